From an optimization exercise on the open Yosys and OpenROAD flow, aimed at small area, a short achievable clock period and few clock cycles per item; shortcuts taken in it are not production practice. At most, simulation tests tie the RTL to the original design; equivalence was not proved. Runs are listed by start time; runs that overlapped did not see each other's results, and the first one shown may already differ from the original design. Some runs may be left out. An edit can pass the tests and still lose a function that they never use. No functional check of the RTL was part of runs 1 and 3. Power figures rest on the tool's default switching activity, not on a simulated workload.

==> flow/design.v <==
`timescale 1ns/1ps
package md_lr_pkg;
  localparam int GSIZE1D = 4;                      
  localparam int NNN1D   = 2;                      
  localparam int NNN3D   = NNN1D * NNN1D * NNN1D;  
  localparam int GADDRW  = 2;                      
  localparam int BADDRW  = 3;                      
  localparam int MAXNUMP = 16;                     
  localparam int PADDRW  = 4;                      
  localparam int QW      = 8;                      
  localparam int GELEW   = 16;                     
  localparam int FW      = 18;                     
  typedef struct packed {
    logic        [GADDRW-1:0] z;
    logic        [GADDRW-1:0] y;
    logic        [GADDRW-1:0] x;
    logic signed [QW-1:0]     q;                   
  } particle_t;
  typedef logic signed [GELEW-1:0] grid_elem_t;
  typedef struct packed {
    logic signed [FW-1:0] fz;
    logic signed [FW-1:0] fy;
    logic signed [FW-1:0] fx;
  } force_t;
  function automatic logic [BADDRW-1:0] bank_of(
    input logic [GADDRW-1:0] x,
    input logic [GADDRW-1:0] y,
    input logic [GADDRW-1:0] z
  );
    bank_of = {z[0], y[0], x[0]};
  endfunction
  function automatic logic [BADDRW-1:0] bank_addr_of(
    input logic [GADDRW-1:0] x,
    input logic [GADDRW-1:0] y,
    input logic [GADDRW-1:0] z
  );
    bank_addr_of = {z[GADDRW-1], y[GADDRW-1], x[GADDRW-1]};
  endfunction
  function automatic logic [GADDRW-1:0] neighbour_coord(
    input logic [GADDRW-1:0] c,
    input logic              off
  );
    neighbour_coord = c + {{(GADDRW-1){1'b0}}, off};      
  endfunction
endpackage
`timescale 1ns/1ps
`timescale 1ns/1ps
`timescale 1ns/1ps
`timescale 1ns/1ps
module force_gather (
  input  logic [16*14-1:0] parts,       
  input  logic [15:0]      valid,       
  input  logic [5:0]       pos,         
  output logic [13:0]      fx_a,        
  output logic [13:0]      fx_b,
  output logic [13:0]      fy_a,
  output logic [13:0]      fy_b,
  output logic [13:0]      fz_a,
  output logic [13:0]      fz_b
);
  logic [160-1:0] wx, wy, wz;         
  logic [15:0]      nx, ny, nz;         
  for (genvar j = 0; j < 16; j++) begin : g_term
    logic [7:0] q;
    logic [1:0] ex, ey, ez;              
    logic       zx, zy, zz;              
    logic       act;                     
    logic [1:0] s;                       
    logic [9:0] m;                       
    logic       px, py, pz, mx, my, mz;
    assign q   = parts[j*14 +: 8];
    assign ex  = parts[j*14 + 8  +: 2] - pos[1:0];
    assign ey  = parts[j*14 + 10 +: 2] - pos[3:2];
    assign ez  = parts[j*14 + 12 +: 2] - pos[5:4];
    assign zx  = (ex == 2'd0);
    assign zy  = (ey == 2'd0);
    assign zz  = (ez == 2'd0);
    assign act = valid[j] & (ex != 2'd2) & (ey != 2'd2) & (ez != 2'd2);
    assign s   = 2'(zx) + 2'(zy) + 2'(zz);
    assign m   = (s == 2'd0) ? {{2{q[7]}}, q} :
                 (s == 2'd1) ? {q[7], q, 1'b0} : {q, 2'b00};
    assign px  = act & (ex == 2'd1);
    assign mx  = act & (ex == 2'd3);
    assign py  = act & (ey == 2'd1);
    assign my  = act & (ey == 2'd3);
    assign pz  = act & (ez == 2'd1);
    assign mz  = act & (ez == 2'd3);
    assign wx[j*10 +: 10] = ({10{px}} & m) | ({10{mx}} & ~m);
    assign wy[j*10 +: 10] = ({10{py}} & m) | ({10{my}} & ~m);
    assign wz[j*10 +: 10] = ({10{pz}} & m) | ({10{mz}} & ~m);
    assign nx[j] = mx;
    assign ny[j] = my;
    assign nz[j] = mz;
  end
  logic tx_s0, tx_c0;
  assign tx_s0 = nx[0] ^ nx[10] ^ nx[11];
  assign tx_c0 = (nx[0] & nx[10]) | (nx[0] & nx[11]) | (nx[10] & nx[11]);
  logic tx_s1, tx_c1;
  assign tx_s1 = nx[12] ^ nx[13] ^ nx[14];
  assign tx_c1 = (nx[12] & nx[13]) | (nx[12] & nx[14]) | (nx[13] & nx[14]);
  logic tx_s2, tx_c2;
  assign tx_s2 = nx[15] ^ nx[1] ^ nx[2];
  assign tx_c2 = (nx[15] & nx[1]) | (nx[15] & nx[2]) | (nx[1] & nx[2]);
  logic tx_s3, tx_c3;
  assign tx_s3 = nx[3] ^ nx[4] ^ nx[5];
  assign tx_c3 = (nx[3] & nx[4]) | (nx[3] & nx[5]) | (nx[4] & nx[5]);
  logic tx_s4, tx_c4;
  assign tx_s4 = nx[6] ^ nx[7] ^ nx[8];
  assign tx_c4 = (nx[6] & nx[7]) | (nx[6] & nx[8]) | (nx[7] & nx[8]);
  logic tx_s5, tx_c5;
  assign tx_s5 = nx[9] ^ tx_s0 ^ tx_s1;
  assign tx_c5 = (nx[9] & tx_s0) | (nx[9] & tx_s1) | (tx_s0 & tx_s1);
  logic tx_s6, tx_c6;
  assign tx_s6 = wx[0] ^ wx[100];
  assign tx_c6 = wx[0] & wx[100];
  logic tx_s7, tx_c7;
  assign tx_s7 = tx_c0 ^ tx_c1 ^ wx[101];
  assign tx_c7 = (tx_c0 & tx_c1) | (tx_c0 & wx[101]) | (tx_c1 & wx[101]);
  logic tx_s8, tx_c8;
  assign tx_s8 = wx[111] ^ wx[11] ^ wx[121];
  assign tx_c8 = (wx[111] & wx[11]) | (wx[111] & wx[121]) | (wx[11] & wx[121]);
  logic tx_s9, tx_c9;
  assign tx_s9 = tx_s2 ^ tx_s3 ^ tx_s4;
  assign tx_c9 = (tx_s2 & tx_s3) | (tx_s2 & tx_s4) | (tx_s3 & tx_s4);
  logic tx_s10, tx_c10;
  assign tx_s10 = wx[10] ^ wx[110] ^ wx[120];
  assign tx_c10 = (wx[10] & wx[110]) | (wx[10] & wx[120]) | (wx[110] & wx[120]);
  logic tx_s11, tx_c11;
  assign tx_s11 = wx[130] ^ wx[140] ^ wx[150];
  assign tx_c11 = (wx[130] & wx[140]) | (wx[130] & wx[150]) | (wx[140] & wx[150]);
  logic tx_s12, tx_c12;
  assign tx_s12 = tx_c2 ^ tx_c3 ^ tx_c4;
  assign tx_c12 = (tx_c2 & tx_c3) | (tx_c2 & tx_c4) | (tx_c3 & tx_c4);
  logic tx_s13, tx_c13;
  assign tx_s13 = wx[131] ^ wx[141] ^ wx[151];
  assign tx_c13 = (wx[131] & wx[141]) | (wx[131] & wx[151]) | (wx[141] & wx[151]);
  logic tx_s14, tx_c14;
  assign tx_s14 = wx[1] ^ wx[21] ^ wx[31];
  assign tx_c14 = (wx[1] & wx[21]) | (wx[1] & wx[31]) | (wx[21] & wx[31]);
  logic tx_s15, tx_c15;
  assign tx_s15 = wx[41] ^ wx[51] ^ wx[61];
  assign tx_c15 = (wx[41] & wx[51]) | (wx[41] & wx[61]) | (wx[51] & wx[61]);
  logic tx_s16, tx_c16;
  assign tx_s16 = wx[71] ^ wx[81];
  assign tx_c16 = wx[71] & wx[81];
  logic tx_s17, tx_c17;
  assign tx_s17 = wx[102] ^ wx[112] ^ wx[122];
  assign tx_c17 = (wx[102] & wx[112]) | (wx[102] & wx[122]) | (wx[112] & wx[122]);
  logic tx_s18, tx_c18;
  assign tx_s18 = wx[12] ^ wx[132] ^ wx[142];
  assign tx_c18 = (wx[12] & wx[132]) | (wx[12] & wx[142]) | (wx[132] & wx[142]);
  logic tx_s19, tx_c19;
  assign tx_s19 = wx[152] ^ wx[22] ^ wx[2];
  assign tx_c19 = (wx[152] & wx[22]) | (wx[152] & wx[2]) | (wx[22] & wx[2]);
  logic tx_s20, tx_c20;
  assign tx_s20 = wx[32] ^ wx[42] ^ wx[52];
  assign tx_c20 = (wx[32] & wx[42]) | (wx[32] & wx[52]) | (wx[42] & wx[52]);
  logic tx_s21, tx_c21;
  assign tx_s21 = wx[62] ^ wx[72] ^ wx[82];
  assign tx_c21 = (wx[62] & wx[72]) | (wx[62] & wx[82]) | (wx[72] & wx[82]);
  logic tx_s22, tx_c22;
  assign tx_s22 = wx[103] ^ wx[113] ^ wx[123];
  assign tx_c22 = (wx[103] & wx[113]) | (wx[103] & wx[123]) | (wx[113] & wx[123]);
  logic tx_s23, tx_c23;
  assign tx_s23 = wx[133] ^ wx[13] ^ wx[143];
  assign tx_c23 = (wx[133] & wx[13]) | (wx[133] & wx[143]) | (wx[13] & wx[143]);
  logic tx_s24, tx_c24;
  assign tx_s24 = wx[153] ^ wx[23] ^ wx[33];
  assign tx_c24 = (wx[153] & wx[23]) | (wx[153] & wx[33]) | (wx[23] & wx[33]);
  logic tx_s25, tx_c25;
  assign tx_s25 = wx[3] ^ wx[43] ^ wx[53];
  assign tx_c25 = (wx[3] & wx[43]) | (wx[3] & wx[53]) | (wx[43] & wx[53]);
  logic tx_s26, tx_c26;
  assign tx_s26 = wx[104] ^ wx[114] ^ wx[124];
  assign tx_c26 = (wx[104] & wx[114]) | (wx[104] & wx[124]) | (wx[114] & wx[124]);
  logic tx_s27, tx_c27;
  assign tx_s27 = wx[134] ^ wx[144] ^ wx[14];
  assign tx_c27 = (wx[134] & wx[144]) | (wx[134] & wx[14]) | (wx[144] & wx[14]);
  logic tx_s28, tx_c28;
  assign tx_s28 = wx[154] ^ wx[24] ^ wx[34];
  assign tx_c28 = (wx[154] & wx[24]) | (wx[154] & wx[34]) | (wx[24] & wx[34]);
  logic tx_s29, tx_c29;
  assign tx_s29 = wx[44] ^ wx[4];
  assign tx_c29 = wx[44] & wx[4];
  logic tx_s30, tx_c30;
  assign tx_s30 = wx[105] ^ wx[115] ^ wx[125];
  assign tx_c30 = (wx[105] & wx[115]) | (wx[105] & wx[125]) | (wx[115] & wx[125]);
  logic tx_s31, tx_c31;
  assign tx_s31 = wx[135] ^ wx[145] ^ wx[155];
  assign tx_c31 = (wx[135] & wx[145]) | (wx[135] & wx[155]) | (wx[145] & wx[155]);
  logic tx_s32, tx_c32;
  assign tx_s32 = wx[15] ^ wx[25] ^ wx[35];
  assign tx_c32 = (wx[15] & wx[25]) | (wx[15] & wx[35]) | (wx[25] & wx[35]);
  logic tx_s33, tx_c33;
  assign tx_s33 = wx[45] ^ wx[55];
  assign tx_c33 = wx[45] & wx[55];
  logic tx_s34, tx_c34;
  assign tx_s34 = wx[106] ^ wx[116] ^ wx[126];
  assign tx_c34 = (wx[106] & wx[116]) | (wx[106] & wx[126]) | (wx[116] & wx[126]);
  logic tx_s35, tx_c35;
  assign tx_s35 = wx[136] ^ wx[146] ^ wx[156];
  assign tx_c35 = (wx[136] & wx[146]) | (wx[136] & wx[156]) | (wx[146] & wx[156]);
  logic tx_s36, tx_c36;
  assign tx_s36 = wx[16] ^ wx[26] ^ wx[36];
  assign tx_c36 = (wx[16] & wx[26]) | (wx[16] & wx[36]) | (wx[26] & wx[36]);
  logic tx_s37, tx_c37;
  assign tx_s37 = wx[46] ^ wx[56];
  assign tx_c37 = wx[46] & wx[56];
  logic tx_s38, tx_c38;
  assign tx_s38 = wx[107] ^ wx[117] ^ wx[127];
  assign tx_c38 = (wx[107] & wx[117]) | (wx[107] & wx[127]) | (wx[117] & wx[127]);
  logic tx_s39, tx_c39;
  assign tx_s39 = wx[137] ^ wx[147] ^ wx[157];
  assign tx_c39 = (wx[137] & wx[147]) | (wx[137] & wx[157]) | (wx[147] & wx[157]);
  logic tx_s40, tx_c40;
  assign tx_s40 = wx[17] ^ wx[27] ^ wx[37];
  assign tx_c40 = (wx[17] & wx[27]) | (wx[17] & wx[37]) | (wx[27] & wx[37]);
  logic tx_s41, tx_c41;
  assign tx_s41 = wx[47] ^ wx[57];
  assign tx_c41 = wx[47] & wx[57];
  logic tx_s42, tx_c42;
  assign tx_s42 = wx[108] ^ wx[118] ^ wx[128];
  assign tx_c42 = (wx[108] & wx[118]) | (wx[108] & wx[128]) | (wx[118] & wx[128]);
  logic tx_s43, tx_c43;
  assign tx_s43 = wx[138] ^ wx[148] ^ wx[158];
  assign tx_c43 = (wx[138] & wx[148]) | (wx[138] & wx[158]) | (wx[148] & wx[158]);
  logic tx_s44, tx_c44;
  assign tx_s44 = wx[18] ^ wx[28] ^ wx[38];
  assign tx_c44 = (wx[18] & wx[28]) | (wx[18] & wx[38]) | (wx[28] & wx[38]);
  logic tx_s45, tx_c45;
  assign tx_s45 = wx[48] ^ wx[58];
  assign tx_c45 = wx[48] & wx[58];
  logic tx_s46, tx_c46;
  assign tx_s46 = ~wx[109] ^ ~wx[119] ^ ~wx[129];
  assign tx_c46 = (~wx[109] & ~wx[119]) | (~wx[109] & ~wx[129]) | (~wx[119] & ~wx[129]);
  logic tx_s47, tx_c47;
  assign tx_s47 = ~wx[139] ^ ~wx[149] ^ ~wx[159];
  assign tx_c47 = (~wx[139] & ~wx[149]) | (~wx[139] & ~wx[159]) | (~wx[149] & ~wx[159]);
  logic tx_s48, tx_c48;
  assign tx_s48 = ~wx[19] ^ ~wx[29] ^ ~wx[39];
  assign tx_c48 = (~wx[19] & ~wx[29]) | (~wx[19] & ~wx[39]) | (~wx[29] & ~wx[39]);
  logic tx_s49, tx_c49;
  assign tx_s49 = ~wx[49] ^ ~wx[59];
  assign tx_c49 = ~wx[49] & ~wx[59];
  logic tx_s50, tx_c50;
  assign tx_s50 = wx[20] ^ wx[30] ^ wx[40];
  assign tx_c50 = (wx[20] & wx[30]) | (wx[20] & wx[40]) | (wx[30] & wx[40]);
  logic tx_s51, tx_c51;
  assign tx_s51 = wx[50] ^ wx[60] ^ wx[70];
  assign tx_c51 = (wx[50] & wx[60]) | (wx[50] & wx[70]) | (wx[60] & wx[70]);
  logic tx_s52, tx_c52;
  assign tx_s52 = wx[91] ^ tx_c10 ^ tx_c11;
  assign tx_c52 = (wx[91] & tx_c10) | (wx[91] & tx_c11) | (tx_c10 & tx_c11);
  logic tx_s53, tx_c53;
  assign tx_s53 = tx_c5 ^ tx_c6 ^ tx_c9;
  assign tx_c53 = (tx_c5 & tx_c6) | (tx_c5 & tx_c9) | (tx_c6 & tx_c9);
  logic tx_s54, tx_c54;
  assign tx_s54 = tx_s12 ^ tx_s13 ^ tx_s14;
  assign tx_c54 = (tx_s12 & tx_s13) | (tx_s12 & tx_s14) | (tx_s13 & tx_s14);
  logic tx_s55, tx_c55;
  assign tx_s55 = wx[92] ^ tx_c12 ^ tx_c13;
  assign tx_c55 = (wx[92] & tx_c12) | (wx[92] & tx_c13) | (tx_c12 & tx_c13);
  logic tx_s56, tx_c56;
  assign tx_s56 = tx_c14 ^ tx_c15 ^ tx_c16;
  assign tx_c56 = (tx_c14 & tx_c15) | (tx_c14 & tx_c16) | (tx_c15 & tx_c16);
  logic tx_s57, tx_c57;
  assign tx_s57 = tx_c7 ^ tx_c8 ^ tx_s17;
  assign tx_c57 = (tx_c7 & tx_c8) | (tx_c7 & tx_s17) | (tx_c8 & tx_s17);
  logic tx_s58, tx_c58;
  assign tx_s58 = tx_s18 ^ tx_s19;
  assign tx_c58 = tx_s18 & tx_s19;
  logic tx_s59, tx_c59;
  assign tx_s59 = wx[63] ^ wx[73] ^ wx[83];
  assign tx_c59 = (wx[63] & wx[73]) | (wx[63] & wx[83]) | (wx[73] & wx[83]);
  logic tx_s60, tx_c60;
  assign tx_s60 = wx[93] ^ tx_c17 ^ tx_c18;
  assign tx_c60 = (wx[93] & tx_c17) | (wx[93] & tx_c18) | (tx_c17 & tx_c18);
  logic tx_s61, tx_c61;
  assign tx_s61 = tx_c19 ^ tx_c20 ^ tx_c21;
  assign tx_c61 = (tx_c19 & tx_c20) | (tx_c19 & tx_c21) | (tx_c20 & tx_c21);
  logic tx_s62, tx_c62;
  assign tx_s62 = tx_s22 ^ tx_s23 ^ tx_s24;
  assign tx_c62 = (tx_s22 & tx_s23) | (tx_s22 & tx_s24) | (tx_s23 & tx_s24);
  logic tx_s63, tx_c63;
  assign tx_s63 = wx[54] ^ wx[64] ^ wx[74];
  assign tx_c63 = (wx[54] & wx[64]) | (wx[54] & wx[74]) | (wx[64] & wx[74]);
  logic tx_s64, tx_c64;
  assign tx_s64 = wx[84] ^ wx[94] ^ tx_c22;
  assign tx_c64 = (wx[84] & wx[94]) | (wx[84] & tx_c22) | (wx[94] & tx_c22);
  logic tx_s65, tx_c65;
  assign tx_s65 = tx_c23 ^ tx_c24 ^ tx_c25;
  assign tx_c65 = (tx_c23 & tx_c24) | (tx_c23 & tx_c25) | (tx_c24 & tx_c25);
  logic tx_s66, tx_c66;
  assign tx_s66 = tx_s26 ^ tx_s27 ^ tx_s28;
  assign tx_c66 = (tx_s26 & tx_s27) | (tx_s26 & tx_s28) | (tx_s27 & tx_s28);
  logic tx_s67, tx_c67;
  assign tx_s67 = wx[5] ^ wx[65] ^ wx[75];
  assign tx_c67 = (wx[5] & wx[65]) | (wx[5] & wx[75]) | (wx[65] & wx[75]);
  logic tx_s68, tx_c68;
  assign tx_s68 = wx[85] ^ wx[95] ^ tx_c26;
  assign tx_c68 = (wx[85] & wx[95]) | (wx[85] & tx_c26) | (wx[95] & tx_c26);
  logic tx_s69, tx_c69;
  assign tx_s69 = tx_c27 ^ tx_c28 ^ tx_c29;
  assign tx_c69 = (tx_c27 & tx_c28) | (tx_c27 & tx_c29) | (tx_c28 & tx_c29);
  logic tx_s70, tx_c70;
  assign tx_s70 = tx_s30 ^ tx_s31 ^ tx_s32;
  assign tx_c70 = (tx_s30 & tx_s31) | (tx_s30 & tx_s32) | (tx_s31 & tx_s32);
  logic tx_s71, tx_c71;
  assign tx_s71 = wx[66] ^ wx[6] ^ wx[76];
  assign tx_c71 = (wx[66] & wx[6]) | (wx[66] & wx[76]) | (wx[6] & wx[76]);
  logic tx_s72, tx_c72;
  assign tx_s72 = wx[86] ^ wx[96] ^ tx_c30;
  assign tx_c72 = (wx[86] & wx[96]) | (wx[86] & tx_c30) | (wx[96] & tx_c30);
  logic tx_s73, tx_c73;
  assign tx_s73 = tx_c31 ^ tx_c32 ^ tx_c33;
  assign tx_c73 = (tx_c31 & tx_c32) | (tx_c31 & tx_c33) | (tx_c32 & tx_c33);
  logic tx_s74, tx_c74;
  assign tx_s74 = tx_s34 ^ tx_s35 ^ tx_s36;
  assign tx_c74 = (tx_s34 & tx_s35) | (tx_s34 & tx_s36) | (tx_s35 & tx_s36);
  logic tx_s75, tx_c75;
  assign tx_s75 = wx[67] ^ wx[77] ^ wx[7];
  assign tx_c75 = (wx[67] & wx[77]) | (wx[67] & wx[7]) | (wx[77] & wx[7]);
  logic tx_s76, tx_c76;
  assign tx_s76 = wx[87] ^ wx[97] ^ tx_c34;
  assign tx_c76 = (wx[87] & wx[97]) | (wx[87] & tx_c34) | (wx[97] & tx_c34);
  logic tx_s77, tx_c77;
  assign tx_s77 = tx_c35 ^ tx_c36 ^ tx_c37;
  assign tx_c77 = (tx_c35 & tx_c36) | (tx_c35 & tx_c37) | (tx_c36 & tx_c37);
  logic tx_s78, tx_c78;
  assign tx_s78 = tx_s38 ^ tx_s39 ^ tx_s40;
  assign tx_c78 = (tx_s38 & tx_s39) | (tx_s38 & tx_s40) | (tx_s39 & tx_s40);
  logic tx_s79, tx_c79;
  assign tx_s79 = wx[68] ^ wx[78] ^ wx[88];
  assign tx_c79 = (wx[68] & wx[78]) | (wx[68] & wx[88]) | (wx[78] & wx[88]);
  logic tx_s80, tx_c80;
  assign tx_s80 = wx[8] ^ wx[98] ^ tx_c38;
  assign tx_c80 = (wx[8] & wx[98]) | (wx[8] & tx_c38) | (wx[98] & tx_c38);
  logic tx_s81, tx_c81;
  assign tx_s81 = tx_c39 ^ tx_c40 ^ tx_c41;
  assign tx_c81 = (tx_c39 & tx_c40) | (tx_c39 & tx_c41) | (tx_c40 & tx_c41);
  logic tx_s82, tx_c82;
  assign tx_s82 = tx_s42 ^ tx_s43 ^ tx_s44;
  assign tx_c82 = (tx_s42 & tx_s43) | (tx_s42 & tx_s44) | (tx_s43 & tx_s44);
  logic tx_s83, tx_c83;
  assign tx_s83 = ~wx[69] ^ ~wx[79] ^ ~wx[89];
  assign tx_c83 = (~wx[69] & ~wx[79]) | (~wx[69] & ~wx[89]) | (~wx[79] & ~wx[89]);
  logic tx_s84, tx_c84;
  assign tx_s84 = ~wx[99] ^ ~wx[9] ^ tx_c42;
  assign tx_c84 = (~wx[99] & ~wx[9]) | (~wx[99] & tx_c42) | (~wx[9] & tx_c42);
  logic tx_s85, tx_c85;
  assign tx_s85 = tx_c43 ^ tx_c44 ^ tx_c45;
  assign tx_c85 = (tx_c43 & tx_c44) | (tx_c43 & tx_c45) | (tx_c44 & tx_c45);
  logic tx_s86, tx_c86;
  assign tx_s86 = tx_s46 ^ tx_s47 ^ tx_s48;
  assign tx_c86 = (tx_s46 & tx_s47) | (tx_s46 & tx_s48) | (tx_s47 & tx_s48);
  logic tx_s87, tx_c87;
  assign tx_s87 = wx[80] ^ wx[90] ^ tx_s10;
  assign tx_c87 = (wx[80] & wx[90]) | (wx[80] & tx_s10) | (wx[90] & tx_s10);
  logic tx_s88, tx_c88;
  assign tx_s88 = tx_s11 ^ tx_s5;
  assign tx_c88 = tx_s11 & tx_s5;
  logic tx_s89, tx_c89;
  assign tx_s89 = tx_c50 ^ tx_c51 ^ tx_s15;
  assign tx_c89 = (tx_c50 & tx_c51) | (tx_c50 & tx_s15) | (tx_c51 & tx_s15);
  logic tx_s90, tx_c90;
  assign tx_s90 = tx_s16 ^ tx_s7 ^ tx_s8;
  assign tx_c90 = (tx_s16 & tx_s7) | (tx_s16 & tx_s8) | (tx_s7 & tx_s8);
  logic tx_s91, tx_c91;
  assign tx_s91 = tx_s52 ^ tx_s53;
  assign tx_c91 = tx_s52 & tx_s53;
  logic tx_s92, tx_c92;
  assign tx_s92 = tx_s20 ^ tx_s21 ^ tx_c52;
  assign tx_c92 = (tx_s20 & tx_s21) | (tx_s20 & tx_c52) | (tx_s21 & tx_c52);
  logic tx_s93, tx_c93;
  assign tx_s93 = tx_c53 ^ tx_c54 ^ tx_s55;
  assign tx_c93 = (tx_c53 & tx_c54) | (tx_c53 & tx_s55) | (tx_c54 & tx_s55);
  logic tx_s94, tx_c94;
  assign tx_s94 = tx_s56 ^ tx_s57 ^ tx_s58;
  assign tx_c94 = (tx_s56 & tx_s57) | (tx_s56 & tx_s58) | (tx_s57 & tx_s58);
  logic tx_s95, tx_c95;
  assign tx_s95 = tx_s25 ^ tx_s59 ^ tx_c55;
  assign tx_c95 = (tx_s25 & tx_s59) | (tx_s25 & tx_c55) | (tx_s59 & tx_c55);
  logic tx_s96, tx_c96;
  assign tx_s96 = tx_c56 ^ tx_c57 ^ tx_c58;
  assign tx_c96 = (tx_c56 & tx_c57) | (tx_c56 & tx_c58) | (tx_c57 & tx_c58);
  logic tx_s97, tx_c97;
  assign tx_s97 = tx_s60 ^ tx_s61 ^ tx_s62;
  assign tx_c97 = (tx_s60 & tx_s61) | (tx_s60 & tx_s62) | (tx_s61 & tx_s62);
  logic tx_s98, tx_c98;
  assign tx_s98 = tx_c59 ^ tx_s29 ^ tx_s63;
  assign tx_c98 = (tx_c59 & tx_s29) | (tx_c59 & tx_s63) | (tx_s29 & tx_s63);
  logic tx_s99, tx_c99;
  assign tx_s99 = tx_c60 ^ tx_c61 ^ tx_c62;
  assign tx_c99 = (tx_c60 & tx_c61) | (tx_c60 & tx_c62) | (tx_c61 & tx_c62);
  logic tx_s100, tx_c100;
  assign tx_s100 = tx_s64 ^ tx_s65 ^ tx_s66;
  assign tx_c100 = (tx_s64 & tx_s65) | (tx_s64 & tx_s66) | (tx_s65 & tx_s66);
  logic tx_s101, tx_c101;
  assign tx_s101 = tx_c63 ^ tx_s33 ^ tx_s67;
  assign tx_c101 = (tx_c63 & tx_s33) | (tx_c63 & tx_s67) | (tx_s33 & tx_s67);
  logic tx_s102, tx_c102;
  assign tx_s102 = tx_c64 ^ tx_c65 ^ tx_c66;
  assign tx_c102 = (tx_c64 & tx_c65) | (tx_c64 & tx_c66) | (tx_c65 & tx_c66);
  logic tx_s103, tx_c103;
  assign tx_s103 = tx_s68 ^ tx_s69 ^ tx_s70;
  assign tx_c103 = (tx_s68 & tx_s69) | (tx_s68 & tx_s70) | (tx_s69 & tx_s70);
  logic tx_s104, tx_c104;
  assign tx_s104 = tx_c67 ^ tx_s37 ^ tx_s71;
  assign tx_c104 = (tx_c67 & tx_s37) | (tx_c67 & tx_s71) | (tx_s37 & tx_s71);
  logic tx_s105, tx_c105;
  assign tx_s105 = tx_c68 ^ tx_c69 ^ tx_c70;
  assign tx_c105 = (tx_c68 & tx_c69) | (tx_c68 & tx_c70) | (tx_c69 & tx_c70);
  logic tx_s106, tx_c106;
  assign tx_s106 = tx_s72 ^ tx_s73 ^ tx_s74;
  assign tx_c106 = (tx_s72 & tx_s73) | (tx_s72 & tx_s74) | (tx_s73 & tx_s74);
  logic tx_s107, tx_c107;
  assign tx_s107 = tx_c71 ^ tx_s41 ^ tx_s75;
  assign tx_c107 = (tx_c71 & tx_s41) | (tx_c71 & tx_s75) | (tx_s41 & tx_s75);
  logic tx_s108, tx_c108;
  assign tx_s108 = tx_c72 ^ tx_c73 ^ tx_c74;
  assign tx_c108 = (tx_c72 & tx_c73) | (tx_c72 & tx_c74) | (tx_c73 & tx_c74);
  logic tx_s109, tx_c109;
  assign tx_s109 = tx_s76 ^ tx_s77 ^ tx_s78;
  assign tx_c109 = (tx_s76 & tx_s77) | (tx_s76 & tx_s78) | (tx_s77 & tx_s78);
  logic tx_s110, tx_c110;
  assign tx_s110 = tx_c75 ^ tx_s45 ^ tx_s79;
  assign tx_c110 = (tx_c75 & tx_s45) | (tx_c75 & tx_s79) | (tx_s45 & tx_s79);
  logic tx_s111, tx_c111;
  assign tx_s111 = tx_c76 ^ tx_c77 ^ tx_c78;
  assign tx_c111 = (tx_c76 & tx_c77) | (tx_c76 & tx_c78) | (tx_c77 & tx_c78);
  logic tx_s112, tx_c112;
  assign tx_s112 = tx_s80 ^ tx_s81 ^ tx_s82;
  assign tx_c112 = (tx_s80 & tx_s81) | (tx_s80 & tx_s82) | (tx_s81 & tx_s82);
  logic tx_s113, tx_c113;
  assign tx_s113 = tx_c79 ^ tx_s49 ^ tx_s83;
  assign tx_c113 = (tx_c79 & tx_s49) | (tx_c79 & tx_s83) | (tx_s49 & tx_s83);
  logic tx_s114, tx_c114;
  assign tx_s114 = tx_c80 ^ tx_c81 ^ tx_c82;
  assign tx_c114 = (tx_c80 & tx_c81) | (tx_c80 & tx_c82) | (tx_c81 & tx_c82);
  logic tx_s115, tx_c115;
  assign tx_s115 = tx_s84 ^ tx_s85 ^ tx_s86;
  assign tx_c115 = (tx_s84 & tx_s85) | (tx_s84 & tx_s86) | (tx_s85 & tx_s86);
  logic tx_s116, tx_c116;
  assign tx_s116 = tx_c46 ^ tx_c47 ^ tx_c48;
  assign tx_c116 = (tx_c46 & tx_c47) | (tx_c46 & tx_c48) | (tx_c47 & tx_c48);
  logic tx_s117, tx_c117;
  assign tx_s117 = tx_c49 ^ tx_c83 ^ tx_c84;
  assign tx_c117 = (tx_c49 & tx_c83) | (tx_c49 & tx_c84) | (tx_c83 & tx_c84);
  logic tx_s118, tx_c118;
  assign tx_s118 = tx_c85 ^ tx_c86;
  assign tx_c118 = tx_c85 & tx_c86;
  logic tx_s119, tx_c119;
  assign tx_s119 = tx_s50 ^ tx_s51 ^ tx_s6;
  assign tx_c119 = (tx_s50 & tx_s51) | (tx_s50 & tx_s6) | (tx_s51 & tx_s6);
  logic tx_s120, tx_c120;
  assign tx_s120 = tx_c87 ^ tx_c88 ^ tx_s54;
  assign tx_c120 = (tx_c87 & tx_c88) | (tx_c87 & tx_s54) | (tx_c88 & tx_s54);
  logic tx_s121, tx_c121;
  assign tx_s121 = tx_s89 ^ tx_s90;
  assign tx_c121 = tx_s89 & tx_s90;
  logic tx_s122, tx_c122;
  assign tx_s122 = tx_c89 ^ tx_c90 ^ tx_c91;
  assign tx_c122 = (tx_c89 & tx_c90) | (tx_c89 & tx_c91) | (tx_c90 & tx_c91);
  logic tx_s123, tx_c123;
  assign tx_s123 = tx_s92 ^ tx_s93 ^ tx_s94;
  assign tx_c123 = (tx_s92 & tx_s93) | (tx_s92 & tx_s94) | (tx_s93 & tx_s94);
  logic tx_s124, tx_c124;
  assign tx_s124 = tx_c92 ^ tx_c93 ^ tx_c94;
  assign tx_c124 = (tx_c92 & tx_c93) | (tx_c92 & tx_c94) | (tx_c93 & tx_c94);
  logic tx_s125, tx_c125;
  assign tx_s125 = tx_s95 ^ tx_s96 ^ tx_s97;
  assign tx_c125 = (tx_s95 & tx_s96) | (tx_s95 & tx_s97) | (tx_s96 & tx_s97);
  logic tx_s126, tx_c126;
  assign tx_s126 = tx_s98 ^ tx_c95 ^ tx_c96;
  assign tx_c126 = (tx_s98 & tx_c95) | (tx_s98 & tx_c96) | (tx_c95 & tx_c96);
  logic tx_s127, tx_c127;
  assign tx_s127 = tx_c97 ^ tx_s100 ^ tx_s99;
  assign tx_c127 = (tx_c97 & tx_s100) | (tx_c97 & tx_s99) | (tx_s100 & tx_s99);
  logic tx_s128, tx_c128;
  assign tx_s128 = tx_c98 ^ tx_s101 ^ tx_c100;
  assign tx_c128 = (tx_c98 & tx_s101) | (tx_c98 & tx_c100) | (tx_s101 & tx_c100);
  logic tx_s129, tx_c129;
  assign tx_s129 = tx_c99 ^ tx_s102 ^ tx_s103;
  assign tx_c129 = (tx_c99 & tx_s102) | (tx_c99 & tx_s103) | (tx_s102 & tx_s103);
  logic tx_s130, tx_c130;
  assign tx_s130 = tx_c101 ^ tx_s104 ^ tx_c102;
  assign tx_c130 = (tx_c101 & tx_s104) | (tx_c101 & tx_c102) | (tx_s104 & tx_c102);
  logic tx_s131, tx_c131;
  assign tx_s131 = tx_c103 ^ tx_s105 ^ tx_s106;
  assign tx_c131 = (tx_c103 & tx_s105) | (tx_c103 & tx_s106) | (tx_s105 & tx_s106);
  logic tx_s132, tx_c132;
  assign tx_s132 = tx_c104 ^ tx_s107 ^ tx_c105;
  assign tx_c132 = (tx_c104 & tx_s107) | (tx_c104 & tx_c105) | (tx_s107 & tx_c105);
  logic tx_s133, tx_c133;
  assign tx_s133 = tx_c106 ^ tx_s108 ^ tx_s109;
  assign tx_c133 = (tx_c106 & tx_s108) | (tx_c106 & tx_s109) | (tx_s108 & tx_s109);
  logic tx_s134, tx_c134;
  assign tx_s134 = tx_c107 ^ tx_s110 ^ tx_c108;
  assign tx_c134 = (tx_c107 & tx_s110) | (tx_c107 & tx_c108) | (tx_s110 & tx_c108);
  logic tx_s135, tx_c135;
  assign tx_s135 = tx_c109 ^ tx_s111 ^ tx_s112;
  assign tx_c135 = (tx_c109 & tx_s111) | (tx_c109 & tx_s112) | (tx_s111 & tx_s112);
  logic tx_s136, tx_c136;
  assign tx_s136 = tx_c110 ^ tx_s113 ^ tx_c111;
  assign tx_c136 = (tx_c110 & tx_s113) | (tx_c110 & tx_c111) | (tx_s113 & tx_c111);
  logic tx_s137, tx_c137;
  assign tx_s137 = tx_c112 ^ tx_s114 ^ tx_s115;
  assign tx_c137 = (tx_c112 & tx_s114) | (tx_c112 & tx_s115) | (tx_s114 & tx_s115);
  logic tx_s138, tx_c138;
  assign tx_s138 = tx_c113 ^ tx_s116 ^ tx_c114;
  assign tx_c138 = (tx_c113 & tx_s116) | (tx_c113 & tx_c114) | (tx_s116 & tx_c114);
  logic tx_s139, tx_c139;
  assign tx_s139 = tx_c115 ^ tx_s117 ^ tx_s118;
  assign tx_c139 = (tx_c115 & tx_s117) | (tx_c115 & tx_s118) | (tx_s117 & tx_s118);
  logic tx_s140, tx_c140;
  assign tx_s140 = tx_c116 ^ tx_c117;
  assign tx_c140 = tx_c116 & tx_c117;
  logic tx_s141, tx_c141;
  assign tx_s141 = tx_s9 ^ tx_s119;
  assign tx_c141 = tx_s9 & tx_s119;
  logic tx_s142, tx_c142;
  assign tx_s142 = tx_c119 ^ tx_s120 ^ tx_s121;
  assign tx_c142 = (tx_c119 & tx_s120) | (tx_c119 & tx_s121) | (tx_s120 & tx_s121);
  logic tx_s143, tx_c143;
  assign tx_s143 = tx_c120 ^ tx_c121 ^ tx_s122;
  assign tx_c143 = (tx_c120 & tx_c121) | (tx_c120 & tx_s122) | (tx_c121 & tx_s122);
  logic tx_s144, tx_c144;
  assign tx_s144 = tx_c122 ^ tx_c123 ^ tx_s124;
  assign tx_c144 = (tx_c122 & tx_c123) | (tx_c122 & tx_s124) | (tx_c123 & tx_s124);
  logic tx_s145, tx_c145;
  assign tx_s145 = tx_c124 ^ tx_c125 ^ tx_s126;
  assign tx_c145 = (tx_c124 & tx_c125) | (tx_c124 & tx_s126) | (tx_c125 & tx_s126);
  logic tx_s146, tx_c146;
  assign tx_s146 = tx_c126 ^ tx_c127 ^ tx_s128;
  assign tx_c146 = (tx_c126 & tx_c127) | (tx_c126 & tx_s128) | (tx_c127 & tx_s128);
  logic tx_s147, tx_c147;
  assign tx_s147 = tx_c128 ^ tx_c129 ^ tx_s130;
  assign tx_c147 = (tx_c128 & tx_c129) | (tx_c128 & tx_s130) | (tx_c129 & tx_s130);
  logic tx_s148, tx_c148;
  assign tx_s148 = tx_c130 ^ tx_c131 ^ tx_s132;
  assign tx_c148 = (tx_c130 & tx_c131) | (tx_c130 & tx_s132) | (tx_c131 & tx_s132);
  logic tx_s149, tx_c149;
  assign tx_s149 = tx_c132 ^ tx_c133 ^ tx_s134;
  assign tx_c149 = (tx_c132 & tx_c133) | (tx_c132 & tx_s134) | (tx_c133 & tx_s134);
  logic tx_s150, tx_c150;
  assign tx_s150 = tx_c134 ^ tx_c135 ^ tx_s136;
  assign tx_c150 = (tx_c134 & tx_c135) | (tx_c134 & tx_s136) | (tx_c135 & tx_s136);
  logic tx_s151, tx_c151;
  assign tx_s151 = tx_c136 ^ tx_c137 ^ tx_s138;
  assign tx_c151 = (tx_c136 & tx_c137) | (tx_c136 & tx_s138) | (tx_c137 & tx_s138);
  logic tx_s152, tx_c152;
  assign tx_s152 = tx_c118 ^ tx_c138 ^ tx_c139;
  assign tx_c152 = (tx_c118 & tx_c138) | (tx_c118 & tx_c139) | (tx_c138 & tx_c139);
  logic tx_s153, tx_c153;
  assign tx_s153 = tx_s87 ^ tx_s88;
  assign tx_c153 = tx_s87 & tx_s88;
  logic tx_s154, tx_c154;
  assign tx_s154 = tx_c141 ^ tx_s91 ^ tx_s142;
  assign tx_c154 = (tx_c141 & tx_s91) | (tx_c141 & tx_s142) | (tx_s91 & tx_s142);
  logic tx_s155, tx_c155;
  assign tx_s155 = tx_c142 ^ tx_s123 ^ tx_s143;
  assign tx_c155 = (tx_c142 & tx_s123) | (tx_c142 & tx_s143) | (tx_s123 & tx_s143);
  logic tx_s156, tx_c156;
  assign tx_s156 = tx_s125 ^ tx_c143 ^ tx_s144;
  assign tx_c156 = (tx_s125 & tx_c143) | (tx_s125 & tx_s144) | (tx_c143 & tx_s144);
  logic tx_s157, tx_c157;
  assign tx_s157 = tx_s127 ^ tx_c144 ^ tx_s145;
  assign tx_c157 = (tx_s127 & tx_c144) | (tx_s127 & tx_s145) | (tx_c144 & tx_s145);
  logic tx_s158, tx_c158;
  assign tx_s158 = tx_s129 ^ tx_c145 ^ tx_s146;
  assign tx_c158 = (tx_s129 & tx_c145) | (tx_s129 & tx_s146) | (tx_c145 & tx_s146);
  logic tx_s159, tx_c159;
  assign tx_s159 = tx_s131 ^ tx_c146 ^ tx_s147;
  assign tx_c159 = (tx_s131 & tx_c146) | (tx_s131 & tx_s147) | (tx_c146 & tx_s147);
  logic tx_s160, tx_c160;
  assign tx_s160 = tx_s133 ^ tx_c147 ^ tx_s148;
  assign tx_c160 = (tx_s133 & tx_c147) | (tx_s133 & tx_s148) | (tx_c147 & tx_s148);
  logic tx_s161, tx_c161;
  assign tx_s161 = tx_s135 ^ tx_c148 ^ tx_s149;
  assign tx_c161 = (tx_s135 & tx_c148) | (tx_s135 & tx_s149) | (tx_c148 & tx_s149);
  logic tx_s162, tx_c162;
  assign tx_s162 = tx_s137 ^ tx_c149 ^ tx_s150;
  assign tx_c162 = (tx_s137 & tx_c149) | (tx_s137 & tx_s150) | (tx_c149 & tx_s150);
  logic tx_s163, tx_c163;
  assign tx_s163 = tx_s139 ^ tx_c150 ^ tx_s151;
  assign tx_c163 = (tx_s139 & tx_c150) | (tx_s139 & tx_s151) | (tx_c150 & tx_s151);
  logic tx_s164, tx_c164;
  assign tx_s164 = tx_s140 ^ tx_c151 ^ tx_s152;
  assign tx_c164 = (tx_s140 & tx_c151) | (tx_s140 & tx_s152) | (tx_c151 & tx_s152);
  logic tx_s165, tx_c165;
  assign tx_s165 = tx_c140 ^ tx_c152;
  assign tx_c165 = tx_c140 & tx_c152;
  assign fx_a = {~tx_c165, tx_c164, tx_c163, tx_c162, tx_c161, tx_c160, tx_c159, tx_c158, tx_c157, tx_c156, tx_c155, tx_c154, tx_c153, tx_s153};
  assign fx_b = {1'b0, tx_s165, tx_s164, tx_s163, tx_s162, tx_s161, tx_s160, tx_s159, tx_s158, tx_s157, tx_s156, tx_s155, tx_s154, tx_s141};
  logic ty_s0, ty_c0;
  assign ty_s0 = ny[0] ^ ny[10] ^ ny[11];
  assign ty_c0 = (ny[0] & ny[10]) | (ny[0] & ny[11]) | (ny[10] & ny[11]);
  logic ty_s1, ty_c1;
  assign ty_s1 = ny[12] ^ ny[13] ^ ny[14];
  assign ty_c1 = (ny[12] & ny[13]) | (ny[12] & ny[14]) | (ny[13] & ny[14]);
  logic ty_s2, ty_c2;
  assign ty_s2 = ny[15] ^ ny[1] ^ ny[2];
  assign ty_c2 = (ny[15] & ny[1]) | (ny[15] & ny[2]) | (ny[1] & ny[2]);
  logic ty_s3, ty_c3;
  assign ty_s3 = ny[3] ^ ny[4] ^ ny[5];
  assign ty_c3 = (ny[3] & ny[4]) | (ny[3] & ny[5]) | (ny[4] & ny[5]);
  logic ty_s4, ty_c4;
  assign ty_s4 = ny[6] ^ ny[7] ^ ny[8];
  assign ty_c4 = (ny[6] & ny[7]) | (ny[6] & ny[8]) | (ny[7] & ny[8]);
  logic ty_s5, ty_c5;
  assign ty_s5 = ny[9] ^ ty_s0 ^ ty_s1;
  assign ty_c5 = (ny[9] & ty_s0) | (ny[9] & ty_s1) | (ty_s0 & ty_s1);
  logic ty_s6, ty_c6;
  assign ty_s6 = wy[0] ^ wy[100];
  assign ty_c6 = wy[0] & wy[100];
  logic ty_s7, ty_c7;
  assign ty_s7 = ty_c0 ^ ty_c1 ^ wy[101];
  assign ty_c7 = (ty_c0 & ty_c1) | (ty_c0 & wy[101]) | (ty_c1 & wy[101]);
  logic ty_s8, ty_c8;
  assign ty_s8 = wy[111] ^ wy[11] ^ wy[121];
  assign ty_c8 = (wy[111] & wy[11]) | (wy[111] & wy[121]) | (wy[11] & wy[121]);
  logic ty_s9, ty_c9;
  assign ty_s9 = ty_s2 ^ ty_s3 ^ ty_s4;
  assign ty_c9 = (ty_s2 & ty_s3) | (ty_s2 & ty_s4) | (ty_s3 & ty_s4);
  logic ty_s10, ty_c10;
  assign ty_s10 = wy[10] ^ wy[110] ^ wy[120];
  assign ty_c10 = (wy[10] & wy[110]) | (wy[10] & wy[120]) | (wy[110] & wy[120]);
  logic ty_s11, ty_c11;
  assign ty_s11 = wy[130] ^ wy[140] ^ wy[150];
  assign ty_c11 = (wy[130] & wy[140]) | (wy[130] & wy[150]) | (wy[140] & wy[150]);
  logic ty_s12, ty_c12;
  assign ty_s12 = ty_c2 ^ ty_c3 ^ ty_c4;
  assign ty_c12 = (ty_c2 & ty_c3) | (ty_c2 & ty_c4) | (ty_c3 & ty_c4);
  logic ty_s13, ty_c13;
  assign ty_s13 = wy[131] ^ wy[141] ^ wy[151];
  assign ty_c13 = (wy[131] & wy[141]) | (wy[131] & wy[151]) | (wy[141] & wy[151]);
  logic ty_s14, ty_c14;
  assign ty_s14 = wy[1] ^ wy[21] ^ wy[31];
  assign ty_c14 = (wy[1] & wy[21]) | (wy[1] & wy[31]) | (wy[21] & wy[31]);
  logic ty_s15, ty_c15;
  assign ty_s15 = wy[41] ^ wy[51] ^ wy[61];
  assign ty_c15 = (wy[41] & wy[51]) | (wy[41] & wy[61]) | (wy[51] & wy[61]);
  logic ty_s16, ty_c16;
  assign ty_s16 = wy[71] ^ wy[81];
  assign ty_c16 = wy[71] & wy[81];
  logic ty_s17, ty_c17;
  assign ty_s17 = wy[102] ^ wy[112] ^ wy[122];
  assign ty_c17 = (wy[102] & wy[112]) | (wy[102] & wy[122]) | (wy[112] & wy[122]);
  logic ty_s18, ty_c18;
  assign ty_s18 = wy[12] ^ wy[132] ^ wy[142];
  assign ty_c18 = (wy[12] & wy[132]) | (wy[12] & wy[142]) | (wy[132] & wy[142]);
  logic ty_s19, ty_c19;
  assign ty_s19 = wy[152] ^ wy[22] ^ wy[2];
  assign ty_c19 = (wy[152] & wy[22]) | (wy[152] & wy[2]) | (wy[22] & wy[2]);
  logic ty_s20, ty_c20;
  assign ty_s20 = wy[32] ^ wy[42] ^ wy[52];
  assign ty_c20 = (wy[32] & wy[42]) | (wy[32] & wy[52]) | (wy[42] & wy[52]);
  logic ty_s21, ty_c21;
  assign ty_s21 = wy[62] ^ wy[72] ^ wy[82];
  assign ty_c21 = (wy[62] & wy[72]) | (wy[62] & wy[82]) | (wy[72] & wy[82]);
  logic ty_s22, ty_c22;
  assign ty_s22 = wy[103] ^ wy[113] ^ wy[123];
  assign ty_c22 = (wy[103] & wy[113]) | (wy[103] & wy[123]) | (wy[113] & wy[123]);
  logic ty_s23, ty_c23;
  assign ty_s23 = wy[133] ^ wy[13] ^ wy[143];
  assign ty_c23 = (wy[133] & wy[13]) | (wy[133] & wy[143]) | (wy[13] & wy[143]);
  logic ty_s24, ty_c24;
  assign ty_s24 = wy[153] ^ wy[23] ^ wy[33];
  assign ty_c24 = (wy[153] & wy[23]) | (wy[153] & wy[33]) | (wy[23] & wy[33]);
  logic ty_s25, ty_c25;
  assign ty_s25 = wy[3] ^ wy[43] ^ wy[53];
  assign ty_c25 = (wy[3] & wy[43]) | (wy[3] & wy[53]) | (wy[43] & wy[53]);
  logic ty_s26, ty_c26;
  assign ty_s26 = wy[104] ^ wy[114] ^ wy[124];
  assign ty_c26 = (wy[104] & wy[114]) | (wy[104] & wy[124]) | (wy[114] & wy[124]);
  logic ty_s27, ty_c27;
  assign ty_s27 = wy[134] ^ wy[144] ^ wy[14];
  assign ty_c27 = (wy[134] & wy[144]) | (wy[134] & wy[14]) | (wy[144] & wy[14]);
  logic ty_s28, ty_c28;
  assign ty_s28 = wy[154] ^ wy[24] ^ wy[34];
  assign ty_c28 = (wy[154] & wy[24]) | (wy[154] & wy[34]) | (wy[24] & wy[34]);
  logic ty_s29, ty_c29;
  assign ty_s29 = wy[44] ^ wy[4];
  assign ty_c29 = wy[44] & wy[4];
  logic ty_s30, ty_c30;
  assign ty_s30 = wy[105] ^ wy[115] ^ wy[125];
  assign ty_c30 = (wy[105] & wy[115]) | (wy[105] & wy[125]) | (wy[115] & wy[125]);
  logic ty_s31, ty_c31;
  assign ty_s31 = wy[135] ^ wy[145] ^ wy[155];
  assign ty_c31 = (wy[135] & wy[145]) | (wy[135] & wy[155]) | (wy[145] & wy[155]);
  logic ty_s32, ty_c32;
  assign ty_s32 = wy[15] ^ wy[25] ^ wy[35];
  assign ty_c32 = (wy[15] & wy[25]) | (wy[15] & wy[35]) | (wy[25] & wy[35]);
  logic ty_s33, ty_c33;
  assign ty_s33 = wy[45] ^ wy[55];
  assign ty_c33 = wy[45] & wy[55];
  logic ty_s34, ty_c34;
  assign ty_s34 = wy[106] ^ wy[116] ^ wy[126];
  assign ty_c34 = (wy[106] & wy[116]) | (wy[106] & wy[126]) | (wy[116] & wy[126]);
  logic ty_s35, ty_c35;
  assign ty_s35 = wy[136] ^ wy[146] ^ wy[156];
  assign ty_c35 = (wy[136] & wy[146]) | (wy[136] & wy[156]) | (wy[146] & wy[156]);
  logic ty_s36, ty_c36;
  assign ty_s36 = wy[16] ^ wy[26] ^ wy[36];
  assign ty_c36 = (wy[16] & wy[26]) | (wy[16] & wy[36]) | (wy[26] & wy[36]);
  logic ty_s37, ty_c37;
  assign ty_s37 = wy[46] ^ wy[56];
  assign ty_c37 = wy[46] & wy[56];
  logic ty_s38, ty_c38;
  assign ty_s38 = wy[107] ^ wy[117] ^ wy[127];
  assign ty_c38 = (wy[107] & wy[117]) | (wy[107] & wy[127]) | (wy[117] & wy[127]);
  logic ty_s39, ty_c39;
  assign ty_s39 = wy[137] ^ wy[147] ^ wy[157];
  assign ty_c39 = (wy[137] & wy[147]) | (wy[137] & wy[157]) | (wy[147] & wy[157]);
  logic ty_s40, ty_c40;
  assign ty_s40 = wy[17] ^ wy[27] ^ wy[37];
  assign ty_c40 = (wy[17] & wy[27]) | (wy[17] & wy[37]) | (wy[27] & wy[37]);
  logic ty_s41, ty_c41;
  assign ty_s41 = wy[47] ^ wy[57];
  assign ty_c41 = wy[47] & wy[57];
  logic ty_s42, ty_c42;
  assign ty_s42 = wy[108] ^ wy[118] ^ wy[128];
  assign ty_c42 = (wy[108] & wy[118]) | (wy[108] & wy[128]) | (wy[118] & wy[128]);
  logic ty_s43, ty_c43;
  assign ty_s43 = wy[138] ^ wy[148] ^ wy[158];
  assign ty_c43 = (wy[138] & wy[148]) | (wy[138] & wy[158]) | (wy[148] & wy[158]);
  logic ty_s44, ty_c44;
  assign ty_s44 = wy[18] ^ wy[28] ^ wy[38];
  assign ty_c44 = (wy[18] & wy[28]) | (wy[18] & wy[38]) | (wy[28] & wy[38]);
  logic ty_s45, ty_c45;
  assign ty_s45 = wy[48] ^ wy[58];
  assign ty_c45 = wy[48] & wy[58];
  logic ty_s46, ty_c46;
  assign ty_s46 = ~wy[109] ^ ~wy[119] ^ ~wy[129];
  assign ty_c46 = (~wy[109] & ~wy[119]) | (~wy[109] & ~wy[129]) | (~wy[119] & ~wy[129]);
  logic ty_s47, ty_c47;
  assign ty_s47 = ~wy[139] ^ ~wy[149] ^ ~wy[159];
  assign ty_c47 = (~wy[139] & ~wy[149]) | (~wy[139] & ~wy[159]) | (~wy[149] & ~wy[159]);
  logic ty_s48, ty_c48;
  assign ty_s48 = ~wy[19] ^ ~wy[29] ^ ~wy[39];
  assign ty_c48 = (~wy[19] & ~wy[29]) | (~wy[19] & ~wy[39]) | (~wy[29] & ~wy[39]);
  logic ty_s49, ty_c49;
  assign ty_s49 = ~wy[49] ^ ~wy[59];
  assign ty_c49 = ~wy[49] & ~wy[59];
  logic ty_s50, ty_c50;
  assign ty_s50 = wy[20] ^ wy[30] ^ wy[40];
  assign ty_c50 = (wy[20] & wy[30]) | (wy[20] & wy[40]) | (wy[30] & wy[40]);
  logic ty_s51, ty_c51;
  assign ty_s51 = wy[50] ^ wy[60] ^ wy[70];
  assign ty_c51 = (wy[50] & wy[60]) | (wy[50] & wy[70]) | (wy[60] & wy[70]);
  logic ty_s52, ty_c52;
  assign ty_s52 = wy[91] ^ ty_c10 ^ ty_c11;
  assign ty_c52 = (wy[91] & ty_c10) | (wy[91] & ty_c11) | (ty_c10 & ty_c11);
  logic ty_s53, ty_c53;
  assign ty_s53 = ty_c5 ^ ty_c6 ^ ty_c9;
  assign ty_c53 = (ty_c5 & ty_c6) | (ty_c5 & ty_c9) | (ty_c6 & ty_c9);
  logic ty_s54, ty_c54;
  assign ty_s54 = ty_s12 ^ ty_s13 ^ ty_s14;
  assign ty_c54 = (ty_s12 & ty_s13) | (ty_s12 & ty_s14) | (ty_s13 & ty_s14);
  logic ty_s55, ty_c55;
  assign ty_s55 = wy[92] ^ ty_c12 ^ ty_c13;
  assign ty_c55 = (wy[92] & ty_c12) | (wy[92] & ty_c13) | (ty_c12 & ty_c13);
  logic ty_s56, ty_c56;
  assign ty_s56 = ty_c14 ^ ty_c15 ^ ty_c16;
  assign ty_c56 = (ty_c14 & ty_c15) | (ty_c14 & ty_c16) | (ty_c15 & ty_c16);
  logic ty_s57, ty_c57;
  assign ty_s57 = ty_c7 ^ ty_c8 ^ ty_s17;
  assign ty_c57 = (ty_c7 & ty_c8) | (ty_c7 & ty_s17) | (ty_c8 & ty_s17);
  logic ty_s58, ty_c58;
  assign ty_s58 = ty_s18 ^ ty_s19;
  assign ty_c58 = ty_s18 & ty_s19;
  logic ty_s59, ty_c59;
  assign ty_s59 = wy[63] ^ wy[73] ^ wy[83];
  assign ty_c59 = (wy[63] & wy[73]) | (wy[63] & wy[83]) | (wy[73] & wy[83]);
  logic ty_s60, ty_c60;
  assign ty_s60 = wy[93] ^ ty_c17 ^ ty_c18;
  assign ty_c60 = (wy[93] & ty_c17) | (wy[93] & ty_c18) | (ty_c17 & ty_c18);
  logic ty_s61, ty_c61;
  assign ty_s61 = ty_c19 ^ ty_c20 ^ ty_c21;
  assign ty_c61 = (ty_c19 & ty_c20) | (ty_c19 & ty_c21) | (ty_c20 & ty_c21);
  logic ty_s62, ty_c62;
  assign ty_s62 = ty_s22 ^ ty_s23 ^ ty_s24;
  assign ty_c62 = (ty_s22 & ty_s23) | (ty_s22 & ty_s24) | (ty_s23 & ty_s24);
  logic ty_s63, ty_c63;
  assign ty_s63 = wy[54] ^ wy[64] ^ wy[74];
  assign ty_c63 = (wy[54] & wy[64]) | (wy[54] & wy[74]) | (wy[64] & wy[74]);
  logic ty_s64, ty_c64;
  assign ty_s64 = wy[84] ^ wy[94] ^ ty_c22;
  assign ty_c64 = (wy[84] & wy[94]) | (wy[84] & ty_c22) | (wy[94] & ty_c22);
  logic ty_s65, ty_c65;
  assign ty_s65 = ty_c23 ^ ty_c24 ^ ty_c25;
  assign ty_c65 = (ty_c23 & ty_c24) | (ty_c23 & ty_c25) | (ty_c24 & ty_c25);
  logic ty_s66, ty_c66;
  assign ty_s66 = ty_s26 ^ ty_s27 ^ ty_s28;
  assign ty_c66 = (ty_s26 & ty_s27) | (ty_s26 & ty_s28) | (ty_s27 & ty_s28);
  logic ty_s67, ty_c67;
  assign ty_s67 = wy[5] ^ wy[65] ^ wy[75];
  assign ty_c67 = (wy[5] & wy[65]) | (wy[5] & wy[75]) | (wy[65] & wy[75]);
  logic ty_s68, ty_c68;
  assign ty_s68 = wy[85] ^ wy[95] ^ ty_c26;
  assign ty_c68 = (wy[85] & wy[95]) | (wy[85] & ty_c26) | (wy[95] & ty_c26);
  logic ty_s69, ty_c69;
  assign ty_s69 = ty_c27 ^ ty_c28 ^ ty_c29;
  assign ty_c69 = (ty_c27 & ty_c28) | (ty_c27 & ty_c29) | (ty_c28 & ty_c29);
  logic ty_s70, ty_c70;
  assign ty_s70 = ty_s30 ^ ty_s31 ^ ty_s32;
  assign ty_c70 = (ty_s30 & ty_s31) | (ty_s30 & ty_s32) | (ty_s31 & ty_s32);
  logic ty_s71, ty_c71;
  assign ty_s71 = wy[66] ^ wy[6] ^ wy[76];
  assign ty_c71 = (wy[66] & wy[6]) | (wy[66] & wy[76]) | (wy[6] & wy[76]);
  logic ty_s72, ty_c72;
  assign ty_s72 = wy[86] ^ wy[96] ^ ty_c30;
  assign ty_c72 = (wy[86] & wy[96]) | (wy[86] & ty_c30) | (wy[96] & ty_c30);
  logic ty_s73, ty_c73;
  assign ty_s73 = ty_c31 ^ ty_c32 ^ ty_c33;
  assign ty_c73 = (ty_c31 & ty_c32) | (ty_c31 & ty_c33) | (ty_c32 & ty_c33);
  logic ty_s74, ty_c74;
  assign ty_s74 = ty_s34 ^ ty_s35 ^ ty_s36;
  assign ty_c74 = (ty_s34 & ty_s35) | (ty_s34 & ty_s36) | (ty_s35 & ty_s36);
  logic ty_s75, ty_c75;
  assign ty_s75 = wy[67] ^ wy[77] ^ wy[7];
  assign ty_c75 = (wy[67] & wy[77]) | (wy[67] & wy[7]) | (wy[77] & wy[7]);
  logic ty_s76, ty_c76;
  assign ty_s76 = wy[87] ^ wy[97] ^ ty_c34;
  assign ty_c76 = (wy[87] & wy[97]) | (wy[87] & ty_c34) | (wy[97] & ty_c34);
  logic ty_s77, ty_c77;
  assign ty_s77 = ty_c35 ^ ty_c36 ^ ty_c37;
  assign ty_c77 = (ty_c35 & ty_c36) | (ty_c35 & ty_c37) | (ty_c36 & ty_c37);
  logic ty_s78, ty_c78;
  assign ty_s78 = ty_s38 ^ ty_s39 ^ ty_s40;
  assign ty_c78 = (ty_s38 & ty_s39) | (ty_s38 & ty_s40) | (ty_s39 & ty_s40);
  logic ty_s79, ty_c79;
  assign ty_s79 = wy[68] ^ wy[78] ^ wy[88];
  assign ty_c79 = (wy[68] & wy[78]) | (wy[68] & wy[88]) | (wy[78] & wy[88]);
  logic ty_s80, ty_c80;
  assign ty_s80 = wy[8] ^ wy[98] ^ ty_c38;
  assign ty_c80 = (wy[8] & wy[98]) | (wy[8] & ty_c38) | (wy[98] & ty_c38);
  logic ty_s81, ty_c81;
  assign ty_s81 = ty_c39 ^ ty_c40 ^ ty_c41;
  assign ty_c81 = (ty_c39 & ty_c40) | (ty_c39 & ty_c41) | (ty_c40 & ty_c41);
  logic ty_s82, ty_c82;
  assign ty_s82 = ty_s42 ^ ty_s43 ^ ty_s44;
  assign ty_c82 = (ty_s42 & ty_s43) | (ty_s42 & ty_s44) | (ty_s43 & ty_s44);
  logic ty_s83, ty_c83;
  assign ty_s83 = ~wy[69] ^ ~wy[79] ^ ~wy[89];
  assign ty_c83 = (~wy[69] & ~wy[79]) | (~wy[69] & ~wy[89]) | (~wy[79] & ~wy[89]);
  logic ty_s84, ty_c84;
  assign ty_s84 = ~wy[99] ^ ~wy[9] ^ ty_c42;
  assign ty_c84 = (~wy[99] & ~wy[9]) | (~wy[99] & ty_c42) | (~wy[9] & ty_c42);
  logic ty_s85, ty_c85;
  assign ty_s85 = ty_c43 ^ ty_c44 ^ ty_c45;
  assign ty_c85 = (ty_c43 & ty_c44) | (ty_c43 & ty_c45) | (ty_c44 & ty_c45);
  logic ty_s86, ty_c86;
  assign ty_s86 = ty_s46 ^ ty_s47 ^ ty_s48;
  assign ty_c86 = (ty_s46 & ty_s47) | (ty_s46 & ty_s48) | (ty_s47 & ty_s48);
  logic ty_s87, ty_c87;
  assign ty_s87 = wy[80] ^ wy[90] ^ ty_s10;
  assign ty_c87 = (wy[80] & wy[90]) | (wy[80] & ty_s10) | (wy[90] & ty_s10);
  logic ty_s88, ty_c88;
  assign ty_s88 = ty_s11 ^ ty_s5;
  assign ty_c88 = ty_s11 & ty_s5;
  logic ty_s89, ty_c89;
  assign ty_s89 = ty_c50 ^ ty_c51 ^ ty_s15;
  assign ty_c89 = (ty_c50 & ty_c51) | (ty_c50 & ty_s15) | (ty_c51 & ty_s15);
  logic ty_s90, ty_c90;
  assign ty_s90 = ty_s16 ^ ty_s7 ^ ty_s8;
  assign ty_c90 = (ty_s16 & ty_s7) | (ty_s16 & ty_s8) | (ty_s7 & ty_s8);
  logic ty_s91, ty_c91;
  assign ty_s91 = ty_s52 ^ ty_s53;
  assign ty_c91 = ty_s52 & ty_s53;
  logic ty_s92, ty_c92;
  assign ty_s92 = ty_s20 ^ ty_s21 ^ ty_c52;
  assign ty_c92 = (ty_s20 & ty_s21) | (ty_s20 & ty_c52) | (ty_s21 & ty_c52);
  logic ty_s93, ty_c93;
  assign ty_s93 = ty_c53 ^ ty_c54 ^ ty_s55;
  assign ty_c93 = (ty_c53 & ty_c54) | (ty_c53 & ty_s55) | (ty_c54 & ty_s55);
  logic ty_s94, ty_c94;
  assign ty_s94 = ty_s56 ^ ty_s57 ^ ty_s58;
  assign ty_c94 = (ty_s56 & ty_s57) | (ty_s56 & ty_s58) | (ty_s57 & ty_s58);
  logic ty_s95, ty_c95;
  assign ty_s95 = ty_s25 ^ ty_s59 ^ ty_c55;
  assign ty_c95 = (ty_s25 & ty_s59) | (ty_s25 & ty_c55) | (ty_s59 & ty_c55);
  logic ty_s96, ty_c96;
  assign ty_s96 = ty_c56 ^ ty_c57 ^ ty_c58;
  assign ty_c96 = (ty_c56 & ty_c57) | (ty_c56 & ty_c58) | (ty_c57 & ty_c58);
  logic ty_s97, ty_c97;
  assign ty_s97 = ty_s60 ^ ty_s61 ^ ty_s62;
  assign ty_c97 = (ty_s60 & ty_s61) | (ty_s60 & ty_s62) | (ty_s61 & ty_s62);
  logic ty_s98, ty_c98;
  assign ty_s98 = ty_c59 ^ ty_s29 ^ ty_s63;
  assign ty_c98 = (ty_c59 & ty_s29) | (ty_c59 & ty_s63) | (ty_s29 & ty_s63);
  logic ty_s99, ty_c99;
  assign ty_s99 = ty_c60 ^ ty_c61 ^ ty_c62;
  assign ty_c99 = (ty_c60 & ty_c61) | (ty_c60 & ty_c62) | (ty_c61 & ty_c62);
  logic ty_s100, ty_c100;
  assign ty_s100 = ty_s64 ^ ty_s65 ^ ty_s66;
  assign ty_c100 = (ty_s64 & ty_s65) | (ty_s64 & ty_s66) | (ty_s65 & ty_s66);
  logic ty_s101, ty_c101;
  assign ty_s101 = ty_c63 ^ ty_s33 ^ ty_s67;
  assign ty_c101 = (ty_c63 & ty_s33) | (ty_c63 & ty_s67) | (ty_s33 & ty_s67);
  logic ty_s102, ty_c102;
  assign ty_s102 = ty_c64 ^ ty_c65 ^ ty_c66;
  assign ty_c102 = (ty_c64 & ty_c65) | (ty_c64 & ty_c66) | (ty_c65 & ty_c66);
  logic ty_s103, ty_c103;
  assign ty_s103 = ty_s68 ^ ty_s69 ^ ty_s70;
  assign ty_c103 = (ty_s68 & ty_s69) | (ty_s68 & ty_s70) | (ty_s69 & ty_s70);
  logic ty_s104, ty_c104;
  assign ty_s104 = ty_c67 ^ ty_s37 ^ ty_s71;
  assign ty_c104 = (ty_c67 & ty_s37) | (ty_c67 & ty_s71) | (ty_s37 & ty_s71);
  logic ty_s105, ty_c105;
  assign ty_s105 = ty_c68 ^ ty_c69 ^ ty_c70;
  assign ty_c105 = (ty_c68 & ty_c69) | (ty_c68 & ty_c70) | (ty_c69 & ty_c70);
  logic ty_s106, ty_c106;
  assign ty_s106 = ty_s72 ^ ty_s73 ^ ty_s74;
  assign ty_c106 = (ty_s72 & ty_s73) | (ty_s72 & ty_s74) | (ty_s73 & ty_s74);
  logic ty_s107, ty_c107;
  assign ty_s107 = ty_c71 ^ ty_s41 ^ ty_s75;
  assign ty_c107 = (ty_c71 & ty_s41) | (ty_c71 & ty_s75) | (ty_s41 & ty_s75);
  logic ty_s108, ty_c108;
  assign ty_s108 = ty_c72 ^ ty_c73 ^ ty_c74;
  assign ty_c108 = (ty_c72 & ty_c73) | (ty_c72 & ty_c74) | (ty_c73 & ty_c74);
  logic ty_s109, ty_c109;
  assign ty_s109 = ty_s76 ^ ty_s77 ^ ty_s78;
  assign ty_c109 = (ty_s76 & ty_s77) | (ty_s76 & ty_s78) | (ty_s77 & ty_s78);
  logic ty_s110, ty_c110;
  assign ty_s110 = ty_c75 ^ ty_s45 ^ ty_s79;
  assign ty_c110 = (ty_c75 & ty_s45) | (ty_c75 & ty_s79) | (ty_s45 & ty_s79);
  logic ty_s111, ty_c111;
  assign ty_s111 = ty_c76 ^ ty_c77 ^ ty_c78;
  assign ty_c111 = (ty_c76 & ty_c77) | (ty_c76 & ty_c78) | (ty_c77 & ty_c78);
  logic ty_s112, ty_c112;
  assign ty_s112 = ty_s80 ^ ty_s81 ^ ty_s82;
  assign ty_c112 = (ty_s80 & ty_s81) | (ty_s80 & ty_s82) | (ty_s81 & ty_s82);
  logic ty_s113, ty_c113;
  assign ty_s113 = ty_c79 ^ ty_s49 ^ ty_s83;
  assign ty_c113 = (ty_c79 & ty_s49) | (ty_c79 & ty_s83) | (ty_s49 & ty_s83);
  logic ty_s114, ty_c114;
  assign ty_s114 = ty_c80 ^ ty_c81 ^ ty_c82;
  assign ty_c114 = (ty_c80 & ty_c81) | (ty_c80 & ty_c82) | (ty_c81 & ty_c82);
  logic ty_s115, ty_c115;
  assign ty_s115 = ty_s84 ^ ty_s85 ^ ty_s86;
  assign ty_c115 = (ty_s84 & ty_s85) | (ty_s84 & ty_s86) | (ty_s85 & ty_s86);
  logic ty_s116, ty_c116;
  assign ty_s116 = ty_c46 ^ ty_c47 ^ ty_c48;
  assign ty_c116 = (ty_c46 & ty_c47) | (ty_c46 & ty_c48) | (ty_c47 & ty_c48);
  logic ty_s117, ty_c117;
  assign ty_s117 = ty_c49 ^ ty_c83 ^ ty_c84;
  assign ty_c117 = (ty_c49 & ty_c83) | (ty_c49 & ty_c84) | (ty_c83 & ty_c84);
  logic ty_s118, ty_c118;
  assign ty_s118 = ty_c85 ^ ty_c86;
  assign ty_c118 = ty_c85 & ty_c86;
  logic ty_s119, ty_c119;
  assign ty_s119 = ty_s50 ^ ty_s51 ^ ty_s6;
  assign ty_c119 = (ty_s50 & ty_s51) | (ty_s50 & ty_s6) | (ty_s51 & ty_s6);
  logic ty_s120, ty_c120;
  assign ty_s120 = ty_c87 ^ ty_c88 ^ ty_s54;
  assign ty_c120 = (ty_c87 & ty_c88) | (ty_c87 & ty_s54) | (ty_c88 & ty_s54);
  logic ty_s121, ty_c121;
  assign ty_s121 = ty_s89 ^ ty_s90;
  assign ty_c121 = ty_s89 & ty_s90;
  logic ty_s122, ty_c122;
  assign ty_s122 = ty_c89 ^ ty_c90 ^ ty_c91;
  assign ty_c122 = (ty_c89 & ty_c90) | (ty_c89 & ty_c91) | (ty_c90 & ty_c91);
  logic ty_s123, ty_c123;
  assign ty_s123 = ty_s92 ^ ty_s93 ^ ty_s94;
  assign ty_c123 = (ty_s92 & ty_s93) | (ty_s92 & ty_s94) | (ty_s93 & ty_s94);
  logic ty_s124, ty_c124;
  assign ty_s124 = ty_c92 ^ ty_c93 ^ ty_c94;
  assign ty_c124 = (ty_c92 & ty_c93) | (ty_c92 & ty_c94) | (ty_c93 & ty_c94);
  logic ty_s125, ty_c125;
  assign ty_s125 = ty_s95 ^ ty_s96 ^ ty_s97;
  assign ty_c125 = (ty_s95 & ty_s96) | (ty_s95 & ty_s97) | (ty_s96 & ty_s97);
  logic ty_s126, ty_c126;
  assign ty_s126 = ty_s98 ^ ty_c95 ^ ty_c96;
  assign ty_c126 = (ty_s98 & ty_c95) | (ty_s98 & ty_c96) | (ty_c95 & ty_c96);
  logic ty_s127, ty_c127;
  assign ty_s127 = ty_c97 ^ ty_s100 ^ ty_s99;
  assign ty_c127 = (ty_c97 & ty_s100) | (ty_c97 & ty_s99) | (ty_s100 & ty_s99);
  logic ty_s128, ty_c128;
  assign ty_s128 = ty_c98 ^ ty_s101 ^ ty_c100;
  assign ty_c128 = (ty_c98 & ty_s101) | (ty_c98 & ty_c100) | (ty_s101 & ty_c100);
  logic ty_s129, ty_c129;
  assign ty_s129 = ty_c99 ^ ty_s102 ^ ty_s103;
  assign ty_c129 = (ty_c99 & ty_s102) | (ty_c99 & ty_s103) | (ty_s102 & ty_s103);
  logic ty_s130, ty_c130;
  assign ty_s130 = ty_c101 ^ ty_s104 ^ ty_c102;
  assign ty_c130 = (ty_c101 & ty_s104) | (ty_c101 & ty_c102) | (ty_s104 & ty_c102);
  logic ty_s131, ty_c131;
  assign ty_s131 = ty_c103 ^ ty_s105 ^ ty_s106;
  assign ty_c131 = (ty_c103 & ty_s105) | (ty_c103 & ty_s106) | (ty_s105 & ty_s106);
  logic ty_s132, ty_c132;
  assign ty_s132 = ty_c104 ^ ty_s107 ^ ty_c105;
  assign ty_c132 = (ty_c104 & ty_s107) | (ty_c104 & ty_c105) | (ty_s107 & ty_c105);
  logic ty_s133, ty_c133;
  assign ty_s133 = ty_c106 ^ ty_s108 ^ ty_s109;
  assign ty_c133 = (ty_c106 & ty_s108) | (ty_c106 & ty_s109) | (ty_s108 & ty_s109);
  logic ty_s134, ty_c134;
  assign ty_s134 = ty_c107 ^ ty_s110 ^ ty_c108;
  assign ty_c134 = (ty_c107 & ty_s110) | (ty_c107 & ty_c108) | (ty_s110 & ty_c108);
  logic ty_s135, ty_c135;
  assign ty_s135 = ty_c109 ^ ty_s111 ^ ty_s112;
  assign ty_c135 = (ty_c109 & ty_s111) | (ty_c109 & ty_s112) | (ty_s111 & ty_s112);
  logic ty_s136, ty_c136;
  assign ty_s136 = ty_c110 ^ ty_s113 ^ ty_c111;
  assign ty_c136 = (ty_c110 & ty_s113) | (ty_c110 & ty_c111) | (ty_s113 & ty_c111);
  logic ty_s137, ty_c137;
  assign ty_s137 = ty_c112 ^ ty_s114 ^ ty_s115;
  assign ty_c137 = (ty_c112 & ty_s114) | (ty_c112 & ty_s115) | (ty_s114 & ty_s115);
  logic ty_s138, ty_c138;
  assign ty_s138 = ty_c113 ^ ty_s116 ^ ty_c114;
  assign ty_c138 = (ty_c113 & ty_s116) | (ty_c113 & ty_c114) | (ty_s116 & ty_c114);
  logic ty_s139, ty_c139;
  assign ty_s139 = ty_c115 ^ ty_s117 ^ ty_s118;
  assign ty_c139 = (ty_c115 & ty_s117) | (ty_c115 & ty_s118) | (ty_s117 & ty_s118);
  logic ty_s140, ty_c140;
  assign ty_s140 = ty_c116 ^ ty_c117;
  assign ty_c140 = ty_c116 & ty_c117;
  logic ty_s141, ty_c141;
  assign ty_s141 = ty_s9 ^ ty_s119;
  assign ty_c141 = ty_s9 & ty_s119;
  logic ty_s142, ty_c142;
  assign ty_s142 = ty_c119 ^ ty_s120 ^ ty_s121;
  assign ty_c142 = (ty_c119 & ty_s120) | (ty_c119 & ty_s121) | (ty_s120 & ty_s121);
  logic ty_s143, ty_c143;
  assign ty_s143 = ty_c120 ^ ty_c121 ^ ty_s122;
  assign ty_c143 = (ty_c120 & ty_c121) | (ty_c120 & ty_s122) | (ty_c121 & ty_s122);
  logic ty_s144, ty_c144;
  assign ty_s144 = ty_c122 ^ ty_c123 ^ ty_s124;
  assign ty_c144 = (ty_c122 & ty_c123) | (ty_c122 & ty_s124) | (ty_c123 & ty_s124);
  logic ty_s145, ty_c145;
  assign ty_s145 = ty_c124 ^ ty_c125 ^ ty_s126;
  assign ty_c145 = (ty_c124 & ty_c125) | (ty_c124 & ty_s126) | (ty_c125 & ty_s126);
  logic ty_s146, ty_c146;
  assign ty_s146 = ty_c126 ^ ty_c127 ^ ty_s128;
  assign ty_c146 = (ty_c126 & ty_c127) | (ty_c126 & ty_s128) | (ty_c127 & ty_s128);
  logic ty_s147, ty_c147;
  assign ty_s147 = ty_c128 ^ ty_c129 ^ ty_s130;
  assign ty_c147 = (ty_c128 & ty_c129) | (ty_c128 & ty_s130) | (ty_c129 & ty_s130);
  logic ty_s148, ty_c148;
  assign ty_s148 = ty_c130 ^ ty_c131 ^ ty_s132;
  assign ty_c148 = (ty_c130 & ty_c131) | (ty_c130 & ty_s132) | (ty_c131 & ty_s132);
  logic ty_s149, ty_c149;
  assign ty_s149 = ty_c132 ^ ty_c133 ^ ty_s134;
  assign ty_c149 = (ty_c132 & ty_c133) | (ty_c132 & ty_s134) | (ty_c133 & ty_s134);
  logic ty_s150, ty_c150;
  assign ty_s150 = ty_c134 ^ ty_c135 ^ ty_s136;
  assign ty_c150 = (ty_c134 & ty_c135) | (ty_c134 & ty_s136) | (ty_c135 & ty_s136);
  logic ty_s151, ty_c151;
  assign ty_s151 = ty_c136 ^ ty_c137 ^ ty_s138;
  assign ty_c151 = (ty_c136 & ty_c137) | (ty_c136 & ty_s138) | (ty_c137 & ty_s138);
  logic ty_s152, ty_c152;
  assign ty_s152 = ty_c118 ^ ty_c138 ^ ty_c139;
  assign ty_c152 = (ty_c118 & ty_c138) | (ty_c118 & ty_c139) | (ty_c138 & ty_c139);
  logic ty_s153, ty_c153;
  assign ty_s153 = ty_s87 ^ ty_s88;
  assign ty_c153 = ty_s87 & ty_s88;
  logic ty_s154, ty_c154;
  assign ty_s154 = ty_c141 ^ ty_s91 ^ ty_s142;
  assign ty_c154 = (ty_c141 & ty_s91) | (ty_c141 & ty_s142) | (ty_s91 & ty_s142);
  logic ty_s155, ty_c155;
  assign ty_s155 = ty_c142 ^ ty_s123 ^ ty_s143;
  assign ty_c155 = (ty_c142 & ty_s123) | (ty_c142 & ty_s143) | (ty_s123 & ty_s143);
  logic ty_s156, ty_c156;
  assign ty_s156 = ty_s125 ^ ty_c143 ^ ty_s144;
  assign ty_c156 = (ty_s125 & ty_c143) | (ty_s125 & ty_s144) | (ty_c143 & ty_s144);
  logic ty_s157, ty_c157;
  assign ty_s157 = ty_s127 ^ ty_c144 ^ ty_s145;
  assign ty_c157 = (ty_s127 & ty_c144) | (ty_s127 & ty_s145) | (ty_c144 & ty_s145);
  logic ty_s158, ty_c158;
  assign ty_s158 = ty_s129 ^ ty_c145 ^ ty_s146;
  assign ty_c158 = (ty_s129 & ty_c145) | (ty_s129 & ty_s146) | (ty_c145 & ty_s146);
  logic ty_s159, ty_c159;
  assign ty_s159 = ty_s131 ^ ty_c146 ^ ty_s147;
  assign ty_c159 = (ty_s131 & ty_c146) | (ty_s131 & ty_s147) | (ty_c146 & ty_s147);
  logic ty_s160, ty_c160;
  assign ty_s160 = ty_s133 ^ ty_c147 ^ ty_s148;
  assign ty_c160 = (ty_s133 & ty_c147) | (ty_s133 & ty_s148) | (ty_c147 & ty_s148);
  logic ty_s161, ty_c161;
  assign ty_s161 = ty_s135 ^ ty_c148 ^ ty_s149;
  assign ty_c161 = (ty_s135 & ty_c148) | (ty_s135 & ty_s149) | (ty_c148 & ty_s149);
  logic ty_s162, ty_c162;
  assign ty_s162 = ty_s137 ^ ty_c149 ^ ty_s150;
  assign ty_c162 = (ty_s137 & ty_c149) | (ty_s137 & ty_s150) | (ty_c149 & ty_s150);
  logic ty_s163, ty_c163;
  assign ty_s163 = ty_s139 ^ ty_c150 ^ ty_s151;
  assign ty_c163 = (ty_s139 & ty_c150) | (ty_s139 & ty_s151) | (ty_c150 & ty_s151);
  logic ty_s164, ty_c164;
  assign ty_s164 = ty_s140 ^ ty_c151 ^ ty_s152;
  assign ty_c164 = (ty_s140 & ty_c151) | (ty_s140 & ty_s152) | (ty_c151 & ty_s152);
  logic ty_s165, ty_c165;
  assign ty_s165 = ty_c140 ^ ty_c152;
  assign ty_c165 = ty_c140 & ty_c152;
  assign fy_a = {~ty_c165, ty_c164, ty_c163, ty_c162, ty_c161, ty_c160, ty_c159, ty_c158, ty_c157, ty_c156, ty_c155, ty_c154, ty_c153, ty_s153};
  assign fy_b = {1'b0, ty_s165, ty_s164, ty_s163, ty_s162, ty_s161, ty_s160, ty_s159, ty_s158, ty_s157, ty_s156, ty_s155, ty_s154, ty_s141};
  logic tz_s0, tz_c0;
  assign tz_s0 = nz[0] ^ nz[10] ^ nz[11];
  assign tz_c0 = (nz[0] & nz[10]) | (nz[0] & nz[11]) | (nz[10] & nz[11]);
  logic tz_s1, tz_c1;
  assign tz_s1 = nz[12] ^ nz[13] ^ nz[14];
  assign tz_c1 = (nz[12] & nz[13]) | (nz[12] & nz[14]) | (nz[13] & nz[14]);
  logic tz_s2, tz_c2;
  assign tz_s2 = nz[15] ^ nz[1] ^ nz[2];
  assign tz_c2 = (nz[15] & nz[1]) | (nz[15] & nz[2]) | (nz[1] & nz[2]);
  logic tz_s3, tz_c3;
  assign tz_s3 = nz[3] ^ nz[4] ^ nz[5];
  assign tz_c3 = (nz[3] & nz[4]) | (nz[3] & nz[5]) | (nz[4] & nz[5]);
  logic tz_s4, tz_c4;
  assign tz_s4 = nz[6] ^ nz[7] ^ nz[8];
  assign tz_c4 = (nz[6] & nz[7]) | (nz[6] & nz[8]) | (nz[7] & nz[8]);
  logic tz_s5, tz_c5;
  assign tz_s5 = nz[9] ^ tz_s0 ^ tz_s1;
  assign tz_c5 = (nz[9] & tz_s0) | (nz[9] & tz_s1) | (tz_s0 & tz_s1);
  logic tz_s6, tz_c6;
  assign tz_s6 = wz[0] ^ wz[100];
  assign tz_c6 = wz[0] & wz[100];
  logic tz_s7, tz_c7;
  assign tz_s7 = tz_c0 ^ tz_c1 ^ wz[101];
  assign tz_c7 = (tz_c0 & tz_c1) | (tz_c0 & wz[101]) | (tz_c1 & wz[101]);
  logic tz_s8, tz_c8;
  assign tz_s8 = wz[111] ^ wz[11] ^ wz[121];
  assign tz_c8 = (wz[111] & wz[11]) | (wz[111] & wz[121]) | (wz[11] & wz[121]);
  logic tz_s9, tz_c9;
  assign tz_s9 = tz_s2 ^ tz_s3 ^ tz_s4;
  assign tz_c9 = (tz_s2 & tz_s3) | (tz_s2 & tz_s4) | (tz_s3 & tz_s4);
  logic tz_s10, tz_c10;
  assign tz_s10 = wz[10] ^ wz[110] ^ wz[120];
  assign tz_c10 = (wz[10] & wz[110]) | (wz[10] & wz[120]) | (wz[110] & wz[120]);
  logic tz_s11, tz_c11;
  assign tz_s11 = wz[130] ^ wz[140] ^ wz[150];
  assign tz_c11 = (wz[130] & wz[140]) | (wz[130] & wz[150]) | (wz[140] & wz[150]);
  logic tz_s12, tz_c12;
  assign tz_s12 = tz_c2 ^ tz_c3 ^ tz_c4;
  assign tz_c12 = (tz_c2 & tz_c3) | (tz_c2 & tz_c4) | (tz_c3 & tz_c4);
  logic tz_s13, tz_c13;
  assign tz_s13 = wz[131] ^ wz[141] ^ wz[151];
  assign tz_c13 = (wz[131] & wz[141]) | (wz[131] & wz[151]) | (wz[141] & wz[151]);
  logic tz_s14, tz_c14;
  assign tz_s14 = wz[1] ^ wz[21] ^ wz[31];
  assign tz_c14 = (wz[1] & wz[21]) | (wz[1] & wz[31]) | (wz[21] & wz[31]);
  logic tz_s15, tz_c15;
  assign tz_s15 = wz[41] ^ wz[51] ^ wz[61];
  assign tz_c15 = (wz[41] & wz[51]) | (wz[41] & wz[61]) | (wz[51] & wz[61]);
  logic tz_s16, tz_c16;
  assign tz_s16 = wz[71] ^ wz[81];
  assign tz_c16 = wz[71] & wz[81];
  logic tz_s17, tz_c17;
  assign tz_s17 = wz[102] ^ wz[112] ^ wz[122];
  assign tz_c17 = (wz[102] & wz[112]) | (wz[102] & wz[122]) | (wz[112] & wz[122]);
  logic tz_s18, tz_c18;
  assign tz_s18 = wz[12] ^ wz[132] ^ wz[142];
  assign tz_c18 = (wz[12] & wz[132]) | (wz[12] & wz[142]) | (wz[132] & wz[142]);
  logic tz_s19, tz_c19;
  assign tz_s19 = wz[152] ^ wz[22] ^ wz[2];
  assign tz_c19 = (wz[152] & wz[22]) | (wz[152] & wz[2]) | (wz[22] & wz[2]);
  logic tz_s20, tz_c20;
  assign tz_s20 = wz[32] ^ wz[42] ^ wz[52];
  assign tz_c20 = (wz[32] & wz[42]) | (wz[32] & wz[52]) | (wz[42] & wz[52]);
  logic tz_s21, tz_c21;
  assign tz_s21 = wz[62] ^ wz[72] ^ wz[82];
  assign tz_c21 = (wz[62] & wz[72]) | (wz[62] & wz[82]) | (wz[72] & wz[82]);
  logic tz_s22, tz_c22;
  assign tz_s22 = wz[103] ^ wz[113] ^ wz[123];
  assign tz_c22 = (wz[103] & wz[113]) | (wz[103] & wz[123]) | (wz[113] & wz[123]);
  logic tz_s23, tz_c23;
  assign tz_s23 = wz[133] ^ wz[13] ^ wz[143];
  assign tz_c23 = (wz[133] & wz[13]) | (wz[133] & wz[143]) | (wz[13] & wz[143]);
  logic tz_s24, tz_c24;
  assign tz_s24 = wz[153] ^ wz[23] ^ wz[33];
  assign tz_c24 = (wz[153] & wz[23]) | (wz[153] & wz[33]) | (wz[23] & wz[33]);
  logic tz_s25, tz_c25;
  assign tz_s25 = wz[3] ^ wz[43] ^ wz[53];
  assign tz_c25 = (wz[3] & wz[43]) | (wz[3] & wz[53]) | (wz[43] & wz[53]);
  logic tz_s26, tz_c26;
  assign tz_s26 = wz[104] ^ wz[114] ^ wz[124];
  assign tz_c26 = (wz[104] & wz[114]) | (wz[104] & wz[124]) | (wz[114] & wz[124]);
  logic tz_s27, tz_c27;
  assign tz_s27 = wz[134] ^ wz[144] ^ wz[14];
  assign tz_c27 = (wz[134] & wz[144]) | (wz[134] & wz[14]) | (wz[144] & wz[14]);
  logic tz_s28, tz_c28;
  assign tz_s28 = wz[154] ^ wz[24] ^ wz[34];
  assign tz_c28 = (wz[154] & wz[24]) | (wz[154] & wz[34]) | (wz[24] & wz[34]);
  logic tz_s29, tz_c29;
  assign tz_s29 = wz[44] ^ wz[4];
  assign tz_c29 = wz[44] & wz[4];
  logic tz_s30, tz_c30;
  assign tz_s30 = wz[105] ^ wz[115] ^ wz[125];
  assign tz_c30 = (wz[105] & wz[115]) | (wz[105] & wz[125]) | (wz[115] & wz[125]);
  logic tz_s31, tz_c31;
  assign tz_s31 = wz[135] ^ wz[145] ^ wz[155];
  assign tz_c31 = (wz[135] & wz[145]) | (wz[135] & wz[155]) | (wz[145] & wz[155]);
  logic tz_s32, tz_c32;
  assign tz_s32 = wz[15] ^ wz[25] ^ wz[35];
  assign tz_c32 = (wz[15] & wz[25]) | (wz[15] & wz[35]) | (wz[25] & wz[35]);
  logic tz_s33, tz_c33;
  assign tz_s33 = wz[45] ^ wz[55];
  assign tz_c33 = wz[45] & wz[55];
  logic tz_s34, tz_c34;
  assign tz_s34 = wz[106] ^ wz[116] ^ wz[126];
  assign tz_c34 = (wz[106] & wz[116]) | (wz[106] & wz[126]) | (wz[116] & wz[126]);
  logic tz_s35, tz_c35;
  assign tz_s35 = wz[136] ^ wz[146] ^ wz[156];
  assign tz_c35 = (wz[136] & wz[146]) | (wz[136] & wz[156]) | (wz[146] & wz[156]);
  logic tz_s36, tz_c36;
  assign tz_s36 = wz[16] ^ wz[26] ^ wz[36];
  assign tz_c36 = (wz[16] & wz[26]) | (wz[16] & wz[36]) | (wz[26] & wz[36]);
  logic tz_s37, tz_c37;
  assign tz_s37 = wz[46] ^ wz[56];
  assign tz_c37 = wz[46] & wz[56];
  logic tz_s38, tz_c38;
  assign tz_s38 = wz[107] ^ wz[117] ^ wz[127];
  assign tz_c38 = (wz[107] & wz[117]) | (wz[107] & wz[127]) | (wz[117] & wz[127]);
  logic tz_s39, tz_c39;
  assign tz_s39 = wz[137] ^ wz[147] ^ wz[157];
  assign tz_c39 = (wz[137] & wz[147]) | (wz[137] & wz[157]) | (wz[147] & wz[157]);
  logic tz_s40, tz_c40;
  assign tz_s40 = wz[17] ^ wz[27] ^ wz[37];
  assign tz_c40 = (wz[17] & wz[27]) | (wz[17] & wz[37]) | (wz[27] & wz[37]);
  logic tz_s41, tz_c41;
  assign tz_s41 = wz[47] ^ wz[57];
  assign tz_c41 = wz[47] & wz[57];
  logic tz_s42, tz_c42;
  assign tz_s42 = wz[108] ^ wz[118] ^ wz[128];
  assign tz_c42 = (wz[108] & wz[118]) | (wz[108] & wz[128]) | (wz[118] & wz[128]);
  logic tz_s43, tz_c43;
  assign tz_s43 = wz[138] ^ wz[148] ^ wz[158];
  assign tz_c43 = (wz[138] & wz[148]) | (wz[138] & wz[158]) | (wz[148] & wz[158]);
  logic tz_s44, tz_c44;
  assign tz_s44 = wz[18] ^ wz[28] ^ wz[38];
  assign tz_c44 = (wz[18] & wz[28]) | (wz[18] & wz[38]) | (wz[28] & wz[38]);
  logic tz_s45, tz_c45;
  assign tz_s45 = wz[48] ^ wz[58];
  assign tz_c45 = wz[48] & wz[58];
  logic tz_s46, tz_c46;
  assign tz_s46 = ~wz[109] ^ ~wz[119] ^ ~wz[129];
  assign tz_c46 = (~wz[109] & ~wz[119]) | (~wz[109] & ~wz[129]) | (~wz[119] & ~wz[129]);
  logic tz_s47, tz_c47;
  assign tz_s47 = ~wz[139] ^ ~wz[149] ^ ~wz[159];
  assign tz_c47 = (~wz[139] & ~wz[149]) | (~wz[139] & ~wz[159]) | (~wz[149] & ~wz[159]);
  logic tz_s48, tz_c48;
  assign tz_s48 = ~wz[19] ^ ~wz[29] ^ ~wz[39];
  assign tz_c48 = (~wz[19] & ~wz[29]) | (~wz[19] & ~wz[39]) | (~wz[29] & ~wz[39]);
  logic tz_s49, tz_c49;
  assign tz_s49 = ~wz[49] ^ ~wz[59];
  assign tz_c49 = ~wz[49] & ~wz[59];
  logic tz_s50, tz_c50;
  assign tz_s50 = wz[20] ^ wz[30] ^ wz[40];
  assign tz_c50 = (wz[20] & wz[30]) | (wz[20] & wz[40]) | (wz[30] & wz[40]);
  logic tz_s51, tz_c51;
  assign tz_s51 = wz[50] ^ wz[60] ^ wz[70];
  assign tz_c51 = (wz[50] & wz[60]) | (wz[50] & wz[70]) | (wz[60] & wz[70]);
  logic tz_s52, tz_c52;
  assign tz_s52 = wz[91] ^ tz_c10 ^ tz_c11;
  assign tz_c52 = (wz[91] & tz_c10) | (wz[91] & tz_c11) | (tz_c10 & tz_c11);
  logic tz_s53, tz_c53;
  assign tz_s53 = tz_c5 ^ tz_c6 ^ tz_c9;
  assign tz_c53 = (tz_c5 & tz_c6) | (tz_c5 & tz_c9) | (tz_c6 & tz_c9);
  logic tz_s54, tz_c54;
  assign tz_s54 = tz_s12 ^ tz_s13 ^ tz_s14;
  assign tz_c54 = (tz_s12 & tz_s13) | (tz_s12 & tz_s14) | (tz_s13 & tz_s14);
  logic tz_s55, tz_c55;
  assign tz_s55 = wz[92] ^ tz_c12 ^ tz_c13;
  assign tz_c55 = (wz[92] & tz_c12) | (wz[92] & tz_c13) | (tz_c12 & tz_c13);
  logic tz_s56, tz_c56;
  assign tz_s56 = tz_c14 ^ tz_c15 ^ tz_c16;
  assign tz_c56 = (tz_c14 & tz_c15) | (tz_c14 & tz_c16) | (tz_c15 & tz_c16);
  logic tz_s57, tz_c57;
  assign tz_s57 = tz_c7 ^ tz_c8 ^ tz_s17;
  assign tz_c57 = (tz_c7 & tz_c8) | (tz_c7 & tz_s17) | (tz_c8 & tz_s17);
  logic tz_s58, tz_c58;
  assign tz_s58 = tz_s18 ^ tz_s19;
  assign tz_c58 = tz_s18 & tz_s19;
  logic tz_s59, tz_c59;
  assign tz_s59 = wz[63] ^ wz[73] ^ wz[83];
  assign tz_c59 = (wz[63] & wz[73]) | (wz[63] & wz[83]) | (wz[73] & wz[83]);
  logic tz_s60, tz_c60;
  assign tz_s60 = wz[93] ^ tz_c17 ^ tz_c18;
  assign tz_c60 = (wz[93] & tz_c17) | (wz[93] & tz_c18) | (tz_c17 & tz_c18);
  logic tz_s61, tz_c61;
  assign tz_s61 = tz_c19 ^ tz_c20 ^ tz_c21;
  assign tz_c61 = (tz_c19 & tz_c20) | (tz_c19 & tz_c21) | (tz_c20 & tz_c21);
  logic tz_s62, tz_c62;
  assign tz_s62 = tz_s22 ^ tz_s23 ^ tz_s24;
  assign tz_c62 = (tz_s22 & tz_s23) | (tz_s22 & tz_s24) | (tz_s23 & tz_s24);
  logic tz_s63, tz_c63;
  assign tz_s63 = wz[54] ^ wz[64] ^ wz[74];
  assign tz_c63 = (wz[54] & wz[64]) | (wz[54] & wz[74]) | (wz[64] & wz[74]);
  logic tz_s64, tz_c64;
  assign tz_s64 = wz[84] ^ wz[94] ^ tz_c22;
  assign tz_c64 = (wz[84] & wz[94]) | (wz[84] & tz_c22) | (wz[94] & tz_c22);
  logic tz_s65, tz_c65;
  assign tz_s65 = tz_c23 ^ tz_c24 ^ tz_c25;
  assign tz_c65 = (tz_c23 & tz_c24) | (tz_c23 & tz_c25) | (tz_c24 & tz_c25);
  logic tz_s66, tz_c66;
  assign tz_s66 = tz_s26 ^ tz_s27 ^ tz_s28;
  assign tz_c66 = (tz_s26 & tz_s27) | (tz_s26 & tz_s28) | (tz_s27 & tz_s28);
  logic tz_s67, tz_c67;
  assign tz_s67 = wz[5] ^ wz[65] ^ wz[75];
  assign tz_c67 = (wz[5] & wz[65]) | (wz[5] & wz[75]) | (wz[65] & wz[75]);
  logic tz_s68, tz_c68;
  assign tz_s68 = wz[85] ^ wz[95] ^ tz_c26;
  assign tz_c68 = (wz[85] & wz[95]) | (wz[85] & tz_c26) | (wz[95] & tz_c26);
  logic tz_s69, tz_c69;
  assign tz_s69 = tz_c27 ^ tz_c28 ^ tz_c29;
  assign tz_c69 = (tz_c27 & tz_c28) | (tz_c27 & tz_c29) | (tz_c28 & tz_c29);
  logic tz_s70, tz_c70;
  assign tz_s70 = tz_s30 ^ tz_s31 ^ tz_s32;
  assign tz_c70 = (tz_s30 & tz_s31) | (tz_s30 & tz_s32) | (tz_s31 & tz_s32);
  logic tz_s71, tz_c71;
  assign tz_s71 = wz[66] ^ wz[6] ^ wz[76];
  assign tz_c71 = (wz[66] & wz[6]) | (wz[66] & wz[76]) | (wz[6] & wz[76]);
  logic tz_s72, tz_c72;
  assign tz_s72 = wz[86] ^ wz[96] ^ tz_c30;
  assign tz_c72 = (wz[86] & wz[96]) | (wz[86] & tz_c30) | (wz[96] & tz_c30);
  logic tz_s73, tz_c73;
  assign tz_s73 = tz_c31 ^ tz_c32 ^ tz_c33;
  assign tz_c73 = (tz_c31 & tz_c32) | (tz_c31 & tz_c33) | (tz_c32 & tz_c33);
  logic tz_s74, tz_c74;
  assign tz_s74 = tz_s34 ^ tz_s35 ^ tz_s36;
  assign tz_c74 = (tz_s34 & tz_s35) | (tz_s34 & tz_s36) | (tz_s35 & tz_s36);
  logic tz_s75, tz_c75;
  assign tz_s75 = wz[67] ^ wz[77] ^ wz[7];
  assign tz_c75 = (wz[67] & wz[77]) | (wz[67] & wz[7]) | (wz[77] & wz[7]);
  logic tz_s76, tz_c76;
  assign tz_s76 = wz[87] ^ wz[97] ^ tz_c34;
  assign tz_c76 = (wz[87] & wz[97]) | (wz[87] & tz_c34) | (wz[97] & tz_c34);
  logic tz_s77, tz_c77;
  assign tz_s77 = tz_c35 ^ tz_c36 ^ tz_c37;
  assign tz_c77 = (tz_c35 & tz_c36) | (tz_c35 & tz_c37) | (tz_c36 & tz_c37);
  logic tz_s78, tz_c78;
  assign tz_s78 = tz_s38 ^ tz_s39 ^ tz_s40;
  assign tz_c78 = (tz_s38 & tz_s39) | (tz_s38 & tz_s40) | (tz_s39 & tz_s40);
  logic tz_s79, tz_c79;
  assign tz_s79 = wz[68] ^ wz[78] ^ wz[88];
  assign tz_c79 = (wz[68] & wz[78]) | (wz[68] & wz[88]) | (wz[78] & wz[88]);
  logic tz_s80, tz_c80;
  assign tz_s80 = wz[8] ^ wz[98] ^ tz_c38;
  assign tz_c80 = (wz[8] & wz[98]) | (wz[8] & tz_c38) | (wz[98] & tz_c38);
  logic tz_s81, tz_c81;
  assign tz_s81 = tz_c39 ^ tz_c40 ^ tz_c41;
  assign tz_c81 = (tz_c39 & tz_c40) | (tz_c39 & tz_c41) | (tz_c40 & tz_c41);
  logic tz_s82, tz_c82;
  assign tz_s82 = tz_s42 ^ tz_s43 ^ tz_s44;
  assign tz_c82 = (tz_s42 & tz_s43) | (tz_s42 & tz_s44) | (tz_s43 & tz_s44);
  logic tz_s83, tz_c83;
  assign tz_s83 = ~wz[69] ^ ~wz[79] ^ ~wz[89];
  assign tz_c83 = (~wz[69] & ~wz[79]) | (~wz[69] & ~wz[89]) | (~wz[79] & ~wz[89]);
  logic tz_s84, tz_c84;
  assign tz_s84 = ~wz[99] ^ ~wz[9] ^ tz_c42;
  assign tz_c84 = (~wz[99] & ~wz[9]) | (~wz[99] & tz_c42) | (~wz[9] & tz_c42);
  logic tz_s85, tz_c85;
  assign tz_s85 = tz_c43 ^ tz_c44 ^ tz_c45;
  assign tz_c85 = (tz_c43 & tz_c44) | (tz_c43 & tz_c45) | (tz_c44 & tz_c45);
  logic tz_s86, tz_c86;
  assign tz_s86 = tz_s46 ^ tz_s47 ^ tz_s48;
  assign tz_c86 = (tz_s46 & tz_s47) | (tz_s46 & tz_s48) | (tz_s47 & tz_s48);
  logic tz_s87, tz_c87;
  assign tz_s87 = wz[80] ^ wz[90] ^ tz_s10;
  assign tz_c87 = (wz[80] & wz[90]) | (wz[80] & tz_s10) | (wz[90] & tz_s10);
  logic tz_s88, tz_c88;
  assign tz_s88 = tz_s11 ^ tz_s5;
  assign tz_c88 = tz_s11 & tz_s5;
  logic tz_s89, tz_c89;
  assign tz_s89 = tz_c50 ^ tz_c51 ^ tz_s15;
  assign tz_c89 = (tz_c50 & tz_c51) | (tz_c50 & tz_s15) | (tz_c51 & tz_s15);
  logic tz_s90, tz_c90;
  assign tz_s90 = tz_s16 ^ tz_s7 ^ tz_s8;
  assign tz_c90 = (tz_s16 & tz_s7) | (tz_s16 & tz_s8) | (tz_s7 & tz_s8);
  logic tz_s91, tz_c91;
  assign tz_s91 = tz_s52 ^ tz_s53;
  assign tz_c91 = tz_s52 & tz_s53;
  logic tz_s92, tz_c92;
  assign tz_s92 = tz_s20 ^ tz_s21 ^ tz_c52;
  assign tz_c92 = (tz_s20 & tz_s21) | (tz_s20 & tz_c52) | (tz_s21 & tz_c52);
  logic tz_s93, tz_c93;
  assign tz_s93 = tz_c53 ^ tz_c54 ^ tz_s55;
  assign tz_c93 = (tz_c53 & tz_c54) | (tz_c53 & tz_s55) | (tz_c54 & tz_s55);
  logic tz_s94, tz_c94;
  assign tz_s94 = tz_s56 ^ tz_s57 ^ tz_s58;
  assign tz_c94 = (tz_s56 & tz_s57) | (tz_s56 & tz_s58) | (tz_s57 & tz_s58);
  logic tz_s95, tz_c95;
  assign tz_s95 = tz_s25 ^ tz_s59 ^ tz_c55;
  assign tz_c95 = (tz_s25 & tz_s59) | (tz_s25 & tz_c55) | (tz_s59 & tz_c55);
  logic tz_s96, tz_c96;
  assign tz_s96 = tz_c56 ^ tz_c57 ^ tz_c58;
  assign tz_c96 = (tz_c56 & tz_c57) | (tz_c56 & tz_c58) | (tz_c57 & tz_c58);
  logic tz_s97, tz_c97;
  assign tz_s97 = tz_s60 ^ tz_s61 ^ tz_s62;
  assign tz_c97 = (tz_s60 & tz_s61) | (tz_s60 & tz_s62) | (tz_s61 & tz_s62);
  logic tz_s98, tz_c98;
  assign tz_s98 = tz_c59 ^ tz_s29 ^ tz_s63;
  assign tz_c98 = (tz_c59 & tz_s29) | (tz_c59 & tz_s63) | (tz_s29 & tz_s63);
  logic tz_s99, tz_c99;
  assign tz_s99 = tz_c60 ^ tz_c61 ^ tz_c62;
  assign tz_c99 = (tz_c60 & tz_c61) | (tz_c60 & tz_c62) | (tz_c61 & tz_c62);
  logic tz_s100, tz_c100;
  assign tz_s100 = tz_s64 ^ tz_s65 ^ tz_s66;
  assign tz_c100 = (tz_s64 & tz_s65) | (tz_s64 & tz_s66) | (tz_s65 & tz_s66);
  logic tz_s101, tz_c101;
  assign tz_s101 = tz_c63 ^ tz_s33 ^ tz_s67;
  assign tz_c101 = (tz_c63 & tz_s33) | (tz_c63 & tz_s67) | (tz_s33 & tz_s67);
  logic tz_s102, tz_c102;
  assign tz_s102 = tz_c64 ^ tz_c65 ^ tz_c66;
  assign tz_c102 = (tz_c64 & tz_c65) | (tz_c64 & tz_c66) | (tz_c65 & tz_c66);
  logic tz_s103, tz_c103;
  assign tz_s103 = tz_s68 ^ tz_s69 ^ tz_s70;
  assign tz_c103 = (tz_s68 & tz_s69) | (tz_s68 & tz_s70) | (tz_s69 & tz_s70);
  logic tz_s104, tz_c104;
  assign tz_s104 = tz_c67 ^ tz_s37 ^ tz_s71;
  assign tz_c104 = (tz_c67 & tz_s37) | (tz_c67 & tz_s71) | (tz_s37 & tz_s71);
  logic tz_s105, tz_c105;
  assign tz_s105 = tz_c68 ^ tz_c69 ^ tz_c70;
  assign tz_c105 = (tz_c68 & tz_c69) | (tz_c68 & tz_c70) | (tz_c69 & tz_c70);
  logic tz_s106, tz_c106;
  assign tz_s106 = tz_s72 ^ tz_s73 ^ tz_s74;
  assign tz_c106 = (tz_s72 & tz_s73) | (tz_s72 & tz_s74) | (tz_s73 & tz_s74);
  logic tz_s107, tz_c107;
  assign tz_s107 = tz_c71 ^ tz_s41 ^ tz_s75;
  assign tz_c107 = (tz_c71 & tz_s41) | (tz_c71 & tz_s75) | (tz_s41 & tz_s75);
  logic tz_s108, tz_c108;
  assign tz_s108 = tz_c72 ^ tz_c73 ^ tz_c74;
  assign tz_c108 = (tz_c72 & tz_c73) | (tz_c72 & tz_c74) | (tz_c73 & tz_c74);
  logic tz_s109, tz_c109;
  assign tz_s109 = tz_s76 ^ tz_s77 ^ tz_s78;
  assign tz_c109 = (tz_s76 & tz_s77) | (tz_s76 & tz_s78) | (tz_s77 & tz_s78);
  logic tz_s110, tz_c110;
  assign tz_s110 = tz_c75 ^ tz_s45 ^ tz_s79;
  assign tz_c110 = (tz_c75 & tz_s45) | (tz_c75 & tz_s79) | (tz_s45 & tz_s79);
  logic tz_s111, tz_c111;
  assign tz_s111 = tz_c76 ^ tz_c77 ^ tz_c78;
  assign tz_c111 = (tz_c76 & tz_c77) | (tz_c76 & tz_c78) | (tz_c77 & tz_c78);
  logic tz_s112, tz_c112;
  assign tz_s112 = tz_s80 ^ tz_s81 ^ tz_s82;
  assign tz_c112 = (tz_s80 & tz_s81) | (tz_s80 & tz_s82) | (tz_s81 & tz_s82);
  logic tz_s113, tz_c113;
  assign tz_s113 = tz_c79 ^ tz_s49 ^ tz_s83;
  assign tz_c113 = (tz_c79 & tz_s49) | (tz_c79 & tz_s83) | (tz_s49 & tz_s83);
  logic tz_s114, tz_c114;
  assign tz_s114 = tz_c80 ^ tz_c81 ^ tz_c82;
  assign tz_c114 = (tz_c80 & tz_c81) | (tz_c80 & tz_c82) | (tz_c81 & tz_c82);
  logic tz_s115, tz_c115;
  assign tz_s115 = tz_s84 ^ tz_s85 ^ tz_s86;
  assign tz_c115 = (tz_s84 & tz_s85) | (tz_s84 & tz_s86) | (tz_s85 & tz_s86);
  logic tz_s116, tz_c116;
  assign tz_s116 = tz_c46 ^ tz_c47 ^ tz_c48;
  assign tz_c116 = (tz_c46 & tz_c47) | (tz_c46 & tz_c48) | (tz_c47 & tz_c48);
  logic tz_s117, tz_c117;
  assign tz_s117 = tz_c49 ^ tz_c83 ^ tz_c84;
  assign tz_c117 = (tz_c49 & tz_c83) | (tz_c49 & tz_c84) | (tz_c83 & tz_c84);
  logic tz_s118, tz_c118;
  assign tz_s118 = tz_c85 ^ tz_c86;
  assign tz_c118 = tz_c85 & tz_c86;
  logic tz_s119, tz_c119;
  assign tz_s119 = tz_s50 ^ tz_s51 ^ tz_s6;
  assign tz_c119 = (tz_s50 & tz_s51) | (tz_s50 & tz_s6) | (tz_s51 & tz_s6);
  logic tz_s120, tz_c120;
  assign tz_s120 = tz_c87 ^ tz_c88 ^ tz_s54;
  assign tz_c120 = (tz_c87 & tz_c88) | (tz_c87 & tz_s54) | (tz_c88 & tz_s54);
  logic tz_s121, tz_c121;
  assign tz_s121 = tz_s89 ^ tz_s90;
  assign tz_c121 = tz_s89 & tz_s90;
  logic tz_s122, tz_c122;
  assign tz_s122 = tz_c89 ^ tz_c90 ^ tz_c91;
  assign tz_c122 = (tz_c89 & tz_c90) | (tz_c89 & tz_c91) | (tz_c90 & tz_c91);
  logic tz_s123, tz_c123;
  assign tz_s123 = tz_s92 ^ tz_s93 ^ tz_s94;
  assign tz_c123 = (tz_s92 & tz_s93) | (tz_s92 & tz_s94) | (tz_s93 & tz_s94);
  logic tz_s124, tz_c124;
  assign tz_s124 = tz_c92 ^ tz_c93 ^ tz_c94;
  assign tz_c124 = (tz_c92 & tz_c93) | (tz_c92 & tz_c94) | (tz_c93 & tz_c94);
  logic tz_s125, tz_c125;
  assign tz_s125 = tz_s95 ^ tz_s96 ^ tz_s97;
  assign tz_c125 = (tz_s95 & tz_s96) | (tz_s95 & tz_s97) | (tz_s96 & tz_s97);
  logic tz_s126, tz_c126;
  assign tz_s126 = tz_s98 ^ tz_c95 ^ tz_c96;
  assign tz_c126 = (tz_s98 & tz_c95) | (tz_s98 & tz_c96) | (tz_c95 & tz_c96);
  logic tz_s127, tz_c127;
  assign tz_s127 = tz_c97 ^ tz_s100 ^ tz_s99;
  assign tz_c127 = (tz_c97 & tz_s100) | (tz_c97 & tz_s99) | (tz_s100 & tz_s99);
  logic tz_s128, tz_c128;
  assign tz_s128 = tz_c98 ^ tz_s101 ^ tz_c100;
  assign tz_c128 = (tz_c98 & tz_s101) | (tz_c98 & tz_c100) | (tz_s101 & tz_c100);
  logic tz_s129, tz_c129;
  assign tz_s129 = tz_c99 ^ tz_s102 ^ tz_s103;
  assign tz_c129 = (tz_c99 & tz_s102) | (tz_c99 & tz_s103) | (tz_s102 & tz_s103);
  logic tz_s130, tz_c130;
  assign tz_s130 = tz_c101 ^ tz_s104 ^ tz_c102;
  assign tz_c130 = (tz_c101 & tz_s104) | (tz_c101 & tz_c102) | (tz_s104 & tz_c102);
  logic tz_s131, tz_c131;
  assign tz_s131 = tz_c103 ^ tz_s105 ^ tz_s106;
  assign tz_c131 = (tz_c103 & tz_s105) | (tz_c103 & tz_s106) | (tz_s105 & tz_s106);
  logic tz_s132, tz_c132;
  assign tz_s132 = tz_c104 ^ tz_s107 ^ tz_c105;
  assign tz_c132 = (tz_c104 & tz_s107) | (tz_c104 & tz_c105) | (tz_s107 & tz_c105);
  logic tz_s133, tz_c133;
  assign tz_s133 = tz_c106 ^ tz_s108 ^ tz_s109;
  assign tz_c133 = (tz_c106 & tz_s108) | (tz_c106 & tz_s109) | (tz_s108 & tz_s109);
  logic tz_s134, tz_c134;
  assign tz_s134 = tz_c107 ^ tz_s110 ^ tz_c108;
  assign tz_c134 = (tz_c107 & tz_s110) | (tz_c107 & tz_c108) | (tz_s110 & tz_c108);
  logic tz_s135, tz_c135;
  assign tz_s135 = tz_c109 ^ tz_s111 ^ tz_s112;
  assign tz_c135 = (tz_c109 & tz_s111) | (tz_c109 & tz_s112) | (tz_s111 & tz_s112);
  logic tz_s136, tz_c136;
  assign tz_s136 = tz_c110 ^ tz_s113 ^ tz_c111;
  assign tz_c136 = (tz_c110 & tz_s113) | (tz_c110 & tz_c111) | (tz_s113 & tz_c111);
  logic tz_s137, tz_c137;
  assign tz_s137 = tz_c112 ^ tz_s114 ^ tz_s115;
  assign tz_c137 = (tz_c112 & tz_s114) | (tz_c112 & tz_s115) | (tz_s114 & tz_s115);
  logic tz_s138, tz_c138;
  assign tz_s138 = tz_c113 ^ tz_s116 ^ tz_c114;
  assign tz_c138 = (tz_c113 & tz_s116) | (tz_c113 & tz_c114) | (tz_s116 & tz_c114);
  logic tz_s139, tz_c139;
  assign tz_s139 = tz_c115 ^ tz_s117 ^ tz_s118;
  assign tz_c139 = (tz_c115 & tz_s117) | (tz_c115 & tz_s118) | (tz_s117 & tz_s118);
  logic tz_s140, tz_c140;
  assign tz_s140 = tz_c116 ^ tz_c117;
  assign tz_c140 = tz_c116 & tz_c117;
  logic tz_s141, tz_c141;
  assign tz_s141 = tz_s9 ^ tz_s119;
  assign tz_c141 = tz_s9 & tz_s119;
  logic tz_s142, tz_c142;
  assign tz_s142 = tz_c119 ^ tz_s120 ^ tz_s121;
  assign tz_c142 = (tz_c119 & tz_s120) | (tz_c119 & tz_s121) | (tz_s120 & tz_s121);
  logic tz_s143, tz_c143;
  assign tz_s143 = tz_c120 ^ tz_c121 ^ tz_s122;
  assign tz_c143 = (tz_c120 & tz_c121) | (tz_c120 & tz_s122) | (tz_c121 & tz_s122);
  logic tz_s144, tz_c144;
  assign tz_s144 = tz_c122 ^ tz_c123 ^ tz_s124;
  assign tz_c144 = (tz_c122 & tz_c123) | (tz_c122 & tz_s124) | (tz_c123 & tz_s124);
  logic tz_s145, tz_c145;
  assign tz_s145 = tz_c124 ^ tz_c125 ^ tz_s126;
  assign tz_c145 = (tz_c124 & tz_c125) | (tz_c124 & tz_s126) | (tz_c125 & tz_s126);
  logic tz_s146, tz_c146;
  assign tz_s146 = tz_c126 ^ tz_c127 ^ tz_s128;
  assign tz_c146 = (tz_c126 & tz_c127) | (tz_c126 & tz_s128) | (tz_c127 & tz_s128);
  logic tz_s147, tz_c147;
  assign tz_s147 = tz_c128 ^ tz_c129 ^ tz_s130;
  assign tz_c147 = (tz_c128 & tz_c129) | (tz_c128 & tz_s130) | (tz_c129 & tz_s130);
  logic tz_s148, tz_c148;
  assign tz_s148 = tz_c130 ^ tz_c131 ^ tz_s132;
  assign tz_c148 = (tz_c130 & tz_c131) | (tz_c130 & tz_s132) | (tz_c131 & tz_s132);
  logic tz_s149, tz_c149;
  assign tz_s149 = tz_c132 ^ tz_c133 ^ tz_s134;
  assign tz_c149 = (tz_c132 & tz_c133) | (tz_c132 & tz_s134) | (tz_c133 & tz_s134);
  logic tz_s150, tz_c150;
  assign tz_s150 = tz_c134 ^ tz_c135 ^ tz_s136;
  assign tz_c150 = (tz_c134 & tz_c135) | (tz_c134 & tz_s136) | (tz_c135 & tz_s136);
  logic tz_s151, tz_c151;
  assign tz_s151 = tz_c136 ^ tz_c137 ^ tz_s138;
  assign tz_c151 = (tz_c136 & tz_c137) | (tz_c136 & tz_s138) | (tz_c137 & tz_s138);
  logic tz_s152, tz_c152;
  assign tz_s152 = tz_c118 ^ tz_c138 ^ tz_c139;
  assign tz_c152 = (tz_c118 & tz_c138) | (tz_c118 & tz_c139) | (tz_c138 & tz_c139);
  logic tz_s153, tz_c153;
  assign tz_s153 = tz_s87 ^ tz_s88;
  assign tz_c153 = tz_s87 & tz_s88;
  logic tz_s154, tz_c154;
  assign tz_s154 = tz_c141 ^ tz_s91 ^ tz_s142;
  assign tz_c154 = (tz_c141 & tz_s91) | (tz_c141 & tz_s142) | (tz_s91 & tz_s142);
  logic tz_s155, tz_c155;
  assign tz_s155 = tz_c142 ^ tz_s123 ^ tz_s143;
  assign tz_c155 = (tz_c142 & tz_s123) | (tz_c142 & tz_s143) | (tz_s123 & tz_s143);
  logic tz_s156, tz_c156;
  assign tz_s156 = tz_s125 ^ tz_c143 ^ tz_s144;
  assign tz_c156 = (tz_s125 & tz_c143) | (tz_s125 & tz_s144) | (tz_c143 & tz_s144);
  logic tz_s157, tz_c157;
  assign tz_s157 = tz_s127 ^ tz_c144 ^ tz_s145;
  assign tz_c157 = (tz_s127 & tz_c144) | (tz_s127 & tz_s145) | (tz_c144 & tz_s145);
  logic tz_s158, tz_c158;
  assign tz_s158 = tz_s129 ^ tz_c145 ^ tz_s146;
  assign tz_c158 = (tz_s129 & tz_c145) | (tz_s129 & tz_s146) | (tz_c145 & tz_s146);
  logic tz_s159, tz_c159;
  assign tz_s159 = tz_s131 ^ tz_c146 ^ tz_s147;
  assign tz_c159 = (tz_s131 & tz_c146) | (tz_s131 & tz_s147) | (tz_c146 & tz_s147);
  logic tz_s160, tz_c160;
  assign tz_s160 = tz_s133 ^ tz_c147 ^ tz_s148;
  assign tz_c160 = (tz_s133 & tz_c147) | (tz_s133 & tz_s148) | (tz_c147 & tz_s148);
  logic tz_s161, tz_c161;
  assign tz_s161 = tz_s135 ^ tz_c148 ^ tz_s149;
  assign tz_c161 = (tz_s135 & tz_c148) | (tz_s135 & tz_s149) | (tz_c148 & tz_s149);
  logic tz_s162, tz_c162;
  assign tz_s162 = tz_s137 ^ tz_c149 ^ tz_s150;
  assign tz_c162 = (tz_s137 & tz_c149) | (tz_s137 & tz_s150) | (tz_c149 & tz_s150);
  logic tz_s163, tz_c163;
  assign tz_s163 = tz_s139 ^ tz_c150 ^ tz_s151;
  assign tz_c163 = (tz_s139 & tz_c150) | (tz_s139 & tz_s151) | (tz_c150 & tz_s151);
  logic tz_s164, tz_c164;
  assign tz_s164 = tz_s140 ^ tz_c151 ^ tz_s152;
  assign tz_c164 = (tz_s140 & tz_c151) | (tz_s140 & tz_s152) | (tz_c151 & tz_s152);
  logic tz_s165, tz_c165;
  assign tz_s165 = tz_c140 ^ tz_c152;
  assign tz_c165 = tz_c140 & tz_c152;
  assign fz_a = {~tz_c165, tz_c164, tz_c163, tz_c162, tz_c161, tz_c160, tz_c159, tz_c158, tz_c157, tz_c156, tz_c155, tz_c154, tz_c153, tz_s153};
  assign fz_b = {1'b0, tz_s165, tz_s164, tz_s163, tz_s162, tz_s161, tz_s160, tz_s159, tz_s158, tz_s157, tz_s156, tz_s155, tz_s154, tz_s141};
endmodule
`timescale 1ns/1ps
`timescale 1ns/1ps
module md_lr_top (
  input  logic                         clk,
  input  logic                         rst,
  output logic                         pready,
  input  logic                         pvalid,
  input  logic [md_lr_pkg::PADDRW-1:0] paddr,
  input  md_lr_pkg::particle_t         pwdata,
  input  logic                         plast,
  input  logic                         fready,
  output logic                         fvalid,
  output logic [md_lr_pkg::PADDRW-1:0] faddr,
  output logic                         flast,
  output md_lr_pkg::force_t            fdata
);
  localparam int NP = md_lr_pkg::MAXNUMP;
  localparam int AW = md_lr_pkg::PADDRW;
  localparam int PW = 3 * md_lr_pkg::GADDRW + md_lr_pkg::QW;
  logic [PW-1:0] lb [NP];
  logic          lb_full;               
  logic [AW-1:0] lb_n;                  
  logic [PW-1:0] sk_d;
  logic [AW-1:0] sk_a;
  logic          sk_l;
  logic          sk_full;
  logic [PW-1:0] cb [NP];
  logic          cb_valid;              
  logic [AW-1:0] cb_n;
  logic [AW-1:0] idx;                   
  logic          s1_v;
  logic          s1_l;
  logic [AW-1:0] s1_a;
  logic [13:0]   s1_xa, s1_xb, s1_ya, s1_yb, s1_za, s1_zb;
  logic          accept, out_adv, s1_adv, issue, idx_last, copy;
  logic          wr_en, to_sk, drain;
  logic [AW-1:0] wr_a;
  logic [PW-1:0] wr_d;
  logic          wr_l;
  assign accept   = pvalid & pready;
  assign out_adv  = ~fvalid | fready;
  assign s1_adv   = ~s1_v | out_adv;
  assign issue    = cb_valid & s1_adv;
  assign idx_last = (idx == cb_n);
  assign copy     = lb_full & (~cb_valid | (issue & idx_last));
  assign drain = sk_full & copy;
  assign to_sk = accept & lb_full & ~copy;
  assign wr_en = (accept & ~to_sk) | drain;
  assign wr_a  = sk_full ? sk_a : paddr;
  assign wr_d  = sk_full ? sk_d : pwdata;
  assign wr_l  = sk_full ? sk_l : plast;
  always_ff @(posedge clk) begin
    if (rst) begin
      pready   <= 1'b1;
      lb_full  <= 1'b0;
      sk_full  <= 1'b0;
      cb_valid <= 1'b0;
      idx      <= '0;
      s1_v     <= 1'b0;
      fvalid   <= 1'b0;
    end else begin
      pready   <= ~(sk_full ? ~copy : to_sk);
      sk_full  <= sk_full ? ~copy : to_sk;
      lb_full  <= (lb_full & ~copy) | (wr_en & wr_l);
      cb_valid <= copy | (cb_valid & ~(issue & idx_last));
      if (issue) begin
        idx <= idx_last ? '0 : idx + 1'b1;
      end
      if (s1_adv) begin
        s1_v <= issue;
      end
      if (out_adv) begin
        fvalid <= s1_v;
      end
    end
  end
  always_ff @(posedge clk) begin
    if (to_sk) begin
      sk_d <= pwdata;
      sk_a <= paddr;
      sk_l <= plast;
    end
    if (wr_en & wr_l) begin
      lb_n <= wr_a;
    end
    for (int j = 0; j < NP; j++) begin
      if (wr_en && wr_a == AW'(j)) begin
        lb[j] <= wr_d;
      end
    end
    if (copy) begin
      for (int j = 0; j < NP; j++) begin
        cb[j] <= lb[j];
      end
      cb_n <= lb_n;
    end
  end
  logic [NP*PW-1:0] parts;
  logic [NP-1:0]    valid;
  logic [13:0]      fx_a, fx_b, fy_a, fy_b, fz_a, fz_b;
  logic [13:0]      sx, sy, sz;
  logic [PW-1:0]    cur;
  assign cur = cb[idx];
  for (genvar j = 0; j < NP; j++) begin : g_slot
    assign parts[j*PW +: PW] = cb[j];
    assign valid[j]          = (AW'(j) <= cb_n);
  end
  force_gather u_gather (
    .parts (parts),
    .valid (valid),
    .pos   (cur[PW-1:md_lr_pkg::QW]),
    .fx_a  (fx_a),
    .fx_b  (fx_b),
    .fy_a  (fy_a),
    .fy_b  (fy_b),
    .fz_a  (fz_a),
    .fz_b  (fz_b)
  );
  assign sx = s1_xa + s1_xb;
  assign sy = s1_ya + s1_yb;
  assign sz = s1_za + s1_zb;
  always_ff @(posedge clk) begin
    if (s1_adv) begin
      s1_l  <= idx_last;
      s1_a  <= idx;
      s1_xa <= fx_a;
      s1_xb <= fx_b;
      s1_ya <= fy_a;
      s1_yb <= fy_b;
      s1_za <= fz_a;
      s1_zb <= fz_b;
    end
    if (out_adv) begin
      flast    <= s1_l;
      faddr    <= s1_a;
      fdata.fx <= 18'(signed'(sx));
      fdata.fy <= 18'(signed'(sy));
      fdata.fz <= 18'(signed'(sz));
    end
  end
endmodule
==> flow/run.sh <==
#!/bin/bash
# synth_recipe.tcl (not shown) runs the flow's synth.tcl, then flattens the netlist and writes it again
# the make line also repeats each setting of config.mk as NAME=value (left out here)
make -C /OpenROAD-flow-scripts/flow DESIGN_CONFIG=/design/flow/config.mk WORK_HOME=/design/flow/orfs CLKGATE_MAP_FILE= SYNTH_SCRIPT=/design/flow/synth_recipe.tcl finish
==> flow/config.mk <==
export PLATFORM = sky130hd
export DESIGN_NAME = md_lr_top
export DESIGN_NICKNAME = md_lr_top
export VERILOG_FILES = /design/flow/design.v
export SDC_FILE = /design/flow/constraint.sdc
export NUM_CORES = 4
export LEC_CHECK = 0
export CAP_MARGIN = 20
export CORE_MARGIN = 2
export CORE_UTILIZATION = 40
export SLEW_MARGIN = 20
==> flow/constraint.sdc <==
create_clock -name core_clock -period 10.0 [get_ports {clk}]
set_input_delay 2.0000 -clock core_clock [delete_from_list [all_inputs] [get_ports {clk}]]
set_output_delay 2.0000 -clock core_clock [all_outputs]
set_load 0.01 [all_outputs]
==> summary.txt, run 1 <==
Psw = 5.14 mW
Switching Fraction = 40.6%
Die Span Y = 342 um
Max Slew Vio Count = 0
Post-synth top flop = edfxtp_1
final setup margin = 0.382 ns
Slew headroom = 20.8%
diodes inserted = 0
outcome = no timing/DRC/antenna violations
worst slack at placement = 0.582 ns
largest net degree at the start of global routing = 106
H-tree levels = 3
fin nets = 4637
post-CTS setup buffers = 0
vias in the first global route = 29000
cts repair resizes = 0
DRT antenna net count = 0
most frequent cells in the layout = 608 x edfxtp_1, 523 x inv_1, 463 x fa_1
CP Launch Type = register
CP endpoint kind = register
Final Critical Period = 9.62 ns
DIE AREA = 0.117 mm2
initial antenna violation count = 6
Placer Congestion = 1.03
Final Hold Viols = 0
asr flop ratio synth = 0%
worst slew pin tran = 1.19 ns
Worst VDD drop = 0.128 mV
Syn Nets = 4549
Root Buffer = clkbuf_16
hpwl dp = 134000 um
P per Cell Area = 248 mW/mm2
fmax = 104 MHz
Tcrit/Tclk final = 96.2%
initial core utilization = 40.2%
Tightest Hold Check Type = register to register
Remaining DRCs = 0
sequential share of the synthesized area = 40.3%
WP data required = 10.39 ns
drt first pass iters = 7
Netlist cell types = 77
Via-to-Cell Ratio = 5.20
register bit count reported by yosys = 618
CTS buffer count = 71
Setup violations, final = 0
first-pass GRT wire length = 226000 um
crit path DAT = 10.01 ns
row count = 124
crit-path max FO = 27
cts-stage hold buffer count = 0
port bufs = 83
number of flops mapped to enable cells by yosys = 608
Sequential Power Share = 28.1%
internal power = 7.52 mW
starting DRC count in detailed routing = 3280
Boundary Pins = 84
setup TNS = 0 ns
CTS tree = built
routed len/inst = 29.0 um
synthesis-to-layout area growth = 11.5%
Ys Warns = 3
GR Overflow Total = 0
Via Count = 29000
CP Class = register to register
clock tree buffer depth = 3
most common cell after layout, fill and taps aside = edfxtp_1
Max-cap violations = 0
# clock sinks = 618
worst-skew pair later-pin latency = 0.70 ns
Synth Cell Area = 0.0457 mm2
Syn Area/Cell = 11.7 um2
Clock Skew = 0.0560 ns
leak pwr = 19.7 nW
share of cells above drive strength 1 = 7.65%
combinational power share = 50.8%
Core ar. = 0.114 mm2
RSZ-0062 raised after global routing = no
clock share of power = 21.1%
Tot GR Track Use = 28.0%
DRT Wirelength = 162000 um
die span in x = 342 um
clock-pin slew on the worst setup and hold paths = 0.06 ns
cell count after synthesis = 3921
==> cells by family (layout without fill, tap and decap cells) <==
group / count (synthesis) / after routing / share of synthesized area [%]
buffers and inverters: 695 / 841 / 6.14
AOI/OAI and AO/OA: 282 / 282 / 4.06
xor gates and xnor gates: 626 / 626 / 12.5
DFF: 618 / 618 / 40.3
adders and majority gates: 608 / 608 / 24.2
and+or+nand+nor: 938 / 938 / 9.27
muxes: 154 / 154 / 3.50
==> synth_stat cells (all sizes together), types with 5 or more instances <==
cell type    n  area [um2]
xnor2      355        3190
nor3b       18         135
buf         81         505
a221oi       8        76.3
a21oi      128         641
a22oi       10        75.1
xor2       269        2470
fa         463        9270
nand2b      27         169
nand2      342        1280
nand3       23         115
nor3        27         140
mux2i      135        1350
or3         15        93.8
dfxtp       10         200
nand3b       5        37.5
and3        10        62.6
nor2       311        1170
nor4        12        81.3
a21o        12        90.1
or2         16         100
edfxtp     608       18300
ha         142        1780
a2111oi      5        68.8
a211oi      14         105
a31oi       13        96.3
o21ai       33         176
a21boi       5        37.5
a222oi      11         110
a211o        7        61.3
clkbuf      89         334
nor2b       37         231
mux2        16         180
and2        82         513
inv        525        1970
==> final timing paths <==
kind	start	to	slack, ns	cells past startpoint
max	idx[1]$_SDFFE_PP0P_	s1_xb[3]$_DFFE_PN_	0.38	27
min	lb[4][6]$_DFFE_PP_	cb[4][6]$_DFFE_PP_	0.39	0
max reg2reg	idx[1]$_SDFFE_PP0P_	s1_xb[3]$_DFFE_PN_	0.38	27
min reg2reg	lb[4][6]$_DFFE_PP_	cb[4][6]$_DFFE_PP_	0.39	0
==> worst max-delay path, stage by stage, from the launching register on <==
cell	delay (ns)
dfxtp_1	0.43
ha_1	0.94
a222oi_1	0.27
mux4_2	0.51
a31oi_1	0.17
buf_4	0.29
ha_1	0.21
xor2_1	0.31
inv_1	0.19
xnor2_1	0.83
and2_1	0.26
fa_1	0.64
mux2i_1	0.24
nor2_1	0.05
a21oi_1	0.42
xor2_1	0.18
nand2_1	0.09
fa_1	0.48
inv_1	0.07
fa_1	0.73
inv_1	0.11
fa_1	0.52
inv_1	0.05
fa_1	0.35
inv_1	0.08
fa_1	0.41
inv_1	0.08
fa_1	0.40
==> cell type report <==
type | count | area (um2)
clock inverter | 46 | 541
sequential | 618 | 18500
fill | 10600 | 62900
clock buffer | 85 | 1910
multi-input combinational | 2608 | 24600
timing repair buffer | 185 | 1600
tap | 1512 | 1890
inverter | 525 | 1980
==> registers in the layout (all words and copies together) (netlist names), 13 cells and up <==
signal,count
sk_d,14
s1_za,14
s1_yb,13
s1_zb,13
s1_xa,14
s1_ya,14
fdata,42
lb,224
s1_xb,13
cb,224
==> metal layers <==
| metal | share of wire, % | global-route usage [%] | up-vias |
|---|---|---|---|
| met3 | 6.7 | 3.74 | 235 |
| met2 | 45 | 43.0 | 1231 |
| met4 | 5.4 | 13.3 | 2 |
| met1 | 43 | 39.3 | 14700 |
| li1 | - | - | 12900 |
| met5 | 0.0062 | 0 | - |
==> power by group through the flow <==
| stage | clock (mW) | combinational [mW] | sequential, mW |
|---|---|---|---|
| detailed placement | 0 | 6.37 | 3.62 |
| floorplan | 0 | 4.02 | 3.62 |
| CTS | 2.72 | 6.39 | 3.56 |
| finish | 2.67 | 6.43 | 3.56 |
| global route | 2.83 | 7.07 | 3.58 |
| global placement | 0 | 6.25 | 3.61 |
==> per-stage QoR <==
stage	instances	hold WS, ns	total power [mW]	area [um2]	utilization, %
CTS	5578	0.389	12.7	51000	44.8
finish	5579	0.390	12.7	51000	44.8
global route	5579	0.406	13.5	51000	44.8
detailed placement	5447	0.405	9.99	48500	42.6
floorplan	3921	0.400	7.64	45700	-
global placement	5447	0.400	9.87	48500	42.6
==> inputs of run 2 (changes only) <==
--- a/flow/design.v
+++ b/flow/design.v
@@ -47,44 +47,61 @@
 `timescale 1ns/1ps
 `timescale 1ns/1ps
 `timescale 1ns/1ps
-module force_gather (
-  input  logic [16*14-1:0] parts,       
-  input  logic [15:0]      valid,       
-  input  logic [5:0]       pos,         
-  output logic [13:0]      fx_a,        
-  output logic [13:0]      fx_b,
-  output logic [13:0]      fy_a,
-  output logic [13:0]      fy_b,
-  output logic [13:0]      fz_a,
-  output logic [13:0]      fz_b
+module force_class (
+  input  logic [16*6-1:0] cells,        
+  input  logic [15:0]     valid,        
+  input  logic [5:0]      pos,          
+  output logic [16*9-1:0] cls
 );
-  logic [160-1:0] wx, wy, wz;         
-  logic [15:0]      nx, ny, nz;         
-  for (genvar j = 0; j < 16; j++) begin : g_term
-    logic [7:0] q;
+  for (genvar j = 0; j < 16; j++) begin : g_slot
+    logic [1:0] xj, yj, zj;
     logic [1:0] ex, ey, ez;              
     logic       zx, zy, zz;              
     logic       act;                     
-    logic [1:0] s;                       
-    logic [9:0] m;                       
-    logic       px, py, pz, mx, my, mz;
-    assign q   = parts[j*14 +: 8];
-    assign ex  = parts[j*14 + 8  +: 2] - pos[1:0];
-    assign ey  = parts[j*14 + 10 +: 2] - pos[3:2];
-    assign ez  = parts[j*14 + 12 +: 2] - pos[5:4];
+    assign xj  = cells[j*6     +: 2];
+    assign yj  = cells[j*6 + 2 +: 2];
+    assign zj  = cells[j*6 + 4 +: 2];
+    assign ex  = xj - pos[1:0];
+    assign ey  = yj - pos[3:2];
+    assign ez  = zj - pos[5:4];
     assign zx  = (ex == 2'd0);
     assign zy  = (ey == 2'd0);
     assign zz  = (ez == 2'd0);
     assign act = valid[j] & (ex != 2'd2) & (ey != 2'd2) & (ez != 2'd2);
-    assign s   = 2'(zx) + 2'(zy) + 2'(zz);
-    assign m   = (s == 2'd0) ? {{2{q[7]}}, q} :
-                 (s == 2'd1) ? {q[7], q, 1'b0} : {q, 2'b00};
-    assign px  = act & (ex == 2'd1);
-    assign mx  = act & (ex == 2'd3);
-    assign py  = act & (ey == 2'd1);
-    assign my  = act & (ey == 2'd3);
-    assign pz  = act & (ez == 2'd1);
-    assign mz  = act & (ez == 2'd3);
+    assign cls[j*9 + 0] = act & (ex == 2'd1);
+    assign cls[j*9 + 1] = act & (ex == 2'd3);
+    assign cls[j*9 + 2] = act & (ey == 2'd1);
+    assign cls[j*9 + 3] = act & (ey == 2'd3);
+    assign cls[j*9 + 4] = act & (ez == 2'd1);
+    assign cls[j*9 + 5] = act & (ez == 2'd3);
+    assign cls[j*9 + 6] = ~zx & ~zy & ~zz;
+    assign cls[j*9 + 7] = (zx & ~zy & ~zz) | (~zx & zy & ~zz) | (~zx & ~zy & zz);
+    assign cls[j*9 + 8] = (zx & zy & ~zz) | (zx & ~zy & zz) | (~zx & zy & zz);
+  end
+endmodule
+module force_gather (
+  input  logic             clk,
+  input  logic             en,          
+  input  logic [16*9-1:0]  cls,         
+  input  logic [16*8-1:0]  charges,     
+  output logic [13:0]      fx,          
+  output logic [13:0]      fy,
+  output logic [13:0]      fz
+);
+  logic [159:0] wx, wy, wz;           
+  logic [15:0]  nx, ny, nz;           
+  logic [48:0]  fx_cs, rx;           
+  logic [48:0]  fy_cs, ry;           
+  logic [48:0]  fz_cs, rz;           
+  for (genvar j = 0; j < 16; j++) begin : g_term
+    logic [7:0] q;
+    logic [9:0] m;                       
+    logic       px, mx, py, my, pz, mz;
+    logic       sh0, sh1, sh2;
+    assign q = charges[j*8 +: 8];
+    assign {sh2, sh1, sh0, mz, pz, my, py, mx, px} = cls[j*9 +: 9];
+    assign m = ({10{sh0}} & {{2{q[7]}}, q}) | ({10{sh1}} & {q[7], q, 1'b0}) |
+               ({10{sh2}} & {q, 2'b00});
     assign wx[j*10 +: 10] = ({10{px}} & m) | ({10{mx}} & ~m);
     assign wy[j*10 +: 10] = ({10{py}} & m) | ({10{my}} & ~m);
     assign wz[j*10 +: 10] = ({10{pz}} & m) | ({10{mz}} & ~m);
@@ -515,83 +532,7 @@
   logic tx_s140, tx_c140;
   assign tx_s140 = tx_c116 ^ tx_c117;
   assign tx_c140 = tx_c116 & tx_c117;
-  logic tx_s141, tx_c141;
-  assign tx_s141 = tx_s9 ^ tx_s119;
-  assign tx_c141 = tx_s9 & tx_s119;
-  logic tx_s142, tx_c142;
-  assign tx_s142 = tx_c119 ^ tx_s120 ^ tx_s121;
-  assign tx_c142 = (tx_c119 & tx_s120) | (tx_c119 & tx_s121) | (tx_s120 & tx_s121);
-  logic tx_s143, tx_c143;
-  assign tx_s143 = tx_c120 ^ tx_c121 ^ tx_s122;
-  assign tx_c143 = (tx_c120 & tx_c121) | (tx_c120 & tx_s122) | (tx_c121 & tx_s122);
-  logic tx_s144, tx_c144;
-  assign tx_s144 = tx_c122 ^ tx_c123 ^ tx_s124;
-  assign tx_c144 = (tx_c122 & tx_c123) | (tx_c122 & tx_s124) | (tx_c123 & tx_s124);
-  logic tx_s145, tx_c145;
-  assign tx_s145 = tx_c124 ^ tx_c125 ^ tx_s126;
-  assign tx_c145 = (tx_c124 & tx_c125) | (tx_c124 & tx_s126) | (tx_c125 & tx_s126);
-  logic tx_s146, tx_c146;
-  assign tx_s146 = tx_c126 ^ tx_c127 ^ tx_s128;
-  assign tx_c146 = (tx_c126 & tx_c127) | (tx_c126 & tx_s128) | (tx_c127 & tx_s128);
-  logic tx_s147, tx_c147;
-  assign tx_s147 = tx_c128 ^ tx_c129 ^ tx_s130;
-  assign tx_c147 = (tx_c128 & tx_c129) | (tx_c128 & tx_s130) | (tx_c129 & tx_s130);
-  logic tx_s148, tx_c148;
-  assign tx_s148 = tx_c130 ^ tx_c131 ^ tx_s132;
-  assign tx_c148 = (tx_c130 & tx_c131) | (tx_c130 & tx_s132) | (tx_c131 & tx_s132);
-  logic tx_s149, tx_c149;
-  assign tx_s149 = tx_c132 ^ tx_c133 ^ tx_s134;
-  assign tx_c149 = (tx_c132 & tx_c133) | (tx_c132 & tx_s134) | (tx_c133 & tx_s134);
-  logic tx_s150, tx_c150;
-  assign tx_s150 = tx_c134 ^ tx_c135 ^ tx_s136;
-  assign tx_c150 = (tx_c134 & tx_c135) | (tx_c134 & tx_s136) | (tx_c135 & tx_s136);
-  logic tx_s151, tx_c151;
-  assign tx_s151 = tx_c136 ^ tx_c137 ^ tx_s138;
-  assign tx_c151 = (tx_c136 & tx_c137) | (tx_c136 & tx_s138) | (tx_c137 & tx_s138);
-  logic tx_s152, tx_c152;
-  assign tx_s152 = tx_c118 ^ tx_c138 ^ tx_c139;
-  assign tx_c152 = (tx_c118 & tx_c138) | (tx_c118 & tx_c139) | (tx_c138 & tx_c139);
-  logic tx_s153, tx_c153;
-  assign tx_s153 = tx_s87 ^ tx_s88;
-  assign tx_c153 = tx_s87 & tx_s88;
-  logic tx_s154, tx_c154;
-  assign tx_s154 = tx_c141 ^ tx_s91 ^ tx_s142;
-  assign tx_c154 = (tx_c141 & tx_s91) | (tx_c141 & tx_s142) | (tx_s91 & tx_s142);
-  logic tx_s155, tx_c155;
-  assign tx_s155 = tx_c142 ^ tx_s123 ^ tx_s143;
-  assign tx_c155 = (tx_c142 & tx_s123) | (tx_c142 & tx_s143) | (tx_s123 & tx_s143);
-  logic tx_s156, tx_c156;
-  assign tx_s156 = tx_s125 ^ tx_c143 ^ tx_s144;
-  assign tx_c156 = (tx_s125 & tx_c143) | (tx_s125 & tx_s144) | (tx_c143 & tx_s144);
-  logic tx_s157, tx_c157;
-  assign tx_s157 = tx_s127 ^ tx_c144 ^ tx_s145;
-  assign tx_c157 = (tx_s127 & tx_c144) | (tx_s127 & tx_s145) | (tx_c144 & tx_s145);
-  logic tx_s158, tx_c158;
-  assign tx_s158 = tx_s129 ^ tx_c145 ^ tx_s146;
-  assign tx_c158 = (tx_s129 & tx_c145) | (tx_s129 & tx_s146) | (tx_c145 & tx_s146);
-  logic tx_s159, tx_c159;
-  assign tx_s159 = tx_s131 ^ tx_c146 ^ tx_s147;
-  assign tx_c159 = (tx_s131 & tx_c146) | (tx_s131 & tx_s147) | (tx_c146 & tx_s147);
-  logic tx_s160, tx_c160;
-  assign tx_s160 = tx_s133 ^ tx_c147 ^ tx_s148;
-  assign tx_c160 = (tx_s133 & tx_c147) | (tx_s133 & tx_s148) | (tx_c147 & tx_s148);
-  logic tx_s161, tx_c161;
-  assign tx_s161 = tx_s135 ^ tx_c148 ^ tx_s149;
-  assign tx_c161 = (tx_s135 & tx_c148) | (tx_s135 & tx_s149) | (tx_c148 & tx_s149);
-  logic tx_s162, tx_c162;
-  assign tx_s162 = tx_s137 ^ tx_c149 ^ tx_s150;
-  assign tx_c162 = (tx_s137 & tx_c149) | (tx_s137 & tx_s150) | (tx_c149 & tx_s150);
-  logic tx_s163, tx_c163;
-  assign tx_s163 = tx_s139 ^ tx_c150 ^ tx_s151;
-  assign tx_c163 = (tx_s139 & tx_c150) | (tx_s139 & tx_s151) | (tx_c150 & tx_s151);
-  logic tx_s164, tx_c164;
-  assign tx_s164 = tx_s140 ^ tx_c151 ^ tx_s152;
-  assign tx_c164 = (tx_s140 & tx_c151) | (tx_s140 & tx_s152) | (tx_c151 & tx_s152);
-  logic tx_s165, tx_c165;
-  assign tx_s165 = tx_c140 ^ tx_c152;
-  assign tx_c165 = tx_c140 & tx_c152;
-  assign fx_a = {~tx_c165, tx_c164, tx_c163, tx_c162, tx_c161, tx_c160, tx_c159, tx_c158, tx_c157, tx_c156, tx_c155, tx_c154, tx_c153, tx_s153};
-  assign fx_b = {1'b0, tx_s165, tx_s164, tx_s163, tx_s162, tx_s161, tx_s160, tx_s159, tx_s158, tx_s157, tx_s156, tx_s155, tx_s154, tx_s141};
+  assign fx_cs = {tx_c140, tx_c118, tx_s140, tx_c139, tx_c138, tx_s139, tx_s138, tx_c137, tx_c136, tx_s137, tx_s136, tx_c135, tx_c134, tx_s135, tx_s134, tx_c133, tx_c132, tx_s133, tx_s132, tx_c131, tx_c130, tx_s131, tx_s130, tx_c129, tx_c128, tx_s129, tx_s128, tx_c127, tx_c126, tx_s127, tx_s126, tx_c125, tx_c124, tx_s125, tx_s124, tx_c123, tx_c122, tx_s123, tx_s122, tx_c121, tx_c120, tx_s91, tx_s121, tx_s120, tx_c119, tx_s88, tx_s87, tx_s9, tx_s119};
   logic ty_s0, ty_c0;
   assign ty_s0 = ny[0] ^ ny[10] ^ ny[11];
   assign ty_c0 = (ny[0] & ny[10]) | (ny[0] & ny[11]) | (ny[10] & ny[11]);
@@ -1015,83 +956,7 @@
   logic ty_s140, ty_c140;
   assign ty_s140 = ty_c116 ^ ty_c117;
   assign ty_c140 = ty_c116 & ty_c117;
-  logic ty_s141, ty_c141;
-  assign ty_s141 = ty_s9 ^ ty_s119;
-  assign ty_c141 = ty_s9 & ty_s119;
-  logic ty_s142, ty_c142;
-  assign ty_s142 = ty_c119 ^ ty_s120 ^ ty_s121;
-  assign ty_c142 = (ty_c119 & ty_s120) | (ty_c119 & ty_s121) | (ty_s120 & ty_s121);
-  logic ty_s143, ty_c143;
-  assign ty_s143 = ty_c120 ^ ty_c121 ^ ty_s122;
-  assign ty_c143 = (ty_c120 & ty_c121) | (ty_c120 & ty_s122) | (ty_c121 & ty_s122);
-  logic ty_s144, ty_c144;
-  assign ty_s144 = ty_c122 ^ ty_c123 ^ ty_s124;
-  assign ty_c144 = (ty_c122 & ty_c123) | (ty_c122 & ty_s124) | (ty_c123 & ty_s124);
-  logic ty_s145, ty_c145;
-  assign ty_s145 = ty_c124 ^ ty_c125 ^ ty_s126;
-  assign ty_c145 = (ty_c124 & ty_c125) | (ty_c124 & ty_s126) | (ty_c125 & ty_s126);
-  logic ty_s146, ty_c146;
-  assign ty_s146 = ty_c126 ^ ty_c127 ^ ty_s128;
-  assign ty_c146 = (ty_c126 & ty_c127) | (ty_c126 & ty_s128) | (ty_c127 & ty_s128);
-  logic ty_s147, ty_c147;
-  assign ty_s147 = ty_c128 ^ ty_c129 ^ ty_s130;
-  assign ty_c147 = (ty_c128 & ty_c129) | (ty_c128 & ty_s130) | (ty_c129 & ty_s130);
-  logic ty_s148, ty_c148;
-  assign ty_s148 = ty_c130 ^ ty_c131 ^ ty_s132;
-  assign ty_c148 = (ty_c130 & ty_c131) | (ty_c130 & ty_s132) | (ty_c131 & ty_s132);
-  logic ty_s149, ty_c149;
-  assign ty_s149 = ty_c132 ^ ty_c133 ^ ty_s134;
-  assign ty_c149 = (ty_c132 & ty_c133) | (ty_c132 & ty_s134) | (ty_c133 & ty_s134);
-  logic ty_s150, ty_c150;
-  assign ty_s150 = ty_c134 ^ ty_c135 ^ ty_s136;
-  assign ty_c150 = (ty_c134 & ty_c135) | (ty_c134 & ty_s136) | (ty_c135 & ty_s136);
-  logic ty_s151, ty_c151;
-  assign ty_s151 = ty_c136 ^ ty_c137 ^ ty_s138;
-  assign ty_c151 = (ty_c136 & ty_c137) | (ty_c136 & ty_s138) | (ty_c137 & ty_s138);
-  logic ty_s152, ty_c152;
-  assign ty_s152 = ty_c118 ^ ty_c138 ^ ty_c139;
-  assign ty_c152 = (ty_c118 & ty_c138) | (ty_c118 & ty_c139) | (ty_c138 & ty_c139);
-  logic ty_s153, ty_c153;
-  assign ty_s153 = ty_s87 ^ ty_s88;
-  assign ty_c153 = ty_s87 & ty_s88;
-  logic ty_s154, ty_c154;
-  assign ty_s154 = ty_c141 ^ ty_s91 ^ ty_s142;
-  assign ty_c154 = (ty_c141 & ty_s91) | (ty_c141 & ty_s142) | (ty_s91 & ty_s142);
-  logic ty_s155, ty_c155;
-  assign ty_s155 = ty_c142 ^ ty_s123 ^ ty_s143;
-  assign ty_c155 = (ty_c142 & ty_s123) | (ty_c142 & ty_s143) | (ty_s123 & ty_s143);
-  logic ty_s156, ty_c156;
-  assign ty_s156 = ty_s125 ^ ty_c143 ^ ty_s144;
-  assign ty_c156 = (ty_s125 & ty_c143) | (ty_s125 & ty_s144) | (ty_c143 & ty_s144);
-  logic ty_s157, ty_c157;
-  assign ty_s157 = ty_s127 ^ ty_c144 ^ ty_s145;
-  assign ty_c157 = (ty_s127 & ty_c144) | (ty_s127 & ty_s145) | (ty_c144 & ty_s145);
-  logic ty_s158, ty_c158;
-  assign ty_s158 = ty_s129 ^ ty_c145 ^ ty_s146;
-  assign ty_c158 = (ty_s129 & ty_c145) | (ty_s129 & ty_s146) | (ty_c145 & ty_s146);
-  logic ty_s159, ty_c159;
-  assign ty_s159 = ty_s131 ^ ty_c146 ^ ty_s147;
-  assign ty_c159 = (ty_s131 & ty_c146) | (ty_s131 & ty_s147) | (ty_c146 & ty_s147);
-  logic ty_s160, ty_c160;
-  assign ty_s160 = ty_s133 ^ ty_c147 ^ ty_s148;
-  assign ty_c160 = (ty_s133 & ty_c147) | (ty_s133 & ty_s148) | (ty_c147 & ty_s148);
-  logic ty_s161, ty_c161;
-  assign ty_s161 = ty_s135 ^ ty_c148 ^ ty_s149;
-  assign ty_c161 = (ty_s135 & ty_c148) | (ty_s135 & ty_s149) | (ty_c148 & ty_s149);
-  logic ty_s162, ty_c162;
-  assign ty_s162 = ty_s137 ^ ty_c149 ^ ty_s150;
-  assign ty_c162 = (ty_s137 & ty_c149) | (ty_s137 & ty_s150) | (ty_c149 & ty_s150);
-  logic ty_s163, ty_c163;
-  assign ty_s163 = ty_s139 ^ ty_c150 ^ ty_s151;
-  assign ty_c163 = (ty_s139 & ty_c150) | (ty_s139 & ty_s151) | (ty_c150 & ty_s151);
-  logic ty_s164, ty_c164;
-  assign ty_s164 = ty_s140 ^ ty_c151 ^ ty_s152;
-  assign ty_c164 = (ty_s140 & ty_c151) | (ty_s140 & ty_s152) | (ty_c151 & ty_s152);
-  logic ty_s165, ty_c165;
-  assign ty_s165 = ty_c140 ^ ty_c152;
-  assign ty_c165 = ty_c140 & ty_c152;
-  assign fy_a = {~ty_c165, ty_c164, ty_c163, ty_c162, ty_c161, ty_c160, ty_c159, ty_c158, ty_c157, ty_c156, ty_c155, ty_c154, ty_c153, ty_s153};
-  assign fy_b = {1'b0, ty_s165, ty_s164, ty_s163, ty_s162, ty_s161, ty_s160, ty_s159, ty_s158, ty_s157, ty_s156, ty_s155, ty_s154, ty_s141};
+  assign fy_cs = {ty_c140, ty_c118, ty_s140, ty_c139, ty_c138, ty_s139, ty_s138, ty_c137, ty_c136, ty_s137, ty_s136, ty_c135, ty_c134, ty_s135, ty_s134, ty_c133, ty_c132, ty_s133, ty_s132, ty_c131, ty_c130, ty_s131, ty_s130, ty_c129, ty_c128, ty_s129, ty_s128, ty_c127, ty_c126, ty_s127, ty_s126, ty_c125, ty_c124, ty_s125, ty_s124, ty_c123, ty_c122, ty_s123, ty_s122, ty_c121, ty_c120, ty_s91, ty_s121, ty_s120, ty_c119, ty_s88, ty_s87, ty_s9, ty_s119};
   logic tz_s0, tz_c0;
   assign tz_s0 = nz[0] ^ nz[10] ^ nz[11];
   assign tz_c0 = (nz[0] & nz[10]) | (nz[0] & nz[11]) | (nz[10] & nz[11]);
@@ -1515,83 +1380,251 @@
   logic tz_s140, tz_c140;
   assign tz_s140 = tz_c116 ^ tz_c117;
   assign tz_c140 = tz_c116 & tz_c117;
-  logic tz_s141, tz_c141;
-  assign tz_s141 = tz_s9 ^ tz_s119;
-  assign tz_c141 = tz_s9 & tz_s119;
-  logic tz_s142, tz_c142;
-  assign tz_s142 = tz_c119 ^ tz_s120 ^ tz_s121;
-  assign tz_c142 = (tz_c119 & tz_s120) | (tz_c119 & tz_s121) | (tz_s120 & tz_s121);
-  logic tz_s143, tz_c143;
-  assign tz_s143 = tz_c120 ^ tz_c121 ^ tz_s122;
-  assign tz_c143 = (tz_c120 & tz_c121) | (tz_c120 & tz_s122) | (tz_c121 & tz_s122);
-  logic tz_s144, tz_c144;
-  assign tz_s144 = tz_c122 ^ tz_c123 ^ tz_s124;
-  assign tz_c144 = (tz_c122 & tz_c123) | (tz_c122 & tz_s124) | (tz_c123 & tz_s124);
-  logic tz_s145, tz_c145;
-  assign tz_s145 = tz_c124 ^ tz_c125 ^ tz_s126;
-  assign tz_c145 = (tz_c124 & tz_c125) | (tz_c124 & tz_s126) | (tz_c125 & tz_s126);
-  logic tz_s146, tz_c146;
-  assign tz_s146 = tz_c126 ^ tz_c127 ^ tz_s128;
-  assign tz_c146 = (tz_c126 & tz_c127) | (tz_c126 & tz_s128) | (tz_c127 & tz_s128);
-  logic tz_s147, tz_c147;
-  assign tz_s147 = tz_c128 ^ tz_c129 ^ tz_s130;
-  assign tz_c147 = (tz_c128 & tz_c129) | (tz_c128 & tz_s130) | (tz_c129 & tz_s130);
-  logic tz_s148, tz_c148;
-  assign tz_s148 = tz_c130 ^ tz_c131 ^ tz_s132;
-  assign tz_c148 = (tz_c130 & tz_c131) | (tz_c130 & tz_s132) | (tz_c131 & tz_s132);
-  logic tz_s149, tz_c149;
-  assign tz_s149 = tz_c132 ^ tz_c133 ^ tz_s134;
-  assign tz_c149 = (tz_c132 & tz_c133) | (tz_c132 & tz_s134) | (tz_c133 & tz_s134);
-  logic tz_s150, tz_c150;
-  assign tz_s150 = tz_c134 ^ tz_c135 ^ tz_s136;
-  assign tz_c150 = (tz_c134 & tz_c135) | (tz_c134 & tz_s136) | (tz_c135 & tz_s136);
-  logic tz_s151, tz_c151;
-  assign tz_s151 = tz_c136 ^ tz_c137 ^ tz_s138;
-  assign tz_c151 = (tz_c136 & tz_c137) | (tz_c136 & tz_s138) | (tz_c137 & tz_s138);
-  logic tz_s152, tz_c152;
-  assign tz_s152 = tz_c118 ^ tz_c138 ^ tz_c139;
-  assign tz_c152 = (tz_c118 & tz_c138) | (tz_c118 & tz_c139) | (tz_c138 & tz_c139);
-  logic tz_s153, tz_c153;
-  assign tz_s153 = tz_s87 ^ tz_s88;
-  assign tz_c153 = tz_s87 & tz_s88;
-  logic tz_s154, tz_c154;
-  assign tz_s154 = tz_c141 ^ tz_s91 ^ tz_s142;
-  assign tz_c154 = (tz_c141 & tz_s91) | (tz_c141 & tz_s142) | (tz_s91 & tz_s142);
-  logic tz_s155, tz_c155;
-  assign tz_s155 = tz_c142 ^ tz_s123 ^ tz_s143;
-  assign tz_c155 = (tz_c142 & tz_s123) | (tz_c142 & tz_s143) | (tz_s123 & tz_s143);
-  logic tz_s156, tz_c156;
-  assign tz_s156 = tz_s125 ^ tz_c143 ^ tz_s144;
-  assign tz_c156 = (tz_s125 & tz_c143) | (tz_s125 & tz_s144) | (tz_c143 & tz_s144);
-  logic tz_s157, tz_c157;
-  assign tz_s157 = tz_s127 ^ tz_c144 ^ tz_s145;
-  assign tz_c157 = (tz_s127 & tz_c144) | (tz_s127 & tz_s145) | (tz_c144 & tz_s145);
-  logic tz_s158, tz_c158;
-  assign tz_s158 = tz_s129 ^ tz_c145 ^ tz_s146;
-  assign tz_c158 = (tz_s129 & tz_c145) | (tz_s129 & tz_s146) | (tz_c145 & tz_s146);
-  logic tz_s159, tz_c159;
-  assign tz_s159 = tz_s131 ^ tz_c146 ^ tz_s147;
-  assign tz_c159 = (tz_s131 & tz_c146) | (tz_s131 & tz_s147) | (tz_c146 & tz_s147);
-  logic tz_s160, tz_c160;
-  assign tz_s160 = tz_s133 ^ tz_c147 ^ tz_s148;
-  assign tz_c160 = (tz_s133 & tz_c147) | (tz_s133 & tz_s148) | (tz_c147 & tz_s148);
-  logic tz_s161, tz_c161;
-  assign tz_s161 = tz_s135 ^ tz_c148 ^ tz_s149;
-  assign tz_c161 = (tz_s135 & tz_c148) | (tz_s135 & tz_s149) | (tz_c148 & tz_s149);
-  logic tz_s162, tz_c162;
-  assign tz_s162 = tz_s137 ^ tz_c149 ^ tz_s150;
-  assign tz_c162 = (tz_s137 & tz_c149) | (tz_s137 & tz_s150) | (tz_c149 & tz_s150);
-  logic tz_s163, tz_c163;
-  assign tz_s163 = tz_s139 ^ tz_c150 ^ tz_s151;
-  assign tz_c163 = (tz_s139 & tz_c150) | (tz_s139 & tz_s151) | (tz_c150 & tz_s151);
-  logic tz_s164, tz_c164;
-  assign tz_s164 = tz_s140 ^ tz_c151 ^ tz_s152;
-  assign tz_c164 = (tz_s140 & tz_c151) | (tz_s140 & tz_s152) | (tz_c151 & tz_s152);
-  logic tz_s165, tz_c165;
-  assign tz_s165 = tz_c140 ^ tz_c152;
-  assign tz_c165 = tz_c140 & tz_c152;
-  assign fz_a = {~tz_c165, tz_c164, tz_c163, tz_c162, tz_c161, tz_c160, tz_c159, tz_c158, tz_c157, tz_c156, tz_c155, tz_c154, tz_c153, tz_s153};
-  assign fz_b = {1'b0, tz_s165, tz_s164, tz_s163, tz_s162, tz_s161, tz_s160, tz_s159, tz_s158, tz_s157, tz_s156, tz_s155, tz_s154, tz_s141};
+  assign fz_cs = {tz_c140, tz_c118, tz_s140, tz_c139, tz_c138, tz_s139, tz_s138, tz_c137, tz_c136, tz_s137, tz_s136, tz_c135, tz_c134, tz_s135, tz_s134, tz_c133, tz_c132, tz_s133, tz_s132, tz_c131, tz_c130, tz_s131, tz_s130, tz_c129, tz_c128, tz_s129, tz_s128, tz_c127, tz_c126, tz_s127, tz_s126, tz_c125, tz_c124, tz_s125, tz_s124, tz_c123, tz_c122, tz_s123, tz_s122, tz_c121, tz_c120, tz_s91, tz_s121, tz_s120, tz_c119, tz_s88, tz_s87, tz_s9, tz_s119};
+  always_ff @(posedge clk) begin
+    if (en) begin
+      rx <= fx_cs;
+      ry <= fy_cs;
+      rz <= fz_cs;
+    end
+  end
+  logic ux_s0, ux_c0;
+  assign ux_s0 = rx[0] ^ rx[1];
+  assign ux_c0 = rx[0] & rx[1];
+  logic ux_s1, ux_c1;
+  assign ux_s1 = rx[4] ^ rx[5] ^ rx[6];
+  assign ux_c1 = (rx[4] & rx[5]) | (rx[4] & rx[6]) | (rx[5] & rx[6]);
+  logic ux_s2, ux_c2;
+  assign ux_s2 = rx[10] ^ rx[11] ^ rx[8];
+  assign ux_c2 = (rx[10] & rx[11]) | (rx[10] & rx[8]) | (rx[11] & rx[8]);
+  logic ux_s3, ux_c3;
+  assign ux_s3 = rx[12] ^ rx[13] ^ rx[14];
+  assign ux_c3 = (rx[12] & rx[13]) | (rx[12] & rx[14]) | (rx[13] & rx[14]);
+  logic ux_s4, ux_c4;
+  assign ux_s4 = rx[16] ^ rx[17] ^ rx[18];
+  assign ux_c4 = (rx[16] & rx[17]) | (rx[16] & rx[18]) | (rx[17] & rx[18]);
+  logic ux_s5, ux_c5;
+  assign ux_s5 = rx[20] ^ rx[21] ^ rx[22];
+  assign ux_c5 = (rx[20] & rx[21]) | (rx[20] & rx[22]) | (rx[21] & rx[22]);
+  logic ux_s6, ux_c6;
+  assign ux_s6 = rx[24] ^ rx[25] ^ rx[26];
+  assign ux_c6 = (rx[24] & rx[25]) | (rx[24] & rx[26]) | (rx[25] & rx[26]);
+  logic ux_s7, ux_c7;
+  assign ux_s7 = rx[28] ^ rx[29] ^ rx[30];
+  assign ux_c7 = (rx[28] & rx[29]) | (rx[28] & rx[30]) | (rx[29] & rx[30]);
+  logic ux_s8, ux_c8;
+  assign ux_s8 = rx[32] ^ rx[33] ^ rx[34];
+  assign ux_c8 = (rx[32] & rx[33]) | (rx[32] & rx[34]) | (rx[33] & rx[34]);
+  logic ux_s9, ux_c9;
+  assign ux_s9 = rx[36] ^ rx[37] ^ rx[38];
+  assign ux_c9 = (rx[36] & rx[37]) | (rx[36] & rx[38]) | (rx[37] & rx[38]);
+  logic ux_s10, ux_c10;
+  assign ux_s10 = rx[40] ^ rx[41] ^ rx[42];
+  assign ux_c10 = (rx[40] & rx[41]) | (rx[40] & rx[42]) | (rx[41] & rx[42]);
+  logic ux_s11, ux_c11;
+  assign ux_s11 = rx[44] ^ rx[45] ^ rx[46];
+  assign ux_c11 = (rx[44] & rx[45]) | (rx[44] & rx[46]) | (rx[45] & rx[46]);
+  logic ux_s12, ux_c12;
+  assign ux_s12 = rx[2] ^ rx[3];
+  assign ux_c12 = rx[2] & rx[3];
+  logic ux_s13, ux_c13;
+  assign ux_s13 = rx[7] ^ ux_c0 ^ ux_s1;
+  assign ux_c13 = (rx[7] & ux_c0) | (rx[7] & ux_s1) | (ux_c0 & ux_s1);
+  logic ux_s14, ux_c14;
+  assign ux_s14 = rx[9] ^ ux_c1 ^ ux_s2;
+  assign ux_c14 = (rx[9] & ux_c1) | (rx[9] & ux_s2) | (ux_c1 & ux_s2);
+  logic ux_s15, ux_c15;
+  assign ux_s15 = rx[15] ^ ux_c2 ^ ux_s3;
+  assign ux_c15 = (rx[15] & ux_c2) | (rx[15] & ux_s3) | (ux_c2 & ux_s3);
+  logic ux_s16, ux_c16;
+  assign ux_s16 = rx[19] ^ ux_c3 ^ ux_s4;
+  assign ux_c16 = (rx[19] & ux_c3) | (rx[19] & ux_s4) | (ux_c3 & ux_s4);
+  logic ux_s17, ux_c17;
+  assign ux_s17 = rx[23] ^ ux_c4 ^ ux_s5;
+  assign ux_c17 = (rx[23] & ux_c4) | (rx[23] & ux_s5) | (ux_c4 & ux_s5);
+  logic ux_s18, ux_c18;
+  assign ux_s18 = rx[27] ^ ux_c5 ^ ux_s6;
+  assign ux_c18 = (rx[27] & ux_c5) | (rx[27] & ux_s6) | (ux_c5 & ux_s6);
+  logic ux_s19, ux_c19;
+  assign ux_s19 = rx[31] ^ ux_c6 ^ ux_s7;
+  assign ux_c19 = (rx[31] & ux_c6) | (rx[31] & ux_s7) | (ux_c6 & ux_s7);
+  logic ux_s20, ux_c20;
+  assign ux_s20 = rx[35] ^ ux_c7 ^ ux_s8;
+  assign ux_c20 = (rx[35] & ux_c7) | (rx[35] & ux_s8) | (ux_c7 & ux_s8);
+  logic ux_s21, ux_c21;
+  assign ux_s21 = rx[39] ^ ux_c8 ^ ux_s9;
+  assign ux_c21 = (rx[39] & ux_c8) | (rx[39] & ux_s9) | (ux_c8 & ux_s9);
+  logic ux_s22, ux_c22;
+  assign ux_s22 = rx[43] ^ ux_c9 ^ ux_s10;
+  assign ux_c22 = (rx[43] & ux_c9) | (rx[43] & ux_s10) | (ux_c9 & ux_s10);
+  logic ux_s23, ux_c23;
+  assign ux_s23 = rx[47] ^ ux_c10 ^ ux_s11;
+  assign ux_c23 = (rx[47] & ux_c10) | (rx[47] & ux_s11) | (ux_c10 & ux_s11);
+  logic ux_s24, ux_c24;
+  assign ux_s24 = rx[48] ^ ux_c11;
+  assign ux_c24 = rx[48] & ux_c11;
+  logic [13:0] x_a, x_b;
+  assign x_a = {ux_c24, ux_c23, ux_c22, ux_c21, ux_c20, ux_c19, ux_c18, ux_c17, ux_c16, ux_c15, ux_c14, ux_c13, ux_c12, ux_s12};
+  assign x_b = {1'b0, ux_s24, ux_s23, ux_s22, ux_s21, ux_s20, ux_s19, ux_s18, ux_s17, ux_s16, ux_s15, ux_s14, ux_s13, ux_s0};
+  assign fx = (x_a + x_b) ^ 14'h2000;
+  logic uy_s0, uy_c0;
+  assign uy_s0 = ry[0] ^ ry[1];
+  assign uy_c0 = ry[0] & ry[1];
+  logic uy_s1, uy_c1;
+  assign uy_s1 = ry[4] ^ ry[5] ^ ry[6];
+  assign uy_c1 = (ry[4] & ry[5]) | (ry[4] & ry[6]) | (ry[5] & ry[6]);
+  logic uy_s2, uy_c2;
+  assign uy_s2 = ry[10] ^ ry[11] ^ ry[8];
+  assign uy_c2 = (ry[10] & ry[11]) | (ry[10] & ry[8]) | (ry[11] & ry[8]);
+  logic uy_s3, uy_c3;
+  assign uy_s3 = ry[12] ^ ry[13] ^ ry[14];
+  assign uy_c3 = (ry[12] & ry[13]) | (ry[12] & ry[14]) | (ry[13] & ry[14]);
+  logic uy_s4, uy_c4;
+  assign uy_s4 = ry[16] ^ ry[17] ^ ry[18];
+  assign uy_c4 = (ry[16] & ry[17]) | (ry[16] & ry[18]) | (ry[17] & ry[18]);
+  logic uy_s5, uy_c5;
+  assign uy_s5 = ry[20] ^ ry[21] ^ ry[22];
+  assign uy_c5 = (ry[20] & ry[21]) | (ry[20] & ry[22]) | (ry[21] & ry[22]);
+  logic uy_s6, uy_c6;
+  assign uy_s6 = ry[24] ^ ry[25] ^ ry[26];
+  assign uy_c6 = (ry[24] & ry[25]) | (ry[24] & ry[26]) | (ry[25] & ry[26]);
+  logic uy_s7, uy_c7;
+  assign uy_s7 = ry[28] ^ ry[29] ^ ry[30];
+  assign uy_c7 = (ry[28] & ry[29]) | (ry[28] & ry[30]) | (ry[29] & ry[30]);
+  logic uy_s8, uy_c8;
+  assign uy_s8 = ry[32] ^ ry[33] ^ ry[34];
+  assign uy_c8 = (ry[32] & ry[33]) | (ry[32] & ry[34]) | (ry[33] & ry[34]);
+  logic uy_s9, uy_c9;
+  assign uy_s9 = ry[36] ^ ry[37] ^ ry[38];
+  assign uy_c9 = (ry[36] & ry[37]) | (ry[36] & ry[38]) | (ry[37] & ry[38]);
+  logic uy_s10, uy_c10;
+  assign uy_s10 = ry[40] ^ ry[41] ^ ry[42];
+  assign uy_c10 = (ry[40] & ry[41]) | (ry[40] & ry[42]) | (ry[41] & ry[42]);
+  logic uy_s11, uy_c11;
+  assign uy_s11 = ry[44] ^ ry[45] ^ ry[46];
+  assign uy_c11 = (ry[44] & ry[45]) | (ry[44] & ry[46]) | (ry[45] & ry[46]);
+  logic uy_s12, uy_c12;
+  assign uy_s12 = ry[2] ^ ry[3];
+  assign uy_c12 = ry[2] & ry[3];
+  logic uy_s13, uy_c13;
+  assign uy_s13 = ry[7] ^ uy_c0 ^ uy_s1;
+  assign uy_c13 = (ry[7] & uy_c0) | (ry[7] & uy_s1) | (uy_c0 & uy_s1);
+  logic uy_s14, uy_c14;
+  assign uy_s14 = ry[9] ^ uy_c1 ^ uy_s2;
+  assign uy_c14 = (ry[9] & uy_c1) | (ry[9] & uy_s2) | (uy_c1 & uy_s2);
+  logic uy_s15, uy_c15;
+  assign uy_s15 = ry[15] ^ uy_c2 ^ uy_s3;
+  assign uy_c15 = (ry[15] & uy_c2) | (ry[15] & uy_s3) | (uy_c2 & uy_s3);
+  logic uy_s16, uy_c16;
+  assign uy_s16 = ry[19] ^ uy_c3 ^ uy_s4;
+  assign uy_c16 = (ry[19] & uy_c3) | (ry[19] & uy_s4) | (uy_c3 & uy_s4);
+  logic uy_s17, uy_c17;
+  assign uy_s17 = ry[23] ^ uy_c4 ^ uy_s5;
+  assign uy_c17 = (ry[23] & uy_c4) | (ry[23] & uy_s5) | (uy_c4 & uy_s5);
+  logic uy_s18, uy_c18;
+  assign uy_s18 = ry[27] ^ uy_c5 ^ uy_s6;
+  assign uy_c18 = (ry[27] & uy_c5) | (ry[27] & uy_s6) | (uy_c5 & uy_s6);
+  logic uy_s19, uy_c19;
+  assign uy_s19 = ry[31] ^ uy_c6 ^ uy_s7;
+  assign uy_c19 = (ry[31] & uy_c6) | (ry[31] & uy_s7) | (uy_c6 & uy_s7);
+  logic uy_s20, uy_c20;
+  assign uy_s20 = ry[35] ^ uy_c7 ^ uy_s8;
+  assign uy_c20 = (ry[35] & uy_c7) | (ry[35] & uy_s8) | (uy_c7 & uy_s8);
+  logic uy_s21, uy_c21;
+  assign uy_s21 = ry[39] ^ uy_c8 ^ uy_s9;
+  assign uy_c21 = (ry[39] & uy_c8) | (ry[39] & uy_s9) | (uy_c8 & uy_s9);
+  logic uy_s22, uy_c22;
+  assign uy_s22 = ry[43] ^ uy_c9 ^ uy_s10;
+  assign uy_c22 = (ry[43] & uy_c9) | (ry[43] & uy_s10) | (uy_c9 & uy_s10);
+  logic uy_s23, uy_c23;
+  assign uy_s23 = ry[47] ^ uy_c10 ^ uy_s11;
+  assign uy_c23 = (ry[47] & uy_c10) | (ry[47] & uy_s11) | (uy_c10 & uy_s11);
+  logic uy_s24, uy_c24;
+  assign uy_s24 = ry[48] ^ uy_c11;
+  assign uy_c24 = ry[48] & uy_c11;
+  logic [13:0] y_a, y_b;
+  assign y_a = {uy_c24, uy_c23, uy_c22, uy_c21, uy_c20, uy_c19, uy_c18, uy_c17, uy_c16, uy_c15, uy_c14, uy_c13, uy_c12, uy_s12};
+  assign y_b = {1'b0, uy_s24, uy_s23, uy_s22, uy_s21, uy_s20, uy_s19, uy_s18, uy_s17, uy_s16, uy_s15, uy_s14, uy_s13, uy_s0};
+  assign fy = (y_a + y_b) ^ 14'h2000;
+  logic uz_s0, uz_c0;
+  assign uz_s0 = rz[0] ^ rz[1];
+  assign uz_c0 = rz[0] & rz[1];
+  logic uz_s1, uz_c1;
+  assign uz_s1 = rz[4] ^ rz[5] ^ rz[6];
+  assign uz_c1 = (rz[4] & rz[5]) | (rz[4] & rz[6]) | (rz[5] & rz[6]);
+  logic uz_s2, uz_c2;
+  assign uz_s2 = rz[10] ^ rz[11] ^ rz[8];
+  assign uz_c2 = (rz[10] & rz[11]) | (rz[10] & rz[8]) | (rz[11] & rz[8]);
+  logic uz_s3, uz_c3;
+  assign uz_s3 = rz[12] ^ rz[13] ^ rz[14];
+  assign uz_c3 = (rz[12] & rz[13]) | (rz[12] & rz[14]) | (rz[13] & rz[14]);
+  logic uz_s4, uz_c4;
+  assign uz_s4 = rz[16] ^ rz[17] ^ rz[18];
+  assign uz_c4 = (rz[16] & rz[17]) | (rz[16] & rz[18]) | (rz[17] & rz[18]);
+  logic uz_s5, uz_c5;
+  assign uz_s5 = rz[20] ^ rz[21] ^ rz[22];
+  assign uz_c5 = (rz[20] & rz[21]) | (rz[20] & rz[22]) | (rz[21] & rz[22]);
+  logic uz_s6, uz_c6;
+  assign uz_s6 = rz[24] ^ rz[25] ^ rz[26];
+  assign uz_c6 = (rz[24] & rz[25]) | (rz[24] & rz[26]) | (rz[25] & rz[26]);
+  logic uz_s7, uz_c7;
+  assign uz_s7 = rz[28] ^ rz[29] ^ rz[30];
+  assign uz_c7 = (rz[28] & rz[29]) | (rz[28] & rz[30]) | (rz[29] & rz[30]);
+  logic uz_s8, uz_c8;
+  assign uz_s8 = rz[32] ^ rz[33] ^ rz[34];
+  assign uz_c8 = (rz[32] & rz[33]) | (rz[32] & rz[34]) | (rz[33] & rz[34]);
+  logic uz_s9, uz_c9;
+  assign uz_s9 = rz[36] ^ rz[37] ^ rz[38];
+  assign uz_c9 = (rz[36] & rz[37]) | (rz[36] & rz[38]) | (rz[37] & rz[38]);
+  logic uz_s10, uz_c10;
+  assign uz_s10 = rz[40] ^ rz[41] ^ rz[42];
+  assign uz_c10 = (rz[40] & rz[41]) | (rz[40] & rz[42]) | (rz[41] & rz[42]);
+  logic uz_s11, uz_c11;
+  assign uz_s11 = rz[44] ^ rz[45] ^ rz[46];
+  assign uz_c11 = (rz[44] & rz[45]) | (rz[44] & rz[46]) | (rz[45] & rz[46]);
+  logic uz_s12, uz_c12;
+  assign uz_s12 = rz[2] ^ rz[3];
+  assign uz_c12 = rz[2] & rz[3];
+  logic uz_s13, uz_c13;
+  assign uz_s13 = rz[7] ^ uz_c0 ^ uz_s1;
+  assign uz_c13 = (rz[7] & uz_c0) | (rz[7] & uz_s1) | (uz_c0 & uz_s1);
+  logic uz_s14, uz_c14;
+  assign uz_s14 = rz[9] ^ uz_c1 ^ uz_s2;
+  assign uz_c14 = (rz[9] & uz_c1) | (rz[9] & uz_s2) | (uz_c1 & uz_s2);
+  logic uz_s15, uz_c15;
+  assign uz_s15 = rz[15] ^ uz_c2 ^ uz_s3;
+  assign uz_c15 = (rz[15] & uz_c2) | (rz[15] & uz_s3) | (uz_c2 & uz_s3);
+  logic uz_s16, uz_c16;
+  assign uz_s16 = rz[19] ^ uz_c3 ^ uz_s4;
+  assign uz_c16 = (rz[19] & uz_c3) | (rz[19] & uz_s4) | (uz_c3 & uz_s4);
+  logic uz_s17, uz_c17;
+  assign uz_s17 = rz[23] ^ uz_c4 ^ uz_s5;
+  assign uz_c17 = (rz[23] & uz_c4) | (rz[23] & uz_s5) | (uz_c4 & uz_s5);
+  logic uz_s18, uz_c18;
+  assign uz_s18 = rz[27] ^ uz_c5 ^ uz_s6;
+  assign uz_c18 = (rz[27] & uz_c5) | (rz[27] & uz_s6) | (uz_c5 & uz_s6);
+  logic uz_s19, uz_c19;
+  assign uz_s19 = rz[31] ^ uz_c6 ^ uz_s7;
+  assign uz_c19 = (rz[31] & uz_c6) | (rz[31] & uz_s7) | (uz_c6 & uz_s7);
+  logic uz_s20, uz_c20;
+  assign uz_s20 = rz[35] ^ uz_c7 ^ uz_s8;
+  assign uz_c20 = (rz[35] & uz_c7) | (rz[35] & uz_s8) | (uz_c7 & uz_s8);
+  logic uz_s21, uz_c21;
+  assign uz_s21 = rz[39] ^ uz_c8 ^ uz_s9;
+  assign uz_c21 = (rz[39] & uz_c8) | (rz[39] & uz_s9) | (uz_c8 & uz_s9);
+  logic uz_s22, uz_c22;
+  assign uz_s22 = rz[43] ^ uz_c9 ^ uz_s10;
+  assign uz_c22 = (rz[43] & uz_c9) | (rz[43] & uz_s10) | (uz_c9 & uz_s10);
+  logic uz_s23, uz_c23;
+  assign uz_s23 = rz[47] ^ uz_c10 ^ uz_s11;
+  assign uz_c23 = (rz[47] & uz_c10) | (rz[47] & uz_s11) | (uz_c10 & uz_s11);
+  logic uz_s24, uz_c24;
+  assign uz_s24 = rz[48] ^ uz_c11;
+  assign uz_c24 = rz[48] & uz_c11;
+  logic [13:0] z_a, z_b;
+  assign z_a = {uz_c24, uz_c23, uz_c22, uz_c21, uz_c20, uz_c19, uz_c18, uz_c17, uz_c16, uz_c15, uz_c14, uz_c13, uz_c12, uz_s12};
+  assign z_b = {1'b0, uz_s24, uz_s23, uz_s22, uz_s21, uz_s20, uz_s19, uz_s18, uz_s17, uz_s16, uz_s15, uz_s14, uz_s13, uz_s0};
+  assign fz = (z_a + z_b) ^ 14'h2000;
 endmodule
 `timescale 1ns/1ps
 `timescale 1ns/1ps
@@ -1611,69 +1644,95 @@
 );
   localparam int NP = md_lr_pkg::MAXNUMP;
   localparam int AW = md_lr_pkg::PADDRW;
-  localparam int PW = 3 * md_lr_pkg::GADDRW + md_lr_pkg::QW;
+  localparam int QW = md_lr_pkg::QW;
+  localparam int CW = 3 * md_lr_pkg::GADDRW;       
+  localparam int PW = CW + QW;
+  localparam int BW = PW + AW + 1;                 
   logic [PW-1:0] lb [NP];
   logic          lb_full;               
   logic [AW-1:0] lb_n;                  
-  logic [PW-1:0] sk_d;
-  logic [AW-1:0] sk_a;
-  logic          sk_l;
-  logic          sk_full;
-  logic [PW-1:0] cb [NP];
+  logic [BW-1:0] bq0, bq1;              
+  logic [1:0]    bq_cnt;
+  logic [CW-1:0] cb_c [NP];             
+  logic [QW-1:0] cb_q [NP];             
+  logic          q_pend;                
   logic          cb_valid;              
   logic [AW-1:0] cb_n;
   logic [AW-1:0] idx;                   
-  logic          s1_v;
-  logic          s1_l;
+  logic [CW-1:0] pos;                   
+  logic          s1_v, s1_l;
   logic [AW-1:0] s1_a;
-  logic [13:0]   s1_xa, s1_xb, s1_ya, s1_yb, s1_za, s1_zb;
-  logic          accept, out_adv, s1_adv, issue, idx_last, copy;
-  logic          wr_en, to_sk, drain;
+  logic [NP*9-1:0] s1_cls;
+  logic          s2_v, s2_l;
+  logic [AW-1:0] s2_a;
+  logic          k_v, k_l;              
+  logic [AW-1:0] k_a;
+  logic [13:0]   k_x, k_y, k_z;
+  logic          accept, f_free, s2_adv, s1_adv, issue, idx_last;
+  logic          copy_c, copy_q, lb_can;
+  logic          push, pop, wr_en, wr_l;
   logic [AW-1:0] wr_a;
   logic [PW-1:0] wr_d;
-  logic          wr_l;
+  logic [1:0]    bq_nxt;
   assign accept   = pvalid & pready;
-  assign out_adv  = ~fvalid | fready;
-  assign s1_adv   = ~s1_v | out_adv;
+  assign f_free   = ~fvalid | fready;
+  assign s2_adv   = ~s2_v | ~k_v;
+  assign s1_adv   = ~s1_v | s2_adv;
   assign issue    = cb_valid & s1_adv;
   assign idx_last = (idx == cb_n);
-  assign copy     = lb_full & (~cb_valid | (issue & idx_last));
-  assign drain = sk_full & copy;
-  assign to_sk = accept & lb_full & ~copy;
-  assign wr_en = (accept & ~to_sk) | drain;
-  assign wr_a  = sk_full ? sk_a : paddr;
-  assign wr_d  = sk_full ? sk_d : pwdata;
-  assign wr_l  = sk_full ? sk_l : plast;
+  assign copy_c = lb_full & ~q_pend & (~cb_valid | (issue & idx_last));
+  assign copy_q = (q_pend | (copy_c & ~issue)) & (~s1_v | s2_adv);
+  assign lb_can = ~lb_full | copy_q;
+  assign push   = accept & ~((bq_cnt == 2'd0) & lb_can);
+  assign pop    = (bq_cnt != 2'd0) & lb_can;
+  assign wr_en  = pop | (accept & ~push);
+  assign {wr_l, wr_a, wr_d} = pop ? bq0 : {plast, paddr, pwdata};
+  assign bq_nxt = bq_cnt + 2'(push) - 2'(pop);
   always_ff @(posedge clk) begin
     if (rst) begin
       pready   <= 1'b1;
+      bq_cnt   <= '0;
       lb_full  <= 1'b0;
-      sk_full  <= 1'b0;
+      q_pend   <= 1'b0;
       cb_valid <= 1'b0;
       idx      <= '0;
       s1_v     <= 1'b0;
+      s2_v     <= 1'b0;
+      k_v      <= 1'b0;
       fvalid   <= 1'b0;
     end else begin
-      pready   <= ~(sk_full ? ~copy : to_sk);
-      sk_full  <= sk_full ? ~copy : to_sk;
-      lb_full  <= (lb_full & ~copy) | (wr_en & wr_l);
-      cb_valid <= copy | (cb_valid & ~(issue & idx_last));
+      pready   <= (bq_nxt != 2'd2);
+      bq_cnt   <= bq_nxt;
+      lb_full  <= (lb_full & ~copy_q) | (wr_en & wr_l);
+      q_pend   <= (q_pend | copy_c) & ~copy_q;
+      cb_valid <= copy_c | (cb_valid & ~(issue & idx_last));
       if (issue) begin
         idx <= idx_last ? '0 : idx + 1'b1;
       end
       if (s1_adv) begin
         s1_v <= issue;
       end
-      if (out_adv) begin
-        fvalid <= s1_v;
+      if (s2_adv) begin
+        s2_v <= s1_v;
+      end
+      if (f_free) begin
+        fvalid <= k_v | s2_v;
+        k_v    <= 1'b0;
+      end else if (!k_v) begin
+        k_v    <= s2_v;
       end
     end
   end
+  logic [CW-1:0] nxt;
+  assign nxt = cb_c[idx + 1'b1];
   always_ff @(posedge clk) begin
-    if (to_sk) begin
-      sk_d <= pwdata;
-      sk_a <= paddr;
-      sk_l <= plast;
+    if (pop) begin
+      bq0 <= (bq_cnt == 2'd2) ? bq1 : {plast, paddr, pwdata};
+    end else if (push && bq_cnt == 2'd0) begin
+      bq0 <= {plast, paddr, pwdata};
+    end
+    if (push && (bq_cnt - 2'(pop)) == 2'd1) begin
+      bq1 <= {plast, paddr, pwdata};
     end
     if (wr_en & wr_l) begin
       lb_n <= wr_a;
@@ -1683,54 +1742,68 @@
         lb[j] <= wr_d;
       end
     end
-    if (copy) begin
+    if (copy_c) begin
       for (int j = 0; j < NP; j++) begin
-        cb[j] <= lb[j];
+        cb_c[j] <= lb[j][PW-1:QW];
       end
       cb_n <= lb_n;
+      pos  <= lb[0][PW-1:QW];
+    end else if (issue) begin
+      pos <= nxt;
+    end
+    if (copy_q) begin
+      for (int j = 0; j < NP; j++) begin
+        cb_q[j] <= lb[j][QW-1:0];
+      end
     end
   end
-  logic [NP*PW-1:0] parts;
+  logic [NP*CW-1:0] cells;
+  logic [NP*QW-1:0] charges;
   logic [NP-1:0]    valid;
-  logic [13:0]      fx_a, fx_b, fy_a, fy_b, fz_a, fz_b;
-  logic [13:0]      sx, sy, sz;
-  logic [PW-1:0]    cur;
-  assign cur = cb[idx];
+  logic [NP*9-1:0]  cls;
+  logic [13:0]      fx, fy, fz;
   for (genvar j = 0; j < NP; j++) begin : g_slot
-    assign parts[j*PW +: PW] = cb[j];
-    assign valid[j]          = (AW'(j) <= cb_n);
+    assign cells[j*CW +: CW]   = cb_c[j];
+    assign charges[j*QW +: QW] = cb_q[j];
+    assign valid[j]            = (AW'(j) <= cb_n);
   end
-  force_gather u_gather (
-    .parts (parts),
+  force_class u_class (
+    .cells (cells),
     .valid (valid),
-    .pos   (cur[PW-1:md_lr_pkg::QW]),
-    .fx_a  (fx_a),
-    .fx_b  (fx_b),
-    .fy_a  (fy_a),
-    .fy_b  (fy_b),
-    .fz_a  (fz_a),
-    .fz_b  (fz_b)
+    .pos   (pos),
+    .cls   (cls)
+  );
+  force_gather u_gather (
+    .clk     (clk),
+    .en      (s2_adv),
+    .cls     (s1_cls),
+    .charges (charges),
+    .fx      (fx),
+    .fy      (fy),
+    .fz      (fz)
   );
-  assign sx = s1_xa + s1_xb;
-  assign sy = s1_ya + s1_yb;
-  assign sz = s1_za + s1_zb;
   always_ff @(posedge clk) begin
     if (s1_adv) begin
-      s1_l  <= idx_last;
-      s1_a  <= idx;
-      s1_xa <= fx_a;
-      s1_xb <= fx_b;
-      s1_ya <= fy_a;
-      s1_yb <= fy_b;
-      s1_za <= fz_a;
-      s1_zb <= fz_b;
+      s1_l   <= idx_last;
+      s1_a   <= idx;
+      s1_cls <= cls;
+    end
+    if (s2_adv) begin
+      s2_l <= s1_l;
+      s2_a <= s1_a;
     end
-    if (out_adv) begin
-      flast    <= s1_l;
-      faddr    <= s1_a;
-      fdata.fx <= 18'(signed'(sx));
-      fdata.fy <= 18'(signed'(sy));
-      fdata.fz <= 18'(signed'(sz));
+    if (f_free) begin
+      flast    <= k_v ? k_l : s2_l;
+      faddr    <= k_v ? k_a : s2_a;
+      fdata.fx <= 18'(signed'(k_v ? k_x : fx));
+      fdata.fy <= 18'(signed'(k_v ? k_y : fy));
+      fdata.fz <= 18'(signed'(k_v ? k_z : fz));
+    end else if (!k_v) begin
+      k_l <= s2_l;
+      k_a <= s2_a;
+      k_x <= fx;
+      k_y <= fy;
+      k_z <= fz;
     end
   end
 endmodule
==> summary.txt, run 2 <==
Via-to-Cell Ratio = 5.51
Via Count = 33600
CP Launch Type = register
crit path DAT = 4.89 ns
hold depth = 0
worst-skew pair later-pin latency = 0.74 ns
Core ar. = 0.136 mm2
DIE AREA = 0.140 mm2
area leader, netlist = edfxtp_1
initial antenna violation count = 3
CTS tree = built
DRT antenna net count = 0
worst slew pin tran = 1.22 ns
die span in x = 374 um
number of flops mapped to enable cells by yosys = 895
row count = 135
post-CTS setup buffers = 0
Die Span Y = 374 um
cell area after placement = 0.0575 mm2
count leader, synth = edfxtp_1
drt first pass iters = 7
Tot GR Track Use = 25.0%
share of cells above drive strength 1 = 11.5%
Final Critical Period = 4.43 ns
FF-to-FF Start = s1_cls[132]$_DFFE_PN_
Yosys top cell area share = 49.0%
# clock sinks = 909
H-tree levels = 3
most common cell after layout, fill and taps aside = edfxtp_1
Final Hold Viols = 0
Tcrit/Tclk final = 44.3%
crit-path max FO = 10
asr flop ratio synth = 0%
fin nets = 4849
diodes inserted = 0
CP Buf/Inv Count = 2
vias in the first global route = 33400
synthesis-to-layout area growth = 10.8%
initial core utilization = 40.4%
Setup violations, final = 0
clock-pin slew on the worst setup and hold paths = 0.06 ns
setup TNS = 0 ns
Boundary Pins = 84
critical path's largest stage delay = 1.05 ns
sequential share of the synthesized area = 49.5%
first-pass GRT wire length = 247000 um
DRT Wirelength = 174000 um
Ys Warns = 5
Largest Register = lb
most common library cells after synthesis = 895 x edfxtp_1, 677 x inv_1, 450 x fa_1
WHS Endpoint = cb_q[1][4]$_DFFE_PP_
register bit count reported by yosys = 909
Syn Nets = 4811
clock tree buffer depth = 3
Clock Skew = 0.0495 ns
Tightest Hold Check Type = register to register
top flop regs = lb (224), s1_cls (144), cb_q (128)
cts-stage hold buffer count = 0
CP Class = register to register
fmax = 226 MHz
Synth Cell Area = 0.0548 mm2
starting DRC count in detailed routing = 4261
CP endpoint kind = register
Worst Setup SP = s1_cls[132]$_DFFE_PN_
WP data required = 10.46 ns
largest net degree at the start of global routing = 70
max reg flops = 224
Area contributors post-synth = edfxtp_1 49%, fa_1 16%, mux2_2 5.3%
Reg2Reg Setup Slack = 5.57 ns
cell count after synthesis = 4192
fill cell count = 12300
hpwl dp = 139000 um
critical-path cell list = a222oi_1 -> mux2_2 -> fa_1 -> inv_1 -> fa_1 -> fa_1 -> inv_1 -> fa_1
Syn Area/Cell = 13.1 um2
outcome = no timing/DRC/antenna violations
GR Overflow Total = 0
cts repair resizes = 0
crit-path most repeated cell = fa_1
worst reg2reg endpoint = u_gather.rx[35]$_DFFE_PP_
Max-cap violations = 0
Netlist cell types = 70
routed len/inst = 28.7 um
CTS buffer count = 96
Placer Congestion = 1.03
post-route design area = 0.0607 mm2
Critical-path top delay cell = a222oi_1
Slew headroom = 17.9%
most frequent cells in the layout = 895 x edfxtp_1, 674 x inv_1, 450 x fa_1
cell family with most CP delay = adder cells
Max Slew Vio Count = 0
Remaining DRCs = 0
port bufs = 83
Root Buffer = clkbuf_16
RSZ-0062 raised after global routing = no
FF-to-FF path depth = 8
Post-synth top flop = edfxtp_1
min-delay src = lb[1][4]$_DFFE_PP_
==> run 2: per-layer routing <==
layer / routed length (um) / vias to the layer above / GRT usage, %
li1: - / 14800 / -
met1: 73500 / 16900 / 34.6
met2: 76400 / 1550 / 37.4
met3: 12600 / 348 / 3.99
met4: 12000 / 0 / 14.5
met5: 0 / - / 0
==> run 2: worst max path at each step <==
stage,end,slack [ns],cells past startpoint
5_1_grt,u_gather.rx[31]$_DFFE_PP_,5.47,8
3_3_place_gp,lb[14][5]$_DFFE_PP_,5.34,5
6_report,u_gather.rx[35]$_DFFE_PP_,5.57,8
4_1_cts,u_gather.rx[35]$_DFFE_PP_,5.62,8
3_5_place_dp,lb[14][4]$_DFFE_PP_,5.62,6
2_1_floorplan,cb_q[0][0]$_DFFE_PP_,3.49,2
==> run 2: cell type report <==
| type | count | area, um2 | share of cell area (%) |
|---|---|---|---|
| clock inverter | 57 | 608 | 1.00 |
| multi-input combinational | 2395 | 24300 | 40.0 |
| tap | 1781 | 2230 | 3.67 |
| timing repair buffer | 149 | 1320 | 2.18 |
| clock buffer | 120 | 2540 | 4.19 |
| sequential | 909 | 27200 | 44.7 |
| inverter | 679 | 2560 | 4.21 |
==> run 2: metrics by stage <==
step	setup slack, ns	utilization [%]	std cells	hold slack, ns
global placement	5.34	42.3	5908	0.400
CTS	5.62	44.7	6087	0.385
finish	5.57	44.7	6090	0.383
detailed placement	5.62	42.4	5910	0.405
floorplan	3.49	-	4192	0.400
global route	5.47	44.7	6090	0.387
==> run 2: cells by family (layout without fill, tap and decap cells) <==
| group | Yosys count | in the layout | share of synthesized area (%) |
|---|---|---|---|
| muxes | 508 | 508 | 9.87 |
| adders and majority gates | 596 | 596 | 19.8 |
| AOI/OAI and AO/OA | 510 | 510 | 6.77 |
| and+or+nand+nor | 610 | 610 | 5.10 |
| xor gates and xnor gates | 171 | 171 | 2.73 |
| buffers and inverters | 888 | 1005 | 6.22 |
| DFF | 909 | 909 | 49.5 |
Testbench counts for the RTL of run 2, summed over its fixed seeds: cycles 1,555, items 1,214.
Power of run 2 is not shown: the default activity estimate is doubtful for this run.
==> inputs of run 3 (changes only) <==
--- a/flow/design.v
+++ b/flow/design.v
@@ -1647,18 +1647,21 @@
   localparam int QW = md_lr_pkg::QW;
   localparam int CW = 3 * md_lr_pkg::GADDRW;       
   localparam int PW = CW + QW;
-  localparam int BW = PW + AW + 1;                 
   logic [PW-1:0] lb [NP];
-  logic          lb_full;               
-  logic [AW-1:0] lb_n;                  
-  logic [BW-1:0] bq0, bq1;              
-  logic [1:0]    bq_cnt;
+  logic [AW-1:0] wp;                    
+  logic [AW-1:0] rb;                    
+  logic [AW:0]   used;                  
+  logic [1:0]    dcnt;                  
+  logic [AW-1:0] d0_b, d0_n, d1_b, d1_n;  
   logic [CW-1:0] cb_c [NP];             
   logic [QW-1:0] cb_q [NP];             
+  logic [NP-1:0] cb_m;                  
   logic          q_pend;                
+  logic [AW-1:0] q_n;                   
   logic          cb_valid;              
   logic [AW-1:0] cb_n;
   logic [AW-1:0] idx;                   
+  logic [AW-1:0] sp;                    
   logic [CW-1:0] pos;                   
   logic          s1_v, s1_l;
   logic [AW-1:0] s1_a;
@@ -1669,30 +1672,35 @@
   logic [AW-1:0] k_a;
   logic [13:0]   k_x, k_y, k_z;
   logic          accept, f_free, s2_adv, s1_adv, issue, idx_last;
-  logic          copy_c, copy_q, lb_can;
-  logic          push, pop, wr_en, wr_l;
-  logic [AW-1:0] wr_a;
-  logic [PW-1:0] wr_d;
-  logic [1:0]    bq_nxt;
+  logic          copy_c, copy_q, done;
+  logic [AW:0]   used_nxt;
+  logic [1:0]    dcnt_nxt;
+  logic [AW-1:0] fr_n;                  
+  logic [NP-1:0] mask;                  
   assign accept   = pvalid & pready;
   assign f_free   = ~fvalid | fready;
   assign s2_adv   = ~s2_v | ~k_v;
   assign s1_adv   = ~s1_v | s2_adv;
   assign issue    = cb_valid & s1_adv;
   assign idx_last = (idx == cb_n);
-  assign copy_c = lb_full & ~q_pend & (~cb_valid | (issue & idx_last));
+  assign done     = accept & plast;     
+  assign copy_c = (dcnt != 2'd0) & ~q_pend & (~cb_valid | (issue & idx_last));
   assign copy_q = (q_pend | (copy_c & ~issue)) & (~s1_v | s2_adv);
-  assign lb_can = ~lb_full | copy_q;
-  assign push   = accept & ~((bq_cnt == 2'd0) & lb_can);
-  assign pop    = (bq_cnt != 2'd0) & lb_can;
-  assign wr_en  = pop | (accept & ~push);
-  assign {wr_l, wr_a, wr_d} = pop ? bq0 : {plast, paddr, pwdata};
-  assign bq_nxt = bq_cnt + 2'(push) - 2'(pop);
+  assign fr_n   = q_pend ? q_n : d0_n;
+  assign used_nxt = used + (AW+1)'(accept) - (copy_q ? (AW+1)'(fr_n) + 1'b1 : '0);
+  assign dcnt_nxt = dcnt + 2'(done) - 2'(copy_c);
+  for (genvar j = 0; j < NP; j++) begin : g_mask
+    logic [AW-1:0] off;
+    assign off     = AW'(j) - d0_b;
+    assign mask[j] = (off <= d0_n);
+  end
   always_ff @(posedge clk) begin
     if (rst) begin
       pready   <= 1'b1;
-      bq_cnt   <= '0;
-      lb_full  <= 1'b0;
+      wp       <= '0;
+      rb       <= '0;
+      used     <= '0;
+      dcnt     <= '0;
       q_pend   <= 1'b0;
       cb_valid <= 1'b0;
       idx      <= '0;
@@ -1701,9 +1709,15 @@
       k_v      <= 1'b0;
       fvalid   <= 1'b0;
     end else begin
-      pready   <= (bq_nxt != 2'd2);
-      bq_cnt   <= bq_nxt;
-      lb_full  <= (lb_full & ~copy_q) | (wr_en & wr_l);
+      pready   <= (used_nxt != (AW+1)'(NP)) & (dcnt_nxt != 2'd2);
+      used     <= used_nxt;
+      dcnt     <= dcnt_nxt;
+      if (accept) begin
+        wp <= wp + 1'b1;
+      end
+      if (done) begin
+        rb <= wp + 1'b1;
+      end
       q_pend   <= (q_pend | copy_c) & ~copy_q;
       cb_valid <= copy_c | (cb_valid & ~(issue & idx_last));
       if (issue) begin
@@ -1724,31 +1738,35 @@
     end
   end
   logic [CW-1:0] nxt;
-  assign nxt = cb_c[idx + 1'b1];
+  assign nxt = cb_c[sp + 1'b1];
   always_ff @(posedge clk) begin
-    if (pop) begin
-      bq0 <= (bq_cnt == 2'd2) ? bq1 : {plast, paddr, pwdata};
-    end else if (push && bq_cnt == 2'd0) begin
-      bq0 <= {plast, paddr, pwdata};
-    end
-    if (push && (bq_cnt - 2'(pop)) == 2'd1) begin
-      bq1 <= {plast, paddr, pwdata};
-    end
-    if (wr_en & wr_l) begin
-      lb_n <= wr_a;
-    end
     for (int j = 0; j < NP; j++) begin
-      if (wr_en && wr_a == AW'(j)) begin
-        lb[j] <= wr_d;
+      if (accept && wp == AW'(j)) begin
+        lb[j] <= pwdata;
       end
     end
+    if (done && (dcnt == 2'd0 || (dcnt == 2'd1 && copy_c))) begin
+      d0_b <= rb;
+      d0_n <= paddr;
+    end else if (copy_c) begin
+      d0_b <= d1_b;
+      d0_n <= d1_n;
+    end
+    if (done) begin
+      d1_b <= rb;
+      d1_n <= paddr;
+    end
     if (copy_c) begin
       for (int j = 0; j < NP; j++) begin
         cb_c[j] <= lb[j][PW-1:QW];
       end
-      cb_n <= lb_n;
-      pos  <= lb[0][PW-1:QW];
+      cb_m <= mask;
+      cb_n <= d0_n;
+      q_n  <= d0_n;
+      sp   <= d0_b;
+      pos  <= lb[d0_b][PW-1:QW];
     end else if (issue) begin
+      sp  <= sp + 1'b1;
       pos <= nxt;
     end
     if (copy_q) begin
@@ -1759,17 +1777,15 @@
   end
   logic [NP*CW-1:0] cells;
   logic [NP*QW-1:0] charges;
-  logic [NP-1:0]    valid;
   logic [NP*9-1:0]  cls;
   logic [13:0]      fx, fy, fz;
   for (genvar j = 0; j < NP; j++) begin : g_slot
     assign cells[j*CW +: CW]   = cb_c[j];
     assign charges[j*QW +: QW] = cb_q[j];
-    assign valid[j]            = (AW'(j) <= cb_n);
   end
   force_class u_class (
     .cells (cells),
-    .valid (valid),
+    .valid (cb_m),
     .pos   (pos),
     .cls   (cls)
   );
==> summary.txt, run 3 <==
Root Buffer = clkbuf_16
DIE AREA = 0.141 mm2
GR Overflow Total = 0
top flop regs = lb (224), s1_cls (144), cb_q (128)
CP endpoint kind = register
clock tree buffer depth = 3
Slew headroom = 20.2%
die span in x = 376 um
Tcrit/Tclk final = 43.8%
Netlist cell types = 72
Reg2Reg Setup Slack = 5.62 ns
Via-to-Cell Ratio = 5.63
Setup violations, final = 0
CTS tree = built
setup TNS = 0 ns
initial core utilization = 40.2%
Yosys top cell area share = 48.3%
clock-pin slew on the worst setup and hold paths = 0.06 ns
DRT antenna net count = 0
H-tree levels = 3
post-CTS setup buffers = 0
most frequent cells in the layout = 889 x edfxtp_1, 485 x inv_1, 451 x fa_1
Post-synth top flop = edfxtp_1
cts-stage hold buffer count = 0
most common library cells after synthesis = 889 x edfxtp_1, 487 x inv_1, 451 x fa_1
Core ar. = 0.137 mm2
asr flop ratio synth = 0%
Largest Register = lb
max reg flops = 224
crit path DAT = 4.83 ns
worst reg2reg endpoint = u_gather.rz[27]$_DFFE_PP_
initial antenna violation count = 5
fmax = 228 MHz
Remaining DRCs = 0
Max Slew Vio Count = 0
CP Launch Type = register
min-delay src = lb[4][4]$_DFFE_PP_
worst slew pin tran = 1.20 ns
register bit count reported by yosys = 915
synthesis-to-layout area growth = 10.2%
# clock sinks = 915
CP endpoint = u_gather.rz[27]$_DFFE_PP_
Tot GR Track Use = 25.1%
Boundary Pins = 84
CTS buffer count = 94
largest net degree at the start of global routing = 81
share of cells above drive strength 1 = 11.4%
WP data required = 10.45 ns
cell count after synthesis = 4094
area leader, netlist = edfxtp_1
Via Count = 33700
Max-cap violations = 0
port bufs = 83
Ys Warns = 5
most common cell after layout, fill and taps aside = edfxtp_1
Synth Cell Area = 0.0552 mm2
Worst Setup SP = s1_cls[105]$_DFFE_PN_
hpwl dp = 143000 um
CP Class = register to register
vias in the first global route = 33300
FF-to-FF path depth = 8
Die Span Y = 376 um
Tightest Hold Check Type = register to register
fin nets = 4795
number of flops mapped to enable cells by yosys = 889
worst-skew pair later-pin latency = 0.74 ns
Clock Skew = 0.0536 ns
Area contributors post-synth = edfxtp_1 48%, fa_1 16%, mux2_2 5.1%
first-pass GRT wire length = 249000 um
FF-to-FF Start = s1_cls[105]$_DFFE_PN_
count leader, synth = edfxtp_1
Reg area = 0.0272 mm2
Syn Nets = 4770
Final Hold Viols = 0
Placer Congestion = 1.04
drt first pass iters = 11
row count = 136
outcome = no timing/DRC/antenna violations
fill cell count = 12400
DRT Wirelength = 177000 um
Multi-input gate area = 0.0253 mm2
routed len/inst = 29.6 um
Final Critical Period = 4.38 ns
RSZ-0062 raised after global routing = no
starting DRC count in detailed routing = 4226
crit-path max FO = 10
cts repair resizes = 0
Syn Area/Cell = 13.5 um2
sequential share of the synthesized area = 49.3%
run 3: cell types whose count changed in the layout (fill, tap and decap cells not counted), sizes merged, moves of 23 or more:
cell,before,now
nand2,267,205
nor3,85,47
nor2,120,143
a21oi,81,107
xnor2,107,133
ha,146,202
nand3,15,55
inv,681,490
run 3: kinds of logic (layout without fill, tap and decap cells):
logic type,count (synthesis),count (layout),share of synthesized area [%]
flops,915,915,49.3
fa+ha+maj,653,653,20.9
xor+xnor,208,208,3.30
simple gates,529,529,4.23
buf+inv,703,799,4.90
compound gates,598,598,7.88
other cells,0,2,0
mux,488,488,9.48
run 3: critical path, cell delays in order, from the launching register on:
cell and delay, ns:
edfxtp_1 0.52, a222oi_1 0.85, mux2_2 0.43, fa_1 0.63, inv_1 0.09, fa_1 0.55, inv_1 0.05, fa_1 0.51
fa_1 0.46
run 3: cell type report:
type,instances,area share (%)
Tap cell,1794,3.69
Clock inverter,57,0.857
Timing Repair Buffer,144,2.09
Multi-Input combinational cell,2476,41.6
Clock buffer,110,3.96
Sequential cell,915,44.7
Antenna cell,2,0.00822
Inverter,488,3.02
run 3: worst min path at each step:
stage | endpoint | slack, ns | cells past startpoint
after floorplan | cb_q[0][0]$_DFFE_PP_ | 0.40 | 0
after global placement | cb_q[10][1]$_DFFE_PP_ | 0.40 | 0
after detailed placement | cb_q[0][4]$_DFFE_PP_ | 0.40 | 0
after CTS | cb_q[15][7]$_DFFE_PP_ | 0.42 | 0
after global routing | cb_q[14][2]$_DFFE_PP_ | 0.42 | 0
final | cb_q[4][4]$_DFFE_PP_ | 0.41 | 0
run 3: per-stage QoR:
| step | worst slack, ns | util [%] | cell area, um2 | std cells | hold WS (ns) |
|---|---|---|---|---|---|
| after floorplan | 1.95 | - | 55200 | 4094 | 0.400 |
| after detailed placement | 5.28 | 42.2 | 57900 | 5814 | 0.405 |
| after global placement | 5.22 | 42.2 | 57900 | 5811 | 0.401 |
| after global routing | 5.58 | 44.3 | 60900 | 5984 | 0.419 |
| after CTS | 5.72 | 44.3 | 60800 | 5981 | 0.416 |
| final | 5.62 | 44.3 | 60900 | 5986 | 0.413 |
run 3: metal layers:
metal	GRT usage [%]	part of all wire (%)	up-vias
li1	-	-	14700
met1	35.1	43	17200
met2	38.6	45	1520
met3	3.31	6.7	294
met4	12.7	5.9	0
met5	0	0	-
Power of run 3 is not shown: the default activity estimate is doubtful for this run.
==> inputs of run 4 (changes only) <==
--- a/flow/design.v
+++ b/flow/design.v
@@ -1679,10 +1679,15 @@
   logic [NP-1:0] mask;                  
   assign accept   = pvalid & pready;
   assign f_free   = ~fvalid | fready;
-  assign s2_adv   = ~s2_v | ~k_v;
-  assign s1_adv   = ~s1_v | s2_adv;
   assign issue    = cb_valid & s1_adv;
-  assign idx_last = (idx == cb_n);
+  logic          s1_v_n, s2_v_n, k_v_n, s2_adv_n;
+  logic [AW-1:0] idx_n, cb_n_n;
+  assign s1_v_n   = s1_adv ? issue : s1_v;
+  assign s2_v_n   = s2_adv ? s1_v : s2_v;
+  assign k_v_n    = ~f_free & (k_v | s2_v);
+  assign s2_adv_n = ~s2_v_n | ~k_v_n;
+  assign idx_n    = issue ? (idx_last ? '0 : idx + 1'b1) : idx;
+  assign cb_n_n   = copy_c ? d0_n : cb_n;
   assign done     = accept & plast;     
   assign copy_c = (dcnt != 2'd0) & ~q_pend & (~cb_valid | (issue & idx_last));
   assign copy_q = (q_pend | (copy_c & ~issue)) & (~s1_v | s2_adv);
@@ -1707,6 +1712,8 @@
       s1_v     <= 1'b0;
       s2_v     <= 1'b0;
       k_v      <= 1'b0;
+      s1_adv   <= 1'b1;
+      s2_adv   <= 1'b1;
       fvalid   <= 1'b0;
     end else begin
       pready   <= (used_nxt != (AW+1)'(NP)) & (dcnt_nxt != 2'd2);
@@ -1720,15 +1727,11 @@
       end
       q_pend   <= (q_pend | copy_c) & ~copy_q;
       cb_valid <= copy_c | (cb_valid & ~(issue & idx_last));
-      if (issue) begin
-        idx <= idx_last ? '0 : idx + 1'b1;
-      end
-      if (s1_adv) begin
-        s1_v <= issue;
-      end
-      if (s2_adv) begin
-        s2_v <= s1_v;
-      end
+      idx      <= idx_n;
+      s1_v     <= s1_v_n;
+      s2_v     <= s2_v_n;
+      s2_adv   <= s2_adv_n;
+      s1_adv   <= ~s1_v_n | s2_adv_n;
       if (f_free) begin
         fvalid <= k_v | s2_v;
         k_v    <= 1'b0;
@@ -1740,6 +1743,7 @@
   logic [CW-1:0] nxt;
   assign nxt = cb_c[sp + 1'b1];
   always_ff @(posedge clk) begin
+    idx_last <= (idx_n == cb_n_n);
     for (int j = 0; j < NP; j++) begin
       if (accept && wp == AW'(j)) begin
         lb[j] <= pwdata;
--- a/flow/config.mk
+++ b/flow/config.mk
@@ -5,7 +5,8 @@
 export SDC_FILE = /design/flow/constraint.sdc
 export NUM_CORES = 4
 export LEC_CHECK = 0
-export CAP_MARGIN = 20
+export ABC_AREA = 1
+export CAP_MARGIN = 50
 export CORE_MARGIN = 2
 export CORE_UTILIZATION = 40
-export SLEW_MARGIN = 20
+export SLEW_MARGIN = 70
==> summary.txt, run 4 <==
Hold Slack = 0.404 ns
Synth Cell Area = 0.0560 mm2
Max-cap violations = 0
Tcrit/Tclk final = 39.7%
Clock Skew = 0.0580 ns
Area contributors post-synth = edfxtp_1 48%, fa_1 16%, nand2_1 8.5%
Max Slew Vio Count = 0
Tot GR Track Use = 26.5%
most frequent cells in the layout = 1274 x nand2_1, 889 x edfxtp_1, 865 x inv_1
fill cell count = 13100
asr flop ratio synth = 0%
post-CTS setup buffers = 0
fin nets = 6270
clock-pin slew on the worst setup and hold paths = 0.06 ns
drt first pass iters = 6
first-pass GRT wire length = 266000 um
starting DRC count in detailed routing = 4352
hpwl dp = 156000 um
Ys Warns = 5
Final Hold Viols = 0
Slew headroom = 66.9%
max reg flops = 224
Syn Nets = 6096
H-tree levels = 3
cell count after synthesis = 5420
Syn Area/Cell = 10.3 um2
CP endpoint kind = register
row count = 137
DIE AREA = 0.143 mm2
routed len/inst = 24.9 um
Tightest Hold Check Type = register to register
most common library cells after synthesis = 1275 x nand2_1, 889 x edfxtp_1, 874 x inv_1
cts-stage hold buffer count = 0
fin cells = 7552
WP data required = 10.47 ns
CP Class = register to register
CTS tree = built
die span in x = 378 um
Largest Register = lb
cts repair resizes = 0
Setup violations, final = 0
RSZ-0062 raised after global routing = no
Core ar. = 0.139 mm2
fmax = 252 MHz
sequential share of the synthesized area = 48.8%
Reg area = 0.0274 mm2
synthesis-to-layout area growth = 12.8%
Via-to-Cell Ratio = 5.19
post-route design area = 0.0632 mm2
Multi-input gate area = 0.0252 mm2
Netlist cell types = 44
GR Overflow Total = 0
crit path DAT = 4.44 ns
most common cell after layout, fill and taps aside = nand2_1
Root Buffer = clkbuf_16
outcome = no timing/DRC/antenna violations
count leader, synth = nand2_1
Post-synth top flop = edfxtp_1
worst-skew pair later-pin latency = 0.76 ns
cell area after placement = 0.0598 mm2
area leader, netlist = edfxtp_1
setup TNS = 0 ns
clock tree buffer depth = 3
top flop regs = lb (224), s1_cls (144), cb_q (128)
crit-path max FO = 6
Yosys top cell area share = 47.7%
CP Launch Type = register
Boundary Pins = 84
largest net degree at the start of global routing = 56
CTS buffer count = 98
register bit count reported by yosys = 922
Final Critical Period = 3.97 ns
worst slew pin tran = 0.496 ns
vias in the first global route = 37400
Placer Congestion = 1.04
dpl cells = 7361
DRT antenna net count = 0
port bufs = 83
initial core utilization = 40.2%
number of flops mapped to enable cells by yosys = 889
initial antenna violation count = 4
DRT Wirelength = 188000 um
# clock sinks = 922
share of cells above drive strength 1 = 6.66%
Via Count = 39200
Remaining DRCs = 0
Die Span Y = 378 um
## run 4: cell count changes in the layout (fill, tap and decap cells not counted), moves of 99 or more
cell / delta
xnor2_1: -122
mux2i_1: -231
a222oi_1: -116
inv_1: +380
nand2_1: +1070
mux2_2: -245
o21ai_0: +346
nand3_1: +138
nor2_1: +99
## run 4: logic make-up (layout without fill, tap and decap cells)
group	count (synthesis)	count (layout)	share of synthesized area, %
AND/OR/NAND/NOR	1919	1919	14.0
buffers and inverters	1018	1273	6.99
flip-flops	922	922	48.8
AO/OA/AOI/OAI	781	781	7.50
adder cells (fa/ha/maj)	653	653	20.6
XOR/XNOR	123	123	1.92
multiplexers	4	4	0.0804
other	0	1	0
## run 4: layer usage
metal  share of wire [%]  GRT usage, %  vias to the layer above
met4                 6.3          13.8                        6
met3                 7.0          4.28                      326
li1                    -             -                    18200
met1                  42          35.9                    19000
met2                  44          41.0                     1655
met5               0.022             0                        -
## run 4: worst paths after layout
check | from | endpoint | slack, ns | depth (start not counted)
setup reg to reg | s1_cls[134]$_DFFE_PP_ | u_gather.ry[15]$_DFFE_PP_ | 6.03 | 11
hold / removal | lb[9][1]$_DFFE_PP_ | cb_q[9][1]$_DFFE_PP_ | 0.40 | 0
setup / recovery | s1_cls[134]$_DFFE_PP_ | u_gather.ry[15]$_DFFE_PP_ | 6.03 | 11
hold reg to reg | lb[9][1]$_DFFE_PP_ | cb_q[9][1]$_DFFE_PP_ | 0.40 | 0
## run 4: stage by stage
| step | util [%] | worst slack, ns |
|---|---|---|
| after floorplan | - | 0.508 |
| after global placement | 42.4 | 5.54 |
| after detailed placement | 43.0 | 5.60 |
| after CTS | 45.2 | 6.06 |
| after global routing | 45.4 | 5.96 |
| final | 45.4 | 6.03 |
## run 4: critical path, stage by stage (launching register included)
cell and delay, ns:
edfxtp_1 0.45, inv_1 0.14, o211ai_1 0.20, buf_1 0.23, buf_1 0.25, o21ai_0 0.20
fa_1 0.52, inv_1 0.05, fa_1 0.55, inv_1 0.07, fa_1 0.54, fa_1 0.47
## run 4: cell type report
type | instances | area share (%)
Multi-Input combinational cell | 3480 | 39.8
Clock inverter | 63 | 0.889
Tap cell | 1876 | 3.72
Sequential cell | 922 | 43.3
Inverter | 884 | 5.29
Clock buffer | 118 | 4.03
Antenna cell | 1 | 0.00396
Timing Repair Buffer | 208 | 2.90
Testbench counts for the RTL of run 4, summed over its fixed seeds: cycles 1,462, items 1,214.
Power of run 4 is left out: the tool's default activity adds up to more than one toggle a clock period on the data nets, which glitch-free logic cannot reach.
==> inputs of run 5 (changes only) <==
--- a/flow/config.mk
+++ b/flow/config.mk
@@ -6,7 +6,7 @@
 export NUM_CORES = 4
 export LEC_CHECK = 0
 export ABC_AREA = 1
-export CAP_MARGIN = 50
+export CAP_MARGIN = 30
 export CORE_MARGIN = 2
 export CORE_UTILIZATION = 40
-export SLEW_MARGIN = 70
+export SLEW_MARGIN = 50
==> summary.txt, run 5 <==
outcome = no timing/DRC/antenna violations
FF-to-FF Start = s1_cls[51]$_DFFE_PP_
Largest Register = lb
DRT antenna net count = 0
Core ar. = 0.139 mm2
hold depth = 0
Simple-Gate Fraction of Synth Area = 14.0%
top flop regs = lb (224), s1_cls (144), cb_q (128)
DRT Wirelength = 187000 um
complex-gate fraction of the synthesized area = 7.50%
Via-to-Cell Ratio = 5.22
worst slew pin tran = 0.774 ns
share of cells above drive strength 1 = 4.55%
Boundary Pins = 84
CTS buffer count = 99
Reg2Reg Setup Slack = 6.07 ns
cell count after synthesis = 5420
die span in x = 378 um
Adder-Cell Fraction of Synth Area = 20.6%
most common cell after layout, fill and taps aside = nand2_1
worst reg2reg endpoint = u_gather.rx[39]$_DFFE_PP_
Max-cap violations = 0
Area contributors post-synth = edfxtp_1 48%, fa_1 16%, nand2_1 8.5%
Syn Area/Cell = 10.3 um2
register bit count reported by yosys = 922
Tcrit/Tclk final = 39.3%
Final Critical Period = 3.93 ns
grt met3 use = 3.72%
Max Slew Vio Count = 0
cts-stage hold buffer count = 0
WHS Endpoint = cb_q[1][1]$_DFFE_PP_
Slew headroom = 48.1%
GR Overflow Total = 0
clock-pin slew on the worst setup and hold paths = 0.06 ns
max reg flops = 224
initial core utilization = 40.2%
RSZ-0062 raised after global routing = no
DIE AREA = 0.143 mm2
fin nets = 6199
Synth Cell Area = 0.0560 mm2
Tightest Hold Check Type = register to register
drt first pass iters = 6
min-delay src = lb[1][1]$_DFFE_PP_
CP Launch Type = register
initial antenna violation count = 3
Final Hold Viols = 0
crit-path max FO = 9
Ys Warns = 5
sequential share of the synthesized area = 48.8%
worst-skew pair later-pin latency = 0.75 ns
row count = 137
H-tree levels = 3
setup TNS = 0 ns
number of flops mapped to enable cells by yosys = 889
Setup violations, final = 0
Tot GR Track Use = 26.5%
proportion of synthesized area in mux cells = 0.0804%
CP Class = register to register
CP endpoint kind = register
cts repair resizes = 0
Die Span Y = 378 um
crit path DAT = 4.37 ns
Post-synth top flop = edfxtp_1
clock tree buffer depth = 3
starting DRC count in detailed routing = 4516
post-CTS setup buffers = 0
Worst Setup SP = s1_cls[51]$_DFFE_PP_
most common library cells after synthesis = 1275 x nand2_1, 889 x edfxtp_1, 874 x inv_1
Clock Skew = 0.0572 ns
Yosys top cell area share = 47.7%
Via Count = 39000
largest net degree at the start of global routing = 77
XOR/XNOR share of the synthesized area = 1.92%
met1 usage = 36.3%
most frequent cells in the layout = 1274 x nand2_1, 889 x edfxtp_1, 871 x inv_1
# clock sinks = 922
vias in the first global route = 37700
asr flop ratio synth = 0%
Placer Congestion = 1.04
fmax = 255 MHz
count leader, synth = nand2_1
CTS tree = built
area leader, netlist = edfxtp_1
FF-to-FF path depth = 9
Netlist cell types = 44
busiest grt layer = met2
hpwl dp = 155000 um
combinational family with the most area after synthesis = adder cells
port bufs = 83
synthesis-to-layout area growth = 11.5%
Remaining DRCs = 0
Root Buffer = clkbuf_16
routed len/inst = 25.1 um
first-pass GRT wire length = 266000 um
Syn Nets = 6096
met2 Use GR = 40.4%
WP data required = 10.44 ns
==> run 5: cell counts after synthesis <==
Identical to the previous run, type by type.
==> run 5: worst max-delay path, stage by stage (launching register included) <==
cell      delay, ns
edfxtp_1       0.53
o21ai_0        0.27
nand2_1        0.20
o21ai_0        0.61
ha_1           0.45
inv_1          0.09
fa_1           0.49
inv_1          0.05
fa_1           0.52
fa_1           0.41
==> run 5: cells by family (layout without fill, tap and decap cells) <==
kind of cell | after synthesis | in the layout
compound gates | 781 | 781
xor+xnor | 123 | 123
simple gates | 1919 | 1919
flops | 922 | 922
buf+inv | 1018 | 1198
mux | 4 | 4
fa+ha+maj | 653 | 653
other cells | 0 | 1
==> run 5: routing by layer <==
layer	vias up	wire [um]	share of wire (%)
li1	18100	-	-
met1	19100	79400	42
met2	1562	82800	44
met3	307	12900	6.9
met4	4	12200	6.5
met5	-	34	0.018
==> run 5: how the worst max path moves through the flow <==
stage                                      to  slack (ns)  depth (start not counted)
floorplan                   pready$_SDFF_PP1_        0.51                         14
global route        u_gather.rz[19]$_DFFE_PP_        5.99                          9
finish              u_gather.rx[39]$_DFFE_PP_        6.07                          9
global placement            pready$_SDFF_PP1_        5.54                         12
CTS                 u_gather.ry[15]$_DFFE_PP_        6.01                          9
detailed placement          pready$_SDFF_PP1_        5.59                         12
==> run 5: layout make-up <==
cell class	instances	area, um2
timing repair buffer	136	1240
tap	1876	2350
fill	13100	76700
sequential	922	27400
clock buffer	112	2570
inverter	884	3330
antenna	1	2.50
clock inverter	66	810
multi-input combinational	3480	24800
==> run 5: metrics by stage <==
stage                     setup WS, ns  utilization (%)  std cells  hold WS, ns  cell area [um2]
after floorplan                  0.508                -       5420        0.400            56000
after global placement            5.54             42.4       7290        0.401            59000
after detailed placement          5.59             42.4       7295        0.405            59100
after CTS                         6.01             44.9       7473        0.399            62400
after global routing              5.99             44.9       7476        0.416            62500
final                             6.07             44.9       7477        0.406            62500
Power of run 5 is left out for the same reason.
==> inputs of run 6 (changes only) <==
--- a/flow/design.v
+++ b/flow/design.v
@@ -1652,7 +1652,7 @@
   logic [AW-1:0] rb;                    
   logic [AW:0]   used;                  
   logic [1:0]    dcnt;                  
-  logic [AW-1:0] d0_b, d0_n, d1_b, d1_n;  
+  logic [AW-1:0] d0_b, d0_n, d1_b, d1_n, d2_b, d2_n;  
   logic [CW-1:0] cb_c [NP];             
   logic [QW-1:0] cb_q [NP];             
   logic [NP-1:0] cb_m;                  
@@ -1694,6 +1694,13 @@
   assign fr_n   = q_pend ? q_n : d0_n;
   assign used_nxt = used + (AW+1)'(accept) - (copy_q ? (AW+1)'(fr_n) + 1'b1 : '0);
   assign dcnt_nxt = dcnt + 2'(done) - 2'(copy_c);
+  logic          cb_valid_n, q_pend_n, issue_n, idx_last_n, copy_c_n, copy_q_n;
+  assign cb_valid_n = copy_c | (cb_valid & ~(issue & idx_last));
+  assign q_pend_n   = (q_pend | copy_c) & ~copy_q;
+  assign issue_n    = cb_valid_n & (~s1_v_n | s2_adv_n);
+  assign idx_last_n = (idx_n == cb_n_n);
+  assign copy_c_n   = (dcnt_nxt != 2'd0) & ~q_pend_n & (~cb_valid_n | (issue_n & idx_last_n));
+  assign copy_q_n   = (q_pend_n | (copy_c_n & ~issue_n)) & (~s1_v_n | s2_adv_n);
   for (genvar j = 0; j < NP; j++) begin : g_mask
     logic [AW-1:0] off;
     assign off     = AW'(j) - d0_b;
@@ -1716,7 +1723,7 @@
       s2_adv   <= 1'b1;
       fvalid   <= 1'b0;
     end else begin
-      pready   <= (used_nxt != (AW+1)'(NP)) & (dcnt_nxt != 2'd2);
+      pready   <= ((used_nxt != (AW+1)'(NP)) | copy_q_n) & ((dcnt_nxt != 2'd3) | copy_c_n);
       used     <= used_nxt;
       dcnt     <= dcnt_nxt;
       if (accept) begin
@@ -1725,8 +1732,8 @@
       if (done) begin
         rb <= wp + 1'b1;
       end
-      q_pend   <= (q_pend | copy_c) & ~copy_q;
-      cb_valid <= copy_c | (cb_valid & ~(issue & idx_last));
+      q_pend   <= q_pend_n;
+      cb_valid <= cb_valid_n;
       idx      <= idx_n;
       s1_v     <= s1_v_n;
       s2_v     <= s2_v_n;
@@ -1743,22 +1750,24 @@
   logic [CW-1:0] nxt;
   assign nxt = cb_c[sp + 1'b1];
   always_ff @(posedge clk) begin
-    idx_last <= (idx_n == cb_n_n);
+    idx_last <= idx_last_n;
     for (int j = 0; j < NP; j++) begin
       if (accept && wp == AW'(j)) begin
         lb[j] <= pwdata;
       end
     end
-    if (done && (dcnt == 2'd0 || (dcnt == 2'd1 && copy_c))) begin
-      d0_b <= rb;
-      d0_n <= paddr;
-    end else if (copy_c) begin
+    if (copy_c) begin
       d0_b <= d1_b;
       d0_n <= d1_n;
+      d1_b <= d2_b;
+      d1_n <= d2_n;
     end
     if (done) begin
-      d1_b <= rb;
-      d1_n <= paddr;
+      case (dcnt - 2'(copy_c))
+        2'd0:    begin d0_b <= rb; d0_n <= paddr; end
+        2'd1:    begin d1_b <= rb; d1_n <= paddr; end
+        default: begin d2_b <= rb; d2_n <= paddr; end
+      endcase
     end
     if (copy_c) begin
       for (int j = 0; j < NP; j++) begin
--- a/flow/config.mk
+++ b/flow/config.mk
@@ -6,7 +6,7 @@
 export NUM_CORES = 4
 export LEC_CHECK = 0
 export ABC_AREA = 1
-export CAP_MARGIN = 30
+export CAP_MARGIN = 50
 export CORE_MARGIN = 2
 export CORE_UTILIZATION = 40
-export SLEW_MARGIN = 50
+export SLEW_MARGIN = 70
==> summary.txt, run 6 <==
Setup violations, final = 0
cell count after synthesis = 5453
number of flops mapped to enable cells by yosys = 881
Tightest Hold Check Type = register to register
cts-stage hold buffer count = 0
FF-to-FF path depth = 11
routed len/inst = 24.0 um
clock-pin slew on the worst setup and hold paths = 0.06 ns
first-pass GRT wire length = 260000 um
met1 usage = 35.4%
largest net degree at the start of global routing = 70
clock tree buffer depth = 3
post-CTS setup buffers = 0
fmax = 254 MHz
grt met3 use = 4.02%
Reg2Reg Setup Slack = 6.07 ns
initial antenna violation count = 2
top flop regs = lb (224), s1_cls (144), cb_q (128)
outcome = no timing/DRC/antenna violations
DIE AREA = 0.144 mm2
WP data required = 10.48 ns
Syn Nets = 6130
Root Buffer = clkbuf_16
met2 Use GR = 38.0%
hold depth = 0
Tot GR Track Use = 25.5%
busiest grt layer = met2
fin nets = 6311
max reg flops = 224
cts repair resizes = 0
Core ar. = 0.140 mm2
most common library cells after synthesis = 1288 x nand2_1, 881 x edfxtp_1, 857 x inv_1
Slew headroom = 66.0%
crit path DAT = 4.41 ns
Area contributors post-synth = edfxtp_1 47%, fa_1 16%, nand2_1 8.6%
Post-synth top flop = edfxtp_1
DRT Wirelength = 182000 um
Via-to-Cell Ratio = 5.23
Remaining DRCs = 0
Ys Warns = 5
Boundary Pins = 84
DRT antenna net count = 0
GR Overflow Total = 0
row count = 137
Die Span Y = 379 um
# clock sinks = 930
die span in x = 379 um
most common cell after layout, fill and taps aside = nand2_1
CP endpoint kind = register
Netlist cell types = 45
count leader, synth = nand2_1
Largest Register = lb
Synth Cell Area = 0.0562 mm2
Max-cap violations = 0
drt first pass iters = 6
Clock Skew = 0.0570 ns
CP Launch Type = register
crit-path max FO = 6
register bit count reported by yosys = 930
sequential share of the synthesized area = 48.8%
CP Class = register to register
Syn Area/Cell = 10.3 um2
H-tree levels = 3
port bufs = 83
vias in the first global route = 37800
Final Hold Viols = 0
worst reg2reg endpoint = u_gather.rx[19]$_DFFE_PP_
Yosys top cell area share = 47.0%
CTS tree = built
share of cells above drive strength 1 = 6.47%
Final Critical Period = 3.93 ns
Max Slew Vio Count = 0
min-delay src = lb[2][1]$_DFFE_PP_
setup TNS = 0 ns
Via Count = 39700
synthesis-to-layout area growth = 13.0%
worst slew pin tran = 0.505 ns
Tcrit/Tclk final = 39.3%
RSZ-0062 raised after global routing = no
area leader, netlist = edfxtp_1
Placer Congestion = 1.08
asr flop ratio synth = 0%
most frequent cells in the layout = 1287 x nand2_1, 881 x edfxtp_1, 850 x inv_1
initial core utilization = 40.3%
worst-skew pair later-pin latency = 0.75 ns
starting DRC count in detailed routing = 4452
hpwl dp = 151000 um
WHS Endpoint = cb_q[2][1]$_DFFE_PP_
CTS buffer count = 100
FF-to-FF Start = s1_cls[125]$_DFFE_PP_
## run 6: cell types whose count changed in the layout (fill, tap and decap cells not counted), sizes merged, moves of 13 or more
cell,delta
a21oi,-13
o22ai,+17
inv,-18
buf,+71
nor2,+23
dfxtp,+16
## run 6: layer usage
metal  up-vias  share of wire [%]
met5         -                  0
met4         0                7.0
met3       353                8.2
met2      1767                 43
met1     19100                 42
li1      18400                  -
## run 6: layout make-up
class | instances | area [um2]
Multi-Input combinational cell | 3528 | 25400
Antenna cell | 1 | 2.50
Fill cell | 13000 | 76000
Sequential cell | 930 | 27400
Inverter | 866 | 3280
Clock buffer | 123 | 2610
Tap cell | 1876 | 2350
Timing Repair Buffer | 208 | 1820
Clock inverter | 62 | 663
## run 6: cells by family (layout without fill, tap and decap cells)
group                    after synthesis  after routing  synth area share, %
buffers and inverters                995           1259                 6.78
adder cells (fa/ha/maj)              654            654                 20.6
XOR/XNOR                             113            113                 1.77
AND/OR/NAND/NOR                     1949           1949                 14.2
AO/OA/AOI/OAI                        812            812                 7.93
other                                  0              1                    0
flip-flops                           930            930                 48.8
## run 6: through the flow
step / setup slack (ns) / instance area [um2] / hold slack (ns) / util (%) / std cells
6_report: 6.07 / 63600 / 0.402 / 45.6 / 7594
2_1_floorplan: 0.759 / 56200 / 0.400 / - / 5453
3_5_place_dp: 5.44 / 60000 / 0.405 / 43.0 / 7395
4_1_cts: 6.12 / 63300 / 0.402 / 45.4 / 7580
5_1_grt: 5.97 / 63600 / 0.417 / 45.6 / 7593
3_3_place_gp: 5.05 / 59200 / 0.401 / 42.4 / 7327
## run 6: worst max path at each step
stage | startpoint | end | cells after the start
3_3_place_gp | fready | pready$_SDFF_PP1_ | 11
6_report | s1_cls[125]$_DFFE_PP_ | u_gather.rx[19]$_DFFE_PP_ | 11
3_5_place_dp | pvalid | pready$_SDFF_PP1_ | 13
2_1_floorplan | s2_adv$_SDFF_PP1_ | pready$_SDFF_PP1_ | 14
4_1_cts | s1_cls[97]$_DFFE_PP_ | u_gather.rx[11]$_DFFE_PP_ | 11
5_1_grt | s1_cls[125]$_DFFE_PP_ | u_gather.rx[19]$_DFFE_PP_ | 11
## run 6: critical path, stage by stage (launching register included)
cell and delay (ns):
edfxtp_1 0.44, inv_1 0.13, o211ai_1 0.20, buf_1 0.24, buf_1 0.22, o21ai_0 0.20
fa_1 0.54, fa_1 0.59, inv_1 0.07, fa_1 0.51, inv_1 0.06, fa_1 0.48
Testbench counts for the RTL of run 6, summed over its fixed seeds: cycles 1,402, items 1,214.
Power of run 6 is left out for the same reason.
==> inputs of run 7 (changes only) <==
--- a/flow/design.v
+++ b/flow/design.v
@@ -1723,7 +1723,7 @@
       s2_adv   <= 1'b1;
       fvalid   <= 1'b0;
     end else begin
-      pready   <= ((used_nxt != (AW+1)'(NP)) | copy_q_n) & ((dcnt_nxt != 2'd3) | copy_c_n);
+      pready   <= (used_nxt != (AW+1)'(NP)) & (dcnt_nxt != 2'd3);
       used     <= used_nxt;
       dcnt     <= dcnt_nxt;
       if (accept) begin
==> summary.txt, run 7 <==
Core Util, Final = 45.7%
Synth Cell Area = 0.0562 mm2
Die Span Y = 379 um
register bit count reported by yosys = 930
Final Critical Period = 3.85 ns
Largest Register = lb
row count = 137
Tot GR Track Use = 26.4%
cts-stage hold buffer count = 0
count leader, synth = nand2_1
cell count after synthesis = 5464
Via-to-Cell Ratio = 5.22
initial antenna violation count = 4
RSZ-0062 raised after global routing = no
Clock Skew = 0.101 ns
CTS buffer count = 101
starting DRC count in detailed routing = 4597
worst slew pin tran = 0.521 ns
asr flop ratio synth = 0%
Remaining DRCs = 0
vias in the first global route = 37700
DRT Wirelength = 189000 um
Max-cap violations = 0
number of flops mapped to enable cells by yosys = 881
crit-path max FO = 8
largest net degree at the start of global routing = 66
Ys Warns = 5
clock tree buffer depth = 3
post-route design area = 0.0638 mm2
Via Count = 39700
most common cell after layout, fill and taps aside = nand2_1
Core ar. = 0.140 mm2
CP Launch Type = register
area leader, netlist = edfxtp_1
worst-skew pair later-pin latency = 0.78 ns
H-tree levels = 3
most common library cells after synthesis = 1290 x nand2_1, 881 x edfxtp_1, 867 x inv_1
Tcrit/Tclk final = 38.5%
outcome = no timing/DRC/antenna violations
fmax = 260 MHz
max reg flops = 224
diodes inserted = 0
synthesis-to-layout area growth = 13.5%
Boundary Pins = 84
Placer Congestion = 1.02
Syn Nets = 6141
initial core utilization = 40.3%
Final Hold Viols = 0
post-CTS setup buffers = 0
drt first pass iters = 7
cell area after placement = 0.0601 mm2
DIE AREA = 0.144 mm2
Setup violations, final = 0
crit path DAT = 4.33 ns
Post-synth top flop = edfxtp_1
fill cell count = 13000
cts repair resizes = 0
port bufs = 83
most frequent cells in the layout = 1288 x nand2_1, 881 x edfxtp_1, 858 x inv_1
GR Overflow Total = 0
Slew headroom = 65.1%
Max Slew Vio Count = 0
Tightest Hold Check Type = register to register
clock-pin slew on the worst setup and hold paths = 0.06 ns
first-pass GRT wire length = 268000 um
Hold Slack = 0.408 ns
WP data required = 10.47 ns
die span in x = 379 um
DRT antenna net count = 0
CP Class = register to register
Netlist cell types = 39
fin nets = 6316
sequential share of the synthesized area = 48.8%
share of cells above drive strength 1 = 6.82%
top flop regs = lb (224), s1_cls (144), cb_q (128)
Area contributors post-synth = edfxtp_1 47%, fa_1 16%, nand2_1 8.6%
Yosys top cell area share = 47.1%
routed len/inst = 24.8 um
Root Buffer = clkbuf_16
setup TNS = 0 ns
CP endpoint kind = register
# clock sinks = 930
CTS tree = built
Syn Area/Cell = 10.3 um2
hpwl dp = 156000 um
==> run 7: cell types whose count changed in the layout (fill, tap and decap cells not counted), sizes merged, moves of 6 or more <==
cell / previous run / this run
xnor2: 7 / 14
o21ai: 565 / 582
o31ai: 9 / 0
a21oi: 89 / 100
inv: 866 / 872
nor2: 275 / 261
o211ai: 17 / 10
a31oi: 13 / 6
==> run 7: kinds of logic (layout without fill, tap and decap cells) <==
family	after synthesis	in the layout	synth area share, %
compound gates	809	809	7.76
xor+xnor	125	125	1.96
fa+ha+maj	654	654	20.6
buf+inv	1016	1273	6.90
flops	930	930	48.8
simple gates	1930	1930	14.0
==> run 7: metrics by stage <==
step / setup WS (ns) / instances
2_1_floorplan: 0.379 / 5464
3_3_place_gp: 5.52 / 7330
3_5_place_dp: 5.54 / 7396
4_1_cts: 6.20 / 7581
5_1_grt: 6.03 / 7597
6_report: 6.15 / 7597
==> run 7: routing by layer <==
metal  up-vias  track usage (%)  share of wire [%]
met5         -                0                  0
met1     19300             36.3                 42
met4         0             15.2                6.7
met2      1680             40.6                 44
li1      18400                -                  -
met3       329             3.11                6.6
==> run 7: path summary, 6_finish.rpt <==
path | slack [ns] | endpoint | depth (start not counted) | start
min reg2reg | 0.41 | cb_q[0][6]$_DFFE_PP_ | 0 | lb[0][6]$_DFFE_PP_
max reg2reg | 6.15 | u_gather.ry[11]$_DFFE_PP_ | 11 | s1_cls[115]$_DFFE_PP_
max | 6.15 | u_gather.ry[11]$_DFFE_PP_ | 11 | s1_cls[115]$_DFFE_PP_
min | 0.41 | cb_q[0][6]$_DFFE_PP_ | 0 | lb[0][6]$_DFFE_PP_
==> run 7: final cells by class <==
type	count	area [um2]	area share (%)
Multi-Input combinational cell	3518	25400	39.7
Sequential cell	930	27400	43.0
Inverter	878	3330	5.21
Clock buffer	116	2580	4.05
Tap cell	1876	2350	3.68
Clock inverter	69	795	1.25
Timing Repair Buffer	210	1940	3.05
==> run 7: critical path: stages (launching register included) <==
cell	delay (ns)
edfxtp_1	0.53
nand2_1	0.11
nand3_1	0.29
nand2_1	0.13
o21ai_0	0.14
fa_1	0.51
inv_1	0.07
fa_1	0.66
inv_1	0.11
fa_1	0.52
inv_1	0.05
fa_1	0.46
Testbench counts for the RTL of run 7, summed over its fixed seeds: cycles 1,436, items 1,214.
Power of run 7 is left out for the same reason.
==> inputs of run 8 (changes only) <==
==> flow/flow/run.sh (new file) <==
#!/bin/bash
# The standard layout (standard.sh), with one change: the buffers that the
# flow puts on every input and output port are buf_4 cells instead of the
# resizer's default pick, a slow delay buffer. Every port still gets its own
# buffer. All of standard.sh's output goes to standard.log here.
set -euo pipefail
export BUFFER_PORTS_ARGS="-buffer_cell sky130_fd_sc_hd__buf_4"
bash standard.sh > standard.log 2>&1
==> flow/standard.sh (new file) <==
#!/bin/bash
# synth_recipe.tcl (not shown) runs the flow's synth.tcl, then flattens the netlist and writes it again
# the make line also repeats each setting of config.mk as NAME=value (left out here)
make -C /OpenROAD-flow-scripts/flow DESIGN_CONFIG=/design/flow/config.mk WORK_HOME=/design/flow/orfs CLKGATE_MAP_FILE= SYNTH_SCRIPT=/design/flow/synth_recipe.tcl "${@:-finish}"
--- a/flow/config.mk
+++ b/flow/config.mk
@@ -6,7 +6,7 @@
 export NUM_CORES = 4
 export LEC_CHECK = 0
 export ABC_AREA = 1
-export CAP_MARGIN = 50
+export CAP_MARGIN = 30
 export CORE_MARGIN = 2
 export CORE_UTILIZATION = 40
-export SLEW_MARGIN = 70
+export SLEW_MARGIN = 50
removed: flow/run.sh
==> summary.txt, run 8 <==
outcome = no timing/DRC/antenna violations
Final Hold Viols = 0
post-CTS setup buffers = 0
crit path DAT = 4.31 ns
initial core utilization = 40.3%
Area contributors post-synth = edfxtp_1 47%, fa_1 16%, nand2_1 8.6%
met1 usage = 36.8%
DIE AREA = 0.144 mm2
cts repair resizes = 0
CP Launch Type = register
largest net degree at the start of global routing = 84
grt met3 use = 3.52%
clock tree buffer depth = 3
CP Class = register to register
complex-gate fraction of the synthesized area = 7.76%
Root Buffer = clkbuf_16
routed len/inst = 25.3 um
fill cell count = 13000
hold depth = 0
number of flops mapped to enable cells by yosys = 881
Remaining DRCs = 0
cell count after synthesis = 5464
Tightest Hold Check Type = register to register
RSZ-0062 raised after global routing = no
area leader, netlist = edfxtp_1
DRT antenna net count = 0
CP endpoint kind = register
register bit count reported by yosys = 930
met2 Use GR = 41.4%
Synth Cell Area = 0.0562 mm2
diodes inserted = 0
Max-cap violations = 0
min-delay src = lb[9][7]$_DFFE_PP_
Die Span Y = 379 um
synthesis-to-layout area growth = 11.4%
Setup violations, final = 0
Netlist cell types = 39
port bufs = 83
Slew headroom = 48.0%
Reg2Reg Setup Slack = 6.15 ns
setup TNS = 0 ns
# clock sinks = 930
Worst Setup SP = s1_cls[102]$_DFFE_PP_
Clock Skew = 0.0650 ns
XOR/XNOR share of the synthesized area = 1.96%
CTS tree = built
DRT Wirelength = 190000 um
clock-pin slew on the worst setup and hold paths = 0.08 ns
Ys Warns = 5
asr flop ratio synth = 0%
FF-to-FF path depth = 7
Syn Nets = 6141
H-tree levels = 3
proportion of synthesized area in mux cells = 0%
Largest Register = lb
count leader, synth = nand2_1
starting DRC count in detailed routing = 4892
Via Count = 39700
Boundary Pins = 84
most common cell after layout, fill and taps aside = nand2_1
Adder-Cell Fraction of Synth Area = 20.6%
Via-to-Cell Ratio = 5.28
sequential share of the synthesized area = 48.8%
WHS Endpoint = cb_q[9][7]$_DFFE_PP_
combinational family with the most area after synthesis = adder cells
vias in the first global route = 37700
most common library cells after synthesis = 1290 x nand2_1, 881 x edfxtp_1, 867 x inv_1
worst slew pin tran = 0.775 ns
share of cells above drive strength 1 = 5.71%
busiest grt layer = met2
Tcrit/Tclk final = 38.5%
CTS buffer count = 100
Final Critical Period = 3.85 ns
worst-skew pair later-pin latency = 0.77 ns
FF-to-FF Start = s1_cls[102]$_DFFE_PP_
first-pass GRT wire length = 268000 um
crit-path max FO = 9
Tot GR Track Use = 26.6%
die span in x = 379 um
max reg flops = 224
worst reg2reg endpoint = u_gather.ry[11]$_DFFE_PP_
Yosys top cell area share = 47.1%
fin nets = 6231
cts-stage hold buffer count = 0
Core ar. = 0.140 mm2
most frequent cells in the layout = 1290 x nand2_1, 881 x edfxtp_1, 864 x inv_1
GR Overflow Total = 0
Simple-Gate Fraction of Synth Area = 14.0%
Post-synth top flop = edfxtp_1
Syn Area/Cell = 10.3 um2
hpwl dp = 155000 um
Max Slew Vio Count = 0
drt first pass iters = 8
row count = 137
initial antenna violation count = 0
WP data required = 10.46 ns
fmax = 260 MHz
Placer Congestion = 1.08
top flop regs = lb (224), s1_cls (144), cb_q (128)
==> run 8: worst max path at each step <==
stage                           endpoint  slack, ns  depth (start not counted)
6_report       u_gather.ry[11]$_DFFE_PP_       6.15                          7
2_1_floorplan          pready$_SDFF_PP1_       0.38                         15
3_5_place_dp           pready$_SDFF_PP1_       5.92                         13
3_3_place_gp           pready$_SDFF_PP1_       5.87                         13
5_1_grt        u_gather.rz[39]$_DFFE_PP_       6.07                          9
4_1_cts        u_gather.ry[11]$_DFFE_PP_       6.22                          9
==> run 8: layer usage <==
metal	up-vias	routed length, um	share of wire (%)
li1	18200	-	-
met1	19500	81000	43
met2	1703	85300	45
met3	279	13500	7.1
met4	0	10400	5.5
met5	-	0	0
==> run 8: kinds of logic after synthesis <==
group           count (synthesis)
xor+xnor                      125
simple gates                 1930
buf+inv                      1016
flops                         930
compound gates                809
fa+ha+maj                     654
==> run 8: cell type report <==
cell class | instances | area [um2] | share of cell area [%]
tap | 1876 | 2350 | 3.75
multi-input combinational | 3518 | 25000 | 39.9
clock inverter | 67 | 943 | 1.51
timing repair buffer | 126 | 1000 | 1.60
inverter | 878 | 3300 | 5.27
clock buffer | 120 | 2640 | 4.21
sequential | 930 | 27400 | 43.8
==> run 8: worst max-delay path, cell delays in order (launching register included) <==
cell and delay, ns:
edfxtp_1 0.68, inv_1 0.21, fa_1 0.72, fa_1 0.26, inv_1 0.08, fa_1 0.47, fa_1 0.62, fa_1 0.48
==> run 8: metrics by stage <==
stage                     util, %  area, um2  hold WS [ns]  setup slack, ns  std cells
after global routing         44.9      62700         0.413             6.07       7515
after global placement       42.2      58900         0.400             5.87       7322
after floorplan                 -      56200         0.400            0.379       5464
after detailed placement     42.3      59000         0.405             5.92       7325
final                        44.9      62700         0.396             6.15       7515
after CTS                    44.9      62600         0.399             6.22       7512
Power of run 8 is left out for the same reason.
==> inputs of run 9 (changes only) <==
--- a/flow/design.v
+++ b/flow/design.v
@@ -1723,7 +1723,7 @@
       s2_adv   <= 1'b1;
       fvalid   <= 1'b0;
     end else begin
-      pready   <= (used_nxt != (AW+1)'(NP)) & (dcnt_nxt != 2'd3);
+      pready   <= ((used_nxt != (AW+1)'(NP)) | copy_q_n) & ((dcnt_nxt != 2'd3) | copy_c_n);
       used     <= used_nxt;
       dcnt     <= dcnt_nxt;
       if (accept) begin
--- a/flow/config.mk
+++ b/flow/config.mk
@@ -9,4 +9,6 @@
 export CAP_MARGIN = 30
 export CORE_MARGIN = 2
 export CORE_UTILIZATION = 40
+export CTS_CLUSTER_DIAMETER = 150
+export CTS_CLUSTER_SIZE = 30
 export SLEW_MARGIN = 50
==> summary.txt, run 9 <==
Setup violations, final = 0
Core ar. = 0.140 mm2
# clock sinks = 930
clock-pin slew on the worst setup and hold paths = 0.11 ns
hold depth = 0
Ys Warns = 5
register bit count reported by yosys = 930
sequential share of the synthesized area = 48.8%
routed len/inst = 25.0 um
Remaining DRCs = 0
Netlist cell types = 45
post-route design area = 0.0603 mm2
Hold Slack = 0.408 ns
DIE AREA = 0.144 mm2
Clock Skew = 0.0635 ns
Tot GR Track Use = 25.8%
setup TNS = 0 ns
post-CTS setup buffers = 0
outcome = no timing/DRC/antenna violations
area leader, netlist = edfxtp_1
combinational family with the most area after synthesis = adder cells
WP data required = 10.41 ns
Post-synth top flop = edfxtp_1
die span in x = 379 um
FF-to-FF path depth = 9
most frequent cells in the layout = 1288 x nand2_1, 881 x edfxtp_1, 854 x inv_1
initial antenna violation count = 4
Max Slew Vio Count = 0
Boundary Pins = 84
row count = 137
H-tree levels = 2
Simple-Gate Fraction of Synth Area = 14.2%
crit path DAT = 4.30 ns
initial core utilization = 40.3%
Placer Congestion = 1.04
DRT Wirelength = 185000 um
vias in the first global route = 36900
starting DRC count in detailed routing = 4607
largest net degree at the start of global routing = 86
Syn Nets = 6130
Adder-Cell Fraction of Synth Area = 20.6%
max reg flops = 224
port bufs = 83
CP endpoint kind = register
Via Count = 38900
hpwl dp = 153000 um
worst-skew pair later-pin latency = 0.70 ns
top flop regs = lb (224), s1_cls (144), cb_q (128)
share of cells above drive strength 1 = 3.79%
number of flops mapped to enable cells by yosys = 881
most common cell after layout, fill and taps aside = nand2_1
count leader, synth = nand2_1
cts repair resizes = 0
worst slew pin tran = 0.731 ns
synthesis-to-layout area growth = 7.12%
Die Span Y = 379 um
fin nets = 6167
GR Overflow Total = 0
crit-path max FO = 6
RSZ-0062 raised after global routing = no
DRT antenna net count = 0
CTS buffer count = 38
Final Critical Period = 3.88 ns
asr flop ratio synth = 0%
Syn Area/Cell = 10.3 um2
Root Buffer = clkbuf_16
CTS tree = built
cell area after placement = 0.0591 mm2
Via-to-Cell Ratio = 5.26
Slew headroom = 50.8%
drt first pass iters = 6
Yosys top cell area share = 47.0%
Largest Register = lb
CP Class = register to register
Tcrit/Tclk final = 38.8%
Final Hold Viols = 0
Tightest Hold Check Type = register to register
first-pass GRT wire length = 262000 um
clock tree buffer depth = 3
complex-gate fraction of the synthesized area = 7.93%
fmax = 258 MHz
proportion of synthesized area in mux cells = 0%
most common library cells after synthesis = 1288 x nand2_1, 881 x edfxtp_1, 857 x inv_1
cts-stage hold buffer count = 0
Max-cap violations = 0
XOR/XNOR share of the synthesized area = 1.77%
Area contributors post-synth = edfxtp_1 47%, fa_1 16%, nand2_1 8.6%
cell count after synthesis = 5453
CP Launch Type = register
Synth Cell Area = 0.0562 mm2
## run 9: cell types whose count changed after synthesis, moves of 6 or more
cell | previous run | this run
a21oi_1 | 100 | 89
a31oi_1 | 6 | 13
buf_1 | 14 | 20
clkbuf_1 | 97 | 77
inv_1 | 867 | 857
nor2_1 | 260 | 273
o211ai_1 | 10 | 17
o21ai_0 | 581 | 562
o31ai_1 | 0 | 9
xnor2_1 | 14 | 7
## run 9: critical path: stages (launching register included)
cell      delay, ns
edfxtp_1       0.55
inv_1          0.12
o221ai_1       0.53
o21ai_0        0.23
fa_1           0.56
fa_1           0.54
inv_1          0.06
fa_1           0.52
inv_1          0.06
fa_1           0.42
## run 9: logic make-up (layout without fill, tap and decap cells)
kind of cell / count (synthesis) / count (layout)
buf+inv: 995 / 1053
simple gates: 1949 / 1949
fa+ha+maj: 654 / 654
other cells: 0 / 1
compound gates: 812 / 812
xor+xnor: 113 / 113
flops: 930 / 930
## run 9: path summary, 6_finish.rpt
kind                        startpoint                        end  slack, ns
setup / recovery  s1_cls[71]$_DFFE_PP_  u_gather.rz[15]$_DFFE_PP_       6.12
hold / removal      lb[0][2]$_DFFE_PP_       cb_q[0][2]$_DFFE_PP_       0.41
setup reg to reg  s1_cls[71]$_DFFE_PP_  u_gather.rz[15]$_DFFE_PP_       6.12
hold reg to reg     lb[0][2]$_DFFE_PP_       cb_q[0][2]$_DFFE_PP_       0.41
## run 9: cell type report
cell class | count | area [um2]
flip-flops and latches | 930 | 27400
well taps | 1876 | 2350
repair buffers | 126 | 1000
inverters | 866 | 3260
fillers | 13300 | 79300
multi-input cells | 3528 | 25000
diodes | 1 | 2.50
clock buffers | 53 | 1030
clock inverters | 8 | 123
## run 9: metrics by stage
step | setup WS [ns] | util [%] | cells
floorplan | 0.759 | - | 5453
global placement | 5.82 | 42.3 | 7321
detailed placement | 5.86 | 42.3 | 7324
CTS | 6.13 | 43.1 | 7385
global route | 5.97 | 43.2 | 7387
finish | 6.12 | 43.2 | 7388
## run 9: per-layer routing
layer,up-vias,global-route usage (%),share of wire (%)
li1,18100,-,-
met3,251,2.88,6.7
met5,-,0,0
met1,19100,36.0,43
met2,1476,40.2,45
met4,0,12.6,5.6
Testbench counts for the RTL of run 9, summed over its fixed seeds: cycles 1,402, items 1,214.
Power of run 9 is left out for the same reason.
==> inputs of run 10 (changes only) <==
==> flow/flow/run.sh (replaced) <==
#!/bin/bash
# The standard layout (standard.sh) with two changes:
#  - after the standard synthesis, flow/fa_polarity.py drops the inverters that
#    Yosys leaves between full adders, by letting some full adders compute on
#    complemented signals (a full adder is self-dual); registers and every
#    other cell are untouched, so the netlist still does what the synthesis did;
#  - the buffers the flow puts on every input and output port are buf_4 cells
#    instead of the resizer's default pick, a slow delay buffer. Every port
#    still gets its own buffer.
# Each tool's output goes to a log file of its own in this folder.
set -euo pipefail
export BUFFER_PORTS_ARGS="-buffer_cell sky130_fd_sc_hd__buf_4"
RES=orfs/results/sky130hd/md_lr_top/base
bash standard.sh synth > standard_synth.log 2>&1
cp $RES/1_2_yosys.v $RES/1_2_yosys.standard.v
python3 flow/fa_polarity.py $RES/1_2_yosys.standard.v $RES/1_2_yosys.polarity.v > fa_polarity.log 2>&1
cp $RES/1_2_yosys.polarity.v $RES/1_2_yosys.v
rm -f $RES/1_synth.odb $RES/1_synth.sdc
bash standard.sh > standard.log 2>&1
==> flow/flow/fa_polarity.py (new file) <==
#!/usr/bin/env python3
"""Remove inverters around full adders in a mapped sky130 netlist.

A full adder is self-dual: FA(~a, ~b, ~c) = (~sum, ~cout). Yosys's extract_fa
leaves many inverters between full adders. This pass picks, for every fa cell,
whether it computes on true or on complemented signals so that as few nets as
possible need an inverted copy, then rebuilds the inverters: one inv_1 per net
that some load needs complemented.

Usage: fa_polarity.py IN.v OUT.v
Only inverters whose chains start at a net that feeds or is driven by a full
adder are touched. Registers and every other cell keep their pins, except that
a load may now read a net directly instead of through an inverter pair.
"""
import re
import sys
from collections import defaultdict

CELL_RE = re.compile(r"^  (sky130_fd_sc_hd__\w+) (\\\S+ |[^\s\\]\S*) \(\n(.*?)\n  \);\n", re.S | re.M)
PIN_RE = re.compile(r'\.(\w+)\((.*?)\)(?:,)?$')
OUT_PINS = {'X', 'Y', 'Q', 'Q_N', 'SUM', 'COUT', 'HI', 'LO'}


def is_inv(t):
    return re.fullmatch(r'sky130_fd_sc_hd__(inv|clkinv)_\d+', t) is not None


def is_fa(t):
    return re.fullmatch(r'sky130_fd_sc_hd__fa_\d+', t) is not None


def main(src, dst):
    text = open(src).read()
    cells = []          # [type, name, [(pin, net)], span]
    for m in CELL_RE.finditer(text):
        pins = []
        for line in m.group(3).split('\n'):
            pm = PIN_RE.match(line.strip())
            if not pm:
                raise SystemExit(f'cannot parse pin line: {line!r}')
            pins.append((pm.group(1), pm.group(2)))
        cells.append([m.group(1), m.group(2), pins, m.span()])

    driver = {}                     # net -> cell index
    loads = defaultdict(list)       # net -> [(cell index, pin position)]
    for ci, (t, n, pins, _) in enumerate(cells):
        for k, (p, net) in enumerate(pins):
            if p in OUT_PINS:
                driver[net] = ci
            else:
                loads[net].append((ci, k))

    if len(cells) != text.count('\n  sky130_fd_sc_hd__'):
        raise SystemExit('could not parse every cell')

    outs = set()
    for m in re.finditer(r'^\s*output (?:\[(\d+):(\d+)\] )?(\S+);', text, re.M):
        if m.group(1):
            for i in range(int(m.group(2)), int(m.group(1)) + 1):
                outs.add(f'{m.group(3)}[{i}]')
        else:
            outs.add(m.group(3))

    def base_of(net):
        """Follow inverters back to the first net not driven by an inverter."""
        par = 0
        seen = 0
        while net in driver and is_inv(cells[driver[net]][0]) and seen < 64:
            ci = driver[net]
            net = dict(cells[ci][2])['A']
            par ^= 1
            seen += 1
        return net, par

    fa_idx = [ci for ci, c in enumerate(cells) if is_fa(c[0])]
    fa_set = set(fa_idx)

    # Managed base nets: driven by an FA, or feeding an FA (through inverters).
    managed = set()
    for ci in fa_idx:
        for p, net in cells[ci][2]:
            if p in ('SUM', 'COUT'):
                managed.add(net)
            else:
                managed.add(base_of(net)[0])

    # Every load of a managed base net, reached directly or through inverters.
    # Each becomes (cell, pin position, parity of the value it needs).
    inv_removed = set()
    uses = defaultdict(list)        # base -> [(ci, k, parity)]
    ok = True
    for b in managed:
        stack = [(b, 0)]
        while stack:
            net, par = stack.pop()
            if net in outs and par == 1:
                ok = False          # an output port fed by an inverter chain
            for ci, k in loads.get(net, []):
                t = cells[ci][0]
                if is_inv(t):
                    inv_removed.add(ci)
                    y = dict(cells[ci][2])['Y']
                    if y in outs:
                        ok = False
                    stack.append((y, par ^ 1))
                else:
                    uses[b].append((ci, k, par))
    if not ok:
        raise SystemExit('an output port is driven through a managed inverter; leaving netlist alone')

    flip = {ci: 0 for ci in fa_idx}
    drv_fa = {}
    for b in managed:
        if b in driver and driver[b] in fa_set:
            drv_fa[b] = driver[b]
    # FA input pins per FA: list of (base, k)
    fa_in = defaultdict(list)
    for b, us in uses.items():
        for ci, k, par in us:
            if ci in fa_set:
                fa_in[ci].append(b)
    fa_out = defaultdict(list)
    for b, ci in drv_fa.items():
        fa_out[ci].append(b)

    def need(b):
        """Does base b need a complemented copy under the current flips?"""
        xd = flip[drv_fa[b]] if b in drv_fa else 0
        for ci, k, par in uses[b]:
            xf = flip[ci] if ci in fa_set else 0
            if par ^ xd ^ xf:
                return 1
        return 0

    cur = {b: need(b) for b in managed}
    before = sum(cur.values())
    for _ in range(20):
        changed = 0
        for ci in fa_idx:
            aff = set(fa_in[ci]) | set(fa_out[ci])
            old = sum(cur[b] for b in aff)
            flip[ci] ^= 1
            new = {b: need(b) for b in aff}
            if sum(new.values()) < old:
                cur.update(new)
                changed += 1
            else:
                flip[ci] ^= 1
        if not changed:
            break
    after = sum(cur.values())

    # Rebuild: reconnect loads, drop old inverters, add one inverter per base.
    newnet = {}
    new_cells = []
    for b in sorted(managed):
        if cur[b]:
            nn = f'_polinv_{len(newnet)}_'
            newnet[b] = nn
            new_cells.append(f'  sky130_fd_sc_hd__inv_1 _polinv_c{len(new_cells)}_ (\n'
                             f'    .A({b}),\n    .Y({nn})\n  );\n')
    for b in managed:
        xd = flip[drv_fa[b]] if b in drv_fa else 0
        for ci, k, par in uses[b]:
            xf = flip[ci] if ci in fa_set else 0
            p, _ = cells[ci][2][k]
            cells[ci][2][k] = (p, newnet[b] if par ^ xd ^ xf else b)
    # A flipped FA's outputs carry the complement; the reconnection above
    # already accounts for that. Its inputs are reconnected as well.

    out = []
    pos = 0
    for ci, (t, n, pins, (s, e)) in enumerate(cells):
        out.append(text[pos:s])
        pos = e
        if ci in inv_removed:
            continue
        body = ',\n'.join(f'    .{p}({net})' for p, net in pins)
        out.append(f'  {t} {n} (\n{body}\n  );\n')
    tail = text[pos:]
    # Insert the new cells before endmodule, and their wires after the header.
    k = tail.rindex('endmodule')
    tail = tail[:k] + ''.join(new_cells) + tail[k:]
    res = ''.join(out) + tail
    decl = ''.join(f'  wire {nn};\n' for nn in newnet.values())
    i = res.index(');\n', res.index('module ')) + 3
    res = res[:i] + decl + res[i:]
    open(dst, 'w').write(res)
    print(f'fa cells {len(fa_idx)}, flipped {sum(flip.values())}; managed nets {len(managed)}; '
          f'inverters removed {len(inv_removed)}, added {len(new_cells)} '
          f'(complemented nets {before} -> {after})', file=sys.stderr)


if __name__ == '__main__':
    main(sys.argv[1], sys.argv[2])
==> summary.txt, run 10 <==
Reg area = 0.0274 mm2
cts repair resizes = 0
Clock Skew = 0.0609 ns
outcome = no timing/DRC/antenna violations
Via Count = 37800
Ys Warns = 5
initial antenna violation count = 2
Syn Area/Cell = 10.7 um2
DRT Wirelength = 182000 um
Setup violations, final = 0
setup TNS = 0 ns
Tcrit/Tclk final = 39.3%
largest net degree at the start of global routing = 84
hpwl dp = 151000 um
crit-path max FO = 6
Tightest Hold Check Type = register to register
Via-to-Cell Ratio = 5.39
Root Buffer = clkbuf_16
first-pass GRT wire length = 258000 um
drt first pass iters = 6
synthesis-to-layout area growth = 7.42%
cts-stage hold buffer count = 0
crit path DAT = 4.33 ns
WP data required = 10.39 ns
H-tree levels = 2
CP Class = register to register
Max-cap violations = 0
# clock sinks = 930
Max Slew Vio Count = 0
Multi-input gate area = 0.0250 mm2
max reg flops = 224
Remaining DRCs = 0
DIE AREA = 0.141 mm2
DRT antenna net count = 0
Tot GR Track Use = 25.7%
fmax = 254 MHz
CP endpoint kind = register
post-CTS setup buffers = 0
post-route design area = 0.0592 mm2
routed len/inst = 26.0 um
fill cell count = 12800
initial core utilization = 40.2%
Synth Cell Area = 0.0551 mm2
die span in x = 375 um
clock-pin slew on the worst setup and hold paths = 0.11 ns
Die Span Y = 375 um
top flop regs = lb (224), s1_cls (144), cb_q (128)
most frequent cells in the layout = 1288 x nand2_1, 881 x edfxtp_1, 557 x inv_1
Largest Register = lb
cell count after synthesis = 5156
most common cell after layout, fill and taps aside = nand2_1
CTS buffer count = 40
Final Hold Viols = 0
fin nets = 5877
vias in the first global route = 35900
row count = 136
worst-skew pair later-pin latency = 0.69 ns
Final Critical Period = 3.93 ns
Boundary Pins = 84
port bufs = 83
starting DRC count in detailed routing = 4368
RSZ-0062 raised after global routing = no
Slew headroom = 46.3%
Syn Nets = 5833
CTS tree = built
GR Overflow Total = 0
Placer Congestion = 1.06
clock tree buffer depth = 3
Core ar. = 0.137 mm2
worst slew pin tran = 0.797 ns
cell area after placement = 0.0578 mm2
share of cells above drive strength 1 = 4.18%
CP Launch Type = register
## run 10: layer usage
layer	share of wire [%]	global-route usage (%)	wire length, um
met4	5.4	12.0	9830
met3	7.5	3.39	13700
met5	0.011	0	20
met1	43	36.4	78300
met2	44	39.4	80200
## run 10: worst max-delay path: stages (launching register included)
cell and delay [ns]:
edfxtp_1 0.46, inv_1 0.11, o211ai_1 0.58, o21ai_0 0.23, fa_1 0.65, inv_1 0.08
fa_1 0.58, fa_1 0.43, inv_1 0.12, fa_1 0.42
## run 10: through the flow
step,setup slack [ns],hold WS (ns),utilization [%],instances
6_report,6.07,0.408,43.2,7016
5_1_grt,5.96,0.404,43.2,7015
4_1_cts,6.11,0.410,43.1,7010
3_5_place_dp,5.94,0.405,42.2,6947
3_3_place_gp,5.74,0.400,42.1,6939
2_1_floorplan,0.759,0.400,-,5156
## run 10: layout make-up
type / instances / area share (%)
Antenna cell: 1 / 0.00423
Clock buffer: 53 / 1.81
Clock inverter: 10 / 0.366
Inverter: 569 / 3.62
Multi-Input combinational cell: 3528 / 42.3
Sequential cell: 930 / 46.3
Tap cell: 1794 / 3.79
Timing Repair Buffer: 131 / 1.77
## run 10: final timing paths
| path | startpoint | to | slack (ns) | cells after the start |
|---|---|---|---|---|
| worst max-delay path | s1_cls[125]$_DFFE_PP_ | u_gather.rx[15]$_DFFE_PP_ | 6.07 | 9 |
| worst min-delay path | lb[14][0]$_DFFE_PP_ | cb_q[14][0]$_DFFE_PP_ | 0.41 | 0 |
| worst max register to register | s1_cls[125]$_DFFE_PP_ | u_gather.rx[15]$_DFFE_PP_ | 6.07 | 9 |
| worst min register to register | lb[14][0]$_DFFE_PP_ | cb_q[14][0]$_DFFE_PP_ | 0.41 | 0 |
Power of run 10 is left out for the same reason.
==> inputs of run 11 (changes only) <==
--- a/flow/config.mk
+++ b/flow/config.mk
@@ -9,6 +9,6 @@
 export CAP_MARGIN = 30
 export CORE_MARGIN = 2
 export CORE_UTILIZATION = 40
-export CTS_CLUSTER_DIAMETER = 150
-export CTS_CLUSTER_SIZE = 30
+export CTS_CLUSTER_DIAMETER = 100
+export CTS_CLUSTER_SIZE = 20
 export SLEW_MARGIN = 50
==> summary.txt, run 11 <==
outcome = no timing/DRC/antenna violations
CP Buf/Inv Count = 1
met2 WL = 80500 um
Final Critical Period = 3.89 ns
Syn Area/Cell = 10.7 um2
CP Launch Type = register
DRT Wirelength = 183000 um
Synth Cell Area = 0.0551 mm2
initial core utilization = 40.2%
critical path's largest stage delay = 0.66 ns
worst slew pin tran = 0.803 ns
cell family with most CP delay = adder cells
row count = 136
Core Util, Final = 43.5%
Max Slew Vio Count = 0
initial antenna violation count = 0
fin nets = 5893
Die Span Y = 375 um
Slew headroom = 45.9%
cts-stage hold buffer count = 0
Tot GR Track Use = 25.8%
vias in the first global route = 36200
Hold Slack = 0.396 ns
DIE AREA = 0.141 mm2
cell count after synthesis = 5156
first-pass GRT wire length = 259000 um
M1 WL = 77600 um
worst-skew pair later-pin latency = 0.72 ns
Core ar. = 0.137 mm2
CP Class = register to register
most common cell after layout, fill and taps aside = nand2_1
Max-cap violations = 0
dpl cells = 6947
Tightest Hold Check Type = register to register
cts repair resizes = 0
most frequent cells in the layout = 1288 x nand2_1, 881 x edfxtp_1, 557 x inv_1
top flop regs = lb (224), s1_cls (144), cb_q (128)
WP data required = 10.47 ns
Clock Skew = 0.0574 ns
Boundary Pins = 84
DRT antenna net count = 0
crit path DAT = 4.35 ns
post-CTS setup buffers = 0
CTS tree = built
CTS buffer count = 57
drt first pass iters = 9
largest net degree at the start of global routing = 84
fmax = 257 MHz
crit-path max FO = 9
clock tree buffer depth = 3
Ys Warns = 5
Via Count = 38200
GR Overflow Total = 0
Via-to-Cell Ratio = 5.42
hpwl dp = 151000 um
synthesis-to-layout area growth = 8.31%
RSZ-0062 raised after global routing = no
Remaining DRCs = 0
fin cells = 7043
H-tree levels = 2
WL met3 = 14600 um
Critical-path top delay cell = o21ai_0
max reg flops = 224
port bufs = 83
# clock sinks = 930
routed len/inst = 25.9 um
clock-pin slew on the worst setup and hold paths = 0.09 ns
crit-path most repeated cell = fa_1
Largest Register = lb
diodes inserted = 0
die span in x = 375 um
CP endpoint kind = register
Root Buffer = clkbuf_16
Placer Congestion = 1.06
top layer in use = met4
Final Hold Viols = 0
Syn Nets = 5833
setup TNS = 0 ns
share of cells above drive strength 1 = 4.57%
Setup violations, final = 0
critical-path cell list = nand2_1 -> nand3_1 -> o21ai_0 -> fa_1 -> fa_1 -> fa_1 -> inv_1 -> fa_1
starting DRC count in detailed routing = 4333
Tcrit/Tclk final = 38.9%
run 11: cell types whose count changed in the layout (fill, tap and decap cells not counted), moves of 2 or more:
cell       previous run  this run
clkbuf_16            41        59
inv_12                0         2
clkinv_16             4         2
clkinv_2              0         2
clkbuf_1             12        19
run 11: final cells by class:
type,instances,area [um2]
fillers,12800,77400
flip-flops and latches,930,27400
multi-input cells,3528,25000
well taps,1794,2240
inverters,569,2150
clock buffers,78,1550
repair buffers,130,1050
clock inverters,14,238
run 11: stage by stage:
step	setup WS [ns]	cell area (um2)
final	6.11	59700
after global routing	5.97	59700
after CTS	6.17	59600
after detailed placement	5.94	57800
after global placement	5.74	57700
after floorplan	0.759	55100
run 11: worst paths after layout:
kind / cells past startpoint / to / slack [ns] / startpoint
worst min-delay path: 0 / cb_q[3][2]$_DFFE_PP_ / 0.40 / lb[3][2]$_DFFE_PP_
worst min register to register: 0 / cb_q[3][2]$_DFFE_PP_ / 0.40 / lb[3][2]$_DFFE_PP_
worst max-delay path: 8 / u_gather.rx[22]$_DFFE_PP_ / 6.11 / s1_cls[142]$_DFFE_PP_
worst max register to register: 8 / u_gather.rx[22]$_DFFE_PP_ / 6.11 / s1_cls[142]$_DFFE_PP_
run 11: metal layers:
layer	track usage, %	vias to the layer above
met2	39.5	1706
li1	-	17500
met4	12.1	0
met1	36.6	18700
met3	3.25	289
met5	0	-
Power of run 11 is left out for the same reason.
==> inputs of run 12 (changes only) <==
--- a/flow/flow/run.sh
+++ b/flow/flow/run.sh
@@ -1,15 +1,19 @@
 #!/bin/bash
-# The standard layout (standard.sh) with two changes:
+# The standard layout (standard.sh) with three changes:
 #  - after the standard synthesis, flow/fa_polarity.py drops the inverters that
 #    Yosys leaves between full adders, by letting some full adders compute on
 #    complemented signals (a full adder is self-dual); registers and every
 #    other cell are untouched, so the netlist still does what the synthesis did;
 #  - the buffers the flow puts on every input and output port are buf_4 cells
 #    instead of the resizer's default pick, a slow delay buffer. Every port
-#    still gets its own buffer.
+#    still gets its own buffer;
+#  - the timing repairs after clock-tree synthesis and global routing aim for
+#    6.4 ns of setup slack at the design's clock period (the constraints are
+#    unchanged), so they also work on paths that already meet 10 ns.
 # Each tool's output goes to a log file of its own in this folder.
 set -euo pipefail
 export BUFFER_PORTS_ARGS="-buffer_cell sky130_fd_sc_hd__buf_4"
+export SETUP_SLACK_MARGIN=6.4
 RES=orfs/results/sky130hd/md_lr_top/base
 bash standard.sh synth > standard_synth.log 2>&1
 cp $RES/1_2_yosys.v $RES/1_2_yosys.standard.v
--- a/flow/flow/fa_polarity.py
+++ b/flow/flow/fa_polarity.py
@@ -134,20 +134,36 @@
 
     cur = {b: need(b) for b in managed}
     before = sum(cur.values())
-    for _ in range(20):
+
+    def sweep(order, allow_equal):
         changed = 0
-        for ci in fa_idx:
+        for ci in order:
             aff = set(fa_in[ci]) | set(fa_out[ci])
             old = sum(cur[b] for b in aff)
             flip[ci] ^= 1
             new = {b: need(b) for b in aff}
-            if sum(new.values()) < old:
+            d = sum(new.values()) - old
+            if d < 0 or (allow_equal and d == 0):
                 cur.update(new)
-                changed += 1
+                changed += d < 0
             else:
                 flip[ci] ^= 1
-        if not changed:
-            break
+        return changed
+
+    # Greedy sweeps, with a fixed-seed shuffle and plateau moves to get out
+    # of local minima; the best assignment seen is kept.
+    import random
+    rng = random.Random(1)
+    best = (sum(cur.values()), dict(flip))
+    order = list(fa_idx)
+    for it in range(60):
+        rng.shuffle(order)
+        sweep(order, allow_equal=(it % 3 != 2))
+        tot = sum(cur.values())
+        if tot < best[0]:
+            best = (tot, dict(flip))
+    flip.update(best[1])
+    cur = {b: need(b) for b in managed}
     after = sum(cur.values())
 
     # Rebuild: reconnect loads, drop old inverters, add one inverter per base.
==> summary.txt, run 12 <==
outcome = no timing/DRC/antenna violations
CP Buf/Inv Count = 3
fin nets = 5949
starting DRC count in detailed routing = 4209
# clock sinks = 930
Core Util, Final = 44.3%
Core ar. = 0.137 mm2
DRT antenna net count = 0
Ys Warns = 5
Clock Skew = 0.0583 ns
Tot GR Track Use = 25.6%
H-tree levels = 2
cts-stage hold buffer count = 0
drt first pass iters = 6
cell family with most CP delay = adder cells
vias in the first global route = 35800
initial core utilization = 40.2%
die span in x = 375 um
hpwl dp = 150000 um
Die Span Y = 375 um
CP Launch Type = register
CTS buffer count = 54
Root Buffer = clkbuf_16
setup TNS = 0 ns
Max-cap violations = 0
routed len/inst = 25.8 um
CTS tree = built
fill cell count = 12700
fmax = 276 MHz
Multi-input gate area = 0.0258 mm2
share of cells above drive strength 1 = 8.53%
Max Slew Vio Count = 0
most common cell after layout, fill and taps aside = nand2_1
most frequent cells in the layout = 1272 x nand2_1, 881 x edfxtp_1, 539 x inv_1
row count = 136
Tightest Hold Check Type = register to register
crit-path max FO = 7
Final Critical Period = 3.63 ns
critical path's largest stage delay = 0.64 ns
DRT Wirelength = 183000 um
Slew headroom = 49.5%
Via Count = 38300
Via-to-Cell Ratio = 5.40
worst-skew pair later-pin latency = 0.73 ns
Synth Cell Area = 0.0551 mm2
largest net degree at the start of global routing = 79
Syn Area/Cell = 10.7 um2
port bufs = 83
max reg flops = 224
Placer Congestion = 1.05
WP data required = 10.46 ns
synthesis-to-layout area growth = 10.2%
CP Class = register to register
clock tree buffer depth = 3
GR Overflow Total = 0
first-pass GRT wire length = 258000 um
critical-path cell list = inv_1 -> o21ai_0 -> fa_1 -> inv_1 -> fa_2 -> fa_1 -> fa_1 -> inv_1
Tcrit/Tclk final = 36.3%
top flop regs = lb (224), s1_cls (144), cb_q (128)
Reg area = 0.0274 mm2
Remaining DRCs = 0
Setup violations, final = 0
Largest Register = lb
Critical-path top delay cell = fa_1
Final Hold Viols = 0
RSZ-0062 raised after global routing = yes
initial antenna violation count = 2
CP endpoint kind = register
cell count after synthesis = 5154
Boundary Pins = 84
DIE AREA = 0.141 mm2
crit path DAT = 4.09 ns
clock-pin slew on the worst setup and hold paths = 0.08 ns
Syn Nets = 5831
worst slew pin tran = 0.750 ns
-- run 12: final timing paths --
path | start | endpoint | slack, ns | depth (start not counted)
worst max-delay path | s1_cls[14]$_DFFE_PP_ | u_gather.rz[35]$_DFFE_PP_ | 6.37 | 8
worst min-delay path | lb[3][6]$_DFFE_PP_ | cb_q[3][6]$_DFFE_PP_ | 0.39 | 0
worst max register to register | s1_cls[14]$_DFFE_PP_ | u_gather.rz[35]$_DFFE_PP_ | 6.37 | 8
worst min register to register | lb[3][6]$_DFFE_PP_ | cb_q[3][6]$_DFFE_PP_ | 0.39 | 0
-- run 12: through the flow --
| step | hold WS [ns] | cell area [um2] | instances | setup slack [ns] |
|---|---|---|---|---|
| after floorplan | 0.400 | 55200 | 5154 | 5.39 |
| after global placement | 0.400 | 57800 | 6939 | 5.78 |
| after detailed placement | 0.405 | 57900 | 6943 | 5.71 |
| after CTS | 0.389 | 59600 | 7036 | 6.32 |
| after global routing | 0.399 | 60700 | 7090 | 6.32 |
| final | 0.391 | 60700 | 7091 | 6.37 |
-- run 12: worst register-to-register path: stages (launching register included) --
cell and delay (ns):
edfxtp_1 0.59, inv_1 0.36, o21ai_0 0.19, fa_1 0.64, inv_1 0.10, fa_2 0.54, fa_1 0.43, fa_1 0.51
inv_1 0.05
-- run 12: per-layer routing --
metal | vias up | wire length [um] | GRT usage [%]
met5 | - | 0 | 0
met4 | 0 | 10100 | 11.9
met3 | 276 | 13000 | 2.81
met2 | 1511 | 81200 | 39.6
met1 | 18800 | 78400 | 36.2
li1 | 17700 | - | -
-- run 12: repair_timing --
| item | 4_1_cts | 5_1_grt |
|---|---|---|
| pin swaps | 7 | 45 |
| gates resized for setup | 48 | 256 |
| setup buffers | 13 | 53 |
| endpoints found under the setup margin | 61 | 75 |
-- run 12: area by class of cell --
type | count | share of cell area, %
Tap cell | 1794 | 3.69
Antenna cell | 1 | 0.00412
Sequential cell | 930 | 45.2
Inverter | 567 | 3.54
Multi-Input combinational cell | 3528 | 42.5
Timing Repair Buffer | 191 | 2.50
Clock buffer | 70 | 2.36
Clock inverter | 10 | 0.251
Power of run 12 is left out for the same reason.
==> inputs of run 13 (changes only) <==
--- a/flow/flow/run.sh
+++ b/flow/flow/run.sh
@@ -8,12 +8,12 @@
 #    instead of the resizer's default pick, a slow delay buffer. Every port
 #    still gets its own buffer;
 #  - the timing repairs after clock-tree synthesis and global routing aim for
-#    6.4 ns of setup slack at the design's clock period (the constraints are
+#    7.0 ns of setup slack at the design's clock period (the constraints are
 #    unchanged), so they also work on paths that already meet 10 ns.
 # Each tool's output goes to a log file of its own in this folder.
 set -euo pipefail
 export BUFFER_PORTS_ARGS="-buffer_cell sky130_fd_sc_hd__buf_4"
-export SETUP_SLACK_MARGIN=6.4
+export SETUP_SLACK_MARGIN=7.0
 RES=orfs/results/sky130hd/md_lr_top/base
 bash standard.sh synth > standard_synth.log 2>&1
 cp $RES/1_2_yosys.v $RES/1_2_yosys.standard.v
==> summary.txt, run 13 <==
# clock sinks = 930
Boundary Pins = 84
fmax = 279 MHz
WP data required = 10.49 ns
Setup violations, final = 0
top flop regs = lb (224), s1_cls (144), cb_q (128)
Synth Cell Area = 0.0551 mm2
initial antenna violation count = 3
Syn Nets = 5831
hpwl dp = 157000 um
routed len/inst = 26.9 um
Max Slew Vio Count = 0
Core ar. = 0.137 mm2
drt first pass iters = 5
initial core utilization = 40.2%
CTS buffer count = 57
diodes inserted = 0
vias in the first global route = 38100
share of cells above drive strength 1 = 22.8%
Syn Area/Cell = 10.7 um2
Worst Setup SP = s1_cls[114]$_DFFE_PP_
FF-to-FF Start = s1_cls[114]$_DFFE_PP_
crit-path max FO = 4
CP Class = register to register
fin nets = 6088
fill cell count = 12400
worst slew pin tran = 0.819 ns
Reg2Reg Setup Slack = 6.41 ns
CP Launch Type = register
Final Hold Viols = 0
GR Overflow Total = 0
Ys Warns = 5
Max-cap violations = 0
Tot GR Track Use = 27.4%
Via-to-Cell Ratio = 5.42
Via Count = 39200
FF-to-FF path depth = 10
DRT Wirelength = 194000 um
DRT antenna net count = 0
Root Buffer = clkbuf_16
clock-pin slew on the worst setup and hold paths = 0.10 ns
row count = 136
DIE AREA = 0.141 mm2
crit path DAT = 4.07 ns
first-pass GRT wire length = 273000 um
CP endpoint kind = register
Largest Register = lb
setup TNS = 0 ns
most frequent cells in the layout = 1150 x nand2_1, 881 x edfxtp_1, 481 x inv_1
Slew headroom = 45.4%
Remaining DRCs = 0
outcome = no timing/DRC/antenna violations
clock tree buffer depth = 3
RSZ-0062 raised after global routing = yes
most common cell after layout, fill and taps aside = nand2_1
Tcrit/Tclk final = 35.9%
Final Critical Period = 3.59 ns
cell count after synthesis = 5154
largest net degree at the start of global routing = 81
H-tree levels = 2
Die Span Y = 375 um
Placer Congestion = 1.03
min-delay src = lb[2][2]$_DFFE_PP_
Tightest Hold Check Type = register to register
worst-skew pair later-pin latency = 0.73 ns
max reg flops = 224
hold depth = 0
port bufs = 83
Clock Skew = 0.0376 ns
CTS tree = built
die span in x = 375 um
starting DRC count in detailed routing = 4297
synthesis-to-layout area growth = 18.7%
-- run 13: worst paths after layout --
check	endpoint
min reg2reg	cb_q[2][2]$_DFFE_PP_
max reg2reg	u_gather.rx[31]$_DFFE_PP_
max	u_gather.rx[31]$_DFFE_PP_
min	cb_q[2][2]$_DFFE_PP_
-- run 13: critical path, cell delays in order, from the launching register on --
cell and delay [ns]:
edfxtp_1 0.48, inv_2 0.07, o211ai_1 0.35, buf_4 0.23, nand2_2 0.06, o21ai_2 0.09, fa_2 0.50, fa_2 0.58
fa_1 0.44, fa_2 0.53, inv_1 0.04
-- run 13: stage by stage --
stage / area [um2] / util (%) / worst slack, ns / instances / hold WS, ns
finish: 65400 / 47.7 / 6.41 / 7236 / 0.403
global route: 65400 / 47.7 / 6.36 / 7236 / 0.415
CTS: 64000 / 46.6 / 6.45 / 7200 / 0.409
detailed placement: 58600 / 42.7 / 5.91 / 6928 / 0.405
global placement: 58500 / 42.7 / 5.90 / 6922 / 0.401
floorplan: 56200 / - / 5.39 / 5154 / 0.400
-- run 13: area by class of cell --
type	instances	area, um2	share of cell area (%)
flip-flops and latches	930	27500	42.0
clock buffers	78	1530	2.33
inverters	567	2170	3.32
clock inverters	12	193	0.294
multi-input cells	3528	28700	43.9
well taps	1794	2240	3.43
repair buffers	327	3130	4.79
-- run 13: layer usage --
metal	GRT usage, %	up-vias	wire, um
li1	-	18000	-
met1	38.4	19500	83700
met2	42.6	1447	87500
met3	3.03	277	12300
met4	13.0	0	11000
met5	0	-	0
-- run 13: timing repair --
action                                  4_1_cts  5_1_grt
hold buffers                                  0        0
gates resized for setup                     736      313
setup buffers                               182       34
endpoints found under the setup margin      315      241
endpoints found under the hold margin         0        0
pin swaps                                   164      154
Power of run 13 is left out for the same reason.
==> inputs of run 14 (changes only) <==
--- a/flow/flow/run.sh
+++ b/flow/flow/run.sh
@@ -8,12 +8,12 @@
 #    instead of the resizer's default pick, a slow delay buffer. Every port
 #    still gets its own buffer;
 #  - the timing repairs after clock-tree synthesis and global routing aim for
-#    7.0 ns of setup slack at the design's clock period (the constraints are
+#    6.4 ns of setup slack at the design's clock period (the constraints are
 #    unchanged), so they also work on paths that already meet 10 ns.
 # Each tool's output goes to a log file of its own in this folder.
 set -euo pipefail
 export BUFFER_PORTS_ARGS="-buffer_cell sky130_fd_sc_hd__buf_4"
-export SETUP_SLACK_MARGIN=7.0
+export SETUP_SLACK_MARGIN=6.4
 RES=orfs/results/sky130hd/md_lr_top/base
 bash standard.sh synth > standard_synth.log 2>&1
 cp $RES/1_2_yosys.v $RES/1_2_yosys.standard.v
--- a/flow/config.mk
+++ b/flow/config.mk
@@ -6,9 +6,9 @@
 export NUM_CORES = 4
 export LEC_CHECK = 0
 export ABC_AREA = 1
-export CAP_MARGIN = 30
+export CAP_MARGIN = 20
 export CORE_MARGIN = 2
 export CORE_UTILIZATION = 40
 export CTS_CLUSTER_DIAMETER = 100
 export CTS_CLUSTER_SIZE = 20
-export SLEW_MARGIN = 50
+export SLEW_MARGIN = 20
==> summary.txt, run 14 <==
top flop regs = lb (224), s1_cls (144), cb_q (128)
final setup margin = 6.37 ns
outcome = no timing/DRC/antenna violations
CP Launch Type = register
Tightest Hold Check Type = register to register
cts-stage hold buffer count = 0
CTS tree = built
CTS buffer count = 55
Remaining DRCs = 0
Boundary Pins = 84
CP endpoint kind = register
worst slack at placement = 5.72 ns
cell family with most CP delay = adder cells
routed len/inst = 25.8 um
DRT Wirelength = 183000 um
Max-cap violations = 0
drt first pass iters = 6
worst slew pin tran = 1.06 ns
Largest Register = lb
Ys Warns = 5
Syn Area/Cell = 10.7 um2
critical-path cell list = inv_1 -> o211ai_1 -> buf_4 -> o21ai_0 -> fa_1 -> fa_1 -> fa_1 -> inv_1 -> fa_1
vias in the first global route = 35900
CP Class = register to register
critical path's largest stage delay = 0.57 ns
port bufs = 83
setup TNS = 0 ns
Syn Nets = 5831
Setup violations, final = 0
starting DRC count in detailed routing = 4149
most common cell after layout, fill and taps aside = nand2_1
cell count after synthesis = 5154
Critical-path top delay cell = fa_1
Core Util, Final = 44.1%
Root Buffer = clkbuf_16
CP Buf/Inv Count = 3
most frequent cells in the layout = 1275 x nand2_1, 881 x edfxtp_1, 545 x inv_1
Via-to-Cell Ratio = 5.41
initial core utilization = 40.2%
H-tree levels = 2
fin cells = 7082
die span in x = 375 um
Tot GR Track Use = 25.6%
crit-path most repeated cell = fa_1
clock-pin slew on the worst setup and hold paths = 0.09 ns
Slew headroom = 29.6%
clock tree buffer depth = 3
synthesis-to-layout area growth = 9.85%
share of cells above drive strength 1 = 8.13%
Core ar. = 0.137 mm2
RSZ-0062 raised after global routing = yes
Die Span Y = 375 um
Tcrit/Tclk final = 36.3%
Final Critical Period = 3.63 ns
crit-path max FO = 6
hpwl dp = 150000 um
crit path DAT = 4.05 ns
fmax = 276 MHz
row count = 136
DRT antenna net count = 0
fin nets = 5940
WP data required = 10.43 ns
Final Hold Viols = 0
max reg flops = 224
Via Count = 38300
initial antenna violation count = 0
Placer Congestion = 1.05
Max Slew Vio Count = 0
largest net degree at the start of global routing = 79
worst-skew pair later-pin latency = 0.73 ns
dpl cells = 6939
DIE AREA = 0.141 mm2
diodes inserted = 0
Clock Skew = 0.0503 ns
first-pass GRT wire length = 257000 um
Synth Cell Area = 0.0551 mm2
# clock sinks = 930
GR Overflow Total = 0
[run 14: cell types whose count changed in the layout (fill, tap and decap cells not counted), sizes merged]
cell,before,now
buf,326,179
clkbuf,79,73
clkinvlp,8,5
clkinv,10,12
[run 14: routing by layer]
layer | wire length, um | part of all wire, % | vias to the layer above | global-route usage, %
met5 | 0 | 0 | - | 0
met4 | 11200 | 6.1 | 0 | 13.3
met3 | 13000 | 7.1 | 320 | 2.77
met2 | 80200 | 44 | 1537 | 39.0
met1 | 78100 | 43 | 18800 | 36.2
li1 | - | - | 17600 | -
[run 14: path summary, 6_finish.rpt]
path	from	end	slack (ns)	cells after the start
worst min register to register	lb[9][6]$_DFFE_PP_	cb_q[9][6]$_DFFE_PP_	0.41	0
worst min-delay path	lb[9][6]$_DFFE_PP_	cb_q[9][6]$_DFFE_PP_	0.41	0
worst max-delay path	s1_cls[114]$_DFFE_PP_	u_gather.rz[31]$_DFFE_PP_	6.37	9
worst max register to register	s1_cls[114]$_DFFE_PP_	u_gather.rz[31]$_DFFE_PP_	6.37	9
[run 14: worst register-to-register path, delay by kind of cell, from the launching register on]
| family | cells | cell delay (ns) |
|---|---|---|
| AO/OA/AOI/OAI | 2 | 0.44 |
| flip-flops | 1 | 0.51 |
| adder cells (fa/ha/maj) | 4 | 2.07 |
| buffers and inverters | 3 | 0.34 |
[run 14: per-stage QoR]
step                cell area (um2)  hold slack, ns
floorplan                     55200           0.400
global placement              57800           0.400
detailed placement            57800           0.405
CTS                           59600           0.404
global route                  60600           0.413
finish                        60600           0.410
[run 14: cell type report]
class	instances	area (um2)
fill	12800	76600
tap	1794	2240
inverter	567	2150
clock buffer	71	1440
clock inverter	11	158
timing repair buffer	181	1380
sequential	930	27400
multi-input combinational	3528	25700
[run 14: what timing repair did]
action | CTS | global route
resized for setup | 71 | 229
endpoints found under the hold margin | 0 | 0
pin swaps | 6 | 39
setup endpoints to repair | 73 | 88
setup buffers | 19 | 42
Power of run 14 is left out for the same reason.
==> inputs of run 15 (changes only) <==
--- a/flow/flow/run.sh
+++ b/flow/flow/run.sh
@@ -8,12 +8,12 @@
 #    instead of the resizer's default pick, a slow delay buffer. Every port
 #    still gets its own buffer;
 #  - the timing repairs after clock-tree synthesis and global routing aim for
-#    6.4 ns of setup slack at the design's clock period (the constraints are
+#    6.6 ns of setup slack at the design's clock period (the constraints are
 #    unchanged), so they also work on paths that already meet 10 ns.
 # Each tool's output goes to a log file of its own in this folder.
 set -euo pipefail
 export BUFFER_PORTS_ARGS="-buffer_cell sky130_fd_sc_hd__buf_4"
-export SETUP_SLACK_MARGIN=6.4
+export SETUP_SLACK_MARGIN=6.6
 RES=orfs/results/sky130hd/md_lr_top/base
 bash standard.sh synth > standard_synth.log 2>&1
 cp $RES/1_2_yosys.v $RES/1_2_yosys.standard.v
==> summary.txt, run 15 <==
outcome = no timing/DRC/antenna violations
Remaining DRCs = 0
Tcrit/Tclk final = 37.1%
top flop regs = lb (224), s1_cls (144), cb_q (128)
clock-pin slew on the worst setup and hold paths = 0.08 ns
cell count after synthesis = 5154
critical-path cell list = buf_6 -> o21ai_4 -> o21ai_4 -> nand2_2 -> o21ai_2 -> fa_1 -> inv_2 -> fa_2 -> fa_1 -> fa_1 -> inv_1
clock tree buffer depth = 3
port bufs = 83
starting DRC count in detailed routing = 4188
fmax = 269 MHz
share of cells above drive strength 1 = 16.5%
WP data required = 10.41 ns
most common cell after layout, fill and taps aside = nand2_1
crit path DAT = 4.13 ns
Syn Area/Cell = 10.7 um2
Core ar. = 0.137 mm2
cts-stage hold buffer count = 0
fin nets = 6053
crit-path max FO = 5
Reg area = 0.0274 mm2
CP endpoint kind = register
worst-skew pair later-pin latency = 0.74 ns
CP Class = register to register
Boundary Pins = 84
# clock sinks = 930
Via-to-Cell Ratio = 5.41
H-tree levels = 2
hpwl dp = 151000 um
Max Slew Vio Count = 0
diodes inserted = 0
worst slew pin tran = 1.13 ns
Placer Congestion = 1.02
setup TNS = 0 ns
Tightest Hold Check Type = register to register
DRT antenna net count = 0
Slew headroom = 24.8%
synthesis-to-layout area growth = 14.7%
Synth Cell Area = 0.0551 mm2
CTS buffer count = 56
Root Buffer = clkbuf_16
drt first pass iters = 9
vias in the first global route = 36900
fill cell count = 12600
die span in x = 375 um
max reg flops = 224
DIE AREA = 0.141 mm2
GR Overflow Total = 0
row count = 136
Final Critical Period = 3.71 ns
initial core utilization = 40.2%
critical path's largest stage delay = 0.64 ns
RSZ-0062 raised after global routing = yes
Multi-input gate area = 0.0272 mm2
first-pass GRT wire length = 263000 um
Tot GR Track Use = 26.2%
CP Buf/Inv Count = 3
Syn Nets = 5831
most frequent cells in the layout = 1195 x nand2_1, 881 x edfxtp_1, 506 x inv_1
Ys Warns = 5
crit-path most repeated cell = fa_1
largest net degree at the start of global routing = 80
routed len/inst = 25.9 um
Clock Skew = 0.0869 ns
Largest Register = lb
CTS tree = built
Die Span Y = 375 um
Max-cap violations = 0
initial antenna violation count = 6
DRT Wirelength = 187000 um
CP Launch Type = register
Setup violations, final = 0
Final Hold Viols = 0
cell family with most CP delay = adder cells
Critical-path top delay cell = fa_1
Via Count = 39000
==> run 15: area by class of cell <==
type / count / share of cell area (%)
multi-input cells: 3528 / 43.0
well taps: 1794 / 3.55
inverters: 567 / 3.40
repair buffers: 293 / 3.92
clock inverters: 14 / 0.374
clock buffers: 76 / 2.34
flip-flops and latches: 930 / 43.4
==> run 15: path summary, 6_finish.rpt <==
kind	endpoint	from	slack, ns	depth (start not counted)
max	u_gather.rz[35]$_DFFE_PP_	s1_cls[106]$_DFFE_PP_	6.29	11
min	cb_q[3][6]$_DFFE_PP_	lb[3][6]$_DFFE_PP_	0.39	0
max reg2reg	u_gather.rz[35]$_DFFE_PP_	s1_cls[106]$_DFFE_PP_	6.29	11
min reg2reg	cb_q[3][6]$_DFFE_PP_	lb[3][6]$_DFFE_PP_	0.39	0
==> run 15: per-layer routing <==
metal	GRT usage, %	up-vias	routed length [um]
met5	0	-	17
met4	12.1	2	10800
met3	2.91	310	12800
met2	41.3	1547	84300
met1	36.4	19200	79000
li1	-	17900	-
==> run 15: metrics by stage <==
stage	setup slack (ns)	util, %	cells	hold slack, ns	area [um2]
after floorplan	5.39	-	5154	0.400	55200
after global placement	5.47	42.2	6941	0.401	57800
after detailed placement	5.52	42.2	6941	0.405	57800
after CTS	6.39	44.9	7124	0.390	61500
after global routing	6.22	46.1	7202	0.410	63200
final	6.29	46.1	7202	0.388	63200
==> run 15: worst reg2reg max path, cell delays in order (launching register included) <==
cell	delay, ns
edfxtp_1	0.44
buf_6	0.16
o21ai_4	0.18
o21ai_4	0.11
nand2_2	0.07
o21ai_2	0.07
fa_1	0.64
inv_2	0.09
fa_2	0.62
fa_1	0.46
fa_1	0.57
inv_1	0.04
==> run 15: what timing repair did <==
item | in CTS | in global routing
setup endpoints to repair | 113 | 106
gates resized for setup | 495 | 387
setup buffers | 93 | 78
pin swaps | 68 | 126
Power of run 15 is left out for the same reason.
==> inputs of run 16 (changes only) <==
==> flow/flow/run.sh (replaced) <==
#!/bin/bash
# The standard layout (standard.sh) with three changes:
#  - after the standard synthesis, flow/fa_polarity.py drops the inverters that
#    Yosys leaves between full adders, by letting some full adders compute on
#    complemented signals (a full adder is self-dual), and a few gates that
#    feed them by their complementary cell (o21ai by o21a, say); registers are
#    untouched, so the netlist still does what the synthesis did;
#  - the buffers the flow puts on every input and output port are buf_4 cells
#    instead of the resizer's default pick, a slow delay buffer. Every port
#    still gets its own buffer;
#  - the timing repairs after clock-tree synthesis and global routing aim for
#    6.4 ns of setup slack at the design's clock period (the constraints are
#    unchanged), so they also work on paths that already meet 10 ns.
# Each tool's output goes to a log file of its own in this folder.
set -euo pipefail
export BUFFER_PORTS_ARGS="-buffer_cell sky130_fd_sc_hd__buf_4"
export SETUP_SLACK_MARGIN=6.4
RES=orfs/results/sky130hd/md_lr_top/base
bash standard.sh synth > standard_synth.log 2>&1
cp $RES/1_2_yosys.v $RES/1_2_yosys.standard.v
python3 flow/fa_polarity.py $RES/1_2_yosys.standard.v $RES/1_2_yosys.polarity.v > fa_polarity.log 2>&1
cp $RES/1_2_yosys.polarity.v $RES/1_2_yosys.v
rm -f $RES/1_synth.odb $RES/1_synth.sdc
bash standard.sh > standard.log 2>&1
--- a/flow/flow/fa_polarity.py
+++ b/flow/flow/fa_polarity.py
@@ -23,6 +23,17 @@
 
 def is_inv(t):
     return re.fullmatch(r'sky130_fd_sc_hd__(inv|clkinv)_\d+', t) is not None
+
+
+TWIN = {}
+for a, b, da in (('o21ai_0', 'o21a_1', 2.5), ('o21ai_1', 'o21a_1', 2.5),
+                 ('a21oi_1', 'a21o_1', 2.5), ('o211ai_1', 'o211a_1', 2.5),
+                 ('a211oi_1', 'a211o_1', 2.5), ('a22oi_1', 'a22o_1', 1.25),
+                 ('o22ai_1', 'o22a_1', 2.5), ('nand2_1', 'and2_1', 2.5),
+                 ('nor2_1', 'or2_1', 2.5), ('nand3_1', 'and3_1', 1.25),
+                 ('nor3_1', 'or3_1', 1.25)):
+    TWIN['sky130_fd_sc_hd__' + a] = ('sky130_fd_sc_hd__' + b, 'Y', 'X', da / 3.75)
+INV_COST = 1.0
 
 
 def is_fa(t):
@@ -110,9 +121,16 @@
 
     flip = {ci: 0 for ci in fa_idx}
     drv_fa = {}
+    twin_idx = []
     for b in managed:
         if b in driver and driver[b] in fa_set:
             drv_fa[b] = driver[b]
+        elif b in driver and cells[driver[b]][0] in TWIN and b not in outs:
+            ci = driver[b]
+            drv_fa[b] = ci
+            flip[ci] = 0
+            twin_idx.append(ci)
+    swap_cost = {ci: TWIN[cells[ci][0]][3] for ci in twin_idx}
     # FA input pins per FA: list of (base, k)
     fa_in = defaultdict(list)
     for b, us in uses.items():
@@ -143,6 +161,8 @@
             flip[ci] ^= 1
             new = {b: need(b) for b in aff}
             d = sum(new.values()) - old
+            if ci in swap_cost:
+                d += swap_cost[ci] if flip[ci] else -swap_cost[ci]
             if d < 0 or (allow_equal and d == 0):
                 cur.update(new)
                 changed += d < 0
@@ -154,12 +174,14 @@
     # of local minima; the best assignment seen is kept.
     import random
     rng = random.Random(1)
-    best = (sum(cur.values()), dict(flip))
-    order = list(fa_idx)
+    def total():
+        return sum(cur.values()) + sum(swap_cost[ci] for ci in twin_idx if flip[ci])
+    best = (total(), dict(flip))
+    order = list(fa_idx) + twin_idx
     for it in range(60):
         rng.shuffle(order)
         sweep(order, allow_equal=(it % 3 != 2))
-        tot = sum(cur.values())
+        tot = total()
         if tot < best[0]:
             best = (tot, dict(flip))
     flip.update(best[1])
@@ -183,6 +205,15 @@
             cells[ci][2][k] = (p, newnet[b] if par ^ xd ^ xf else b)
     # A flipped FA's outputs carry the complement; the reconnection above
     # already accounts for that. Its inputs are reconnected as well.
+
+    nswap = 0
+    for ci in twin_idx:
+        if flip[ci]:
+            t, n, pins, span = cells[ci]
+            tw, po, pt, _ = TWIN[t]
+            cells[ci][0] = tw
+            cells[ci][2] = [(pt if p == po else p, net) for p, net in pins]
+            nswap += 1
 
     out = []
     pos = 0
@@ -202,9 +233,10 @@
     i = res.index(');\n', res.index('module ')) + 3
     res = res[:i] + decl + res[i:]
     open(dst, 'w').write(res)
-    print(f'fa cells {len(fa_idx)}, flipped {sum(flip.values())}; managed nets {len(managed)}; '
+    print(f'fa cells {len(fa_idx)}, flipped {sum(flip[ci] for ci in fa_idx)}; managed nets {len(managed)}; '
           f'inverters removed {len(inv_removed)}, added {len(new_cells)} '
-          f'(complemented nets {before} -> {after})', file=sys.stderr)
+          f'(complemented nets {before} -> {after}), gates swapped for their complement {nswap}',
+          file=sys.stderr)
 
 
 if __name__ == '__main__':
--- a/flow/config.mk
+++ b/flow/config.mk
@@ -9,6 +9,6 @@
 export CAP_MARGIN = 20
 export CORE_MARGIN = 2
 export CORE_UTILIZATION = 40
-export CTS_CLUSTER_DIAMETER = 100
-export CTS_CLUSTER_SIZE = 20
+export CTS_CLUSTER_DIAMETER = 120
+export CTS_CLUSTER_SIZE = 24
 export SLEW_MARGIN = 20
==> summary.txt, run 16 <==
initial antenna violation count = 3
fill cell count = 12900
GR Overflow Total = 0
CP endpoint kind = register
die span in x = 375 um
outcome = no timing/DRC/antenna violations
CTS buffer count = 46
Largest Register = lb
Die Span Y = 375 um
Reg2Reg Setup Slack = 6.34 ns
DRT antenna net count = 0
Tightest Hold Check Type = register to register
routed len/inst = 26.0 um
CP Launch Type = register
# clock sinks = 930
DRT Wirelength = 184000 um
WP data required = 10.41 ns
port bufs = 83
Clock Skew = 0.0745 ns
Via Count = 38100
Multi-input gate area = 0.0259 mm2
RSZ-0062 raised after global routing = yes
clock tree buffer depth = 3
crit-path max FO = 7
drt first pass iters = 6
hpwl dp = 151000 um
most frequent cells in the layout = 1262 x nand2_1, 881 x edfxtp_1, 525 x inv_1
DIE AREA = 0.141 mm2
CTS tree = built
crit path DAT = 4.07 ns
Via-to-Cell Ratio = 5.39
Tcrit/Tclk final = 36.6%
Reg area = 0.0274 mm2
top flop regs = lb (224), s1_cls (144), cb_q (128)
Max Slew Vio Count = 0
worst-skew pair later-pin latency = 0.72 ns
setup TNS = 0 ns
Max-cap violations = 0
first-pass GRT wire length = 257000 um
Placer Congestion = 1.04
starting DRC count in detailed routing = 4239
Ys Warns = 5
row count = 136
Remaining DRCs = 0
Slew headroom = 22.9%
Final Hold Viols = 0
Syn Area/Cell = 10.7 um2
Tot GR Track Use = 25.8%
H-tree levels = 2
Synth Cell Area = 0.0551 mm2
Core ar. = 0.137 mm2
Setup violations, final = 0
share of cells above drive strength 1 = 8.76%
fin cells = 7061
vias in the first global route = 35800
fmax = 274 MHz
Root Buffer = clkbuf_16
largest net degree at the start of global routing = 81
initial core utilization = 40.2%
Syn Nets = 5811
synthesis-to-layout area growth = 9.84%
fin nets = 5915
dpl cells = 6920
most common cell after layout, fill and taps aside = nand2_1
worst slew pin tran = 1.16 ns
CP Class = register to register
cell count after synthesis = 5134
clock-pin slew on the worst setup and hold paths = 0.09 ns
Boundary Pins = 84
Final Critical Period = 3.66 ns
max reg flops = 224
[run 16: cell types whose count changed in the layout (fill, tap and decap cells not counted), moves of 20 or more]
cell     delta
fa_1       +93
buf_4      -64
fa_2       -93
o21ai_0   +103
nand2_1    +67
nand3_4    -27
buf_6      -38
inv_2      -38
o21ai_2    -52
o21ai_1    -44
nand3_1    +24
o21ai_4    -20
nand2_2    -51
[run 16: what timing repair did]
| action | in CTS | in global routing |
|---|---|---|
| setup buffers | 25 | 39 |
| pin swaps | 12 | 65 |
| hold buffers | 0 | 0 |
| resized for setup | 100 | 243 |
| endpoints found under the setup margin | 87 | 86 |
[run 16: final timing paths]
path	startpoint	end	cells after the start
max	s1_cls[105]$_DFFE_PP_	u_gather.rz[31]$_DFFE_PP_	10
min	lb[2][0]$_DFFE_PP_	cb_q[2][0]$_DFFE_PP_	0
max reg2reg	s1_cls[105]$_DFFE_PP_	u_gather.rz[31]$_DFFE_PP_	10
min reg2reg	lb[2][0]$_DFFE_PP_	cb_q[2][0]$_DFFE_PP_	0
[run 16: area by class of cell]
| cell class | instances | area share (%) |
|---|---|---|
| Antenna cell | 3 | 0.0124 |
| Clock buffer | 64 | 2.01 |
| Clock inverter | 10 | 0.236 |
| Inverter | 547 | 3.43 |
| Multi-Input combinational cell | 3528 | 42.8 |
| Sequential cell | 930 | 45.4 |
| Tap cell | 1794 | 3.71 |
| Timing Repair Buffer | 185 | 2.39 |
[run 16: stage by stage]
step / utilization [%] / hold slack, ns / setup WS (ns) / area [um2]
after floorplan: - / 0.400 / 5.39 / 55200
after global placement: 42.1 / 0.401 / 5.50 / 57800
after detailed placement: 42.1 / 0.405 / 5.56 / 57800
after CTS: 43.4 / 0.401 / 6.34 / 59500
after global routing: 44.1 / 0.414 / 6.27 / 60500
final: 44.1 / 0.402 / 6.34 / 60500
[run 16: critical path: stages (launching register included)]
cell and delay (ns):
edfxtp_1 0.53, inv_1 0.10, o211ai_1 0.34, buf_4 0.23, nand2_4 0.06, o21ai_4 0.08, fa_2 0.52, inv_2 0.09
fa_1 0.45, fa_1 0.55, fa_1 0.44
[run 16: layer usage]
metal  share of wire [%]  track usage, %
met2                  45            40.2
met5                   0               0
met4                 5.9            12.6
met1                  43            36.0
met3                 6.8            3.10
Power of run 16 is left out for the same reason.
==> inputs of run 17 (changes only) <==
==> flow/flow/run.sh (replaced) <==
#!/bin/bash
# The standard layout (standard.sh) with three changes:
#  - after the standard synthesis, flow/fa_polarity.py drops the inverters that
#    Yosys leaves between full adders, by letting some full adders compute on
#    complemented signals (a full adder is self-dual); registers and every
#    other cell are untouched, so the netlist still does what the synthesis did;
#  - the buffers the flow puts on every input and output port are buf_4 cells
#    instead of the resizer's default pick, a slow delay buffer. Every port
#    still gets its own buffer;
#  - the timing repairs after clock-tree synthesis and global routing aim for
#    6.2 ns of setup slack at the design's clock period (the constraints are
#    unchanged), so they also work on paths that already meet 10 ns.
# Each tool's output goes to a log file of its own in this folder.
set -euo pipefail
export BUFFER_PORTS_ARGS="-buffer_cell sky130_fd_sc_hd__buf_4"
export SETUP_SLACK_MARGIN=6.2
RES=orfs/results/sky130hd/md_lr_top/base
bash standard.sh synth > standard_synth.log 2>&1
cp $RES/1_2_yosys.v $RES/1_2_yosys.standard.v
python3 flow/fa_polarity.py $RES/1_2_yosys.standard.v $RES/1_2_yosys.polarity.v > fa_polarity.log 2>&1
cp $RES/1_2_yosys.polarity.v $RES/1_2_yosys.v
rm -f $RES/1_synth.odb $RES/1_synth.sdc
bash standard.sh > standard.log 2>&1
==> flow/flow/fa_polarity.py: back to that of run 12 <==
--- a/flow/config.mk
+++ b/flow/config.mk
@@ -9,6 +9,6 @@
 export CAP_MARGIN = 20
 export CORE_MARGIN = 2
 export CORE_UTILIZATION = 40
-export CTS_CLUSTER_DIAMETER = 120
-export CTS_CLUSTER_SIZE = 24
+export CTS_CLUSTER_DIAMETER = 100
+export CTS_CLUSTER_SIZE = 20
 export SLEW_MARGIN = 20
==> summary.txt, run 17 <==
outcome = no timing/DRC/antenna violations
Clock Skew = 0.0560 ns
crit-path most repeated cell = fa_1
FF-to-FF Start = s1_cls[51]$_DFFE_PP_
setup TNS = 0 ns
RSZ-0062 raised after global routing = yes
diodes inserted = 0
grt met3 use = 2.81%
Boundary Pins = 84
Root Buffer = clkbuf_16
Ys Warns = 5
Final Critical Period = 3.83 ns
Tot GR Track Use = 26.1%
port bufs = 83
CP Launch Type = register
Synth Cell Area = 0.0551 mm2
share of cells above drive strength 1 = 5.06%
Syn Nets = 5831
post-route design area = 0.0597 mm2
CP Class = register to register
Via-to-Cell Ratio = 5.36
Remaining DRCs = 0
most frequent cells in the layout = 1286 x nand2_1, 881 x edfxtp_1, 554 x inv_1
GR Overflow Total = 0
Core ar. = 0.137 mm2
CP Buf/Inv Count = 1
hpwl dp = 152000 um
top flop regs = lb (224), s1_cls (144), cb_q (128)
die span in x = 375 um
Tcrit/Tclk final = 38.3%
routed len/inst = 26.2 um
CTS tree = built
cell count after synthesis = 5154
met2 Use GR = 40.9%
CP Depth = 8
vias in the first global route = 35900
Final Hold Viols = 0
Tightest Hold Check Type = register to register
clock-pin slew on the worst setup and hold paths = 0.08 ns
initial antenna violation count = 4
fmax = 261 MHz
Die Span Y = 375 um
worst slew pin tran = 1.08 ns
DIE AREA = 0.141 mm2
CTS buffer count = 55
first-pass GRT wire length = 261000 um
CP endpoint kind = register
Hold Slack = 0.399 ns
Worst Setup SP = s1_cls[51]$_DFFE_PP_
drt first pass iters = 6
most common cell after layout, fill and taps aside = nand2_1
DRT antenna net count = 0
Placer Congestion = 1.05
worst-skew pair later-pin latency = 0.73 ns
critical-path cell list = nand2_1 -> nand3_1 -> o21ai_0 -> fa_1 -> inv_1 -> fa_1 -> fa_1 -> fa_1
Via Count = 37800
Syn Area/Cell = 10.7 um2
initial core utilization = 40.2%
cell family with most CP delay = adder cells
cell area after placement = 0.0578 mm2
Max Slew Vio Count = 0
Reg2Reg Setup Slack = 6.17 ns
crit-path max FO = 9
critical path's largest stage delay = 0.68 ns
largest net degree at the start of global routing = 81
worst reg2reg endpoint = u_gather.ry[15]$_DFFE_PP_
clock tree buffer depth = 3
max reg flops = 224
Max-cap violations = 0
met1 usage = 36.7%
busiest grt layer = met2
row count = 136
CP endpoint = u_gather.ry[15]$_DFFE_PP_
Largest Register = lb
Slew headroom = 28.1%
FF-to-FF path depth = 8
fin nets = 5903
WP data required = 10.43 ns
Critical-path top delay cell = o21ai_0
DRT Wirelength = 185000 um
starting DRC count in detailed routing = 4009
H-tree levels = 2
crit path DAT = 4.26 ns
# clock sinks = 930
Setup violations, final = 0
synthesis-to-layout area growth = 8.25%
run 17: final cells by class:
class                           instances  area (um2)
Clock buffer                           76        1460
Clock inverter                         11         156
Fill cell                           12800       77500
Inverter                              567        2140
Multi-Input combinational cell       3528       25200
Sequential cell                       930       27400
Tap cell                             1794        2240
Timing Repair Buffer                  142        1070
Timing Repair inverter                  2        12.5
run 17: what timing repair did:
action / CTS / global route
setup buffers: 5 / 15
pin swaps: 3 / 6
gates resized for setup: 17 / 52
hold buffers: 0 / 0
cloned: 2 / 0
endpoints found under the setup margin: 83 / 50
run 17: how the worst min path moves through the flow:
stage / startpoint / to / slack, ns / depth (start not counted)
global route: lb[3][4]$_DFFE_PP_ / cb_q[3][4]$_DFFE_PP_ / 0.40 / 0
global placement: lb[10][6]$_DFFE_PP_ / cb_q[10][6]$_DFFE_PP_ / 0.40 / 0
finish: lb[3][4]$_DFFE_PP_ / cb_q[3][4]$_DFFE_PP_ / 0.40 / 0
CTS: lb[3][4]$_DFFE_PP_ / cb_q[3][4]$_DFFE_PP_ / 0.38 / 0
floorplan: lb[0][0]$_DFFE_PP_ / cb_q[0][0]$_DFFE_PP_ / 0.40 / 0
detailed placement: lb[0][1]$_DFFE_PP_ / cb_q[0][1]$_DFFE_PP_ / 0.40 / 0
run 17: layer usage:
metal / vias up / part of all wire (%)
li1: 17500 / -
met1: 18600 / 43
met2: 1469 / 45
met3: 242 / 6.6
met4: 0 / 5.4
met5: - / 0
run 17: metrics by stage:
step	worst slack (ns)	utilization, %	cells
2_1_floorplan	5.39	-	5154
4_1_cts	6.20	43.4	7035
3_5_place_dp	4.59	42.1	6941
6_report	6.17	43.5	7050
5_1_grt	6.15	43.5	7050
3_3_place_gp	4.53	42.1	6941
Power of run 17 is left out for the same reason.
==> inputs of run 18 (changes only) <==
--- a/flow/flow/run.sh
+++ b/flow/flow/run.sh
@@ -8,12 +8,12 @@
 #    instead of the resizer's default pick, a slow delay buffer. Every port
 #    still gets its own buffer;
 #  - the timing repairs after clock-tree synthesis and global routing aim for
-#    6.2 ns of setup slack at the design's clock period (the constraints are
+#    6.3 ns of setup slack at the design's clock period (the constraints are
 #    unchanged), so they also work on paths that already meet 10 ns.
 # Each tool's output goes to a log file of its own in this folder.
 set -euo pipefail
 export BUFFER_PORTS_ARGS="-buffer_cell sky130_fd_sc_hd__buf_4"
-export SETUP_SLACK_MARGIN=6.2
+export SETUP_SLACK_MARGIN=6.3
 RES=orfs/results/sky130hd/md_lr_top/base
 bash standard.sh synth > standard_synth.log 2>&1
 cp $RES/1_2_yosys.v $RES/1_2_yosys.standard.v
==> summary.txt, run 18 <==
min-delay src = lb[3][0]$_DFFE_PP_
routed len/inst = 25.7 um
cell family with most CP delay = adder cells
synthesis-to-layout area growth = 8.78%
fin nets = 5915
# clock sinks = 930
Max-cap violations = 0
Core ar. = 0.137 mm2
met1 usage = 36.1%
Tcrit/Tclk final = 37.2%
worst reg2reg endpoint = u_gather.rz[39]$_DFFE_PP_
vias in the first global route = 35400
Boundary Pins = 84
most frequent cells in the layout = 1287 x nand2_1, 881 x edfxtp_1, 555 x inv_1
share of cells above drive strength 1 = 5.90%
max reg flops = 224
Critical-path top delay cell = fa_1
Syn Nets = 5831
DRT Wirelength = 181000 um
Slew headroom = 29.6%
final setup margin = 6.28 ns
crit-path max FO = 9
first-pass GRT wire length = 255000 um
CTS tree = built
largest net degree at the start of global routing = 76
CTS buffer count = 55
cell area after placement = 0.0578 mm2
most common cell after layout, fill and taps aside = nand2_1
worst slack at placement = 5.33 ns
CP Class = register to register
met2 Use GR = 38.8%
Die Span Y = 375 um
Reg2Reg Setup Slack = 6.28 ns
initial core utilization = 40.2%
cell count after synthesis = 5154
Via-to-Cell Ratio = 5.39
FF-to-FF Start = s1_cls[51]$_DFFE_PP_
Via Count = 38100
Tot GR Track Use = 25.5%
CP Launch Type = register
DIE AREA = 0.141 mm2
fin cells = 7063
worst-skew pair later-pin latency = 0.73 ns
RSZ-0062 raised after global routing = yes
cts-stage hold buffer count = 0
Max Slew Vio Count = 0
Largest Register = lb
setup TNS = 0 ns
outcome = no timing/DRC/antenna violations
grt met3 use = 2.74%
initial antenna violation count = 4
top flop regs = lb (224), s1_cls (144), cb_q (128)
busiest grt layer = met2
Synth Cell Area = 0.0551 mm2
post-route design area = 0.0600 mm2
FF-to-FF path depth = 7
Final Critical Period = 3.72 ns
crit path DAT = 4.15 ns
H-tree levels = 2
fmax = 269 MHz
CP Buf/Inv Count = 0
worst slew pin tran = 1.06 ns
Ys Warns = 5
drt first pass iters = 6
port bufs = 83
die span in x = 375 um
Remaining DRCs = 0
WHS Endpoint = cb_q[3][0]$_DFFE_PP_
critical-path cell list = o21ai_0 -> nand2_1 -> o21ai_0 -> ha_1 -> fa_1 -> fa_1 -> fa_1
Tightest Hold Check Type = register to register
Clock Skew = 0.0521 ns
hold depth = 0
Final Hold Viols = 0
dpl cells = 6941
row count = 136
Syn Area/Cell = 10.7 um2
Setup violations, final = 0
CP endpoint kind = register
WP data required = 10.43 ns
clock-pin slew on the worst setup and hold paths = 0.09 ns
clock tree buffer depth = 3
crit-path most repeated cell = fa_1
Placer Congestion = 1.05
starting DRC count in detailed routing = 4417
GR Overflow Total = 0
critical path's largest stage delay = 0.54 ns
Root Buffer = clkbuf_16
hpwl dp = 150000 um
DRT antenna net count = 0
-- run 18: changes by cell type in the layout (fill, tap and decap cells not counted), moves of 11 or more --
cell	change
buf_4	+11
nand3_2	+23
o21ai_0	-26
o21ai_1	+25
nand3_1	-25
-- run 18: through the flow --
stage | util, % | hold slack [ns]
floorplan | - | 0.400
global placement | 42.1 | 0.401
detailed placement | 42.2 | 0.405
CTS | 43.4 | 0.398
global route | 43.7 | 0.411
finish | 43.7 | 0.391
-- run 18: worst max path at each step --
stage | startpoint | end | slack (ns) | depth (start not counted)
floorplan | s2_adv$_SDFF_PP1_ | pready$_SDFF_PP1_ | 5.39 | 13
global placement | fready | pready$_SDFF_PP1_ | 4.69 | 10
detailed placement | fready | pready$_SDFF_PP1_ | 5.33 | 10
CTS | s1_cls[71]$_DFFE_PP_ | u_gather.ry[15]$_DFFE_PP_ | 6.22 | 7
global route | s1_cls[106]$_DFFE_PP_ | u_gather.ry[35]$_DFFE_PP_ | 6.22 | 10
finish | s1_cls[51]$_DFFE_PP_ | u_gather.rz[39]$_DFFE_PP_ | 6.28 | 7
-- run 18: worst register-to-register path: stages, from the launching register on --
cell and delay (ns):
edfxtp_1 0.53, o21ai_0 0.27, nand2_1 0.28, o21ai_0 0.52
ha_1 0.39, fa_1 0.49, fa_1 0.54, fa_1 0.41
-- run 18: repair_timing --
action	CTS	global route
pin swaps	7	8
endpoints found under the setup margin	56	73
hold endpoints to repair	0	0
setup buffers	18	15
resized for setup	22	106
-- run 18: cell type report --
type | instances | area [um2]
Timing Repair Buffer | 156 | 1210
Inverter | 567 | 2140
Multi-Input combinational cell | 3528 | 25300
Sequential cell | 930 | 27400
Clock inverter | 12 | 158
Clock buffer | 75 | 1450
Antenna cell | 1 | 2.50
Fill cell | 12900 | 77200
Tap cell | 1794 | 2240
-- run 18: layer usage --
metal	wire length, um	part of all wire (%)
met1	78400	43
met2	80100	44
met3	12100	6.7
met4	10900	6.0
met5	0	0
Power of run 18 is left out for the same reason.

[afterwards: timing with drivers on the ports]
No port has a modelled driver above. Below, the same layouts with a new extraction and two added sets of constraints.
Step 1 assumes that a clkbuf_16 drives the clock port and a buf_2 every other input.
Step 2 times the ports against the registers' clock, not the clock port: input delays grow and output delays shrink by t, the midpoint of the rising clock arrivals with the driver on.
a / b / c = ideal / step 1 / step 2; a / b = the first two.
| run | t, ns | setup WS [ns] | hold slack, ns | worst setup path at the end | worst slew at a driven data input, ns |
|---|---|---|---|---|---|
| run 1 | 0.743 | 0.382 / 0.382 / 0.382 | 0.390 / 0.390 / 0.390 | register to register | 0.04 |
| run 2 | 0.794 | 5.573 / 5.573 / 5.407 | 0.383 / 0.383 / 0.383 | input to register | 0.04 |
| run 3 | 0.784 | 5.623 / 5.623 / 5.249 | 0.413 / 0.413 / 0.413 | input to register | 0.03 |
| run 4 | 0.801 | 6.028 / 6.028 / 5.618 | 0.404 / 0.404 / 0.404 | input to register | 0.05 |
| run 5 | 0.798 | 6.071 / 6.071 / 5.636 | 0.406 / 0.406 / 0.406 | input to register | 0.05 |
| run 6 | 0.799 | 6.068 / 6.068 / 5.437 | 0.402 / 0.402 / 0.402 | input to register | 0.04 |
| run 7 | 0.807 | 6.147 / 6.147 / 5.553 | 0.408 / 0.408 / 0.408 | input to register | 0.07 |
| run 8 | 0.808 | 6.155 / 6.155 / 5.932 | 0.396 / 0.396 / 0.396 | input to register | 0.05 |
| run 9 | 0.745 | 6.118 / 6.118 / 5.871 | 0.408 / 0.408 / 0.408 | input to register | 0.04 |
| run 10 | 0.732 | 6.068 / 6.068 / 5.981 | 0.408 / 0.408 / 0.408 | input to register | 0.04 |
| run 11 | 0.766 | 6.111 / 6.111 / 5.956 | 0.396 / 0.396 / 0.396 | input to register | 0.04 |
| run 12 | 0.782 | 6.372 / 6.372 / 5.956 | 0.391 / 0.391 / 0.391 | input to register | 0.04 |
| run 13 | 0.786 | 6.413 / 6.413 / 6.244 | 0.403 / 0.403 / 0.403 | input to register | 0.05 |
| run 14 | 0.782 | 6.375 / 6.375 / 5.918 | 0.410 / 0.410 / 0.410 | input to register | 0.05 |
| run 15 | 0.766 | 6.287 / 6.287 / 6.061 | 0.388 / 0.388 / 0.388 | input to register | 0.04 |
| run 16 | 0.760 | 6.345 / 6.345 / 5.880 | 0.402 / 0.402 / 0.402 | input to register | 0.04 |
| run 17 | 0.774 | 6.172 / 6.172 / 5.759 | 0.399 / 0.399 / 0.399 | input to register | 0.03 |
| run 18 | 0.778 | 6.282 / 6.282 / 5.889 | 0.391 / 0.391 / 0.391 | input to register | 0.04 |
After both steps setup and hold are still met in every run listed. For run 6, which loses most, drivers alone change the setup slack by 0.000 ns; drivers and shift together by -0.631 ns.
